What follows belongs to an exercise in optimizing a design on an open flow for small area, a short achievable clock period and few clock cycles per item; a production flow would make more cautious choices. At most, simulation tests tie the RTL to the original design; equivalence was not proved. Order is by start time. A run may have started before the one above it ended, and the first run may already hold edits. Some runs may be left out. An edit can pass the tests and still lose a function that they never use. Function not checked in runs 2 to 10 and 12: the RTL went through the layout flow alone. No activity file was given, so power comes from the tool's default toggle rates.

### design/flow/config.mk
export PLATFORM = sky130hd
export DESIGN_NAME = systolic_mm_top
export DESIGN_NICKNAME = systolic_mm_top
export VERILOG_FILES = /design/flow/design.v
export SDC_FILE = /design/flow/constraint.sdc
export NUM_CORES = 4
export LEC_CHECK = 0
export CAP_MARGIN = 20
export CORE_MARGIN = 2
export CORE_UTILIZATION = 40
export SLEW_MARGIN = 20
### design/flow/constraint.sdc
create_clock -name core_clock -period 6.0 [get_ports {clk}]
set_input_delay 1.2000 -clock core_clock [delete_from_list [all_inputs] [get_ports {clk}]]
set_output_delay 1.2000 -clock core_clock [all_outputs]
set_load 0.01 [all_outputs]
### design/flow/design.v
`timescale 1ns/1ps
module phase_sequencer (
    input  logic                  clk,
    input  logic                  rst,
    input  logic                  in_valid,
    output logic [3-1:0]   phase,
    output logic [5-1:0] step,
    output logic                  busy,
    output logic                  done
);
    localparam logic [5-1:0] LAST_BEAT = 5'(4 * 4 - 1);
    localparam logic [5-1:0] LAST_CAL  = 5'(12 - 1);
    localparam logic [5-1:0] ONE       = 5'(1);
    logic [3-1:0]   phase_nxt;
    logic [5-1:0] step_nxt;
    logic                  start;
    assign start = in_valid && (phase == 3'd0);
    always_comb begin
        phase_nxt = phase;
        step_nxt  = step;
        case (phase)
            3'd0: begin
                if (in_valid) begin
                    phase_nxt = 3'd1;
                    step_nxt  = ONE;  
                end
            end
            3'd1: begin
                if (in_valid) begin
                    if (step == LAST_BEAT) begin
                        phase_nxt = 3'd2;
                        step_nxt  = '0;
                    end else begin
                        step_nxt = step + ONE;
                    end
                end
            end
            3'd2: begin
                if (in_valid) begin
                    if (step == LAST_BEAT) begin
                        phase_nxt = 3'd3;
                        step_nxt  = '0;
                    end else begin
                        step_nxt = step + ONE;
                    end
                end
            end
            3'd3: begin
                if (step == LAST_CAL) begin
                    phase_nxt = 3'd4;
                    step_nxt  = '0;
                end else begin
                    step_nxt = step + ONE;  
                end
            end
            3'd4: begin
                if (step == LAST_BEAT) begin
                    phase_nxt = 3'd0;
                    step_nxt  = '0;
                end else begin
                    step_nxt = step + ONE;
                end
            end
            default: begin
                phase_nxt = 3'd0;
                step_nxt  = '0;
            end
        endcase
    end
    always_ff @(posedge clk or negedge rst) begin
        if (!rst) begin
            phase <= 3'd0;
            step  <= '0;
            busy  <= 1'b0;
            done  <= 1'b0;
        end else begin
            phase <= phase_nxt;
            step  <= step_nxt;
            done  <= (phase == 3'd4) && (step == LAST_BEAT);  
            if (start) begin
                busy <= 1'b1;
            end else if (done) begin
                busy <= 1'b0;
            end
        end
    end
endmodule
`timescale 1ns/1ps
module operand_loader (
    input  logic                           clk,
    input  logic                           rst,
    input  logic                           in_valid,
    input  logic [8-1:0]          in_data,
    input  logic [3-1:0]            phase,
    input  logic [5-1:0]          step,
    output logic [4*8-1:0]  a_edge,  
    output logic [4*8-1:0]  b_edge,  
    output logic                           mac_en,
    output logic                           clear
);
    localparam int ADDR_W = $clog2(4 * 4);
    logic [8-1:0] a_buf [4 * 4];  
    logic [8-1:0] b_buf [4 * 4];  
    logic [4*8-1:0] a_nxt;
    logic [4*8-1:0] b_nxt;
    logic take_a;
    logic take_b;
    assign take_a = in_valid && (phase == 3'd0 || phase == 3'd1);
    assign take_b = in_valid && (phase == 3'd2);
    always_ff @(posedge clk) begin
        if (take_a) begin
            a_buf[step[ADDR_W-1:0]] <= in_data;
        end
        if (take_b) begin
            b_buf[step[ADDR_W-1:0]] <= in_data;
        end
    end
    always_comb begin
        a_nxt = '0;
        b_nxt = '0;
        for (int i = 0; i < 4; i++) begin
            for (int k = 0; k < 4; k++) begin
                if (phase == 3'd3 && int'(step) == i + k) begin
                    a_nxt[i*8 +: 8] = a_buf[i * 4 + k];
                    b_nxt[i*8 +: 8] = b_buf[k * 4 + i];
                end
            end
        end
    end
    always_ff @(posedge clk or negedge rst) begin
        if (!rst) begin
            a_edge <= '0;
            b_edge <= '0;
            mac_en <= 1'b0;
            clear  <= 1'b0;
        end else begin
            a_edge <= a_nxt;
            b_edge <= b_nxt;
            mac_en <= (phase == 3'd3);
            clear  <= (phase == 3'd1);  
        end
    end
endmodule
`timescale 1ns/1ps
module mac_cell (
    input  logic                         clk,
    input  logic                         rst,
    input  logic signed [8-1:0] a_in,
    input  logic signed [8-1:0] b_in,
    input  logic                         mac_en,
    input  logic                         clear,
    output logic signed [8-1:0] a_out,
    output logic signed [8-1:0] b_out,
    output logic signed [20-1:0]  acc
);
    logic signed [2*8-1:0] prod;
    logic signed [20-1:0]    prod_ext;
    assign prod     = a_in * b_in;  
    assign prod_ext = {{(20 - 2*8){prod[2*8-1]}}, prod};
    always_ff @(posedge clk or negedge rst) begin
        if (!rst) begin
            a_out <= '0;
            b_out <= '0;
            acc   <= '0;
        end else if (clear) begin
            a_out <= '0;
            b_out <= '0;
            acc   <= '0;
        end else begin
            a_out <= a_in;  
            b_out <= b_in;  
            if (mac_en) begin
                acc <= acc + prod_ext;
            end
        end
    end
endmodule
`timescale 1ns/1ps
module pe_array (
    input  logic                                 clk,
    input  logic                                 rst,
    input  logic [4*8-1:0]        a_edge,
    input  logic [4*8-1:0]        b_edge,
    input  logic                                 mac_en,
    input  logic                                 clear,
    output logic [4*4*20-1:0] acc_grid  
);
    wire [8-1:0] a_mesh [4][4 + 1];
    wire [8-1:0] b_mesh [4 + 1][4];
    genvar gi;
    genvar gj;
    generate
        for (gi = 0; gi < 4; gi++) begin : g_edge
            assign a_mesh[gi][0] = a_edge[gi*8 +: 8];  
            assign b_mesh[0][gi] = b_edge[gi*8 +: 8];  
        end
    endgenerate
    generate
        for (gi = 0; gi < 4; gi++) begin : g_row
            for (gj = 0; gj < 4; gj++) begin : g_col
                mac_cell mac_cell_inst (
                    .clk    (clk),
                    .rst    (rst),
                    .a_in   (a_mesh[gi][gj]),
                    .b_in   (b_mesh[gi][gj]),
                    .mac_en (mac_en),
                    .clear  (clear),
                    .a_out  (a_mesh[gi][gj + 1]),
                    .b_out  (b_mesh[gi + 1][gj]),
                    .acc    (acc_grid[(gi*4 + gj)*20 +: 20])
                );
            end
        end
    endgenerate
endmodule
`timescale 1ns/1ps
module result_drain (
    input  logic                                 clk,
    input  logic                                 rst,
    input  logic [3-1:0]                  phase,
    input  logic [5-1:0]                step,
    input  logic [4*4*20-1:0] acc_grid,
    output logic                                 out_valid,
    output logic [8-1:0]                out_data
);
    localparam int IDX_W = $clog2(4 * 4);
    logic signed [20-1:0] picked;
    logic signed [20-1:0] scaled;
    logic                        draining;
    assign draining = (phase == 3'd4);
    assign picked = acc_grid[step[IDX_W-1:0]*20 +: 20];  
    assign scaled = picked >>> 4;                            
    always_ff @(posedge clk or negedge rst) begin
        if (!rst) begin
            out_valid <= 1'b0;
        end else begin
            out_valid <= draining;
        end
    end
    always_ff @(posedge clk) begin
        if (draining) begin
            out_data <= scaled[8-1:0];
        end
    end
endmodule
`timescale 1ns/1ps
module systolic_mm_top (
    input  logic                  clk,
    input  logic                  rst,
    input  logic                  in_valid,
    input  logic [8-1:0] in_data,
    output logic                  out_valid,
    output logic [8-1:0] out_data,
    output logic                  busy,
    output logic                  done
);
    logic [3-1:0]                  phase;
    logic [5-1:0]                step;
    logic [4*4*20-1:0] acc_grid;
    logic [4*8-1:0]        a_edge;
    logic [4*8-1:0]        b_edge;
    logic                                 mac_en;
    logic                                 clear;
    phase_sequencer phase_sequencer_inst (
        .clk      (clk),
        .rst      (rst),
        .in_valid (in_valid),
        .phase    (phase),
        .step     (step),
        .busy     (busy),
        .done     (done)
    );
    operand_loader operand_loader_inst (
        .clk      (clk),
        .rst      (rst),
        .in_valid (in_valid),
        .in_data  (in_data),
        .phase    (phase),
        .step     (step),
        .a_edge   (a_edge),
        .b_edge   (b_edge),
        .mac_en   (mac_en),
        .clear    (clear)
    );
    pe_array pe_array_inst (
        .clk      (clk),
        .rst      (rst),
        .a_edge   (a_edge),
        .b_edge   (b_edge),
        .mac_en   (mac_en),
        .clear    (clear),
        .acc_grid (acc_grid)
    );
    result_drain result_drain_inst (
        .clk       (clk),
        .rst       (rst),
        .phase     (phase),
        .step      (step),
        .acc_grid  (acc_grid),
        .out_valid (out_valid),
        .out_data  (out_data)
    );
endmodule
### design/flow/run.sh
#!/bin/bash
# synth_recipe.tcl (not shown) runs the flow's synth.tcl, then flattens the netlist and writes it again
# the make line also repeats each setting of config.mk as NAME=value (left out here)
make -C /OpenROAD-flow-scripts/flow DESIGN_CONFIG=/design/flow/config.mk WORK_HOME=/design/flow/orfs CLKGATE_MAP_FILE= SYNTH_SCRIPT=/design/flow/synth_recipe.tcl finish
==> results.json, run 1 <==
{
  "outcome": "complete, no violations",
  "first_pass_iters": 5,
  "antenna_found_initial": 12,
  "peakVddDrop_mv": 0.3526,
  "max-slew-margin-rel_pct": 34.01,
  "clock_sinks": 725,
  "start_util_pct": 40.34,
  "max_cap_viol_count": 0,
  "ios": 22,
  "multiInputGateArea_um2": 37340,
  "cp_max_fo": 9,
  "cts_max_level": 3,
  "min_from": "operand_loader_inst.a_buf[15][0]$_DFFE_PP_",
  "ys.flop_type": "dfrtp_1",
  "synth_area_um2": 60560,
  "cp-end-kind": "register",
  "cellLeakagePower_nw": 32.19,
  "cts.path.max_buffers": 3,
  "crit_required_ns": 6.56,
  "seq_area_um2": 19470,
  "root_buffer": "clkbuf_16",
  "arrival_ns": 5.60,
  "synth_top_cell_by_area": "fa_1",
  "skew_ns": 0.05818,
  "cts_resized": 0,
  "grtUsageTotal_pct": 19.58,
  "startpoint": "operand_loader_inst.b_edge[0]$_DFF_PN0_",
  "reg2reg_depth": 15,
  "rows": 142,
  "synth-seq-cells": 725,
  "synth_edf_count": 264,
  "portBuffers": 21,
  "drt-initial-drc-count": 2143,
  "cts_setup_buffers": 0,
  "synthTopCellsByArea": "fa_1 25%, dfrtp_1 19%, edfxtp_1 13%",
  "wl_per_cell_um": 19.33,
  "grt_pass1_wl_um": 234600,
  "dpl.hpwl_um": 108100,
  "fin_crit_ns": 5.046,
  "place_congestion": 0.8590,
  "syn_avg_cell_area_um2": 11.19,
  "ys_warn_count": 5,
  "finalMaxSlewViolations": 0,
  "numCtsBuffers": 86,
  "final_net_count": 6587,
  "fillers": 13960,
  "grt_max_degree": 182,
  "grt_pass1_vias": 40250,
  "finalSetupViolations": 0,
  "drive_above_1_share_pct": 4.375,
  "grt-ovfl-total": 0,
  "hp-class": "register to register",
  "fin_setup_tns_ns": 0,
  "rsz0062_at_grt": "false",
  "hold_buffers": 0,
  "synthCells": 5410,
  "drt-total-wl_um": 144100,
  "drc": 0,
  "die_height_um": 393.1,
  "utilization_pct": 43.87,
  "hold_slack_ns": 0.4721,
  "async_reset_ff_share_pct": 63.59,
  "insertion_delay_ns": 0.72,
  "postRouteAntennaNets": 0,
  "num_antenna_cells": 0,
  "cp-start-kind": "register",
  "synth_cell_type_count": 51,
  "min_delay_path_depth": 1,
  "pwr_density_cell_nw_per_um2": 302.3,
  "num_vias": 37420,
  "die-area_um2": 154500,
  "hold_viol": 0,
  "ys_seq_area_share_pct": 32.14,
  "via_per_inst": 5.018,
  "core_um2": 150100,
  "cts_tree": "done",
  "period_share_pct": 84.10,
  "cts.reportedPaths.clkPinSlew_ns": 0.06,
  "area_growth_pct": 8.760,
  "die_w_um": 393.1,
  "synth_top_cell_area_share_pct": 24.86,
  "worst_slew_pin_slew_ns": 0.9863,
  "crit_type": "register to register",
  "rr_startpoint": "operand_loader_inst.b_edge[0]$_DFF_PN0_",
  "max_freq_mhz": 198.2,
  "syn-num-nets": 6627
}
==> logic make-up after synthesis <==
kind of cell | after synthesis | share of synthesized area, %
adders and majority gates | 1206 | 34.24
AOI/OAI and AO/OA | 437 | 4.810
buffers and inverters | 990 | 6.217
muxes | 202 | 4.167
DFF | 725 | 32.14
and+or+nand+nor | 1593 | 13.59
xor gates and xnor gates | 257 | 4.841
==> critical path: stages, from the launching register on <==
cell     delay (ns)
dfrtp_1        0.55
and2_1         0.35
inv_1          0.09
fa_1           0.49
inv_1          0.05
fa_1           0.47
fa_1           0.57
fa_1           0.42
fa_1           0.37
ha_1           0.34
o21a_1         0.20
o21a_1         0.16
o21ai_0        0.19
xnor3_1        0.42
mux2i_1        0.14
nor2_1         0.05
==> where the power goes <==
group          switching [mW]  leakage [nW]  internal (mW)  total, mW
Combinational            3.82          22.1           3.09       6.91
Sequential               1.67          8.67           5.88       7.55
Clock                    2.33          1.41           3.13       5.46
Total                    7.82          32.2           12.1       19.9
==> synth_stat cells (18+ instances only) <==
library cell	count
nand2b_1	44
clkbuf_1	130
fa_1	752
mux4_2	40
mux2i_1	161
a221o_1	32
and2_1	517
nand2_1	419
nor3_1	21
dfrtp_1	461
o21ai_0	18
o211ai_1	49
a21oi_1	133
nor2b_1	249
edfxtp_1	264
buf_2	39
inv_1	806
a22oi_1	33
o21ai_1	41
xnor3_1	32
xnor2_1	199
o21a_1	56
nor2_1	285
ha_1	454
==> flip-flops by register name, indices dropped and copies added, names as in the netlist <==
name / cells
pe_array_inst.g_row.g_col.mac_cell_inst.acc: 192
operand_loader_inst.clear: 1
phase_sequencer_inst.done: 1
result_drain_inst.out_data: 8
operand_loader_inst.b_buf: 128
result_drain_inst.out_valid: 1
operand_loader_inst.mac_en: 1
pe_array_inst.g_row.g_col.mac_cell_inst.b_out: 96
pe_array_inst.g_row.g_col.mac_cell_inst.a_out: 96
operand_loader_inst.a_buf: 128
operand_loader_inst.a_edge: 32
phase_sequencer_inst.step: 5
operand_loader_inst.b_edge: 32
phase_sequencer_inst.phase: 3
phase_sequencer_inst.busy: 1
==> metrics by stage <==
| stage | setup WS, ns | total power, mW | instance area [um^2] | cells |
|---|---|---|---|---|
| final | 0.9540 | 19.91 | 65870 | 7456 |
| after floorplan | 1.277 | 12.01 | 60560 | 5410 |
| after global routing | 0.6760 | 21.27 | 65870 | 7456 |
| after detailed placement | 0.9748 | 14.59 | 62900 | 7298 |
| after CTS | 0.9398 | 20.16 | 65870 | 7456 |
| after global placement | 1.045 | 14.46 | 62890 | 7298 |
==> path summary, 6_finish.rpt <==
| path | end | slack [ns] |
|---|---|---|
| max | register | 0.95 |
| min | operand_loader_inst.a_edge[24]$_DFF_PN0_ | 0.47 |
| max reg2reg | register | 0.95 |
| min reg2reg | operand_loader_inst.a_edge[24]$_DFF_PN0_ | 0.47 |
| max in group asynchronous | asynchronous set/reset pin | 4.22 |
| min in group asynchronous | asynchronous set/reset pin | 0.48 |
==> cells in the final DEF (no fill, tap or decap), types with 87 or more instances in the layout <==
| master | n |
|---|---|
| nor2b_1 | 249 |
| fa_1 | 752 |
| ha_1 | 454 |
| inv_1 | 806 |
| a21oi_1 | 133 |
| dfrtp_1 | 457 |
| nor2_1 | 284 |
| and2_1 | 516 |
| xnor2_1 | 199 |
| mux2i_1 | 161 |
| edfxtp_1 | 264 |
| clkbuf_16 | 87 |
| nand2_1 | 419 |
==> routing by layer <==
metal | wire length [um] | track usage (%)
met2 | 68660 | 31.87
met4 | 2980 | 4.312
met3 | 6727 | 2.867
met1 | 65750 | 27.74
met5 | 13 | 0
==> area by class of cell <==
| cell class | instances | share of cell area, % |
|---|---|---|
| repair buffers | 51 | 0.7826 |
| clock buffers | 106 | 3.490 |
| flip-flops and latches | 725 | 29.57 |
| multi-input cells | 3695 | 56.70 |
| clock inverters | 52 | 1.016 |
| inverters | 811 | 4.622 |
| well taps | 2016 | 3.830 |
Testbench counts, summed over its fixed seeds: cycles 11,528, jobs 192.
==> run 2, diff against run 1 <==
==> design/flow/design.v (replaced) <==
`timescale 1ns/1ps
module dot_s0 (
    input  logic [7:0] a0, a1, a2, a3,
    input  logic [7:0] b0, b1, b2, b3,
    output logic [47:0] co
);
    logic t0;
    logic t58;
    logic t116;
    logic t232;
    logic t174;
    logic t233;
    logic t1;
    logic t8;
    logic t59;
    logic t234;
    logic t66;
    logic t117;
    logic t124;
    logic t236;
    logic t377;
    logic t175;
    logic t182;
    logic t467;
    logic t468;
    logic t378;
    logic t235;
    logic t237;
    logic t2;
    logic t9;
    logic t16;
    logic t238;
    logic t379;
    logic t60;
    logic t67;
    logic t74;
    logic t240;
    logic t118;
    logic t125;
    logic t132;
    logic t242;
    logic t176;
    logic t183;
    logic t190;
    logic t244;
    logic t381;
    logic t469;
    logic t470;
    logic t380;
    logic t382;
    logic t239;
    logic t241;
    logic t243;
    logic t383;
    logic t471;
    logic t245;
    logic t3;
    logic t10;
    logic t17;
    logic t246;
    logic t24;
    logic t61;
    logic t68;
    logic t248;
    logic t385;
    logic t75;
    logic t82;
    logic t119;
    logic t250;
    logic t126;
    logic t133;
    logic t140;
    logic t252;
    logic t177;
    logic t184;
    logic t191;
    logic t254;
    logic t387;
    logic t198;
    logic t473;
    logic t528;
    logic t529;
    logic t472;
    logic t474;
    logic t384;
    logic t386;
    logic t388;
    logic t475;
    logic t530;
    logic t247;
    logic t249;
    logic t251;
    logic t389;
    logic t253;
    logic t255;
    logic t4;
    logic t11;
    logic t18;
    logic t256;
    logic t391;
    logic t25;
    logic t32;
    logic t62;
    logic t258;
    logic t69;
    logic t76;
    logic t83;
    logic t260;
    logic t90;
    logic t120;
    logic t127;
    logic t262;
    logic t393;
    logic t477;
    logic t134;
    logic t141;
    logic t148;
    logic t264;
    logic t178;
    logic t185;
    logic t192;
    logic t266;
    logic t199;
    logic t395;
    logic t206;
    logic t532;
    logic t531;
    logic t533;
    logic t476;
    logic t478;
    logic t390;
    logic t392;
    logic t394;
    logic t479;
    logic t534;
    logic t396;
    logic t257;
    logic t259;
    logic t261;
    logic t397;
    logic t263;
    logic t265;
    logic t267;
    logic t399;
    logic t481;
    logic t5;
    logic t12;
    logic t19;
    logic t268;
    logic t26;
    logic t33;
    logic t40;
    logic t270;
    logic t63;
    logic t70;
    logic t77;
    logic t272;
    logic t401;
    logic t84;
    logic t91;
    logic t98;
    logic t274;
    logic t121;
    logic t128;
    logic t135;
    logic t276;
    logic t142;
    logic t149;
    logic t156;
    logic t278;
    logic t403;
    logic t179;
    logic t186;
    logic t193;
    logic t280;
    logic t483;
    logic t200;
    logic t207;
    logic t214;
    logic t282;
    logic t536;
    logic t535;
    logic t537;
    logic t480;
    logic t482;
    logic t484;
    logic t538;
    logic t398;
    logic t400;
    logic t402;
    logic t485;
    logic t404;
    logic t269;
    logic t271;
    logic t273;
    logic t405;
    logic t275;
    logic t277;
    logic t279;
    logic t407;
    logic t487;
    logic t281;
    logic t283;
    logic t6;
    logic t13;
    logic t20;
    logic t284;
    logic t409;
    logic t27;
    logic t34;
    logic t41;
    logic t286;
    logic t47;
    logic t64;
    logic t71;
    logic t288;
    logic t78;
    logic t85;
    logic t92;
    logic t290;
    logic t411;
    logic t99;
    logic t105;
    logic t122;
    logic t292;
    logic t129;
    logic t136;
    logic t143;
    logic t294;
    logic t150;
    logic t157;
    logic t163;
    logic t296;
    logic t413;
    logic t489;
    logic t540;
    logic t180;
    logic t187;
    logic t194;
    logic t298;
    logic t201;
    logic t208;
    logic t215;
    logic t300;
    logic t221;
    logic t415;
    logic t539;
    logic t541;
    logic t486;
    logic t488;
    logic t490;
    logic t542;
    logic t406;
    logic t408;
    logic t410;
    logic t491;
    logic t412;
    logic t414;
    logic t416;
    logic t493;
    logic t285;
    logic t287;
    logic t289;
    logic t417;
    logic t291;
    logic t293;
    logic t295;
    logic t419;
    logic t297;
    logic t299;
    logic t301;
    logic t421;
    logic t495;
    logic t544;
    logic t7;
    logic t14;
    logic t21;
    logic t302;
    logic t28;
    logic t35;
    logic t42;
    logic t304;
    logic t48;
    logic t53;
    logic t65;
    logic t306;
    logic t423;
    logic t72;
    logic t79;
    logic t86;
    logic t308;
    logic t93;
    logic t100;
    logic t106;
    logic t310;
    logic t111;
    logic t123;
    logic t130;
    logic t312;
    logic t425;
    logic t137;
    logic t144;
    logic t151;
    logic t314;
    logic t158;
    logic t164;
    logic t169;
    logic t316;
    logic t181;
    logic t188;
    logic t195;
    logic t318;
    logic t427;
    logic t497;
    logic t202;
    logic t209;
    logic t216;
    logic t320;
    logic t222;
    logic t227;
    logic t322;
    logic t499;
    logic t543;
    logic t545;
    logic t492;
    logic t494;
    logic t496;
    logic t546;
    logic t498;
    logic t500;
    logic t418;
    logic t420;
    logic t422;
    logic t501;
    logic t548;
    logic t424;
    logic t426;
    logic t428;
    logic t503;
    logic t303;
    logic t305;
    logic t307;
    logic t429;
    logic t309;
    logic t311;
    logic t313;
    logic t431;
    logic t315;
    logic t317;
    logic t319;
    logic t433;
    logic t505;
    logic t321;
    logic t323;
    logic t15;
    logic t22;
    logic t29;
    logic t324;
    logic t435;
    logic t36;
    logic t43;
    logic t49;
    logic t326;
    logic t54;
    logic t73;
    logic t80;
    logic t328;
    logic t87;
    logic t94;
    logic t101;
    logic t330;
    logic t437;
    logic t107;
    logic t112;
    logic t131;
    logic t332;
    logic t138;
    logic t145;
    logic t152;
    logic t334;
    logic t159;
    logic t165;
    logic t170;
    logic t336;
    logic t439;
    logic t507;
    logic t550;
    logic t189;
    logic t196;
    logic t203;
    logic t338;
    logic t210;
    logic t217;
    logic t223;
    logic t340;
    logic t228;
    logic t441;
    logic t547;
    logic t549;
    logic t551;
    logic t502;
    logic t504;
    logic t506;
    logic t552;
    logic t508;
    logic t430;
    logic t432;
    logic t434;
    logic t509;
    logic t436;
    logic t438;
    logic t440;
    logic t511;
    logic t554;
    logic t442;
    logic t325;
    logic t327;
    logic t329;
    logic t443;
    logic t331;
    logic t333;
    logic t335;
    logic t445;
    logic t513;
    logic t337;
    logic t339;
    logic t341;
    logic t447;
    logic t23;
    logic t30;
    logic t37;
    logic t342;
    logic t44;
    logic t50;
    logic t55;
    logic t344;
    logic t81;
    logic t88;
    logic t95;
    logic t346;
    logic t449;
    logic t102;
    logic t108;
    logic t113;
    logic t348;
    logic t139;
    logic t146;
    logic t153;
    logic t350;
    logic t160;
    logic t166;
    logic t171;
    logic t352;
    logic t451;
    logic t515;
    logic t197;
    logic t204;
    logic t211;
    logic t354;
    logic t218;
    logic t224;
    logic t229;
    logic t356;
    logic t517;
    logic t556;
    logic t553;
    logic t555;
    logic t557;
    logic t510;
    logic t512;
    logic t514;
    logic t558;
    logic t516;
    logic t518;
    logic t444;
    logic t446;
    logic t448;
    logic t519;
    logic t560;
    logic t450;
    logic t452;
    logic t343;
    logic t345;
    logic t347;
    logic t453;
    logic t521;
    logic t349;
    logic t351;
    logic t353;
    logic t455;
    logic t355;
    logic t357;
    logic t31;
    logic t38;
    logic t45;
    logic t358;
    logic t457;
    logic t51;
    logic t56;
    logic t89;
    logic t360;
    logic t96;
    logic t103;
    logic t109;
    logic t362;
    logic t114;
    logic t147;
    logic t154;
    logic t364;
    logic t459;
    logic t523;
    logic t161;
    logic t167;
    logic t172;
    logic t366;
    logic t205;
    logic t212;
    logic t219;
    logic t368;
    logic t225;
    logic t230;
    logic t370;
    logic t461;
    logic t562;
    logic t559;
    logic t561;
    logic t563;
    logic t520;
    logic t522;
    logic t524;
    logic t564;
    logic t454;
    logic t456;
    logic t458;
    logic t525;
    logic t460;
    logic t462;
    logic t359;
    logic t361;
    logic t363;
    logic t463;
    logic t526;
    logic t365;
    logic t367;
    logic t369;
    logic t464;
    logic t371;
    logic t39;
    logic t46;
    logic t52;
    logic t372;
    logic t57;
    logic t97;
    logic t104;
    logic t373;
    logic t465;
    logic t110;
    logic t115;
    logic t155;
    logic t374;
    logic t162;
    logic t168;
    logic t173;
    logic t375;
    logic t213;
    logic t220;
    logic t226;
    logic t376;
    logic t466;
    logic t527;
    logic t565;
    logic t231;
    assign t0 = a0[0] & b0[0];
    assign t58 = a1[0] & b1[0];
    assign t116 = a2[0] & b2[0];
    assign t232 = t0 ^ t58 ^ t116;
    assign t174 = a3[0] & b3[0];
    assign t233 = (t0 & t58) | (t0 & t116) | (t58 & t116);
    assign t1 = a0[0] & b0[1];
    assign t8 = a0[1] & b0[0];
    assign t59 = a1[0] & b1[1];
    assign t234 = t1 ^ t8 ^ t59;
    assign t66 = a1[1] & b1[0];
    assign t117 = a2[0] & b2[1];
    assign t124 = a2[1] & b2[0];
    assign t236 = t66 ^ t117 ^ t124;
    assign t377 = t233 ^ t234 ^ t236;
    assign t175 = a3[0] & b3[1];
    assign t182 = a3[1] & b3[0];
    assign t467 = t377 ^ t175 ^ t182;
    assign t468 = (t377 & t175) | (t377 & t182) | (t175 & t182);
    assign t378 = (t233 & t234) | (t233 & t236) | (t234 & t236);
    assign t235 = (t1 & t8) | (t1 & t59) | (t8 & t59);
    assign t237 = (t66 & t117) | (t66 & t124) | (t117 & t124);
    assign t2 = a0[0] & b0[2];
    assign t9 = a0[1] & b0[1];
    assign t16 = a0[2] & b0[0];
    assign t238 = t2 ^ t9 ^ t16;
    assign t379 = t235 ^ t237 ^ t238;
    assign t60 = a1[0] & b1[2];
    assign t67 = a1[1] & b1[1];
    assign t74 = a1[2] & b1[0];
    assign t240 = t60 ^ t67 ^ t74;
    assign t118 = a2[0] & b2[2];
    assign t125 = a2[1] & b2[1];
    assign t132 = a2[2] & b2[0];
    assign t242 = t118 ^ t125 ^ t132;
    assign t176 = a3[0] & b3[2];
    assign t183 = a3[1] & b3[1];
    assign t190 = a3[2] & b3[0];
    assign t244 = t176 ^ t183 ^ t190;
    assign t381 = t240 ^ t242 ^ t244;
    assign t469 = t378 ^ t379 ^ t381;
    assign t470 = (t378 & t379) | (t378 & t381) | (t379 & t381);
    assign t380 = (t235 & t237) | (t235 & t238) | (t237 & t238);
    assign t382 = (t240 & t242) | (t240 & t244) | (t242 & t244);
    assign t239 = (t2 & t9) | (t2 & t16) | (t9 & t16);
    assign t241 = (t60 & t67) | (t60 & t74) | (t67 & t74);
    assign t243 = (t118 & t125) | (t118 & t132) | (t125 & t132);
    assign t383 = t239 ^ t241 ^ t243;
    assign t471 = t380 ^ t382 ^ t383;
    assign t245 = (t176 & t183) | (t176 & t190) | (t183 & t190);
    assign t3 = a0[0] & b0[3];
    assign t10 = a0[1] & b0[2];
    assign t17 = a0[2] & b0[1];
    assign t246 = t3 ^ t10 ^ t17;
    assign t24 = a0[3] & b0[0];
    assign t61 = a1[0] & b1[3];
    assign t68 = a1[1] & b1[2];
    assign t248 = t24 ^ t61 ^ t68;
    assign t385 = t245 ^ t246 ^ t248;
    assign t75 = a1[2] & b1[1];
    assign t82 = a1[3] & b1[0];
    assign t119 = a2[0] & b2[3];
    assign t250 = t75 ^ t82 ^ t119;
    assign t126 = a2[1] & b2[2];
    assign t133 = a2[2] & b2[1];
    assign t140 = a2[3] & b2[0];
    assign t252 = t126 ^ t133 ^ t140;
    assign t177 = a3[0] & b3[3];
    assign t184 = a3[1] & b3[2];
    assign t191 = a3[2] & b3[1];
    assign t254 = t177 ^ t184 ^ t191;
    assign t387 = t250 ^ t252 ^ t254;
    assign t198 = a3[3] & b3[0];
    assign t473 = t385 ^ t387 ^ t198;
    assign t528 = t470 ^ t471 ^ t473;
    assign t529 = (t470 & t471) | (t470 & t473) | (t471 & t473);
    assign t472 = (t380 & t382) | (t380 & t383) | (t382 & t383);
    assign t474 = (t385 & t387) | (t385 & t198) | (t387 & t198);
    assign t384 = (t239 & t241) | (t239 & t243) | (t241 & t243);
    assign t386 = (t245 & t246) | (t245 & t248) | (t246 & t248);
    assign t388 = (t250 & t252) | (t250 & t254) | (t252 & t254);
    assign t475 = t384 ^ t386 ^ t388;
    assign t530 = t472 ^ t474 ^ t475;
    assign t247 = (t3 & t10) | (t3 & t17) | (t10 & t17);
    assign t249 = (t24 & t61) | (t24 & t68) | (t61 & t68);
    assign t251 = (t75 & t82) | (t75 & t119) | (t82 & t119);
    assign t389 = t247 ^ t249 ^ t251;
    assign t253 = (t126 & t133) | (t126 & t140) | (t133 & t140);
    assign t255 = (t177 & t184) | (t177 & t191) | (t184 & t191);
    assign t4 = a0[0] & b0[4];
    assign t11 = a0[1] & b0[3];
    assign t18 = a0[2] & b0[2];
    assign t256 = t4 ^ t11 ^ t18;
    assign t391 = t253 ^ t255 ^ t256;
    assign t25 = a0[3] & b0[1];
    assign t32 = a0[4] & b0[0];
    assign t62 = a1[0] & b1[4];
    assign t258 = t25 ^ t32 ^ t62;
    assign t69 = a1[1] & b1[3];
    assign t76 = a1[2] & b1[2];
    assign t83 = a1[3] & b1[1];
    assign t260 = t69 ^ t76 ^ t83;
    assign t90 = a1[4] & b1[0];
    assign t120 = a2[0] & b2[4];
    assign t127 = a2[1] & b2[3];
    assign t262 = t90 ^ t120 ^ t127;
    assign t393 = t258 ^ t260 ^ t262;
    assign t477 = t389 ^ t391 ^ t393;
    assign t134 = a2[2] & b2[2];
    assign t141 = a2[3] & b2[1];
    assign t148 = a2[4] & b2[0];
    assign t264 = t134 ^ t141 ^ t148;
    assign t178 = a3[0] & b3[4];
    assign t185 = a3[1] & b3[3];
    assign t192 = a3[2] & b3[2];
    assign t266 = t178 ^ t185 ^ t192;
    assign t199 = a3[3] & b3[1];
    assign t395 = t264 ^ t266 ^ t199;
    assign t206 = a3[4] & b3[0];
    assign t532 = t477 ^ t395 ^ t206;
    assign t531 = (t472 & t474) | (t472 & t475) | (t474 & t475);
    assign t533 = (t477 & t395) | (t477 & t206) | (t395 & t206);
    assign t476 = (t384 & t386) | (t384 & t388) | (t386 & t388);
    assign t478 = (t389 & t391) | (t389 & t393) | (t391 & t393);
    assign t390 = (t247 & t249) | (t247 & t251) | (t249 & t251);
    assign t392 = (t253 & t255) | (t253 & t256) | (t255 & t256);
    assign t394 = (t258 & t260) | (t258 & t262) | (t260 & t262);
    assign t479 = t390 ^ t392 ^ t394;
    assign t534 = t476 ^ t478 ^ t479;
    assign t396 = (t264 & t266) | (t264 & t199) | (t266 & t199);
    assign t257 = (t4 & t11) | (t4 & t18) | (t11 & t18);
    assign t259 = (t25 & t32) | (t25 & t62) | (t32 & t62);
    assign t261 = (t69 & t76) | (t69 & t83) | (t76 & t83);
    assign t397 = t257 ^ t259 ^ t261;
    assign t263 = (t90 & t120) | (t90 & t127) | (t120 & t127);
    assign t265 = (t134 & t141) | (t134 & t148) | (t141 & t148);
    assign t267 = (t178 & t185) | (t178 & t192) | (t185 & t192);
    assign t399 = t263 ^ t265 ^ t267;
    assign t481 = t396 ^ t397 ^ t399;
    assign t5 = a0[0] & b0[5];
    assign t12 = a0[1] & b0[4];
    assign t19 = a0[2] & b0[3];
    assign t268 = t5 ^ t12 ^ t19;
    assign t26 = a0[3] & b0[2];
    assign t33 = a0[4] & b0[1];
    assign t40 = a0[5] & b0[0];
    assign t270 = t26 ^ t33 ^ t40;
    assign t63 = a1[0] & b1[5];
    assign t70 = a1[1] & b1[4];
    assign t77 = a1[2] & b1[3];
    assign t272 = t63 ^ t70 ^ t77;
    assign t401 = t268 ^ t270 ^ t272;
    assign t84 = a1[3] & b1[2];
    assign t91 = a1[4] & b1[1];
    assign t98 = a1[5] & b1[0];
    assign t274 = t84 ^ t91 ^ t98;
    assign t121 = a2[0] & b2[5];
    assign t128 = a2[1] & b2[4];
    assign t135 = a2[2] & b2[3];
    assign t276 = t121 ^ t128 ^ t135;
    assign t142 = a2[3] & b2[2];
    assign t149 = a2[4] & b2[1];
    assign t156 = a2[5] & b2[0];
    assign t278 = t142 ^ t149 ^ t156;
    assign t403 = t274 ^ t276 ^ t278;
    assign t179 = a3[0] & b3[5];
    assign t186 = a3[1] & b3[4];
    assign t193 = a3[2] & b3[3];
    assign t280 = t179 ^ t186 ^ t193;
    assign t483 = t401 ^ t403 ^ t280;
    assign t200 = a3[3] & b3[2];
    assign t207 = a3[4] & b3[1];
    assign t214 = a3[5] & b3[0];
    assign t282 = t200 ^ t207 ^ t214;
    assign t536 = t481 ^ t483 ^ t282;
    assign t535 = (t476 & t478) | (t476 & t479) | (t478 & t479);
    assign t537 = (t481 & t483) | (t481 & t282) | (t483 & t282);
    assign t480 = (t390 & t392) | (t390 & t394) | (t392 & t394);
    assign t482 = (t396 & t397) | (t396 & t399) | (t397 & t399);
    assign t484 = (t401 & t403) | (t401 & t280) | (t403 & t280);
    assign t538 = t480 ^ t482 ^ t484;
    assign t398 = (t257 & t259) | (t257 & t261) | (t259 & t261);
    assign t400 = (t263 & t265) | (t263 & t267) | (t265 & t267);
    assign t402 = (t268 & t270) | (t268 & t272) | (t270 & t272);
    assign t485 = t398 ^ t400 ^ t402;
    assign t404 = (t274 & t276) | (t274 & t278) | (t276 & t278);
    assign t269 = (t5 & t12) | (t5 & t19) | (t12 & t19);
    assign t271 = (t26 & t33) | (t26 & t40) | (t33 & t40);
    assign t273 = (t63 & t70) | (t63 & t77) | (t70 & t77);
    assign t405 = t269 ^ t271 ^ t273;
    assign t275 = (t84 & t91) | (t84 & t98) | (t91 & t98);
    assign t277 = (t121 & t128) | (t121 & t135) | (t128 & t135);
    assign t279 = (t142 & t149) | (t142 & t156) | (t149 & t156);
    assign t407 = t275 ^ t277 ^ t279;
    assign t487 = t404 ^ t405 ^ t407;
    assign t281 = (t179 & t186) | (t179 & t193) | (t186 & t193);
    assign t283 = (t200 & t207) | (t200 & t214) | (t207 & t214);
    assign t6 = a0[0] & b0[6];
    assign t13 = a0[1] & b0[5];
    assign t20 = a0[2] & b0[4];
    assign t284 = t6 ^ t13 ^ t20;
    assign t409 = t281 ^ t283 ^ t284;
    assign t27 = a0[3] & b0[3];
    assign t34 = a0[4] & b0[2];
    assign t41 = a0[5] & b0[1];
    assign t286 = t27 ^ t34 ^ t41;
    assign t47 = a0[6] & b0[0];
    assign t64 = a1[0] & b1[6];
    assign t71 = a1[1] & b1[5];
    assign t288 = t47 ^ t64 ^ t71;
    assign t78 = a1[2] & b1[4];
    assign t85 = a1[3] & b1[3];
    assign t92 = a1[4] & b1[2];
    assign t290 = t78 ^ t85 ^ t92;
    assign t411 = t286 ^ t288 ^ t290;
    assign t99 = a1[5] & b1[1];
    assign t105 = a1[6] & b1[0];
    assign t122 = a2[0] & b2[6];
    assign t292 = t99 ^ t105 ^ t122;
    assign t129 = a2[1] & b2[5];
    assign t136 = a2[2] & b2[4];
    assign t143 = a2[3] & b2[3];
    assign t294 = t129 ^ t136 ^ t143;
    assign t150 = a2[4] & b2[2];
    assign t157 = a2[5] & b2[1];
    assign t163 = a2[6] & b2[0];
    assign t296 = t150 ^ t157 ^ t163;
    assign t413 = t292 ^ t294 ^ t296;
    assign t489 = t409 ^ t411 ^ t413;
    assign t540 = t485 ^ t487 ^ t489;
    assign t180 = a3[0] & b3[6];
    assign t187 = a3[1] & b3[5];
    assign t194 = a3[2] & b3[4];
    assign t298 = t180 ^ t187 ^ t194;
    assign t201 = a3[3] & b3[3];
    assign t208 = a3[4] & b3[2];
    assign t215 = a3[5] & b3[1];
    assign t300 = t201 ^ t208 ^ t215;
    assign t221 = a3[6] & b3[0];
    assign t415 = t298 ^ t300 ^ t221;
    assign t539 = (t480 & t482) | (t480 & t484) | (t482 & t484);
    assign t541 = (t485 & t487) | (t485 & t489) | (t487 & t489);
    assign t486 = (t398 & t400) | (t398 & t402) | (t400 & t402);
    assign t488 = (t404 & t405) | (t404 & t407) | (t405 & t407);
    assign t490 = (t409 & t411) | (t409 & t413) | (t411 & t413);
    assign t542 = t486 ^ t488 ^ t490;
    assign t406 = (t269 & t271) | (t269 & t273) | (t271 & t273);
    assign t408 = (t275 & t277) | (t275 & t279) | (t277 & t279);
    assign t410 = (t281 & t283) | (t281 & t284) | (t283 & t284);
    assign t491 = t406 ^ t408 ^ t410;
    assign t412 = (t286 & t288) | (t286 & t290) | (t288 & t290);
    assign t414 = (t292 & t294) | (t292 & t296) | (t294 & t296);
    assign t416 = (t298 & t300) | (t298 & t221) | (t300 & t221);
    assign t493 = t412 ^ t414 ^ t416;
    assign t285 = (t6 & t13) | (t6 & t20) | (t13 & t20);
    assign t287 = (t27 & t34) | (t27 & t41) | (t34 & t41);
    assign t289 = (t47 & t64) | (t47 & t71) | (t64 & t71);
    assign t417 = t285 ^ t287 ^ t289;
    assign t291 = (t78 & t85) | (t78 & t92) | (t85 & t92);
    assign t293 = (t99 & t105) | (t99 & t122) | (t105 & t122);
    assign t295 = (t129 & t136) | (t129 & t143) | (t136 & t143);
    assign t419 = t291 ^ t293 ^ t295;
    assign t297 = (t150 & t157) | (t150 & t163) | (t157 & t163);
    assign t299 = (t180 & t187) | (t180 & t194) | (t187 & t194);
    assign t301 = (t201 & t208) | (t201 & t215) | (t208 & t215);
    assign t421 = t297 ^ t299 ^ t301;
    assign t495 = t417 ^ t419 ^ t421;
    assign t544 = t491 ^ t493 ^ t495;
    assign t7 = ~(a0[0] & b0[7]);
    assign t14 = a0[1] & b0[6];
    assign t21 = a0[2] & b0[5];
    assign t302 = t7 ^ t14 ^ t21;
    assign t28 = a0[3] & b0[4];
    assign t35 = a0[4] & b0[3];
    assign t42 = a0[5] & b0[2];
    assign t304 = t28 ^ t35 ^ t42;
    assign t48 = a0[6] & b0[1];
    assign t53 = ~(a0[7] & b0[0]);
    assign t65 = ~(a1[0] & b1[7]);
    assign t306 = t48 ^ t53 ^ t65;
    assign t423 = t302 ^ t304 ^ t306;
    assign t72 = a1[1] & b1[6];
    assign t79 = a1[2] & b1[5];
    assign t86 = a1[3] & b1[4];
    assign t308 = t72 ^ t79 ^ t86;
    assign t93 = a1[4] & b1[3];
    assign t100 = a1[5] & b1[2];
    assign t106 = a1[6] & b1[1];
    assign t310 = t93 ^ t100 ^ t106;
    assign t111 = ~(a1[7] & b1[0]);
    assign t123 = ~(a2[0] & b2[7]);
    assign t130 = a2[1] & b2[6];
    assign t312 = t111 ^ t123 ^ t130;
    assign t425 = t308 ^ t310 ^ t312;
    assign t137 = a2[2] & b2[5];
    assign t144 = a2[3] & b2[4];
    assign t151 = a2[4] & b2[3];
    assign t314 = t137 ^ t144 ^ t151;
    assign t158 = a2[5] & b2[2];
    assign t164 = a2[6] & b2[1];
    assign t169 = ~(a2[7] & b2[0]);
    assign t316 = t158 ^ t164 ^ t169;
    assign t181 = ~(a3[0] & b3[7]);
    assign t188 = a3[1] & b3[6];
    assign t195 = a3[2] & b3[5];
    assign t318 = t181 ^ t188 ^ t195;
    assign t427 = t314 ^ t316 ^ t318;
    assign t497 = t423 ^ t425 ^ t427;
    assign t202 = a3[3] & b3[4];
    assign t209 = a3[4] & b3[3];
    assign t216 = a3[5] & b3[2];
    assign t320 = t202 ^ t209 ^ t216;
    assign t222 = a3[6] & b3[1];
    assign t227 = ~(a3[7] & b3[0]);
    assign t322 = t222 ^ t227;
    assign t499 = t320 ^ t322;
    assign t543 = (t486 & t488) | (t486 & t490) | (t488 & t490);
    assign t545 = (t491 & t493) | (t491 & t495) | (t493 & t495);
    assign t492 = (t406 & t408) | (t406 & t410) | (t408 & t410);
    assign t494 = (t412 & t414) | (t412 & t416) | (t414 & t416);
    assign t496 = (t417 & t419) | (t417 & t421) | (t419 & t421);
    assign t546 = t492 ^ t494 ^ t496;
    assign t498 = (t423 & t425) | (t423 & t427) | (t425 & t427);
    assign t500 = t320 & t322;
    assign t418 = (t285 & t287) | (t285 & t289) | (t287 & t289);
    assign t420 = (t291 & t293) | (t291 & t295) | (t293 & t295);
    assign t422 = (t297 & t299) | (t297 & t301) | (t299 & t301);
    assign t501 = t418 ^ t420 ^ t422;
    assign t548 = t498 ^ t500 ^ t501;
    assign t424 = (t302 & t304) | (t302 & t306) | (t304 & t306);
    assign t426 = (t308 & t310) | (t308 & t312) | (t310 & t312);
    assign t428 = (t314 & t316) | (t314 & t318) | (t316 & t318);
    assign t503 = t424 ^ t426 ^ t428;
    assign t303 = (t7 & t14) | (t7 & t21) | (t14 & t21);
    assign t305 = (t28 & t35) | (t28 & t42) | (t35 & t42);
    assign t307 = (t48 & t53) | (t48 & t65) | (t53 & t65);
    assign t429 = t303 ^ t305 ^ t307;
    assign t309 = (t72 & t79) | (t72 & t86) | (t79 & t86);
    assign t311 = (t93 & t100) | (t93 & t106) | (t100 & t106);
    assign t313 = (t111 & t123) | (t111 & t130) | (t123 & t130);
    assign t431 = t309 ^ t311 ^ t313;
    assign t315 = (t137 & t144) | (t137 & t151) | (t144 & t151);
    assign t317 = (t158 & t164) | (t158 & t169) | (t164 & t169);
    assign t319 = (t181 & t188) | (t181 & t195) | (t188 & t195);
    assign t433 = t315 ^ t317 ^ t319;
    assign t505 = t429 ^ t431 ^ t433;
    assign t321 = (t202 & t209) | (t202 & t216) | (t209 & t216);
    assign t323 = t222 & t227;
    assign t15 = ~(a0[1] & b0[7]);
    assign t22 = a0[2] & b0[6];
    assign t29 = a0[3] & b0[5];
    assign t324 = t15 ^ t22 ^ t29;
    assign t435 = t321 ^ t323 ^ t324;
    assign t36 = a0[4] & b0[4];
    assign t43 = a0[5] & b0[3];
    assign t49 = a0[6] & b0[2];
    assign t326 = t36 ^ t43 ^ t49;
    assign t54 = ~(a0[7] & b0[1]);
    assign t73 = ~(a1[1] & b1[7]);
    assign t80 = a1[2] & b1[6];
    assign t328 = t54 ^ t73 ^ t80;
    assign t87 = a1[3] & b1[5];
    assign t94 = a1[4] & b1[4];
    assign t101 = a1[5] & b1[3];
    assign t330 = t87 ^ t94 ^ t101;
    assign t437 = t326 ^ t328 ^ t330;
    assign t107 = a1[6] & b1[2];
    assign t112 = ~(a1[7] & b1[1]);
    assign t131 = ~(a2[1] & b2[7]);
    assign t332 = t107 ^ t112 ^ t131;
    assign t138 = a2[2] & b2[6];
    assign t145 = a2[3] & b2[5];
    assign t152 = a2[4] & b2[4];
    assign t334 = t138 ^ t145 ^ t152;
    assign t159 = a2[5] & b2[3];
    assign t165 = a2[6] & b2[2];
    assign t170 = ~(a2[7] & b2[1]);
    assign t336 = t159 ^ t165 ^ t170;
    assign t439 = t332 ^ t334 ^ t336;
    assign t507 = t435 ^ t437 ^ t439;
    assign t550 = t503 ^ t505 ^ t507;
    assign t189 = ~(a3[1] & b3[7]);
    assign t196 = a3[2] & b3[6];
    assign t203 = a3[3] & b3[5];
    assign t338 = t189 ^ t196 ^ t203;
    assign t210 = a3[4] & b3[4];
    assign t217 = a3[5] & b3[3];
    assign t223 = a3[6] & b3[2];
    assign t340 = t210 ^ t217 ^ t223;
    assign t228 = ~(a3[7] & b3[1]);
    assign t441 = t338 ^ t340 ^ t228;
    assign t547 = (t492 & t494) | (t492 & t496) | (t494 & t496);
    assign t549 = (t498 & t500) | (t498 & t501) | (t500 & t501);
    assign t551 = (t503 & t505) | (t503 & t507) | (t505 & t507);
    assign t502 = (t418 & t420) | (t418 & t422) | (t420 & t422);
    assign t504 = (t424 & t426) | (t424 & t428) | (t426 & t428);
    assign t506 = (t429 & t431) | (t429 & t433) | (t431 & t433);
    assign t552 = t502 ^ t504 ^ t506;
    assign t508 = (t435 & t437) | (t435 & t439) | (t437 & t439);
    assign t430 = (t303 & t305) | (t303 & t307) | (t305 & t307);
    assign t432 = (t309 & t311) | (t309 & t313) | (t311 & t313);
    assign t434 = (t315 & t317) | (t315 & t319) | (t317 & t319);
    assign t509 = t430 ^ t432 ^ t434;
    assign t436 = (t321 & t323) | (t321 & t324) | (t323 & t324);
    assign t438 = (t326 & t328) | (t326 & t330) | (t328 & t330);
    assign t440 = (t332 & t334) | (t332 & t336) | (t334 & t336);
    assign t511 = t436 ^ t438 ^ t440;
    assign t554 = t508 ^ t509 ^ t511;
    assign t442 = (t338 & t340) | (t338 & t228) | (t340 & t228);
    assign t325 = (t15 & t22) | (t15 & t29) | (t22 & t29);
    assign t327 = (t36 & t43) | (t36 & t49) | (t43 & t49);
    assign t329 = (t54 & t73) | (t54 & t80) | (t73 & t80);
    assign t443 = t325 ^ t327 ^ t329;
    assign t331 = (t87 & t94) | (t87 & t101) | (t94 & t101);
    assign t333 = (t107 & t112) | (t107 & t131) | (t112 & t131);
    assign t335 = (t138 & t145) | (t138 & t152) | (t145 & t152);
    assign t445 = t331 ^ t333 ^ t335;
    assign t513 = t442 ^ t443 ^ t445;
    assign t337 = (t159 & t165) | (t159 & t170) | (t165 & t170);
    assign t339 = (t189 & t196) | (t189 & t203) | (t196 & t203);
    assign t341 = (t210 & t217) | (t210 & t223) | (t217 & t223);
    assign t447 = t337 ^ t339 ^ t341;
    assign t23 = ~(a0[2] & b0[7]);
    assign t30 = a0[3] & b0[6];
    assign t37 = a0[4] & b0[5];
    assign t342 = t23 ^ t30 ^ t37;
    assign t44 = a0[5] & b0[4];
    assign t50 = a0[6] & b0[3];
    assign t55 = ~(a0[7] & b0[2]);
    assign t344 = t44 ^ t50 ^ t55;
    assign t81 = ~(a1[2] & b1[7]);
    assign t88 = a1[3] & b1[6];
    assign t95 = a1[4] & b1[5];
    assign t346 = t81 ^ t88 ^ t95;
    assign t449 = t342 ^ t344 ^ t346;
    assign t102 = a1[5] & b1[4];
    assign t108 = a1[6] & b1[3];
    assign t113 = ~(a1[7] & b1[2]);
    assign t348 = t102 ^ t108 ^ t113;
    assign t139 = ~(a2[2] & b2[7]);
    assign t146 = a2[3] & b2[6];
    assign t153 = a2[4] & b2[5];
    assign t350 = t139 ^ t146 ^ t153;
    assign t160 = a2[5] & b2[4];
    assign t166 = a2[6] & b2[3];
    assign t171 = ~(a2[7] & b2[2]);
    assign t352 = t160 ^ t166 ^ t171;
    assign t451 = t348 ^ t350 ^ t352;
    assign t515 = t447 ^ t449 ^ t451;
    assign t197 = ~(a3[2] & b3[7]);
    assign t204 = a3[3] & b3[6];
    assign t211 = a3[4] & b3[5];
    assign t354 = t197 ^ t204 ^ t211;
    assign t218 = a3[5] & b3[4];
    assign t224 = a3[6] & b3[3];
    assign t229 = ~(a3[7] & b3[2]);
    assign t356 = t218 ^ t224 ^ t229;
    assign t517 = t354 ^ t356;
    assign t556 = t513 ^ t515 ^ t517;
    assign t553 = (t502 & t504) | (t502 & t506) | (t504 & t506);
    assign t555 = (t508 & t509) | (t508 & t511) | (t509 & t511);
    assign t557 = (t513 & t515) | (t513 & t517) | (t515 & t517);
    assign t510 = (t430 & t432) | (t430 & t434) | (t432 & t434);
    assign t512 = (t436 & t438) | (t436 & t440) | (t438 & t440);
    assign t514 = (t442 & t443) | (t442 & t445) | (t443 & t445);
    assign t558 = t510 ^ t512 ^ t514;
    assign t516 = (t447 & t449) | (t447 & t451) | (t449 & t451);
    assign t518 = t354 & t356;
    assign t444 = (t325 & t327) | (t325 & t329) | (t327 & t329);
    assign t446 = (t331 & t333) | (t331 & t335) | (t333 & t335);
    assign t448 = (t337 & t339) | (t337 & t341) | (t339 & t341);
    assign t519 = t444 ^ t446 ^ t448;
    assign t560 = t516 ^ t518 ^ t519;
    assign t450 = (t342 & t344) | (t342 & t346) | (t344 & t346);
    assign t452 = (t348 & t350) | (t348 & t352) | (t350 & t352);
    assign t343 = (t23 & t30) | (t23 & t37) | (t30 & t37);
    assign t345 = (t44 & t50) | (t44 & t55) | (t50 & t55);
    assign t347 = (t81 & t88) | (t81 & t95) | (t88 & t95);
    assign t453 = t343 ^ t345 ^ t347;
    assign t521 = t450 ^ t452 ^ t453;
    assign t349 = (t102 & t108) | (t102 & t113) | (t108 & t113);
    assign t351 = (t139 & t146) | (t139 & t153) | (t146 & t153);
    assign t353 = (t160 & t166) | (t160 & t171) | (t166 & t171);
    assign t455 = t349 ^ t351 ^ t353;
    assign t355 = (t197 & t204) | (t197 & t211) | (t204 & t211);
    assign t357 = (t218 & t224) | (t218 & t229) | (t224 & t229);
    assign t31 = ~(a0[3] & b0[7]);
    assign t38 = a0[4] & b0[6];
    assign t45 = a0[5] & b0[5];
    assign t358 = t31 ^ t38 ^ t45;
    assign t457 = t355 ^ t357 ^ t358;
    assign t51 = a0[6] & b0[4];
    assign t56 = ~(a0[7] & b0[3]);
    assign t89 = ~(a1[3] & b1[7]);
    assign t360 = t51 ^ t56 ^ t89;
    assign t96 = a1[4] & b1[6];
    assign t103 = a1[5] & b1[5];
    assign t109 = a1[6] & b1[4];
    assign t362 = t96 ^ t103 ^ t109;
    assign t114 = ~(a1[7] & b1[3]);
    assign t147 = ~(a2[3] & b2[7]);
    assign t154 = a2[4] & b2[6];
    assign t364 = t114 ^ t147 ^ t154;
    assign t459 = t360 ^ t362 ^ t364;
    assign t523 = t455 ^ t457 ^ t459;
    assign t161 = a2[5] & b2[5];
    assign t167 = a2[6] & b2[4];
    assign t172 = ~(a2[7] & b2[3]);
    assign t366 = t161 ^ t167 ^ t172;
    assign t205 = ~(a3[3] & b3[7]);
    assign t212 = a3[4] & b3[6];
    assign t219 = a3[5] & b3[5];
    assign t368 = t205 ^ t212 ^ t219;
    assign t225 = a3[6] & b3[4];
    assign t230 = ~(a3[7] & b3[3]);
    assign t370 = t225 ^ t230 ^ 1'b1;
    assign t461 = t366 ^ t368 ^ t370;
    assign t562 = t521 ^ t523 ^ t461;
    assign t559 = (t510 & t512) | (t510 & t514) | (t512 & t514);
    assign t561 = (t516 & t518) | (t516 & t519) | (t518 & t519);
    assign t563 = (t521 & t523) | (t521 & t461) | (t523 & t461);
    assign t520 = (t444 & t446) | (t444 & t448) | (t446 & t448);
    assign t522 = (t450 & t452) | (t450 & t453) | (t452 & t453);
    assign t524 = (t455 & t457) | (t455 & t459) | (t457 & t459);
    assign t564 = t520 ^ t522 ^ t524;
    assign t454 = (t343 & t345) | (t343 & t347) | (t345 & t347);
    assign t456 = (t349 & t351) | (t349 & t353) | (t351 & t353);
    assign t458 = (t355 & t357) | (t355 & t358) | (t357 & t358);
    assign t525 = t454 ^ t456 ^ t458;
    assign t460 = (t360 & t362) | (t360 & t364) | (t362 & t364);
    assign t462 = (t366 & t368) | (t366 & t370) | (t368 & t370);
    assign t359 = (t31 & t38) | (t31 & t45) | (t38 & t45);
    assign t361 = (t51 & t56) | (t51 & t89) | (t56 & t89);
    assign t363 = (t96 & t103) | (t96 & t109) | (t103 & t109);
    assign t463 = t359 ^ t361 ^ t363;
    assign t526 = t460 ^ t462 ^ t463;
    assign t365 = (t114 & t147) | (t114 & t154) | (t147 & t154);
    assign t367 = (t161 & t167) | (t161 & t172) | (t167 & t172);
    assign t369 = (t205 & t212) | (t205 & t219) | (t212 & t219);
    assign t464 = t365 ^ t367 ^ t369;
    assign t371 = (t225 & t230) | (t225 & 1'b1) | (t230 & 1'b1);
    assign t39 = ~(a0[4] & b0[7]);
    assign t46 = a0[5] & b0[6];
    assign t52 = a0[6] & b0[5];
    assign t372 = t39 ^ t46 ^ t52;
    assign t57 = ~(a0[7] & b0[4]);
    assign t97 = ~(a1[4] & b1[7]);
    assign t104 = a1[5] & b1[6];
    assign t373 = t57 ^ t97 ^ t104;
    assign t465 = t371 ^ t372 ^ t373;
    assign t110 = a1[6] & b1[5];
    assign t115 = ~(a1[7] & b1[4]);
    assign t155 = ~(a2[4] & b2[7]);
    assign t374 = t110 ^ t115 ^ t155;
    assign t162 = a2[5] & b2[6];
    assign t168 = a2[6] & b2[5];
    assign t173 = ~(a2[7] & b2[4]);
    assign t375 = t162 ^ t168 ^ t173;
    assign t213 = ~(a3[4] & b3[7]);
    assign t220 = a3[5] & b3[6];
    assign t226 = a3[6] & b3[5];
    assign t376 = t213 ^ t220 ^ t226;
    assign t466 = t374 ^ t375 ^ t376;
    assign t527 = t464 ^ t465 ^ t466;
    assign t565 = t525 ^ t526 ^ t527;
    assign t231 = ~(a3[7] & b3[4]);
    assign co[0] = t232;
    assign co[1] = t174;
    assign co[2] = t467;
    assign co[3] = t468;
    assign co[4] = t469;
    assign co[5] = t528;
    assign co[6] = t529;
    assign co[7] = t530;
    assign co[8] = t532;
    assign co[9] = t531;
    assign co[10] = t533;
    assign co[11] = t534;
    assign co[12] = t536;
    assign co[13] = t535;
    assign co[14] = t537;
    assign co[15] = t538;
    assign co[16] = t540;
    assign co[17] = t415;
    assign co[18] = t539;
    assign co[19] = t541;
    assign co[20] = t542;
    assign co[21] = t544;
    assign co[22] = t497;
    assign co[23] = t499;
    assign co[24] = t543;
    assign co[25] = t545;
    assign co[26] = t546;
    assign co[27] = t548;
    assign co[28] = t550;
    assign co[29] = t441;
    assign co[30] = t547;
    assign co[31] = t549;
    assign co[32] = t551;
    assign co[33] = t552;
    assign co[34] = t554;
    assign co[35] = t556;
    assign co[36] = t553;
    assign co[37] = t555;
    assign co[38] = t557;
    assign co[39] = t558;
    assign co[40] = t560;
    assign co[41] = t562;
    assign co[42] = t559;
    assign co[43] = t561;
    assign co[44] = t563;
    assign co[45] = t564;
    assign co[46] = t565;
    assign co[47] = t231;
endmodule
module dot_s1 (
    input  logic [47:0] ci,
    output logic [7:0] res
);
    logic t603;
    logic t604;
    logic t605;
    logic t606;
    logic t566;
    logic t567;
    logic t568;
    logic t590;
    logic t591;
    logic t569;
    logic t570;
    logic t592;
    logic t607;
    logic t608;
    logic t593;
    logic t571;
    logic t572;
    logic t574;
    logic t594;
    logic t609;
    logic t610;
    logic t595;
    logic t573;
    logic t575;
    logic t576;
    logic t596;
    logic t578;
    logic t611;
    logic t612;
    logic t597;
    logic t577;
    logic t579;
    logic t580;
    logic t598;
    logic t582;
    logic t613;
    logic t614;
    logic t599;
    logic t581;
    logic t583;
    logic t584;
    logic t600;
    logic t586;
    logic t615;
    logic t616;
    logic t601;
    logic t585;
    logic t587;
    logic t588;
    logic t602;
    logic t589;
    logic t617;
    assign t603 = ci[0] ^ ci[1];
    assign t604 = ci[0] & ci[1];
    assign t605 = ci[3] ^ ci[4];
    assign t606 = ci[3] & ci[4];
    assign t566 = ci[6] ^ ci[7] ^ ci[8];
    assign t567 = (ci[6] & ci[7]) | (ci[6] & ci[8]) | (ci[7] & ci[8]);
    assign t568 = ci[9] ^ ci[10] ^ ci[11];
    assign t590 = t567 ^ t568 ^ ci[12];
    assign t591 = (t567 & t568) | (t567 & ci[12]) | (t568 & ci[12]);
    assign t569 = (ci[9] & ci[10]) | (ci[9] & ci[11]) | (ci[10] & ci[11]);
    assign t570 = ci[13] ^ ci[14] ^ ci[15];
    assign t592 = t569 ^ t570 ^ ci[16];
    assign t607 = t591 ^ t592 ^ ci[17];
    assign t608 = (t591 & t592) | (t591 & ci[17]) | (t592 & ci[17]);
    assign t593 = (t569 & t570) | (t569 & ci[16]) | (t570 & ci[16]);
    assign t571 = (ci[13] & ci[14]) | (ci[13] & ci[15]) | (ci[14] & ci[15]);
    assign t572 = ci[18] ^ ci[19] ^ ci[20];
    assign t574 = ci[21] ^ ci[22] ^ ci[23];
    assign t594 = t571 ^ t572 ^ t574;
    assign t609 = t593 ^ t594;
    assign t610 = t593 & t594;
    assign t595 = (t571 & t572) | (t571 & t574) | (t572 & t574);
    assign t573 = (ci[18] & ci[19]) | (ci[18] & ci[20]) | (ci[19] & ci[20]);
    assign t575 = (ci[21] & ci[22]) | (ci[21] & ci[23]) | (ci[22] & ci[23]);
    assign t576 = ci[24] ^ ci[25] ^ ci[26];
    assign t596 = t573 ^ t575 ^ t576;
    assign t578 = ci[27] ^ ci[28] ^ ci[29];
    assign t611 = t595 ^ t596 ^ t578;
    assign t612 = (t595 & t596) | (t595 & t578) | (t596 & t578);
    assign t597 = (t573 & t575) | (t573 & t576) | (t575 & t576);
    assign t577 = (ci[24] & ci[25]) | (ci[24] & ci[26]) | (ci[25] & ci[26]);
    assign t579 = (ci[27] & ci[28]) | (ci[27] & ci[29]) | (ci[28] & ci[29]);
    assign t580 = ci[30] ^ ci[31] ^ ci[32];
    assign t598 = t577 ^ t579 ^ t580;
    assign t582 = ci[33] ^ ci[34] ^ ci[35];
    assign t613 = t597 ^ t598 ^ t582;
    assign t614 = (t597 & t598) | (t597 & t582) | (t598 & t582);
    assign t599 = (t577 & t579) | (t577 & t580) | (t579 & t580);
    assign t581 = (ci[30] & ci[31]) | (ci[30] & ci[32]) | (ci[31] & ci[32]);
    assign t583 = (ci[33] & ci[34]) | (ci[33] & ci[35]) | (ci[34] & ci[35]);
    assign t584 = ci[36] ^ ci[37] ^ ci[38];
    assign t600 = t581 ^ t583 ^ t584;
    assign t586 = ci[39] ^ ci[40] ^ ci[41];
    assign t615 = t599 ^ t600 ^ t586;
    assign t616 = (t599 & t600) | (t599 & t586) | (t600 & t586);
    assign t601 = (t581 & t583) | (t581 & t584) | (t583 & t584);
    assign t585 = (ci[36] & ci[37]) | (ci[36] & ci[38]) | (ci[37] & ci[38]);
    assign t587 = (ci[39] & ci[40]) | (ci[39] & ci[41]) | (ci[40] & ci[41]);
    assign t588 = ci[42] ^ ci[43] ^ ci[44];
    assign t602 = t585 ^ t587 ^ t588;
    assign t589 = ci[45] ^ ci[46] ^ ci[47];
    assign t617 = t601 ^ t602 ^ t589;
    logic [11:0] r0, r1, s;
    assign r0 = {t616, t614, t612, t610, t608, t607, t590, t566, t606, t605, t604, t603};
    assign r1 = {t617, t615, t613, t611, t609, 1'b0, 1'b0, 1'b0, ci[5], 1'b0, ci[2], 1'b0};
    assign s = r0 + r1;
    assign res = s[11:4];
endmodule
`timescale 1ns/1ps
module systolic_mm_top (
    input  logic                  clk,
    input  logic                  rst,
    input  logic                  in_valid,
    input  logic [8-1:0] in_data,
    output logic                  out_valid,
    output logic [8-1:0] out_data,
    output logic                  busy,
    output logic                  done
);
    localparam int LAT = 2;
    logic       acc_en;   
    logic [4:0] cnt;      
    logic       cv;       
    logic [3:0] n;        
    logic       take;
    logic       vq;       
    logic [4:0] iq;       
    logic       rot;
    logic [1:0] rowsel;
    logic [LAT-1:0] vp;   
    logic [LAT-1:0] lp;   
    logic [LAT:0] lpx;    
    assign take = in_valid && acc_en;
    assign lpx  = {lp, cv && n == 4'd15};
    assign rot  = cv && (n[3:2] != 2'd0 || n[1:0] == 2'd3);
    always_ff @(posedge clk or negedge rst) begin
        if (!rst) begin
            acc_en <= 1'b1;
            cnt    <= '0;
            cv     <= 1'b0;
            n      <= '0;
            vq     <= 1'b0;
            iq     <= '0;
            vp     <= '0;
            lp     <= '0;
            busy   <= 1'b0;
        end else begin
            vq <= take;
            iq <= cnt;
            if (take) begin
                cnt <= cnt + 5'd1;
                if (cnt == 5'd31) acc_en <= 1'b0;
            end
            if (lpx[LAT-1]) acc_en <= 1'b1;  
            if (take && cnt[4:2] == 3'b111) begin
                cv <= 1'b1;
                n  <= {2'b00, cnt[1:0]};
            end else if (rot && n != 4'd15) begin
                cv <= 1'b1;
                n  <= n + 4'd1;
            end else begin
                cv <= 1'b0;
            end
            vp <= LAT'({vp, cv});
            lp <= lpx[LAT-1:0];
            if (take && cnt == 5'd0) busy <= 1'b1;
            else if (done)           busy <= 1'b0;
        end
    end
    assign out_valid = vp[LAT-1];
    assign done      = lp[LAT-1];
    logic [7:0] a_mem [16];
    logic [7:0] bq    [16];
    always_ff @(posedge clk) begin
        if (vq && !iq[4]) a_mem[iq[3:0]] <= bq[0];
    end
    always_ff @(posedge clk) begin
        bq[0] <= rot ? bq[3] : in_data;
        if (rot) begin
            for (int r = 0; r < 4; r++) begin
                bq[4*r+1] <= bq[4*r];
                bq[4*r+2] <= bq[4*r+1];
                bq[4*r+3] <= bq[4*r+2];
            end
            bq[4]  <= bq[7];
            bq[8]  <= bq[11];
            bq[12] <= bq[15];
        end else if (vq && iq[4]) begin
            for (int p = 1; p < 16; p++) bq[p] <= bq[p-1];
        end
    end
    assign rowsel = cv ? (n[3:2] + {1'b0, n[1:0] == 2'd3}) : 2'd0;
    logic [7:0] ta [4];
    logic [7:0] tb [4];
    logic [7:0] res;
    always_ff @(posedge clk) begin
        for (int k = 0; k < 4; k++) ta[k] <= a_mem[{rowsel, 2'(k)}];
    end
    always_comb begin
        for (int k = 0; k < 4; k++) tb[k] = bq[12 - 4*k];
    end
    logic [47:0] c0_d, c0_q;
    dot_s0 u_s0 (.a0(ta[0]), .a1(ta[1]), .a2(ta[2]), .a3(ta[3]), .b0(tb[0]), .b1(tb[1]), .b2(tb[2]), .b3(tb[3]), .co(c0_d));
    always_ff @(posedge clk) c0_q <= c0_d;
    dot_s1 u_s1 (.ci(c0_q), .res(res));
    always_ff @(posedge clk) out_data <= res;
endmodule
==> run 2 against run 1 <==
  * Cell count down 75%
  * Sequential cell count shrank 359
  * Hold slack got worse by 0.12 ns
  * Critical path depth is 9 lower
  * Non-clock buffer count decreased by 20
  * Cell area decreased by 70%
  * Sequential share of layout area up 21 points
  * Die area decreased by 71%
  * Area after synthesis fell by 71%
  * Synthesized cell count is 78% lower
  * Still clean
  * Largest cell class is now flip-flops and latches
==> results.json, run 2 <==
{
  "clock_sinks": 366,
  "start_util_pct": 40.49,
  "crit_type": "register to register",
  "cts.reportedPaths.clkPinSlew_ns": 0.06,
  "reg2reg_depth": 6,
  "syn-num-nets": 1368,
  "reg2reg_slack_ns": 2.67,
  "synth_top_cell_area_share_pct": 42.70,
  "place_congestion": 0.8030,
  "cts_setup_buffers": 0,
  "min_to": "vp[1]$_DFF_PN0_",
  "outcome": "complete, no violations",
  "wl_per_cell_um": 18.88,
  "utilization_pct": 45.70,
  "via_per_inst": 4.751,
  "cp_max_fo": 23,
  "num_antenna_cells": 0,
  "numCtsBuffers": 38,
  "cts_max_level": 2,
  "setup_ws_ns": 2.666,
  "fin_cells": 1835,
  "root_buffer": "clkbuf_16",
  "cts_resized": 0,
  "cts_tree": "done",
  "ys_seq_area_share_pct": 56.88,
  "hold_buffers": 0,
  "grt_max_degree": 88,
  "die-area_um2": 45290,
  "drive_above_1_share_pct": 11.84,
  "drt-initial-drc-count": 714,
  "max_cap_viol_count": 0,
  "drc": 0,
  "startpoint": "bq[0][6]$_DFF_P_",
  "fin_setup_tns_ns": 0,
  "die_w_um": 212.8,
  "worst_slew_pin_slew_ns": 0.9641,
  "synthTopCellsByArea": "edfxtp_1 43%, fa_1 20%, dfxtp_1 11%",
  "dpl.hpwl_um": 24060,
  "insertion_delay_ns": 0.55,
  "async_reset_ff_share_pct": 6.011,
  "finalMaxSlewViolations": 0,
  "dp_slack_ns": 2.438,
  "hold_viol": 0,
  "cts.path.max_buffers": 3,
  "arrival_ns": 3.75,
  "synth_cell_type_count": 43,
  "max_freq_mhz": 299.9,
  "synth_top_cell_by_area": "edfxtp_1",
  "grtUsageTotal_pct": 16.42,
  "die_height_um": 212.8,
  "place_inst": 1768,
  "crit_required_ns": 6.42,
  "finalSetupViolations": 0,
  "cp-end-kind": "register",
  "cp-start-kind": "register",
  "synth_most_common_cell": "edfxtp_1",
  "rows": 76,
  "rr_startpoint": "bq[0][6]$_DFF_P_",
  "period_share_pct": 55.57,
  "fillers": 3798,
  "worstReg2RegEnd": "c0_q[35]$_DFF_P_",
  "final_cell_mix": "248 x edfxtp_1, 177 x fa_1, 176 x inv_1",
  "final_net_count": 1427,
  "portBuffers": 21,
  "min_delay_path_depth": 0,
  "ios": 22,
  "final_common_cell": "edfxtp_1",
  "drt-total-wl_um": 34650,
  "min_from": "vp[0]$_DFF_PN0_",
  "ys_warn_count": 7,
  "num_vias": 8719,
  "area_growth_pct": 12.87,
  "first_pass_iters": 5,
  "grt_pass1_wl_um": 55020,
  "grt-ovfl-total": 0,
  "max-slew-margin-rel_pct": 35.50,
  "synth_edf_count": 248,
  "synth-seq-cells": 366,
  "ys.flop_type": "edfxtp_1",
  "rsz0062_at_grt": "false",
  "grt_pass1_vias": 9548,
  "postRouteAntennaNets": 0,
  "synth_commonest_cells": "248 x edfxtp_1, 177 x fa_1, 176 x inv_1",
  "skew_ns": 0.02020,
  "core_um2": 43080,
  "synthCells": 1164,
  "synth_area_um2": 17440,
  "hp-class": "register to register",
  "fin_crit_ns": 3.334,
  "syn_avg_cell_area_um2": 14.98,
  "antenna_found_initial": 0
}
-- run 2: area by class of cell --
class	count	area [um^2]	area share, %
Clock buffer	51	1020	5.180
Clock inverter	16	244.0	1.239
Inverter	176	660.6	3.356
Multi-Input combinational cell	610	6825	34.67
Sequential cell	366	9923	50.41
Tap cell	585	732.0	3.718
Timing Repair Buffer	31	280.3	1.424
-- run 2: logic make-up (layout without fill, tap and decap cells) --
| family | Yosys count | after routing | synth area share, % |
|---|---|---|---|
| AOI/OAI and AO/OA | 14 | 14 | 0.5381 |
| muxes | 66 | 66 | 6.320 |
| and+or+nand+nor | 288 | 288 | 7.992 |
| adders and majority gates | 193 | 193 | 21.46 |
| DFF | 366 | 366 | 56.88 |
| buffers and inverters | 188 | 274 | 4.132 |
| xor gates and xnor gates | 49 | 49 | 2.669 |
-- run 2: layer usage --
| metal | track usage [%] | vias to the layer above | part of all wire, % |
|---|---|---|---|
| met5 | 0 | - | 0 |
| met4 | 4.316 | 0 | 2.0 |
| met3 | 2.692 | 43 | 4.5 |
| met2 | 28.01 | 197 | 50 |
| met1 | 21.92 | 4571 | 44 |
| li1 | - | 3908 | - |
-- run 2: critical path, stage by stage, from the launching register on --
cell and delay [ns]:
dfxtp_1 0.94, nand2_1 0.19, fa_1 0.55, inv_1 0.06, fa_1 0.46, fa_1 0.52
fa_1 0.47
-- run 2: how the worst max path moves through the flow --
stage                                endpoint  slack [ns]  depth (start not counted)
after floorplan           bq[10][0]$_DFFE_PP_        1.65                          5
after global placement     bq[5][7]$_DFFE_PP_        2.52                          5
after detailed placement   bq[9][7]$_DFFE_PP_        2.44                          5
after CTS                  bq[5][6]$_DFFE_PP_        2.44                          5
after global routing         c0_q[35]$_DFF_P_        2.48                          6
final                        c0_q[35]$_DFF_P_        2.67                          6
-- run 2: metrics by stage --
step / instance area [um^2] / hold WS [ns]
finish: 19690 / 0.3498
global route: 19690 / 0.3676
CTS: 19680 / 0.3532
detailed placement: 18420 / 0.3397
global placement: 18420 / 0.3374
floorplan: 17440 / 0.3312
Power of run 2 is not shown: default switching activity piles up to over one toggle a cycle in this logic, so the estimate is an artifact.
==> run 3, diff against run 2 <==
--- a/design/flow/config.mk
+++ b/design/flow/config.mk
@@ -8,4 +8,5 @@
 export CAP_MARGIN = 20
 export CORE_MARGIN = 2
 export CORE_UTILIZATION = 40
+export SETUP_SLACK_MARGIN = 2.8
 export SLEW_MARGIN = 20
==> run 3 against run 2 <==
  * Still clean
  * Register-to-register slack better by 0.24 ns
  * Non-clock buffer count increased by 14
  * Die area did not move
  * Cell area up 0.60%
  * Via count rose by 0.76%
  * Global-route usage increased by 0.34 points
  * Sequential share of layout area down 0.31 points
  * Synthesized cell count did not move
  * Fmax up 7.6%
  * First-iteration DRC count is 8.1% lower
  * Clock skew fell by 0.0079 ns
  * Critical path depth is 1 higher
  * Largest cell class unchanged
  * Highest routed layer unchanged
==> results.json, run 3 <==
{
  "start_util_pct": 40.49,
  "drive_above_1_share_pct": 12.70,
  "fin_crit_ns": 3.099,
  "async_reset_ff_share_pct": 6.011,
  "utilization_pct": 45.97,
  "rsz0062_at_grt": "true",
  "period_share_pct": 51.65,
  "max-slew-margin-rel_pct": 40.24,
  "worst_slew_pin_slew_ns": 0.8916,
  "dp_slack_ns": 2.533,
  "ios": 22,
  "finalSetupViolations": 0,
  "portBuffers": 21,
  "synth_cell_type_count": 43,
  "max_cap_viol_count": 0,
  "via_per_inst": 4.741,
  "synth_area_um2": 17440,
  "ys_seq_area_share_pct": 56.88,
  "cpPeakStageDelay_ns": 0.59,
  "grt-ovfl-total": 0,
  "synth_commonest_cells": "248 x edfxtp_1, 177 x fa_1, 176 x inv_1",
  "ys_warn_count": 7,
  "ys.flop_type": "edfxtp_1",
  "die_w_um": 212.8,
  "postRouteAntennaNets": 0,
  "outcome": "complete, no violations",
  "clock_sinks": 366,
  "finalMaxSlewViolations": 0,
  "hold_viol": 0,
  "cp-start-kind": "register",
  "grt_pass1_wl_um": 55810,
  "synthTopCellsByArea": "edfxtp_1 43%, fa_1 20%, dfxtp_1 11%",
  "rows": 76,
  "drc": 0,
  "seq_area_um2": 9922,
  "wl_per_cell_um": 19.02,
  "arrival_ns": 3.50,
  "cts_tree": "done",
  "grtUsageTotal_pct": 16.75,
  "syn_avg_cell_area_um2": 14.98,
  "fillers": 3814,
  "path_cells": "and2_1 -> fa_1 -> fa_1 -> inv_1 -> fa_1 -> inv_1 -> fa_1",
  "grt_pass1_vias": 9504,
  "skew_ns": 0.01229,
  "cp-end-kind": "register",
  "place_inst": 1770,
  "synth_top_cell_area_share_pct": 42.70,
  "cts.reportedPaths.clkPinSlew_ns": 0.06,
  "cts.path.max_buffers": 3,
  "hp-class": "register to register",
  "crit_required_ns": 6.40,
  "synthCells": 1164,
  "insertion_delay_ns": 0.55,
  "synth_edf_count": 248,
  "multiInputGateArea_um2": 6830,
  "synth-seq-cells": 366,
  "final_cell_mix": "248 x edfxtp_1, 177 x fa_1, 176 x inv_1",
  "crit_type": "register to register",
  "drt-initial-drc-count": 656,
  "cp_max_fo": 9,
  "num_antenna_cells": 0,
  "first_pass_iters": 5,
  "synth_top_cell_by_area": "edfxtp_1",
  "die-area_um2": 45290,
  "drt-total-wl_um": 35240,
  "die_height_um": 212.8,
  "cp_num_buf_inv": 2,
  "cpMostUsedCell": "fa_1",
  "dpl.hpwl_um": 24510,
  "max_freq_mhz": 322.7,
  "antenna_found_initial": 0,
  "crit_slowest_cell": "edfxtp_1",
  "place_congestion": 0.8129,
  "cts_max_level": 2,
  "num_vias": 8785,
  "numCtsBuffers": 39,
  "fin_cells": 1853,
  "syn-num-nets": 1368,
  "final_common_cell": "edfxtp_1",
  "cp_top_family": "adder cells",
  "root_buffer": "clkbuf_16",
  "grt_max_degree": 69,
  "core_um2": 43080,
  "final_net_count": 1442,
  "synth_most_common_cell": "edfxtp_1",
  "setup_ws_ns": 2.901,
  "area_growth_pct": 13.55,
  "fin_setup_tns_ns": 0
}
## run 3: cell counts after synthesis
No cell type changed its count.
## run 3: repair_timing
action / in CTS / in global routing
setup endpoints to repair: 77 / 60
setup buffers: 0 / 12
resized for setup: 2 / 1
hold buffers: 0 / 0
## run 3: path summary, 6_finish.rpt
path	end	start	cells after the start	slack [ns]
min reg2reg	vp[1]$_DFF_PN0_	vp[0]$_DFF_PN0_	0	0.35
min in group asynchronous	cnt[4]$_DFFE_PN0P_	rst	1	0.62
max	c0_q[32]$_DFF_P_	bq[8][3]$_DFFE_PP_	7	2.90
max reg2reg	c0_q[32]$_DFF_P_	bq[8][3]$_DFFE_PP_	7	2.90
min	vp[1]$_DFF_PN0_	vp[0]$_DFF_PN0_	0	0.35
max in group asynchronous	acc_en$_DFFE_PN1P_	rst	1	5.03
## run 3: logic make-up after synthesis
kind of cell / after synthesis / share of synthesized area (%)
xor gates and xnor gates: 49 / 2.669
buffers and inverters: 188 / 4.132
AOI/OAI and AO/OA: 14 / 0.5381
and+or+nand+nor: 288 / 7.992
adders and majority gates: 193 / 21.46
muxes: 66 / 6.320
DFF: 366 / 56.88
## run 3: final cells by class
cell class              instances  share of cell area, %
flip-flops and latches        366                  50.10
inverters                     176                  3.336
clock buffers                  54                  5.414
clock inverters                17                  1.017
repair buffers                 45                  1.946
well taps                     585                  3.696
multi-input cells             610                  34.49
## run 3: per-layer routing
metal | part of all wire, % | GRT usage [%] | vias up
met5 | 0 | 0 | -
met4 | 2.5 | 4.799 | 0
met3 | 4.8 | 2.677 | 52
met2 | 49 | 27.85 | 207
met1 | 44 | 22.92 | 4585
li1 | - | - | 3941
## run 3: stage by stage
step / instance area, um^2 / hold slack [ns]
2_1_floorplan: 17440 / 0.3312
3_3_place_gp: 18430 / 0.3352
3_5_place_dp: 18430 / 0.3395
4_1_cts: 19710 / 0.3530
5_1_grt: 19800 / 0.3696
6_report: 19800 / 0.3504
Power of run 3 is left out for the same reason.
==> run 4, diff against run 3 <==
--- a/design/flow/config.mk
+++ b/design/flow/config.mk
@@ -8,5 +8,5 @@
 export CAP_MARGIN = 20
 export CORE_MARGIN = 2
 export CORE_UTILIZATION = 40
-export SETUP_SLACK_MARGIN = 2.8
+export SETUP_SLACK_MARGIN = 3.4
 export SLEW_MARGIN = 20
==> run 4 against run 3 <==
  * Setup slack gained 0.091 ns
  * Hold slack lost 0.0049 ns
  * Register-to-register slack gained 0.09 ns
  * Count of clock-buffer cells in the layout shrank 5
  * Fmax grew 3.0%
  * First-iteration DRC count grew 15%
  * Highest routed layer unchanged
  * Area after synthesis is the same
==> results.json, run 4 <==
{
  "syn-num-nets": 1368,
  "final_net_count": 1507,
  "cp-end-kind": "register",
  "grt_max_degree": 45,
  "drive_above_1_share_pct": 32.93,
  "synth_most_common_cell": "edfxtp_1",
  "cts.path.max_buffers": 3,
  "syn_avg_cell_area_um2": 14.98,
  "place_congestion": 0.8257,
  "critPathCapture": "c0_q[35]$_DFF_P_",
  "area_growth_pct": 20.27,
  "dpl.hpwl_um": 24230,
  "num_vias": 9198,
  "die_height_um": 212.8,
  "hold_buffers": 0,
  "startpoint": "bq[4][2]$_DFFE_PP_",
  "fin_setup_tns_ns": 0,
  "wl_per_cell_um": 19.56,
  "ys.flop_type": "edfxtp_1",
  "period_share_pct": 50.13,
  "drt-initial-drc-count": 753,
  "fin_crit_ns": 3.008,
  "seq_area_um2": 9991,
  "portBuffers": 21,
  "grt_pass1_vias": 10240,
  "synthCells": 1164,
  "ys_seq_area_share_pct": 56.88,
  "rr_startpoint": "bq[4][2]$_DFFE_PP_",
  "root_buffer": "clkbuf_16",
  "drt-total-wl_um": 37530,
  "first_pass_iters": 5,
  "synth_top_cell_by_area": "edfxtp_1",
  "worst_slew_pin_slew_ns": 0.9024,
  "reg2reg_slack_ns": 2.99,
  "ios": 22,
  "synth_area_um2": 17440,
  "fillers": 3691,
  "num_antenna_cells": 0,
  "insertion_delay_ns": 0.54,
  "die_w_um": 212.8,
  "final_common_cell": "edfxtp_1",
  "postRouteAntennaNets": 0,
  "synth_commonest_cells": "248 x edfxtp_1, 177 x fa_1, 176 x inv_1",
  "outcome": "complete, no violations",
  "grt_pass1_wl_um": 59220,
  "core_um2": 43080,
  "synth_top_cell_area_share_pct": 42.70,
  "cp_max_fo": 4,
  "synthTopCellsByArea": "edfxtp_1 43%, fa_1 20%, dfxtp_1 11%",
  "final_cell_mix": "248 x edfxtp_1, 134 x inv_1, 127 x nand2_1",
  "multiInputGateArea_um2": 7295,
  "synth-seq-cells": 366,
  "cts_max_level": 2,
  "cts_tree": "done",
  "finalSetupViolations": 0,
  "ys_warn_count": 7,
  "finalMaxSlewViolations": 0,
  "die-area_um2": 45290,
  "clock_sinks": 366,
  "skew_ns": 0.01887,
  "via_per_inst": 4.796,
  "drc": 0,
  "cts.reportedPaths.clkPinSlew_ns": 0.06,
  "crit_required_ns": 6.47,
  "cp-start-kind": "register",
  "hold_viol": 0,
  "grt-ovfl-total": 0,
  "min_delay_path_depth": 0,
  "numCtsBuffers": 39,
  "max_cap_viol_count": 0,
  "start_util_pct": 40.49,
  "max-slew-margin-rel_pct": 39.51,
  "crit_type": "register to register",
  "async_reset_ff_share_pct": 6.011,
  "rows": 76,
  "hp-class": "register to register",
  "arrival_ns": 3.48,
  "antenna_found_initial": 2,
  "worstReg2RegEnd": "c0_q[35]$_DFF_P_",
  "rsz0062_at_grt": "true",
  "synth_edf_count": 248,
  "synth_cell_type_count": 43,
  "grtUsageTotal_pct": 17.87,
  "max_freq_mhz": 332.4,
  "reg2reg_depth": 7
}
[run 4: cell counts after synthesis]
Identical to the previous run, type by type.
[run 4: worst min-delay path by stage]
stage	startpoint	end	slack, ns
finish	vp[0]$_DFF_PN0_	vp[1]$_DFF_PN0_	0.35
global route	vp[0]$_DFF_PN0_	vp[1]$_DFF_PN0_	0.35
CTS	vp[0]$_DFF_PN0_	vp[1]$_DFF_PN0_	0.35
detailed placement	vp[0]$_DFF_PN0_	vp[1]$_DFF_PN0_	0.34
global placement	vp[0]$_DFF_PN0_	vp[1]$_DFF_PN0_	0.34
floorplan	vp[0]$_DFF_PN0_	vp[1]$_DFF_PN0_	0.33
[run 4: worst max-delay path, cell delays in order, from the launching register on]
cell	delay, ns
edfxtp_1	0.52
buf_6	0.20
and2_4	0.14
fa_1	0.51
fa_2	0.47
fa_1	0.54
inv_2	0.05
fa_2	0.51
[run 4: cells by family after synthesis]
family | share of synthesized area, %
xor+xnor | 2.669
flops | 56.88
buf+inv | 4.132
compound gates | 0.5381
simple gates | 7.992
mux | 6.320
fa+ha+maj | 21.46
[run 4: what timing repair did]
item | in CTS | in global routing
setup buffers | 75 | 8
gates cloned | 1 | 0
setup endpoints to repair | 169 | 47
gates resized for setup | 157 | 56
pin swaps | 68 | 44
[run 4: area by class of cell]
type | instances | area share (%)
clock buffer | 49 | 4.981
clock inverter | 22 | 1.032
sequential | 366 | 47.63
inverter | 176 | 3.149
tap | 585 | 3.489
multi-input combinational | 611 | 34.77
timing repair buffer | 109 | 4.945
[run 4: per-layer routing]
metal,track usage (%),share of wire (%),vias up
met4,5.980,3.2,0
met1,23.68,43,4805
met5,0,0,-
met3,2.706,4.8,70
met2,30.29,49,239
li1,-,-,4084
[run 4: per-stage QoR]
stage | hold slack (ns) | cell area, um^2 | instances | utilization [%] | setup WS, ns
finish | 0.3456 | 20980 | 1918 | 48.70 | 2.992
global route | 0.3549 | 20980 | 1918 | 48.70 | 2.928
CTS | 0.3487 | 20790 | 1910 | 48.26 | 3.003
detailed placement | 0.3356 | 18530 | 1763 | 43.02 | 2.526
global placement | 0.3361 | 18530 | 1763 | 43.02 | 2.578
floorplan | 0.3312 | 17610 | 1164 | - | 3.212
Power of run 4 is left out for the same reason.
==> run 5, diff against run 4 <==
--- a/design/flow/design.v
+++ b/design/flow/design.v
@@ -2,7 +2,7 @@
 module dot_s0 (
     input  logic [7:0] a0, a1, a2, a3,
     input  logic [7:0] b0, b1, b2, b3,
-    output logic [47:0] co
+    output logic [69:0] co
 );
     logic t0;
     logic t58;
@@ -78,15 +78,12 @@
     logic t387;
     logic t198;
     logic t473;
-    logic t528;
-    logic t529;
     logic t472;
     logic t474;
     logic t384;
     logic t386;
     logic t388;
     logic t475;
-    logic t530;
     logic t247;
     logic t249;
     logic t251;
@@ -123,16 +120,12 @@
     logic t199;
     logic t395;
     logic t206;
-    logic t532;
-    logic t531;
-    logic t533;
     logic t476;
     logic t478;
     logic t390;
     logic t392;
     logic t394;
     logic t479;
-    logic t534;
     logic t396;
     logic t257;
     logic t259;
@@ -178,13 +171,9 @@
     logic t207;
     logic t214;
     logic t282;
-    logic t536;
-    logic t535;
-    logic t537;
     logic t480;
     logic t482;
     logic t484;
-    logic t538;
     logic t398;
     logic t400;
     logic t402;
@@ -233,7 +222,6 @@
     logic t296;
     logic t413;
     logic t489;
-    logic t540;
     logic t180;
     logic t187;
     logic t194;
@@ -244,12 +232,9 @@
     logic t300;
     logic t221;
     logic t415;
-    logic t539;
-    logic t541;
     logic t486;
     logic t488;
     logic t490;
-    logic t542;
     logic t406;
     logic t408;
     logic t410;
@@ -271,7 +256,6 @@
     logic t301;
     logic t421;
     logic t495;
-    logic t544;
     logic t7;
     logic t14;
     logic t21;
@@ -320,19 +304,15 @@
     logic t227;
     logic t322;
     logic t499;
-    logic t543;
-    logic t545;
     logic t492;
     logic t494;
     logic t496;
-    logic t546;
     logic t498;
     logic t500;
     logic t418;
     logic t420;
     logic t422;
     logic t501;
-    logic t548;
     logic t424;
     logic t426;
     logic t428;
@@ -384,7 +364,6 @@
     logic t336;
     logic t439;
     logic t507;
-    logic t550;
     logic t189;
     logic t196;
     logic t203;
@@ -395,13 +374,9 @@
     logic t340;
     logic t228;
     logic t441;
-    logic t547;
-    logic t549;
-    logic t551;
     logic t502;
     logic t504;
     logic t506;
-    logic t552;
     logic t508;
     logic t430;
     logic t432;
@@ -411,7 +386,6 @@
     logic t438;
     logic t440;
     logic t511;
-    logic t554;
     logic t442;
     logic t325;
     logic t327;
@@ -462,21 +436,15 @@
     logic t229;
     logic t356;
     logic t517;
-    logic t556;
-    logic t553;
-    logic t555;
-    logic t557;
     logic t510;
     logic t512;
     logic t514;
-    logic t558;
     logic t516;
     logic t518;
     logic t444;
     logic t446;
     logic t448;
     logic t519;
-    logic t560;
     logic t450;
     logic t452;
     logic t343;
@@ -521,14 +489,9 @@
     logic t230;
     logic t370;
     logic t461;
-    logic t562;
-    logic t559;
-    logic t561;
-    logic t563;
     logic t520;
     logic t522;
     logic t524;
-    logic t564;
     logic t454;
     logic t456;
     logic t458;
@@ -568,7 +531,6 @@
     logic t376;
     logic t466;
     logic t527;
-    logic t565;
     logic t231;
     assign t0 = a0[0] & b0[0];
     assign t58 = a1[0] & b1[0];
@@ -644,15 +606,12 @@
     assign t387 = t250 ^ t252 ^ t254;
     assign t198 = a3[3] & b3[0];
     assign t473 = t385 ^ t387 ^ t198;
-    assign t528 = t470 ^ t471 ^ t473;
-    assign t529 = (t470 & t471) | (t470 & t473) | (t471 & t473);
     assign t472 = (t380 & t382) | (t380 & t383) | (t382 & t383);
     assign t474 = (t385 & t387) | (t385 & t198) | (t387 & t198);
     assign t384 = (t239 & t241) | (t239 & t243) | (t241 & t243);
     assign t386 = (t245 & t246) | (t245 & t248) | (t246 & t248);
     assign t388 = (t250 & t252) | (t250 & t254) | (t252 & t254);
     assign t475 = t384 ^ t386 ^ t388;
-    assign t530 = t472 ^ t474 ^ t475;
     assign t247 = (t3 & t10) | (t3 & t17) | (t10 & t17);
     assign t249 = (t24 & t61) | (t24 & t68) | (t61 & t68);
     assign t251 = (t75 & t82) | (t75 & t119) | (t82 & t119);
@@ -689,16 +648,12 @@
     assign t199 = a3[3] & b3[1];
     assign t395 = t264 ^ t266 ^ t199;
     assign t206 = a3[4] & b3[0];
-    assign t532 = t477 ^ t395 ^ t206;
-    assign t531 = (t472 & t474) | (t472 & t475) | (t474 & t475);
-    assign t533 = (t477 & t395) | (t477 & t206) | (t395 & t206);
     assign t476 = (t384 & t386) | (t384 & t388) | (t386 & t388);
     assign t478 = (t389 & t391) | (t389 & t393) | (t391 & t393);
     assign t390 = (t247 & t249) | (t247 & t251) | (t249 & t251);
     assign t392 = (t253 & t255) | (t253 & t256) | (t255 & t256);
     assign t394 = (t258 & t260) | (t258 & t262) | (t260 & t262);
     assign t479 = t390 ^ t392 ^ t394;
-    assign t534 = t476 ^ t478 ^ t479;
     assign t396 = (t264 & t266) | (t264 & t199) | (t266 & t199);
     assign t257 = (t4 & t11) | (t4 & t18) | (t11 & t18);
     assign t259 = (t25 & t32) | (t25 & t62) | (t32 & t62);
@@ -744,13 +699,9 @@
     assign t207 = a3[4] & b3[1];
     assign t214 = a3[5] & b3[0];
     assign t282 = t200 ^ t207 ^ t214;
-    assign t536 = t481 ^ t483 ^ t282;
-    assign t535 = (t476 & t478) | (t476 & t479) | (t478 & t479);
-    assign t537 = (t481 & t483) | (t481 & t282) | (t483 & t282);
     assign t480 = (t390 & t392) | (t390 & t394) | (t392 & t394);
     assign t482 = (t396 & t397) | (t396 & t399) | (t397 & t399);
     assign t484 = (t401 & t403) | (t401 & t280) | (t403 & t280);
-    assign t538 = t480 ^ t482 ^ t484;
     assign t398 = (t257 & t259) | (t257 & t261) | (t259 & t261);
     assign t400 = (t263 & t265) | (t263 & t267) | (t265 & t267);
     assign t402 = (t268 & t270) | (t268 & t272) | (t270 & t272);
@@ -799,7 +750,6 @@
     assign t296 = t150 ^ t157 ^ t163;
     assign t413 = t292 ^ t294 ^ t296;
     assign t489 = t409 ^ t411 ^ t413;
-    assign t540 = t485 ^ t487 ^ t489;
     assign t180 = a3[0] & b3[6];
     assign t187 = a3[1] & b3[5];
     assign t194 = a3[2] & b3[4];
@@ -810,12 +760,9 @@
     assign t300 = t201 ^ t208 ^ t215;
     assign t221 = a3[6] & b3[0];
     assign t415 = t298 ^ t300 ^ t221;
-    assign t539 = (t480 & t482) | (t480 & t484) | (t482 & t484);
-    assign t541 = (t485 & t487) | (t485 & t489) | (t487 & t489);
     assign t486 = (t398 & t400) | (t398 & t402) | (t400 & t402);
     assign t488 = (t404 & t405) | (t404 & t407) | (t405 & t407);
     assign t490 = (t409 & t411) | (t409 & t413) | (t411 & t413);
-    assign t542 = t486 ^ t488 ^ t490;
     assign t406 = (t269 & t271) | (t269 & t273) | (t271 & t273);
     assign t408 = (t275 & t277) | (t275 & t279) | (t277 & t279);
     assign t410 = (t281 & t283) | (t281 & t284) | (t283 & t284);
@@ -837,7 +784,6 @@
     assign t301 = (t201 & t208) | (t201 & t215) | (t208 & t215);
     assign t421 = t297 ^ t299 ^ t301;
     assign t495 = t417 ^ t419 ^ t421;
-    assign t544 = t491 ^ t493 ^ t495;
     assign t7 = ~(a0[0] & b0[7]);
     assign t14 = a0[1] & b0[6];
     assign t21 = a0[2] & b0[5];
@@ -886,19 +832,15 @@
     assign t227 = ~(a3[7] & b3[0]);
     assign t322 = t222 ^ t227;
     assign t499 = t320 ^ t322;
-    assign t543 = (t486 & t488) | (t486 & t490) | (t488 & t490);
-    assign t545 = (t491 & t493) | (t491 & t495) | (t493 & t495);
     assign t492 = (t406 & t408) | (t406 & t410) | (t408 & t410);
     assign t494 = (t412 & t414) | (t412 & t416) | (t414 & t416);
     assign t496 = (t417 & t419) | (t417 & t421) | (t419 & t421);
-    assign t546 = t492 ^ t494 ^ t496;
     assign t498 = (t423 & t425) | (t423 & t427) | (t425 & t427);
     assign t500 = t320 & t322;
     assign t418 = (t285 & t287) | (t285 & t289) | (t287 & t289);
     assign t420 = (t291 & t293) | (t291 & t295) | (t293 & t295);
     assign t422 = (t297 & t299) | (t297 & t301) | (t299 & t301);
     assign t501 = t418 ^ t420 ^ t422;
-    assign t548 = t498 ^ t500 ^ t501;
     assign t424 = (t302 & t304) | (t302 & t306) | (t304 & t306);
     assign t426 = (t308 & t310) | (t308 & t312) | (t310 & t312);
     assign t428 = (t314 & t316) | (t314 & t318) | (t316 & t318);
@@ -950,7 +892,6 @@
     assign t336 = t159 ^ t165 ^ t170;
     assign t439 = t332 ^ t334 ^ t336;
     assign t507 = t435 ^ t437 ^ t439;
-    assign t550 = t503 ^ t505 ^ t507;
     assign t189 = ~(a3[1] & b3[7]);
     assign t196 = a3[2] & b3[6];
     assign t203 = a3[3] & b3[5];
@@ -961,13 +902,9 @@
     assign t340 = t210 ^ t217 ^ t223;
     assign t228 = ~(a3[7] & b3[1]);
     assign t441 = t338 ^ t340 ^ t228;
-    assign t547 = (t492 & t494) | (t492 & t496) | (t494 & t496);
-    assign t549 = (t498 & t500) | (t498 & t501) | (t500 & t501);
-    assign t551 = (t503 & t505) | (t503 & t507) | (t505 & t507);
     assign t502 = (t418 & t420) | (t418 & t422) | (t420 & t422);
     assign t504 = (t424 & t426) | (t424 & t428) | (t426 & t428);
     assign t506 = (t429 & t431) | (t429 & t433) | (t431 & t433);
-    assign t552 = t502 ^ t504 ^ t506;
     assign t508 = (t435 & t437) | (t435 & t439) | (t437 & t439);
     assign t430 = (t303 & t305) | (t303 & t307) | (t305 & t307);
     assign t432 = (t309 & t311) | (t309 & t313) | (t311 & t313);
@@ -977,7 +914,6 @@
     assign t438 = (t326 & t328) | (t326 & t330) | (t328 & t330);
     assign t440 = (t332 & t334) | (t332 & t336) | (t334 & t336);
     assign t511 = t436 ^ t438 ^ t440;
-    assign t554 = t508 ^ t509 ^ t511;
     assign t442 = (t338 & t340) | (t338 & t228) | (t340 & t228);
     assign t325 = (t15 & t22) | (t15 & t29) | (t22 & t29);
     assign t327 = (t36 & t43) | (t36 & t49) | (t43 & t49);
@@ -1028,21 +964,15 @@
     assign t229 = ~(a3[7] & b3[2]);
     assign t356 = t218 ^ t224 ^ t229;
     assign t517 = t354 ^ t356;
-    assign t556 = t513 ^ t515 ^ t517;
-    assign t553 = (t502 & t504) | (t502 & t506) | (t504 & t506);
-    assign t555 = (t508 & t509) | (t508 & t511) | (t509 & t511);
-    assign t557 = (t513 & t515) | (t513 & t517) | (t515 & t517);
     assign t510 = (t430 & t432) | (t430 & t434) | (t432 & t434);
     assign t512 = (t436 & t438) | (t436 & t440) | (t438 & t440);
     assign t514 = (t442 & t443) | (t442 & t445) | (t443 & t445);
-    assign t558 = t510 ^ t512 ^ t514;
     assign t516 = (t447 & t449) | (t447 & t451) | (t449 & t451);
     assign t518 = t354 & t356;
     assign t444 = (t325 & t327) | (t325 & t329) | (t327 & t329);
     assign t446 = (t331 & t333) | (t331 & t335) | (t333 & t335);
     assign t448 = (t337 & t339) | (t337 & t341) | (t339 & t341);
     assign t519 = t444 ^ t446 ^ t448;
-    assign t560 = t516 ^ t518 ^ t519;
     assign t450 = (t342 & t344) | (t342 & t346) | (t344 & t346);
     assign t452 = (t348 & t350) | (t348 & t352) | (t350 & t352);
     assign t343 = (t23 & t30) | (t23 & t37) | (t30 & t37);
@@ -1087,14 +1017,9 @@
     assign t230 = ~(a3[7] & b3[3]);
     assign t370 = t225 ^ t230 ^ 1'b1;
     assign t461 = t366 ^ t368 ^ t370;
-    assign t562 = t521 ^ t523 ^ t461;
-    assign t559 = (t510 & t512) | (t510 & t514) | (t512 & t514);
-    assign t561 = (t516 & t518) | (t516 & t519) | (t518 & t519);
-    assign t563 = (t521 & t523) | (t521 & t461) | (t523 & t461);
     assign t520 = (t444 & t446) | (t444 & t448) | (t446 & t448);
     assign t522 = (t450 & t452) | (t450 & t453) | (t452 & t453);
     assign t524 = (t455 & t457) | (t455 & t459) | (t457 & t459);
-    assign t564 = t520 ^ t522 ^ t524;
     assign t454 = (t343 & t345) | (t343 & t347) | (t345 & t347);
     assign t456 = (t349 & t351) | (t349 & t353) | (t351 & t353);
     assign t458 = (t355 & t357) | (t355 & t358) | (t357 & t358);
@@ -1134,167 +1059,294 @@
     assign t376 = t213 ^ t220 ^ t226;
     assign t466 = t374 ^ t375 ^ t376;
     assign t527 = t464 ^ t465 ^ t466;
-    assign t565 = t525 ^ t526 ^ t527;
     assign t231 = ~(a3[7] & b3[4]);
     assign co[0] = t232;
     assign co[1] = t174;
     assign co[2] = t467;
     assign co[3] = t468;
     assign co[4] = t469;
-    assign co[5] = t528;
-    assign co[6] = t529;
-    assign co[7] = t530;
-    assign co[8] = t532;
-    assign co[9] = t531;
-    assign co[10] = t533;
-    assign co[11] = t534;
-    assign co[12] = t536;
-    assign co[13] = t535;
-    assign co[14] = t537;
-    assign co[15] = t538;
-    assign co[16] = t540;
-    assign co[17] = t415;
-    assign co[18] = t539;
-    assign co[19] = t541;
-    assign co[20] = t542;
-    assign co[21] = t544;
-    assign co[22] = t497;
-    assign co[23] = t499;
-    assign co[24] = t543;
-    assign co[25] = t545;
-    assign co[26] = t546;
-    assign co[27] = t548;
-    assign co[28] = t550;
-    assign co[29] = t441;
-    assign co[30] = t547;
-    assign co[31] = t549;
-    assign co[32] = t551;
-    assign co[33] = t552;
-    assign co[34] = t554;
-    assign co[35] = t556;
-    assign co[36] = t553;
-    assign co[37] = t555;
-    assign co[38] = t557;
-    assign co[39] = t558;
-    assign co[40] = t560;
-    assign co[41] = t562;
-    assign co[42] = t559;
-    assign co[43] = t561;
-    assign co[44] = t563;
-    assign co[45] = t564;
-    assign co[46] = t565;
-    assign co[47] = t231;
+    assign co[5] = t470;
+    assign co[6] = t471;
+    assign co[7] = t473;
+    assign co[8] = t472;
+    assign co[9] = t474;
+    assign co[10] = t475;
+    assign co[11] = t477;
+    assign co[12] = t395;
+    assign co[13] = t206;
+    assign co[14] = t476;
+    assign co[15] = t478;
+    assign co[16] = t479;
+    assign co[17] = t481;
+    assign co[18] = t483;
+    assign co[19] = t282;
+    assign co[20] = t480;
+    assign co[21] = t482;
+    assign co[22] = t484;
+    assign co[23] = t485;
+    assign co[24] = t487;
+    assign co[25] = t489;
+    assign co[26] = t415;
+    assign co[27] = t486;
+    assign co[28] = t488;
+    assign co[29] = t490;
+    assign co[30] = t491;
+    assign co[31] = t493;
+    assign co[32] = t495;
+    assign co[33] = t497;
+    assign co[34] = t499;
+    assign co[35] = t492;
+    assign co[36] = t494;
+    assign co[37] = t496;
+    assign co[38] = t498;
+    assign co[39] = t500;
+    assign co[40] = t501;
+    assign co[41] = t503;
+    assign co[42] = t505;
+    assign co[43] = t507;
+    assign co[44] = t441;
+    assign co[45] = t502;
+    assign co[46] = t504;
+    assign co[47] = t506;
+    assign co[48] = t508;
+    assign co[49] = t509;
+    assign co[50] = t511;
+    assign co[51] = t513;
+    assign co[52] = t515;
+    assign co[53] = t517;
+    assign co[54] = t510;
+    assign co[55] = t512;
+    assign co[56] = t514;
+    assign co[57] = t516;
+    assign co[58] = t518;
+    assign co[59] = t519;
+    assign co[60] = t521;
+    assign co[61] = t523;
+    assign co[62] = t461;
+    assign co[63] = t520;
+    assign co[64] = t522;
+    assign co[65] = t524;
+    assign co[66] = t525;
+    assign co[67] = t526;
+    assign co[68] = t527;
+    assign co[69] = t231;
 endmodule
 module dot_s1 (
-    input  logic [47:0] ci,
-    output logic [7:0] res
+    input  logic [69:0] ci,
+    output logic [24:0] co
 );
-    logic t603;
-    logic t604;
-    logic t605;
-    logic t606;
+    logic t528;
+    logic t529;
+    logic t530;
+    logic t532;
     logic t566;
     logic t567;
+    logic t531;
+    logic t533;
+    logic t534;
     logic t568;
+    logic t536;
     logic t590;
     logic t591;
     logic t569;
+    logic t535;
+    logic t537;
+    logic t538;
     logic t570;
+    logic t540;
     logic t592;
-    logic t607;
-    logic t608;
     logic t593;
     logic t571;
+    logic t539;
+    logic t541;
+    logic t542;
     logic t572;
+    logic t544;
     logic t574;
     logic t594;
-    logic t609;
-    logic t610;
     logic t595;
     logic t573;
     logic t575;
+    logic t543;
+    logic t545;
+    logic t546;
     logic t576;
     logic t596;
+    logic t548;
+    logic t550;
     logic t578;
-    logic t611;
-    logic t612;
     logic t597;
     logic t577;
     logic t579;
+    logic t547;
+    logic t549;
+    logic t551;
     logic t580;
     logic t598;
+    logic t552;
+    logic t554;
+    logic t556;
     logic t582;
-    logic t613;
-    logic t614;
     logic t599;
     logic t581;
     logic t583;
+    logic t553;
+    logic t555;
+    logic t557;
     logic t584;
     logic t600;
+    logic t558;
+    logic t560;
+    logic t562;
     logic t586;
-    logic t615;
-    logic t616;
     logic t601;
     logic t585;
     logic t587;
+    logic t559;
+    logic t561;
+    logic t563;
     logic t588;
     logic t602;
+    logic t564;
+    logic t565;
     logic t589;
-    logic t617;
-    assign t603 = ci[0] ^ ci[1];
-    assign t604 = ci[0] & ci[1];
-    assign t605 = ci[3] ^ ci[4];
-    assign t606 = ci[3] & ci[4];
-    assign t566 = ci[6] ^ ci[7] ^ ci[8];
-    assign t567 = (ci[6] & ci[7]) | (ci[6] & ci[8]) | (ci[7] & ci[8]);
-    assign t568 = ci[9] ^ ci[10] ^ ci[11];
-    assign t590 = t567 ^ t568 ^ ci[12];
-    assign t591 = (t567 & t568) | (t567 & ci[12]) | (t568 & ci[12]);
-    assign t569 = (ci[9] & ci[10]) | (ci[9] & ci[11]) | (ci[10] & ci[11]);
-    assign t570 = ci[13] ^ ci[14] ^ ci[15];
-    assign t592 = t569 ^ t570 ^ ci[16];
-    assign t607 = t591 ^ t592 ^ ci[17];
-    assign t608 = (t591 & t592) | (t591 & ci[17]) | (t592 & ci[17]);
-    assign t593 = (t569 & t570) | (t569 & ci[16]) | (t570 & ci[16]);
-    assign t571 = (ci[13] & ci[14]) | (ci[13] & ci[15]) | (ci[14] & ci[15]);
-    assign t572 = ci[18] ^ ci[19] ^ ci[20];
-    assign t574 = ci[21] ^ ci[22] ^ ci[23];
+    assign t528 = ci[5] ^ ci[6] ^ ci[7];
+    assign t529 = (ci[5] & ci[6]) | (ci[5] & ci[7]) | (ci[6] & ci[7]);
+    assign t530 = ci[8] ^ ci[9] ^ ci[10];
+    assign t532 = ci[11] ^ ci[12] ^ ci[13];
+    assign t566 = t529 ^ t530 ^ t532;
+    assign t567 = (t529 & t530) | (t529 & t532) | (t530 & t532);
+    assign t531 = (ci[8] & ci[9]) | (ci[8] & ci[10]) | (ci[9] & ci[10]);
+    assign t533 = (ci[11] & ci[12]) | (ci[11] & ci[13]) | (ci[12] & ci[13]);
+    assign t534 = ci[14] ^ ci[15] ^ ci[16];
+    assign t568 = t531 ^ t533 ^ t534;
+    assign t536 = ci[17] ^ ci[18] ^ ci[19];
+    assign t590 = t567 ^ t568 ^ t536;
+    assign t591 = (t567 & t568) | (t567 & t536) | (t568 & t536);
+    assign t569 = (t531 & t533) | (t531 & t534) | (t533 & t534);
+    assign t535 = (ci[14] & ci[15]) | (ci[14] & ci[16]) | (ci[15] & ci[16]);
+    assign t537 = (ci[17] & ci[18]) | (ci[17] & ci[19]) | (ci[18] & ci[19]);
+    assign t538 = ci[20] ^ ci[21] ^ ci[22];
+    assign t570 = t535 ^ t537 ^ t538;
+    assign t540 = ci[23] ^ ci[24] ^ ci[25];
+    assign t592 = t569 ^ t570 ^ t540;
+    assign t593 = (t569 & t570) | (t569 & t540) | (t570 & t540);
+    assign t571 = (t535 & t537) | (t535 & t538) | (t537 & t538);
+    assign t539 = (ci[20] & ci[21]) | (ci[20] & ci[22]) | (ci[21] & ci[22]);
+    assign t541 = (ci[23] & ci[24]) | (ci[23] & ci[25]) | (ci[24] & ci[25]);
+    assign t542 = ci[27] ^ ci[28] ^ ci[29];
+    assign t572 = t539 ^ t541 ^ t542;
+    assign t544 = ci[30] ^ ci[31] ^ ci[32];
+    assign t574 = t544 ^ ci[33] ^ ci[34];
     assign t594 = t571 ^ t572 ^ t574;
-    assign t609 = t593 ^ t594;
-    assign t610 = t593 & t594;
     assign t595 = (t571 & t572) | (t571 & t574) | (t572 & t574);
-    assign t573 = (ci[18] & ci[19]) | (ci[18] & ci[20]) | (ci[19] & ci[20]);
-    assign t575 = (ci[21] & ci[22]) | (ci[21] & ci[23]) | (ci[22] & ci[23]);
-    assign t576 = ci[24] ^ ci[25] ^ ci[26];
+    assign t573 = (t539 & t541) | (t539 & t542) | (t541 & t542);
+    assign t575 = (t544 & ci[33]) | (t544 & ci[34]) | (ci[33] & ci[34]);
+    assign t543 = (ci[27] & ci[28]) | (ci[27] & ci[29]) | (ci[28] & ci[29]);
+    assign t545 = (ci[30] & ci[31]) | (ci[30] & ci[32]) | (ci[31] & ci[32]);
+    assign t546 = ci[35] ^ ci[36] ^ ci[37];
+    assign t576 = t543 ^ t545 ^ t546;
     assign t596 = t573 ^ t575 ^ t576;
-    assign t578 = ci[27] ^ ci[28] ^ ci[29];
-    assign t611 = t595 ^ t596 ^ t578;
-    assign t612 = (t595 & t596) | (t595 & t578) | (t596 & t578);
+    assign t548 = ci[38] ^ ci[39] ^ ci[40];
+    assign t550 = ci[41] ^ ci[42] ^ ci[43];
+    assign t578 = t548 ^ t550 ^ ci[44];
     assign t597 = (t573 & t575) | (t573 & t576) | (t575 & t576);
-    assign t577 = (ci[24] & ci[25]) | (ci[24] & ci[26]) | (ci[25] & ci[26]);
-    assign t579 = (ci[27] & ci[28]) | (ci[27] & ci[29]) | (ci[28] & ci[29]);
-    assign t580 = ci[30] ^ ci[31] ^ ci[32];
+    assign t577 = (t543 & t545) | (t543 & t546) | (t545 & t546);
+    assign t579 = (t548 & t550) | (t548 & ci[44]) | (t550 & ci[44]);
+    assign t547 = (ci[35] & ci[36]) | (ci[35] & ci[37]) | (ci[36] & ci[37]);
+    assign t549 = (ci[38] & ci[39]) | (ci[38] & ci[40]) | (ci[39] & ci[40]);
+    assign t551 = (ci[41] & ci[42]) | (ci[41] & ci[43]) | (ci[42] & ci[43]);
+    assign t580 = t547 ^ t549 ^ t551;
     assign t598 = t577 ^ t579 ^ t580;
-    assign t582 = ci[33] ^ ci[34] ^ ci[35];
-    assign t613 = t597 ^ t598 ^ t582;
-    assign t614 = (t597 & t598) | (t597 & t582) | (t598 & t582);
+    assign t552 = ci[45] ^ ci[46] ^ ci[47];
+    assign t554 = ci[48] ^ ci[49] ^ ci[50];
+    assign t556 = ci[51] ^ ci[52] ^ ci[53];
+    assign t582 = t552 ^ t554 ^ t556;
     assign t599 = (t577 & t579) | (t577 & t580) | (t579 & t580);
-    assign t581 = (ci[30] & ci[31]) | (ci[30] & ci[32]) | (ci[31] & ci[32]);
-    assign t583 = (ci[33] & ci[34]) | (ci[33] & ci[35]) | (ci[34] & ci[35]);
-    assign t584 = ci[36] ^ ci[37] ^ ci[38];
+    assign t581 = (t547 & t549) | (t547 & t551) | (t549 & t551);
+    assign t583 = (t552 & t554) | (t552 & t556) | (t554 & t556);
+    assign t553 = (ci[45] & ci[46]) | (ci[45] & ci[47]) | (ci[46] & ci[47]);
+    assign t555 = (ci[48] & ci[49]) | (ci[48] & ci[50]) | (ci[49] & ci[50]);
+    assign t557 = (ci[51] & ci[52]) | (ci[51] & ci[53]) | (ci[52] & ci[53]);
+    assign t584 = t553 ^ t555 ^ t557;
     assign t600 = t581 ^ t583 ^ t584;
-    assign t586 = ci[39] ^ ci[40] ^ ci[41];
-    assign t615 = t599 ^ t600 ^ t586;
-    assign t616 = (t599 & t600) | (t599 & t586) | (t600 & t586);
+    assign t558 = ci[54] ^ ci[55] ^ ci[56];
+    assign t560 = ci[57] ^ ci[58] ^ ci[59];
+    assign t562 = ci[60] ^ ci[61] ^ ci[62];
+    assign t586 = t558 ^ t560 ^ t562;
     assign t601 = (t581 & t583) | (t581 & t584) | (t583 & t584);
-    assign t585 = (ci[36] & ci[37]) | (ci[36] & ci[38]) | (ci[37] & ci[38]);
-    assign t587 = (ci[39] & ci[40]) | (ci[39] & ci[41]) | (ci[40] & ci[41]);
-    assign t588 = ci[42] ^ ci[43] ^ ci[44];
+    assign t585 = (t553 & t555) | (t553 & t557) | (t555 & t557);
+    assign t587 = (t558 & t560) | (t558 & t562) | (t560 & t562);
+    assign t559 = (ci[54] & ci[55]) | (ci[54] & ci[56]) | (ci[55] & ci[56]);
+    assign t561 = (ci[57] & ci[58]) | (ci[57] & ci[59]) | (ci[58] & ci[59]);
+    assign t563 = (ci[60] & ci[61]) | (ci[60] & ci[62]) | (ci[61] & ci[62]);
+    assign t588 = t559 ^ t561 ^ t563;
     assign t602 = t585 ^ t587 ^ t588;
-    assign t589 = ci[45] ^ ci[46] ^ ci[47];
-    assign t617 = t601 ^ t602 ^ t589;
+    assign t564 = ci[63] ^ ci[64] ^ ci[65];
+    assign t565 = ci[66] ^ ci[67] ^ ci[68];
+    assign t589 = t564 ^ t565 ^ ci[69];
+    assign co[0] = ci[0];
+    assign co[1] = ci[1];
+    assign co[2] = ci[2];
+    assign co[3] = ci[3];
+    assign co[4] = ci[4];
+    assign co[5] = t528;
+    assign co[6] = t566;
+    assign co[7] = t590;
+    assign co[8] = t591;
+    assign co[9] = t592;
+    assign co[10] = ci[26];
+    assign co[11] = t593;
+    assign co[12] = t594;
+    assign co[13] = t595;
+    assign co[14] = t596;
+    assign co[15] = t578;
+    assign co[16] = t597;
+    assign co[17] = t598;
+    assign co[18] = t582;
+    assign co[19] = t599;
+    assign co[20] = t600;
+    assign co[21] = t586;
+    assign co[22] = t601;
+    assign co[23] = t602;
+    assign co[24] = t589;
+endmodule
+module dot_s2 (
+    input  logic [24:0] ci,
+    output logic [7:0] res
+);
+    logic t603;
+    logic t604;
+    logic t605;
+    logic t606;
+    logic t607;
+    logic t608;
+    logic t609;
+    logic t610;
+    logic t611;
+    logic t612;
+    logic t613;
+    logic t614;
+    logic t615;
+    logic t616;
+    logic t617;
+    assign t603 = ci[0] ^ ci[1];
+    assign t604 = ci[0] & ci[1];
+    assign t605 = ci[3] ^ ci[4];
+    assign t606 = ci[3] & ci[4];
+    assign t607 = ci[8] ^ ci[9] ^ ci[10];
+    assign t608 = (ci[8] & ci[9]) | (ci[8] & ci[10]) | (ci[9] & ci[10]);
+    assign t609 = ci[11] ^ ci[12];
+    assign t610 = ci[11] & ci[12];
+    assign t611 = ci[13] ^ ci[14] ^ ci[15];
+    assign t612 = (ci[13] & ci[14]) | (ci[13] & ci[15]) | (ci[14] & ci[15]);
+    assign t613 = ci[16] ^ ci[17] ^ ci[18];
+    assign t614 = (ci[16] & ci[17]) | (ci[16] & ci[18]) | (ci[17] & ci[18]);
+    assign t615 = ci[19] ^ ci[20] ^ ci[21];
+    assign t616 = (ci[19] & ci[20]) | (ci[19] & ci[21]) | (ci[20] & ci[21]);
+    assign t617 = ci[22] ^ ci[23] ^ ci[24];
     logic [11:0] r0, r1, s;
-    assign r0 = {t616, t614, t612, t610, t608, t607, t590, t566, t606, t605, t604, t603};
+    assign r0 = {t616, t614, t612, t610, t608, t607, ci[7], ci[6], t606, t605, t604, t603};
     assign r1 = {t617, t615, t613, t611, t609, 1'b0, 1'b0, 1'b0, ci[5], 1'b0, ci[2], 1'b0};
     assign s = r0 + r1;
     assign res = s[11:4];
@@ -1310,7 +1362,7 @@
     output logic                  busy,
     output logic                  done
 );
-    localparam int LAT = 2;
+    localparam int LAT = 3;
     logic       acc_en;   
     logic [4:0] cnt;      
     logic       cv;       
@@ -1392,9 +1444,12 @@
     always_comb begin
         for (int k = 0; k < 4; k++) tb[k] = bq[12 - 4*k];
     end
-    logic [47:0] c0_d, c0_q;
+    logic [69:0] c0_d, c0_q;
     dot_s0 u_s0 (.a0(ta[0]), .a1(ta[1]), .a2(ta[2]), .a3(ta[3]), .b0(tb[0]), .b1(tb[1]), .b2(tb[2]), .b3(tb[3]), .co(c0_d));
     always_ff @(posedge clk) c0_q <= c0_d;
-    dot_s1 u_s1 (.ci(c0_q), .res(res));
+    logic [24:0] c1_d, c1_q;
+    dot_s1 u_s1 (.ci(c0_q), .co(c1_d));
+    always_ff @(posedge clk) c1_q <= c1_d;
+    dot_s2 u_s2 (.ci(c1_q), .res(res));
     always_ff @(posedge clk) out_data <= res;
 endmodule
--- a/design/flow/config.mk
+++ b/design/flow/config.mk
@@ -8,5 +8,5 @@
 export CAP_MARGIN = 20
 export CORE_MARGIN = 2
 export CORE_UTILIZATION = 40
-export SETUP_SLACK_MARGIN = 3.4
+export SETUP_SLACK_MARGIN = 3.0
 export SLEW_MARGIN = 20
==> run 5 against run 4 <==
  * Cell count fell by 1.1%
  * Via count fell by 1.4%
  * Setup slack improved by 0.19 ns
  * Critical path type unchanged
  * Core utilization shrank 2.9 points
  * Fmax is 6.9% higher
  * First-iteration DRC count grew 4.6%
  * Sequential share of layout area is 4.9 points higher
  * Cell area is 0.86% lower
  * Critical endpoint is now bq[8][4]$_DFFE_PP_
  * Count of clock-buffer cells in the layout rose by 10
  * Die area up 5.4%
  * Non-clock buffer count shrank 79
  * Global-route usage fell by 1.7 points
==> results.json, run 5 <==
{
  "outcome": "complete, no violations",
  "hold_buffers": 0,
  "ys.flop_type": "edfxtp_1",
  "max_cap_viol_count": 0,
  "final_cell_mix": "248 x edfxtp_1, 177 x fa_1, 162 x inv_1",
  "final_common_cell": "edfxtp_1",
  "die-area_um2": 47720,
  "final_net_count": 1465,
  "min_delay_path_depth": 0,
  "synth_fa_ha_area_share_pct": 20.35,
  "synth-seq-cells": 415,
  "portBuffers": 21,
  "synth_compound_area_share_pct": 0.5170,
  "max-slew-margin-rel_pct": 32.63,
  "arrival_ns": 3.05,
  "reg2reg_depth": 5,
  "reg2reg_slack_ns": 3.19,
  "drt-initial-drc-count": 788,
  "synth_commonest_cells": "248 x edfxtp_1, 177 x fa_1, 162 x inv_1",
  "num_vias": 9065,
  "crit_type": "register to register",
  "core_um2": 45380,
  "synth_mux_area_share_pct": 5.993,
  "numCtsBuffers": 42,
  "grt_pass1_vias": 10040,
  "min_from": "c0_q[3]$_DFF_P_",
  "place_congestion": 0.8239,
  "wl_per_cell_um": 19.12,
  "dpl.hpwl_um": 24850,
  "grt_pass1_wl_um": 57160,
  "max_freq_mhz": 355.4,
  "drive_above_1_share_pct": 11.51,
  "finalMaxSlewViolations": 0,
  "clock_sinks": 415,
  "synth_cell_type_count": 41,
  "crit_required_ns": 6.24,
  "fin_setup_tns_ns": 0,
  "synthCells": 1197,
  "cp-start-kind": "register",
  "async_reset_ff_share_pct": 5.783,
  "grt_max_degree": 80,
  "skew_ns": 0.01463,
  "syn-num-nets": 1401,
  "worstReg2RegEnd": "bq[8][4]$_DFFE_PP_",
  "root_buffer": "clkbuf_16",
  "die_height_um": 218.4,
  "drc": 0,
  "die_w_um": 218.4,
  "rr_startpoint": "n[0]$_DFFE_PN0P_",
  "synth_area_um2": 18390,
  "yosys.area_share.simple_pct": 7.693,
  "postRouteAntennaNets": 0,
  "drt-total-wl_um": 36260,
  "synth_edf_count": 248,
  "area_growth_pct": 13.06,
  "ys_seq_area_share_pct": 59.32,
  "worst_slew_pin_slew_ns": 1.009,
  "cts.path.max_buffers": 3,
  "cts_tree": "done",
  "cp_max_fo": 79,
  "period_share_pct": 46.90,
  "insertion_delay_ns": 0.55,
  "grt-ovfl-total": 0,
  "rows": 78,
  "syn_avg_cell_area_um2": 15.37,
  "synth_comb_area_leader": "adder cells",
  "finalSetupViolations": 0,
  "cp-end-kind": "register",
  "fin_crit_ns": 2.814,
  "synth_top_cell_by_area": "edfxtp_1",
  "synth_most_common_cell": "edfxtp_1",
  "start_util_pct": 40.53,
  "hold_viol": 0,
  "synthXorXnorAreaFrac_pct": 2.449,
  "min_to": "c1_q[3]$_DFF_P_",
  "cts.reportedPaths.clkPinSlew_ns": 0.06,
  "synth_top_cell_area_share_pct": 40.49,
  "first_pass_iters": 5,
  "hp-class": "register to register",
  "fillers": 3988,
  "antenna_found_initial": 3,
  "via_per_inst": 4.781,
  "ios": 22,
  "cts_max_level": 2,
  "rsz0062_at_grt": "false",
  "ys_warn_count": 7,
  "grtUsageTotal_pct": 16.17,
  "synthTopCellsByArea": "edfxtp_1 40%, fa_1 19%, dfxtp_1 16%"
}
-- run 5: cell types whose count changed after synthesis, sizes merged, moves of 3 or more --
| cell | change |
|---|---|
| dfxtp | +47 |
| inv | -14 |
| and2 | +11 |
| nand2 | -11 |
| xnor2 | -3 |
| xor2 | +3 |
-- run 5: per-stage QoR --
step           utilization (%)  worst slack [ns]  cells  hold WS [ns]  cell area [um^2]
2_1_floorplan                -             3.606   1197        0.3096             18400
3_3_place_gp             42.69             2.552   1817        0.3107             19370
3_5_place_dp             42.70             2.488   1817        0.3143             19380
4_1_cts                  45.83             3.034   1895        0.3259             20800
5_1_grt                  45.82             3.019   1895        0.3343             20790
6_report                 45.83             3.186   1896        0.3254             20800
-- run 5: worst max-delay path by stage --
| stage | startpoint | end | slack (ns) |
|---|---|---|---|
| 2_1_floorplan | n[0]$_DFFE_PN0P_ | bq[10][0]$_DFFE_PP_ | 3.61 |
| 3_3_place_gp | n[0]$_DFFE_PN0P_ | bq[15][4]$_DFFE_PP_ | 2.55 |
| 3_5_place_dp | n[0]$_DFFE_PN0P_ | bq[12][6]$_DFFE_PP_ | 2.49 |
| 4_1_cts | bq[0][6]$_DFF_P_ | c0_q[51]$_DFF_P_ | 3.03 |
| 5_1_grt | n[0]$_DFFE_PN0P_ | bq[7][2]$_DFFE_PP_ | 3.02 |
| 6_report | n[0]$_DFFE_PN0P_ | bq[8][4]$_DFFE_PP_ | 3.19 |
-- run 5: per-layer routing --
metal  global-route usage, %  share of wire (%)
met5                       0                  0
met2                   27.34                 50
met1                   21.00                 42
met3                   2.867                5.1
met4                   5.601                2.5
-- run 5: area by class of cell --
class	count	area, um^2	area share, %
clock inverter	19	249.0	1.197
clock buffer	59	1156	5.559
multi-input combinational	610	6843	32.90
antenna	1	2.502	0.01203
timing repair buffer	30	272.8	1.312
tap	600	750.7	3.610
inverter	162	608.1	2.924
sequential	415	10910	52.48
-- run 5: timing repair --
action,CTS,global route
gates resized for setup,2,1
pin swaps,0,1
setup endpoints to repair,120,44
setup buffers,0,0
-- run 5: kinds of logic (layout without fill, tap and decap cells) --
family                   count (synthesis)  in the layout
multiplexers                            66             66
flip-flops                             415            415
other                                    0              1
buffers and inverters                  172            270
AO/OA/AOI/OAI                           15             15
AND/OR/NAND/NOR                        287            287
adder cells (fa/ha/maj)                193            193
XOR/XNOR                                49             49
-- run 5: critical path, stage by stage (launching register included) --
cell     delay (ns)
dfrtp_1        0.40
ha_1           0.25
or3_1          0.41
nand2_4        0.43
nand2_8        0.43
buf_4          0.46
Power of run 5 is left out for the same reason.
==> run 6, diff against run 5 <==
--- a/design/flow/config.mk
+++ b/design/flow/config.mk
@@ -8,5 +8,5 @@
 export CAP_MARGIN = 20
 export CORE_MARGIN = 2
 export CORE_UTILIZATION = 40
-export SETUP_SLACK_MARGIN = 3.0
+export SETUP_SLACK_MARGIN = 3.5
 export SLEW_MARGIN = 20
==> run 6 against run 5 <==
  * Critical path depth increased by 1
  * Fmax increased by 11%
  * Critical path type unchanged
  * Register-to-register slack improved by 0.29 ns
==> results.json, run 6 <==
{
  "synth_most_common_cell": "edfxtp_1",
  "grtUsageTotal_pct": 16.50,
  "rr_startpoint": "bq[4][3]$_DFFE_PP_",
  "ys_seq_area_share_pct": 59.32,
  "numCtsBuffers": 42,
  "place_congestion": 0.8239,
  "final_cell_mix": "248 x edfxtp_1, 176 x fa_1, 159 x inv_1",
  "max-slew-margin-rel_pct": 38.98,
  "area_growth_pct": 15.38,
  "ys_warn_count": 7,
  "cpPeakStageDelay_ns": 0.59,
  "synth_area_um2": 18390,
  "cp-start-kind": "register",
  "cp_top_family": "adder cells",
  "antenna_found_initial": 4,
  "min_from": "c0_q[3]$_DFF_P_",
  "hp-class": "register to register",
  "root_buffer": "clkbuf_16",
  "skew_ns": 0.01557,
  "reg2reg_slack_ns": 3.47,
  "grt_pass1_wl_um": 58260,
  "grt_max_degree": 43,
  "cp_num_buf_inv": 2,
  "synth_top_cell_by_area": "edfxtp_1",
  "die_height_um": 218.4,
  "min_delay_path_depth": 0,
  "min_to": "c1_q[3]$_DFF_P_",
  "synth_top_cell_area_share_pct": 40.49,
  "core_um2": 45380,
  "fin_setup_tns_ns": 0,
  "period_share_pct": 42.13,
  "rsz0062_at_grt": "true",
  "use_met1_pct": 21.43,
  "synthTopCellsByArea": "edfxtp_1 40%, fa_1 19%, dfxtp_1 16%",
  "cp_max_fo": 7,
  "cp-end-kind": "register",
  "synth-seq-cells": 415,
  "num_vias": 9290,
  "hold_buffers": 0,
  "drt-total-wl_um": 37120,
  "dpl.hpwl_um": 24850,
  "ios": 22,
  "syn_avg_cell_area_um2": 15.37,
  "drc": 0,
  "arrival_ns": 2.94,
  "cpMostUsedCell": "fa_1",
  "grt-ovfl-total": 0,
  "insertion_delay_ns": 0.55,
  "final_common_cell": "edfxtp_1",
  "clock_sinks": 415,
  "crit_type": "register to register",
  "fin_crit_ns": 2.528,
  "rows": 78,
  "synth_commonest_cells": "248 x edfxtp_1, 177 x fa_1, 162 x inv_1",
  "gr-usage-met2_pct": 27.48,
  "num_antenna_cells": 0,
  "cts_max_level": 2,
  "finalMaxSlewViolations": 0,
  "via_per_inst": 4.786,
  "worst_slew_pin_slew_ns": 0.9119,
  "portBuffers": 21,
  "outcome": "complete, no violations",
  "finalSetupViolations": 0,
  "max_cap_viol_count": 0,
  "cts.path.max_buffers": 3,
  "hold_slack_ns": 0.3253,
  "worstReg2RegEnd": "c0_q[25]$_DFF_P_",
  "wl_per_cell_um": 19.12,
  "synthCells": 1197,
  "max_freq_mhz": 395.6,
  "grt_pass1_vias": 10260,
  "die_w_um": 218.4,
  "start_util_pct": 40.53,
  "met3_usage_pct": 2.825,
  "crit_slowest_cell": "fa_1",
  "ys.flop_type": "edfxtp_1",
  "first_pass_iters": 5,
  "synth_edf_count": 248,
  "final_net_count": 1511,
  "drt-initial-drc-count": 709,
  "path_cells": "and2_1 -> fa_1 -> inv_1 -> fa_1 -> inv_1 -> fa_1",
  "postRouteAntennaNets": 0,
  "async_reset_ff_share_pct": 5.783,
  "reg2reg_depth": 6,
  "busiest_layer": "met2",
  "cts.reportedPaths.clkPinSlew_ns": 0.07,
  "die-area_um2": 47720,
  "hold_viol": 0,
  "drive_above_1_share_pct": 15.81,
  "crit_required_ns": 6.41,
  "cts_tree": "done",
  "syn-num-nets": 1401,
  "synth_cell_type_count": 41
}
## run 6: through the flow
stage	utilization (%)	std cells	cell area, um^2	worst slack [ns]
floorplan	-	1197	18400	3.606
global placement	42.69	1817	19370	2.552
detailed placement	42.70	1817	19380	2.488
CTS	46.53	1933	21120	3.478
global route	46.77	1941	21220	3.439
finish	46.77	1941	21220	3.472
## run 6: logic make-up (layout without fill, tap and decap cells)
family	after synthesis	in the layout	share of synthesized area (%)
AO/OA/AOI/OAI	15	15	0.5169
XOR/XNOR	49	49	2.449
adder cells (fa/ha/maj)	193	193	20.35
buffers and inverters	172	315	3.673
flip-flops	415	415	59.32
multiplexers	66	66	5.993
AND/OR/NAND/NOR	287	288	7.693
## run 6: repair_timing
item / CTS / global route
endpoints found under the setup margin: 179 / 75
gates cloned: 1 / 0
gates resized for setup: 30 / 17
setup buffers: 37 / 8
hold endpoints to repair: 0 / 0
pin swaps: 9 / 9
## run 6: cell type report
type	instances	area (um^2)
clock buffers	59	1156
clock inverters	19	249.0
fillers	3963	24160
inverters	162	608.1
multi-input cells	611	6898
flip-flops and latches	415	10930
well taps	600	750.7
repair buffers	75	634.4
## run 6: metal layers
layer	up-vias	part of all wire, %
met5	-	0
met4	0	3.5
met3	72	4.6
met2	229	49
met1	4845	43
li1	4144	-
## run 6: worst max-delay path by stage
stage / start / end / slack (ns) / depth (start not counted)
5_1_grt: bq[4][3]$_DFFE_PP_ / c0_q[25]$_DFF_P_ / 3.44 / 6
3_5_place_dp: n[0]$_DFFE_PN0P_ / bq[12][6]$_DFFE_PP_ / 2.49 / 5
3_3_place_gp: n[0]$_DFFE_PN0P_ / bq[15][4]$_DFFE_PP_ / 2.55 / 5
6_report: bq[4][3]$_DFFE_PP_ / c0_q[25]$_DFF_P_ / 3.47 / 6
2_1_floorplan: n[0]$_DFFE_PN0P_ / bq[10][0]$_DFFE_PP_ / 3.61 / 5
4_1_cts: bq[8][1]$_DFFE_PP_ / c0_q[25]$_DFF_P_ / 3.48 / 6
## run 6: worst register-to-register path, delay by kind of cell (launching register included)
kind,cells,cell delay [ns]
fa+ha+maj,3,1.51
flops,1,0.54
simple gates,1,0.22
buf+inv,2,0.12
Power of run 6 is left out for the same reason.
==> run 7, diff against run 6 <==
--- a/design/flow/config.mk
+++ b/design/flow/config.mk
@@ -7,6 +7,6 @@
 export LEC_CHECK = 0
 export CAP_MARGIN = 20
 export CORE_MARGIN = 2
-export CORE_UTILIZATION = 40
+export CORE_UTILIZATION = 65
 export SETUP_SLACK_MARGIN = 3.5
 export SLEW_MARGIN = 20
==> run 7 against run 6 <==
  * Via count fell by 0.11%
  * Critical path depth unchanged
  * Cell area decreased by 1.6%
  * Count of clock-buffer cells in the layout is 3 higher
  * Core utilization up 28 points
  * Routed wire length is 5.1% lower
==> results.json, run 7 <==
{
  "yosys.area_share.simple_pct": 7.693,
  "ys_seq_area_share_pct": 59.32,
  "crit_type": "register to register",
  "num_vias": 9280,
  "core_um2": 27860,
  "ys_warn_count": 7,
  "grt-ovfl-total": 0,
  "cts.path.max_buffers": 3,
  "min_delay_path_depth": 0,
  "skew_ns": 0.01674,
  "min_to": "c1_q[1]$_DFF_P_",
  "place_congestion": 0.8503,
  "die_height_um": 172.2,
  "numCtsBuffers": 42,
  "synth_compound_area_share_pct": 0.5170,
  "worst_slew_pin_slew_ns": 0.8803,
  "crit_slowest_cell": "edfxtp_1",
  "cp_top_family": "adder cells",
  "cpPeakStageDelay_ns": 0.56,
  "setup_ws_ns": 3.477,
  "outcome": "complete, no violations",
  "rr_startpoint": "bq[4][3]$_DFFE_PP_",
  "synthCells": 1197,
  "synth-seq-cells": 415,
  "fillers": 1738,
  "hp-class": "register to register",
  "max-slew-margin-rel_pct": 40.99,
  "cp_max_fo": 8,
  "async_reset_ff_share_pct": 5.783,
  "crit_required_ns": 6.39,
  "syn-num-nets": 1401,
  "worstReg2RegEnd": "c0_q[33]$_DFF_P_",
  "hold_viol": 0,
  "place_inst": 1594,
  "root_buffer": "clkbuf_16",
  "cp-end-kind": "register",
  "synth_edf_count": 248,
  "final_cell_mix": "248 x edfxtp_1, 176 x fa_1, 156 x inv_1",
  "ios": 22,
  "wl_per_cell_um": 20.54,
  "start_util_pct": 66.03,
  "first_pass_iters": 5,
  "synth_most_common_cell": "edfxtp_1",
  "drt-total-wl_um": 35230,
  "cts_tree": "done",
  "cts.reportedPaths.clkPinSlew_ns": 0.06,
  "hold_buffers": 0,
  "fin_crit_ns": 2.523,
  "fin_setup_tns_ns": 0,
  "clock_sinks": 415,
  "min_from": "c0_q[1]$_DFF_P_",
  "postRouteAntennaNets": 0,
  "arrival_ns": 2.91,
  "period_share_pct": 42.04,
  "synth_comb_area_leader": "adder cells",
  "synthTopCellsByArea": "edfxtp_1 40%, fa_1 19%, dfxtp_1 16%",
  "synth_fa_ha_area_share_pct": 20.35,
  "antenna_found_initial": 0,
  "synth_cell_type_count": 41,
  "synth_area_um2": 18390,
  "grt_pass1_vias": 9742,
  "cp_num_buf_inv": 2,
  "portBuffers": 21,
  "synthXorXnorAreaFrac_pct": 2.449,
  "max_freq_mhz": 396.4,
  "synth_top_cell_by_area": "edfxtp_1",
  "drc": 0,
  "die-area_um2": 29660,
  "startpoint": "bq[4][3]$_DFFE_PP_",
  "final_common_cell": "edfxtp_1",
  "path_cells": "and2_4 -> fa_1 -> inv_2 -> fa_1 -> inv_2 -> fa_1",
  "num_antenna_cells": 0,
  "fin_cells": 1715,
  "grtUsageTotal_pct": 25.63,
  "via_per_inst": 5.411,
  "area_growth_pct": 13.52,
  "cts_max_level": 2,
  "grt_max_degree": 86,
  "synth_mux_area_share_pct": 5.993,
  "syn_avg_cell_area_um2": 15.37,
  "rows": 61,
  "synth_top_cell_area_share_pct": 40.49,
  "dp_slack_ns": 2.752,
  "ys.flop_type": "edfxtp_1",
  "max_cap_viol_count": 0,
  "die_w_um": 172.2,
  "dpl.hpwl_um": 23410,
  "insertion_delay_ns": 0.53,
  "drt-initial-drc-count": 654,
  "final_net_count": 1508,
  "reg2reg_slack_ns": 3.48,
  "cpMostUsedCell": "fa_1",
  "synth_commonest_cells": "248 x edfxtp_1, 177 x fa_1, 162 x inv_1",
  "reg2reg_depth": 6,
  "finalSetupViolations": 0,
  "drive_above_1_share_pct": 16.60,
  "rsz0062_at_grt": "true",
  "finalMaxSlewViolations": 0,
  "grt_pass1_wl_um": 54890,
  "cp-start-kind": "register"
}
==> run 7: cell counts after synthesis <==
Identical to the previous run, type by type.
==> run 7: layout make-up <==
type | count | area, um^2 | share of cell area [%]
multi-input cells | 610 | 6898 | 33.04
flip-flops and latches | 415 | 10930 | 52.36
clock buffers | 62 | 1197 | 5.735
repair buffers | 73 | 616.8 | 2.954
well taps | 378 | 473.0 | 2.265
inverters | 162 | 608.1 | 2.912
clock inverters | 15 | 153.9 | 0.7371
==> run 7: worst max-delay path by stage <==
stage	end	slack, ns	cells past startpoint
after global routing	c0_q[52]$_DFF_P_	3.43	7
after floorplan	bq[10][0]$_DFFE_PP_	3.61	5
after detailed placement	bq[15][3]$_DFFE_PP_	2.75	5
after global placement	bq[14][3]$_DFFE_PP_	2.82	5
final	c0_q[33]$_DFF_P_	3.48	6
after CTS	c0_q[51]$_DFF_P_	3.50	5
==> run 7: kinds of logic (layout without fill, tap and decap cells) <==
kind of cell    Yosys count  after routing
buf+inv                 172            312
xor+xnor                 49             49
mux                      66             66
compound gates           15             15
fa+ha+maj               193            193
simple gates            287            287
flops                   415            415
==> run 7: through the flow <==
stage	instance area, um^2	hold slack (ns)	utilization (%)
floorplan	18400	0.3096	-
global placement	19080	0.3107	68.51
detailed placement	19090	0.3128	68.52
CTS	20670	0.3268	74.21
global route	20880	0.3339	74.95
finish	20880	0.3252	74.95
==> run 7: what timing repair did <==
action | in CTS | in global routing
setup buffers | 24 | 20
gates resized for setup | 35 | 28
hold endpoints to repair | 0 | 0
endpoints found under the setup margin | 177 | 110
pin swaps | 10 | 14
==> run 7: routing by layer <==
layer	GRT usage, %	part of all wire [%]
met5	0	0
met4	8.476	3.2
met3	3.662	5.2
met2	44.26	52
met1	34.02	40
Power of run 7 is left out for the same reason.
==> run 8, diff against run 7 <==
--- a/design/flow/config.mk
+++ b/design/flow/config.mk
@@ -8,5 +8,6 @@
 export CAP_MARGIN = 20
 export CORE_MARGIN = 2
 export CORE_UTILIZATION = 65
+export CTS_BUF_LIST = sky130_fd_sc_hd__clkbuf_4 sky130_fd_sc_hd__clkbuf_8
 export SETUP_SLACK_MARGIN = 3.5
 export SLEW_MARGIN = 20
==> run 8 against run 7 <==
  * Still clean
  * Area after synthesis is the same
  * Die area is the same
  * Routed wire length grew 0.38%
  * Largest cell class unchanged
==> results.json, run 8 <==
{
  "place_congestion": 0.8503,
  "grt_max_degree": 86,
  "cp_top_family": "adder cells",
  "cp-end-kind": "register",
  "die_height_um": 172.2,
  "synthCells": 1197,
  "ys.flop_type": "edfxtp_1",
  "final_net_count": 1527,
  "cts_max_level": 3,
  "hp-class": "register to register",
  "syn-num-nets": 1401,
  "portBuffers": 21,
  "crit_type": "register to register",
  "synth-seq-cells": 415,
  "core_um2": 27860,
  "rows": 61,
  "synth_edf_count": 248,
  "cts.reportedPaths.clkPinSlew_ns": 0.06,
  "crit_required_ns": 6.43,
  "insertion_delay_ns": 0.59,
  "synth_most_common_cell": "edfxtp_1",
  "cp_num_buf_inv": 2,
  "async_reset_ff_share_pct": 5.783,
  "worst_slew_pin_slew_ns": 0.8344,
  "clock_sinks": 415,
  "syn_avg_cell_area_um2": 15.37,
  "ys_warn_count": 7,
  "synth_top_cell_area_share_pct": 40.49,
  "arrival_ns": 2.93,
  "numCtsBuffers": 68,
  "path_cells": "and2_4 -> fa_1 -> inv_2 -> fa_1 -> inv_1 -> fa_1",
  "postRouteAntennaNets": 0,
  "synth_commonest_cells": "248 x edfxtp_1, 177 x fa_1, 162 x inv_1",
  "ys_seq_area_share_pct": 59.32,
  "cpMostUsedCell": "fa_1",
  "place_inst": 1594,
  "skew_ns": 0.03695,
  "final_common_cell": "edfxtp_1",
  "start_util_pct": 66.03,
  "crit_slowest_cell": "fa_1",
  "synthTopCellsByArea": "edfxtp_1 40%, fa_1 19%, dfxtp_1 16%",
  "die-area_um2": 29660,
  "num_antenna_cells": 0,
  "finalSetupViolations": 0,
  "synth_top_cell_by_area": "edfxtp_1",
  "synth_cell_type_count": 41,
  "hold_buffers": 0,
  "grt_pass1_vias": 10030,
  "drt-initial-drc-count": 655,
  "grt_pass1_wl_um": 55370,
  "hold_slack_ns": 0.3229,
  "cp-start-kind": "register",
  "wl_per_cell_um": 20.17,
  "fillers": 1759,
  "max-slew-margin-rel_pct": 44.07,
  "period_share_pct": 41.72,
  "cp_max_fo": 7,
  "drive_above_1_share_pct": 19.85,
  "finalMaxSlewViolations": 0,
  "area_growth_pct": 13.66,
  "ios": 22,
  "cpPeakStageDelay_ns": 0.55,
  "rsz0062_at_grt": "true",
  "hold_viol": 0,
  "cts.path.max_buffers": 3,
  "via_per_inst": 5.341,
  "max_cap_viol_count": 0,
  "grt-ovfl-total": 0,
  "antenna_found_initial": 0,
  "final_cell_mix": "248 x edfxtp_1, 175 x fa_1, 155 x inv_1",
  "grtUsageTotal_pct": 25.99,
  "num_vias": 9362,
  "drc": 0,
  "fin_cells": 1753,
  "cts_tree": "done",
  "dpl.hpwl_um": 23410,
  "seq_area_um2": 10930,
  "fin_crit_ns": 2.503,
  "outcome": "complete, no violations",
  "multiInputGateArea_um2": 6903,
  "die_w_um": 172.2,
  "first_pass_iters": 5,
  "fin_setup_tns_ns": 0,
  "drt-total-wl_um": 35360,
  "max_freq_mhz": 399.5,
  "root_buffer": "clkbuf_8",
  "synth_area_um2": 18390
}
[run 8: cell type report]
type / count / area share, %
clock inverter: 22 / 0.9276
timing repair buffer: 66 / 2.693
tap: 378 / 2.262
multi-input combinational: 610 / 33.02
clock buffer: 100 / 5.895
inverter: 162 / 2.909
sequential: 415 / 52.30
[run 8: per-stage QoR]
stage | utilization, % | area [um^2] | worst slack, ns
after detailed placement | 68.52 | 19090 | 2.752
after global placement | 68.51 | 19080 | 2.824
after floorplan | - | 18400 | 3.606
after CTS | 74.67 | 20800 | 3.448
after global routing | 75.05 | 20910 | 3.435
final | 75.05 | 20910 | 3.497
[run 8: metal layers]
layer	global-route usage [%]	share of wire, %
met1	33.23	40
met2	44.16	51
met4	11.55	4.0
met5	0	0
met3	4.555	5.1
[run 8: repair_timing]
action / in CTS / in global routing
pin swaps: 14 / 16
setup endpoints to repair: 178 / 109
setup buffers: 29 / 8
resized for setup: 43 / 22
[run 8: worst paths after layout]
check | startpoint | to | slack, ns | depth (start not counted)
max in group asynchronous | rst | acc_en$_DFFE_PN1P_ | 5.07 | 1
worst max-delay path | bq[4][3]$_DFFE_PP_ | c0_q[33]$_DFF_P_ | 3.50 | 6
worst min register to register | c0_q[26]$_DFF_P_ | c1_q[10]$_DFF_P_ | 0.32 | 0
worst max register to register | bq[4][3]$_DFFE_PP_ | c0_q[33]$_DFF_P_ | 3.50 | 6
min in group asynchronous | rst | cnt[1]$_DFFE_PN0P_ | 0.58 | 1
worst min-delay path | c0_q[26]$_DFF_P_ | c1_q[10]$_DFF_P_ | 0.32 | 0
[run 8: logic make-up (layout without fill, tap and decap cells)]
| family | count (synthesis) | count (layout) | share of synthesized area (%) |
|---|---|---|---|
| buffers and inverters | 172 | 350 | 3.673 |
| adder cells (fa/ha/maj) | 193 | 193 | 20.35 |
| XOR/XNOR | 49 | 49 | 2.449 |
| flip-flops | 415 | 415 | 59.32 |
| multiplexers | 66 | 66 | 5.993 |
| AND/OR/NAND/NOR | 287 | 287 | 7.693 |
| AO/OA/AOI/OAI | 15 | 15 | 0.5169 |
Power of run 8 is left out for the same reason.
==> run 9, diff against run 8 <==
--- a/design/flow/config.mk
+++ b/design/flow/config.mk
@@ -8,6 +8,7 @@
 export CAP_MARGIN = 20
 export CORE_MARGIN = 2
 export CORE_UTILIZATION = 65
-export CTS_BUF_LIST = sky130_fd_sc_hd__clkbuf_4 sky130_fd_sc_hd__clkbuf_8
+export CTS_CLUSTER_DIAMETER = 80
+export CTS_CLUSTER_SIZE = 30
 export SETUP_SLACK_MARGIN = 3.5
 export SLEW_MARGIN = 20
==> run 9 against run 8 <==
  * Still clean
  * Critical path depth is 1 higher
  * First-iteration DRC count is 1.8% higher
  * Sequential cell count stayed put
  * Register-to-register slack worse by 0.05 ns
  * Cell area is 3.6% lower
  * Cell count is 4.8% lower
  * Sequential share of layout area is 2.0 points higher
  * Via count is 2.4% lower
  * Fmax is 1.9% lower
  * Die area stayed put
  * Hold slack better by 0.011 ns
  * Largest cell class unchanged
==> results.json, run 9 <==
{
  "clock_sinks": 415,
  "drive_above_1_share_pct": 14.87,
  "syn-num-nets": 1401,
  "area_growth_pct": 9.557,
  "place_congestion": 0.8503,
  "cp-start-kind": "register",
  "hold_slack_ns": 0.3338,
  "final_cell_mix": "248 x edfxtp_1, 170 x fa_1, 154 x inv_1",
  "grtUsageTotal_pct": 25.00,
  "first_pass_iters": 5,
  "ios": 22,
  "antenna_found_initial": 0,
  "wl_per_cell_um": 20.85,
  "period_share_pct": 42.53,
  "max_freq_mhz": 391.9,
  "root_buffer": "clkbuf_16",
  "rsz0062_at_grt": "true",
  "core_um2": 27860,
  "finalSetupViolations": 0,
  "final_net_count": 1483,
  "start_util_pct": 66.03,
  "grt_max_degree": 86,
  "max_cap_viol_count": 0,
  "async_reset_ff_share_pct": 5.783,
  "outcome": "complete, no violations",
  "max-slew-margin-rel_pct": 43.32,
  "synth_cell_type_count": 41,
  "synthCells": 1197,
  "synth-seq-cells": 415,
  "numCtsBuffers": 19,
  "cts_max_level": 1,
  "drt-total-wl_um": 34810,
  "synth_top_cell_area_share_pct": 40.49,
  "cp_max_fo": 5,
  "via_per_inst": 5.476,
  "ys.flop_type": "edfxtp_1",
  "cp-end-kind": "register",
  "skew_ns": 0.02720,
  "crit_required_ns": 6.41,
  "dpl.hpwl_um": 23410,
  "hp-class": "register to register",
  "synthTopCellsByArea": "edfxtp_1 40%, fa_1 19%, dfxtp_1 16%",
  "fin_setup_tns_ns": 0,
  "utilization_pct": 72.34,
  "finalMaxSlewViolations": 0,
  "insertion_delay_ns": 0.54,
  "synth_most_common_cell": "edfxtp_1",
  "synth_top_cell_by_area": "edfxtp_1",
  "die_w_um": 172.2,
  "synth_area_um2": 18390,
  "drt-initial-drc-count": 667,
  "grt-ovfl-total": 0,
  "syn_avg_cell_area_um2": 15.37,
  "postRouteAntennaNets": 0,
  "cts_tree": "done",
  "cts.path.max_buffers": 3,
  "ys_warn_count": 7,
  "die_height_um": 172.2,
  "ys_seq_area_share_pct": 59.32,
  "die-area_um2": 29660,
  "rows": 61,
  "worst_slew_pin_slew_ns": 0.8471,
  "num_vias": 9140,
  "drc": 0,
  "fin_crit_ns": 2.552,
  "cts.reportedPaths.clkPinSlew_ns": 0.11,
  "synth_edf_count": 248,
  "grt_pass1_vias": 9563,
  "portBuffers": 21,
  "hold_viol": 0,
  "hold_buffers": 0,
  "crit_type": "register to register",
  "arrival_ns": 2.96,
  "grt_pass1_wl_um": 53790,
  "synth_commonest_cells": "248 x edfxtp_1, 177 x fa_1, 162 x inv_1",
  "num_antenna_cells": 0,
  "final_common_cell": "edfxtp_1",
  "fillers": 1813
}
run 9: metrics by stage:
stage	cell area (um^2)	std cells	setup WS (ns)
floorplan	18400	1197	3.606
global placement	19080	1594	2.824
detailed placement	19090	1594	2.752
CTS	19950	1655	3.474
global route	20150	1669	3.399
finish	20150	1669	3.448
run 9: cell families after synthesis:
group                    synth area share (%)
flip-flops                              59.32
multiplexers                            5.993
adder cells (fa/ha/maj)                 20.35
AO/OA/AOI/OAI                          0.5169
XOR/XNOR                                2.449
buffers and inverters                   3.673
AND/OR/NAND/NOR                         7.693
run 9: final timing paths:
path                                     start            endpoint  slack [ns]  cells after the start
min in group asynchronous                  rst  cnt[0]$_DFFE_PN0P_        0.62                      1
max                        bq[12][1]$_DFFE_PP_    c0_q[18]$_DFF_P_        3.45                      7
max in group asynchronous                  rst  acc_en$_DFFE_PN1P_        5.02                      1
min                            c0_q[1]$_DFF_P_     c1_q[1]$_DFF_P_        0.33                      0
max reg2reg                bq[12][1]$_DFFE_PP_    c0_q[18]$_DFF_P_        3.45                      7
min reg2reg                    c0_q[1]$_DFF_P_     c1_q[1]$_DFF_P_        0.33                      0
run 9: critical path, cell delays in order (launching register included):
cell      delay (ns)
edfxtp_1        0.47
buf_6           0.18
and2_1          0.15
fa_1            0.55
inv_2           0.04
fa_1            0.57
inv_2           0.04
fa_1            0.43
run 9: repair_timing:
item / 4_1_cts / 5_1_grt
endpoints found under the setup margin: 177 / 114
resized for setup: 35 / 45
cloned: 0 / 1
pin swaps: 5 / 24
setup buffers: 28 / 13
run 9: routing by layer:
metal | vias up | share of wire [%] | track usage [%]
met5 | - | 0 | 0
met4 | 0 | 3.3 | 7.892
met3 | 62 | 4.2 | 2.586
met2 | 239 | 51 | 43.37
met1 | 4785 | 41 | 33.86
li1 | 4054 | - | -
run 9: layout make-up:
type                            count  area (um^2)  share of cell area (%)
Sequential cell                   415        10930                   54.26
Multi-Input combinational cell    610         6915                   34.32
Clock inverter                      5        87.58                  0.4346
Tap cell                          378        473.0                   2.347
Clock buffer                       28        509.2                   2.527
Inverter                          162        608.1                   3.018
Timing Repair Buffer               71        624.3                   3.098
Power of run 9 is left out for the same reason.
==> run 10, diff against run 9 <==
==> design/flow/design.v (replaced) <==
`timescale 1ns/1ps
module dot_s0 (
    input  logic [7:0] a0, a1, a2, a3,
    input  logic [7:0] b0, b1, b2, b3,
    output logic [47:0] co
);
    logic t0;
    logic t58;
    logic t116;
    logic t232;
    logic t174;
    logic t233;
    logic t1;
    logic t8;
    logic t59;
    logic t234;
    logic t66;
    logic t117;
    logic t124;
    logic t236;
    logic t377;
    logic t175;
    logic t182;
    logic t467;
    logic t468;
    logic t378;
    logic t235;
    logic t237;
    logic t2;
    logic t9;
    logic t16;
    logic t238;
    logic t379;
    logic t60;
    logic t67;
    logic t74;
    logic t240;
    logic t118;
    logic t125;
    logic t132;
    logic t242;
    logic t176;
    logic t183;
    logic t190;
    logic t244;
    logic t381;
    logic t469;
    logic t470;
    logic t380;
    logic t382;
    logic t239;
    logic t241;
    logic t243;
    logic t383;
    logic t471;
    logic t245;
    logic t3;
    logic t10;
    logic t17;
    logic t246;
    logic t24;
    logic t61;
    logic t68;
    logic t248;
    logic t385;
    logic t75;
    logic t82;
    logic t119;
    logic t250;
    logic t126;
    logic t133;
    logic t140;
    logic t252;
    logic t177;
    logic t184;
    logic t191;
    logic t254;
    logic t387;
    logic t198;
    logic t473;
    logic t528;
    logic t529;
    logic t472;
    logic t474;
    logic t384;
    logic t386;
    logic t388;
    logic t475;
    logic t530;
    logic t247;
    logic t249;
    logic t251;
    logic t389;
    logic t253;
    logic t255;
    logic t4;
    logic t11;
    logic t18;
    logic t256;
    logic t391;
    logic t25;
    logic t32;
    logic t62;
    logic t258;
    logic t69;
    logic t76;
    logic t83;
    logic t260;
    logic t90;
    logic t120;
    logic t127;
    logic t262;
    logic t393;
    logic t477;
    logic t134;
    logic t141;
    logic t148;
    logic t264;
    logic t178;
    logic t185;
    logic t192;
    logic t266;
    logic t199;
    logic t395;
    logic t206;
    logic t532;
    logic t531;
    logic t533;
    logic t476;
    logic t478;
    logic t390;
    logic t392;
    logic t394;
    logic t479;
    logic t534;
    logic t396;
    logic t257;
    logic t259;
    logic t261;
    logic t397;
    logic t263;
    logic t265;
    logic t267;
    logic t399;
    logic t481;
    logic t5;
    logic t12;
    logic t19;
    logic t268;
    logic t26;
    logic t33;
    logic t40;
    logic t270;
    logic t63;
    logic t70;
    logic t77;
    logic t272;
    logic t401;
    logic t84;
    logic t91;
    logic t98;
    logic t274;
    logic t121;
    logic t128;
    logic t135;
    logic t276;
    logic t142;
    logic t149;
    logic t156;
    logic t278;
    logic t403;
    logic t179;
    logic t186;
    logic t193;
    logic t280;
    logic t483;
    logic t200;
    logic t207;
    logic t214;
    logic t282;
    logic t536;
    logic t535;
    logic t537;
    logic t480;
    logic t482;
    logic t484;
    logic t538;
    logic t398;
    logic t400;
    logic t402;
    logic t485;
    logic t404;
    logic t269;
    logic t271;
    logic t273;
    logic t405;
    logic t275;
    logic t277;
    logic t279;
    logic t407;
    logic t487;
    logic t281;
    logic t283;
    logic t6;
    logic t13;
    logic t20;
    logic t284;
    logic t409;
    logic t27;
    logic t34;
    logic t41;
    logic t286;
    logic t47;
    logic t64;
    logic t71;
    logic t288;
    logic t78;
    logic t85;
    logic t92;
    logic t290;
    logic t411;
    logic t99;
    logic t105;
    logic t122;
    logic t292;
    logic t129;
    logic t136;
    logic t143;
    logic t294;
    logic t150;
    logic t157;
    logic t163;
    logic t296;
    logic t413;
    logic t489;
    logic t540;
    logic t180;
    logic t187;
    logic t194;
    logic t298;
    logic t201;
    logic t208;
    logic t215;
    logic t300;
    logic t221;
    logic t415;
    logic t539;
    logic t541;
    logic t486;
    logic t488;
    logic t490;
    logic t542;
    logic t406;
    logic t408;
    logic t410;
    logic t491;
    logic t412;
    logic t414;
    logic t416;
    logic t493;
    logic t285;
    logic t287;
    logic t289;
    logic t417;
    logic t291;
    logic t293;
    logic t295;
    logic t419;
    logic t297;
    logic t299;
    logic t301;
    logic t421;
    logic t495;
    logic t544;
    logic t7;
    logic t14;
    logic t21;
    logic t302;
    logic t28;
    logic t35;
    logic t42;
    logic t304;
    logic t48;
    logic t53;
    logic t65;
    logic t306;
    logic t423;
    logic t72;
    logic t79;
    logic t86;
    logic t308;
    logic t93;
    logic t100;
    logic t106;
    logic t310;
    logic t111;
    logic t123;
    logic t130;
    logic t312;
    logic t425;
    logic t137;
    logic t144;
    logic t151;
    logic t314;
    logic t158;
    logic t164;
    logic t169;
    logic t316;
    logic t181;
    logic t188;
    logic t195;
    logic t318;
    logic t427;
    logic t497;
    logic t202;
    logic t209;
    logic t216;
    logic t320;
    logic t222;
    logic t227;
    logic t322;
    logic t499;
    logic t543;
    logic t545;
    logic t492;
    logic t494;
    logic t496;
    logic t546;
    logic t498;
    logic t500;
    logic t418;
    logic t420;
    logic t422;
    logic t501;
    logic t548;
    logic t424;
    logic t426;
    logic t428;
    logic t503;
    logic t303;
    logic t305;
    logic t307;
    logic t429;
    logic t309;
    logic t311;
    logic t313;
    logic t431;
    logic t315;
    logic t317;
    logic t319;
    logic t433;
    logic t505;
    logic t321;
    logic t323;
    logic t15;
    logic t22;
    logic t29;
    logic t324;
    logic t435;
    logic t36;
    logic t43;
    logic t49;
    logic t326;
    logic t54;
    logic t73;
    logic t80;
    logic t328;
    logic t87;
    logic t94;
    logic t101;
    logic t330;
    logic t437;
    logic t107;
    logic t112;
    logic t131;
    logic t332;
    logic t138;
    logic t145;
    logic t152;
    logic t334;
    logic t159;
    logic t165;
    logic t170;
    logic t336;
    logic t439;
    logic t507;
    logic t550;
    logic t189;
    logic t196;
    logic t203;
    logic t338;
    logic t210;
    logic t217;
    logic t223;
    logic t340;
    logic t228;
    logic t441;
    logic t547;
    logic t549;
    logic t551;
    logic t502;
    logic t504;
    logic t506;
    logic t552;
    logic t508;
    logic t430;
    logic t432;
    logic t434;
    logic t509;
    logic t436;
    logic t438;
    logic t440;
    logic t511;
    logic t554;
    logic t442;
    logic t325;
    logic t327;
    logic t329;
    logic t443;
    logic t331;
    logic t333;
    logic t335;
    logic t445;
    logic t513;
    logic t337;
    logic t339;
    logic t341;
    logic t447;
    logic t23;
    logic t30;
    logic t37;
    logic t342;
    logic t44;
    logic t50;
    logic t55;
    logic t344;
    logic t81;
    logic t88;
    logic t95;
    logic t346;
    logic t449;
    logic t102;
    logic t108;
    logic t113;
    logic t348;
    logic t139;
    logic t146;
    logic t153;
    logic t350;
    logic t160;
    logic t166;
    logic t171;
    logic t352;
    logic t451;
    logic t515;
    logic t197;
    logic t204;
    logic t211;
    logic t354;
    logic t218;
    logic t224;
    logic t229;
    logic t356;
    logic t517;
    logic t556;
    logic t553;
    logic t555;
    logic t557;
    logic t510;
    logic t512;
    logic t514;
    logic t558;
    logic t516;
    logic t518;
    logic t444;
    logic t446;
    logic t448;
    logic t519;
    logic t560;
    logic t450;
    logic t452;
    logic t343;
    logic t345;
    logic t347;
    logic t453;
    logic t521;
    logic t349;
    logic t351;
    logic t353;
    logic t455;
    logic t355;
    logic t357;
    logic t31;
    logic t38;
    logic t45;
    logic t358;
    logic t457;
    logic t51;
    logic t56;
    logic t89;
    logic t360;
    logic t96;
    logic t103;
    logic t109;
    logic t362;
    logic t114;
    logic t147;
    logic t154;
    logic t364;
    logic t459;
    logic t523;
    logic t161;
    logic t167;
    logic t172;
    logic t366;
    logic t205;
    logic t212;
    logic t219;
    logic t368;
    logic t225;
    logic t230;
    logic t370;
    logic t461;
    logic t562;
    logic t559;
    logic t561;
    logic t563;
    logic t520;
    logic t522;
    logic t524;
    logic t564;
    logic t454;
    logic t456;
    logic t458;
    logic t525;
    logic t460;
    logic t462;
    logic t359;
    logic t361;
    logic t363;
    logic t463;
    logic t526;
    logic t365;
    logic t367;
    logic t369;
    logic t464;
    logic t371;
    logic t39;
    logic t46;
    logic t52;
    logic t372;
    logic t57;
    logic t97;
    logic t104;
    logic t373;
    logic t465;
    logic t110;
    logic t115;
    logic t155;
    logic t374;
    logic t162;
    logic t168;
    logic t173;
    logic t375;
    logic t213;
    logic t220;
    logic t226;
    logic t376;
    logic t466;
    logic t527;
    logic t565;
    logic t231;
    assign t0 = a0[0] & b0[0];
    assign t58 = a1[0] & b1[0];
    assign t116 = a2[0] & b2[0];
    fa u_fa1 (.a(t0), .b(t58), .c(t116), .s(t232), .co(t233));
    assign t174 = a3[0] & b3[0];
    assign t1 = a0[0] & b0[1];
    assign t8 = a0[1] & b0[0];
    assign t59 = a1[0] & b1[1];
    fa u_fa2 (.a(t1), .b(t8), .c(t59), .s(t234), .co(t235));
    assign t66 = a1[1] & b1[0];
    assign t117 = a2[0] & b2[1];
    assign t124 = a2[1] & b2[0];
    fa u_fa3 (.a(t66), .b(t117), .c(t124), .s(t236), .co(t237));
    fa u_fa4 (.a(t233), .b(t234), .c(t236), .s(t377), .co(t378));
    assign t175 = a3[0] & b3[1];
    assign t182 = a3[1] & b3[0];
    fa u_fa5 (.a(t377), .b(t175), .c(t182), .s(t467), .co(t468));
    assign t2 = a0[0] & b0[2];
    assign t9 = a0[1] & b0[1];
    assign t16 = a0[2] & b0[0];
    fa u_fa6 (.a(t2), .b(t9), .c(t16), .s(t238), .co(t239));
    fa u_fa7 (.a(t235), .b(t237), .c(t238), .s(t379), .co(t380));
    assign t60 = a1[0] & b1[2];
    assign t67 = a1[1] & b1[1];
    assign t74 = a1[2] & b1[0];
    fa u_fa8 (.a(t60), .b(t67), .c(t74), .s(t240), .co(t241));
    assign t118 = a2[0] & b2[2];
    assign t125 = a2[1] & b2[1];
    assign t132 = a2[2] & b2[0];
    fa u_fa9 (.a(t118), .b(t125), .c(t132), .s(t242), .co(t243));
    assign t176 = a3[0] & b3[2];
    assign t183 = a3[1] & b3[1];
    assign t190 = a3[2] & b3[0];
    fa u_fa10 (.a(t176), .b(t183), .c(t190), .s(t244), .co(t245));
    fa u_fa11 (.a(t240), .b(t242), .c(t244), .s(t381), .co(t382));
    fa u_fa12 (.a(t378), .b(t379), .c(t381), .s(t469), .co(t470));
    fa u_fa13 (.a(t239), .b(t241), .c(t243), .s(t383), .co(t384));
    fa u_fa14 (.a(t380), .b(t382), .c(t383), .s(t471), .co(t472));
    assign t3 = a0[0] & b0[3];
    assign t10 = a0[1] & b0[2];
    assign t17 = a0[2] & b0[1];
    fa u_fa15 (.a(t3), .b(t10), .c(t17), .s(t246), .co(t247));
    assign t24 = a0[3] & b0[0];
    assign t61 = a1[0] & b1[3];
    assign t68 = a1[1] & b1[2];
    fa u_fa16 (.a(t24), .b(t61), .c(t68), .s(t248), .co(t249));
    fa u_fa17 (.a(t245), .b(t246), .c(t248), .s(t385), .co(t386));
    assign t75 = a1[2] & b1[1];
    assign t82 = a1[3] & b1[0];
    assign t119 = a2[0] & b2[3];
    fa u_fa18 (.a(t75), .b(t82), .c(t119), .s(t250), .co(t251));
    assign t126 = a2[1] & b2[2];
    assign t133 = a2[2] & b2[1];
    assign t140 = a2[3] & b2[0];
    fa u_fa19 (.a(t126), .b(t133), .c(t140), .s(t252), .co(t253));
    assign t177 = a3[0] & b3[3];
    assign t184 = a3[1] & b3[2];
    assign t191 = a3[2] & b3[1];
    fa u_fa20 (.a(t177), .b(t184), .c(t191), .s(t254), .co(t255));
    fa u_fa21 (.a(t250), .b(t252), .c(t254), .s(t387), .co(t388));
    assign t198 = a3[3] & b3[0];
    fa u_fa22 (.a(t385), .b(t387), .c(t198), .s(t473), .co(t474));
    fa u_fa23 (.a(t470), .b(t471), .c(t473), .s(t528), .co(t529));
    fa u_fa24 (.a(t384), .b(t386), .c(t388), .s(t475), .co(t476));
    fa u_fa25 (.a(t472), .b(t474), .c(t475), .s(t530), .co(t531));
    fa u_fa26 (.a(t247), .b(t249), .c(t251), .s(t389), .co(t390));
    assign t4 = a0[0] & b0[4];
    assign t11 = a0[1] & b0[3];
    assign t18 = a0[2] & b0[2];
    fa u_fa27 (.a(t4), .b(t11), .c(t18), .s(t256), .co(t257));
    fa u_fa28 (.a(t253), .b(t255), .c(t256), .s(t391), .co(t392));
    assign t25 = a0[3] & b0[1];
    assign t32 = a0[4] & b0[0];
    assign t62 = a1[0] & b1[4];
    fa u_fa29 (.a(t25), .b(t32), .c(t62), .s(t258), .co(t259));
    assign t69 = a1[1] & b1[3];
    assign t76 = a1[2] & b1[2];
    assign t83 = a1[3] & b1[1];
    fa u_fa30 (.a(t69), .b(t76), .c(t83), .s(t260), .co(t261));
    assign t90 = a1[4] & b1[0];
    assign t120 = a2[0] & b2[4];
    assign t127 = a2[1] & b2[3];
    fa u_fa31 (.a(t90), .b(t120), .c(t127), .s(t262), .co(t263));
    fa u_fa32 (.a(t258), .b(t260), .c(t262), .s(t393), .co(t394));
    fa u_fa33 (.a(t389), .b(t391), .c(t393), .s(t477), .co(t478));
    assign t134 = a2[2] & b2[2];
    assign t141 = a2[3] & b2[1];
    assign t148 = a2[4] & b2[0];
    fa u_fa34 (.a(t134), .b(t141), .c(t148), .s(t264), .co(t265));
    assign t178 = a3[0] & b3[4];
    assign t185 = a3[1] & b3[3];
    assign t192 = a3[2] & b3[2];
    fa u_fa35 (.a(t178), .b(t185), .c(t192), .s(t266), .co(t267));
    assign t199 = a3[3] & b3[1];
    fa u_fa36 (.a(t264), .b(t266), .c(t199), .s(t395), .co(t396));
    assign t206 = a3[4] & b3[0];
    fa u_fa37 (.a(t477), .b(t395), .c(t206), .s(t532), .co(t533));
    fa u_fa38 (.a(t390), .b(t392), .c(t394), .s(t479), .co(t480));
    fa u_fa39 (.a(t476), .b(t478), .c(t479), .s(t534), .co(t535));
    fa u_fa40 (.a(t257), .b(t259), .c(t261), .s(t397), .co(t398));
    fa u_fa41 (.a(t263), .b(t265), .c(t267), .s(t399), .co(t400));
    fa u_fa42 (.a(t396), .b(t397), .c(t399), .s(t481), .co(t482));
    assign t5 = a0[0] & b0[5];
    assign t12 = a0[1] & b0[4];
    assign t19 = a0[2] & b0[3];
    fa u_fa43 (.a(t5), .b(t12), .c(t19), .s(t268), .co(t269));
    assign t26 = a0[3] & b0[2];
    assign t33 = a0[4] & b0[1];
    assign t40 = a0[5] & b0[0];
    fa u_fa44 (.a(t26), .b(t33), .c(t40), .s(t270), .co(t271));
    assign t63 = a1[0] & b1[5];
    assign t70 = a1[1] & b1[4];
    assign t77 = a1[2] & b1[3];
    fa u_fa45 (.a(t63), .b(t70), .c(t77), .s(t272), .co(t273));
    fa u_fa46 (.a(t268), .b(t270), .c(t272), .s(t401), .co(t402));
    assign t84 = a1[3] & b1[2];
    assign t91 = a1[4] & b1[1];
    assign t98 = a1[5] & b1[0];
    fa u_fa47 (.a(t84), .b(t91), .c(t98), .s(t274), .co(t275));
    assign t121 = a2[0] & b2[5];
    assign t128 = a2[1] & b2[4];
    assign t135 = a2[2] & b2[3];
    fa u_fa48 (.a(t121), .b(t128), .c(t135), .s(t276), .co(t277));
    assign t142 = a2[3] & b2[2];
    assign t149 = a2[4] & b2[1];
    assign t156 = a2[5] & b2[0];
    fa u_fa49 (.a(t142), .b(t149), .c(t156), .s(t278), .co(t279));
    fa u_fa50 (.a(t274), .b(t276), .c(t278), .s(t403), .co(t404));
    assign t179 = a3[0] & b3[5];
    assign t186 = a3[1] & b3[4];
    assign t193 = a3[2] & b3[3];
    fa u_fa51 (.a(t179), .b(t186), .c(t193), .s(t280), .co(t281));
    fa u_fa52 (.a(t401), .b(t403), .c(t280), .s(t483), .co(t484));
    assign t200 = a3[3] & b3[2];
    assign t207 = a3[4] & b3[1];
    assign t214 = a3[5] & b3[0];
    fa u_fa53 (.a(t200), .b(t207), .c(t214), .s(t282), .co(t283));
    fa u_fa54 (.a(t481), .b(t483), .c(t282), .s(t536), .co(t537));
    fa u_fa55 (.a(t480), .b(t482), .c(t484), .s(t538), .co(t539));
    fa u_fa56 (.a(t398), .b(t400), .c(t402), .s(t485), .co(t486));
    fa u_fa57 (.a(t269), .b(t271), .c(t273), .s(t405), .co(t406));
    fa u_fa58 (.a(t275), .b(t277), .c(t279), .s(t407), .co(t408));
    fa u_fa59 (.a(t404), .b(t405), .c(t407), .s(t487), .co(t488));
    assign t6 = a0[0] & b0[6];
    assign t13 = a0[1] & b0[5];
    assign t20 = a0[2] & b0[4];
    fa u_fa60 (.a(t6), .b(t13), .c(t20), .s(t284), .co(t285));
    fa u_fa61 (.a(t281), .b(t283), .c(t284), .s(t409), .co(t410));
    assign t27 = a0[3] & b0[3];
    assign t34 = a0[4] & b0[2];
    assign t41 = a0[5] & b0[1];
    fa u_fa62 (.a(t27), .b(t34), .c(t41), .s(t286), .co(t287));
    assign t47 = a0[6] & b0[0];
    assign t64 = a1[0] & b1[6];
    assign t71 = a1[1] & b1[5];
    fa u_fa63 (.a(t47), .b(t64), .c(t71), .s(t288), .co(t289));
    assign t78 = a1[2] & b1[4];
    assign t85 = a1[3] & b1[3];
    assign t92 = a1[4] & b1[2];
    fa u_fa64 (.a(t78), .b(t85), .c(t92), .s(t290), .co(t291));
    fa u_fa65 (.a(t286), .b(t288), .c(t290), .s(t411), .co(t412));
    assign t99 = a1[5] & b1[1];
    assign t105 = a1[6] & b1[0];
    assign t122 = a2[0] & b2[6];
    fa u_fa66 (.a(t99), .b(t105), .c(t122), .s(t292), .co(t293));
    assign t129 = a2[1] & b2[5];
    assign t136 = a2[2] & b2[4];
    assign t143 = a2[3] & b2[3];
    fa u_fa67 (.a(t129), .b(t136), .c(t143), .s(t294), .co(t295));
    assign t150 = a2[4] & b2[2];
    assign t157 = a2[5] & b2[1];
    assign t163 = a2[6] & b2[0];
    fa u_fa68 (.a(t150), .b(t157), .c(t163), .s(t296), .co(t297));
    fa u_fa69 (.a(t292), .b(t294), .c(t296), .s(t413), .co(t414));
    fa u_fa70 (.a(t409), .b(t411), .c(t413), .s(t489), .co(t490));
    fa u_fa71 (.a(t485), .b(t487), .c(t489), .s(t540), .co(t541));
    assign t180 = a3[0] & b3[6];
    assign t187 = a3[1] & b3[5];
    assign t194 = a3[2] & b3[4];
    fa u_fa72 (.a(t180), .b(t187), .c(t194), .s(t298), .co(t299));
    assign t201 = a3[3] & b3[3];
    assign t208 = a3[4] & b3[2];
    assign t215 = a3[5] & b3[1];
    fa u_fa73 (.a(t201), .b(t208), .c(t215), .s(t300), .co(t301));
    assign t221 = a3[6] & b3[0];
    fa u_fa74 (.a(t298), .b(t300), .c(t221), .s(t415), .co(t416));
    fa u_fa75 (.a(t486), .b(t488), .c(t490), .s(t542), .co(t543));
    fa u_fa76 (.a(t406), .b(t408), .c(t410), .s(t491), .co(t492));
    fa u_fa77 (.a(t412), .b(t414), .c(t416), .s(t493), .co(t494));
    fa u_fa78 (.a(t285), .b(t287), .c(t289), .s(t417), .co(t418));
    fa u_fa79 (.a(t291), .b(t293), .c(t295), .s(t419), .co(t420));
    fa u_fa80 (.a(t297), .b(t299), .c(t301), .s(t421), .co(t422));
    fa u_fa81 (.a(t417), .b(t419), .c(t421), .s(t495), .co(t496));
    fa u_fa82 (.a(t491), .b(t493), .c(t495), .s(t544), .co(t545));
    assign t7 = ~(a0[0] & b0[7]);
    assign t14 = a0[1] & b0[6];
    assign t21 = a0[2] & b0[5];
    fa u_fa83 (.a(t7), .b(t14), .c(t21), .s(t302), .co(t303));
    assign t28 = a0[3] & b0[4];
    assign t35 = a0[4] & b0[3];
    assign t42 = a0[5] & b0[2];
    fa u_fa84 (.a(t28), .b(t35), .c(t42), .s(t304), .co(t305));
    assign t48 = a0[6] & b0[1];
    assign t53 = ~(a0[7] & b0[0]);
    assign t65 = ~(a1[0] & b1[7]);
    fa u_fa85 (.a(t48), .b(t53), .c(t65), .s(t306), .co(t307));
    fa u_fa86 (.a(t302), .b(t304), .c(t306), .s(t423), .co(t424));
    assign t72 = a1[1] & b1[6];
    assign t79 = a1[2] & b1[5];
    assign t86 = a1[3] & b1[4];
    fa u_fa87 (.a(t72), .b(t79), .c(t86), .s(t308), .co(t309));
    assign t93 = a1[4] & b1[3];
    assign t100 = a1[5] & b1[2];
    assign t106 = a1[6] & b1[1];
    fa u_fa88 (.a(t93), .b(t100), .c(t106), .s(t310), .co(t311));
    assign t111 = ~(a1[7] & b1[0]);
    assign t123 = ~(a2[0] & b2[7]);
    assign t130 = a2[1] & b2[6];
    fa u_fa89 (.a(t111), .b(t123), .c(t130), .s(t312), .co(t313));
    fa u_fa90 (.a(t308), .b(t310), .c(t312), .s(t425), .co(t426));
    assign t137 = a2[2] & b2[5];
    assign t144 = a2[3] & b2[4];
    assign t151 = a2[4] & b2[3];
    fa u_fa91 (.a(t137), .b(t144), .c(t151), .s(t314), .co(t315));
    assign t158 = a2[5] & b2[2];
    assign t164 = a2[6] & b2[1];
    assign t169 = ~(a2[7] & b2[0]);
    fa u_fa92 (.a(t158), .b(t164), .c(t169), .s(t316), .co(t317));
    assign t181 = ~(a3[0] & b3[7]);
    assign t188 = a3[1] & b3[6];
    assign t195 = a3[2] & b3[5];
    fa u_fa93 (.a(t181), .b(t188), .c(t195), .s(t318), .co(t319));
    fa u_fa94 (.a(t314), .b(t316), .c(t318), .s(t427), .co(t428));
    fa u_fa95 (.a(t423), .b(t425), .c(t427), .s(t497), .co(t498));
    assign t202 = a3[3] & b3[4];
    assign t209 = a3[4] & b3[3];
    assign t216 = a3[5] & b3[2];
    fa u_fa96 (.a(t202), .b(t209), .c(t216), .s(t320), .co(t321));
    assign t222 = a3[6] & b3[1];
    assign t227 = ~(a3[7] & b3[0]);
    ha u_ha97 (.a(t222), .b(t227), .s(t322), .co(t323));
    ha u_ha98 (.a(t320), .b(t322), .s(t499), .co(t500));
    fa u_fa99 (.a(t492), .b(t494), .c(t496), .s(t546), .co(t547));
    fa u_fa100 (.a(t418), .b(t420), .c(t422), .s(t501), .co(t502));
    fa u_fa101 (.a(t498), .b(t500), .c(t501), .s(t548), .co(t549));
    fa u_fa102 (.a(t424), .b(t426), .c(t428), .s(t503), .co(t504));
    fa u_fa103 (.a(t303), .b(t305), .c(t307), .s(t429), .co(t430));
    fa u_fa104 (.a(t309), .b(t311), .c(t313), .s(t431), .co(t432));
    fa u_fa105 (.a(t315), .b(t317), .c(t319), .s(t433), .co(t434));
    fa u_fa106 (.a(t429), .b(t431), .c(t433), .s(t505), .co(t506));
    assign t15 = ~(a0[1] & b0[7]);
    assign t22 = a0[2] & b0[6];
    assign t29 = a0[3] & b0[5];
    fa u_fa107 (.a(t15), .b(t22), .c(t29), .s(t324), .co(t325));
    fa u_fa108 (.a(t321), .b(t323), .c(t324), .s(t435), .co(t436));
    assign t36 = a0[4] & b0[4];
    assign t43 = a0[5] & b0[3];
    assign t49 = a0[6] & b0[2];
    fa u_fa109 (.a(t36), .b(t43), .c(t49), .s(t326), .co(t327));
    assign t54 = ~(a0[7] & b0[1]);
    assign t73 = ~(a1[1] & b1[7]);
    assign t80 = a1[2] & b1[6];
    fa u_fa110 (.a(t54), .b(t73), .c(t80), .s(t328), .co(t329));
    assign t87 = a1[3] & b1[5];
    assign t94 = a1[4] & b1[4];
    assign t101 = a1[5] & b1[3];
    fa u_fa111 (.a(t87), .b(t94), .c(t101), .s(t330), .co(t331));
    fa u_fa112 (.a(t326), .b(t328), .c(t330), .s(t437), .co(t438));
    assign t107 = a1[6] & b1[2];
    assign t112 = ~(a1[7] & b1[1]);
    assign t131 = ~(a2[1] & b2[7]);
    fa u_fa113 (.a(t107), .b(t112), .c(t131), .s(t332), .co(t333));
    assign t138 = a2[2] & b2[6];
    assign t145 = a2[3] & b2[5];
    assign t152 = a2[4] & b2[4];
    fa u_fa114 (.a(t138), .b(t145), .c(t152), .s(t334), .co(t335));
    assign t159 = a2[5] & b2[3];
    assign t165 = a2[6] & b2[2];
    assign t170 = ~(a2[7] & b2[1]);
    fa u_fa115 (.a(t159), .b(t165), .c(t170), .s(t336), .co(t337));
    fa u_fa116 (.a(t332), .b(t334), .c(t336), .s(t439), .co(t440));
    fa u_fa117 (.a(t435), .b(t437), .c(t439), .s(t507), .co(t508));
    fa u_fa118 (.a(t503), .b(t505), .c(t507), .s(t550), .co(t551));
    assign t189 = ~(a3[1] & b3[7]);
    assign t196 = a3[2] & b3[6];
    assign t203 = a3[3] & b3[5];
    fa u_fa119 (.a(t189), .b(t196), .c(t203), .s(t338), .co(t339));
    assign t210 = a3[4] & b3[4];
    assign t217 = a3[5] & b3[3];
    assign t223 = a3[6] & b3[2];
    fa u_fa120 (.a(t210), .b(t217), .c(t223), .s(t340), .co(t341));
    assign t228 = ~(a3[7] & b3[1]);
    fa u_fa121 (.a(t338), .b(t340), .c(t228), .s(t441), .co(t442));
    fa u_fa122 (.a(t502), .b(t504), .c(t506), .s(t552), .co(t553));
    fa u_fa123 (.a(t430), .b(t432), .c(t434), .s(t509), .co(t510));
    fa u_fa124 (.a(t436), .b(t438), .c(t440), .s(t511), .co(t512));
    fa u_fa125 (.a(t508), .b(t509), .c(t511), .s(t554), .co(t555));
    fa u_fa126 (.a(t325), .b(t327), .c(t329), .s(t443), .co(t444));
    fa u_fa127 (.a(t331), .b(t333), .c(t335), .s(t445), .co(t446));
    fa u_fa128 (.a(t442), .b(t443), .c(t445), .s(t513), .co(t514));
    fa u_fa129 (.a(t337), .b(t339), .c(t341), .s(t447), .co(t448));
    assign t23 = ~(a0[2] & b0[7]);
    assign t30 = a0[3] & b0[6];
    assign t37 = a0[4] & b0[5];
    fa u_fa130 (.a(t23), .b(t30), .c(t37), .s(t342), .co(t343));
    assign t44 = a0[5] & b0[4];
    assign t50 = a0[6] & b0[3];
    assign t55 = ~(a0[7] & b0[2]);
    fa u_fa131 (.a(t44), .b(t50), .c(t55), .s(t344), .co(t345));
    assign t81 = ~(a1[2] & b1[7]);
    assign t88 = a1[3] & b1[6];
    assign t95 = a1[4] & b1[5];
    fa u_fa132 (.a(t81), .b(t88), .c(t95), .s(t346), .co(t347));
    fa u_fa133 (.a(t342), .b(t344), .c(t346), .s(t449), .co(t450));
    assign t102 = a1[5] & b1[4];
    assign t108 = a1[6] & b1[3];
    assign t113 = ~(a1[7] & b1[2]);
    fa u_fa134 (.a(t102), .b(t108), .c(t113), .s(t348), .co(t349));
    assign t139 = ~(a2[2] & b2[7]);
    assign t146 = a2[3] & b2[6];
    assign t153 = a2[4] & b2[5];
    fa u_fa135 (.a(t139), .b(t146), .c(t153), .s(t350), .co(t351));
    assign t160 = a2[5] & b2[4];
    assign t166 = a2[6] & b2[3];
    assign t171 = ~(a2[7] & b2[2]);
    fa u_fa136 (.a(t160), .b(t166), .c(t171), .s(t352), .co(t353));
    fa u_fa137 (.a(t348), .b(t350), .c(t352), .s(t451), .co(t452));
    fa u_fa138 (.a(t447), .b(t449), .c(t451), .s(t515), .co(t516));
    assign t197 = ~(a3[2] & b3[7]);
    assign t204 = a3[3] & b3[6];
    assign t211 = a3[4] & b3[5];
    fa u_fa139 (.a(t197), .b(t204), .c(t211), .s(t354), .co(t355));
    assign t218 = a3[5] & b3[4];
    assign t224 = a3[6] & b3[3];
    assign t229 = ~(a3[7] & b3[2]);
    fa u_fa140 (.a(t218), .b(t224), .c(t229), .s(t356), .co(t357));
    ha u_ha141 (.a(t354), .b(t356), .s(t517), .co(t518));
    fa u_fa142 (.a(t513), .b(t515), .c(t517), .s(t556), .co(t557));
    fa u_fa143 (.a(t510), .b(t512), .c(t514), .s(t558), .co(t559));
    fa u_fa144 (.a(t444), .b(t446), .c(t448), .s(t519), .co(t520));
    fa u_fa145 (.a(t516), .b(t518), .c(t519), .s(t560), .co(t561));
    fa u_fa146 (.a(t343), .b(t345), .c(t347), .s(t453), .co(t454));
    fa u_fa147 (.a(t450), .b(t452), .c(t453), .s(t521), .co(t522));
    fa u_fa148 (.a(t349), .b(t351), .c(t353), .s(t455), .co(t456));
    assign t31 = ~(a0[3] & b0[7]);
    assign t38 = a0[4] & b0[6];
    assign t45 = a0[5] & b0[5];
    fa u_fa149 (.a(t31), .b(t38), .c(t45), .s(t358), .co(t359));
    fa u_fa150 (.a(t355), .b(t357), .c(t358), .s(t457), .co(t458));
    assign t51 = a0[6] & b0[4];
    assign t56 = ~(a0[7] & b0[3]);
    assign t89 = ~(a1[3] & b1[7]);
    fa u_fa151 (.a(t51), .b(t56), .c(t89), .s(t360), .co(t361));
    assign t96 = a1[4] & b1[6];
    assign t103 = a1[5] & b1[5];
    assign t109 = a1[6] & b1[4];
    fa u_fa152 (.a(t96), .b(t103), .c(t109), .s(t362), .co(t363));
    assign t114 = ~(a1[7] & b1[3]);
    assign t147 = ~(a2[3] & b2[7]);
    assign t154 = a2[4] & b2[6];
    fa u_fa153 (.a(t114), .b(t147), .c(t154), .s(t364), .co(t365));
    fa u_fa154 (.a(t360), .b(t362), .c(t364), .s(t459), .co(t460));
    fa u_fa155 (.a(t455), .b(t457), .c(t459), .s(t523), .co(t524));
    assign t161 = a2[5] & b2[5];
    assign t167 = a2[6] & b2[4];
    assign t172 = ~(a2[7] & b2[3]);
    fa u_fa156 (.a(t161), .b(t167), .c(t172), .s(t366), .co(t367));
    assign t205 = ~(a3[3] & b3[7]);
    assign t212 = a3[4] & b3[6];
    assign t219 = a3[5] & b3[5];
    fa u_fa157 (.a(t205), .b(t212), .c(t219), .s(t368), .co(t369));
    assign t225 = a3[6] & b3[4];
    assign t230 = ~(a3[7] & b3[3]);
    fa u_fa158 (.a(t225), .b(t230), .c(1'b1), .s(t370), .co(t371));
    fa u_fa159 (.a(t366), .b(t368), .c(t370), .s(t461), .co(t462));
    fa u_fa160 (.a(t521), .b(t523), .c(t461), .s(t562), .co(t563));
    assign t564 = t520 ^ t522 ^ t524;
    assign t525 = t454 ^ t456 ^ t458;
    assign t463 = t359 ^ t361 ^ t363;
    assign t526 = t460 ^ t462 ^ t463;
    assign t464 = t365 ^ t367 ^ t369;
    assign t39 = ~(a0[4] & b0[7]);
    assign t46 = a0[5] & b0[6];
    assign t52 = a0[6] & b0[5];
    assign t372 = t39 ^ t46 ^ t52;
    assign t57 = ~(a0[7] & b0[4]);
    assign t97 = ~(a1[4] & b1[7]);
    assign t104 = a1[5] & b1[6];
    assign t373 = t57 ^ t97 ^ t104;
    assign t465 = t371 ^ t372 ^ t373;
    assign t110 = a1[6] & b1[5];
    assign t115 = ~(a1[7] & b1[4]);
    assign t155 = ~(a2[4] & b2[7]);
    assign t374 = t110 ^ t115 ^ t155;
    assign t162 = a2[5] & b2[6];
    assign t168 = a2[6] & b2[5];
    assign t173 = ~(a2[7] & b2[4]);
    assign t375 = t162 ^ t168 ^ t173;
    assign t213 = ~(a3[4] & b3[7]);
    assign t220 = a3[5] & b3[6];
    assign t226 = a3[6] & b3[5];
    assign t376 = t213 ^ t220 ^ t226;
    assign t466 = t374 ^ t375 ^ t376;
    assign t527 = t464 ^ t465 ^ t466;
    assign t565 = t525 ^ t526 ^ t527;
    assign t231 = ~(a3[7] & b3[4]);
    assign co[0] = t232;
    assign co[1] = t174;
    assign co[2] = t467;
    assign co[3] = t468;
    assign co[4] = t469;
    assign co[5] = t528;
    assign co[6] = t529;
    assign co[7] = t530;
    assign co[8] = t532;
    assign co[9] = t531;
    assign co[10] = t533;
    assign co[11] = t534;
    assign co[12] = t536;
    assign co[13] = t535;
    assign co[14] = t537;
    assign co[15] = t538;
    assign co[16] = t540;
    assign co[17] = t415;
    assign co[18] = t539;
    assign co[19] = t541;
    assign co[20] = t542;
    assign co[21] = t544;
    assign co[22] = t497;
    assign co[23] = t499;
    assign co[24] = t543;
    assign co[25] = t545;
    assign co[26] = t546;
    assign co[27] = t548;
    assign co[28] = t550;
    assign co[29] = t441;
    assign co[30] = t547;
    assign co[31] = t549;
    assign co[32] = t551;
    assign co[33] = t552;
    assign co[34] = t554;
    assign co[35] = t556;
    assign co[36] = t553;
    assign co[37] = t555;
    assign co[38] = t557;
    assign co[39] = t558;
    assign co[40] = t560;
    assign co[41] = t562;
    assign co[42] = t559;
    assign co[43] = t561;
    assign co[44] = t563;
    assign co[45] = t564;
    assign co[46] = t565;
    assign co[47] = t231;
endmodule
module dot_s1 (
    input  logic [47:0] ci,
    output logic [7:0] res
);
    logic t603;
    logic t604;
    logic t605;
    logic t606;
    logic t566;
    logic t567;
    logic t568;
    logic t590;
    logic t591;
    logic t569;
    logic t570;
    logic t592;
    logic t607;
    logic t608;
    logic t593;
    logic t571;
    logic t572;
    logic t574;
    logic t594;
    logic t609;
    logic t610;
    logic t595;
    logic t573;
    logic t575;
    logic t576;
    logic t596;
    logic t578;
    logic t611;
    logic t612;
    logic t597;
    logic t577;
    logic t579;
    logic t580;
    logic t598;
    logic t582;
    logic t613;
    logic t614;
    logic t599;
    logic t581;
    logic t583;
    logic t584;
    logic t600;
    logic t586;
    logic t615;
    logic t616;
    logic t601;
    logic t585;
    logic t587;
    logic t588;
    logic t602;
    logic t589;
    logic t617;
    ha u_ha161 (.a(ci[0]), .b(ci[1]), .s(t603), .co(t604));
    ha u_ha162 (.a(ci[3]), .b(ci[4]), .s(t605), .co(t606));
    fa u_fa163 (.a(ci[6]), .b(ci[7]), .c(ci[8]), .s(t566), .co(t567));
    fa u_fa164 (.a(ci[9]), .b(ci[10]), .c(ci[11]), .s(t568), .co(t569));
    fa u_fa165 (.a(t567), .b(t568), .c(ci[12]), .s(t590), .co(t591));
    fa u_fa166 (.a(ci[13]), .b(ci[14]), .c(ci[15]), .s(t570), .co(t571));
    fa u_fa167 (.a(t569), .b(t570), .c(ci[16]), .s(t592), .co(t593));
    fa u_fa168 (.a(t591), .b(t592), .c(ci[17]), .s(t607), .co(t608));
    fa u_fa169 (.a(ci[18]), .b(ci[19]), .c(ci[20]), .s(t572), .co(t573));
    fa u_fa170 (.a(ci[21]), .b(ci[22]), .c(ci[23]), .s(t574), .co(t575));
    fa u_fa171 (.a(t571), .b(t572), .c(t574), .s(t594), .co(t595));
    ha u_ha172 (.a(t593), .b(t594), .s(t609), .co(t610));
    fa u_fa173 (.a(ci[24]), .b(ci[25]), .c(ci[26]), .s(t576), .co(t577));
    fa u_fa174 (.a(t573), .b(t575), .c(t576), .s(t596), .co(t597));
    fa u_fa175 (.a(ci[27]), .b(ci[28]), .c(ci[29]), .s(t578), .co(t579));
    fa u_fa176 (.a(t595), .b(t596), .c(t578), .s(t611), .co(t612));
    fa u_fa177 (.a(ci[30]), .b(ci[31]), .c(ci[32]), .s(t580), .co(t581));
    fa u_fa178 (.a(t577), .b(t579), .c(t580), .s(t598), .co(t599));
    fa u_fa179 (.a(ci[33]), .b(ci[34]), .c(ci[35]), .s(t582), .co(t583));
    fa u_fa180 (.a(t597), .b(t598), .c(t582), .s(t613), .co(t614));
    fa u_fa181 (.a(ci[36]), .b(ci[37]), .c(ci[38]), .s(t584), .co(t585));
    fa u_fa182 (.a(t581), .b(t583), .c(t584), .s(t600), .co(t601));
    fa u_fa183 (.a(ci[39]), .b(ci[40]), .c(ci[41]), .s(t586), .co(t587));
    fa u_fa184 (.a(t599), .b(t600), .c(t586), .s(t615), .co(t616));
    assign t588 = ci[42] ^ ci[43] ^ ci[44];
    assign t602 = t585 ^ t587 ^ t588;
    assign t589 = ci[45] ^ ci[46] ^ ci[47];
    assign t617 = t601 ^ t602 ^ t589;
    logic [11:0] r0, r1, s;
    assign r0 = {t616, t614, t612, t610, t608, t607, t590, t566, t606, t605, t604, t603};
    assign r1 = {t617, t615, t613, t611, t609, 1'b0, 1'b0, 1'b0, ci[5], 1'b0, ci[2], 1'b0};
    assign s = r0 + r1;
    assign res = s[11:4];
endmodule
`timescale 1ns/1ps
module fa (
    input  logic a,
    input  logic b,
    input  logic c,
    output logic s,
    output logic co
);
    assign s  = a ^ b ^ c;
    assign co = (a & b) | (a & c) | (b & c);
endmodule
module ha (
    input  logic a,
    input  logic b,
    output logic s,
    output logic co
);
    assign s  = a ^ b;
    assign co = a & b;
endmodule
`timescale 1ns/1ps
module systolic_mm_top (
    input  logic                  clk,
    input  logic                  rst,
    input  logic                  in_valid,
    input  logic [8-1:0] in_data,
    output logic                  out_valid,
    output logic [8-1:0] out_data,
    output logic                  busy,
    output logic                  done
);
    localparam int LAT = 2;
    logic       acc_en;   
    logic [4:0] cnt;      
    logic       cv;       
    logic [3:0] n;        
    logic       take;
    logic       vq;       
    logic [4:0] iq;       
    logic       rot;
    logic [1:0] rowsel;
    logic [LAT-1:0] vp;   
    logic [LAT-1:0] lp;   
    logic [LAT:0] lpx;    
    assign take = in_valid && acc_en;
    assign lpx  = {lp, cv && n == 4'd15};
    assign rot  = cv && (n[3:2] != 2'd0 || n[1:0] == 2'd3);
    always_ff @(posedge clk or negedge rst) begin
        if (!rst) begin
            acc_en <= 1'b1;
            cnt    <= '0;
            cv     <= 1'b0;
            n      <= '0;
            vq     <= 1'b0;
            iq     <= '0;
            vp     <= '0;
            lp     <= '0;
            busy   <= 1'b0;
        end else begin
            vq <= take;
            iq <= cnt;
            if (take) begin
                cnt <= cnt + 5'd1;
                if (cnt == 5'd31) acc_en <= 1'b0;
            end
            if (lpx[LAT-1]) acc_en <= 1'b1;  
            if (take && cnt[4:2] == 3'b111) begin
                cv <= 1'b1;
                n  <= {2'b00, cnt[1:0]};
            end else if (rot && n != 4'd15) begin
                cv <= 1'b1;
                n  <= n + 4'd1;
            end else begin
                cv <= 1'b0;
            end
            vp <= LAT'({vp, cv});
            lp <= lpx[LAT-1:0];
            if (take && cnt == 5'd0) busy <= 1'b1;
            else if (done)           busy <= 1'b0;
        end
    end
    assign out_valid = vp[LAT-1];
    assign done      = lp[LAT-1];
    logic [7:0] a_mem [16];
    logic [7:0] bq    [16];
    always_ff @(posedge clk) begin
        if (vq && !iq[4]) a_mem[iq[3:0]] <= bq[0];
    end
    always_ff @(posedge clk) begin
        bq[0] <= rot ? bq[3] : in_data;
        if (rot) begin
            for (int r = 0; r < 4; r++) begin
                bq[4*r+1] <= bq[4*r];
                bq[4*r+2] <= bq[4*r+1];
                bq[4*r+3] <= bq[4*r+2];
            end
            bq[4]  <= bq[7];
            bq[8]  <= bq[11];
            bq[12] <= bq[15];
        end else if (vq && iq[4]) begin
            for (int p = 1; p < 16; p++) bq[p] <= bq[p-1];
        end
    end
    assign rowsel = cv ? (n[3:2] + {1'b0, n[1:0] == 2'd3}) : 2'd0;
    logic [7:0] ta [4];
    logic [7:0] tb [4];
    logic [7:0] res;
    always_ff @(posedge clk) begin
        for (int k = 0; k < 4; k++) ta[k] <= a_mem[{rowsel, 2'(k)}];
    end
    always_comb begin
        for (int k = 0; k < 4; k++) tb[k] = bq[12 - 4*k];
    end
    logic [47:0] c0_d, c0_q;
    dot_s0 u_s0 (.a0(ta[0]), .a1(ta[1]), .a2(ta[2]), .a3(ta[3]), .b0(tb[0]), .b1(tb[1]), .b2(tb[2]), .b3(tb[3]), .co(c0_d));
    always_ff @(posedge clk) c0_q <= c0_d;
    dot_s1 u_s1 (.ci(c0_q), .res(res));
    always_ff @(posedge clk) out_data <= res;
endmodule
--- a/design/flow/config.mk
+++ b/design/flow/config.mk
@@ -12,3 +12,4 @@
 export CTS_CLUSTER_SIZE = 30
 export SETUP_SLACK_MARGIN = 3.5
 export SLEW_MARGIN = 20
+export SYNTH_HIERARCHICAL = 1
==> run 10 against run 9 <==
  * Still clean
  * First-iteration DRC count up 11%
  * Register-to-register slack worse by 0.42 ns
  * Critical path depth up 1
  * Setup slack worse by 0.42 ns
  * Global-route usage up 1.8 points
  * Non-clock buffer count up 22
  * Sequential cell count down 49
  * Critical path type unchanged
==> results.json, run 10 <==
{
  "outcome": "complete, no violations",
  "ys_seq_area_share_pct": 56.09,
  "worst_slew_pin_slew_ns": 0.9272,
  "syn_avg_cell_area_um2": 16.77,
  "num_antenna_cells": 0,
  "postRouteAntennaNets": 0,
  "fillers": 1648,
  "rsz0062_at_grt": "true",
  "grt_pass1_wl_um": 55430,
  "rows": 60,
  "grtUsageTotal_pct": 26.82,
  "place_congestion": 0.8811,
  "via_per_inst": 5.850,
  "multiInputGateArea_um2": 7805,
  "crit_required_ns": 6.42,
  "period_share_pct": 49.47,
  "dp_slack_ns": 2.952,
  "synth_top_cell_by_area": "edfxtp_1",
  "ys.flop_type": "edfxtp_1",
  "async_reset_ff_share_pct": 6.011,
  "seq_area_um2": 9983,
  "drt-total-wl_um": 36910,
  "max_freq_mhz": 336.9,
  "hold_viol": 0,
  "drt-initial-drc-count": 739,
  "cp-end-kind": "register",
  "ios": 22,
  "final_cell_mix": "248 x edfxtp_1, 121 x and2_1, 104 x fa_2",
  "cp_max_fo": 3,
  "syn-num-nets": 1260,
  "cp-start-kind": "register",
  "fin_crit_ns": 2.968,
  "final_common_cell": "edfxtp_1",
  "die_w_um": 169.0,
  "grt_max_degree": 46,
  "drive_above_1_share_pct": 34.73,
  "hp-class": "register to register",
  "cts.path.max_buffers": 3,
  "antenna_found_initial": 0,
  "cts_max_level": 1,
  "core_um2": 26800,
  "crit_type": "register to register",
  "reg2reg_slack_ns": 3.03,
  "synthTopCellsByArea": "edfxtp_1 42%, fa_1 20%, dfxtp_1 11%",
  "cts_tree": "done",
  "dpl.hpwl_um": 24690,
  "insertion_delay_ns": 0.53,
  "synth_most_common_cell": "edfxtp_1",
  "synth_cell_type_count": 52,
  "synth_commonest_cells": "248 x edfxtp_1, 178 x and2_1, 178 x fa_1",
  "max_cap_viol_count": 0,
  "cts.reportedPaths.clkPinSlew_ns": 0.11,
  "synth_edf_count": 248,
  "numCtsBuffers": 17,
  "die_height_um": 169.0,
  "hold_slack_ns": 0.3618,
  "max-slew-margin-rel_pct": 38.00,
  "area_growth_pct": 11.01,
  "grt-ovfl-total": 0,
  "synthCells": 1055,
  "arrival_ns": 3.39,
  "wl_per_cell_um": 25.26,
  "synth-seq-cells": 366,
  "synth_area_um2": 17690,
  "clock_sinks": 366,
  "die-area_um2": 28550,
  "root_buffer": "clkbuf_16",
  "ys_warn_count": 13,
  "finalSetupViolations": 0,
  "fin_setup_tns_ns": 0,
  "num_vias": 8547,
  "drc": 0,
  "first_pass_iters": 5,
  "synth_top_cell_area_share_pct": 42.10,
  "portBuffers": 21,
  "setup_ws_ns": 3.032,
  "skew_ns": 0.03196,
  "final_net_count": 1314,
  "finalMaxSlewViolations": 0,
  "start_util_pct": 66.00,
  "grt_pass1_vias": 9021
}
[run 10: changes by cell type in the layout (fill, tap and decap cells not counted), sizes merged, moves of 3 or more]
cell,before,now
or4,0,3
inv,163,12
clkinv,4,1
dfxtp,143,96
buf,48,72
xor2,12,7
nor3,4,10
nand2,138,64
and2,108,185
a21oi,5,2
clkbuf,31,25
[run 10: worst paths after layout]
kind                             startpoint                  end  cells after the start
hold reg to reg             vp[0]$_DFF_PN0_      vp[1]$_DFF_PN0_                      0
setup reg to reg           c0_q[24]$_DFF_P_  out_data[6]$_DFF_P_                      8
max in group asynchronous               rst         cv$_DFF_PN0_                      1
min in group asynchronous               rst   cnt[3]$_DFFE_PN0P_                      1
hold / removal              vp[0]$_DFF_PN0_      vp[1]$_DFF_PN0_                      0
setup / recovery           c0_q[24]$_DFF_P_  out_data[6]$_DFF_P_                      8
[run 10: worst max-delay path, stage by stage, from the launching register on]
cell      delay (ns)
dfxtp_2         0.34
fa_1            0.56
fa_1            0.43
fa_1            0.54
ha_4            0.22
nand4_1         0.11
nor3_4          0.07
or4_1           0.48
o311ai_1        0.11
[run 10: through the flow]
| step | instances | cell area, um^2 | util, % |
|---|---|---|---|
| 2_1_floorplan | 1055 | 17880 | - |
| 3_3_place_gp | 1363 | 18070 | 67.44 |
| 3_5_place_dp | 1363 | 18070 | 67.44 |
| 4_1_cts | 1442 | 19290 | 71.98 |
| 5_1_grt | 1461 | 19640 | 73.27 |
| 6_report | 1461 | 19640 | 73.27 |
[run 10: Yosys stat by module (local to each module, per instance)]
module | area [um^2] | times used | cells | flip-flops and latches
systolic_mm_top | 11730 | 1 | 521 | 366
dot_s0 | 1974 | 1 | 308 | 0
dot_s1 | 346.6 | 1 | 42 | 0
fa | 20.02 | 178 | 1 | 0
ha | 12.51 | 6 | 1 | 0
[run 10: metal layers]
layer	wire (um)	vias to the layer above	GRT usage [%]	share of wire, %
li1	-	3700	-	-
met1	15980	4515	39.29	43
met2	17990	282	44.49	49
met3	2178	50	3.320	5.9
met4	765	0	5.510	2.1
met5	0	-	0	0
[run 10: cell families (layout without fill, tap and decap cells)]
family	Yosys count	count (layout)	synth area share, %
and+or+nand+nor	296	298	9.585
DFF	366	366	56.09
xor gates and xnor gates	46	46	2.561
other	1	1	0.02120
muxes	64	64	6.727
AOI/OAI and AO/OA	19	19	0.8347
buffers and inverters	69	132	2.907
adders and majority gates	194	194	21.28
[run 10: final cells by class]
cell class,count,share of cell area (%)
Timing Repair Buffer,93,4.371
Clock buffer,25,2.319
Sequential cell,366,50.84
Inverter,9,0.1720
Tap cell,341,2.173
Clock inverter,5,0.3759
Multi-Input combinational cell,622,39.75
[run 10: what timing repair did]
action,4_1_cts,5_1_grt
gates resized for setup,144,68
endpoints found under the setup margin,175,105
pin swaps,62,66
setup buffers,47,19
hold buffers,0,0
cloned,2,0
Power of run 10 is left out for the same reason.
==> run 11, diff against run 10 <==
==> design/flow/design.v (replaced) <==
`timescale 1ns/1ps
module dot_s0 (
    input  logic [7:0] a0, a1, a2, a3,
    input  logic [7:0] b0, b1, b2, b3,
    output logic [69:0] co
);
    logic t0;
    logic t58;
    logic t116;
    logic t232;
    logic t174;
    logic t233;
    logic t1;
    logic t8;
    logic t59;
    logic t234;
    logic t66;
    logic t117;
    logic t124;
    logic t236;
    logic t377;
    logic t175;
    logic t182;
    logic t467;
    logic t468;
    logic t378;
    logic t235;
    logic t237;
    logic t2;
    logic t9;
    logic t16;
    logic t238;
    logic t379;
    logic t60;
    logic t67;
    logic t74;
    logic t240;
    logic t118;
    logic t125;
    logic t132;
    logic t242;
    logic t176;
    logic t183;
    logic t190;
    logic t244;
    logic t381;
    logic t469;
    logic t470;
    logic t380;
    logic t382;
    logic t239;
    logic t241;
    logic t243;
    logic t383;
    logic t471;
    logic t245;
    logic t3;
    logic t10;
    logic t17;
    logic t246;
    logic t24;
    logic t61;
    logic t68;
    logic t248;
    logic t385;
    logic t75;
    logic t82;
    logic t119;
    logic t250;
    logic t126;
    logic t133;
    logic t140;
    logic t252;
    logic t177;
    logic t184;
    logic t191;
    logic t254;
    logic t387;
    logic t198;
    logic t473;
    logic t472;
    logic t474;
    logic t384;
    logic t386;
    logic t388;
    logic t475;
    logic t247;
    logic t249;
    logic t251;
    logic t389;
    logic t253;
    logic t255;
    logic t4;
    logic t11;
    logic t18;
    logic t256;
    logic t391;
    logic t25;
    logic t32;
    logic t62;
    logic t258;
    logic t69;
    logic t76;
    logic t83;
    logic t260;
    logic t90;
    logic t120;
    logic t127;
    logic t262;
    logic t393;
    logic t477;
    logic t134;
    logic t141;
    logic t148;
    logic t264;
    logic t178;
    logic t185;
    logic t192;
    logic t266;
    logic t199;
    logic t395;
    logic t206;
    logic t476;
    logic t478;
    logic t390;
    logic t392;
    logic t394;
    logic t479;
    logic t396;
    logic t257;
    logic t259;
    logic t261;
    logic t397;
    logic t263;
    logic t265;
    logic t267;
    logic t399;
    logic t481;
    logic t5;
    logic t12;
    logic t19;
    logic t268;
    logic t26;
    logic t33;
    logic t40;
    logic t270;
    logic t63;
    logic t70;
    logic t77;
    logic t272;
    logic t401;
    logic t84;
    logic t91;
    logic t98;
    logic t274;
    logic t121;
    logic t128;
    logic t135;
    logic t276;
    logic t142;
    logic t149;
    logic t156;
    logic t278;
    logic t403;
    logic t179;
    logic t186;
    logic t193;
    logic t280;
    logic t483;
    logic t200;
    logic t207;
    logic t214;
    logic t282;
    logic t480;
    logic t482;
    logic t484;
    logic t398;
    logic t400;
    logic t402;
    logic t485;
    logic t404;
    logic t269;
    logic t271;
    logic t273;
    logic t405;
    logic t275;
    logic t277;
    logic t279;
    logic t407;
    logic t487;
    logic t281;
    logic t283;
    logic t6;
    logic t13;
    logic t20;
    logic t284;
    logic t409;
    logic t27;
    logic t34;
    logic t41;
    logic t286;
    logic t47;
    logic t64;
    logic t71;
    logic t288;
    logic t78;
    logic t85;
    logic t92;
    logic t290;
    logic t411;
    logic t99;
    logic t105;
    logic t122;
    logic t292;
    logic t129;
    logic t136;
    logic t143;
    logic t294;
    logic t150;
    logic t157;
    logic t163;
    logic t296;
    logic t413;
    logic t489;
    logic t180;
    logic t187;
    logic t194;
    logic t298;
    logic t201;
    logic t208;
    logic t215;
    logic t300;
    logic t221;
    logic t415;
    logic t486;
    logic t488;
    logic t490;
    logic t406;
    logic t408;
    logic t410;
    logic t491;
    logic t412;
    logic t414;
    logic t416;
    logic t493;
    logic t285;
    logic t287;
    logic t289;
    logic t417;
    logic t291;
    logic t293;
    logic t295;
    logic t419;
    logic t297;
    logic t299;
    logic t301;
    logic t421;
    logic t495;
    logic t7;
    logic t14;
    logic t21;
    logic t302;
    logic t28;
    logic t35;
    logic t42;
    logic t304;
    logic t48;
    logic t53;
    logic t65;
    logic t306;
    logic t423;
    logic t72;
    logic t79;
    logic t86;
    logic t308;
    logic t93;
    logic t100;
    logic t106;
    logic t310;
    logic t111;
    logic t123;
    logic t130;
    logic t312;
    logic t425;
    logic t137;
    logic t144;
    logic t151;
    logic t314;
    logic t158;
    logic t164;
    logic t169;
    logic t316;
    logic t181;
    logic t188;
    logic t195;
    logic t318;
    logic t427;
    logic t497;
    logic t202;
    logic t209;
    logic t216;
    logic t320;
    logic t222;
    logic t227;
    logic t322;
    logic t499;
    logic t492;
    logic t494;
    logic t496;
    logic t498;
    logic t500;
    logic t418;
    logic t420;
    logic t422;
    logic t501;
    logic t424;
    logic t426;
    logic t428;
    logic t503;
    logic t303;
    logic t305;
    logic t307;
    logic t429;
    logic t309;
    logic t311;
    logic t313;
    logic t431;
    logic t315;
    logic t317;
    logic t319;
    logic t433;
    logic t505;
    logic t321;
    logic t323;
    logic t15;
    logic t22;
    logic t29;
    logic t324;
    logic t435;
    logic t36;
    logic t43;
    logic t49;
    logic t326;
    logic t54;
    logic t73;
    logic t80;
    logic t328;
    logic t87;
    logic t94;
    logic t101;
    logic t330;
    logic t437;
    logic t107;
    logic t112;
    logic t131;
    logic t332;
    logic t138;
    logic t145;
    logic t152;
    logic t334;
    logic t159;
    logic t165;
    logic t170;
    logic t336;
    logic t439;
    logic t507;
    logic t189;
    logic t196;
    logic t203;
    logic t338;
    logic t210;
    logic t217;
    logic t223;
    logic t340;
    logic t228;
    logic t441;
    logic t502;
    logic t504;
    logic t506;
    logic t508;
    logic t430;
    logic t432;
    logic t434;
    logic t509;
    logic t436;
    logic t438;
    logic t440;
    logic t511;
    logic t442;
    logic t325;
    logic t327;
    logic t329;
    logic t443;
    logic t331;
    logic t333;
    logic t335;
    logic t445;
    logic t513;
    logic t337;
    logic t339;
    logic t341;
    logic t447;
    logic t23;
    logic t30;
    logic t37;
    logic t342;
    logic t44;
    logic t50;
    logic t55;
    logic t344;
    logic t81;
    logic t88;
    logic t95;
    logic t346;
    logic t449;
    logic t102;
    logic t108;
    logic t113;
    logic t348;
    logic t139;
    logic t146;
    logic t153;
    logic t350;
    logic t160;
    logic t166;
    logic t171;
    logic t352;
    logic t451;
    logic t515;
    logic t197;
    logic t204;
    logic t211;
    logic t354;
    logic t218;
    logic t224;
    logic t229;
    logic t356;
    logic t517;
    logic t510;
    logic t512;
    logic t514;
    logic t516;
    logic t518;
    logic t444;
    logic t446;
    logic t448;
    logic t519;
    logic t450;
    logic t452;
    logic t343;
    logic t345;
    logic t347;
    logic t453;
    logic t521;
    logic t349;
    logic t351;
    logic t353;
    logic t455;
    logic t355;
    logic t357;
    logic t31;
    logic t38;
    logic t45;
    logic t358;
    logic t457;
    logic t51;
    logic t56;
    logic t89;
    logic t360;
    logic t96;
    logic t103;
    logic t109;
    logic t362;
    logic t114;
    logic t147;
    logic t154;
    logic t364;
    logic t459;
    logic t523;
    logic t161;
    logic t167;
    logic t172;
    logic t366;
    logic t205;
    logic t212;
    logic t219;
    logic t368;
    logic t225;
    logic t230;
    logic t370;
    logic t461;
    logic t520;
    logic t522;
    logic t524;
    logic t454;
    logic t456;
    logic t458;
    logic t525;
    logic t460;
    logic t462;
    logic t359;
    logic t361;
    logic t363;
    logic t463;
    logic t526;
    logic t365;
    logic t367;
    logic t369;
    logic t464;
    logic t371;
    logic t39;
    logic t46;
    logic t52;
    logic t372;
    logic t57;
    logic t97;
    logic t104;
    logic t373;
    logic t465;
    logic t110;
    logic t115;
    logic t155;
    logic t374;
    logic t162;
    logic t168;
    logic t173;
    logic t375;
    logic t213;
    logic t220;
    logic t226;
    logic t376;
    logic t466;
    logic t527;
    logic t231;
    assign t0 = a0[0] & b0[0];
    assign t58 = a1[0] & b1[0];
    assign t116 = a2[0] & b2[0];
    fa u_fa1 (.a(t0), .b(t58), .c(t116), .s(t232), .co(t233));
    assign t174 = a3[0] & b3[0];
    assign t1 = a0[0] & b0[1];
    assign t8 = a0[1] & b0[0];
    assign t59 = a1[0] & b1[1];
    fa u_fa2 (.a(t1), .b(t8), .c(t59), .s(t234), .co(t235));
    assign t66 = a1[1] & b1[0];
    assign t117 = a2[0] & b2[1];
    assign t124 = a2[1] & b2[0];
    fa u_fa3 (.a(t66), .b(t117), .c(t124), .s(t236), .co(t237));
    fa u_fa4 (.a(t233), .b(t234), .c(t236), .s(t377), .co(t378));
    assign t175 = a3[0] & b3[1];
    assign t182 = a3[1] & b3[0];
    fa u_fa5 (.a(t377), .b(t175), .c(t182), .s(t467), .co(t468));
    assign t2 = a0[0] & b0[2];
    assign t9 = a0[1] & b0[1];
    assign t16 = a0[2] & b0[0];
    fa u_fa6 (.a(t2), .b(t9), .c(t16), .s(t238), .co(t239));
    fa u_fa7 (.a(t235), .b(t237), .c(t238), .s(t379), .co(t380));
    assign t60 = a1[0] & b1[2];
    assign t67 = a1[1] & b1[1];
    assign t74 = a1[2] & b1[0];
    fa u_fa8 (.a(t60), .b(t67), .c(t74), .s(t240), .co(t241));
    assign t118 = a2[0] & b2[2];
    assign t125 = a2[1] & b2[1];
    assign t132 = a2[2] & b2[0];
    fa u_fa9 (.a(t118), .b(t125), .c(t132), .s(t242), .co(t243));
    assign t176 = a3[0] & b3[2];
    assign t183 = a3[1] & b3[1];
    assign t190 = a3[2] & b3[0];
    fa u_fa10 (.a(t176), .b(t183), .c(t190), .s(t244), .co(t245));
    fa u_fa11 (.a(t240), .b(t242), .c(t244), .s(t381), .co(t382));
    fa u_fa12 (.a(t378), .b(t379), .c(t381), .s(t469), .co(t470));
    fa u_fa13 (.a(t239), .b(t241), .c(t243), .s(t383), .co(t384));
    fa u_fa14 (.a(t380), .b(t382), .c(t383), .s(t471), .co(t472));
    assign t3 = a0[0] & b0[3];
    assign t10 = a0[1] & b0[2];
    assign t17 = a0[2] & b0[1];
    fa u_fa15 (.a(t3), .b(t10), .c(t17), .s(t246), .co(t247));
    assign t24 = a0[3] & b0[0];
    assign t61 = a1[0] & b1[3];
    assign t68 = a1[1] & b1[2];
    fa u_fa16 (.a(t24), .b(t61), .c(t68), .s(t248), .co(t249));
    fa u_fa17 (.a(t245), .b(t246), .c(t248), .s(t385), .co(t386));
    assign t75 = a1[2] & b1[1];
    assign t82 = a1[3] & b1[0];
    assign t119 = a2[0] & b2[3];
    fa u_fa18 (.a(t75), .b(t82), .c(t119), .s(t250), .co(t251));
    assign t126 = a2[1] & b2[2];
    assign t133 = a2[2] & b2[1];
    assign t140 = a2[3] & b2[0];
    fa u_fa19 (.a(t126), .b(t133), .c(t140), .s(t252), .co(t253));
    assign t177 = a3[0] & b3[3];
    assign t184 = a3[1] & b3[2];
    assign t191 = a3[2] & b3[1];
    fa u_fa20 (.a(t177), .b(t184), .c(t191), .s(t254), .co(t255));
    fa u_fa21 (.a(t250), .b(t252), .c(t254), .s(t387), .co(t388));
    assign t198 = a3[3] & b3[0];
    fa u_fa22 (.a(t385), .b(t387), .c(t198), .s(t473), .co(t474));
    fa u_fa23 (.a(t384), .b(t386), .c(t388), .s(t475), .co(t476));
    fa u_fa24 (.a(t247), .b(t249), .c(t251), .s(t389), .co(t390));
    assign t4 = a0[0] & b0[4];
    assign t11 = a0[1] & b0[3];
    assign t18 = a0[2] & b0[2];
    fa u_fa25 (.a(t4), .b(t11), .c(t18), .s(t256), .co(t257));
    fa u_fa26 (.a(t253), .b(t255), .c(t256), .s(t391), .co(t392));
    assign t25 = a0[3] & b0[1];
    assign t32 = a0[4] & b0[0];
    assign t62 = a1[0] & b1[4];
    fa u_fa27 (.a(t25), .b(t32), .c(t62), .s(t258), .co(t259));
    assign t69 = a1[1] & b1[3];
    assign t76 = a1[2] & b1[2];
    assign t83 = a1[3] & b1[1];
    fa u_fa28 (.a(t69), .b(t76), .c(t83), .s(t260), .co(t261));
    assign t90 = a1[4] & b1[0];
    assign t120 = a2[0] & b2[4];
    assign t127 = a2[1] & b2[3];
    fa u_fa29 (.a(t90), .b(t120), .c(t127), .s(t262), .co(t263));
    fa u_fa30 (.a(t258), .b(t260), .c(t262), .s(t393), .co(t394));
    fa u_fa31 (.a(t389), .b(t391), .c(t393), .s(t477), .co(t478));
    assign t134 = a2[2] & b2[2];
    assign t141 = a2[3] & b2[1];
    assign t148 = a2[4] & b2[0];
    fa u_fa32 (.a(t134), .b(t141), .c(t148), .s(t264), .co(t265));
    assign t178 = a3[0] & b3[4];
    assign t185 = a3[1] & b3[3];
    assign t192 = a3[2] & b3[2];
    fa u_fa33 (.a(t178), .b(t185), .c(t192), .s(t266), .co(t267));
    assign t199 = a3[3] & b3[1];
    fa u_fa34 (.a(t264), .b(t266), .c(t199), .s(t395), .co(t396));
    assign t206 = a3[4] & b3[0];
    fa u_fa35 (.a(t390), .b(t392), .c(t394), .s(t479), .co(t480));
    fa u_fa36 (.a(t257), .b(t259), .c(t261), .s(t397), .co(t398));
    fa u_fa37 (.a(t263), .b(t265), .c(t267), .s(t399), .co(t400));
    fa u_fa38 (.a(t396), .b(t397), .c(t399), .s(t481), .co(t482));
    assign t5 = a0[0] & b0[5];
    assign t12 = a0[1] & b0[4];
    assign t19 = a0[2] & b0[3];
    fa u_fa39 (.a(t5), .b(t12), .c(t19), .s(t268), .co(t269));
    assign t26 = a0[3] & b0[2];
    assign t33 = a0[4] & b0[1];
    assign t40 = a0[5] & b0[0];
    fa u_fa40 (.a(t26), .b(t33), .c(t40), .s(t270), .co(t271));
    assign t63 = a1[0] & b1[5];
    assign t70 = a1[1] & b1[4];
    assign t77 = a1[2] & b1[3];
    fa u_fa41 (.a(t63), .b(t70), .c(t77), .s(t272), .co(t273));
    fa u_fa42 (.a(t268), .b(t270), .c(t272), .s(t401), .co(t402));
    assign t84 = a1[3] & b1[2];
    assign t91 = a1[4] & b1[1];
    assign t98 = a1[5] & b1[0];
    fa u_fa43 (.a(t84), .b(t91), .c(t98), .s(t274), .co(t275));
    assign t121 = a2[0] & b2[5];
    assign t128 = a2[1] & b2[4];
    assign t135 = a2[2] & b2[3];
    fa u_fa44 (.a(t121), .b(t128), .c(t135), .s(t276), .co(t277));
    assign t142 = a2[3] & b2[2];
    assign t149 = a2[4] & b2[1];
    assign t156 = a2[5] & b2[0];
    fa u_fa45 (.a(t142), .b(t149), .c(t156), .s(t278), .co(t279));
    fa u_fa46 (.a(t274), .b(t276), .c(t278), .s(t403), .co(t404));
    assign t179 = a3[0] & b3[5];
    assign t186 = a3[1] & b3[4];
    assign t193 = a3[2] & b3[3];
    fa u_fa47 (.a(t179), .b(t186), .c(t193), .s(t280), .co(t281));
    fa u_fa48 (.a(t401), .b(t403), .c(t280), .s(t483), .co(t484));
    assign t200 = a3[3] & b3[2];
    assign t207 = a3[4] & b3[1];
    assign t214 = a3[5] & b3[0];
    fa u_fa49 (.a(t200), .b(t207), .c(t214), .s(t282), .co(t283));
    fa u_fa50 (.a(t398), .b(t400), .c(t402), .s(t485), .co(t486));
    fa u_fa51 (.a(t269), .b(t271), .c(t273), .s(t405), .co(t406));
    fa u_fa52 (.a(t275), .b(t277), .c(t279), .s(t407), .co(t408));
    fa u_fa53 (.a(t404), .b(t405), .c(t407), .s(t487), .co(t488));
    assign t6 = a0[0] & b0[6];
    assign t13 = a0[1] & b0[5];
    assign t20 = a0[2] & b0[4];
    fa u_fa54 (.a(t6), .b(t13), .c(t20), .s(t284), .co(t285));
    fa u_fa55 (.a(t281), .b(t283), .c(t284), .s(t409), .co(t410));
    assign t27 = a0[3] & b0[3];
    assign t34 = a0[4] & b0[2];
    assign t41 = a0[5] & b0[1];
    fa u_fa56 (.a(t27), .b(t34), .c(t41), .s(t286), .co(t287));
    assign t47 = a0[6] & b0[0];
    assign t64 = a1[0] & b1[6];
    assign t71 = a1[1] & b1[5];
    fa u_fa57 (.a(t47), .b(t64), .c(t71), .s(t288), .co(t289));
    assign t78 = a1[2] & b1[4];
    assign t85 = a1[3] & b1[3];
    assign t92 = a1[4] & b1[2];
    fa u_fa58 (.a(t78), .b(t85), .c(t92), .s(t290), .co(t291));
    fa u_fa59 (.a(t286), .b(t288), .c(t290), .s(t411), .co(t412));
    assign t99 = a1[5] & b1[1];
    assign t105 = a1[6] & b1[0];
    assign t122 = a2[0] & b2[6];
    fa u_fa60 (.a(t99), .b(t105), .c(t122), .s(t292), .co(t293));
    assign t129 = a2[1] & b2[5];
    assign t136 = a2[2] & b2[4];
    assign t143 = a2[3] & b2[3];
    fa u_fa61 (.a(t129), .b(t136), .c(t143), .s(t294), .co(t295));
    assign t150 = a2[4] & b2[2];
    assign t157 = a2[5] & b2[1];
    assign t163 = a2[6] & b2[0];
    fa u_fa62 (.a(t150), .b(t157), .c(t163), .s(t296), .co(t297));
    fa u_fa63 (.a(t292), .b(t294), .c(t296), .s(t413), .co(t414));
    fa u_fa64 (.a(t409), .b(t411), .c(t413), .s(t489), .co(t490));
    assign t180 = a3[0] & b3[6];
    assign t187 = a3[1] & b3[5];
    assign t194 = a3[2] & b3[4];
    fa u_fa65 (.a(t180), .b(t187), .c(t194), .s(t298), .co(t299));
    assign t201 = a3[3] & b3[3];
    assign t208 = a3[4] & b3[2];
    assign t215 = a3[5] & b3[1];
    fa u_fa66 (.a(t201), .b(t208), .c(t215), .s(t300), .co(t301));
    assign t221 = a3[6] & b3[0];
    fa u_fa67 (.a(t298), .b(t300), .c(t221), .s(t415), .co(t416));
    fa u_fa68 (.a(t406), .b(t408), .c(t410), .s(t491), .co(t492));
    fa u_fa69 (.a(t412), .b(t414), .c(t416), .s(t493), .co(t494));
    fa u_fa70 (.a(t285), .b(t287), .c(t289), .s(t417), .co(t418));
    fa u_fa71 (.a(t291), .b(t293), .c(t295), .s(t419), .co(t420));
    fa u_fa72 (.a(t297), .b(t299), .c(t301), .s(t421), .co(t422));
    fa u_fa73 (.a(t417), .b(t419), .c(t421), .s(t495), .co(t496));
    assign t7 = ~(a0[0] & b0[7]);
    assign t14 = a0[1] & b0[6];
    assign t21 = a0[2] & b0[5];
    fa u_fa74 (.a(t7), .b(t14), .c(t21), .s(t302), .co(t303));
    assign t28 = a0[3] & b0[4];
    assign t35 = a0[4] & b0[3];
    assign t42 = a0[5] & b0[2];
    fa u_fa75 (.a(t28), .b(t35), .c(t42), .s(t304), .co(t305));
    assign t48 = a0[6] & b0[1];
    assign t53 = ~(a0[7] & b0[0]);
    assign t65 = ~(a1[0] & b1[7]);
    fa u_fa76 (.a(t48), .b(t53), .c(t65), .s(t306), .co(t307));
    fa u_fa77 (.a(t302), .b(t304), .c(t306), .s(t423), .co(t424));
    assign t72 = a1[1] & b1[6];
    assign t79 = a1[2] & b1[5];
    assign t86 = a1[3] & b1[4];
    fa u_fa78 (.a(t72), .b(t79), .c(t86), .s(t308), .co(t309));
    assign t93 = a1[4] & b1[3];
    assign t100 = a1[5] & b1[2];
    assign t106 = a1[6] & b1[1];
    fa u_fa79 (.a(t93), .b(t100), .c(t106), .s(t310), .co(t311));
    assign t111 = ~(a1[7] & b1[0]);
    assign t123 = ~(a2[0] & b2[7]);
    assign t130 = a2[1] & b2[6];
    fa u_fa80 (.a(t111), .b(t123), .c(t130), .s(t312), .co(t313));
    fa u_fa81 (.a(t308), .b(t310), .c(t312), .s(t425), .co(t426));
    assign t137 = a2[2] & b2[5];
    assign t144 = a2[3] & b2[4];
    assign t151 = a2[4] & b2[3];
    fa u_fa82 (.a(t137), .b(t144), .c(t151), .s(t314), .co(t315));
    assign t158 = a2[5] & b2[2];
    assign t164 = a2[6] & b2[1];
    assign t169 = ~(a2[7] & b2[0]);
    fa u_fa83 (.a(t158), .b(t164), .c(t169), .s(t316), .co(t317));
    assign t181 = ~(a3[0] & b3[7]);
    assign t188 = a3[1] & b3[6];
    assign t195 = a3[2] & b3[5];
    fa u_fa84 (.a(t181), .b(t188), .c(t195), .s(t318), .co(t319));
    fa u_fa85 (.a(t314), .b(t316), .c(t318), .s(t427), .co(t428));
    fa u_fa86 (.a(t423), .b(t425), .c(t427), .s(t497), .co(t498));
    assign t202 = a3[3] & b3[4];
    assign t209 = a3[4] & b3[3];
    assign t216 = a3[5] & b3[2];
    fa u_fa87 (.a(t202), .b(t209), .c(t216), .s(t320), .co(t321));
    assign t222 = a3[6] & b3[1];
    assign t227 = ~(a3[7] & b3[0]);
    ha u_ha88 (.a(t222), .b(t227), .s(t322), .co(t323));
    ha u_ha89 (.a(t320), .b(t322), .s(t499), .co(t500));
    fa u_fa90 (.a(t418), .b(t420), .c(t422), .s(t501), .co(t502));
    fa u_fa91 (.a(t424), .b(t426), .c(t428), .s(t503), .co(t504));
    fa u_fa92 (.a(t303), .b(t305), .c(t307), .s(t429), .co(t430));
    fa u_fa93 (.a(t309), .b(t311), .c(t313), .s(t431), .co(t432));
    fa u_fa94 (.a(t315), .b(t317), .c(t319), .s(t433), .co(t434));
    fa u_fa95 (.a(t429), .b(t431), .c(t433), .s(t505), .co(t506));
    assign t15 = ~(a0[1] & b0[7]);
    assign t22 = a0[2] & b0[6];
    assign t29 = a0[3] & b0[5];
    fa u_fa96 (.a(t15), .b(t22), .c(t29), .s(t324), .co(t325));
    fa u_fa97 (.a(t321), .b(t323), .c(t324), .s(t435), .co(t436));
    assign t36 = a0[4] & b0[4];
    assign t43 = a0[5] & b0[3];
    assign t49 = a0[6] & b0[2];
    fa u_fa98 (.a(t36), .b(t43), .c(t49), .s(t326), .co(t327));
    assign t54 = ~(a0[7] & b0[1]);
    assign t73 = ~(a1[1] & b1[7]);
    assign t80 = a1[2] & b1[6];
    fa u_fa99 (.a(t54), .b(t73), .c(t80), .s(t328), .co(t329));
    assign t87 = a1[3] & b1[5];
    assign t94 = a1[4] & b1[4];
    assign t101 = a1[5] & b1[3];
    fa u_fa100 (.a(t87), .b(t94), .c(t101), .s(t330), .co(t331));
    fa u_fa101 (.a(t326), .b(t328), .c(t330), .s(t437), .co(t438));
    assign t107 = a1[6] & b1[2];
    assign t112 = ~(a1[7] & b1[1]);
    assign t131 = ~(a2[1] & b2[7]);
    fa u_fa102 (.a(t107), .b(t112), .c(t131), .s(t332), .co(t333));
    assign t138 = a2[2] & b2[6];
    assign t145 = a2[3] & b2[5];
    assign t152 = a2[4] & b2[4];
    fa u_fa103 (.a(t138), .b(t145), .c(t152), .s(t334), .co(t335));
    assign t159 = a2[5] & b2[3];
    assign t165 = a2[6] & b2[2];
    assign t170 = ~(a2[7] & b2[1]);
    fa u_fa104 (.a(t159), .b(t165), .c(t170), .s(t336), .co(t337));
    fa u_fa105 (.a(t332), .b(t334), .c(t336), .s(t439), .co(t440));
    fa u_fa106 (.a(t435), .b(t437), .c(t439), .s(t507), .co(t508));
    assign t189 = ~(a3[1] & b3[7]);
    assign t196 = a3[2] & b3[6];
    assign t203 = a3[3] & b3[5];
    fa u_fa107 (.a(t189), .b(t196), .c(t203), .s(t338), .co(t339));
    assign t210 = a3[4] & b3[4];
    assign t217 = a3[5] & b3[3];
    assign t223 = a3[6] & b3[2];
    fa u_fa108 (.a(t210), .b(t217), .c(t223), .s(t340), .co(t341));
    assign t228 = ~(a3[7] & b3[1]);
    fa u_fa109 (.a(t338), .b(t340), .c(t228), .s(t441), .co(t442));
    fa u_fa110 (.a(t430), .b(t432), .c(t434), .s(t509), .co(t510));
    fa u_fa111 (.a(t436), .b(t438), .c(t440), .s(t511), .co(t512));
    fa u_fa112 (.a(t325), .b(t327), .c(t329), .s(t443), .co(t444));
    fa u_fa113 (.a(t331), .b(t333), .c(t335), .s(t445), .co(t446));
    fa u_fa114 (.a(t442), .b(t443), .c(t445), .s(t513), .co(t514));
    fa u_fa115 (.a(t337), .b(t339), .c(t341), .s(t447), .co(t448));
    assign t23 = ~(a0[2] & b0[7]);
    assign t30 = a0[3] & b0[6];
    assign t37 = a0[4] & b0[5];
    fa u_fa116 (.a(t23), .b(t30), .c(t37), .s(t342), .co(t343));
    assign t44 = a0[5] & b0[4];
    assign t50 = a0[6] & b0[3];
    assign t55 = ~(a0[7] & b0[2]);
    fa u_fa117 (.a(t44), .b(t50), .c(t55), .s(t344), .co(t345));
    assign t81 = ~(a1[2] & b1[7]);
    assign t88 = a1[3] & b1[6];
    assign t95 = a1[4] & b1[5];
    fa u_fa118 (.a(t81), .b(t88), .c(t95), .s(t346), .co(t347));
    fa u_fa119 (.a(t342), .b(t344), .c(t346), .s(t449), .co(t450));
    assign t102 = a1[5] & b1[4];
    assign t108 = a1[6] & b1[3];
    assign t113 = ~(a1[7] & b1[2]);
    fa u_fa120 (.a(t102), .b(t108), .c(t113), .s(t348), .co(t349));
    assign t139 = ~(a2[2] & b2[7]);
    assign t146 = a2[3] & b2[6];
    assign t153 = a2[4] & b2[5];
    fa u_fa121 (.a(t139), .b(t146), .c(t153), .s(t350), .co(t351));
    assign t160 = a2[5] & b2[4];
    assign t166 = a2[6] & b2[3];
    assign t171 = ~(a2[7] & b2[2]);
    fa u_fa122 (.a(t160), .b(t166), .c(t171), .s(t352), .co(t353));
    fa u_fa123 (.a(t348), .b(t350), .c(t352), .s(t451), .co(t452));
    fa u_fa124 (.a(t447), .b(t449), .c(t451), .s(t515), .co(t516));
    assign t197 = ~(a3[2] & b3[7]);
    assign t204 = a3[3] & b3[6];
    assign t211 = a3[4] & b3[5];
    fa u_fa125 (.a(t197), .b(t204), .c(t211), .s(t354), .co(t355));
    assign t218 = a3[5] & b3[4];
    assign t224 = a3[6] & b3[3];
    assign t229 = ~(a3[7] & b3[2]);
    fa u_fa126 (.a(t218), .b(t224), .c(t229), .s(t356), .co(t357));
    ha u_ha127 (.a(t354), .b(t356), .s(t517), .co(t518));
    fa u_fa128 (.a(t444), .b(t446), .c(t448), .s(t519), .co(t520));
    fa u_fa129 (.a(t343), .b(t345), .c(t347), .s(t453), .co(t454));
    fa u_fa130 (.a(t450), .b(t452), .c(t453), .s(t521), .co(t522));
    fa u_fa131 (.a(t349), .b(t351), .c(t353), .s(t455), .co(t456));
    assign t31 = ~(a0[3] & b0[7]);
    assign t38 = a0[4] & b0[6];
    assign t45 = a0[5] & b0[5];
    fa u_fa132 (.a(t31), .b(t38), .c(t45), .s(t358), .co(t359));
    fa u_fa133 (.a(t355), .b(t357), .c(t358), .s(t457), .co(t458));
    assign t51 = a0[6] & b0[4];
    assign t56 = ~(a0[7] & b0[3]);
    assign t89 = ~(a1[3] & b1[7]);
    fa u_fa134 (.a(t51), .b(t56), .c(t89), .s(t360), .co(t361));
    assign t96 = a1[4] & b1[6];
    assign t103 = a1[5] & b1[5];
    assign t109 = a1[6] & b1[4];
    fa u_fa135 (.a(t96), .b(t103), .c(t109), .s(t362), .co(t363));
    assign t114 = ~(a1[7] & b1[3]);
    assign t147 = ~(a2[3] & b2[7]);
    assign t154 = a2[4] & b2[6];
    fa u_fa136 (.a(t114), .b(t147), .c(t154), .s(t364), .co(t365));
    fa u_fa137 (.a(t360), .b(t362), .c(t364), .s(t459), .co(t460));
    fa u_fa138 (.a(t455), .b(t457), .c(t459), .s(t523), .co(t524));
    assign t161 = a2[5] & b2[5];
    assign t167 = a2[6] & b2[4];
    assign t172 = ~(a2[7] & b2[3]);
    fa u_fa139 (.a(t161), .b(t167), .c(t172), .s(t366), .co(t367));
    assign t205 = ~(a3[3] & b3[7]);
    assign t212 = a3[4] & b3[6];
    assign t219 = a3[5] & b3[5];
    fa u_fa140 (.a(t205), .b(t212), .c(t219), .s(t368), .co(t369));
    assign t225 = a3[6] & b3[4];
    assign t230 = ~(a3[7] & b3[3]);
    fa u_fa141 (.a(t225), .b(t230), .c(1'b1), .s(t370), .co(t371));
    fa u_fa142 (.a(t366), .b(t368), .c(t370), .s(t461), .co(t462));
    assign t525 = t454 ^ t456 ^ t458;
    assign t463 = t359 ^ t361 ^ t363;
    assign t526 = t460 ^ t462 ^ t463;
    assign t464 = t365 ^ t367 ^ t369;
    assign t39 = ~(a0[4] & b0[7]);
    assign t46 = a0[5] & b0[6];
    assign t52 = a0[6] & b0[5];
    assign t372 = t39 ^ t46 ^ t52;
    assign t57 = ~(a0[7] & b0[4]);
    assign t97 = ~(a1[4] & b1[7]);
    assign t104 = a1[5] & b1[6];
    assign t373 = t57 ^ t97 ^ t104;
    assign t465 = t371 ^ t372 ^ t373;
    assign t110 = a1[6] & b1[5];
    assign t115 = ~(a1[7] & b1[4]);
    assign t155 = ~(a2[4] & b2[7]);
    assign t374 = t110 ^ t115 ^ t155;
    assign t162 = a2[5] & b2[6];
    assign t168 = a2[6] & b2[5];
    assign t173 = ~(a2[7] & b2[4]);
    assign t375 = t162 ^ t168 ^ t173;
    assign t213 = ~(a3[4] & b3[7]);
    assign t220 = a3[5] & b3[6];
    assign t226 = a3[6] & b3[5];
    assign t376 = t213 ^ t220 ^ t226;
    assign t466 = t374 ^ t375 ^ t376;
    assign t527 = t464 ^ t465 ^ t466;
    assign t231 = ~(a3[7] & b3[4]);
    assign co[0] = t232;
    assign co[1] = t174;
    assign co[2] = t467;
    assign co[3] = t468;
    assign co[4] = t469;
    assign co[5] = t470;
    assign co[6] = t471;
    assign co[7] = t473;
    assign co[8] = t472;
    assign co[9] = t474;
    assign co[10] = t475;
    assign co[11] = t477;
    assign co[12] = t395;
    assign co[13] = t206;
    assign co[14] = t476;
    assign co[15] = t478;
    assign co[16] = t479;
    assign co[17] = t481;
    assign co[18] = t483;
    assign co[19] = t282;
    assign co[20] = t480;
    assign co[21] = t482;
    assign co[22] = t484;
    assign co[23] = t485;
    assign co[24] = t487;
    assign co[25] = t489;
    assign co[26] = t415;
    assign co[27] = t486;
    assign co[28] = t488;
    assign co[29] = t490;
    assign co[30] = t491;
    assign co[31] = t493;
    assign co[32] = t495;
    assign co[33] = t497;
    assign co[34] = t499;
    assign co[35] = t492;
    assign co[36] = t494;
    assign co[37] = t496;
    assign co[38] = t498;
    assign co[39] = t500;
    assign co[40] = t501;
    assign co[41] = t503;
    assign co[42] = t505;
    assign co[43] = t507;
    assign co[44] = t441;
    assign co[45] = t502;
    assign co[46] = t504;
    assign co[47] = t506;
    assign co[48] = t508;
    assign co[49] = t509;
    assign co[50] = t511;
    assign co[51] = t513;
    assign co[52] = t515;
    assign co[53] = t517;
    assign co[54] = t510;
    assign co[55] = t512;
    assign co[56] = t514;
    assign co[57] = t516;
    assign co[58] = t518;
    assign co[59] = t519;
    assign co[60] = t521;
    assign co[61] = t523;
    assign co[62] = t461;
    assign co[63] = t520;
    assign co[64] = t522;
    assign co[65] = t524;
    assign co[66] = t525;
    assign co[67] = t526;
    assign co[68] = t527;
    assign co[69] = t231;
endmodule
module dot_s1 (
    input  logic [69:0] ci,
    output logic [24:0] co
);
    logic t528;
    logic t529;
    logic t530;
    logic t532;
    logic t566;
    logic t567;
    logic t531;
    logic t533;
    logic t534;
    logic t568;
    logic t536;
    logic t590;
    logic t591;
    logic t569;
    logic t535;
    logic t537;
    logic t538;
    logic t570;
    logic t540;
    logic t592;
    logic t593;
    logic t571;
    logic t539;
    logic t541;
    logic t542;
    logic t572;
    logic t544;
    logic t574;
    logic t594;
    logic t595;
    logic t573;
    logic t575;
    logic t543;
    logic t545;
    logic t546;
    logic t576;
    logic t596;
    logic t548;
    logic t550;
    logic t578;
    logic t597;
    logic t577;
    logic t579;
    logic t547;
    logic t549;
    logic t551;
    logic t580;
    logic t598;
    logic t552;
    logic t554;
    logic t556;
    logic t582;
    logic t599;
    logic t581;
    logic t583;
    logic t553;
    logic t555;
    logic t557;
    logic t584;
    logic t600;
    logic t558;
    logic t560;
    logic t562;
    logic t586;
    logic t601;
    logic t585;
    logic t587;
    logic t559;
    logic t561;
    logic t563;
    logic t588;
    logic t602;
    logic t564;
    logic t565;
    logic t589;
    fa u_fa143 (.a(ci[5]), .b(ci[6]), .c(ci[7]), .s(t528), .co(t529));
    fa u_fa144 (.a(ci[8]), .b(ci[9]), .c(ci[10]), .s(t530), .co(t531));
    fa u_fa145 (.a(ci[11]), .b(ci[12]), .c(ci[13]), .s(t532), .co(t533));
    fa u_fa146 (.a(t529), .b(t530), .c(t532), .s(t566), .co(t567));
    fa u_fa147 (.a(ci[14]), .b(ci[15]), .c(ci[16]), .s(t534), .co(t535));
    fa u_fa148 (.a(t531), .b(t533), .c(t534), .s(t568), .co(t569));
    fa u_fa149 (.a(ci[17]), .b(ci[18]), .c(ci[19]), .s(t536), .co(t537));
    fa u_fa150 (.a(t567), .b(t568), .c(t536), .s(t590), .co(t591));
    fa u_fa151 (.a(ci[20]), .b(ci[21]), .c(ci[22]), .s(t538), .co(t539));
    fa u_fa152 (.a(t535), .b(t537), .c(t538), .s(t570), .co(t571));
    fa u_fa153 (.a(ci[23]), .b(ci[24]), .c(ci[25]), .s(t540), .co(t541));
    fa u_fa154 (.a(t569), .b(t570), .c(t540), .s(t592), .co(t593));
    fa u_fa155 (.a(ci[27]), .b(ci[28]), .c(ci[29]), .s(t542), .co(t543));
    fa u_fa156 (.a(t539), .b(t541), .c(t542), .s(t572), .co(t573));
    fa u_fa157 (.a(ci[30]), .b(ci[31]), .c(ci[32]), .s(t544), .co(t545));
    fa u_fa158 (.a(t544), .b(ci[33]), .c(ci[34]), .s(t574), .co(t575));
    fa u_fa159 (.a(t571), .b(t572), .c(t574), .s(t594), .co(t595));
    fa u_fa160 (.a(ci[35]), .b(ci[36]), .c(ci[37]), .s(t546), .co(t547));
    fa u_fa161 (.a(t543), .b(t545), .c(t546), .s(t576), .co(t577));
    fa u_fa162 (.a(t573), .b(t575), .c(t576), .s(t596), .co(t597));
    fa u_fa163 (.a(ci[38]), .b(ci[39]), .c(ci[40]), .s(t548), .co(t549));
    fa u_fa164 (.a(ci[41]), .b(ci[42]), .c(ci[43]), .s(t550), .co(t551));
    fa u_fa165 (.a(t548), .b(t550), .c(ci[44]), .s(t578), .co(t579));
    fa u_fa166 (.a(t547), .b(t549), .c(t551), .s(t580), .co(t581));
    fa u_fa167 (.a(t577), .b(t579), .c(t580), .s(t598), .co(t599));
    fa u_fa168 (.a(ci[45]), .b(ci[46]), .c(ci[47]), .s(t552), .co(t553));
    fa u_fa169 (.a(ci[48]), .b(ci[49]), .c(ci[50]), .s(t554), .co(t555));
    fa u_fa170 (.a(ci[51]), .b(ci[52]), .c(ci[53]), .s(t556), .co(t557));
    fa u_fa171 (.a(t552), .b(t554), .c(t556), .s(t582), .co(t583));
    fa u_fa172 (.a(t553), .b(t555), .c(t557), .s(t584), .co(t585));
    fa u_fa173 (.a(t581), .b(t583), .c(t584), .s(t600), .co(t601));
    fa u_fa174 (.a(ci[54]), .b(ci[55]), .c(ci[56]), .s(t558), .co(t559));
    fa u_fa175 (.a(ci[57]), .b(ci[58]), .c(ci[59]), .s(t560), .co(t561));
    fa u_fa176 (.a(ci[60]), .b(ci[61]), .c(ci[62]), .s(t562), .co(t563));
    fa u_fa177 (.a(t558), .b(t560), .c(t562), .s(t586), .co(t587));
    assign t588 = t559 ^ t561 ^ t563;
    assign t602 = t585 ^ t587 ^ t588;
    assign t564 = ci[63] ^ ci[64] ^ ci[65];
    assign t565 = ci[66] ^ ci[67] ^ ci[68];
    assign t589 = t564 ^ t565 ^ ci[69];
    assign co[0] = ci[0];
    assign co[1] = ci[1];
    assign co[2] = ci[2];
    assign co[3] = ci[3];
    assign co[4] = ci[4];
    assign co[5] = t528;
    assign co[6] = t566;
    assign co[7] = t590;
    assign co[8] = t591;
    assign co[9] = t592;
    assign co[10] = ci[26];
    assign co[11] = t593;
    assign co[12] = t594;
    assign co[13] = t595;
    assign co[14] = t596;
    assign co[15] = t578;
    assign co[16] = t597;
    assign co[17] = t598;
    assign co[18] = t582;
    assign co[19] = t599;
    assign co[20] = t600;
    assign co[21] = t586;
    assign co[22] = t601;
    assign co[23] = t602;
    assign co[24] = t589;
endmodule
module dot_s2 (
    input  logic [24:0] ci,
    output logic [7:0] res
);
    logic t603;
    logic t604;
    logic t605;
    logic t606;
    logic t607;
    logic t608;
    logic t609;
    logic t610;
    logic t611;
    logic t612;
    logic t613;
    logic t614;
    logic t615;
    logic t616;
    logic t617;
    ha u_ha178 (.a(ci[0]), .b(ci[1]), .s(t603), .co(t604));
    ha u_ha179 (.a(ci[3]), .b(ci[4]), .s(t605), .co(t606));
    fa u_fa180 (.a(ci[8]), .b(ci[9]), .c(ci[10]), .s(t607), .co(t608));
    ha u_ha181 (.a(ci[11]), .b(ci[12]), .s(t609), .co(t610));
    fa u_fa182 (.a(ci[13]), .b(ci[14]), .c(ci[15]), .s(t611), .co(t612));
    fa u_fa183 (.a(ci[16]), .b(ci[17]), .c(ci[18]), .s(t613), .co(t614));
    fa u_fa184 (.a(ci[19]), .b(ci[20]), .c(ci[21]), .s(t615), .co(t616));
    assign t617 = ci[22] ^ ci[23] ^ ci[24];
    logic [11:0] r0, r1, s;
    assign r0 = {t616, t614, t612, t610, t608, t607, ci[7], ci[6], t606, t605, t604, t603};
    assign r1 = {t617, t615, t613, t611, t609, 1'b0, 1'b0, 1'b0, ci[5], 1'b0, ci[2], 1'b0};
    assign s = r0 + r1;
    assign res = s[11:4];
endmodule
`timescale 1ns/1ps
module fa (
    input  logic a,
    input  logic b,
    input  logic c,
    output logic s,
    output logic co
);
    assign s  = a ^ b ^ c;
    assign co = (a & b) | (a & c) | (b & c);
endmodule
module ha (
    input  logic a,
    input  logic b,
    output logic s,
    output logic co
);
    assign s  = a ^ b;
    assign co = a & b;
endmodule
`timescale 1ns/1ps
module systolic_mm_top (
    input  logic                  clk,
    input  logic                  rst,
    input  logic                  in_valid,
    input  logic [8-1:0] in_data,
    output logic                  out_valid,
    output logic [8-1:0] out_data,
    output logic                  busy,
    output logic                  done
);
    localparam int LAT = 3;
    logic       acc_en;   
    logic [4:0] cnt;      
    logic       cv;       
    logic [3:0] n;        
    logic       take;
    logic       vq;       
    logic [4:0] iq;       
    logic       rot;
    logic [1:0] rowsel;
    logic [LAT-1:0] vp;   
    logic [LAT-1:0] lp;   
    logic [LAT:0] lpx;    
    assign take = in_valid && acc_en;
    assign lpx  = {lp, cv && n == 4'd15};
    assign rot  = cv && (n[3:2] != 2'd0 || n[1:0] == 2'd3);
    always_ff @(posedge clk or negedge rst) begin
        if (!rst) begin
            acc_en <= 1'b1;
            cnt    <= '0;
            cv     <= 1'b0;
            n      <= '0;
            vq     <= 1'b0;
            iq     <= '0;
            vp     <= '0;
            lp     <= '0;
            busy   <= 1'b0;
        end else begin
            vq <= take;
            iq <= cnt;
            if (take) begin
                cnt <= cnt + 5'd1;
                if (cnt == 5'd31) acc_en <= 1'b0;
            end
            if (lpx[LAT-1]) acc_en <= 1'b1;  
            if (take && cnt[4:2] == 3'b111) begin
                cv <= 1'b1;
                n  <= {2'b00, cnt[1:0]};
            end else if (rot && n != 4'd15) begin
                cv <= 1'b1;
                n  <= n + 4'd1;
            end else begin
                cv <= 1'b0;
            end
            vp <= LAT'({vp, cv});
            lp <= lpx[LAT-1:0];
            if (take && cnt == 5'd0) busy <= 1'b1;
            else if (done)           busy <= 1'b0;
        end
    end
    assign out_valid = vp[LAT-1];
    assign done      = lp[LAT-1];
    logic [7:0] a_mem [16];
    logic [7:0] bq    [16];
    always_ff @(posedge clk) begin
        if (vq && !iq[4]) a_mem[iq[3:0]] <= bq[0];
    end
    always_ff @(posedge clk) begin
        bq[0] <= rot ? bq[3] : in_data;
        if (rot) begin
            for (int r = 0; r < 4; r++) begin
                bq[4*r+1] <= bq[4*r];
                bq[4*r+2] <= bq[4*r+1];
                bq[4*r+3] <= bq[4*r+2];
            end
            bq[4]  <= bq[7];
            bq[8]  <= bq[11];
            bq[12] <= bq[15];
        end else if (vq && iq[4]) begin
            for (int p = 1; p < 16; p++) bq[p] <= bq[p-1];
        end
    end
    assign rowsel = cv ? (n[3:2] + {1'b0, n[1:0] == 2'd3}) : 2'd0;
    logic [7:0] ta [4];
    logic [7:0] tb [4];
    logic [7:0] res;
    always_ff @(posedge clk) begin
        for (int k = 0; k < 4; k++) ta[k] <= a_mem[{rowsel, 2'(k)}];
    end
    always_comb begin
        for (int k = 0; k < 4; k++) tb[k] = bq[12 - 4*k];
    end
    logic [69:0] c0_d, c0_q;
    dot_s0 u_s0 (.a0(ta[0]), .a1(ta[1]), .a2(ta[2]), .a3(ta[3]), .b0(tb[0]), .b1(tb[1]), .b2(tb[2]), .b3(tb[3]), .co(c0_d));
    always_ff @(posedge clk) c0_q <= c0_d;
    logic [24:0] c1_d, c1_q;
    dot_s1 u_s1 (.ci(c0_q), .co(c1_d));
    always_ff @(posedge clk) c1_q <= c1_d;
    dot_s2 u_s2 (.ci(c1_q), .res(res));
    always_ff @(posedge clk) out_data <= res;
endmodule
==> run 11 against run 10 <==
  * Sequential cell count rose by 49
  * Area after synthesis rose by 7.5%
  * Critical path type unchanged
  * First-iteration DRC count fell by 28%
  * Register-to-register slack improved by 0.49 ns
  * Still clean on timing, DRC and antenna
  * Setup slack improved by 0.49 ns
  * Via count barely moved
  * Clock skew fell by 0.0037 ns
  * Fmax rose by 20%
  * Count of clock-buffer cells in the layout rose by 4
  * Cell count rose by 3.4%
  * Synthesized cell count rose by 8.3%
==> results.json, run 11 <==
{
  "outcome": "complete, no violations",
  "num_vias": 8548,
  "numCtsBuffers": 18,
  "ys_seq_area_share_pct": 57.39,
  "finalMaxSlewViolations": 0,
  "synth_commonest_cells": "248 x edfxtp_1, 178 x and2_1, 178 x fa_1",
  "worst_slew_pin_slew_ns": 0.9210,
  "ios": 22,
  "worst-path-stages": 4,
  "synth_cell_type_count": 53,
  "fin_crit_ns": 2.480,
  "grt_pass1_wl_um": 54790,
  "grt_max_degree": 51,
  "cts.reportedPaths.clkPinSlew_ns": 0.11,
  "utilization_pct": 68.58,
  "fin_setup_tns_ns": 0,
  "placed_cell_area_um2": 18940,
  "synthCells": 1143,
  "place_congestion": 0.8479,
  "syn_avg_cell_area_um2": 16.63,
  "ys_warn_count": 13,
  "first_pass_iters": 5,
  "synth-seq-cells": 415,
  "dpl.hpwl_um": 24230,
  "final_net_count": 1320,
  "drc": 0,
  "die-area_um2": 30630,
  "antenna_found_initial": 1,
  "via_per_inst": 5.657,
  "grtUsageTotal_pct": 24.21,
  "min_delay_path_depth": 0,
  "cpPeakStageDelay_ns": 0.57,
  "skew_ns": 0.02829,
  "syn-num-nets": 1348,
  "crit_required_ns": 6.42,
  "final_cell_mix": "248 x edfxtp_1, 178 x and2_1, 178 x fa_1",
  "async_reset_ff_share_pct": 5.783,
  "drt-total-wl_um": 35250,
  "core_um2": 28780,
  "synth_most_common_cell": "edfxtp_1",
  "arrival_ns": 2.90,
  "portBuffers": 21,
  "rows": 62,
  "cpMostUsedCell": "fa_1",
  "cts.path.max_buffers": 3,
  "wl_per_cell_um": 23.33,
  "max-slew-margin-rel_pct": 38.37,
  "cp_num_buf_inv": 0,
  "cts_tree": "done",
  "synth_top_cell_area_share_pct": 39.17,
  "clock_sinks": 415,
  "cp-end-kind": "register",
  "die_height_um": 175.0,
  "hp-class": "register to register",
  "max_freq_mhz": 403.3,
  "die_w_um": 175.0,
  "final_common_cell": "edfxtp_1",
  "grt-ovfl-total": 0,
  "period_share_pct": 41.33,
  "synth_top_cell_by_area": "edfxtp_1",
  "crit_slowest_cell": "edfxtp_1",
  "path_cells": "and2_1 -> fa_1 -> fa_1 -> fa_1",
  "postRouteAntennaNets": 0,
  "grt_pass1_vias": 9196,
  "max_cap_viol_count": 0,
  "cp_top_family": "adder cells",
  "fin_area_um2": 19740,
  "crit_type": "register to register",
  "drt-initial-drc-count": 534,
  "hold_slack_ns": 0.3367,
  "synth_area_um2": 19010,
  "hold_viol": 0,
  "rsz0062_at_grt": "true",
  "cts_max_level": 1,
  "finalSetupViolations": 0,
  "ys.flop_type": "edfxtp_1",
  "reg2reg_depth": 4,
  "start_util_pct": 66.06,
  "cp-start-kind": "register",
  "synth_edf_count": 248,
  "root_buffer": "clkbuf_16",
  "insertion_delay_ns": 0.54,
  "cp_max_fo": 9,
  "synthTopCellsByArea": "edfxtp_1 39%, fa_1 19%, dfxtp_1 15%",
  "drive_above_1_share_pct": 13.50,
  "area_growth_pct": 3.817
}
[run 11: per-module statistics from Yosys (local to each module, per instance)]
module | times used | cells inside
systolic_mm_top | 1 | 570
dot_s0 | 1 | 326
dot_s1 | 1 | 32
dot_s2 | 1 | 31
fa | 178 | 1
ha | 6 | 1
[run 11: layer usage]
metal  share of wire, %  vias up  GRT usage [%]  wire length, um
li1                   -     3756              -                -
met1                 43     4556          34.33            15260
met2                 51      190          41.42            17830
met3                4.1       46          2.437             1438
met4                2.0        0          5.486              720
met5                  0        -              0                0
[run 11: path summary, 6_finish.rpt]
| path | startpoint | to | slack (ns) |
|---|---|---|---|
| max reg2reg | bq[8][4]$_DFFE_PP_ | c0_q[18]$_DFF_P_ | 3.52 |
| min reg2reg | c0_q[0]$_DFF_P_ | c1_q[0]$_DFF_P_ | 0.34 |
| min | c0_q[0]$_DFF_P_ | c1_q[0]$_DFF_P_ | 0.34 |
| min in group asynchronous | rst | busy$_DFFE_PN0P_ | 0.63 |
| max in group asynchronous | rst | cnt[0]$_DFFE_PN0P_ | 5.00 |
| max | bq[8][4]$_DFFE_PP_ | c0_q[18]$_DFF_P_ | 3.52 |
[run 11: cell families (layout without fill, tap and decap cells)]
| logic type | count (synthesis) | in the layout | synth area share (%) |
|---|---|---|---|
| AOI/OAI and AO/OA | 19 | 19 | 0.8687 |
| xor gates and xnor gates | 45 | 45 | 2.363 |
| adders and majority gates | 194 | 194 | 19.80 |
| buffers and inverters | 113 | 94 | 4.501 |
| DFF | 415 | 415 | 57.39 |
| muxes | 64 | 64 | 6.259 |
| other | 1 | 2 | 0.01972 |
| and+or+nand+nor | 292 | 294 | 8.799 |
[run 11: worst reg2reg max path: cells and delay by family, from the launching register on]
family                     cells  cell delay, ns
adders and majority gates      3            1.55
DFF                            1            0.57
and+or+nand+nor                1            0.26
[run 11: metrics by stage]
step                      std cells  setup WS (ns)
after floorplan                1143          3.563
after global placement         1449          3.089
after detailed placement       1449          3.028
after CTS                      1492          3.506
after global routing           1510          3.466
final                          1511          3.520
[run 11: area by class of cell]
type                    count  area [um^2]
flip-flops and latches    415        10930
fillers                  1948         9042
multi-input cells         617         7286
clock buffers              29        513.0
well taps                 384        480.5
repair buffers             57        464.2
clock inverters             2        36.28
inverters                   6        22.52
diodes                      1        2.502
[run 11: timing repair]
item / 4_1_cts / 5_1_grt
cloned: 1 / 1
hold buffers: 0 / 0
pin swaps: 1 / 1
setup buffers: 11 / 17
resized for setup: 20 / 6
endpoints found under the setup margin: 171 / 83
endpoints found under the hold margin: 0 / 0
Testbench counts for the RTL of run 11, summed over its fixed seeds: cycles 9,032, jobs 192.
Power of run 11 is not shown: the default activity estimate is doubtful for this run.
==> run 12, diff against run 11 <==
--- a/design/flow/design.v
+++ b/design/flow/design.v
@@ -1207,7 +1207,6 @@
     logic       vq;       
     logic [4:0] iq;       
     logic       rot;
-    logic [1:0] rowsel;
     logic [LAT-1:0] vp;   
     logic [LAT-1:0] lp;   
     logic [LAT:0] lpx;    
@@ -1250,10 +1249,19 @@
     end
     assign out_valid = vp[LAT-1];
     assign done      = lp[LAT-1];
-    logic [7:0] a_mem [16];
+    logic [31:0] ar0, ar1, ar2, ar3;    
     logic [7:0] bq    [16];
+    logic shift_a;
+    assign shift_a = (vq && !iq[4] && iq[1:0] == 2'd0 && iq[3:2] != 2'd0) || (cv && n[1:0] == 2'd3);
     always_ff @(posedge clk) begin
-        if (vq && !iq[4]) a_mem[iq[3:0]] <= bq[0];
+        if (shift_a) begin
+            ar0 <= ar1;
+            ar1 <= ar2;
+            ar2 <= ar3;
+        end
+        for (int k = 0; k < 4; k++) begin
+            if (vq && !iq[4] && iq[1:0] == 2'(k)) ar3[8*k +: 8] <= bq[0];
+        end
     end
     always_ff @(posedge clk) begin
         bq[0] <= rot ? bq[3] : in_data;
@@ -1270,12 +1278,11 @@
             for (int p = 1; p < 16; p++) bq[p] <= bq[p-1];
         end
     end
-    assign rowsel = cv ? (n[3:2] + {1'b0, n[1:0] == 2'd3}) : 2'd0;
     logic [7:0] ta [4];
     logic [7:0] tb [4];
     logic [7:0] res;
-    always_ff @(posedge clk) begin
-        for (int k = 0; k < 4; k++) ta[k] <= a_mem[{rowsel, 2'(k)}];
+    always_comb begin
+        for (int k = 0; k < 4; k++) ta[k] = ar0[8*k +: 8];
     end
     always_comb begin
         for (int k = 0; k < 4; k++) tb[k] = bq[12 - 4*k];
==> run 12 against run 11 <==
  * Cell count decreased by 11%
  * Routed wire length shrank 13%
  * Critical path depth unchanged
  * Area after synthesis is 8.1% lower
  * Non-clock buffer count down 24
  * Count of clock-buffer cells in the layout fell by 4
  * Register-to-register slack got worse by 0.04 ns
  * Die area decreased by 8.0%
  * Highest routed layer unchanged
==> results.json, run 12 <==
{
  "first_pass_iters": 4,
  "fin_setup_tns_ns": 0,
  "drive_above_1_share_pct": 9.703,
  "synth_top_cell_by_area": "edfxtp_1",
  "synth_cell_type_count": 42,
  "hold_viol": 0,
  "synth_edf_count": 248,
  "core_um2": 26210,
  "antenna_found_initial": 0,
  "ys.flop_type": "edfxtp_1",
  "rsz0062_at_grt": "true",
  "fin_cells": 1345,
  "ios": 22,
  "syn-num-nets": 1247,
  "seq_area_um2": 10280,
  "hp-class": "register to register",
  "synth_commonest_cells": "248 x edfxtp_1, 179 x and2_1, 178 x fa_1",
  "synth-seq-cells": 383,
  "place_congestion": 0.8252,
  "grtUsageTotal_pct": 23.15,
  "wl_met2_um": 15730,
  "crit_slowest_cell": "edfxtp_1",
  "hold_buffers": 0,
  "root_buffer": "clkbuf_16",
  "crit_required_ns": 6.41,
  "period_share_pct": 41.98,
  "clock_sinks": 383,
  "cts_tree": "done",
  "cts.path.max_buffers": 3,
  "grt_max_degree": 97,
  "skew_ns": 0.01835,
  "cpPeakStageDelay_ns": 0.58,
  "die_height_um": 167.9,
  "crit_type": "register to register",
  "grt-ovfl-total": 0,
  "synth_top_cell_area_share_pct": 42.64,
  "final_common_cell": "edfxtp_1",
  "syn_avg_cell_area_um2": 16.74,
  "cp_top_family": "adder cells",
  "largest_reg_flops": 128,
  "grt_pass1_vias": 8433,
  "grt_pass1_wl_um": 48350,
  "fillers": 1694,
  "ys_warn_count": 13,
  "drt-initial-drc-count": 531,
  "wl_per_cell_um": 22.69,
  "cp-end-kind": "register",
  "fin_crit_ns": 2.519,
  "wl_met3_um": 1071,
  "synthTopCellsByArea": "edfxtp_1 43%, fa_1 20%, dfxtp_1 13%",
  "cts_max_level": 1,
  "insertion_delay_ns": 0.53,
  "synth_area_um2": 17460,
  "dpl.hpwl_um": 21760,
  "final_net_count": 1203,
  "multiInputGateArea_um2": 6484,
  "max-slew-margin-rel_pct": 46.75,
  "portBuffers": 21,
  "start_util_pct": 66.64,
  "synthCells": 1043,
  "rows": 59,
  "numCtsBuffers": 17,
  "num_vias": 7468,
  "num_antenna_cells": 0,
  "max_cap_viol_count": 0,
  "cp-start-kind": "register",
  "die_w_um": 167.9,
  "final_cell_mix": "248 x edfxtp_1, 178 x and2_1, 178 x fa_1",
  "path_cells": "and2_1 -> fa_1 -> fa_1 -> fa_1",
  "via_per_inst": 5.552,
  "arrival_ns": 2.93,
  "regMostFlops": "bq",
  "drc": 0,
  "cpMostUsedCell": "fa_1",
  "ys_seq_area_share_pct": 58.81,
  "highest_layer": "met4",
  "cp_num_buf_inv": 0,
  "cts.reportedPaths.clkPinSlew_ns": 0.11,
  "drt-total-wl_um": 30510,
  "finalSetupViolations": 0,
  "synth_most_common_cell": "edfxtp_1",
  "place_inst": 1304,
  "max_freq_mhz": 397.0,
  "worst_slew_pin_slew_ns": 0.7934,
  "die-area_um2": 28200,
  "finalMaxSlewViolations": 0,
  "area_growth_pct": 3.059,
  "hold_slack_ns": 0.3369,
  "wl_met1_um": 12600,
  "async_reset_ff_share_pct": 6.266,
  "outcome": "complete, no violations",
  "cp_max_fo": 9,
  "postRouteAntennaNets": 0
}
==> run 12: cell count changes after synthesis, sizes merged, moves of 3 or more <==
cell,change
buf,-7
dfxtp,-32
mux4,-32
nand2,-3
nor2,-10
nor3,-7
==> run 12: per-stage QoR <==
step | setup slack, ns | area [um^2] | utilization, %
2_1_floorplan | 3.593 | 17490 | -
3_3_place_gp | 3.189 | 17380 | 66.30
3_5_place_dp | 3.019 | 17380 | 66.30
4_1_cts | 3.481 | 17930 | 68.42
5_1_grt | 3.425 | 18000 | 68.68
6_report | 3.481 | 18000 | 68.68
==> run 12: cell type report <==
cell class,instances,share of cell area (%)
clock buffer,25,2.530
inverter,4,0.08342
multi-input combinational,560,36.02
timing repair buffer,33,1.585
sequential,383,57.12
clock inverter,5,0.3337
tap,335,2.329
==> run 12: timing repair <==
item / CTS / global route
resized for setup: 20 / 4
pin swaps: 1 / 3
endpoints found under the setup margin: 250 / 157
gates cloned: 1 / 2
setup buffers: 2 / 6
==> run 12: worst register-to-register path: cells and delay by family (launching register included) <==
kind | cells | cell delay, ns
fa+ha+maj | 3 | 1.59
flops | 1 | 0.58
simple gates | 1 | 0.24
==> run 12: cells by family after synthesis <==
logic type      after synthesis  share of synthesized area [%]
other cells                   1                        0.02147
compound gates               13                         0.6592
mux                          34                          2.808
buf+inv                     103                          4.542
fa+ha+maj                   193                          21.48
simple gates                270                          9.056
flops                       383                          58.81
xor+xnor                     46                          2.622
==> run 12: path summary, 6_finish.rpt <==
path | depth (start not counted) | start | to | slack (ns)
worst max-delay path | 4 | bq[12][2]$_DFFE_PP_ | c0_q[18]$_DFF_P_ | 3.48
worst min-delay path | 0 | c0_q[2]$_DFF_P_ | c1_q[2]$_DFF_P_ | 0.34
worst max register to register | 4 | bq[12][2]$_DFFE_PP_ | c0_q[18]$_DFF_P_ | 3.48
worst min register to register | 0 | c0_q[2]$_DFF_P_ | c1_q[2]$_DFF_P_ | 0.34
max in group asynchronous | 1 | rst | acc_en$_DFFE_PN1P_ | 5.01
min in group asynchronous | 1 | rst | cnt[3]$_DFFE_PN0P_ | 0.63
==> run 12: per-layer routing <==
layer	global-route usage (%)	vias to the layer above
li1	-	3323
met1	31.57	3921
met2	39.71	175
met3	2.374	49
met4	8.053	0
met5	0	-
==> run 12: Yosys stat by module, one instance, submodules excluded <==
module | flip-flops and latches | area [um^2] | times used
ha | 0 | 12.51 | 6
systolic_mm_top | 383 | 11170 | 1
dot_s0 | 0 | 2090 | 1
dot_s1 | 0 | 290.3 | 1
dot_s2 | 0 | 274.0 | 1
fa | 0 | 20.02 | 178
Power of run 12 is not shown: the default activity estimate is doubtful for this run.
==> run 13, diff against run 12 <==
--- a/design/flow/design.v
+++ b/design/flow/design.v
@@ -532,184 +532,184 @@
     logic t466;
     logic t527;
     logic t231;
-    assign t0 = a0[0] & b0[0];
-    assign t58 = a1[0] & b1[0];
-    assign t116 = a2[0] & b2[0];
+    assign t0 = ~(a0[0] & b0[0]);
+    assign t58 = ~(a1[0] & b1[0]);
+    assign t116 = ~(a2[0] & b2[0]);
     fa u_fa1 (.a(t0), .b(t58), .c(t116), .s(t232), .co(t233));
-    assign t174 = a3[0] & b3[0];
-    assign t1 = a0[0] & b0[1];
-    assign t8 = a0[1] & b0[0];
-    assign t59 = a1[0] & b1[1];
+    assign t174 = ~(a3[0] & b3[0]);
+    assign t1 = ~(a0[0] & b0[1]);
+    assign t8 = ~(a0[1] & b0[0]);
+    assign t59 = ~(a1[0] & b1[1]);
     fa u_fa2 (.a(t1), .b(t8), .c(t59), .s(t234), .co(t235));
-    assign t66 = a1[1] & b1[0];
-    assign t117 = a2[0] & b2[1];
-    assign t124 = a2[1] & b2[0];
+    assign t66 = ~(a1[1] & b1[0]);
+    assign t117 = ~(a2[0] & b2[1]);
+    assign t124 = ~(a2[1] & b2[0]);
     fa u_fa3 (.a(t66), .b(t117), .c(t124), .s(t236), .co(t237));
     fa u_fa4 (.a(t233), .b(t234), .c(t236), .s(t377), .co(t378));
-    assign t175 = a3[0] & b3[1];
-    assign t182 = a3[1] & b3[0];
+    assign t175 = ~(a3[0] & b3[1]);
+    assign t182 = ~(a3[1] & b3[0]);
     fa u_fa5 (.a(t377), .b(t175), .c(t182), .s(t467), .co(t468));
-    assign t2 = a0[0] & b0[2];
-    assign t9 = a0[1] & b0[1];
-    assign t16 = a0[2] & b0[0];
+    assign t2 = ~(a0[0] & b0[2]);
+    assign t9 = ~(a0[1] & b0[1]);
+    assign t16 = ~(a0[2] & b0[0]);
     fa u_fa6 (.a(t2), .b(t9), .c(t16), .s(t238), .co(t239));
     fa u_fa7 (.a(t235), .b(t237), .c(t238), .s(t379), .co(t380));
-    assign t60 = a1[0] & b1[2];
-    assign t67 = a1[1] & b1[1];
-    assign t74 = a1[2] & b1[0];
+    assign t60 = ~(a1[0] & b1[2]);
+    assign t67 = ~(a1[1] & b1[1]);
+    assign t74 = ~(a1[2] & b1[0]);
     fa u_fa8 (.a(t60), .b(t67), .c(t74), .s(t240), .co(t241));
-    assign t118 = a2[0] & b2[2];
-    assign t125 = a2[1] & b2[1];
-    assign t132 = a2[2] & b2[0];
+    assign t118 = ~(a2[0] & b2[2]);
+    assign t125 = ~(a2[1] & b2[1]);
+    assign t132 = ~(a2[2] & b2[0]);
     fa u_fa9 (.a(t118), .b(t125), .c(t132), .s(t242), .co(t243));
-    assign t176 = a3[0] & b3[2];
-    assign t183 = a3[1] & b3[1];
-    assign t190 = a3[2] & b3[0];
+    assign t176 = ~(a3[0] & b3[2]);
+    assign t183 = ~(a3[1] & b3[1]);
+    assign t190 = ~(a3[2] & b3[0]);
     fa u_fa10 (.a(t176), .b(t183), .c(t190), .s(t244), .co(t245));
     fa u_fa11 (.a(t240), .b(t242), .c(t244), .s(t381), .co(t382));
     fa u_fa12 (.a(t378), .b(t379), .c(t381), .s(t469), .co(t470));
     fa u_fa13 (.a(t239), .b(t241), .c(t243), .s(t383), .co(t384));
     fa u_fa14 (.a(t380), .b(t382), .c(t383), .s(t471), .co(t472));
-    assign t3 = a0[0] & b0[3];
-    assign t10 = a0[1] & b0[2];
-    assign t17 = a0[2] & b0[1];
+    assign t3 = ~(a0[0] & b0[3]);
+    assign t10 = ~(a0[1] & b0[2]);
+    assign t17 = ~(a0[2] & b0[1]);
     fa u_fa15 (.a(t3), .b(t10), .c(t17), .s(t246), .co(t247));
-    assign t24 = a0[3] & b0[0];
-    assign t61 = a1[0] & b1[3];
-    assign t68 = a1[1] & b1[2];
+    assign t24 = ~(a0[3] & b0[0]);
+    assign t61 = ~(a1[0] & b1[3]);
+    assign t68 = ~(a1[1] & b1[2]);
     fa u_fa16 (.a(t24), .b(t61), .c(t68), .s(t248), .co(t249));
     fa u_fa17 (.a(t245), .b(t246), .c(t248), .s(t385), .co(t386));
-    assign t75 = a1[2] & b1[1];
-    assign t82 = a1[3] & b1[0];
-    assign t119 = a2[0] & b2[3];
+    assign t75 = ~(a1[2] & b1[1]);
+    assign t82 = ~(a1[3] & b1[0]);
+    assign t119 = ~(a2[0] & b2[3]);
     fa u_fa18 (.a(t75), .b(t82), .c(t119), .s(t250), .co(t251));
-    assign t126 = a2[1] & b2[2];
-    assign t133 = a2[2] & b2[1];
-    assign t140 = a2[3] & b2[0];
+    assign t126 = ~(a2[1] & b2[2]);
+    assign t133 = ~(a2[2] & b2[1]);
+    assign t140 = ~(a2[3] & b2[0]);
     fa u_fa19 (.a(t126), .b(t133), .c(t140), .s(t252), .co(t253));
-    assign t177 = a3[0] & b3[3];
-    assign t184 = a3[1] & b3[2];
-    assign t191 = a3[2] & b3[1];
+    assign t177 = ~(a3[0] & b3[3]);
+    assign t184 = ~(a3[1] & b3[2]);
+    assign t191 = ~(a3[2] & b3[1]);
     fa u_fa20 (.a(t177), .b(t184), .c(t191), .s(t254), .co(t255));
     fa u_fa21 (.a(t250), .b(t252), .c(t254), .s(t387), .co(t388));
-    assign t198 = a3[3] & b3[0];
+    assign t198 = ~(a3[3] & b3[0]);
     fa u_fa22 (.a(t385), .b(t387), .c(t198), .s(t473), .co(t474));
     fa u_fa23 (.a(t384), .b(t386), .c(t388), .s(t475), .co(t476));
     fa u_fa24 (.a(t247), .b(t249), .c(t251), .s(t389), .co(t390));
-    assign t4 = a0[0] & b0[4];
-    assign t11 = a0[1] & b0[3];
-    assign t18 = a0[2] & b0[2];
+    assign t4 = ~(a0[0] & b0[4]);
+    assign t11 = ~(a0[1] & b0[3]);
+    assign t18 = ~(a0[2] & b0[2]);
     fa u_fa25 (.a(t4), .b(t11), .c(t18), .s(t256), .co(t257));
     fa u_fa26 (.a(t253), .b(t255), .c(t256), .s(t391), .co(t392));
-    assign t25 = a0[3] & b0[1];
-    assign t32 = a0[4] & b0[0];
-    assign t62 = a1[0] & b1[4];
+    assign t25 = ~(a0[3] & b0[1]);
+    assign t32 = ~(a0[4] & b0[0]);
+    assign t62 = ~(a1[0] & b1[4]);
     fa u_fa27 (.a(t25), .b(t32), .c(t62), .s(t258), .co(t259));
-    assign t69 = a1[1] & b1[3];
-    assign t76 = a1[2] & b1[2];
-    assign t83 = a1[3] & b1[1];
+    assign t69 = ~(a1[1] & b1[3]);
+    assign t76 = ~(a1[2] & b1[2]);
+    assign t83 = ~(a1[3] & b1[1]);
     fa u_fa28 (.a(t69), .b(t76), .c(t83), .s(t260), .co(t261));
-    assign t90 = a1[4] & b1[0];
-    assign t120 = a2[0] & b2[4];
-    assign t127 = a2[1] & b2[3];
+    assign t90 = ~(a1[4] & b1[0]);
+    assign t120 = ~(a2[0] & b2[4]);
+    assign t127 = ~(a2[1] & b2[3]);
     fa u_fa29 (.a(t90), .b(t120), .c(t127), .s(t262), .co(t263));
     fa u_fa30 (.a(t258), .b(t260), .c(t262), .s(t393), .co(t394));
     fa u_fa31 (.a(t389), .b(t391), .c(t393), .s(t477), .co(t478));
-    assign t134 = a2[2] & b2[2];
-    assign t141 = a2[3] & b2[1];
-    assign t148 = a2[4] & b2[0];
+    assign t134 = ~(a2[2] & b2[2]);
+    assign t141 = ~(a2[3] & b2[1]);
+    assign t148 = ~(a2[4] & b2[0]);
     fa u_fa32 (.a(t134), .b(t141), .c(t148), .s(t264), .co(t265));
-    assign t178 = a3[0] & b3[4];
-    assign t185 = a3[1] & b3[3];
-    assign t192 = a3[2] & b3[2];
+    assign t178 = ~(a3[0] & b3[4]);
+    assign t185 = ~(a3[1] & b3[3]);
+    assign t192 = ~(a3[2] & b3[2]);
     fa u_fa33 (.a(t178), .b(t185), .c(t192), .s(t266), .co(t267));
-    assign t199 = a3[3] & b3[1];
+    assign t199 = ~(a3[3] & b3[1]);
     fa u_fa34 (.a(t264), .b(t266), .c(t199), .s(t395), .co(t396));
-    assign t206 = a3[4] & b3[0];
+    assign t206 = ~(a3[4] & b3[0]);
     fa u_fa35 (.a(t390), .b(t392), .c(t394), .s(t479), .co(t480));
     fa u_fa36 (.a(t257), .b(t259), .c(t261), .s(t397), .co(t398));
     fa u_fa37 (.a(t263), .b(t265), .c(t267), .s(t399), .co(t400));
     fa u_fa38 (.a(t396), .b(t397), .c(t399), .s(t481), .co(t482));
-    assign t5 = a0[0] & b0[5];
-    assign t12 = a0[1] & b0[4];
-    assign t19 = a0[2] & b0[3];
+    assign t5 = ~(a0[0] & b0[5]);
+    assign t12 = ~(a0[1] & b0[4]);
+    assign t19 = ~(a0[2] & b0[3]);
     fa u_fa39 (.a(t5), .b(t12), .c(t19), .s(t268), .co(t269));
-    assign t26 = a0[3] & b0[2];
-    assign t33 = a0[4] & b0[1];
-    assign t40 = a0[5] & b0[0];
+    assign t26 = ~(a0[3] & b0[2]);
+    assign t33 = ~(a0[4] & b0[1]);
+    assign t40 = ~(a0[5] & b0[0]);
     fa u_fa40 (.a(t26), .b(t33), .c(t40), .s(t270), .co(t271));
-    assign t63 = a1[0] & b1[5];
-    assign t70 = a1[1] & b1[4];
-    assign t77 = a1[2] & b1[3];
+    assign t63 = ~(a1[0] & b1[5]);
+    assign t70 = ~(a1[1] & b1[4]);
+    assign t77 = ~(a1[2] & b1[3]);
     fa u_fa41 (.a(t63), .b(t70), .c(t77), .s(t272), .co(t273));
     fa u_fa42 (.a(t268), .b(t270), .c(t272), .s(t401), .co(t402));
-    assign t84 = a1[3] & b1[2];
-    assign t91 = a1[4] & b1[1];
-    assign t98 = a1[5] & b1[0];
+    assign t84 = ~(a1[3] & b1[2]);
+    assign t91 = ~(a1[4] & b1[1]);
+    assign t98 = ~(a1[5] & b1[0]);
     fa u_fa43 (.a(t84), .b(t91), .c(t98), .s(t274), .co(t275));
-    assign t121 = a2[0] & b2[5];
-    assign t128 = a2[1] & b2[4];
-    assign t135 = a2[2] & b2[3];
+    assign t121 = ~(a2[0] & b2[5]);
+    assign t128 = ~(a2[1] & b2[4]);
+    assign t135 = ~(a2[2] & b2[3]);
     fa u_fa44 (.a(t121), .b(t128), .c(t135), .s(t276), .co(t277));
-    assign t142 = a2[3] & b2[2];
-    assign t149 = a2[4] & b2[1];
-    assign t156 = a2[5] & b2[0];
+    assign t142 = ~(a2[3] & b2[2]);
+    assign t149 = ~(a2[4] & b2[1]);
+    assign t156 = ~(a2[5] & b2[0]);
     fa u_fa45 (.a(t142), .b(t149), .c(t156), .s(t278), .co(t279));
     fa u_fa46 (.a(t274), .b(t276), .c(t278), .s(t403), .co(t404));
-    assign t179 = a3[0] & b3[5];
-    assign t186 = a3[1] & b3[4];
-    assign t193 = a3[2] & b3[3];
+    assign t179 = ~(a3[0] & b3[5]);
+    assign t186 = ~(a3[1] & b3[4]);
+    assign t193 = ~(a3[2] & b3[3]);
     fa u_fa47 (.a(t179), .b(t186), .c(t193), .s(t280), .co(t281));
     fa u_fa48 (.a(t401), .b(t403), .c(t280), .s(t483), .co(t484));
-    assign t200 = a3[3] & b3[2];
-    assign t207 = a3[4] & b3[1];
-    assign t214 = a3[5] & b3[0];
+    assign t200 = ~(a3[3] & b3[2]);
+    assign t207 = ~(a3[4] & b3[1]);
+    assign t214 = ~(a3[5] & b3[0]);
     fa u_fa49 (.a(t200), .b(t207), .c(t214), .s(t282), .co(t283));
     fa u_fa50 (.a(t398), .b(t400), .c(t402), .s(t485), .co(t486));
     fa u_fa51 (.a(t269), .b(t271), .c(t273), .s(t405), .co(t406));
     fa u_fa52 (.a(t275), .b(t277), .c(t279), .s(t407), .co(t408));
     fa u_fa53 (.a(t404), .b(t405), .c(t407), .s(t487), .co(t488));
-    assign t6 = a0[0] & b0[6];
-    assign t13 = a0[1] & b0[5];
-    assign t20 = a0[2] & b0[4];
+    assign t6 = ~(a0[0] & b0[6]);
+    assign t13 = ~(a0[1] & b0[5]);
+    assign t20 = ~(a0[2] & b0[4]);
     fa u_fa54 (.a(t6), .b(t13), .c(t20), .s(t284), .co(t285));
     fa u_fa55 (.a(t281), .b(t283), .c(t284), .s(t409), .co(t410));
-    assign t27 = a0[3] & b0[3];
-    assign t34 = a0[4] & b0[2];
-    assign t41 = a0[5] & b0[1];
+    assign t27 = ~(a0[3] & b0[3]);
+    assign t34 = ~(a0[4] & b0[2]);
+    assign t41 = ~(a0[5] & b0[1]);
     fa u_fa56 (.a(t27), .b(t34), .c(t41), .s(t286), .co(t287));
-    assign t47 = a0[6] & b0[0];
-    assign t64 = a1[0] & b1[6];
-    assign t71 = a1[1] & b1[5];
+    assign t47 = ~(a0[6] & b0[0]);
+    assign t64 = ~(a1[0] & b1[6]);
+    assign t71 = ~(a1[1] & b1[5]);
     fa u_fa57 (.a(t47), .b(t64), .c(t71), .s(t288), .co(t289));
-    assign t78 = a1[2] & b1[4];
-    assign t85 = a1[3] & b1[3];
-    assign t92 = a1[4] & b1[2];
+    assign t78 = ~(a1[2] & b1[4]);
+    assign t85 = ~(a1[3] & b1[3]);
+    assign t92 = ~(a1[4] & b1[2]);
     fa u_fa58 (.a(t78), .b(t85), .c(t92), .s(t290), .co(t291));
     fa u_fa59 (.a(t286), .b(t288), .c(t290), .s(t411), .co(t412));
-    assign t99 = a1[5] & b1[1];
-    assign t105 = a1[6] & b1[0];
-    assign t122 = a2[0] & b2[6];
+    assign t99 = ~(a1[5] & b1[1]);
+    assign t105 = ~(a1[6] & b1[0]);
+    assign t122 = ~(a2[0] & b2[6]);
     fa u_fa60 (.a(t99), .b(t105), .c(t122), .s(t292), .co(t293));
-    assign t129 = a2[1] & b2[5];
-    assign t136 = a2[2] & b2[4];
-    assign t143 = a2[3] & b2[3];
+    assign t129 = ~(a2[1] & b2[5]);
+    assign t136 = ~(a2[2] & b2[4]);
+    assign t143 = ~(a2[3] & b2[3]);
     fa u_fa61 (.a(t129), .b(t136), .c(t143), .s(t294), .co(t295));
-    assign t150 = a2[4] & b2[2];
-    assign t157 = a2[5] & b2[1];
-    assign t163 = a2[6] & b2[0];
+    assign t150 = ~(a2[4] & b2[2]);
+    assign t157 = ~(a2[5] & b2[1]);
+    assign t163 = ~(a2[6] & b2[0]);
     fa u_fa62 (.a(t150), .b(t157), .c(t163), .s(t296), .co(t297));
     fa u_fa63 (.a(t292), .b(t294), .c(t296), .s(t413), .co(t414));
     fa u_fa64 (.a(t409), .b(t411), .c(t413), .s(t489), .co(t490));
-    assign t180 = a3[0] & b3[6];
-    assign t187 = a3[1] & b3[5];
-    assign t194 = a3[2] & b3[4];
+    assign t180 = ~(a3[0] & b3[6]);
+    assign t187 = ~(a3[1] & b3[5]);
+    assign t194 = ~(a3[2] & b3[4]);
     fa u_fa65 (.a(t180), .b(t187), .c(t194), .s(t298), .co(t299));
-    assign t201 = a3[3] & b3[3];
-    assign t208 = a3[4] & b3[2];
-    assign t215 = a3[5] & b3[1];
+    assign t201 = ~(a3[3] & b3[3]);
+    assign t208 = ~(a3[4] & b3[2]);
+    assign t215 = ~(a3[5] & b3[1]);
     fa u_fa66 (.a(t201), .b(t208), .c(t215), .s(t300), .co(t301));
-    assign t221 = a3[6] & b3[0];
+    assign t221 = ~(a3[6] & b3[0]);
     fa u_fa67 (.a(t298), .b(t300), .c(t221), .s(t415), .co(t416));
     fa u_fa68 (.a(t406), .b(t408), .c(t410), .s(t491), .co(t492));
     fa u_fa69 (.a(t412), .b(t414), .c(t416), .s(t493), .co(t494));
@@ -717,207 +717,210 @@
     fa u_fa71 (.a(t291), .b(t293), .c(t295), .s(t419), .co(t420));
     fa u_fa72 (.a(t297), .b(t299), .c(t301), .s(t421), .co(t422));
     fa u_fa73 (.a(t417), .b(t419), .c(t421), .s(t495), .co(t496));
-    assign t7 = ~(a0[0] & b0[7]);
-    assign t14 = a0[1] & b0[6];
-    assign t21 = a0[2] & b0[5];
+    assign t7 = a0[0] & b0[7];
+    assign t14 = ~(a0[1] & b0[6]);
+    assign t21 = ~(a0[2] & b0[5]);
     fa u_fa74 (.a(t7), .b(t14), .c(t21), .s(t302), .co(t303));
-    assign t28 = a0[3] & b0[4];
-    assign t35 = a0[4] & b0[3];
-    assign t42 = a0[5] & b0[2];
+    assign t28 = ~(a0[3] & b0[4]);
+    assign t35 = ~(a0[4] & b0[3]);
+    assign t42 = ~(a0[5] & b0[2]);
     fa u_fa75 (.a(t28), .b(t35), .c(t42), .s(t304), .co(t305));
-    assign t48 = a0[6] & b0[1];
-    assign t53 = ~(a0[7] & b0[0]);
-    assign t65 = ~(a1[0] & b1[7]);
+    assign t48 = ~(a0[6] & b0[1]);
+    assign t53 = a0[7] & b0[0];
+    assign t65 = a1[0] & b1[7];
     fa u_fa76 (.a(t48), .b(t53), .c(t65), .s(t306), .co(t307));
     fa u_fa77 (.a(t302), .b(t304), .c(t306), .s(t423), .co(t424));
-    assign t72 = a1[1] & b1[6];
-    assign t79 = a1[2] & b1[5];
-    assign t86 = a1[3] & b1[4];
+    assign t72 = ~(a1[1] & b1[6]);
+    assign t79 = ~(a1[2] & b1[5]);
+    assign t86 = ~(a1[3] & b1[4]);
     fa u_fa78 (.a(t72), .b(t79), .c(t86), .s(t308), .co(t309));
-    assign t93 = a1[4] & b1[3];
-    assign t100 = a1[5] & b1[2];
-    assign t106 = a1[6] & b1[1];
+    assign t93 = ~(a1[4] & b1[3]);
+    assign t100 = ~(a1[5] & b1[2]);
+    assign t106 = ~(a1[6] & b1[1]);
     fa u_fa79 (.a(t93), .b(t100), .c(t106), .s(t310), .co(t311));
-    assign t111 = ~(a1[7] & b1[0]);
-    assign t123 = ~(a2[0] & b2[7]);
-    assign t130 = a2[1] & b2[6];
+    assign t111 = a1[7] & b1[0];
+    assign t123 = a2[0] & b2[7];
+    assign t130 = ~(a2[1] & b2[6]);
     fa u_fa80 (.a(t111), .b(t123), .c(t130), .s(t312), .co(t313));
     fa u_fa81 (.a(t308), .b(t310), .c(t312), .s(t425), .co(t426));
-    assign t137 = a2[2] & b2[5];
-    assign t144 = a2[3] & b2[4];
-    assign t151 = a2[4] & b2[3];
+    assign t137 = ~(a2[2] & b2[5]);
+    assign t144 = ~(a2[3] & b2[4]);
+    assign t151 = ~(a2[4] & b2[3]);
     fa u_fa82 (.a(t137), .b(t144), .c(t151), .s(t314), .co(t315));
-    assign t158 = a2[5] & b2[2];
-    assign t164 = a2[6] & b2[1];
-    assign t169 = ~(a2[7] & b2[0]);
+    assign t158 = ~(a2[5] & b2[2]);
+    assign t164 = ~(a2[6] & b2[1]);
+    assign t169 = a2[7] & b2[0];
     fa u_fa83 (.a(t158), .b(t164), .c(t169), .s(t316), .co(t317));
-    assign t181 = ~(a3[0] & b3[7]);
-    assign t188 = a3[1] & b3[6];
-    assign t195 = a3[2] & b3[5];
+    assign t181 = a3[0] & b3[7];
+    assign t188 = ~(a3[1] & b3[6]);
+    assign t195 = ~(a3[2] & b3[5]);
     fa u_fa84 (.a(t181), .b(t188), .c(t195), .s(t318), .co(t319));
     fa u_fa85 (.a(t314), .b(t316), .c(t318), .s(t427), .co(t428));
     fa u_fa86 (.a(t423), .b(t425), .c(t427), .s(t497), .co(t498));
-    assign t202 = a3[3] & b3[4];
-    assign t209 = a3[4] & b3[3];
-    assign t216 = a3[5] & b3[2];
+    assign t202 = ~(a3[3] & b3[4]);
+    assign t209 = ~(a3[4] & b3[3]);
+    assign t216 = ~(a3[5] & b3[2]);
     fa u_fa87 (.a(t202), .b(t209), .c(t216), .s(t320), .co(t321));
-    assign t222 = a3[6] & b3[1];
-    assign t227 = ~(a3[7] & b3[0]);
-    ha u_ha88 (.a(t222), .b(t227), .s(t322), .co(t323));
-    ha u_ha89 (.a(t320), .b(t322), .s(t499), .co(t500));
-    fa u_fa90 (.a(t418), .b(t420), .c(t422), .s(t501), .co(t502));
-    fa u_fa91 (.a(t424), .b(t426), .c(t428), .s(t503), .co(t504));
-    fa u_fa92 (.a(t303), .b(t305), .c(t307), .s(t429), .co(t430));
-    fa u_fa93 (.a(t309), .b(t311), .c(t313), .s(t431), .co(t432));
-    fa u_fa94 (.a(t315), .b(t317), .c(t319), .s(t433), .co(t434));
-    fa u_fa95 (.a(t429), .b(t431), .c(t433), .s(t505), .co(t506));
-    assign t15 = ~(a0[1] & b0[7]);
-    assign t22 = a0[2] & b0[6];
-    assign t29 = a0[3] & b0[5];
-    fa u_fa96 (.a(t15), .b(t22), .c(t29), .s(t324), .co(t325));
-    fa u_fa97 (.a(t321), .b(t323), .c(t324), .s(t435), .co(t436));
-    assign t36 = a0[4] & b0[4];
-    assign t43 = a0[5] & b0[3];
-    assign t49 = a0[6] & b0[2];
-    fa u_fa98 (.a(t36), .b(t43), .c(t49), .s(t326), .co(t327));
-    assign t54 = ~(a0[7] & b0[1]);
-    assign t73 = ~(a1[1] & b1[7]);
-    assign t80 = a1[2] & b1[6];
-    fa u_fa99 (.a(t54), .b(t73), .c(t80), .s(t328), .co(t329));
-    assign t87 = a1[3] & b1[5];
-    assign t94 = a1[4] & b1[4];
-    assign t101 = a1[5] & b1[3];
-    fa u_fa100 (.a(t87), .b(t94), .c(t101), .s(t330), .co(t331));
-    fa u_fa101 (.a(t326), .b(t328), .c(t330), .s(t437), .co(t438));
-    assign t107 = a1[6] & b1[2];
-    assign t112 = ~(a1[7] & b1[1]);
-    assign t131 = ~(a2[1] & b2[7]);
-    fa u_fa102 (.a(t107), .b(t112), .c(t131), .s(t332), .co(t333));
-    assign t138 = a2[2] & b2[6];
-    assign t145 = a2[3] & b2[5];
-    assign t152 = a2[4] & b2[4];
-    fa u_fa103 (.a(t138), .b(t145), .c(t152), .s(t334), .co(t335));
-    assign t159 = a2[5] & b2[3];
-    assign t165 = a2[6] & b2[2];
-    assign t170 = ~(a2[7] & b2[1]);
-    fa u_fa104 (.a(t159), .b(t165), .c(t170), .s(t336), .co(t337));
-    fa u_fa105 (.a(t332), .b(t334), .c(t336), .s(t439), .co(t440));
-    fa u_fa106 (.a(t435), .b(t437), .c(t439), .s(t507), .co(t508));
-    assign t189 = ~(a3[1] & b3[7]);
-    assign t196 = a3[2] & b3[6];
-    assign t203 = a3[3] & b3[5];
-    fa u_fa107 (.a(t189), .b(t196), .c(t203), .s(t338), .co(t339));
-    assign t210 = a3[4] & b3[4];
-    assign t217 = a3[5] & b3[3];
-    assign t223 = a3[6] & b3[2];
-    fa u_fa108 (.a(t210), .b(t217), .c(t223), .s(t340), .co(t341));
-    assign t228 = ~(a3[7] & b3[1]);
-    fa u_fa109 (.a(t338), .b(t340), .c(t228), .s(t441), .co(t442));
-    fa u_fa110 (.a(t430), .b(t432), .c(t434), .s(t509), .co(t510));
-    fa u_fa111 (.a(t436), .b(t438), .c(t440), .s(t511), .co(t512));
-    fa u_fa112 (.a(t325), .b(t327), .c(t329), .s(t443), .co(t444));
-    fa u_fa113 (.a(t331), .b(t333), .c(t335), .s(t445), .co(t446));
-    fa u_fa114 (.a(t442), .b(t443), .c(t445), .s(t513), .co(t514));
-    fa u_fa115 (.a(t337), .b(t339), .c(t341), .s(t447), .co(t448));
-    assign t23 = ~(a0[2] & b0[7]);
-    assign t30 = a0[3] & b0[6];
-    assign t37 = a0[4] & b0[5];
-    fa u_fa116 (.a(t23), .b(t30), .c(t37), .s(t342), .co(t343));
-    assign t44 = a0[5] & b0[4];
-    assign t50 = a0[6] & b0[3];
-    assign t55 = ~(a0[7] & b0[2]);
-    fa u_fa117 (.a(t44), .b(t50), .c(t55), .s(t344), .co(t345));
-    assign t81 = ~(a1[2] & b1[7]);
-    assign t88 = a1[3] & b1[6];
-    assign t95 = a1[4] & b1[5];
-    fa u_fa118 (.a(t81), .b(t88), .c(t95), .s(t346), .co(t347));
-    fa u_fa119 (.a(t342), .b(t344), .c(t346), .s(t449), .co(t450));
-    assign t102 = a1[5] & b1[4];
-    assign t108 = a1[6] & b1[3];
-    assign t113 = ~(a1[7] & b1[2]);
-    fa u_fa120 (.a(t102), .b(t108), .c(t113), .s(t348), .co(t349));
-    assign t139 = ~(a2[2] & b2[7]);
-    assign t146 = a2[3] & b2[6];
-    assign t153 = a2[4] & b2[5];
-    fa u_fa121 (.a(t139), .b(t146), .c(t153), .s(t350), .co(t351));
-    assign t160 = a2[5] & b2[4];
-    assign t166 = a2[6] & b2[3];
-    assign t171 = ~(a2[7] & b2[2]);
-    fa u_fa122 (.a(t160), .b(t166), .c(t171), .s(t352), .co(t353));
-    fa u_fa123 (.a(t348), .b(t350), .c(t352), .s(t451), .co(t452));
-    fa u_fa124 (.a(t447), .b(t449), .c(t451), .s(t515), .co(t516));
-    assign t197 = ~(a3[2] & b3[7]);
-    assign t204 = a3[3] & b3[6];
-    assign t211 = a3[4] & b3[5];
-    fa u_fa125 (.a(t197), .b(t204), .c(t211), .s(t354), .co(t355));
-    assign t218 = a3[5] & b3[4];
-    assign t224 = a3[6] & b3[3];
-    assign t229 = ~(a3[7] & b3[2]);
-    fa u_fa126 (.a(t218), .b(t224), .c(t229), .s(t356), .co(t357));
-    ha u_ha127 (.a(t354), .b(t356), .s(t517), .co(t518));
-    fa u_fa128 (.a(t444), .b(t446), .c(t448), .s(t519), .co(t520));
-    fa u_fa129 (.a(t343), .b(t345), .c(t347), .s(t453), .co(t454));
-    fa u_fa130 (.a(t450), .b(t452), .c(t453), .s(t521), .co(t522));
-    fa u_fa131 (.a(t349), .b(t351), .c(t353), .s(t455), .co(t456));
-    assign t31 = ~(a0[3] & b0[7]);
-    assign t38 = a0[4] & b0[6];
-    assign t45 = a0[5] & b0[5];
-    fa u_fa132 (.a(t31), .b(t38), .c(t45), .s(t358), .co(t359));
-    fa u_fa133 (.a(t355), .b(t357), .c(t358), .s(t457), .co(t458));
-    assign t51 = a0[6] & b0[4];
-    assign t56 = ~(a0[7] & b0[3]);
-    assign t89 = ~(a1[3] & b1[7]);
-    fa u_fa134 (.a(t51), .b(t56), .c(t89), .s(t360), .co(t361));
-    assign t96 = a1[4] & b1[6];
-    assign t103 = a1[5] & b1[5];
-    assign t109 = a1[6] & b1[4];
-    fa u_fa135 (.a(t96), .b(t103), .c(t109), .s(t362), .co(t363));
-    assign t114 = ~(a1[7] & b1[3]);
-    assign t147 = ~(a2[3] & b2[7]);
-    assign t154 = a2[4] & b2[6];
-    fa u_fa136 (.a(t114), .b(t147), .c(t154), .s(t364), .co(t365));
-    fa u_fa137 (.a(t360), .b(t362), .c(t364), .s(t459), .co(t460));
-    fa u_fa138 (.a(t455), .b(t457), .c(t459), .s(t523), .co(t524));
-    assign t161 = a2[5] & b2[5];
-    assign t167 = a2[6] & b2[4];
-    assign t172 = ~(a2[7] & b2[3]);
-    fa u_fa139 (.a(t161), .b(t167), .c(t172), .s(t366), .co(t367));
-    assign t205 = ~(a3[3] & b3[7]);
-    assign t212 = a3[4] & b3[6];
-    assign t219 = a3[5] & b3[5];
-    fa u_fa140 (.a(t205), .b(t212), .c(t219), .s(t368), .co(t369));
-    assign t225 = a3[6] & b3[4];
-    assign t230 = ~(a3[7] & b3[3]);
-    fa u_fa141 (.a(t225), .b(t230), .c(1'b1), .s(t370), .co(t371));
-    fa u_fa142 (.a(t366), .b(t368), .c(t370), .s(t461), .co(t462));
+    assign t222 = ~(a3[6] & b3[1]);
+    assign t227 = a3[7] & b3[0];
+    assign t322 = ~(t222 ^ t227);
+    assign t499 = ~(t320 ^ t322);
+    assign t500 = t320 | t322;
+    fa u_fa88 (.a(t418), .b(t420), .c(t422), .s(t501), .co(t502));
+    fa u_fa89 (.a(t424), .b(t426), .c(t428), .s(t503), .co(t504));
+    fa u_fa90 (.a(t303), .b(t305), .c(t307), .s(t429), .co(t430));
+    fa u_fa91 (.a(t309), .b(t311), .c(t313), .s(t431), .co(t432));
+    fa u_fa92 (.a(t315), .b(t317), .c(t319), .s(t433), .co(t434));
+    fa u_fa93 (.a(t429), .b(t431), .c(t433), .s(t505), .co(t506));
+    assign t323 = t222 | t227;
+    assign t15 = a0[1] & b0[7];
+    assign t22 = ~(a0[2] & b0[6]);
+    assign t29 = ~(a0[3] & b0[5]);
+    fa u_fa94 (.a(t15), .b(t22), .c(t29), .s(t324), .co(t325));
+    fa u_fa95 (.a(t321), .b(t323), .c(t324), .s(t435), .co(t436));
+    assign t36 = ~(a0[4] & b0[4]);
+    assign t43 = ~(a0[5] & b0[3]);
+    assign t49 = ~(a0[6] & b0[2]);
+    fa u_fa96 (.a(t36), .b(t43), .c(t49), .s(t326), .co(t327));
+    assign t54 = a0[7] & b0[1];
+    assign t73 = a1[1] & b1[7];
+    assign t80 = ~(a1[2] & b1[6]);
+    fa u_fa97 (.a(t54), .b(t73), .c(t80), .s(t328), .co(t329));
+    assign t87 = ~(a1[3] & b1[5]);
+    assign t94 = ~(a1[4] & b1[4]);
+    assign t101 = ~(a1[5] & b1[3]);
+    fa u_fa98 (.a(t87), .b(t94), .c(t101), .s(t330), .co(t331));
+    fa u_fa99 (.a(t326), .b(t328), .c(t330), .s(t437), .co(t438));
+    assign t107 = ~(a1[6] & b1[2]);
+    assign t112 = a1[7] & b1[1];
+    assign t131 = a2[1] & b2[7];
+    fa u_fa100 (.a(t107), .b(t112), .c(t131), .s(t332), .co(t333));
+    assign t138 = ~(a2[2] & b2[6]);
+    assign t145 = ~(a2[3] & b2[5]);
+    assign t152 = ~(a2[4] & b2[4]);
+    fa u_fa101 (.a(t138), .b(t145), .c(t152), .s(t334), .co(t335));
+    assign t159 = ~(a2[5] & b2[3]);
+    assign t165 = ~(a2[6] & b2[2]);
+    assign t170 = a2[7] & b2[1];
+    fa u_fa102 (.a(t159), .b(t165), .c(t170), .s(t336), .co(t337));
+    fa u_fa103 (.a(t332), .b(t334), .c(t336), .s(t439), .co(t440));
+    fa u_fa104 (.a(t435), .b(t437), .c(t439), .s(t507), .co(t508));
+    assign t189 = a3[1] & b3[7];
+    assign t196 = ~(a3[2] & b3[6]);
+    assign t203 = ~(a3[3] & b3[5]);
+    fa u_fa105 (.a(t189), .b(t196), .c(t203), .s(t338), .co(t339));
+    assign t210 = ~(a3[4] & b3[4]);
+    assign t217 = ~(a3[5] & b3[3]);
+    assign t223 = ~(a3[6] & b3[2]);
+    fa u_fa106 (.a(t210), .b(t217), .c(t223), .s(t340), .co(t341));
+    assign t228 = a3[7] & b3[1];
+    fa u_fa107 (.a(t338), .b(t340), .c(t228), .s(t441), .co(t442));
+    fa u_fa108 (.a(t430), .b(t432), .c(t434), .s(t509), .co(t510));
+    fa u_fa109 (.a(t436), .b(t438), .c(t440), .s(t511), .co(t512));
+    fa u_fa110 (.a(t325), .b(t327), .c(t329), .s(t443), .co(t444));
+    fa u_fa111 (.a(t331), .b(t333), .c(t335), .s(t445), .co(t446));
+    fa u_fa112 (.a(t442), .b(t443), .c(t445), .s(t513), .co(t514));
+    fa u_fa113 (.a(t337), .b(t339), .c(t341), .s(t447), .co(t448));
+    assign t23 = a0[2] & b0[7];
+    assign t30 = ~(a0[3] & b0[6]);
+    assign t37 = ~(a0[4] & b0[5]);
+    fa u_fa114 (.a(t23), .b(t30), .c(t37), .s(t342), .co(t343));
+    assign t44 = ~(a0[5] & b0[4]);
+    assign t50 = ~(a0[6] & b0[3]);
+    assign t55 = a0[7] & b0[2];
+    fa u_fa115 (.a(t44), .b(t50), .c(t55), .s(t344), .co(t345));
+    assign t81 = a1[2] & b1[7];
+    assign t88 = ~(a1[3] & b1[6]);
+    assign t95 = ~(a1[4] & b1[5]);
+    fa u_fa116 (.a(t81), .b(t88), .c(t95), .s(t346), .co(t347));
+    fa u_fa117 (.a(t342), .b(t344), .c(t346), .s(t449), .co(t450));
+    assign t102 = ~(a1[5] & b1[4]);
+    assign t108 = ~(a1[6] & b1[3]);
+    assign t113 = a1[7] & b1[2];
+    fa u_fa118 (.a(t102), .b(t108), .c(t113), .s(t348), .co(t349));
+    assign t139 = a2[2] & b2[7];
+    assign t146 = ~(a2[3] & b2[6]);
+    assign t153 = ~(a2[4] & b2[5]);
+    fa u_fa119 (.a(t139), .b(t146), .c(t153), .s(t350), .co(t351));
+    assign t160 = ~(a2[5] & b2[4]);
+    assign t166 = ~(a2[6] & b2[3]);
+    assign t171 = a2[7] & b2[2];
+    fa u_fa120 (.a(t160), .b(t166), .c(t171), .s(t352), .co(t353));
+    fa u_fa121 (.a(t348), .b(t350), .c(t352), .s(t451), .co(t452));
+    fa u_fa122 (.a(t447), .b(t449), .c(t451), .s(t515), .co(t516));
+    assign t197 = a3[2] & b3[7];
+    assign t204 = ~(a3[3] & b3[6]);
+    assign t211 = ~(a3[4] & b3[5]);
+    fa u_fa123 (.a(t197), .b(t204), .c(t211), .s(t354), .co(t355));
+    assign t218 = ~(a3[5] & b3[4]);
+    assign t224 = ~(a3[6] & b3[3]);
+    assign t229 = a3[7] & b3[2];
+    fa u_fa124 (.a(t218), .b(t224), .c(t229), .s(t356), .co(t357));
+    assign t517 = ~(t354 ^ t356);
+    assign t518 = t354 | t356;
+    fa u_fa125 (.a(t444), .b(t446), .c(t448), .s(t519), .co(t520));
+    fa u_fa126 (.a(t343), .b(t345), .c(t347), .s(t453), .co(t454));
+    fa u_fa127 (.a(t450), .b(t452), .c(t453), .s(t521), .co(t522));
+    fa u_fa128 (.a(t349), .b(t351), .c(t353), .s(t455), .co(t456));
+    assign t31 = a0[3] & b0[7];
+    assign t38 = ~(a0[4] & b0[6]);
+    assign t45 = ~(a0[5] & b0[5]);
+    fa u_fa129 (.a(t31), .b(t38), .c(t45), .s(t358), .co(t359));
+    fa u_fa130 (.a(t355), .b(t357), .c(t358), .s(t457), .co(t458));
+    assign t51 = ~(a0[6] & b0[4]);
+    assign t56 = a0[7] & b0[3];
+    assign t89 = a1[3] & b1[7];
+    fa u_fa131 (.a(t51), .b(t56), .c(t89), .s(t360), .co(t361));
+    assign t96 = ~(a1[4] & b1[6]);
+    assign t103 = ~(a1[5] & b1[5]);
+    assign t109 = ~(a1[6] & b1[4]);
+    fa u_fa132 (.a(t96), .b(t103), .c(t109), .s(t362), .co(t363));
+    assign t114 = a1[7] & b1[3];
+    assign t147 = a2[3] & b2[7];
+    assign t154 = ~(a2[4] & b2[6]);
+    fa u_fa133 (.a(t114), .b(t147), .c(t154), .s(t364), .co(t365));
+    fa u_fa134 (.a(t360), .b(t362), .c(t364), .s(t459), .co(t460));
+    fa u_fa135 (.a(t455), .b(t457), .c(t459), .s(t523), .co(t524));
+    assign t161 = ~(a2[5] & b2[5]);
+    assign t167 = ~(a2[6] & b2[4]);
+    assign t172 = a2[7] & b2[3];
+    fa u_fa136 (.a(t161), .b(t167), .c(t172), .s(t366), .co(t367));
+    assign t205 = a3[3] & b3[7];
+    assign t212 = ~(a3[4] & b3[6]);
+    assign t219 = ~(a3[5] & b3[5]);
+    fa u_fa137 (.a(t205), .b(t212), .c(t219), .s(t368), .co(t369));
+    assign t225 = ~(a3[6] & b3[4]);
+    assign t230 = a3[7] & b3[3];
+    fa u_fa138 (.a(t225), .b(t230), .c(1'b0), .s(t370), .co(t371));
+    fa u_fa139 (.a(t366), .b(t368), .c(t370), .s(t461), .co(t462));
     assign t525 = t454 ^ t456 ^ t458;
     assign t463 = t359 ^ t361 ^ t363;
     assign t526 = t460 ^ t462 ^ t463;
     assign t464 = t365 ^ t367 ^ t369;
-    assign t39 = ~(a0[4] & b0[7]);
-    assign t46 = a0[5] & b0[6];
-    assign t52 = a0[6] & b0[5];
+    assign t39 = a0[4] & b0[7];
+    assign t46 = ~(a0[5] & b0[6]);
+    assign t52 = ~(a0[6] & b0[5]);
     assign t372 = t39 ^ t46 ^ t52;
-    assign t57 = ~(a0[7] & b0[4]);
-    assign t97 = ~(a1[4] & b1[7]);
-    assign t104 = a1[5] & b1[6];
+    assign t57 = a0[7] & b0[4];
+    assign t97 = a1[4] & b1[7];
+    assign t104 = ~(a1[5] & b1[6]);
     assign t373 = t57 ^ t97 ^ t104;
     assign t465 = t371 ^ t372 ^ t373;
-    assign t110 = a1[6] & b1[5];
-    assign t115 = ~(a1[7] & b1[4]);
-    assign t155 = ~(a2[4] & b2[7]);
+    assign t110 = ~(a1[6] & b1[5]);
+    assign t115 = a1[7] & b1[4];
+    assign t155 = a2[4] & b2[7];
     assign t374 = t110 ^ t115 ^ t155;
-    assign t162 = a2[5] & b2[6];
-    assign t168 = a2[6] & b2[5];
-    assign t173 = ~(a2[7] & b2[4]);
+    assign t162 = ~(a2[5] & b2[6]);
+    assign t168 = ~(a2[6] & b2[5]);
+    assign t173 = a2[7] & b2[4];
     assign t375 = t162 ^ t168 ^ t173;
-    assign t213 = ~(a3[4] & b3[7]);
-    assign t220 = a3[5] & b3[6];
-    assign t226 = a3[6] & b3[5];
+    assign t213 = a3[4] & b3[7];
+    assign t220 = ~(a3[5] & b3[6]);
+    assign t226 = ~(a3[6] & b3[5]);
     assign t376 = t213 ^ t220 ^ t226;
     assign t466 = t374 ^ t375 ^ t376;
     assign t527 = t464 ^ t465 ^ t466;
-    assign t231 = ~(a3[7] & b3[4]);
+    assign t231 = a3[7] & b3[4];
     assign co[0] = t232;
     assign co[1] = t174;
     assign co[2] = t467;
@@ -1068,41 +1071,41 @@
     logic t564;
     logic t565;
     logic t589;
-    fa u_fa143 (.a(ci[5]), .b(ci[6]), .c(ci[7]), .s(t528), .co(t529));
-    fa u_fa144 (.a(ci[8]), .b(ci[9]), .c(ci[10]), .s(t530), .co(t531));
-    fa u_fa145 (.a(ci[11]), .b(ci[12]), .c(ci[13]), .s(t532), .co(t533));
-    fa u_fa146 (.a(t529), .b(t530), .c(t532), .s(t566), .co(t567));
-    fa u_fa147 (.a(ci[14]), .b(ci[15]), .c(ci[16]), .s(t534), .co(t535));
-    fa u_fa148 (.a(t531), .b(t533), .c(t534), .s(t568), .co(t569));
-    fa u_fa149 (.a(ci[17]), .b(ci[18]), .c(ci[19]), .s(t536), .co(t537));
-    fa u_fa150 (.a(t567), .b(t568), .c(t536), .s(t590), .co(t591));
-    fa u_fa151 (.a(ci[20]), .b(ci[21]), .c(ci[22]), .s(t538), .co(t539));
-    fa u_fa152 (.a(t535), .b(t537), .c(t538), .s(t570), .co(t571));
-    fa u_fa153 (.a(ci[23]), .b(ci[24]), .c(ci[25]), .s(t540), .co(t541));
-    fa u_fa154 (.a(t569), .b(t570), .c(t540), .s(t592), .co(t593));
-    fa u_fa155 (.a(ci[27]), .b(ci[28]), .c(ci[29]), .s(t542), .co(t543));
-    fa u_fa156 (.a(t539), .b(t541), .c(t542), .s(t572), .co(t573));
-    fa u_fa157 (.a(ci[30]), .b(ci[31]), .c(ci[32]), .s(t544), .co(t545));
-    fa u_fa158 (.a(t544), .b(ci[33]), .c(ci[34]), .s(t574), .co(t575));
-    fa u_fa159 (.a(t571), .b(t572), .c(t574), .s(t594), .co(t595));
-    fa u_fa160 (.a(ci[35]), .b(ci[36]), .c(ci[37]), .s(t546), .co(t547));
-    fa u_fa161 (.a(t543), .b(t545), .c(t546), .s(t576), .co(t577));
-    fa u_fa162 (.a(t573), .b(t575), .c(t576), .s(t596), .co(t597));
-    fa u_fa163 (.a(ci[38]), .b(ci[39]), .c(ci[40]), .s(t548), .co(t549));
-    fa u_fa164 (.a(ci[41]), .b(ci[42]), .c(ci[43]), .s(t550), .co(t551));
-    fa u_fa165 (.a(t548), .b(t550), .c(ci[44]), .s(t578), .co(t579));
-    fa u_fa166 (.a(t547), .b(t549), .c(t551), .s(t580), .co(t581));
-    fa u_fa167 (.a(t577), .b(t579), .c(t580), .s(t598), .co(t599));
-    fa u_fa168 (.a(ci[45]), .b(ci[46]), .c(ci[47]), .s(t552), .co(t553));
-    fa u_fa169 (.a(ci[48]), .b(ci[49]), .c(ci[50]), .s(t554), .co(t555));
-    fa u_fa170 (.a(ci[51]), .b(ci[52]), .c(ci[53]), .s(t556), .co(t557));
-    fa u_fa171 (.a(t552), .b(t554), .c(t556), .s(t582), .co(t583));
-    fa u_fa172 (.a(t553), .b(t555), .c(t557), .s(t584), .co(t585));
-    fa u_fa173 (.a(t581), .b(t583), .c(t584), .s(t600), .co(t601));
-    fa u_fa174 (.a(ci[54]), .b(ci[55]), .c(ci[56]), .s(t558), .co(t559));
-    fa u_fa175 (.a(ci[57]), .b(ci[58]), .c(ci[59]), .s(t560), .co(t561));
-    fa u_fa176 (.a(ci[60]), .b(ci[61]), .c(ci[62]), .s(t562), .co(t563));
-    fa u_fa177 (.a(t558), .b(t560), .c(t562), .s(t586), .co(t587));
+    fa u_fa140 (.a(ci[5]), .b(ci[6]), .c(ci[7]), .s(t528), .co(t529));
+    fa u_fa141 (.a(ci[8]), .b(ci[9]), .c(ci[10]), .s(t530), .co(t531));
+    fa u_fa142 (.a(ci[11]), .b(ci[12]), .c(ci[13]), .s(t532), .co(t533));
+    fa u_fa143 (.a(t529), .b(t530), .c(t532), .s(t566), .co(t567));
+    fa u_fa144 (.a(ci[14]), .b(ci[15]), .c(ci[16]), .s(t534), .co(t535));
+    fa u_fa145 (.a(t531), .b(t533), .c(t534), .s(t568), .co(t569));
+    fa u_fa146 (.a(ci[17]), .b(ci[18]), .c(ci[19]), .s(t536), .co(t537));
+    fa u_fa147 (.a(t567), .b(t568), .c(t536), .s(t590), .co(t591));
+    fa u_fa148 (.a(ci[20]), .b(ci[21]), .c(ci[22]), .s(t538), .co(t539));
+    fa u_fa149 (.a(t535), .b(t537), .c(t538), .s(t570), .co(t571));
+    fa u_fa150 (.a(ci[23]), .b(ci[24]), .c(ci[25]), .s(t540), .co(t541));
+    fa u_fa151 (.a(t569), .b(t570), .c(t540), .s(t592), .co(t593));
+    fa u_fa152 (.a(ci[27]), .b(ci[28]), .c(ci[29]), .s(t542), .co(t543));
+    fa u_fa153 (.a(t539), .b(t541), .c(t542), .s(t572), .co(t573));
+    fa u_fa154 (.a(ci[30]), .b(ci[31]), .c(ci[32]), .s(t544), .co(t545));
+    fa u_fa155 (.a(t544), .b(ci[33]), .c(ci[34]), .s(t574), .co(t575));
+    fa u_fa156 (.a(t571), .b(t572), .c(t574), .s(t594), .co(t595));
+    fa u_fa157 (.a(ci[35]), .b(ci[36]), .c(ci[37]), .s(t546), .co(t547));
+    fa u_fa158 (.a(t543), .b(t545), .c(t546), .s(t576), .co(t577));
+    fa u_fa159 (.a(t573), .b(t575), .c(t576), .s(t596), .co(t597));
+    fa u_fa160 (.a(ci[38]), .b(ci[39]), .c(ci[40]), .s(t548), .co(t549));
+    fa u_fa161 (.a(ci[41]), .b(ci[42]), .c(ci[43]), .s(t550), .co(t551));
+    fa u_fa162 (.a(t548), .b(t550), .c(ci[44]), .s(t578), .co(t579));
+    fa u_fa163 (.a(t547), .b(t549), .c(t551), .s(t580), .co(t581));
+    fa u_fa164 (.a(t577), .b(t579), .c(t580), .s(t598), .co(t599));
+    fa u_fa165 (.a(ci[45]), .b(ci[46]), .c(ci[47]), .s(t552), .co(t553));
+    fa u_fa166 (.a(ci[48]), .b(ci[49]), .c(ci[50]), .s(t554), .co(t555));
+    fa u_fa167 (.a(ci[51]), .b(ci[52]), .c(ci[53]), .s(t556), .co(t557));
+    fa u_fa168 (.a(t552), .b(t554), .c(t556), .s(t582), .co(t583));
+    fa u_fa169 (.a(t553), .b(t555), .c(t557), .s(t584), .co(t585));
+    fa u_fa170 (.a(t581), .b(t583), .c(t584), .s(t600), .co(t601));
+    fa u_fa171 (.a(ci[54]), .b(ci[55]), .c(ci[56]), .s(t558), .co(t559));
+    fa u_fa172 (.a(ci[57]), .b(ci[58]), .c(ci[59]), .s(t560), .co(t561));
+    fa u_fa173 (.a(ci[60]), .b(ci[61]), .c(ci[62]), .s(t562), .co(t563));
+    fa u_fa174 (.a(t558), .b(t560), .c(t562), .s(t586), .co(t587));
     assign t588 = t559 ^ t561 ^ t563;
     assign t602 = t585 ^ t587 ^ t588;
     assign t564 = ci[63] ^ ci[64] ^ ci[65];
@@ -1153,17 +1156,20 @@
     logic t615;
     logic t616;
     logic t617;
-    ha u_ha178 (.a(ci[0]), .b(ci[1]), .s(t603), .co(t604));
-    ha u_ha179 (.a(ci[3]), .b(ci[4]), .s(t605), .co(t606));
-    fa u_fa180 (.a(ci[8]), .b(ci[9]), .c(ci[10]), .s(t607), .co(t608));
-    ha u_ha181 (.a(ci[11]), .b(ci[12]), .s(t609), .co(t610));
-    fa u_fa182 (.a(ci[13]), .b(ci[14]), .c(ci[15]), .s(t611), .co(t612));
-    fa u_fa183 (.a(ci[16]), .b(ci[17]), .c(ci[18]), .s(t613), .co(t614));
-    fa u_fa184 (.a(ci[19]), .b(ci[20]), .c(ci[21]), .s(t615), .co(t616));
+    assign t603 = ~(ci[0] ^ ci[1]);
+    assign t604 = ci[0] | ci[1];
+    assign t605 = ~(ci[3] ^ ci[4]);
+    assign t606 = ci[3] | ci[4];
+    fa u_fa175 (.a(ci[8]), .b(ci[9]), .c(ci[10]), .s(t607), .co(t608));
+    assign t609 = ~(ci[11] ^ ci[12]);
+    assign t610 = ci[11] | ci[12];
+    fa u_fa176 (.a(ci[13]), .b(ci[14]), .c(ci[15]), .s(t611), .co(t612));
+    fa u_fa177 (.a(ci[16]), .b(ci[17]), .c(ci[18]), .s(t613), .co(t614));
+    fa u_fa178 (.a(ci[19]), .b(ci[20]), .c(ci[21]), .s(t615), .co(t616));
     assign t617 = ci[22] ^ ci[23] ^ ci[24];
     logic [11:0] r0, r1, s;
-    assign r0 = {t616, t614, t612, t610, t608, t607, ci[7], ci[6], t606, t605, t604, t603};
-    assign r1 = {t617, t615, t613, t611, t609, 1'b0, 1'b0, 1'b0, ci[5], 1'b0, ci[2], 1'b0};
+    assign r0 = {~t616, ~t614, ~t612, ~t610, ~t608, ~t607, ~ci[7], ~ci[6], ~t606, ~t605, ~t604, ~t603};
+    assign r1 = {~t617, ~t615, ~t613, ~t611, ~t609, 1'b0, 1'b0, 1'b0, ~ci[5], 1'b0, ~ci[2], 1'b0};
     assign s = r0 + r1;
     assign res = s[11:4];
 endmodule
==> run 13 against run 12 <==
  * Fmax rose by 1.6%
  * Non-clock buffer count rose by 36
  * Setup slack improved by 0.039 ns
  * Cell count rose by 4.6%
  * Sequential cell count did not move
  * Critical path type unchanged
  * Largest cell class unchanged
  * Highest routed layer unchanged
==> results.json, run 13 <==
{
  "root_buffer": "clkbuf_16",
  "min_delay_path_depth": 0,
  "insertion_delay_ns": 0.53,
  "skew_ns": 0.03336,
  "final_net_count": 1263,
  "num_vias": 7857,
  "core_um2": 26060,
  "cp-start-kind": "register",
  "outcome": "complete, no violations",
  "cts_max_level": 1,
  "drive_above_1_share_pct": 12.51,
  "synth_top_cell_by_area": "edfxtp_1",
  "synth_area_um2": 17230,
  "period_share_pct": 41.32,
  "die_height_um": 166.8,
  "worstReg2RegEnd": "c0_q[61]$_DFF_P_",
  "finalSetupViolations": 0,
  "synth_most_common_cell": "edfxtp_1",
  "arrival_ns": 2.89,
  "dpl.hpwl_um": 21370,
  "antenna_found_initial": 0,
  "die_w_um": 166.8,
  "final_common_cell": "edfxtp_1",
  "async_reset_ff_share_pct": 6.266,
  "rsz0062_at_grt": "true",
  "clock_sinks": 383,
  "min_to": "c1_q[3]$_DFF_P_",
  "drc": 0,
  "synth_commonest_cells": "248 x edfxtp_1, 207 x nand2_1, 178 x fa_1",
  "hold_viol": 0,
  "fin_setup_tns_ns": 0,
  "area_growth_pct": 5.148,
  "grt_max_degree": 97,
  "max_cap_viol_count": 0,
  "grtUsageTotal_pct": 23.07,
  "synthTopCellsByArea": "edfxtp_1 43%, fa_1 21%, dfxtp_1 13%",
  "portBuffers": 21,
  "postRouteAntennaNets": 0,
  "syn-num-nets": 1278,
  "synth_cell_type_count": 48,
  "first_pass_iters": 5,
  "fin_crit_ns": 2.479,
  "drt-initial-drc-count": 624,
  "rr_startpoint": "bq[12][3]$_DFFE_PP_",
  "rows": 59,
  "numCtsBuffers": 17,
  "worst_slew_pin_slew_ns": 0.8018,
  "drt-total-wl_um": 31140,
  "synth-seq-cells": 383,
  "regMostFlops": "bq",
  "reg2reg_depth": 4,
  "fin_cells": 1407,
  "max_freq_mhz": 403.3,
  "ios": 22,
  "ys.flop_type": "edfxtp_1",
  "via_per_inst": 5.584,
  "crit_type": "register to register",
  "place_congestion": 0.8357,
  "max-slew-margin-rel_pct": 46.19,
  "grt_pass1_wl_um": 47840,
  "hp-class": "register to register",
  "ys_warn_count": 13,
  "reg2reg_slack_ns": 3.52,
  "place_inst": 1329,
  "wl_per_cell_um": 22.13,
  "start_util_pct": 66.13,
  "syn_avg_cell_area_um2": 16.03,
  "synth_edf_count": 248,
  "synth_top_cell_area_share_pct": 43.21,
  "cp_max_fo": 9,
  "crit_required_ns": 6.41,
  "grt-ovfl-total": 0,
  "grt_pass1_vias": 8446,
  "min_from": "c0_q[3]$_DFF_P_",
  "final_cell_mix": "248 x edfxtp_1, 205 x nand2_1, 176 x fa_1",
  "largest_reg_flops": 128,
  "cp-end-kind": "register",
  "cts_tree": "done",
  "cts.reportedPaths.clkPinSlew_ns": 0.11,
  "cts.path.max_buffers": 3,
  "synthCells": 1075,
  "die-area_um2": 27830,
  "finalMaxSlewViolations": 0,
  "ys_seq_area_share_pct": 59.60
}
==> run 13: stage by stage <==
step	setup slack, ns	area (um^2)	hold WS (ns)	util (%)
after global routing	3.465	18120	0.3470	69.53
after floorplan	3.593	17260	0.3312	-
after detailed placement	3.012	17120	0.3143	65.68
after CTS	3.503	17830	0.3400	68.42
after global placement	3.195	17120	0.3105	65.68
final	3.521	18120	0.3381	69.53
==> run 13: cell families (layout without fill, tap and decap cells) <==
family | Yosys count | after routing | share of synthesized area (%)
multiplexers | 34 | 34 | 2.846
adder cells (fa/ha/maj) | 192 | 192 | 21.69
AND/OR/NAND/NOR | 272 | 276 | 7.123
AO/OA/AOI/OAI | 18 | 18 | 0.8350
buffers and inverters | 130 | 122 | 5.228
XOR/XNOR | 45 | 45 | 2.650
flip-flops | 383 | 383 | 59.60
other | 1 | 2 | 0.02176
==> run 13: Yosys stat by module, one instance, submodules excluded <==
module	flip-flops and latches	cell area (um^2)	cells inside
dot_s0	0	1819	345
dot_s1	0	290.3	32
dot_s2	0	387.9	50
fa	0	20.02	1
systolic_mm_top	383	11170	470
==> run 13: worst max-delay path by stage <==
stage,from,to,slack [ns],depth (start not counted)
5_1_grt,bq[12][3]$_DFFE_PP_,c0_q[67]$_DFF_P_,3.47,6
4_1_cts,bq[12][3]$_DFFE_PP_,c0_q[61]$_DFF_P_,3.50,4
3_3_place_gp,n[0]$_DFFE_PN0P_,bq[13][1]$_DFFE_PP_,3.19,5
2_1_floorplan,n[0]$_DFFE_PN0P_,bq[10][0]$_DFFE_PP_,3.59,5
6_report,bq[12][3]$_DFFE_PP_,c0_q[61]$_DFF_P_,3.52,4
3_5_place_dp,n[0]$_DFFE_PN0P_,bq[12][5]$_DFFE_PP_,3.01,5
==> run 13: routing by layer <==
metal / global-route usage (%) / wire length (um)
met1: 31.91 / 12860
met2: 38.41 / 15650
met3: 2.780 / 1364
met4: 8.733 / 1264
met5: 0 / 0
==> run 13: cell type report <==
class / instances / area, um^2
diodes: 1 / 2.502
clock buffers: 25 / 455.4
clock inverters: 5 / 97.59
fillers: 1737 / 7939
inverters: 23 / 86.33
multi-input cells: 566 / 6158
flip-flops and latches: 383 / 10280
well taps: 335 / 419.2
repair buffers: 69 / 619.3
==> run 13: critical path: stages (launching register included) <==
cell and delay (ns):
edfxtp_1 0.58, and2_1 0.26, fa_1 0.49, fa_1 0.61, fa_1 0.42
==> run 13: repair_timing <==
action                     in CTS  in global routing
setup buffers                  15                 28
resized for setup              19                  7
hold buffers                    0                  0
cloned                          1                  3
pin swaps                       2                  5
setup endpoints to repair     269                149
Testbench counts for the RTL of run 13, summed over its fixed seeds: cycles 9,032, jobs 192.
Power of run 13 is not shown: the default activity estimate is doubtful for this run.
==> run 14, diff against run 13 <==
--- a/design/flow/config.mk
+++ b/design/flow/config.mk
@@ -10,6 +10,6 @@
 export CORE_UTILIZATION = 65
 export CTS_CLUSTER_DIAMETER = 80
 export CTS_CLUSTER_SIZE = 30
-export SETUP_SLACK_MARGIN = 3.5
+export SETUP_SLACK_MARGIN = 3.3
 export SLEW_MARGIN = 20
 export SYNTH_HIERARCHICAL = 1
==> run 14 against run 13 <==
  * Still clean
  * Area after synthesis unchanged
  * Routed wire length shrank 2.9%
  * Cell area is 2.3% lower
  * First-iteration DRC count grew 11%
  * Core utilization fell by 1.6 points
  * Non-clock buffer count is 38 lower
  * Synthesized cell count did not move
  * Sequential cell count unchanged
  * Setup slack got worse by 0.16 ns
  * Die area unchanged
==> results.json, run 14 <==
{
  "outcome": "complete, no violations",
  "period_share_pct": 43.92,
  "placed_cell_area_um2": 17110,
  "crit_type": "register to primary output",
  "die_w_um": 166.8,
  "drt-initial-drc-count": 693,
  "cp-end-kind": "primary output",
  "path_cells": "clkdlybuf4s50_1",
  "seq_area_um2": 10280,
  "min_delay_path_depth": 0,
  "num_antenna_cells": 0,
  "first_pass_iters": 5,
  "largest_reg_flops": 128,
  "rsz0062_at_grt": "false",
  "fin_setup_tns_ns": 0,
  "setup_ws_ns": 3.365,
  "finalMaxSlewViolations": 0,
  "insertion_delay_ns": 0.52,
  "min_to": "c1_q[10]$_DFF_P_",
  "synth_edf_count": 248,
  "fillers": 1777,
  "multiInputGateArea_um2": 6117,
  "async_reset_ff_share_pct": 6.266,
  "cts.path.max_buffers": 3,
  "cp_max_fo": 2,
  "synthTopCellsByArea": "edfxtp_1 43%, fa_1 21%, dfxtp_1 13%",
  "cp_num_buf_inv": 1,
  "crit_required_ns": 4.80,
  "die_height_um": 166.8,
  "wl_per_cell_um": 22.13,
  "drc": 0,
  "cts_max_level": 1,
  "reg2reg_depth": 4,
  "syn-num-nets": 1278,
  "ios": 22,
  "area_growth_pct": 2.679,
  "max_cap_viol_count": 0,
  "max_freq_mhz": 379.5,
  "worst-path-stages": 1,
  "final_cell_mix": "248 x edfxtp_1, 205 x nand2_1, 178 x fa_1",
  "max-slew-margin-rel_pct": 55.52,
  "ys_seq_area_share_pct": 59.60,
  "cpPeakStageDelay_ns": 0.54,
  "cts_tree": "done",
  "clock_sinks": 383,
  "start_util_pct": 66.13,
  "synth_top_cell_area_share_pct": 43.21,
  "crit_slowest_cell": "clkdlybuf4s50_1",
  "cp_top_family": "buffers and inverters",
  "final_net_count": 1223,
  "rr_startpoint": "ar0[0]$_DFFE_PP_",
  "synth_top_cell_by_area": "edfxtp_1",
  "skew_ns": 0.02519,
  "place_congestion": 0.8707,
  "grt_pass1_wl_um": 47020,
  "hold_viol": 0,
  "portBuffers": 21,
  "cp-start-kind": "register",
  "drive_above_1_share_pct": 8.826,
  "cts.reportedPaths.clkPinSlew_ns": 0.11,
  "core_um2": 26060,
  "arrival_ns": 1.43,
  "fin_cells": 1366,
  "via_per_inst": 5.695,
  "antenna_found_initial": 0,
  "fin_crit_ns": 2.635,
  "ys_warn_count": 13,
  "final_common_cell": "edfxtp_1",
  "hold_buffers": 0,
  "root_buffer": "clkbuf_16",
  "synth-seq-cells": 383,
  "syn_avg_cell_area_um2": 16.03,
  "hp-class": "register to register",
  "drt-total-wl_um": 30230,
  "min_from": "c0_q[26]$_DFF_P_",
  "grt_max_degree": 84,
  "synth_most_common_cell": "edfxtp_1",
  "grt_pass1_vias": 8466,
  "rows": 59,
  "grtUsageTotal_pct": 22.53,
  "worstReg2RegEnd": "c0_q[33]$_DFF_P_",
  "regMostFlops": "bq",
  "synth_commonest_cells": "248 x edfxtp_1, 207 x nand2_1, 178 x fa_1",
  "num_vias": 7779,
  "grt-ovfl-total": 0,
  "postRouteAntennaNets": 0,
  "dp_slack_ns": 2.956,
  "worst_slew_pin_slew_ns": 0.6663,
  "finalSetupViolations": 0,
  "dpl.hpwl_um": 21560,
  "die-area_um2": 27830,
  "synthCells": 1075,
  "synth_cell_type_count": 48,
  "fin_area_um2": 17690,
  "synth_area_um2": 17230,
  "place_inst": 1330,
  "numCtsBuffers": 17,
  "ys.flop_type": "edfxtp_1",
  "reg2reg_slack_ns": 3.42
}
-- run 14: cell types whose count changed in the layout (fill, tap and decap cells not counted), sizes merged --
cell           previous run  this run
buf                      48        11
clkdlybuf4s50             9        20
dlygate4sd2              11         0
bufinv                    2         0
clkinv                    0         2
nand2                   214       212
clkbuf                   26        25
diode                     1         0
-- run 14: stage by stage --
step | utilization (%) | hold slack (ns)
floorplan | - | 0.3312
global placement | 65.67 | 0.3108
detailed placement | 65.67 | 0.3135
CTS | 67.72 | 0.3388
global route | 67.90 | 0.3421
finish | 67.90 | 0.3361
-- run 14: cells by family (layout without fill, tap and decap cells) --
| logic type | count (synthesis) | after routing | synth area share, % |
|---|---|---|---|
| flops | 383 | 383 | 59.60 |
| simple gates | 272 | 274 | 7.123 |
| fa+ha+maj | 192 | 192 | 21.69 |
| buf+inv | 130 | 84 | 5.228 |
| xor+xnor | 45 | 45 | 2.650 |
| mux | 34 | 34 | 2.846 |
| compound gates | 18 | 18 | 0.8350 |
| other cells | 1 | 1 | 0.02176 |
-- run 14: area by class of cell --
class / instances / area share [%]
repair buffers: 31 / 1.626
clock inverters: 5 / 0.2899
multi-input cells: 564 / 34.57
clock buffers: 25 / 2.574
well taps: 335 / 2.369
flip-flops and latches: 383 / 58.08
inverters: 23 / 0.4879
-- run 14: how the worst max path moves through the flow --
stage                           startpoint            endpoint
final                     busy$_DFFE_PN0P_                busy
after global routing      busy$_DFFE_PN0P_                busy
after CTS                 n[0]$_DFFE_PN0P_  bq[2][5]$_DFFE_PP_
after detailed placement   iq[4]$_DFF_PN0_   ar2[29]$_DFFE_PP_
after global placement     iq[4]$_DFF_PN0_   ar1[30]$_DFFE_PP_
after floorplan            iq[4]$_DFF_PN0_    ar0[0]$_DFFE_PP_
-- run 14: timing repair --
item / 4_1_cts / 5_1_grt
resized for setup: 7 / 3
pin swaps: 1 / 3
endpoints found under the setup margin: 108 / 101
cloned: 0 / 2
setup buffers: 0 / 4
-- run 14: modules after synthesis, one instance, submodules excluded --
module / cell area [um^2] / cells
dot_s0: 1819 / 345
fa: 20.02 / 1
dot_s1: 290.3 / 32
systolic_mm_top: 11170 / 470
dot_s2: 387.9 / 50
-- run 14: per-layer routing --
metal	wire (um)	vias up	track usage [%]
met4	1415	0	9.558
met5	0	-	0
met3	1179	76	2.994
li1	-	3359	-
met1	12800	4100	30.86
met2	14830	244	37.09
Power of run 14 is not shown: the default activity estimate is doubtful for this run.
==> run 15, diff against run 14 <==
--- a/design/flow/config.mk
+++ b/design/flow/config.mk
@@ -5,11 +5,12 @@
 export SDC_FILE = /design/flow/constraint.sdc
 export NUM_CORES = 4
 export LEC_CHECK = 0
+export ABC_AREA = 1
 export CAP_MARGIN = 20
 export CORE_MARGIN = 2
-export CORE_UTILIZATION = 65
+export CORE_UTILIZATION = 75
 export CTS_CLUSTER_DIAMETER = 80
 export CTS_CLUSTER_SIZE = 30
-export SETUP_SLACK_MARGIN = 3.3
+export SETUP_SLACK_MARGIN = 3.5
 export SLEW_MARGIN = 20
 export SYNTH_HIERARCHICAL = 1
==> run 15 against run 14 <==
  * Clock skew down 0.0019 ns
  * Area after synthesis rose by 3.5%
  * Still clean on timing, DRC and antenna
  * Core utilization is 10 points higher
  * Fmax increased by 4.9%
  * Cell area up 3.6%
  * Hold slack barely moved
  * Via count grew 17%
  * Register-to-register slack better by 0.07 ns
  * Cell count grew 19%
  * Global-route usage increased by 5.0 points
  * Sequential share of layout area fell by 2.0 points
  * Routed wire length rose by 6.8%
==> results.json, run 15 <==
{
  "outcome": "complete, no violations",
  "final_common_cell": "nand2_1",
  "max-slew-margin-rel_pct": 44.29,
  "worst_slew_pin_slew_ns": 0.8355,
  "synth_edf_count": 248,
  "synth_cell_type_count": 38,
  "synth_most_common_cell": "nand2_1",
  "hold_viol": 0,
  "cpPeakStageDelay_ns": 0.67,
  "synth-seq-cells": 383,
  "skew_ns": 0.02325,
  "syn-num-nets": 1568,
  "die_height_um": 158.2,
  "wl_per_cell_um": 19.90,
  "root_buffer": "clkbuf_16",
  "path_cells": "nand2_1 -> fa_1 -> fa_1 -> fa_1",
  "fillers": 1414,
  "synth_commonest_cells": "365 x nand2_1, 248 x edfxtp_1, 178 x fa_1",
  "ys.flop_type": "edfxtp_1",
  "grtUsageTotal_pct": 27.57,
  "synth_mux_area_share_pct": 0,
  "cts_tree": "done",
  "grt_max_degree": 68,
  "max_freq_mhz": 398.1,
  "rows": 56,
  "multiInputGateArea_um2": 6250,
  "synthTopCellsByArea": "edfxtp_1 42%, fa_1 20%, dfxtp_1 12%",
  "drc": 0,
  "crit_slowest_cell": "edfxtp_1",
  "yosys.area_share.simple_pct": 11.25,
  "async_reset_ff_share_pct": 6.266,
  "finalSetupViolations": 0,
  "die-area_um2": 25030,
  "crit_type": "register to register",
  "synth_top_cell_area_share_pct": 41.76,
  "grt_pass1_vias": 9236,
  "synthXorXnorAreaFrac_pct": 1.172,
  "seq_area_um2": 10280,
  "start_util_pct": 76.20,
  "die_w_um": 158.2,
  "synth_compound_area_share_pct": 1.186,
  "largest_reg_flops": 128,
  "antenna_found_initial": 0,
  "grt-ovfl-total": 0,
  "max_cap_viol_count": 0,
  "synth_fa_ha_area_share_pct": 20.97,
  "syn_avg_cell_area_um2": 13.06,
  "hold_buffers": 0,
  "drt-initial-drc-count": 990,
  "numCtsBuffers": 17,
  "cpMostUsedCell": "fa_1",
  "first_pass_iters": 5,
  "regMostFlops": "bq",
  "grt_pass1_wl_um": 50200,
  "core_um2": 23400,
  "ios": 22,
  "cp_max_fo": 9,
  "cts.reportedPaths.clkPinSlew_ns": 0.10,
  "dp_slack_ns": 2.765,
  "cts_max_level": 1,
  "cts.path.max_buffers": 3,
  "via_per_inst": 5.610,
  "fin_crit_ns": 2.512,
  "ys_seq_area_share_pct": 57.60,
  "crit_required_ns": 6.47,
  "synthCells": 1365,
  "drive_above_1_share_pct": 9.900,
  "synth_top_cell_by_area": "edfxtp_1",
  "arrival_ns": 2.98,
  "num_vias": 9099,
  "cp-start-kind": "register",
  "clock_sinks": 383,
  "dpl.hpwl_um": 22630,
  "finalMaxSlewViolations": 0,
  "synth_comb_area_leader": "adder cells",
  "ys_warn_count": 13,
  "cp-end-kind": "register",
  "portBuffers": 21,
  "fin_setup_tns_ns": 0,
  "insertion_delay_ns": 0.53,
  "rsz0062_at_grt": "true",
  "postRouteAntennaNets": 0,
  "drt-total-wl_um": 32280,
  "place_congestion": 0.8650,
  "synth_area_um2": 17830,
  "final_net_count": 1495,
  "period_share_pct": 41.86,
  "hp-class": "register to register",
  "num_antenna_cells": 0,
  "setup_ws_ns": 3.488,
  "final_cell_mix": "364 x nand2_1, 248 x edfxtp_1, 177 x fa_1",
  "area_growth_pct": 2.813
}
[run 15: changes by cell type in the layout (fill, tap and decap cells not counted), moves of 7 or more]
cell,change
and2_1,-35
nand2_2,+13
nor2_2,+14
nand3_1,+45
mux2_4,-29
nor2_1,+12
buf_4,+16
clkdlybuf4s50_1,-11
nand2_1,+159
dlygate4sd2_1,+11
xnor2_1,-18
o21ai_2,+7
inv_1,+83
a21oi_2,+9
[run 15: kinds of logic after synthesis]
logic type | count (synthesis)
xor+xnor | 23
other cells | 1
fa+ha+maj | 192
buf+inv | 258
simple gates | 478
flops | 383
compound gates | 30
[run 15: timing repair]
action / in CTS / in global routing
endpoints found under the setup margin: 241 / 107
gates resized for setup: 22 / 2
setup buffers: 6 / 19
cloned: 2 / 1
pin swaps: 1 / 1
[run 15: path summary, 6_finish.rpt]
check	cells after the start	endpoint	from	slack, ns
worst max-delay path	4	c0_q[18]$_DFF_P_	bq[12][2]$_DFFE_PP_	3.49
worst min-delay path	0	c1_q[3]$_DFF_P_	c0_q[3]$_DFF_P_	0.34
worst max register to register	4	c0_q[18]$_DFF_P_	bq[12][2]$_DFFE_PP_	3.49
worst min register to register	0	c1_q[3]$_DFF_P_	c0_q[3]$_DFF_P_	0.34
max in group asynchronous	1	acc_en$_DFFE_PN1P_	rst	4.98
min in group asynchronous	1	cnt[2]$_DFFE_PN0P_	rst	0.62
[run 15: cell type report]
cell class              count  share of cell area (%)
multi-input cells         727                   34.09
flip-flops and latches    383                   56.08
inverters                 113                   2.314
repair buffers             50                   2.409
well taps                 319                   2.177
clock buffers              25                   2.484
clock inverters             5                  0.4504
[run 15: metal layers]
metal / track usage (%) / wire length [um] / up-vias
met5: 0 / 0 / -
met4: 11.75 / 1608 / 0
met3: 4.462 / 2370 / 95
met2: 44.39 / 15550 / 379
met1: 38.27 / 12750 / 4547
li1: - / - / 4078
[run 15: critical path, delay by kind of cell (launching register included)]
kind / cells / cell delay [ns]
adders and majority gates: 3 / 1.62
DFF: 1 / 0.67
and+or+nand+nor: 1 / 0.18
[run 15: Yosys stat by module, one instance, submodules excluded]
module           flip-flops and latches  cells inside  cell area (um^2)
dot_s0                                0           460              2156
dot_s1                                0            70             377.9
dot_s2                                0            99             521.8
fa                                    0             1             20.02
systolic_mm_top                     383           558             11210
[run 15: through the flow]
step	cells	instance area (um^2)	utilization, %	hold slack [ns]
after floorplan	1365	17850	-	0.3312
after global placement	1564	17520	74.88	0.3110
after detailed placement	1564	17530	74.90	0.3132
after CTS	1602	18180	77.67	0.3380
after global routing	1622	18330	78.34	0.3438
final	1622	18330	78.34	0.3356
Power of run 15 is not shown: the default activity estimate is doubtful for this run.
==> run 16, diff against run 15 <==
--- a/design/flow/config.mk
+++ b/design/flow/config.mk
@@ -5,7 +5,6 @@
 export SDC_FILE = /design/flow/constraint.sdc
 export NUM_CORES = 4
 export LEC_CHECK = 0
-export ABC_AREA = 1
 export CAP_MARGIN = 20
 export CORE_MARGIN = 2
 export CORE_UTILIZATION = 75
==> run 16 against run 15 <==
  * Critical path type unchanged
  * Cell count is 17% lower
  * Synthesized cell count is 21% lower
  * First-iteration DRC count is 47% lower
  * Largest cell class unchanged
  * Die area is 3.3% lower
  * Setup slack worse by 0.0026 ns
  * Critical endpoint is now c0_q[33]$_DFF_P_
  * Core utilization is 0.95 points higher
  * Fmax is 0.10% lower
  * Sequential share of layout area is 1.4 points higher
  * Still clean on timing, DRC and antenna
  * Hold slack hardly changed
  * Critical path depth stayed put
==> results.json, run 16 <==
{
  "cts_tree": "done",
  "antenna_found_initial": 1,
  "synth_top_cell_area_share_pct": 43.21,
  "regMostFlops": "bq",
  "synth_edf_count": 248,
  "rsz0062_at_grt": "true",
  "crit_required_ns": 6.39,
  "async_reset_ff_share_pct": 6.266,
  "finalSetupViolations": 0,
  "arrival_ns": 2.90,
  "outcome": "complete, no violations",
  "path_cells": "and2_1 -> fa_1 -> fa_1 -> fa_1",
  "crit_type": "register to register",
  "syn-num-nets": 1278,
  "grt-ovfl-total": 0,
  "cts.path.max_buffers": 3,
  "final_net_count": 1249,
  "skew_ns": 0.02309,
  "numCtsBuffers": 17,
  "grt_pass1_wl_um": 47680,
  "wl_per_cell_um": 23.08,
  "syn_avg_cell_area_um2": 16.03,
  "crit_slowest_cell": "edfxtp_1",
  "dpl.hpwl_um": 21660,
  "cpMostUsedCell": "fa_1",
  "fin_crit_ns": 2.515,
  "insertion_delay_ns": 0.53,
  "ios": 22,
  "placed_cell_area_um2": 17050,
  "die-area_um2": 24210,
  "drc": 0,
  "synth_most_common_cell": "edfxtp_1",
  "cpPeakStageDelay_ns": 0.59,
  "start_util_pct": 76.35,
  "ys.flop_type": "edfxtp_1",
  "ys_warn_count": 13,
  "die_height_um": 155.6,
  "cts.reportedPaths.clkPinSlew_ns": 0.11,
  "synth_commonest_cells": "248 x edfxtp_1, 207 x nand2_1, 178 x fa_1",
  "die_w_um": 155.6,
  "drt-total-wl_um": 30970,
  "ys_seq_area_share_pct": 59.60,
  "rows": 55,
  "root_buffer": "clkbuf_16",
  "cp-end-kind": "register",
  "max_cap_viol_count": 0,
  "period_share_pct": 41.91,
  "synthCells": 1075,
  "largest_reg_flops": 128,
  "portBuffers": 21,
  "place_congestion": 0.8813,
  "drive_above_1_share_pct": 11.45,
  "area_growth_pct": 3.863,
  "reg2reg_slack_ns": 3.49,
  "hold_viol": 0,
  "synth_area_um2": 17230,
  "cp_top_family": "adder cells",
  "dp_slack_ns": 3.118,
  "num_antenna_cells": 0,
  "place_inst": 1278,
  "multiInputGateArea_um2": 6150,
  "max-slew-margin-rel_pct": 46.79,
  "grt_pass1_vias": 8787,
  "worst_slew_pin_slew_ns": 0.7928,
  "fin_cells": 1342,
  "num_vias": 8047,
  "synthTopCellsByArea": "edfxtp_1 43%, fa_1 21%, dfxtp_1 13%",
  "grt_max_degree": 97,
  "synth-seq-cells": 383,
  "core_um2": 22570,
  "clock_sinks": 383,
  "via_per_inst": 5.996,
  "max_freq_mhz": 397.7,
  "final_common_cell": "edfxtp_1",
  "postRouteAntennaNets": 0,
  "seq_area_um2": 10280,
  "finalMaxSlewViolations": 0,
  "cts_max_level": 1,
  "fin_area_um2": 17900,
  "grtUsageTotal_pct": 26.90,
  "drt-initial-drc-count": 524,
  "fillers": 1234,
  "fin_setup_tns_ns": 0,
  "cp_num_buf_inv": 0,
  "synth_top_cell_by_area": "edfxtp_1",
  "hp-class": "register to register",
  "final_cell_mix": "248 x edfxtp_1, 205 x nand2_1, 177 x fa_1",
  "cp-start-kind": "register",
  "cp_max_fo": 8,
  "first_pass_iters": 5,
  "synth_cell_type_count": 48,
  "setup_ws_ns": 3.486
}
## run 16: changes by cell type after synthesis, sizes merged, moves of 30 or more
| cell | before | now |
|---|---|---|
| nand3 | 51 | 3 |
| and2 | 0 | 36 |
| clkbuf | 33 | 3 |
| inv | 111 | 23 |
| nand2 | 383 | 210 |
| mux2 | 0 | 33 |
## run 16: metal layers
layer	up-vias	global-route usage, %	routed length [um]
li1	3412	-	-
met1	4157	35.63	11940
met2	373	44.80	15330
met3	105	3.750	1971
met4	0	13.59	1734
met5	-	0	0
## run 16: cell type report
cell class              instances  area share, %
flip-flops and latches        383          57.45
multi-input cells             565          34.36
repair buffers                 56          2.705
clock buffers                  26          2.566
well taps                     285          1.992
inverters                      23         0.4823
clock inverters                 4         0.4474
## run 16: per-stage QoR
step                hold WS (ns)  utilization, %
detailed placement        0.3121           75.52
global route              0.3414           79.30
CTS                       0.3370           78.38
floorplan                 0.3312               -
global placement          0.3103           75.52
finish                    0.3361           79.30
## run 16: cells by family (layout without fill, tap and decap cells)
| kind of cell | after synthesis | in the layout | synth area share, % |
|---|---|---|---|
| buffers and inverters | 130 | 109 | 5.228 |
| flip-flops | 383 | 383 | 59.60 |
| AO/OA/AOI/OAI | 18 | 18 | 0.8350 |
| XOR/XNOR | 45 | 45 | 2.650 |
| adder cells (fa/ha/maj) | 192 | 192 | 21.69 |
| other | 1 | 1 | 0.02176 |
| multiplexers | 34 | 34 | 2.846 |
| AND/OR/NAND/NOR | 272 | 275 | 7.123 |
## run 16: worst reg2reg max path, stage by stage, from the launching register on
cell and delay (ns):
edfxtp_1 0.59, and2_1 0.27, fa_1 0.50, fa_1 0.48
fa_1 0.53
## run 16: path summary, 6_finish.rpt
kind | start | end | cells past startpoint
setup / recovery | ar0[8]$_DFFE_PP_ | c0_q[33]$_DFF_P_ | 4
hold / removal | c0_q[0]$_DFF_P_ | c1_q[0]$_DFF_P_ | 0
setup reg to reg | ar0[8]$_DFFE_PP_ | c0_q[33]$_DFF_P_ | 4
hold reg to reg | c0_q[0]$_DFF_P_ | c1_q[0]$_DFF_P_ | 0
max in group asynchronous | rst | acc_en$_DFFE_PN1P_ | 1
min in group asynchronous | rst | lp[1]$_DFF_PN0_ | 1
## run 16: what timing repair did
item	CTS	global route
gates cloned	0	3
hold buffers	0	0
pin swaps	1	4
gates resized for setup	21	8
setup endpoints to repair	216	178
setup buffers	12	19
## run 16: per-module statistics from Yosys, one instance, submodules excluded
module / copies in the design / area [um^2] / flip-flops and latches
systolic_mm_top: 1 / 11170 / 383
dot_s0: 1 / 1819 / 0
dot_s2: 1 / 387.9 / 0
dot_s1: 1 / 290.3 / 0
fa: 178 / 20.02 / 0
Power of run 16 is not shown: default switching activity piles up to over one toggle a cycle in this logic, so the estimate is an artifact.
==> run 17, diff against run 16 <==
--- a/design/flow/config.mk
+++ b/design/flow/config.mk
@@ -7,7 +7,7 @@
 export LEC_CHECK = 0
 export CAP_MARGIN = 20
 export CORE_MARGIN = 2
-export CORE_UTILIZATION = 75
+export CORE_UTILIZATION = 55
 export CTS_CLUSTER_DIAMETER = 80
 export CTS_CLUSTER_SIZE = 30
 export SETUP_SLACK_MARGIN = 3.5
==> run 17 against run 16 <==
  * Still clean
  * Cell area increased by 1.3%
  * Die area increased by 35%
  * Fmax increased by 2.7%
  * Routed wire length shrank 1.1%
  * Area after synthesis stayed put
  * Setup slack improved by 0.065 ns
  * Global-route usage fell by 7.2 points
  * Critical path type unchanged
  * Highest routed layer unchanged
==> results.json, run 17 <==
{
  "numCtsBuffers": 18,
  "synthCells": 1075,
  "finalSetupViolations": 0,
  "max_freq_mhz": 408.3,
  "via_per_inst": 5.228,
  "synth_top_cell_by_area": "edfxtp_1",
  "crit_required_ns": 6.43,
  "wl_per_cell_um": 21.05,
  "root_buffer": "clkbuf_16",
  "num_vias": 7607,
  "drt-total-wl_um": 30620,
  "syn_avg_cell_area_um2": 16.03,
  "arrival_ns": 2.88,
  "die-area_um2": 32760,
  "final_net_count": 1249,
  "max_cap_viol_count": 0,
  "ys_warn_count": 13,
  "path_cells": "and2_1 -> fa_1 -> fa_1 -> xnor2_1 -> xnor2_1 -> xnor2_1",
  "rsz0062_at_grt": "true",
  "portBuffers": 21,
  "grt-ovfl-total": 0,
  "hold_buffers": 0,
  "skew_ns": 0.01781,
  "final_common_cell": "edfxtp_1",
  "die_height_um": 181.0,
  "synthTopCellsByArea": "edfxtp_1 43%, fa_1 21%, dfxtp_1 13%",
  "die_w_um": 181.0,
  "ios": 22,
  "crit_slowest_cell": "edfxtp_1",
  "grt_max_degree": 97,
  "cp-start-kind": "register",
  "ys.flop_type": "edfxtp_1",
  "fin_crit_ns": 2.449,
  "synth_most_common_cell": "edfxtp_1",
  "cpPeakStageDelay_ns": 0.56,
  "async_reset_ff_share_pct": 6.266,
  "cpMostUsedCell": "xnor2_1",
  "grt_pass1_vias": 8259,
  "fin_setup_tns_ns": 0,
  "clock_sinks": 383,
  "finalMaxSlewViolations": 0,
  "worst_slew_pin_slew_ns": 0.7778,
  "first_pass_iters": 5,
  "area_growth_pct": 5.213,
  "place_congestion": 0.8086,
  "largest_reg_flops": 128,
  "max-slew-margin-rel_pct": 47.80,
  "antenna_found_initial": 1,
  "crit_type": "register to register",
  "hp-class": "register to register",
  "cp-end-kind": "register",
  "start_util_pct": 56.04,
  "core_um2": 30750,
  "cp_max_fo": 9,
  "regMostFlops": "bq",
  "synth_top_cell_area_share_pct": 43.21,
  "cp_num_buf_inv": 0,
  "cts_max_level": 1,
  "synth_area_um2": 17230,
  "fin_cells": 1455,
  "final_cell_mix": "248 x edfxtp_1, 204 x nand2_1, 177 x fa_1",
  "postRouteAntennaNets": 0,
  "place_inst": 1389,
  "rows": 64,
  "dpl.hpwl_um": 21280,
  "cts.reportedPaths.clkPinSlew_ns": 0.10,
  "synth_commonest_cells": "248 x edfxtp_1, 207 x nand2_1, 178 x fa_1",
  "synth_edf_count": 248,
  "outcome": "complete, no violations",
  "cp_top_family": "adder cells",
  "synth-seq-cells": 383,
  "cts.path.max_buffers": 3,
  "cts_tree": "done",
  "grtUsageTotal_pct": 19.74,
  "synth_cell_type_count": 48,
  "ys_seq_area_share_pct": 59.60,
  "insertion_delay_ns": 0.53,
  "syn-num-nets": 1278,
  "drt-initial-drc-count": 518,
  "drive_above_1_share_pct": 11.72,
  "hold_viol": 0,
  "drc": 0,
  "grt_pass1_wl_um": 47980,
  "period_share_pct": 40.82
}
==> run 17: cell families (layout without fill, tap and decap cells) <==
logic type	count (synthesis)	in the layout	synth area share [%]
other	1	2	0.02176
xor gates and xnor gates	45	45	2.650
buffers and inverters	130	110	5.228
muxes	34	34	2.846
DFF	383	383	59.60
and+or+nand+nor	272	275	7.123
AOI/OAI and AO/OA	18	18	0.8350
adders and majority gates	192	192	21.69
==> run 17: per-layer routing <==
| metal | up-vias | track usage, % | wire length, um |
|---|---|---|---|
| met3 | 41 | 1.935 | 948 |
| li1 | 3421 | - | - |
| met2 | 148 | 33.48 | 15380 |
| met1 | 3997 | 27.90 | 13530 |
| met5 | - | 0 | 0 |
| met4 | 0 | 4.976 | 770 |
==> run 17: final cells by class <==
type | instances | area (um^2)
multi-input cells | 565 | 6147
well taps | 396 | 495.5
clock buffers | 25 | 498.0
diodes | 1 | 2.502
repair buffers | 55 | 538.0
inverters | 23 | 86.33
fillers | 2385 | 12620
flip-flops and latches | 383 | 10280
clock inverters | 7 | 81.33
==> run 17: worst register-to-register path: cells and delay by family (launching register included) <==
kind                       cells  cell delay (ns)
xor gates and xnor gates       3             0.64
and+or+nand+nor                1             0.26
DFF                            1             0.56
adders and majority gates      2             0.90
==> run 17: final timing paths <==
path,cells after the start,slack (ns),startpoint,end
max,6,3.55,bq[8][3]$_DFFE_PP_,c0_q[67]$_DFF_P_
min,0,0.33,c0_q[1]$_DFF_P_,c1_q[1]$_DFF_P_
max reg2reg,6,3.55,bq[8][3]$_DFFE_PP_,c0_q[67]$_DFF_P_
min reg2reg,0,0.33,c0_q[1]$_DFF_P_,c1_q[1]$_DFF_P_
max in group asynchronous,1,5.00,rst,acc_en$_DFFE_PN1P_
min in group asynchronous,1,0.63,rst,n[0]$_DFFE_PN0P_
==> run 17: repair_timing <==
item / CTS / global route
setup endpoints to repair: 272 / 161
pin swaps: 1 / 3
cloned: 1 / 2
setup buffers: 6 / 24
gates resized for setup: 20 / 6
==> run 17: modules after synthesis (local to each module, per instance) <==
| module | cell area [um^2] | times used | flops+latches | cells |
|---|---|---|---|---|
| dot_s1 | 290.3 | 1 | 0 | 32 |
| fa | 20.02 | 178 | 0 | 1 |
| systolic_mm_top | 11170 | 1 | 383 | 470 |
| dot_s2 | 387.9 | 1 | 0 | 50 |
| dot_s0 | 1819 | 1 | 0 | 345 |
==> run 17: metrics by stage <==
stage	util, %	setup WS, ns	instance area (um^2)	hold slack [ns]
after CTS	58.03	3.502	17840	0.3358
after floorplan	-	3.593	17260	0.3312
final	58.96	3.551	18130	0.3339
after detailed placement	55.88	3.041	17180	0.3121
after global routing	58.96	3.481	18130	0.3457
after global placement	55.88	3.086	17180	0.3130
Power of run 17 is not shown: the default activity estimate is doubtful for this run.

## port drivers added, routing unchanged
In the flow no input, the clock included, has a driving cell. The finished layouts below were timed again as built, in two steps.
Step 1: set_driving_cell puts a clkbuf_16 on clk and a buf_2 on each other input, an assumption about the parent block.
Step 2 also shifts input and output timing later by t, the mid clock arrival at the registers, as if the neighbouring blocks saw the same clock.
a / b / c = ideal ports / drivers / drivers and shift; a / b = the first two.
| run | shift t [ns] | slack for setup (ns) | latest minus earliest clock arrival (ns) |
|---|---|---|---|
| run 1 | 0.771 | 0.954 / 0.954 / 0.954 | 0.063 / 0.064 |
| run 2 | 0.589 | 2.666 / 2.666 / 2.666 | 0.021 / 0.020 |
| run 3 | 0.593 | 2.901 / 2.901 / 2.901 | 0.015 / 0.014 |
| run 4 | 0.579 | 2.992 / 2.992 / 2.992 | 0.019 / 0.019 |
| run 5 | 0.595 | 3.186 / 3.186 / 3.186 | 0.017 / 0.017 |
| run 6 | 0.597 | 3.472 / 3.472 / 3.299 | 0.018 / 0.018 |
| run 7 | 0.575 | 3.477 / 3.477 / 3.302 | 0.018 / 0.019 |
| run 8 | 0.625 | 3.497 / 3.497 / 3.294 | 0.037 / 0.036 |
| run 9 | 0.574 | 3.448 / 3.448 / 3.299 | 0.028 / 0.027 |
| run 10 | 0.570 | 3.032 / 3.032 / 3.032 | 0.032 / 0.032 |
| run 11 | 0.575 | 3.520 / 3.520 / 3.520 | 0.029 / 0.028 |
| run 12 | 0.571 | 3.481 / 3.481 / 3.375 | 0.018 / 0.018 |
| run 13 | 0.566 | 3.521 / 3.521 / 3.323 | 0.033 / 0.033 |
| run 14 | 0.558 | 3.365 / 3.316 / 3.303 | 0.027 / 0.027 |
| run 15 | 0.569 | 3.488 / 3.488 / 3.434 | 0.025 / 0.025 |
| run 16 | 0.565 | 3.486 / 3.486 / 3.323 | 0.024 / 0.024 |
| run 17 | 0.575 | 3.551 / 3.551 / 3.332 | 0.018 / 0.017 |
After both steps every run listed still meets setup and hold. For run 17, which loses most, drivers alone change the setup slack by 0.000 ns; drivers and shift together by -0.219 ns.
